This design comes from an exercise in tuning for small area, a short achievable clock period and few clock cycles per item on the open sky130 flow, not from production work.
At most, simulation tests tie the RTL to the original design; equivalence was not proved.
Runs are listed by start time; runs that overlapped did not see each other's results, and the first one shown may already differ from the original design.
Not every run is shown, and edits may drop behaviour that the tests do not exercise.
Function not checked in runs 2 to 5, 7, 8, 11, 12, 15, 16, 18, 20, 24 to 26 and 31 to 34: the RTL went through the layout flow alone.

$ cat flow/design.v
`default_nettype none
package modexp_pkg;
  localparam int unsigned ModW   = 31;
  localparam int unsigned FieldW = 63;
  localparam logic [ModW-1:0] ModulusReset = 31'd1000000007;
  localparam logic [2:0] StIdle = 3'd0;
  localparam logic [2:0] StRed  = 3'd1;
  localparam logic [2:0] StChk  = 3'd2;
  localparam logic [2:0] StMul  = 3'd3;
  localparam logic [2:0] StDone = 3'd4;
  typedef logic [ModW-1:0] mod_t;
endpackage
`default_nettype wire
`default_nettype none
module modexp_mulser (
  input  wire                   clk_i,
  input  wire                   rst_ni,
  input  wire                   start_i,
  input  modexp_pkg::mod_t      a_i,
  input  modexp_pkg::mod_t      b_i,
  input  modexp_pkg::mod_t      m_i,
  output modexp_pkg::mod_t      prod_o,
  output logic                  done_o
);
  localparam int unsigned CntW = $clog2(modexp_pkg::ModW);
  modexp_pkg::mod_t            acc_q, acc_d;
  modexp_pkg::mod_t            a_q;
  modexp_pkg::mod_t            b_q;
  logic [CntW-1:0] cnt_q;
  logic            busy_q;
  logic            done_q;
  logic [modexp_pkg::ModW:0]   dbl, dbl_r, sum, sum_r;
  always_comb begin
    dbl   = {acc_q, 1'b0};
    dbl_r = (dbl >= {1'b0, m_i}) ? dbl - {1'b0, m_i} : dbl;
    sum   = dbl_r + (b_q[modexp_pkg::ModW-1] ? {1'b0, a_q} : '0);
    sum_r = (sum >= {1'b0, m_i}) ? sum - {1'b0, m_i} : sum;
    acc_d = sum_r[modexp_pkg::ModW-1:0];
  end
  always_ff @(posedge clk_i or negedge rst_ni) begin
    if (!rst_ni) begin
      busy_q <= 1'b0;
      done_q <= 1'b0;
      cnt_q  <= '0;
    end else begin
      done_q <= !start_i && busy_q && (cnt_q == CntW'(modexp_pkg::ModW - 1));
      if (start_i) begin
        busy_q <= 1'b1;
        cnt_q  <= '0;
      end else if (busy_q) begin
        cnt_q <= cnt_q + 1'b1;
        if (cnt_q == CntW'(modexp_pkg::ModW - 1)) begin
          busy_q <= 1'b0;
        end
      end
    end
  end
  always_ff @(posedge clk_i) begin
    if (start_i) begin
      acc_q <= '0;
      a_q   <= a_i;
      b_q   <= b_i;
    end else if (busy_q) begin
      acc_q <= acc_d;
      b_q   <= {b_q[modexp_pkg::ModW-2:0], 1'b0};
    end
  end
  assign prod_o = acc_q;
  assign done_o = done_q;
endmodule
`default_nettype wire
`default_nettype none
module modular_exponentiation_top #(
  parameter int unsigned EXP_WIDTH = 64
) (
  input  wire          clk_i,
  input  wire          rst_ni,
  input  wire          s_axis_tvalid,
  output logic         s_axis_tready,
  input  wire  [127:0] s_axis_tdata,    
  output logic         m_axis_tvalid,
  input  wire          m_axis_tready,
  output logic [31:0]  m_axis_tdata,    
  input  wire          cfg_valid_i,
  output logic         cfg_ready_o,
  input  wire  [30:0]  cfg_data_i       
);
  localparam int unsigned EW   = (EXP_WIDTH < modexp_pkg::FieldW) ? EXP_WIDTH : modexp_pkg::FieldW;
  localparam int unsigned RedW = $clog2(modexp_pkg::FieldW);
  logic [2:0]        st_q;
  modexp_pkg::mod_t              mod_q;
  modexp_pkg::mod_t              r_q, b_q;
  logic [EW-1:0]     e_q;
  logic [modexp_pkg::FieldW-1:0] sh_q;
  logic [RedW-1:0]   rcnt_q;
  logic              ovld_q;
  modexp_pkg::mod_t              out_q;
  logic              start;
  modexp_pkg::mod_t              prod_r, prod_b;
  logic              done_r, done_b;
  logic [modexp_pkg::ModW:0]     red_t, red_s;
  logic              in_acc;
  assign cfg_ready_o   = 1'b1;
  assign s_axis_tready = (st_q == modexp_pkg::StIdle);
  assign in_acc        = s_axis_tvalid && s_axis_tready;
  assign start         = (st_q == modexp_pkg::StChk) && (e_q != '0);
  always_comb begin
    red_t = {r_q, sh_q[modexp_pkg::FieldW-1]};
    red_s = (red_t >= {1'b0, mod_q}) ? red_t - {1'b0, mod_q} : red_t;
  end
  always_ff @(posedge clk_i or negedge rst_ni) begin
    if (!rst_ni) begin
      mod_q <= modexp_pkg::ModulusReset;
    end else if (cfg_valid_i) begin
      mod_q <= cfg_data_i;
    end
  end
  always_ff @(posedge clk_i or negedge rst_ni) begin
    if (!rst_ni) begin
      st_q   <= modexp_pkg::StIdle;
      ovld_q <= 1'b0;
      rcnt_q <= '0;
    end else begin
      if (m_axis_tvalid && m_axis_tready) ovld_q <= 1'b0;
      case (st_q)
        modexp_pkg::StIdle: begin
          if (in_acc) begin
            rcnt_q <= '0;
            st_q   <= (mod_q < modexp_pkg::ModW'(2)) ? modexp_pkg::StDone : modexp_pkg::StRed;
          end
        end
        modexp_pkg::StRed: begin
          rcnt_q <= rcnt_q + 1'b1;
          if (rcnt_q == RedW'(modexp_pkg::FieldW - 1)) st_q <= modexp_pkg::StChk;
        end
        modexp_pkg::StChk: begin
          st_q <= (e_q == '0) ? modexp_pkg::StDone : modexp_pkg::StMul;
        end
        modexp_pkg::StMul: begin
          if (done_r && done_b) st_q <= modexp_pkg::StChk;
        end
        modexp_pkg::StDone: begin
          if (!ovld_q) begin
            ovld_q <= 1'b1;
            st_q   <= modexp_pkg::StIdle;
          end
        end
        default: st_q <= modexp_pkg::StIdle;
      endcase
    end
  end
  always_ff @(posedge clk_i) begin
    case (st_q)
      modexp_pkg::StIdle: begin
        if (in_acc) begin
          sh_q <= s_axis_tdata[modexp_pkg::FieldW-1:0];
          e_q  <= s_axis_tdata[modexp_pkg::FieldW +: EW];
          r_q  <= '0;
          b_q  <= '0;
        end
      end
      modexp_pkg::StRed: begin
        sh_q <= {sh_q[modexp_pkg::FieldW-2:0], 1'b0};
        if (rcnt_q == RedW'(modexp_pkg::FieldW - 1)) begin
          b_q <= red_s[modexp_pkg::ModW-1:0];
          r_q <= modexp_pkg::ModW'(1);
        end else begin
          r_q <= red_s[modexp_pkg::ModW-1:0];
        end
      end
      modexp_pkg::StMul: begin
        if (done_r && done_b) begin
          if (e_q[0]) r_q <= prod_r;
          b_q <= prod_b;
          e_q <= e_q >> 1;
        end
      end
      modexp_pkg::StDone: begin
        if (!ovld_q) out_q <= (mod_q < modexp_pkg::ModW'(2)) ? '0 : r_q;
      end
      default: begin
      end
    endcase
  end
  modexp_mulser u_mul_r (
    .clk_i  (clk_i),
    .rst_ni (rst_ni),
    .start_i(start),
    .a_i    (r_q),
    .b_i    (b_q),
    .m_i    (mod_q),
    .prod_o (prod_r),
    .done_o (done_r)
  );
  modexp_mulser u_mul_b (
    .clk_i  (clk_i),
    .rst_ni (rst_ni),
    .start_i(start),
    .a_i    (b_q),
    .b_i    (b_q),
    .m_i    (mod_q),
    .prod_o (prod_b),
    .done_o (done_b)
  );
  assign m_axis_tvalid = ovld_q;
  assign m_axis_tdata  = {1'b0, out_q};
endmodule
`default_nettype wire
$ cat flow/run.sh
#!/bin/bash
# synth_recipe.tcl (not shown) runs the flow's synth.tcl, then flattens the netlist and writes it again
# the make line also repeats each setting of config.mk as NAME=value (left out here)
make -C /OpenROAD-flow-scripts/flow DESIGN_CONFIG=/design/flow/config.mk WORK_HOME=/design/flow/orfs CLKGATE_MAP_FILE= SYNTH_SCRIPT=/design/flow/synth_recipe.tcl finish
$ cat flow/config.mk
export PLATFORM = sky130hd
export DESIGN_NAME = modular_exponentiation_top
export DESIGN_NICKNAME = modular_exponentiation_top
export VERILOG_FILES = /design/flow/design.v
export SDC_FILE = /design/flow/constraint.sdc
export NUM_CORES = 4
export LEC_CHECK = 0
export CAP_MARGIN = 20
export CORE_MARGIN = 2
export CORE_UTILIZATION = 40
export SLEW_MARGIN = 20
$ cat flow/constraint.sdc
create_clock -name core_clock -period 10.0 [get_ports {clk_i}]
set_input_delay 2.0000 -clock core_clock [delete_from_list [all_inputs] [get_ports {clk_i}]]
set_output_delay 2.0000 -clock core_clock [all_outputs]
set_load 0.01 [all_outputs]
==> results of run 1 <==
## Yosys cell counts, drive strengths merged (7+ instances only)
library cell,n
a211oi,32
o21a,31
nor2b,52
o211ai,21
nand3,61
fa,7
nand4,40
a21oi,258
and2,70
inv,122
a31o,8
nor2,138
xor2,70
mux2i,70
xnor2,118
o2111ai,7
nand2,620
dfstp,16
clkbuf,118
mux2,67
nand2b,29
edfxtp,343
dfrtp,39
o31ai,11
a21o,105
a31oi,24
and3,24
dfxtp,62
nor4,30
or3,14
o21ai,308
a21boi,8
o21bai,31
ha,223
buf,21
nor3,38
## layout by cell type, fill, tap and decap left out, types with 16 or more instances in the layout
master	n
nand2b_1	29
mux2_2	67
xnor2_1	117
nor4_1	30
dfrtp_1	37
o21ai_0	298
a21o_1	105
clkbuf_16	54
mux2i_1	69
dfstp_2	16
buf_4	50
clkdlybuf4s50_1	192
nor3_1	37
o21bai_1	31
nand2_1	618
and2_1	69
edfxtp_1	343
nand3_1	61
dfxtp_1	62
nand4_1	40
xor2_1	70
inv_1	121
and3_1	24
a211oi_1	30
a21oi_1	256
nor2b_1	52
ha_1	223
nor2_1	135
a31oi_1	24
o21a_1	31
o211ai_1	21
## critical path, delay by kind of cell (launching register included)
| kind | cells | cell delay (ps) |
|---|---|---|
| AOI/OAI and AO/OA | 13 | 3910 |
| xor gates and xnor gates | 1 | 170 |
| adders and majority gates | 3 | 1260 |
| buffers and inverters | 4 | 940 |
| DFF | 1 | 640 |
| muxes | 2 | 540 |
| and+or+nand+nor | 6 | 1710 |
## final cells by class
class | count | area, um2 | share of cell area
Antenna cell | 4 | 10.0 | 0.000278
Clock buffer | 67 | 1460 | 0.0406
Clock inverter | 35 | 367 | 0.0102
Inverter | 122 | 460 | 0.0128
Multi-Input combinational cell | 2631 | 17000 | 0.474
Sequential cell | 460 | 12900 | 0.360
Tap cell | 1030 | 1290 | 0.0358
Timing Repair Buffer | 248 | 2400 | 0.0668
## final timing paths
check | slack [ps] | depth (start not counted) | from | to
worst max-delay path | 710 | 29 | mod_q[0] | u_mul_r.acc_q[0]
worst min-delay path | 450 | 0 | b_q[0] | u_mul_b.a_q[0]
worst max register to register | 710 | 29 | mod_q[0] | u_mul_r.acc_q[0]
worst min register to register | 450 | 0 | b_q[0] | u_mul_b.a_q[0]
max in group asynchronous | 7810 | 2 | rst_ni | u_mul_b.busy_q
min in group asynchronous | 1510 | 2 | rst_ni | mod_q[4]
## stage by stage
step	hold WS (ps)	util	instance area, um2	cells	setup WS (ps)
floorplan	417	-	30900	3352	2160
global placement	429	0.447	34100	4489	1100
detailed placement	432	0.447	34100	4489	1030
CTS	446	0.471	35900	4591	934
global route	453	0.472	36000	4596	162
finish	446	0.472	36000	4597	706
## kinds of logic after synthesis
| family | Yosys count | share of synthesized area |
|---|---|---|
| compound gates | 923 | 0.183 |
| xor+xnor | 188 | 0.0535 |
| fa+ha+maj | 230 | 0.0948 |
| buf+inv | 261 | 0.0331 |
| flops | 460 | 0.418 |
| mux | 137 | 0.0475 |
| other cells | 2 | 0.000243 |
| simple gates | 1151 | 0.170 |
## layer usage
metal,up-vias,share of wire,GRT usage
met5,-,0.00013,0
met4,2,0.030,0.0704
met3,123,0.059,0.0377
met2,672,0.45,0.362
met1,11919,0.46,0.310
li1,12529,-,-
==> notes.md, run 1 <==
Clock Skews=19.1 ps; critical path peak fanout=42; total track usage=0.226; status=finished clean; CP max stage delay=640 ps; Min-Delay Path Class=flip-flop to flip-flop; Core Footprint=76200 um2; Worst-Margin Slew=1020 ps; DRC Markers=0; ys flop type=edfxtp_1; Async SR Flop Fraction=0.120; post-synth top area share=0.333; dpl hpwl=68700 um; Post-DRT Antenna Nets=0; gpl congestion=0.913; clock buffer depth=3; Syn Inst Count=3352; wire per inst=19.7 um; Mapped Nets=3746; I/O pin total=199; Unique masters post-synth=87; critical path class=flip-flop to flip-flop; final WL=90600 um; worst rel slew slack=0.309; Root Buffer=clkbuf_16; Slew Limit Fails=0; Arr. time, crit path=9840 ps; final critical-path share of the clock period=0.929; cell accounting for the most synthesized area=edfxtp_1; clock slew at reported path FFs=60 ps; fillers=7323; area grow syn2layout=16.3%; unrepaired setup endpoints after global routing=no; largest net degree at the start of global routing=72; CTS tree=done; # rows=101; final setup violation count=0; Max Cap Viol=0; Nets=3911; TritonCTS Sinks=460; initial antenna violation count=8; Worst-Skew Late Latency=630 ps; synthesis-stage register bit count=460; top area cells in the synthesized netlist=edfxtp_1, ha_1, nand2_1; Hold Buf Count CTS=0; postcts setup bufs=0; drt first pass iters=7; Vias/cell=5.49; Die W=282 um; drt initial violations=1732; EDFF count, synth=343; routed vias=25245; Initial Util=0.406; Fmax achieved=0.108 GHz; number of global-route vias before repair=23933; DIE HEIGHT=282 um; CTS buffer count=54; final hold viol count=0; crit end category=flip-flop; startpoint types=flip-flop; H-tree levels=2; Required @ worst endpoint=10550 ps; fin crit period=9290 ps; first-pass GRT wire length=140000 um; critical path's slowest cell=dfstp_2; fraction of layout cells with a size suffix above 1=0.0744; DIE AREA=79500 um2; total negative slack=0 ps; Largest regs=e_q x63, sh_q x63; total grt overflow=0; I/O Buffers=194; register area share after synthesis=0.418; Syn. warnings=2; CTS resizes=0; Mean Syn Cell Area=9.22 um2; Mapped Area=30900 um2
Testbench counts, summed over its fixed seeds: cycles 226,289, items 192.
Power of run 1 is left out: the tool's default activity adds up to more than one toggle a clock period on the data nets, which glitch-free logic cannot reach.
--- run 2: outline of the changes from run 1 ---
flow/design.v: 208 -> 2232 lines; modules unchanged: 0
  modexp_mulser: edited, 56 -> 1963 lines, shown in part
  modular_exponentiation_top: edited, 135 -> 241 lines
  code outside the modules changed too, not shown
==> module modexp_mulser, changes in run 2, first 48 of 2015 lines <==
@@ -1,56 +1,1963 @@
 module modexp_mulser (
-  input  wire                   clk_i,
-  input  wire                   rst_ni,
-  input  wire                   start_i,
-  input  modexp_pkg::mod_t      a_i,
-  input  modexp_pkg::mod_t      b_i,
-  input  modexp_pkg::mod_t      m_i,
-  output modexp_pkg::mod_t      prod_o,
-  output logic                  done_o
+  input  wire [7:0]       est_i,
+  input  wire [2:0]       mbin_i,
+  output logic signed [3:0] q_o
 );
-  localparam int unsigned CntW = $clog2(modexp_pkg::ModW);
-  modexp_pkg::mod_t            acc_q, acc_d;
-  modexp_pkg::mod_t            a_q;
-  modexp_pkg::mod_t            b_q;
-  logic [CntW-1:0] cnt_q;
-  logic            busy_q;
-  logic            done_q;
-  logic [modexp_pkg::ModW:0]   dbl, dbl_r, sum, sum_r;
   always_comb begin
-    dbl   = {acc_q, 1'b0};
-    dbl_r = (dbl >= {1'b0, m_i}) ? dbl - {1'b0, m_i} : dbl;
-    sum   = dbl_r + (b_q[modexp_pkg::ModW-1] ? {1'b0, a_q} : '0);
-    sum_r = (sum >= {1'b0, m_i}) ? sum - {1'b0, m_i} : sum;
-    acc_d = sum_r[modexp_pkg::ModW-1:0];
+    case ({mbin_i, est_i})
+      {3'd0, 8'd128}: q_o = -4'sd4;
+      {3'd0, 8'd129}: q_o = -4'sd4;
+      {3'd0, 8'd130}: q_o = -4'sd4;
+      {3'd0, 8'd131}: q_o = -4'sd4;
+      {3'd0, 8'd132}: q_o = -4'sd4;
+      {3'd0, 8'd133}: q_o = -4'sd4;
+      {3'd0, 8'd134}: q_o = -4'sd4;
+      {3'd0, 8'd135}: q_o = -4'sd4;
+      {3'd0, 8'd136}: q_o = -4'sd4;
+      {3'd0, 8'd137}: q_o = -4'sd4;
+      {3'd0, 8'd138}: q_o = -4'sd4;
+      {3'd0, 8'd139}: q_o = -4'sd4;
+      {3'd0, 8'd140}: q_o = -4'sd4;
+      {3'd0, 8'd141}: q_o = -4'sd4;
+      {3'd0, 8'd142}: q_o = -4'sd4;
+      {3'd0, 8'd143}: q_o = -4'sd4;
+      {3'd0, 8'd144}: q_o = -4'sd4;
+      {3'd0, 8'd145}: q_o = -4'sd4;
+      {3'd0, 8'd146}: q_o = -4'sd4;
==> module modular_exponentiation_top as of run 2 <==
module modular_exponentiation_top #(
  parameter int unsigned EXP_WIDTH = 64
) (
  input  wire          clk_i,
  input  wire          rst_ni,
  input  wire          s_axis_tvalid,
  output logic         s_axis_tready,
  input  wire  [127:0] s_axis_tdata,    
  output logic         m_axis_tvalid,
  input  wire          m_axis_tready,
  output logic [31:0]  m_axis_tdata,    
  input  wire          cfg_valid_i,
  output logic         cfg_ready_o,
  input  wire  [30:0]  cfg_data_i       
);
  localparam int unsigned EW = (EXP_WIDTH < modexp_pkg::FieldW) ? EXP_WIDTH : modexp_pkg::FieldW;
  logic [3:0]         st_q, st_d;
  modexp_pkg::mod_t   mod_q;
  logic [4:0]         sh_q;           
  logic [34:0]        s_q, c_q;       
  logic [31:0]        r_q, b_q;       
  logic [2:0]         dig_q;          
  logic [4:0]         k_q;            
  logic               mulb_q;         
  logic signed [6:0]  eidx_q;         
  logic               ebit_q;         
  logic               found_q;        
  logic               ezero_q;        
  logic signed [1:0]  qf_q;           
  logic               sub_q;          
  logic               ovld_q;
  logic               acc_q;
  logic [63:0]        base;
  logic [63:0]        expo;
  assign base = {1'b0, s_axis_tdata[62:0]};
  assign expo = 64'(s_axis_tdata[modexp_pkg::FieldW +: EW]);
  assign cfg_ready_o   = 1'b1;
  assign s_axis_tready = acc_q;
  assign m_axis_tvalid = ovld_q;
  assign m_axis_tdata  = {1'b0, r_q[30:0]};
  logic        red, force_q;
  logic signed [3:0] q_tab, q;
  logic [7:0]  est;
  logic [31:0] y;
  logic        b_one, b_two, b_neg;
  logic [34:0] ysx, ymag, xy;
  logic [34:0] s4, c4, s1, c1, s2, c2, s3, c3;
  logic [34:0] row_l, row_h;
  logic [32:0] mag_l;
  logic        sub_l, sub_h, l_one, l_two, h_one;
  logic [34:0] sum;
  logic [31:0] r_new;
  assign red     = (st_q == modexp_pkg::StRed) || (st_q == modexp_pkg::StRedR) ||
                   (st_q == modexp_pkg::StOne);
  assign force_q = (st_q == modexp_pkg::StCor1) || (st_q == modexp_pkg::StCor2) ||
                   (st_q == modexp_pkg::StOne);
  assign est = s_q[34:27] + c_q[34:27];
  modexp_mulser u_qsel (
    .est_i (est),
    .mbin_i(mod_q[29:27]),
    .q_o   (q_tab)
  );
  always_comb begin
    if (force_q) q = (st_q == modexp_pkg::StCor2) ? {{2{qf_q[1]}}, qf_q} : 4'sd0;
    else         q = q_tab;
  end
  always_comb begin
    h_one = (q > 4'sd2) || (q < -4'sd2);
    sub_h = (q > 4'sd2);
    l_one = (q == 4'sd1) || (q == -4'sd1) || (q == 4'sd3) || (q == -4'sd3);
    l_two = (q == 4'sd2) || (q == -4'sd2);
    sub_l = (q == 4'sd1) || (q == 4'sd2) || (q == -4'sd3);
  end
  assign y     = mulb_q ? b_q : r_q;
  assign b_one = !red && (dig_q[1] ^ dig_q[0]);
  assign b_two = !red && ((dig_q == 3'b100) || (dig_q == 3'b011));
  assign b_neg = !red && dig_q[2];
  assign ysx   = {{3{y[31]}}, y};
  assign ymag  = b_two ? {ysx[33:0], 1'b0} : (b_one ? ysx : '0);
  assign xy    = b_neg ? ~ymag : ymag;
  assign s4 = {s_q[32:0], 1'b0, b_neg};
  assign c4 = {c_q[32:0], (red ? dig_q[1:0] : 2'b00)};
  assign s1 = s4 ^ c4 ^ xy;
  assign c1 = {((s4 & c4) | (s4 & xy) | (c4 & xy)), sub_l} ;
  assign mag_l = l_two ? {1'b0, mod_q, 1'b0} : (l_one ? {2'b00, mod_q} : '0);
  assign row_l = sub_l ? ~{mag_l, 2'b00} : {mag_l, 2'b00};
  assign s2 = s1 ^ c1 ^ row_l;
  assign c2 = {((s1 & c1) | (s1 & row_l) | (c1 & row_l)), sub_h};
  assign row_h = !h_one ? '0 : (sub_h ? ~{mod_q, 4'b0000} : {mod_q, 4'b0000});
  assign s3 = s2 ^ c2 ^ row_h;
  assign c3 = {((s2 & c2) | (s2 & row_h) | (c2 & row_h)), 1'b0};
  assign sum   = s_q + c_q;
  assign r_new = sum[33:2];
  logic step, clr, cpa, cpa_b;
  assign step = (st_q == modexp_pkg::StRed)  || (st_q == modexp_pkg::StRedR) ||
                (st_q == modexp_pkg::StMul)  || (st_q == modexp_pkg::StMulR) ||
                (st_q == modexp_pkg::StCor1) || (st_q == modexp_pkg::StCor2) ||
                (st_q == modexp_pkg::StOne);
  assign cpa   = (st_q == modexp_pkg::StCpaB) || (st_q == modexp_pkg::StCpaM) ||
                 (st_q == modexp_pkg::StZero) ||
                 ((st_q == modexp_pkg::StCpaF) && !(sub_q && sum[34]));
  assign cpa_b = (st_q == modexp_pkg::StCpaB);
  assign clr   = !step;
  logic       scan_done, scan_last;
  logic [3:0] loop_st;
  assign scan_done = found_q || ezero_q;
  always_comb begin
    if (found_q) loop_st = eidx_q[6] ? modexp_pkg::StFin : modexp_pkg::StMul;
    else         loop_st = modexp_pkg::StOne;
  end
  always_comb begin
    st_d = st_q;
    case (st_q)
      modexp_pkg::StIdle: begin
        if (s_axis_tvalid && (!ovld_q || m_axis_tready)) begin
          if (mod_q[30:1] == '0)  st_d = modexp_pkg::StZero;
          else if (!mod_q[30])    st_d = modexp_pkg::StNorm;
          else                    st_d = modexp_pkg::StRed;
        end
      end
      modexp_pkg::StNorm: if (mod_q[29]) st_d = modexp_pkg::StRed;
      modexp_pkg::StRed:  if (k_q == 5'd0) st_d = modexp_pkg::StRedR;
      modexp_pkg::StRedR: st_d = modexp_pkg::StCpaB;
      modexp_pkg::StCpaB: st_d = scan_done ? loop_st : modexp_pkg::StScnW;
      modexp_pkg::StScnW: if (scan_done) st_d = loop_st;
      modexp_pkg::StMul:  if (k_q == 5'd0) st_d = modexp_pkg::StMulR;
      modexp_pkg::StMulR: st_d = modexp_pkg::StCpaM;
      modexp_pkg::StCpaM: begin
        if (!mulb_q && ebit_q)    st_d = modexp_pkg::StMul;
        else if (eidx_q == 7'sd0) st_d = modexp_pkg::StFin;
        else                      st_d = modexp_pkg::StMul;
      end
      modexp_pkg::StFin: begin
        if (r_q[31] || (sh_q != 5'd0)) st_d = modexp_pkg::StCor1;
        else                           st_d = modexp_pkg::StAcc;
      end
      modexp_pkg::StCor1: st_d = modexp_pkg::StCor2;
      modexp_pkg::StCor2: st_d = modexp_pkg::StCpaF;
      modexp_pkg::StCpaF: st_d = modexp_pkg::StFin;
      modexp_pkg::StAcc:  if (s_axis_tvalid) st_d = modexp_pkg::StIdle;
      modexp_pkg::StZero: st_d = modexp_pkg::StAcc;
      modexp_pkg::StOne:  st_d = modexp_pkg::StCor2;
      default:            st_d = modexp_pkg::StIdle;
    endcase
  end
  always_ff @(posedge clk_i or negedge rst_ni) begin
    if (!rst_ni) begin
      st_q   <= modexp_pkg::StIdle;
      ovld_q <= 1'b0;
      acc_q  <= 1'b0;
    end else begin
      st_q  <= st_d;
      acc_q <= (st_d == modexp_pkg::StAcc);
      if (m_axis_tvalid && m_axis_tready) ovld_q <= 1'b0;
      if (s_axis_tvalid && s_axis_tready) ovld_q <= 1'b1;
    end
  end
  always_ff @(posedge clk_i or negedge rst_ni) begin
    if (!rst_ni) begin
      mod_q <= modexp_pkg::ModulusReset;
    end else if (cfg_valid_i) begin
      mod_q <= cfg_data_i;
    end else if (st_q == modexp_pkg::StNorm && !mod_q[30]) begin
      mod_q <= {mod_q[29:0], 1'b0};
    end else if (st_q == modexp_pkg::StFin && !r_q[31] && sh_q != 5'd0) begin
      mod_q <= {1'b0, mod_q[30:1]};
    end
  end
  logic [2:0] rwin, bwin;
  logic [32:0] rext;
  assign rext = {r_q, 1'b0};
  always_comb begin
    rwin = 3'b000;
    for (int j = 0; j < 15; j++) begin
      if (k_q == 5'(j + 1)) rwin = rext[2*j+2 -: 3];
    end
    bwin = 3'b000;
    for (int j = 0; j < 31; j++) begin
      if (k_q == 5'(j + 1)) bwin = {1'b0, base[2*j+1 -: 2]};
    end
  end
  logic esel;
  assign esel = expo[eidx_q[5:0]];
  always_ff @(posedge clk_i) begin
    if (clr) begin
      s_q <= '0;
      c_q <= '0;
    end else begin
      s_q <= s3;
      c_q <= c3;
    end
    if (cpa)   r_q <= r_new;
    if (cpa_b) b_q <= r_new;
    case (st_q)
      modexp_pkg::StIdle: begin
        dig_q <= {2'b00, base[62]};
        k_q   <= 5'd31;
      end
      modexp_pkg::StRed, modexp_pkg::StMul: begin
        dig_q <= (k_q == 5'd0) ? 3'b000 : ((st_q == modexp_pkg::StRed) ? bwin : rwin);
        k_q   <= k_q - 5'd1;
      end
      modexp_pkg::StCpaB, modexp_pkg::StCpaM: begin
        dig_q <= (st_q == modexp_pkg::StCpaB && scan_done && !found_q) ? 3'b001 : r_new[31:29];
        k_q   <= 5'd15;
      end
      modexp_pkg::StScnW: begin
        dig_q <= (scan_done && !found_q) ? 3'b001 : r_q[31:29];
        k_q   <= 5'd15;
      end
      modexp_pkg::StFin:  dig_q <= 3'b001;
      modexp_pkg::StNorm: ;
      default:            dig_q <= 3'b000;
    endcase
    if (st_q == modexp_pkg::StCpaM) mulb_q <= !mulb_q && ebit_q;
    else if (st_q == modexp_pkg::StCpaB || st_q == modexp_pkg::StScnW ||
             st_q == modexp_pkg::StFin) mulb_q <= 1'b0;
    ebit_q <= (st_q == modexp_pkg::StIdle) ? 1'b0 : esel;
    if (st_q == modexp_pkg::StIdle) begin
      eidx_q  <= 7'sd62;
      found_q <= 1'b0;
      ezero_q <= 1'b0;
    end else if (!scan_done) begin
      if (ebit_q)                 found_q <= 1'b1;
      else if (eidx_q == -7'sd1)  ezero_q <= 1'b1;
      else                        eidx_q  <= eidx_q - 7'sd1;
    end else if (st_q == modexp_pkg::StCpaM && !(!mulb_q && ebit_q)) begin
      eidx_q <= eidx_q - 7'sd1;
    end
    if (st_q == modexp_pkg::StIdle) sh_q <= 5'd0;
    else if (st_q == modexp_pkg::StNorm && !mod_q[30]) sh_q <= sh_q + 5'd1;
    else if (st_q == modexp_pkg::StFin && !r_q[31] && sh_q != 5'd0) sh_q <= sh_q - 5'd1;
    if (st_q == modexp_pkg::StFin) begin
      qf_q  <= r_q[31] ? -2'sd1 : 2'sd1;
      sub_q <= !r_q[31];
    end else if (st_q == modexp_pkg::StCpaB || st_q == modexp_pkg::StScnW) begin
      qf_q  <= 2'sd0;
      sub_q <= 1'b0;
    end
  end
endmodule
==> notes.md, run 2 <==
Syn. warnings=2; tool error=ERROR: TCL interpreter returned an error: Source files actually used in the design:; Exit stage=synthesis (1_2_yosys); status=did not finish
==> run 3, diff against run 2 <==
==> flow/design.v (replaced) <==
`default_nettype none
package modexp_pkg;
  localparam int unsigned ModW   = 31;
  localparam int unsigned FieldW = 63;
  localparam logic [ModW-1:0] ModulusReset = 31'd1000000007;
  localparam logic [3:0] StIdle = 4'd0;    
  localparam logic [3:0] StNorm = 4'd1;    
  localparam logic [3:0] StRed  = 4'd2;    
  localparam logic [3:0] StRedR = 4'd3;    
  localparam logic [3:0] StCpaB = 4'd4;    
  localparam logic [3:0] StScnW = 4'd5;    
  localparam logic [3:0] StMul  = 4'd6;    
  localparam logic [3:0] StMulR = 4'd7;    
  localparam logic [3:0] StCpaM = 4'd8;    
  localparam logic [3:0] StFin  = 4'd9;    
  localparam logic [3:0] StCor1 = 4'd10;   
  localparam logic [3:0] StCor2 = 4'd11;   
  localparam logic [3:0] StCpaF = 4'd12;   
  localparam logic [3:0] StAcc  = 4'd13;   
  localparam logic [3:0] StZero = 4'd14;   
  localparam logic [3:0] StOne  = 4'd15;   
  typedef logic [ModW-1:0] mod_t;
endpackage
`default_nettype wire
`default_nettype none
module modexp_mulser (
  input  wire  [7:0] est_i,
  input  wire  [2:0] mbin_i,
  output logic [7:0] t_o
);
  logic signed [7:0] est;
  assign est = est_i;
  assign t_o[0] = (mbin_i == 3'd0) ? (est >= -8'sd30) : (mbin_i == 3'd1) ? (est >= -8'sd34) : (mbin_i == 3'd2) ? (est >= -8'sd37) : (mbin_i == 3'd3) ? (est >= -8'sd41) : (mbin_i == 3'd4) ? (est >= -8'sd44) : (mbin_i == 3'd5) ? (est >= -8'sd48) : (mbin_i == 3'd6) ? (est >= -8'sd51) : (est >= -8'sd55);
  assign t_o[1] = (mbin_i == 3'd0) ? (est >= -8'sd22) : (mbin_i == 3'd1) ? (est >= -8'sd24) : (mbin_i == 3'd2) ? (est >= -8'sd27) : (mbin_i == 3'd3) ? (est >= -8'sd29) : (mbin_i == 3'd4) ? (est >= -8'sd32) : (mbin_i == 3'd5) ? (est >= -8'sd34) : (mbin_i == 3'd6) ? (est >= -8'sd37) : (est >= -8'sd39);
  assign t_o[2] = (mbin_i == 3'd0) ? (est >= -8'sd13) : (mbin_i == 3'd1) ? (est >= -8'sd15) : (mbin_i == 3'd2) ? (est >= -8'sd16) : (mbin_i == 3'd3) ? (est >= -8'sd18) : (mbin_i == 3'd4) ? (est >= -8'sd19) : (mbin_i == 3'd5) ? (est >= -8'sd21) : (mbin_i == 3'd6) ? (est >= -8'sd22) : (est >= -8'sd24);
  assign t_o[3] = (mbin_i == 3'd0) ? (est >= -8'sd5) : (mbin_i == 3'd1) ? (est >= -8'sd5) : (mbin_i == 3'd2) ? (est >= -8'sd6) : (mbin_i == 3'd3) ? (est >= -8'sd6) : (mbin_i == 3'd4) ? (est >= -8'sd7) : (mbin_i == 3'd5) ? (est >= -8'sd7) : (mbin_i == 3'd6) ? (est >= -8'sd8) : (est >= -8'sd8);
  assign t_o[4] = (mbin_i == 3'd0) ? (est >= 8'sd4) : (mbin_i == 3'd1) ? (est >= 8'sd4) : (mbin_i == 3'd2) ? (est >= 8'sd5) : (mbin_i == 3'd3) ? (est >= 8'sd5) : (mbin_i == 3'd4) ? (est >= 8'sd6) : (mbin_i == 3'd5) ? (est >= 8'sd6) : (mbin_i == 3'd6) ? (est >= 8'sd7) : (est >= 8'sd7);
  assign t_o[5] = (mbin_i == 3'd0) ? (est >= 8'sd12) : (mbin_i == 3'd1) ? (est >= 8'sd14) : (mbin_i == 3'd2) ? (est >= 8'sd15) : (mbin_i == 3'd3) ? (est >= 8'sd17) : (mbin_i == 3'd4) ? (est >= 8'sd18) : (mbin_i == 3'd5) ? (est >= 8'sd20) : (mbin_i == 3'd6) ? (est >= 8'sd21) : (est >= 8'sd23);
  assign t_o[6] = (mbin_i == 3'd0) ? (est >= 8'sd21) : (mbin_i == 3'd1) ? (est >= 8'sd23) : (mbin_i == 3'd2) ? (est >= 8'sd26) : (mbin_i == 3'd3) ? (est >= 8'sd28) : (mbin_i == 3'd4) ? (est >= 8'sd31) : (mbin_i == 3'd5) ? (est >= 8'sd33) : (mbin_i == 3'd6) ? (est >= 8'sd36) : (est >= 8'sd38);
  assign t_o[7] = (mbin_i == 3'd0) ? (est >= 8'sd29) : (mbin_i == 3'd1) ? (est >= 8'sd33) : (mbin_i == 3'd2) ? (est >= 8'sd36) : (mbin_i == 3'd3) ? (est >= 8'sd40) : (mbin_i == 3'd4) ? (est >= 8'sd43) : (mbin_i == 3'd5) ? (est >= 8'sd47) : (mbin_i == 3'd6) ? (est >= 8'sd50) : (est >= 8'sd54);
endmodule
`default_nettype wire
`default_nettype none
module modular_exponentiation_top #(
  parameter int unsigned EXP_WIDTH = 64
) (
  input  wire          clk_i,
  input  wire          rst_ni,
  input  wire          s_axis_tvalid,
  output logic         s_axis_tready,
  input  wire  [127:0] s_axis_tdata,    
  output logic         m_axis_tvalid,
  input  wire          m_axis_tready,
  output logic [31:0]  m_axis_tdata,    
  input  wire          cfg_valid_i,
  output logic         cfg_ready_o,
  input  wire  [30:0]  cfg_data_i       
);
  localparam int unsigned EW = (EXP_WIDTH < modexp_pkg::FieldW) ? EXP_WIDTH : modexp_pkg::FieldW;
  logic [3:0]         st_q, st_d;
  modexp_pkg::mod_t   mod_q;
  logic [4:0]         sh_q;           
  logic [34:0]        s_q, c_q;       
  logic [31:0]        r_q, b_q;       
  logic [2:0]         dig_q;          
  logic [4:0]         k_q;            
  logic               mulb_q;         
  logic signed [6:0]  eidx_q;         
  logic               ebit_q;         
  logic               found_q;        
  logic               ezero_q;        
  logic signed [1:0]  qf_q;           
  logic               sub_q;          
  logic               ovld_q;
  logic               acc_q;
  logic [63:0]        base;
  logic [63:0]        expo;
  assign base = {1'b0, s_axis_tdata[62:0]};
  assign expo = 64'(s_axis_tdata[modexp_pkg::FieldW +: EW]);
  assign cfg_ready_o   = 1'b1;
  assign s_axis_tready = acc_q;
  assign m_axis_tvalid = ovld_q;
  assign m_axis_tdata  = {1'b0, r_q[30:0]};
  logic        red, force_q;
  logic [7:0]  t_tab, t;
  logic [7:0]  est;
  logic [31:0] y;
  logic        b_one, b_two, b_neg;
  logic [34:0] ysx, ymag, xy;
  logic [34:0] s4, c4, s1, c1, s2, c2, s3, c3;
  logic [34:0] row_l, row_h;
  logic [32:0] mag_l;
  logic        sub_l, sub_h, l_one, l_two, h_one;
  logic [34:0] sum;
  logic [31:0] r_new;
  assign red     = (st_q == modexp_pkg::StRed) || (st_q == modexp_pkg::StRedR) ||
                   (st_q == modexp_pkg::StOne);
  assign force_q = (st_q == modexp_pkg::StCor1) || (st_q == modexp_pkg::StCor2) ||
                   (st_q == modexp_pkg::StOne);
  assign est = s_q[34:27] + c_q[34:27];
  modexp_mulser u_qsel (
    .est_i (est),
    .mbin_i(mod_q[29:27]),
    .t_o   (t_tab)
  );
  always_comb begin
    if (!force_q)                        t = t_tab;
    else if (st_q != modexp_pkg::StCor2) t = 8'b0000_1111;
    else if (qf_q == 2'sd1)              t = 8'b0001_1111;
    else if (qf_q == -2'sd1)             t = 8'b0000_0111;
    else                                 t = 8'b0000_1111;
  end
  always_comb begin
    h_one = t[6] | !t[1];
    sub_h = t[6];
    l_one = (t[0] & !t[1]) | (t[2] & !t[3]) | (t[4] & !t[5]) | (t[6] & !t[7]);
    l_two = (t[1] & !t[2]) | (t[5] & !t[6]);
    sub_l = (t[0] & !t[1]) | (t[4] & !t[6]);
  end
  assign y     = mulb_q ? b_q : r_q;
  assign b_one = !red && (dig_q[1] ^ dig_q[0]);
  assign b_two = !red && ((dig_q == 3'b100) || (dig_q == 3'b011));
  assign b_neg = !red && dig_q[2];
  assign ysx   = {{3{y[31]}}, y};
  assign ymag  = b_two ? {ysx[33:0], 1'b0} : (b_one ? ysx : '0);
  assign xy    = b_neg ? ~ymag : ymag;
  assign s4 = {s_q[32:0], 1'b0, b_neg};
  assign c4 = {c_q[32:0], (red ? dig_q[1:0] : 2'b00)};
  assign s1 = s4 ^ c4 ^ xy;
  assign c1 = {((s4 & c4) | (s4 & xy) | (c4 & xy)), sub_l} ;
  assign mag_l = l_two ? {1'b0, mod_q, 1'b0} : (l_one ? {2'b00, mod_q} : '0);
  assign row_l = sub_l ? ~{mag_l, 2'b00} : {mag_l, 2'b00};
  assign s2 = s1 ^ c1 ^ row_l;
  assign c2 = {((s1 & c1) | (s1 & row_l) | (c1 & row_l)), sub_h};
  assign row_h = !h_one ? '0 : (sub_h ? ~{mod_q, 4'b0000} : {mod_q, 4'b0000});
  assign s3 = s2 ^ c2 ^ row_h;
  assign c3 = {((s2 & c2) | (s2 & row_h) | (c2 & row_h)), 1'b0};
  assign sum   = s_q + c_q;
  assign r_new = sum[33:2];
  logic step, clr, cpa, cpa_b;
  assign step = (st_q == modexp_pkg::StRed)  || (st_q == modexp_pkg::StRedR) ||
                (st_q == modexp_pkg::StMul)  || (st_q == modexp_pkg::StMulR) ||
                (st_q == modexp_pkg::StCor1) || (st_q == modexp_pkg::StCor2) ||
                (st_q == modexp_pkg::StOne);
  assign cpa   = (st_q == modexp_pkg::StCpaB) || (st_q == modexp_pkg::StCpaM) ||
                 (st_q == modexp_pkg::StZero) ||
                 ((st_q == modexp_pkg::StCpaF) && !(sub_q && sum[34]));
  assign cpa_b = (st_q == modexp_pkg::StCpaB);
  assign clr   = !step;
  logic       scan_done, scan_last;
  logic [3:0] loop_st;
  assign scan_done = found_q || ezero_q;
  always_comb begin
    if (found_q) loop_st = eidx_q[6] ? modexp_pkg::StFin : modexp_pkg::StMul;
    else         loop_st = modexp_pkg::StOne;
  end
  always_comb begin
    st_d = st_q;
    case (st_q)
      modexp_pkg::StIdle: begin
        if (s_axis_tvalid && (!ovld_q || m_axis_tready)) begin
          if (mod_q[30:1] == '0)  st_d = modexp_pkg::StZero;
          else if (!mod_q[30])    st_d = modexp_pkg::StNorm;
          else                    st_d = modexp_pkg::StRed;
        end
      end
      modexp_pkg::StNorm: if (mod_q[29]) st_d = modexp_pkg::StRed;
      modexp_pkg::StRed:  if (k_q == 5'd0) st_d = modexp_pkg::StRedR;
      modexp_pkg::StRedR: st_d = modexp_pkg::StCpaB;
      modexp_pkg::StCpaB: st_d = scan_done ? loop_st : modexp_pkg::StScnW;
      modexp_pkg::StScnW: if (scan_done) st_d = loop_st;
      modexp_pkg::StMul:  if (k_q == 5'd0) st_d = modexp_pkg::StMulR;
      modexp_pkg::StMulR: st_d = modexp_pkg::StCpaM;
      modexp_pkg::StCpaM: begin
        if (!mulb_q && ebit_q)    st_d = modexp_pkg::StMul;
        else if (eidx_q == 7'sd0) st_d = modexp_pkg::StFin;
        else                      st_d = modexp_pkg::StMul;
      end
      modexp_pkg::StFin: begin
        if (r_q[31] || (sh_q != 5'd0)) st_d = modexp_pkg::StCor1;
        else                           st_d = modexp_pkg::StAcc;
      end
      modexp_pkg::StCor1: st_d = modexp_pkg::StCor2;
      modexp_pkg::StCor2: st_d = modexp_pkg::StCpaF;
      modexp_pkg::StCpaF: st_d = modexp_pkg::StFin;
      modexp_pkg::StAcc:  if (s_axis_tvalid) st_d = modexp_pkg::StIdle;
      modexp_pkg::StZero: st_d = modexp_pkg::StAcc;
      modexp_pkg::StOne:  st_d = modexp_pkg::StCor2;
      default:            st_d = modexp_pkg::StIdle;
    endcase
  end
  always_ff @(posedge clk_i or negedge rst_ni) begin
    if (!rst_ni) begin
      st_q   <= modexp_pkg::StIdle;
      ovld_q <= 1'b0;
      acc_q  <= 1'b0;
    end else begin
      st_q  <= st_d;
      acc_q <= (st_d == modexp_pkg::StAcc);
      if (m_axis_tvalid && m_axis_tready) ovld_q <= 1'b0;
      if (s_axis_tvalid && s_axis_tready) ovld_q <= 1'b1;
    end
  end
  always_ff @(posedge clk_i or negedge rst_ni) begin
    if (!rst_ni) begin
      mod_q <= modexp_pkg::ModulusReset;
    end else if (cfg_valid_i) begin
      mod_q <= cfg_data_i;
    end else if (st_q == modexp_pkg::StNorm && !mod_q[30]) begin
      mod_q <= {mod_q[29:0], 1'b0};
    end else if (st_q == modexp_pkg::StFin && !r_q[31] && sh_q != 5'd0) begin
      mod_q <= {1'b0, mod_q[30:1]};
    end
  end
  logic [2:0] rwin, bwin;
  logic [32:0] rext;
  assign rext = {r_q, 1'b0};
  always_comb begin
    rwin = 3'b000;
    for (int j = 0; j < 15; j++) begin
      if (k_q == 5'(j + 1)) rwin = rext[2*j+2 -: 3];
    end
    bwin = 3'b000;
    for (int j = 0; j < 31; j++) begin
      if (k_q == 5'(j + 1)) bwin = {1'b0, base[2*j+1 -: 2]};
    end
  end
  logic esel;
  assign esel = expo[eidx_q[5:0]];
  always_ff @(posedge clk_i) begin
    if (clr) begin
      s_q <= '0;
      c_q <= '0;
    end else begin
      s_q <= s3;
      c_q <= c3;
    end
    if (cpa)   r_q <= r_new;
    if (cpa_b) b_q <= r_new;
    case (st_q)
      modexp_pkg::StIdle: begin
        dig_q <= {2'b00, base[62]};
        k_q   <= 5'd31;
      end
      modexp_pkg::StRed, modexp_pkg::StMul: begin
        dig_q <= (k_q == 5'd0) ? 3'b000 : ((st_q == modexp_pkg::StRed) ? bwin : rwin);
        k_q   <= k_q - 5'd1;
      end
      modexp_pkg::StCpaB, modexp_pkg::StCpaM: begin
        dig_q <= (st_q == modexp_pkg::StCpaB && scan_done && !found_q) ? 3'b001 : r_new[31:29];
        k_q   <= 5'd15;
      end
      modexp_pkg::StScnW: begin
        dig_q <= (scan_done && !found_q) ? 3'b001 : r_q[31:29];
        k_q   <= 5'd15;
      end
      modexp_pkg::StFin:  dig_q <= 3'b001;
      modexp_pkg::StNorm: ;
      default:            dig_q <= 3'b000;
    endcase
    if (st_q == modexp_pkg::StCpaM) mulb_q <= !mulb_q && ebit_q;
    else if (st_q == modexp_pkg::StCpaB || st_q == modexp_pkg::StScnW ||
             st_q == modexp_pkg::StFin) mulb_q <= 1'b0;
    ebit_q <= (st_q == modexp_pkg::StIdle) ? 1'b0 : esel;
    if (st_q == modexp_pkg::StIdle) begin
      eidx_q  <= 7'sd62;
      found_q <= 1'b0;
      ezero_q <= 1'b0;
    end else if (!scan_done) begin
      if (ebit_q)                 found_q <= 1'b1;
      else if (eidx_q == -7'sd1)  ezero_q <= 1'b1;
      else                        eidx_q  <= eidx_q - 7'sd1;
    end else if (st_q == modexp_pkg::StCpaM && !(!mulb_q && ebit_q)) begin
      eidx_q <= eidx_q - 7'sd1;
    end
    if (st_q == modexp_pkg::StIdle) sh_q <= 5'd0;
    else if (st_q == modexp_pkg::StNorm && !mod_q[30]) sh_q <= sh_q + 5'd1;
    else if (st_q == modexp_pkg::StFin && !r_q[31] && sh_q != 5'd0) sh_q <= sh_q - 5'd1;
    if (st_q == modexp_pkg::StFin) begin
      qf_q  <= r_q[31] ? -2'sd1 : 2'sd1;
      sub_q <= !r_q[31];
    end else if (st_q == modexp_pkg::StCpaB || st_q == modexp_pkg::StScnW) begin
      qf_q  <= 2'sd0;
      sub_q <= 1'b0;
    end
  end
endmodule
`default_nettype wire
==> notes.md, run 3 <==
status=finished clean; initial antenna violation count=0; worst flop-to-flop path endpoint=s_q[32]; unrepaired setup endpoints after global routing=no; worst hold endpoint=ovld_q; TritonCTS Sinks=197; Mapped Nets=2232; DIE AREA=44400 um2; largest net degree at the start of global routing=64; Root Buffer=clkbuf_16; postcts setup bufs=0; CTS resizes=0; I/O pin total=199; commonest cells after routing, fill and taps aside=clkdlybuf4s50_1, inv_1, a21oi_1, nor2_1, nand2_1; min-delay src=acc_q; register area share after synthesis=0.287; fraction of layout cells with a size suffix above 1=0.0782; Largest regs=s_q x35, c_q x34; I/O Buffers=194; Syn. warnings=1; Arr. time, crit path=6900 ps; Min-Delay Path Depth=2; commonest non-fill, non-tap cell in the layout=clkdlybuf4s50_1; first-pass GRT wire length=78700 um; DIE HEIGHT=211 um; clock buffer depth=2; synthesis-stage register bit count=197; fillers=4058; # rows=75; final hold viol count=0; critical path peak fanout=33; gpl congestion=0.915; Die W=211 um; EDFF count, synth=76; routed vias=14044; drt first pass iters=5; CTS buffer count=17; total track usage=0.224; top area cells in the synthesized netlist=edfxtp_1, fa_1, dfxtp_1; Worst-Margin Slew=1120 ps; final setup violation count=0; fin worst setup slack=3440 ps; R2R depth=16; Initial Util=0.407; final critical-path share of the clock period=0.656; crit end category=flip-flop; worst rel slew slack=0.235; Vias/cell=5.57; total negative slack=0 ps; Core Footprint=42000 um2; Critical Path Start=s_q[27]; number of global-route vias before repair=14044; Post-DRT Antenna Nets=0; clock slew at reported path FFs=80 ps; placed cell count=2490; Clock Skews=11.0 ps; area grow syn2layout=14.8%; Hold Buf Count CTS=0; Fmax achieved=0.152 GHz; critical path class=flip-flop to flip-flop; ys flop type=dfxtp_1; most frequent cells after synthesis=inv_1, a21oi_1, nor2_1; Layout Cells excl Fill=2522; H-tree levels=4; post-placement setup slack=3500 ps; Worst-Skew Late Latency=450 ps; Nets=2282; Biggest register=s_q; startpoint types=flip-flop; Mean Syn Cell Area=8.91 um2; Worst R2R Setup Slack=3440 ps; Mapped Area=17100 um2; Required @ worst endpoint=10340 ps; CTS tree=done; Min-Delay Path Class=flip-flop to flip-flop; top-count cell post-synth=inv_1; dpl hpwl=37500 um; cell accounting for the most synthesized area=edfxtp_1; final WL=49500 um; total grt overflow=0; DRC Markers=0; drt initial violations=1145; post-synth top area share=0.133; wire per inst=19.6 um; Max Cap Viol=0; Slew Limit Fails=0; max reg flops=35; Async SR Flop Fraction=0.188; Worst R2R Start=s_q[27]; Antenna Cells=0; fin crit period=6560 ps; Unique masters post-synth=92; Syn Inst Count=1920
run 3: how the worst max path moves through the flow:
stage,cells after the start,to,slack (ps)
after CTS,16,s_q[32],3450
after global placement,16,s_q[32],3500
after floorplan,12,r_q[0],4510
after detailed placement,16,s_q[32],3500
final,16,s_q[32],3440
after global routing,16,s_q[32],3150
run 3: layer usage:
layer  GRT usage  part of all wire
met1       0.322              0.47
met5           0                 0
met2       0.361              0.46
met4      0.0420             0.012
met3      0.0342             0.062
run 3: per-stage QoR:
step           hold slack (ps)   util  area (um2)
3_3_place_gp               479  0.453       19000
5_1_grt                    539  0.467       19600
3_5_place_dp               478  0.453       19000
2_1_floorplan              474      -       17100
6_report                   498  0.467       19600
4_1_cts                    503  0.467       19600
run 3: layout make-up:
class	instances	area, um2	share of cell area
Clock inverter	15	185	0.00943
Multi-Input combinational cell	1372	10700	0.547
Timing Repair Buffer	213	2070	0.106
Clock buffer	17	425	0.0217
Tap cell	539	674	0.0343
Sequential cell	197	4910	0.250
Inverter	169	634	0.0323
run 3: cell families after synthesis:
| group | count (synthesis) | share of synthesized area |
|---|---|---|
| buffers and inverters | 351 | 0.0895 |
| multiplexers | 93 | 0.0693 |
| XOR/XNOR | 115 | 0.0589 |
| AO/OA/AOI/OAI | 500 | 0.195 |
| AND/OR/NAND/NOR | 514 | 0.148 |
| flip-flops | 197 | 0.287 |
| adder cells (fa/ha/maj) | 148 | 0.152 |
| other | 2 | 0.000439 |
run 3: worst max-delay path, stage by stage (launching register included):
cell and delay [ps]:
dfxtp_1 330, ha_1 270, fa_1 530, a211oi_2 350, nor2_1 160, nor2_1 710
o211ai_1 300, a211oi_1 480, a211oi_4 160, inv_2 580, o21bai_2 310, inv_2 770
xnor2_1 210, fa_1 590, inv_1 90, fa_1 460, and2_1 150
Power of run 3 is left out for the same reason.
==> run 4, diff against run 3 <==
--- a/flow/config.mk
+++ b/flow/config.mk
@@ -5,7 +5,9 @@
 export SDC_FILE = /design/flow/constraint.sdc
 export NUM_CORES = 4
 export LEC_CHECK = 0
+export ABC_CLOCK_PERIOD_IN_PS = 3000
 export CAP_MARGIN = 20
 export CORE_MARGIN = 2
 export CORE_UTILIZATION = 40
+export SETUP_SLACK_MARGIN = 5
 export SLEW_MARGIN = 20
==> notes.md, run 4 <==
status=finished clean; CP delay by family, top=adder cells; top-count cell post-synth=inv_1; worst flop-to-flop path endpoint=s_q[10]; Mapped Nets=2232; DIE AREA=44400 um2; R2R depth=19; drt first pass iters=6; Post-DRT Antenna Nets=0; XOR/XNOR Fraction of Synth Area=0.0589; Adder-Cell Fraction of Synth Area=0.152; Die W=211 um; crit path buf inv count=4; post-synth top area share=0.133; final WL=52600 um; ys flop type=dfxtp_1; # rows=75; unrepaired setup endpoints after global routing=yes; Worst R2R Start=s_q[27]; main combinational cell family by area after synthesis=compound AO/OA/AOI/OAI gates; DRC Markers=0; DIE HEIGHT=211 um; Arr. time, crit path=5360 ps; critical path peak fanout=8; Clock Skews=18.0 ps; CTS buffer count=17; worst rel slew slack=0.261; Slew Limit Fails=0; post-synthesis compound-gate area fraction=0.195; simple-gate share of the synthesized area=0.148; first-pass GRT wire length=79800 um; routed vias=14559; final core area utilization=0.493; Async SR Flop Fraction=0.188; commonest cells after routing, fill and taps aside=clkdlybuf4s50_1, inv_1, a21oi_1, nor2_1, nand2_1; total track usage=0.228; clock slew at reported path FFs=70 ps; most frequent cells after synthesis=inv_1, a21oi_1, nor2_1; drt initial violations=1431; Syn. warnings=1; number of global-route vias before repair=14218; commonest non-fill, non-tap cell in the layout=clkdlybuf4s50_1; top area cells in the synthesized netlist=edfxtp_1, fa_1, dfxtp_1; area grow syn2layout=21.2%; fin crit period=5010 ps; EDFF count, synth=76; initial antenna violation count=0; CTS tree=done; TritonCTS Sinks=197; dpl hpwl=37000 um; Mean Syn Cell Area=8.91 um2; Max Cap Viol=0; fraction of layout cells with a size suffix above 1=0.132; Critical Path Most Common Cell=fa_1; final hold viol count=0; H-tree levels=4; Initial Util=0.407; Min-Delay Path Class=flip-flop to flip-flop; Hold Buf Count CTS=0; clock buffer depth=2; register area share after synthesis=0.287; wire per inst=20.3 um; startpoint types=flip-flop; total grt overflow=0; crit end category=flip-flop; Core Footprint=42000 um2; I/O pin total=199; Mapped Area=17100 um2; final setup violation count=0; mux contribution to synthesized area=0.0693; Root Buffer=clkbuf_16; Syn Inst Count=1920; Critical Path Start=s_q[27]; cell accounting for the most synthesized area=edfxtp_1; I/O Buffers=194; critical-path cell list=ha_4 -> fa_2 -> a211oi_4 -> buf_4 -> o21a_4 -> or2_4 -> a31oi_1 -> a311o_1 -> a21oi_4 -> nor2_1 -> or4_4 -> buf_12 -> clkbuf_16 -> a22oi_2 -> xnor2_1 -> fa_1 -> inv_2 -> fa_1 -> and2_1; worst hold endpoint=ovld_q; Required @ worst endpoint=10350 ps; Nets=2347; Unique masters post-synth=92; Fmax achieved=0.200 GHz; final critical-path share of the clock period=0.501; Vias/cell=5.63; CP max stage delay=580 ps; synthesis-stage register bit count=197; gpl congestion=0.929; largest net degree at the start of global routing=64; Antenna Cells=0; Largest regs=s_q x35, c_q x34; Min-Delay Path Depth=2; min-delay src=ovld_q; critical path class=flip-flop to flip-flop; Biggest register=s_q; critical path's slowest cell=or4_4; Worst-Skew Late Latency=460 ps; Worst-Margin Slew=1100 ps; total negative slack=0 ps; max reg flops=35; Worst R2R Setup Slack=4990 ps
run 4: cell counts after synthesis:
Identical to the previous run, type by type.
run 4: cell type report:
| cell class | instances | area [um2] |
|---|---|---|
| timing repair inverter | 1 | 8.76 |
| clock inverter | 14 | 166 |
| sequential | 197 | 4920 |
| timing repair buffer | 273 | 2690 |
| tap | 539 | 674 |
| clock buffer | 18 | 429 |
| inverter | 169 | 652 |
| multi-input combinational | 1376 | 11200 |
| fill | 3899 | 21300 |
run 4: kinds of logic after synthesis:
logic type                 after synthesis
and+or+nand+nor                        514
AOI/OAI and AO/OA                      500
buffers and inverters                  351
DFF                                    197
adders and majority gates              148
xor gates and xnor gates               115
muxes                                   93
other                                    2
run 4: routing by layer:
| metal | wire length, um | vias up | part of all wire | global-route usage |
|---|---|---|---|---|
| met2 | 23900 | 517 | 0.46 | 0.358 |
| met5 | 0 | - | 0 | 0 |
| met1 | 24100 | 7090 | 0.46 | 0.330 |
| met3 | 3490 | 68 | 0.066 | 0.0381 |
| met4 | 1010 | 0 | 0.019 | 0.0505 |
| li1 | - | 6884 | - | - |
run 4: repair_timing:
item                                    in CTS  in global routing
gates resized for setup                     52                 55
cloned                                       1                  7
setup buffers                               17                 40
endpoints found under the setup margin      66                 64
pin swaps                                    6                 28
run 4: worst register-to-register path, cell delays in order (launching register included):
cell	delay, ps
dfxtp_4	360
ha_4	170
fa_2	430
a211oi_4	270
buf_4	150
o21a_4	190
or2_4	230
a31oi_1	70
a311o_1	400
a21oi_4	200
nor2_1	80
or4_4	580
buf_12	170
clkbuf_16	170
a22oi_2	180
xnor2_1	120
fa_1	540
inv_2	50
fa_1	420
and2_1	140
run 4: stage by stage:
stage	std cells	hold WS [ps]	instance area (um2)	worst slack [ps]
final	2587	511	20700	4990
after detailed placement	2490	487	19000	3450
after global routing	2587	536	20700	4910
after floorplan	1920	474	17100	5340
after global placement	2490	486	19000	3480
after CTS	2540	516	20000	5010
run 4: how the worst max path moves through the flow:
stage,slack [ps],cells after the start,to
3_5_place_dp,3450,16,s_q[32]
4_1_cts,5010,18,s_q[32]
6_report,4990,19,s_q[10]
5_1_grt,4910,19,s_q[10]
2_1_floorplan,5340,19,s_q[14]
3_3_place_gp,3480,16,s_q[32]
Power of run 4 is left out for the same reason.
==> run 5, diff against run 4 <==
--- a/flow/config.mk
+++ b/flow/config.mk
@@ -5,7 +5,6 @@
 export SDC_FILE = /design/flow/constraint.sdc
 export NUM_CORES = 4
 export LEC_CHECK = 0
-export ABC_CLOCK_PERIOD_IN_PS = 3000
 export CAP_MARGIN = 20
 export CORE_MARGIN = 2
 export CORE_UTILIZATION = 40
==> notes.md, run 5 <==
Worst R2R Start=s_q[27]; worst rel slew slack=0.261; crit end category=flip-flop; main combinational cell family by area after synthesis=compound AO/OA/AOI/OAI gates; Hold Buf Count CTS=0; Arr. time, crit path=5360 ps; simple-gate share of the synthesized area=0.148; Crit. path cell count=19; fillers=3899; Vias/cell=5.63; CP delay by family, top=adder cells; CP max stage delay=580 ps; Clock Skews=18.0 ps; Largest regs=s_q x35, c_q x34; Critical Path Most Common Cell=fa_1; total grt overflow=0; critical-path cell list=ha_4 -> fa_2 -> a211oi_4 -> buf_4 -> o21a_4 -> or2_4 -> a31oi_1 -> a311o_1 -> a21oi_4 -> nor2_1 -> or4_4 -> buf_12 -> clkbuf_16 -> a22oi_2 -> xnor2_1 -> fa_1 -> inv_2 -> fa_1 -> and2_1; EDFF count, synth=76; top-count cell post-synth=inv_1; final setup violation count=0; top area cells in the synthesized netlist=edfxtp_1, fa_1, dfxtp_1; initial antenna violation count=0; worst flop-to-flop path endpoint=s_q[10]; Worst R2R Setup Slack=4990 ps; drt initial violations=1431; Syn. warnings=1; commonest cells after routing, fill and taps aside=clkdlybuf4s50_1, inv_1, a21oi_1, nor2_1, nand2_1; Worst-Skew Late Latency=460 ps; fin crit period=5010 ps; routed vias=14559; Min-Delay Path Class=flip-flop to flip-flop; post-synth top area share=0.133; cell accounting for the most synthesized area=edfxtp_1; first-pass GRT wire length=79800 um; fraction of layout cells with a size suffix above 1=0.132; final WL=52600 um; Max Cap Viol=0; I/O Buffers=194; Syn Inst Count=1920; number of global-route vias before repair=14218; critical path peak fanout=8; Post-DRT Antenna Nets=0; commonest non-fill, non-tap cell in the layout=clkdlybuf4s50_1; DIE AREA=44400 um2; Nets=2347; Async SR Flop Fraction=0.188; TritonCTS Sinks=197; DRC Markers=0; total negative slack=0 ps; XOR/XNOR Fraction of Synth Area=0.0589; dpl hpwl=37000 um; Adder-Cell Fraction of Synth Area=0.152; crit path buf inv count=4; Unique masters post-synth=92; clock buffer depth=2; startpoint types=flip-flop; Critical path destination=s_q[10]; Mapped Nets=2232; status=finished clean; register area share after synthesis=0.287; post-synthesis compound-gate area fraction=0.195; Die W=211 um; final hold viol count=0; largest net degree at the start of global routing=64; wire per inst=20.3 um; ys flop type=dfxtp_1; Required @ worst endpoint=10350 ps; critical path's slowest cell=or4_4; mux contribution to synthesized area=0.0693; Mean Syn Cell Area=8.91 um2; Biggest register=s_q; CTS buffer count=17; Critical Path Start=s_q[27]; Root Buffer=clkbuf_16; Fmax achieved=0.200 GHz; synthesis-stage register bit count=197; Worst-Margin Slew=1100 ps; H-tree levels=4; most frequent cells after synthesis=inv_1, a21oi_1, nor2_1; post-placement setup slack=3450 ps; Initial Util=0.407; final core area utilization=0.493; Antenna Cells=0; clock slew at reported path FFs=70 ps; Min-Delay Path Depth=2; R2R depth=19; area grow syn2layout=21.2%; I/O pin total=199; max reg flops=35; DIE HEIGHT=211 um; gpl congestion=0.929; unrepaired setup endpoints after global routing=yes; total track usage=0.228; final critical-path share of the clock period=0.501; Mapped Area=17100 um2; Slew Limit Fails=0; Core Footprint=42000 um2; fin worst setup slack=4990 ps; CTS tree=done; critical path class=flip-flop to flip-flop; drt first pass iters=6; # rows=75
## run 5: cell counts in the layout (fill, tap and decap cells not counted)
No cell type changed its count.
## run 5: final cells by class
| type | count | area (um2) | area share |
|---|---|---|---|
| repair buffers | 273 | 2690 | 0.130 |
| clock inverters | 14 | 166 | 0.00802 |
| inverters | 169 | 652 | 0.0314 |
| flip-flops and latches | 197 | 4920 | 0.237 |
| multi-input cells | 1376 | 11200 | 0.540 |
| clock buffers | 18 | 429 | 0.0207 |
| repair inverters | 1 | 8.76 | 0.000422 |
| well taps | 539 | 674 | 0.0325 |
## run 5: layer usage
metal,GRT usage,wire length (um)
met1,0.330,24100
met2,0.358,23900
met3,0.0381,3490
met4,0.0505,1010
met5,0,0
## run 5: how the worst min path moves through the flow
stage	startpoint	endpoint	slack [ps]
floorplan	sh_q[3]	sh_q[3]	470
global placement	acc_q	ovld_q	490
detailed placement	acc_q	ovld_q	490
CTS	sh_q[1]	sh_q[1]	520
global route	acc_q	ovld_q	540
finish	ovld_q	ovld_q	510
## run 5: repair_timing
action,CTS,global route
cloned,1,7
gates resized for setup,52,55
pin swaps,6,28
setup buffers,17,40
setup endpoints to repair,66,64
## run 5: tightest hold or removal path: cells and delay by family (launching register included)
kind	cells	cell delay (ps)
flops	1	360
simple gates	2	120
## run 5: metrics by stage
step / hold slack (ps) / instance area, um2 / instances
final: 511 / 20700 / 2587
after global routing: 536 / 20700 / 2587
after CTS: 516 / 20000 / 2540
after detailed placement: 487 / 19000 / 2490
after global placement: 486 / 19000 / 2490
after floorplan: 474 / 17100 / 1920
## run 5: cell families after synthesis
| kind of cell | count (synthesis) |
|---|---|
| flip-flops | 197 |
| multiplexers | 93 |
| AND/OR/NAND/NOR | 514 |
| adder cells (fa/ha/maj) | 148 |
| XOR/XNOR | 115 |
| AO/OA/AOI/OAI | 500 |
| other | 2 |
| buffers and inverters | 351 |
Power of run 5 is left out for the same reason.
==> run 6, diff against run 5 <==
--- a/flow/design.v
+++ b/flow/design.v
@@ -29,15 +29,21 @@
   output logic [7:0] t_o
 );
   logic signed [7:0] est;
+  logic signed [7:0] th [8];
   assign est = est_i;
-  assign t_o[0] = (mbin_i == 3'd0) ? (est >= -8'sd30) : (mbin_i == 3'd1) ? (est >= -8'sd34) : (mbin_i == 3'd2) ? (est >= -8'sd37) : (mbin_i == 3'd3) ? (est >= -8'sd41) : (mbin_i == 3'd4) ? (est >= -8'sd44) : (mbin_i == 3'd5) ? (est >= -8'sd48) : (mbin_i == 3'd6) ? (est >= -8'sd51) : (est >= -8'sd55);
-  assign t_o[1] = (mbin_i == 3'd0) ? (est >= -8'sd22) : (mbin_i == 3'd1) ? (est >= -8'sd24) : (mbin_i == 3'd2) ? (est >= -8'sd27) : (mbin_i == 3'd3) ? (est >= -8'sd29) : (mbin_i == 3'd4) ? (est >= -8'sd32) : (mbin_i == 3'd5) ? (est >= -8'sd34) : (mbin_i == 3'd6) ? (est >= -8'sd37) : (est >= -8'sd39);
-  assign t_o[2] = (mbin_i == 3'd0) ? (est >= -8'sd13) : (mbin_i == 3'd1) ? (est >= -8'sd15) : (mbin_i == 3'd2) ? (est >= -8'sd16) : (mbin_i == 3'd3) ? (est >= -8'sd18) : (mbin_i == 3'd4) ? (est >= -8'sd19) : (mbin_i == 3'd5) ? (est >= -8'sd21) : (mbin_i == 3'd6) ? (est >= -8'sd22) : (est >= -8'sd24);
-  assign t_o[3] = (mbin_i == 3'd0) ? (est >= -8'sd5) : (mbin_i == 3'd1) ? (est >= -8'sd5) : (mbin_i == 3'd2) ? (est >= -8'sd6) : (mbin_i == 3'd3) ? (est >= -8'sd6) : (mbin_i == 3'd4) ? (est >= -8'sd7) : (mbin_i == 3'd5) ? (est >= -8'sd7) : (mbin_i == 3'd6) ? (est >= -8'sd8) : (est >= -8'sd8);
-  assign t_o[4] = (mbin_i == 3'd0) ? (est >= 8'sd4) : (mbin_i == 3'd1) ? (est >= 8'sd4) : (mbin_i == 3'd2) ? (est >= 8'sd5) : (mbin_i == 3'd3) ? (est >= 8'sd5) : (mbin_i == 3'd4) ? (est >= 8'sd6) : (mbin_i == 3'd5) ? (est >= 8'sd6) : (mbin_i == 3'd6) ? (est >= 8'sd7) : (est >= 8'sd7);
-  assign t_o[5] = (mbin_i == 3'd0) ? (est >= 8'sd12) : (mbin_i == 3'd1) ? (est >= 8'sd14) : (mbin_i == 3'd2) ? (est >= 8'sd15) : (mbin_i == 3'd3) ? (est >= 8'sd17) : (mbin_i == 3'd4) ? (est >= 8'sd18) : (mbin_i == 3'd5) ? (est >= 8'sd20) : (mbin_i == 3'd6) ? (est >= 8'sd21) : (est >= 8'sd23);
-  assign t_o[6] = (mbin_i == 3'd0) ? (est >= 8'sd21) : (mbin_i == 3'd1) ? (est >= 8'sd23) : (mbin_i == 3'd2) ? (est >= 8'sd26) : (mbin_i == 3'd3) ? (est >= 8'sd28) : (mbin_i == 3'd4) ? (est >= 8'sd31) : (mbin_i == 3'd5) ? (est >= 8'sd33) : (mbin_i == 3'd6) ? (est >= 8'sd36) : (est >= 8'sd38);
-  assign t_o[7] = (mbin_i == 3'd0) ? (est >= 8'sd29) : (mbin_i == 3'd1) ? (est >= 8'sd33) : (mbin_i == 3'd2) ? (est >= 8'sd36) : (mbin_i == 3'd3) ? (est >= 8'sd40) : (mbin_i == 3'd4) ? (est >= 8'sd43) : (mbin_i == 3'd5) ? (est >= 8'sd47) : (mbin_i == 3'd6) ? (est >= 8'sd50) : (est >= 8'sd54);
+  always_comb begin
+    th[0] = (mbin_i == 3'd0) ? -8'sd30 : (mbin_i == 3'd1) ? -8'sd34 : (mbin_i == 3'd2) ? -8'sd37 : (mbin_i == 3'd3) ? -8'sd41 : (mbin_i == 3'd4) ? -8'sd44 : (mbin_i == 3'd5) ? -8'sd48 : (mbin_i == 3'd6) ? -8'sd51 : -8'sd55;
+    th[1] = (mbin_i == 3'd0) ? -8'sd22 : (mbin_i == 3'd1) ? -8'sd24 : (mbin_i == 3'd2) ? -8'sd27 : (mbin_i == 3'd3) ? -8'sd29 : (mbin_i == 3'd4) ? -8'sd32 : (mbin_i == 3'd5) ? -8'sd34 : (mbin_i == 3'd6) ? -8'sd37 : -8'sd39;
+    th[2] = (mbin_i == 3'd0) ? -8'sd13 : (mbin_i == 3'd1) ? -8'sd15 : (mbin_i == 3'd2) ? -8'sd16 : (mbin_i == 3'd3) ? -8'sd18 : (mbin_i == 3'd4) ? -8'sd19 : (mbin_i == 3'd5) ? -8'sd21 : (mbin_i == 3'd6) ? -8'sd22 : -8'sd24;
+    th[3] = (mbin_i == 3'd0) ? -8'sd5 : (mbin_i == 3'd1) ? -8'sd5 : (mbin_i == 3'd2) ? -8'sd6 : (mbin_i == 3'd3) ? -8'sd6 : (mbin_i == 3'd4) ? -8'sd7 : (mbin_i == 3'd5) ? -8'sd7 : (mbin_i == 3'd6) ? -8'sd8 : -8'sd8;
+    th[4] = (mbin_i == 3'd0) ? 8'sd4 : (mbin_i == 3'd1) ? 8'sd4 : (mbin_i == 3'd2) ? 8'sd5 : (mbin_i == 3'd3) ? 8'sd5 : (mbin_i == 3'd4) ? 8'sd6 : (mbin_i == 3'd5) ? 8'sd6 : (mbin_i == 3'd6) ? 8'sd7 : 8'sd7;
+    th[5] = (mbin_i == 3'd0) ? 8'sd12 : (mbin_i == 3'd1) ? 8'sd14 : (mbin_i == 3'd2) ? 8'sd15 : (mbin_i == 3'd3) ? 8'sd17 : (mbin_i == 3'd4) ? 8'sd18 : (mbin_i == 3'd5) ? 8'sd20 : (mbin_i == 3'd6) ? 8'sd21 : 8'sd23;
+    th[6] = (mbin_i == 3'd0) ? 8'sd21 : (mbin_i == 3'd1) ? 8'sd23 : (mbin_i == 3'd2) ? 8'sd26 : (mbin_i == 3'd3) ? 8'sd28 : (mbin_i == 3'd4) ? 8'sd31 : (mbin_i == 3'd5) ? 8'sd33 : (mbin_i == 3'd6) ? 8'sd36 : 8'sd38;
+    th[7] = (mbin_i == 3'd0) ? 8'sd29 : (mbin_i == 3'd1) ? 8'sd33 : (mbin_i == 3'd2) ? 8'sd36 : (mbin_i == 3'd3) ? 8'sd40 : (mbin_i == 3'd4) ? 8'sd43 : (mbin_i == 3'd5) ? 8'sd47 : (mbin_i == 3'd6) ? 8'sd50 : 8'sd54;
+  end
+  for (genvar k = 0; k < 8; k++) begin : g_t
+    assign t_o[k] = (est >= th[k]);
+  end
 endmodule
 `default_nettype wire
 `default_nettype none
@@ -73,6 +79,7 @@
   logic               sub_q;          
   logic               ovld_q;
   logic               acc_q;
+  logic               first_q;        
   logic [63:0]        base;
   logic [63:0]        expo;
   assign base = {1'b0, s_axis_tdata[62:0]};
@@ -81,7 +88,7 @@
   assign s_axis_tready = acc_q;
   assign m_axis_tvalid = ovld_q;
   assign m_axis_tdata  = {1'b0, r_q[30:0]};
-  logic        red, force_q;
+  logic        red;
   logic [7:0]  t_tab, t;
   logic [7:0]  est;
   logic [31:0] y;
@@ -94,9 +101,7 @@
   logic [34:0] sum;
   logic [31:0] r_new;
   assign red     = (st_q == modexp_pkg::StRed) || (st_q == modexp_pkg::StRedR) ||
-                   (st_q == modexp_pkg::StOne);
-  assign force_q = (st_q == modexp_pkg::StCor1) || (st_q == modexp_pkg::StCor2) ||
-                   (st_q == modexp_pkg::StOne);
+                   (st_q == modexp_pkg::StOne) || (st_q == modexp_pkg::StZero);
   assign est = s_q[34:27] + c_q[34:27];
   modexp_mulser u_qsel (
     .est_i (est),
@@ -104,8 +109,8 @@
     .t_o   (t_tab)
   );
   always_comb begin
-    if (!force_q)                        t = t_tab;
-    else if (st_q != modexp_pkg::StCor2) t = 8'b0000_1111;
+    if (first_q)                         t = 8'b0000_1111;
+    else if (st_q != modexp_pkg::StCor2) t = t_tab;
     else if (qf_q == 2'sd1)              t = 8'b0001_1111;
     else if (qf_q == -2'sd1)             t = 8'b0000_0111;
     else                                 t = 8'b0000_1111;
@@ -124,8 +129,8 @@
   assign ysx   = {{3{y[31]}}, y};
   assign ymag  = b_two ? {ysx[33:0], 1'b0} : (b_one ? ysx : '0);
   assign xy    = b_neg ? ~ymag : ymag;
-  assign s4 = {s_q[32:0], 1'b0, b_neg};
-  assign c4 = {c_q[32:0], (red ? dig_q[1:0] : 2'b00)};
+  assign s4 = {(first_q ? 33'd0 : s_q[32:0]), 1'b0, b_neg};
+  assign c4 = {(first_q ? 33'd0 : c_q[32:0]), (red ? dig_q[1:0] : 2'b00)};
   assign s1 = s4 ^ c4 ^ xy;
   assign c1 = {((s4 & c4) | (s4 & xy) | (c4 & xy)), sub_l} ;
   assign mag_l = l_two ? {1'b0, mod_q, 1'b0} : (l_one ? {2'b00, mod_q} : '0);
@@ -137,16 +142,14 @@
   assign c3 = {((s2 & c2) | (s2 & row_h) | (c2 & row_h)), 1'b0};
   assign sum   = s_q + c_q;
   assign r_new = sum[33:2];
-  logic step, clr, cpa, cpa_b;
+  logic step, cpa, cpa_b;
   assign step = (st_q == modexp_pkg::StRed)  || (st_q == modexp_pkg::StRedR) ||
                 (st_q == modexp_pkg::StMul)  || (st_q == modexp_pkg::StMulR) ||
                 (st_q == modexp_pkg::StCor1) || (st_q == modexp_pkg::StCor2) ||
-                (st_q == modexp_pkg::StOne);
+                (st_q == modexp_pkg::StOne)  || (st_q == modexp_pkg::StZero);
   assign cpa   = (st_q == modexp_pkg::StCpaB) || (st_q == modexp_pkg::StCpaM) ||
-                 (st_q == modexp_pkg::StZero) ||
                  ((st_q == modexp_pkg::StCpaF) && !(sub_q && sum[34]));
   assign cpa_b = (st_q == modexp_pkg::StCpaB);
-  assign clr   = !step;
   logic       scan_done, scan_last;
   logic [3:0] loop_st;
   assign scan_done = found_q || ezero_q;
@@ -184,7 +187,7 @@
       modexp_pkg::StCor2: st_d = modexp_pkg::StCpaF;
       modexp_pkg::StCpaF: st_d = modexp_pkg::StFin;
       modexp_pkg::StAcc:  if (s_axis_tvalid) st_d = modexp_pkg::StIdle;
-      modexp_pkg::StZero: st_d = modexp_pkg::StAcc;
+      modexp_pkg::StZero: st_d = modexp_pkg::StCpaF;
       modexp_pkg::StOne:  st_d = modexp_pkg::StCor2;
       default:            st_d = modexp_pkg::StIdle;
     endcase
@@ -194,7 +197,9 @@
       st_q   <= modexp_pkg::StIdle;
       ovld_q <= 1'b0;
       acc_q  <= 1'b0;
+      first_q <= 1'b1;
     end else begin
+      first_q <= !step;
       st_q  <= st_d;
       acc_q <= (st_d == modexp_pkg::StAcc);
       if (m_axis_tvalid && m_axis_tready) ovld_q <= 1'b0;
@@ -228,18 +233,13 @@
   logic esel;
   assign esel = expo[eidx_q[5:0]];
   always_ff @(posedge clk_i) begin
-    if (clr) begin
-      s_q <= '0;
-      c_q <= '0;
-    end else begin
-      s_q <= s3;
-      c_q <= c3;
-    end
+    s_q <= s3;
+    c_q <= c3;
     if (cpa)   r_q <= r_new;
     if (cpa_b) b_q <= r_new;
     case (st_q)
       modexp_pkg::StIdle: begin
-        dig_q <= {2'b00, base[62]};
+        dig_q <= {2'b00, base[62] && (mod_q[30:1] != '0)};
         k_q   <= 5'd31;
       end
       modexp_pkg::StRed, modexp_pkg::StMul: begin
@@ -279,7 +279,8 @@
     if (st_q == modexp_pkg::StFin) begin
       qf_q  <= r_q[31] ? -2'sd1 : 2'sd1;
       sub_q <= !r_q[31];
-    end else if (st_q == modexp_pkg::StCpaB || st_q == modexp_pkg::StScnW) begin
+    end else if (st_q == modexp_pkg::StCpaB || st_q == modexp_pkg::StScnW ||
+                 st_q == modexp_pkg::StIdle) begin
       qf_q  <= 2'sd0;
       sub_q <= 1'b0;
     end
==> flow/flow/run.sh (new file) <==
#!/bin/bash
# Standard ORFS layout (standard.sh, standard synthesis) with a larger
# setup margin for timing repair; make's output goes to make_finish.log.
set -euo pipefail
bash standard.sh SETUP_SLACK_MARGIN=7 finish > make_finish.log 2>&1
==> flow/standard.sh (new file) <==
#!/bin/bash
# synth_recipe.tcl (not shown) runs the flow's synth.tcl, then flattens the netlist and writes it again
# the make line also repeats each setting of config.mk as NAME=value (left out here)
make -C /OpenROAD-flow-scripts/flow DESIGN_CONFIG=/design/flow/config.mk WORK_HOME=/design/flow/orfs CLKGATE_MAP_FILE= SYNTH_SCRIPT=/design/flow/synth_recipe.tcl "${@:-finish}"
--- a/flow/config.mk
+++ b/flow/config.mk
@@ -8,5 +8,4 @@
 export CAP_MARGIN = 20
 export CORE_MARGIN = 2
 export CORE_UTILIZATION = 40
-export SETUP_SLACK_MARGIN = 5
 export SLEW_MARGIN = 20
removed: flow/run.sh
==> notes.md, run 6 <==
status=finished clean; unrepaired setup endpoints after global routing=yes; drt first pass iters=5; CP max stage delay=540 ps; Crit. path cell count=19; Antenna Cells=0; Slew Limit Fails=0; Worst-Skew Late Latency=460 ps; critical path class=flip-flop to flip-flop; final WL=53200 um; commonest non-fill, non-tap cell in the layout=nand2_1; crit end category=flip-flop; CTS buffer count=17; top area cells in the synthesized netlist=edfxtp_1, fa_1, dfxtp_1; Die W=209 um; Arr. time, crit path=5010 ps; CP delay by family, top=adder cells; clock slew at reported path FFs=80 ps; Clock Skews=14.1 ps; Mean Syn Cell Area=9.10 um2; Async SR Flop Fraction=0.192; I/O Buffers=194; Core Footprint=41800 um2; Worst R2R Setup Slack=5390 ps; Min-Delay Path Depth=2; cell accounting for the most synthesized area=edfxtp_1; # rows=75; Unique masters post-synth=85; ys flop type=dfxtp_1; first-pass GRT wire length=81700 um; gpl congestion=0.889; Critical Path Start=c_q[27]; Max Cap Viol=0; DIE AREA=43800 um2; DIE HEIGHT=209 um; Mapped Area=16800 um2; H-tree levels=4; synthesis-stage register bit count=198; Vias/cell=5.52; final hold viol count=0; drt initial violations=1252; TritonCTS Sinks=198; Required @ worst endpoint=10400 ps; routed vias=14264; Critical path destination=s_q[12]; clock buffer depth=2; initial antenna violation count=1; critical-path cell list=ha_4 -> fa_2 -> a21o_1 -> a21oi_4 -> xnor2_4 -> ha_4 -> and3_4 -> a211o_4 -> a31oi_1 -> and4_4 -> buf_6 -> a211oi_4 -> buf_6 -> buf_12 -> buf_16 -> xnor2_2 -> fa_1 -> inv_2 -> fa_2; crit path buf inv count=5; min-delay src=acc_q; Hold Buf Count CTS=0; max reg flops=35; Largest regs=s_q x35, c_q x34; EDFF count, synth=76; Biggest register=s_q; number of global-route vias before repair=14330; Root Buffer=clkbuf_16; Min-Delay Path Class=flip-flop to flip-flop; critical path's slowest cell=fa_2; total negative slack=0 ps; final setup violation count=0; dpl hpwl=35300 um; area grow syn2layout=29.4%; sequential cell area=4970 um2; fin crit period=4610 ps; critical path peak fanout=8; register area share after synthesis=0.293; most frequent cells after synthesis=inv_1, nand2_1, o21ai_0; fillers=3770; Mapped Nets=2190; Fmax achieved=0.217 GHz; Nets=2371; Initial Util=0.403; worst flop-to-flop path endpoint=s_q[12]; DRC Markers=0; total track usage=0.240; worst hold slack=483 ps; Syn Inst Count=1850; commonest cells after routing, fill and taps aside=nand2_1, inv_1, o21ai_0, a21oi_1, buf_4; Syn. warnings=3; top-count cell post-synth=inv_1; final critical-path share of the clock period=0.461; total grt overflow=0; post-synth top area share=0.135; final core area utilization=0.522; worst rel slew slack=0.293; wire per inst=20.6 um; I/O pin total=199; Worst R2R Start=c_q[27]; Post-DRT Antenna Nets=0; CTS tree=done; multi-input logic area=11700 um2; largest net degree at the start of global routing=67; R2R depth=19; Worst-Margin Slew=1050 ps; startpoint types=flip-flop; fraction of layout cells with a size suffix above 1=0.303
run 6: stage by stage:
stage,cell area [um2],cells,setup WS (ps)
final,21800,2583,5390
after global routing,21800,2583,5290
after floorplan,17200,1850,5820
after global placement,19200,2436,4810
after detailed placement,19200,2436,4740
after CTS,20800,2545,5470
run 6: area by class of cell:
class | instances | area share
repair buffers | 328 | 0.145
well taps | 539 | 0.0309
clock buffers | 17 | 0.0195
inverters | 173 | 0.0307
flip-flops and latches | 198 | 0.228
multi-input cells | 1313 | 0.539
clock inverters | 15 | 0.00660
run 6: cell families after synthesis:
| family | synth area share |
|---|---|
| multiplexers | 0.0650 |
| buffers and inverters | 0.0905 |
| flip-flops | 0.293 |
| AND/OR/NAND/NOR | 0.136 |
| other | 0.000446 |
| AO/OA/AOI/OAI | 0.176 |
| adder cells (fa/ha/maj) | 0.175 |
| XOR/XNOR | 0.0645 |
run 6: repair_timing:
item / 4_1_cts / 5_1_grt
setup endpoints to repair: 182 / 145
gates cloned: 12 / 4
setup buffers: 65 / 34
gates resized for setup: 576 / 130
pin swaps: 111 / 76
run 6: worst register-to-register path, delay by kind of cell, from the launching register on:
| family | cells | cell delay (ps) |
|---|---|---|
| compound gates | 5 | 960 |
| simple gates | 2 | 410 |
| flops | 1 | 340 |
| fa+ha+maj | 5 | 1870 |
| buf+inv | 5 | 620 |
| xor+xnor | 2 | 350 |
run 6: worst min path at each step:
| stage | to | slack (ps) |
|---|---|---|
| after floorplan | sh_q[4] | 480 |
| after global placement | ovld_q | 470 |
| after detailed placement | ovld_q | 470 |
| after CTS | ovld_q | 490 |
| after global routing | ovld_q | 520 |
| final | ovld_q | 480 |
run 6: per-layer routing:
metal	global-route usage	part of all wire	wire length, um	up-vias
li1	-	-	-	6698
met1	0.332	0.45	24100	7051
met2	0.399	0.48	25300	452
met3	0.0316	0.052	2760	63
met4	0.0616	0.018	983	0
met5	0	0	0	-
Testbench counts for the RTL of run 6, summed over its fixed seeds: cycles 179,528, items 192.
Power of run 6 is not shown: the default activity estimate is doubtful for this run.
==> run 7, diff against run 6 <==
--- a/flow/design.v
+++ b/flow/design.v
@@ -25,21 +25,21 @@
 `default_nettype none
 module modexp_mulser (
   input  wire  [7:0] est_i,
-  input  wire  [2:0] mbin_i,
+  input  wire  [7:0] mbin_i,      
   output logic [7:0] t_o
 );
   logic signed [7:0] est;
   logic signed [7:0] th [8];
   assign est = est_i;
   always_comb begin
-    th[0] = (mbin_i == 3'd0) ? -8'sd30 : (mbin_i == 3'd1) ? -8'sd34 : (mbin_i == 3'd2) ? -8'sd37 : (mbin_i == 3'd3) ? -8'sd41 : (mbin_i == 3'd4) ? -8'sd44 : (mbin_i == 3'd5) ? -8'sd48 : (mbin_i == 3'd6) ? -8'sd51 : -8'sd55;
-    th[1] = (mbin_i == 3'd0) ? -8'sd22 : (mbin_i == 3'd1) ? -8'sd24 : (mbin_i == 3'd2) ? -8'sd27 : (mbin_i == 3'd3) ? -8'sd29 : (mbin_i == 3'd4) ? -8'sd32 : (mbin_i == 3'd5) ? -8'sd34 : (mbin_i == 3'd6) ? -8'sd37 : -8'sd39;
-    th[2] = (mbin_i == 3'd0) ? -8'sd13 : (mbin_i == 3'd1) ? -8'sd15 : (mbin_i == 3'd2) ? -8'sd16 : (mbin_i == 3'd3) ? -8'sd18 : (mbin_i == 3'd4) ? -8'sd19 : (mbin_i == 3'd5) ? -8'sd21 : (mbin_i == 3'd6) ? -8'sd22 : -8'sd24;
-    th[3] = (mbin_i == 3'd0) ? -8'sd5 : (mbin_i == 3'd1) ? -8'sd5 : (mbin_i == 3'd2) ? -8'sd6 : (mbin_i == 3'd3) ? -8'sd6 : (mbin_i == 3'd4) ? -8'sd7 : (mbin_i == 3'd5) ? -8'sd7 : (mbin_i == 3'd6) ? -8'sd8 : -8'sd8;
-    th[4] = (mbin_i == 3'd0) ? 8'sd4 : (mbin_i == 3'd1) ? 8'sd4 : (mbin_i == 3'd2) ? 8'sd5 : (mbin_i == 3'd3) ? 8'sd5 : (mbin_i == 3'd4) ? 8'sd6 : (mbin_i == 3'd5) ? 8'sd6 : (mbin_i == 3'd6) ? 8'sd7 : 8'sd7;
-    th[5] = (mbin_i == 3'd0) ? 8'sd12 : (mbin_i == 3'd1) ? 8'sd14 : (mbin_i == 3'd2) ? 8'sd15 : (mbin_i == 3'd3) ? 8'sd17 : (mbin_i == 3'd4) ? 8'sd18 : (mbin_i == 3'd5) ? 8'sd20 : (mbin_i == 3'd6) ? 8'sd21 : 8'sd23;
-    th[6] = (mbin_i == 3'd0) ? 8'sd21 : (mbin_i == 3'd1) ? 8'sd23 : (mbin_i == 3'd2) ? 8'sd26 : (mbin_i == 3'd3) ? 8'sd28 : (mbin_i == 3'd4) ? 8'sd31 : (mbin_i == 3'd5) ? 8'sd33 : (mbin_i == 3'd6) ? 8'sd36 : 8'sd38;
-    th[7] = (mbin_i == 3'd0) ? 8'sd29 : (mbin_i == 3'd1) ? 8'sd33 : (mbin_i == 3'd2) ? 8'sd36 : (mbin_i == 3'd3) ? 8'sd40 : (mbin_i == 3'd4) ? 8'sd43 : (mbin_i == 3'd5) ? 8'sd47 : (mbin_i == 3'd6) ? 8'sd50 : 8'sd54;
+    th[0] = ({8{mbin_i[0]}} & 8'he2) | ({8{mbin_i[1]}} & 8'hde) | ({8{mbin_i[2]}} & 8'hdb) | ({8{mbin_i[3]}} & 8'hd7) | ({8{mbin_i[4]}} & 8'hd4) | ({8{mbin_i[5]}} & 8'hd0) | ({8{mbin_i[6]}} & 8'hcd) | ({8{mbin_i[7]}} & 8'hc9);
+    th[1] = ({8{mbin_i[0]}} & 8'hea) | ({8{mbin_i[1]}} & 8'he8) | ({8{mbin_i[2]}} & 8'he5) | ({8{mbin_i[3]}} & 8'he3) | ({8{mbin_i[4]}} & 8'he0) | ({8{mbin_i[5]}} & 8'hde) | ({8{mbin_i[6]}} & 8'hdb) | ({8{mbin_i[7]}} & 8'hd9);
+    th[2] = ({8{mbin_i[0]}} & 8'hf3) | ({8{mbin_i[1]}} & 8'hf1) | ({8{mbin_i[2]}} & 8'hf0) | ({8{mbin_i[3]}} & 8'hee) | ({8{mbin_i[4]}} & 8'hed) | ({8{mbin_i[5]}} & 8'heb) | ({8{mbin_i[6]}} & 8'hea) | ({8{mbin_i[7]}} & 8'he8);
+    th[3] = ({8{mbin_i[0]}} & 8'hfb) | ({8{mbin_i[1]}} & 8'hfb) | ({8{mbin_i[2]}} & 8'hfa) | ({8{mbin_i[3]}} & 8'hfa) | ({8{mbin_i[4]}} & 8'hf9) | ({8{mbin_i[5]}} & 8'hf9) | ({8{mbin_i[6]}} & 8'hf8) | ({8{mbin_i[7]}} & 8'hf8);
+    th[4] = ({8{mbin_i[0]}} & 8'h04) | ({8{mbin_i[1]}} & 8'h04) | ({8{mbin_i[2]}} & 8'h05) | ({8{mbin_i[3]}} & 8'h05) | ({8{mbin_i[4]}} & 8'h06) | ({8{mbin_i[5]}} & 8'h06) | ({8{mbin_i[6]}} & 8'h07) | ({8{mbin_i[7]}} & 8'h07);
+    th[5] = ({8{mbin_i[0]}} & 8'h0c) | ({8{mbin_i[1]}} & 8'h0e) | ({8{mbin_i[2]}} & 8'h0f) | ({8{mbin_i[3]}} & 8'h11) | ({8{mbin_i[4]}} & 8'h12) | ({8{mbin_i[5]}} & 8'h14) | ({8{mbin_i[6]}} & 8'h15) | ({8{mbin_i[7]}} & 8'h17);
+    th[6] = ({8{mbin_i[0]}} & 8'h15) | ({8{mbin_i[1]}} & 8'h17) | ({8{mbin_i[2]}} & 8'h1a) | ({8{mbin_i[3]}} & 8'h1c) | ({8{mbin_i[4]}} & 8'h1f) | ({8{mbin_i[5]}} & 8'h21) | ({8{mbin_i[6]}} & 8'h24) | ({8{mbin_i[7]}} & 8'h26);
+    th[7] = ({8{mbin_i[0]}} & 8'h1d) | ({8{mbin_i[1]}} & 8'h21) | ({8{mbin_i[2]}} & 8'h24) | ({8{mbin_i[3]}} & 8'h28) | ({8{mbin_i[4]}} & 8'h2b) | ({8{mbin_i[5]}} & 8'h2f) | ({8{mbin_i[6]}} & 8'h32) | ({8{mbin_i[7]}} & 8'h36);
   end
   for (genvar k = 0; k < 8; k++) begin : g_t
     assign t_o[k] = (est >= th[k]);
@@ -80,6 +80,7 @@
   logic               ovld_q;
   logic               acc_q;
   logic               first_q;        
+  logic [7:0]         binh_q;         
   logic [63:0]        base;
   logic [63:0]        expo;
   assign base = {1'b0, s_axis_tdata[62:0]};
@@ -105,7 +106,7 @@
   assign est = s_q[34:27] + c_q[34:27];
   modexp_mulser u_qsel (
     .est_i (est),
-    .mbin_i(mod_q[29:27]),
+    .mbin_i(binh_q),
     .t_o   (t_tab)
   );
   always_comb begin
@@ -235,6 +236,7 @@
   always_ff @(posedge clk_i) begin
     s_q <= s3;
     c_q <= c3;
+    binh_q <= 8'b1 << mod_q[29:27];
     if (cpa)   r_q <= r_new;
     if (cpa_b) b_q <= r_new;
     case (st_q)
==> flow/run.sh (new file) <==
#!/bin/bash
# synth_recipe.tcl (not shown) runs the flow's synth.tcl, then flattens the netlist and writes it again
# the make line also repeats each setting of config.mk as NAME=value (left out here)
make -C /OpenROAD-flow-scripts/flow DESIGN_CONFIG=/design/flow/config.mk WORK_HOME=/design/flow/orfs CLKGATE_MAP_FILE= SYNTH_SCRIPT=/design/flow/synth_recipe.tcl finish
--- a/flow/config.mk
+++ b/flow/config.mk
@@ -8,4 +8,5 @@
 export CAP_MARGIN = 20
 export CORE_MARGIN = 2
 export CORE_UTILIZATION = 40
+export SETUP_SLACK_MARGIN = 5
 export SLEW_MARGIN = 20
removed: flow/flow/run.sh
removed: flow/standard.sh
==> notes.md, run 7 <==
status=finished clean; # rows=78; DIE AREA=47100 um2; drt initial violations=924; initial antenna violation count=0; crit path buf inv count=4; min-delay src=acc_q; EDFF count, synth=76; TritonCTS Sinks=206; Vias/cell=5.62; Syn. warnings=3; Min-Delay Path Depth=2; CP delay by family, top=adder cells; met2 usage=0.325; commonest non-fill, non-tap cell in the layout=clkdlybuf4s50_1; total grt overflow=0; worst hold endpoint=ovld_q; layer with the highest usage=met2; top-count cell post-synth=inv_1; clock buffer depth=3; I/O Buffers=194; max reg flops=35; Required @ worst endpoint=10420 ps; fraction of layout cells with a size suffix above 1=0.126; routed vias=15476; total track usage=0.213; Core Footprint=45100 um2; crit end category=flip-flop; Critical Path Most Common Cell=a21oi_1; clock slew at reported path FFs=60 ps; register area share after synthesis=0.281; cell accounting for the most synthesized area=edfxtp_1; final critical-path share of the clock period=0.494; Worst R2R Start=c_q[27]; met1 usage=0.313; synthesis-stage register bit count=206; Syn Inst Count=2045; DIE HEIGHT=217 um; final setup violation count=0; Max Cap Viol=0; Biggest register=s_q; largest net degree at the start of global routing=70; critical path class=flip-flop to flip-flop; CP max stage delay=600 ps; Async SR Flop Fraction=0.184; commonest cells after routing, fill and taps aside=clkdlybuf4s50_1, inv_1, nand2_1, a21oi_1, nor2_1; number of global-route vias before repair=14735; dpl hpwl=38500 um; Antenna Cells=0; Worst R2R Setup Slack=5060 ps; Clock Skews=13.4 ps; CTS tree=done; critical path's slowest cell=o41a_4; Mapped Nets=2390; wire per inst=19.4 um; fin crit period=4940 ps; I/O pin total=199; ys flop type=dfxtp_1; Die W=217 um; Arr. time, crit path=5360 ps; CTS buffer count=25; top area cells in the synthesized netlist=edfxtp_1, fa_1, dfxtp_1; Worst-Margin Slew=998 ps; DRC Markers=0; critical-path cell list=ha_4 -> fa_2 -> buf_4 -> xor2_4 -> ha_1 -> a21oi_1 -> a21oi_1 -> or4_4 -> nand3_4 -> inv_8 -> o41a_4 -> clkbuf_16 -> a21oi_1 -> a211oi_4 -> fa_1 -> inv_1 -> fa_1; Nets=2480; startpoint types=flip-flop; first-pass GRT wire length=81200 um; unrepaired setup endpoints after global routing=yes; final WL=53400 um; H-tree levels=1; total negative slack=0 ps; Mapped Area=18200 um2; Fmax achieved=0.202 GHz; met3 GRT Util=0.0328; Post-DRT Antenna Nets=0; Mean Syn Cell Area=8.88 um2; Slew Limit Fails=0; critical path peak fanout=10; Worst-Skew Late Latency=540 ps; Initial Util=0.403; most frequent cells after synthesis=inv_1, nand2_1, a21oi_1; worst rel slew slack=0.326; area grow syn2layout=22.4%; worst flop-to-flop path endpoint=s_q[18]; gpl congestion=0.871; R2R depth=17; Unique masters post-synth=88; Min-Delay Path Class=flip-flop to flip-flop; drt first pass iters=7; Largest regs=s_q x35, c_q x34; Root Buffer=clkbuf_16; final hold viol count=0; post-synth top area share=0.126
-- run 7: cell count changes in the layout (fill, tap and decap cells not counted), sizes merged, moves of 8 or more --
cell	change
and3	+28
buf	-172
clkdlybuf4s50	+140
nor2	+26
a21oi	+19
o211ai	+37
o21ai	-10
a22oi	-27
dlygate4sd2	-26
nor3	+13
xnor2	-37
dfxtp	+8
a211oi	+29
o2111a	+30
-- run 7: worst max path at each step --
| stage | from | end | slack, ps | cells past startpoint |
|---|---|---|---|---|
| after floorplan | s_q[27] | s_q[28] | 5150 | 18 |
| after global placement | s_q[27] | s_q[3] | 3950 | 16 |
| after detailed placement | s_q[27] | s_q[3] | 3930 | 16 |
| after CTS | s_q[27] | s_q[3] | 4950 | 18 |
| after global routing | c_q[27] | s_q[18] | 4920 | 17 |
| final | c_q[27] | s_q[18] | 5060 | 17 |
-- run 7: timing repair --
| action | in CTS | in global routing |
|---|---|---|
| hold buffers | 0 | 0 |
| cloned | 1 | 11 |
| endpoints found under the setup margin | 65 | 65 |
| pin swaps | 5 | 33 |
| setup buffers | 6 | 20 |
| resized for setup | 44 | 77 |
-- run 7: kinds of logic after synthesis --
family,Yosys count,share of synthesized area
flip-flops,206,0.281
AND/OR/NAND/NOR,563,0.158
multiplexers,88,0.0643
buffers and inverters,362,0.0837
XOR/XNOR,86,0.0415
adder cells (fa/ha/maj),181,0.166
other,2,0.000414
AO/OA/AOI/OAI,557,0.205
-- run 7: cell type report --
cell class	count	area [um2]
clock buffers	26	629
well taps	600	751
flip-flops and latches	206	5110
clock inverters	20	309
fillers	4190	22900
multi-input cells	1478	12100
repair buffers	257	2680
inverters	167	634
-- run 7: metal layers --
layer	share of wire	up-vias
met5	0	-
met4	0.030	0
met3	0.069	94
met2	0.44	513
met1	0.46	7451
li1	-	7418
-- run 7: stage by stage --
step                hold WS [ps]  area, um2  instances  utilization  worst slack [ps]
finish                       474      22200       2754        0.493              5060
global route                 516      22200       2754        0.493              4920
CTS                          479      21400       2723        0.476              4950
detailed placement           470      20200       2670        0.448              3930
global placement             467      20200       2670        0.448              3950
floorplan                    476      18200       2045            -              5150
-- run 7: worst reg2reg max path: stages (launching register included) --
cell and delay [ps]:
dfxtp_2 330, ha_4 160, fa_2 430, buf_4 180, xor2_4 270, ha_1 310
a21oi_1 130, a21oi_1 80, or4_4 470, nand3_4 130, inv_8 60, o41a_4 600
clkbuf_16 250, a21oi_1 260, a211oi_4 130, fa_1 500, inv_1 70, fa_1 460
Power of run 7 is not shown: the default activity estimate is doubtful for this run.
==> run 8, diff against run 7 <==
--- a/flow/design.v
+++ b/flow/design.v
@@ -95,10 +95,10 @@
   logic [31:0] y;
   logic        b_one, b_two, b_neg;
   logic [34:0] ysx, ymag, xy;
-  logic [34:0] s4, c4, s1, c1, s2, c2, s3, c3;
-  logic [34:0] row_l, row_h;
-  logic [32:0] mag_l;
-  logic        sub_l, sub_h, l_one, l_two, h_one;
+  logic [34:0] s4, c4, s1, c1, s3, c3;
+  logic [34:0] row;
+  logic [32:0] mag, m3_q;         
+  logic        q_1, q_2, q_3, q_4, q_p;
   logic [34:0] sum;
   logic [31:0] r_new;
   assign red     = (st_q == modexp_pkg::StRed) || (st_q == modexp_pkg::StRedR) ||
@@ -117,11 +117,11 @@
     else                                 t = 8'b0000_1111;
   end
   always_comb begin
-    h_one = t[6] | !t[1];
-    sub_h = t[6];
-    l_one = (t[0] & !t[1]) | (t[2] & !t[3]) | (t[4] & !t[5]) | (t[6] & !t[7]);
-    l_two = (t[1] & !t[2]) | (t[5] & !t[6]);
-    sub_l = (t[0] & !t[1]) | (t[4] & !t[6]);
+    q_1 = (t[4] & !t[5]) | (t[2] & !t[3]);
+    q_2 = (t[5] & !t[6]) | (t[1] & !t[2]);
+    q_3 = (t[6] & !t[7]) | (t[0] & !t[1]);
+    q_4 = t[7] | !t[0];
+    q_p = t[4];
   end
   assign y     = mulb_q ? b_q : r_q;
   assign b_one = !red && (dig_q[1] ^ dig_q[0]);
@@ -133,14 +133,12 @@
   assign s4 = {(first_q ? 33'd0 : s_q[32:0]), 1'b0, b_neg};
   assign c4 = {(first_q ? 33'd0 : c_q[32:0]), (red ? dig_q[1:0] : 2'b00)};
   assign s1 = s4 ^ c4 ^ xy;
-  assign c1 = {((s4 & c4) | (s4 & xy) | (c4 & xy)), sub_l} ;
-  assign mag_l = l_two ? {1'b0, mod_q, 1'b0} : (l_one ? {2'b00, mod_q} : '0);
-  assign row_l = sub_l ? ~{mag_l, 2'b00} : {mag_l, 2'b00};
-  assign s2 = s1 ^ c1 ^ row_l;
-  assign c2 = {((s1 & c1) | (s1 & row_l) | (c1 & row_l)), sub_h};
-  assign row_h = !h_one ? '0 : (sub_h ? ~{mod_q, 4'b0000} : {mod_q, 4'b0000});
-  assign s3 = s2 ^ c2 ^ row_h;
-  assign c3 = {((s2 & c2) | (s2 & row_h) | (c2 & row_h)), 1'b0};
+  assign c1 = {((s4 & c4) | (s4 & xy) | (c4 & xy)), q_p};
+  assign mag = ({33{q_1}} & {2'b00, mod_q}) | ({33{q_2}} & {1'b0, mod_q, 1'b0}) |
+               ({33{q_3}} & m3_q) | ({33{q_4}} & {mod_q, 2'b00});
+  assign row = q_p ? ~{mag, 2'b00} : {mag, 2'b00};
+  assign s3 = s1 ^ c1 ^ row;
+  assign c3 = {((s1 & c1) | (s1 & row) | (c1 & row)), 1'b0};
   assign sum   = s_q + c_q;
   assign r_new = sum[33:2];
   logic step, cpa, cpa_b;
@@ -237,6 +235,7 @@
     s_q <= s3;
     c_q <= c3;
     binh_q <= 8'b1 << mod_q[29:27];
+    m3_q   <= {2'b00, mod_q} + {1'b0, mod_q, 1'b0};
     if (cpa)   r_q <= r_new;
     if (cpa_b) b_q <= r_new;
     case (st_q)
==> notes.md, run 8 <==
total grt overflow=0; Async SR Flop Fraction=0.159; Max Cap Viol=0; placed cell count=2670; I/O pin total=199; Root Buffer=clkbuf_16; fillers=4321; dpl hpwl=36800 um; Arr. time, crit path=5210 ps; drt initial violations=1084; final setup violation count=0; Post-DRT Antenna Nets=0; Slew Limit Fails=0; total track usage=0.200; Core Footprint=45600 um2; Unique masters post-synth=79; gpl congestion=0.912; routed vias=15040; fin crit period=4770 ps; Required @ worst endpoint=10440 ps; DRC Markers=0; final critical-path share of the clock period=0.477; clock buffer depth=3; crit end category=flip-flop; cell accounting for the most synthesized area=dfxtp_1; Fmax achieved=0.210 GHz; top-count cell post-synth=a21oi_1; Biggest register=s_q; commonest cells after routing, fill and taps aside=clkdlybuf4s50_1, a21oi_1, nor2_1, nand2_1, ha_1; clock slew at reported path FFs=60 ps; Syn Inst Count=2002; largest net degree at the start of global routing=65; max reg flops=35; area grow syn2layout=17.7%; Min-Delay Path Class=flip-flop to flip-flop; Mapped Area=18600 um2; H-tree levels=1; Hold Buf Count CTS=0; Vias/cell=5.52; Mean Syn Cell Area=9.27 um2; critical path class=flip-flop to flip-flop; DIE HEIGHT=219 um; commonest non-fill, non-tap cell in the layout=clkdlybuf4s50_1; CTS buffer count=27; unrepaired setup endpoints after global routing=no; most frequent cells after synthesis=a21oi_1, nor2_1, nand2_1; worst rel slew slack=0.330; I/O Buffers=194; Mapped Nets=2363; number of global-route vias before repair=14611; Die W=219 um; startpoint types=flip-flop; final hold viol count=0; critical-path cell list=ha_2 -> inv_1 -> o21bai_1 -> a311oi_2 -> xnor2_2 -> inv_2 -> ha_1 -> inv_1 -> nor3_2 -> nand2_1 -> o21bai_1 -> or4_1 -> a21oi_4 -> a21o_1 -> buf_12 -> a221oi_1 -> xnor2_1 -> fa_1; total negative slack=0 ps; wire per inst=17.8 um; first-pass GRT wire length=78100 um; critical path's slowest cell=ha_2; Antenna Cells=0; Worst-Skew Late Latency=570 ps; initial antenna violation count=0; Initial Util=0.407; ys flop type=dfxtp_1; EDFF count, synth=76; CTS tree=done; critical path peak fanout=27; Layout Cells excl Fill=2724; synthesis-stage register bit count=239; Worst-Margin Slew=1000 ps; drt first pass iters=5; CP max stage delay=480 ps; status=finished clean; Clock Skews=18.4 ps; top area cells in the synthesized netlist=dfxtp_1, edfxtp_1, ha_1; Largest regs=s_q x35, c_q x34, m3_q x33; final WL=48400 um; Nets=2464; DIE AREA=48100 um2; fraction of layout cells with a size suffix above 1=0.0984; post-synth top area share=0.135; register area share after synthesis=0.310; # rows=78; Syn. warnings=3; TritonCTS Sinks=239
[run 8: final timing paths]
check                           cells after the start     from  slack [ps]  endpoint
worst max-delay path                               18  s_q[29]        5230    s_q[4]
worst min register to register                      2    acc_q         480    ovld_q
worst min-delay path                                2    acc_q         480    ovld_q
min in group asynchronous                           1   rst_ni        1570  mod_q[6]
worst max register to register                     18  s_q[29]        5230    s_q[4]
max in group asynchronous                           1   rst_ni        7830    ovld_q
[run 8: timing repair]
item,4_1_cts,5_1_grt
setup endpoints to repair,58,50
cloned,0,1
resized for setup,7,16
setup buffers,1,2
pin swaps,2,2
[run 8: area by class of cell]
class | count | area, um2 | area share
flip-flops and latches | 239 | 5760 | 0.264
clock buffers | 31 | 701 | 0.0321
repair buffers | 216 | 2110 | 0.0966
inverters | 79 | 297 | 0.0136
well taps | 600 | 751 | 0.0344
multi-input cells | 1540 | 12000 | 0.547
clock inverters | 19 | 270 | 0.0124
[run 8: per-layer routing]
layer,share of wire,global-route usage,vias up
met4,0.012,0.0394,0
met3,0.056,0.0261,38
li1,-,-,7397
met1,0.49,0.292,7227
met5,0,0,-
met2,0.45,0.315,378
[run 8: cell families after synthesis]
family,Yosys count,synth area share
flip-flops,239,0.310
adder cells (fa/ha/maj),197,0.160
AO/OA/AOI/OAI,583,0.215
XOR/XNOR,139,0.0656
AND/OR/NAND/NOR,561,0.146
multiplexers,57,0.0457
other,2,0.000405
buffers and inverters,224,0.0561
[run 8: worst max-delay path, delay by kind of cell, from the launching register on]
family                   cells  cell delay, ps
adder cells (fa/ha/maj)      3            1300
AO/OA/AOI/OAI                6            1120
AND/OR/NAND/NOR              3             780
XOR/XNOR                     2             600
buffers and inverters        4             490
flip-flops                   1             320
[run 8: through the flow]
step	hold slack, ps	util	setup slack, ps	cell area [um2]
after floorplan	435	-	5520	18600
after global placement	467	0.454	4540	20700
final	477	0.479	5230	21800
after detailed placement	469	0.454	4450	20700
after CTS	485	0.477	5030	21700
after global routing	497	0.479	5050	21800
Power of run 8 is not shown: the default activity estimate is doubtful for this run.
==> run 9, diff against run 8 <==
==> flow/design.v: back to that of run 6 <==
==> notes.md, run 9 <==
TritonCTS Sinks=198; synthesis-stage register bit count=198; dpl hpwl=34800 um; worst flop-to-flop path endpoint=s_q[25]; # rows=75; Worst R2R Setup Slack=5150 ps; total track usage=0.210; H-tree levels=4; fin crit period=4850 ps; EDFF count, synth=76; crit path buf inv count=3; commonest cells after routing, fill and taps aside=clkdlybuf4s50_1, inv_1, nand2_1, o21ai_0, a21oi_1; CTS tree=done; critical path class=flip-flop to flip-flop; Post-DRT Antenna Nets=0; placed cell count=2434; drt initial violations=1142; Nets=2264; Initial Util=0.403; sequential cell area=4950 um2; Core Footprint=41800 um2; Hold Buf Count CTS=0; multi-input logic area=10600 um2; drt first pass iters=5; Critical Path Most Common Cell=xnor2_1; Root Buffer=clkbuf_16; critical path's slowest cell=dfstp_4; post-synth top area share=0.135; clock buffer depth=2; Mapped Nets=2190; I/O Buffers=194; fillers=3938; Placement Cell Area=18800 um2; top area cells in the synthesized netlist=edfxtp_1, fa_1, dfxtp_1; DIE AREA=43800 um2; total grt overflow=0; Die W=209 um; total negative slack=0 ps; clock slew at reported path FFs=80 ps; Worst R2R Start=mod_q[27]; Vias/cell=5.40; R2R depth=17; ys flop type=dfxtp_1; Design Area, Final=19700 um2; top-count cell post-synth=inv_1; startpoint types=flip-flop; final hold viol count=0; Antenna Cells=0; Min-Delay Path Class=flip-flop to flip-flop; worst hold slack=496 ps; Max Cap Viol=0; Worst-Skew Late Latency=440 ps; Unique masters post-synth=85; Clock Skews=15.0 ps; number of global-route vias before repair=13279; gpl congestion=0.896; unrepaired setup endpoints after global routing=no; status=finished clean; Critical path destination=s_q[25]; worst rel slew slack=0.185; routed vias=13359; crit end category=flip-flop; critical path peak fanout=16; Biggest register=s_q; wire per inst=18.9 um; Worst-Margin Slew=1220 ps; Syn. warnings=3; Largest regs=s_q x35, c_q x34; Required @ worst endpoint=10320 ps; Critical Path Start=mod_q[27]; cell accounting for the most synthesized area=edfxtp_1; fraction of layout cells with a size suffix above 1=0.0924; Async SR Flop Fraction=0.192; I/O pin total=199; Arr. time, crit path=5170 ps; Mapped Area=16800 um2; Slew Limit Fails=0; Syn Inst Count=1850; Crit. path cell count=17; CTS buffer count=17; Layout Cells excl Fill=2476; area grow syn2layout=16.8%; final WL=46700 um; final setup violation count=0; Mean Syn Cell Area=9.10 um2; DRC Markers=0; first-pass GRT wire length=73500 um; register area share after synthesis=0.293; commonest non-fill, non-tap cell in the layout=clkdlybuf4s50_1; CP max stage delay=730 ps; initial antenna violation count=0; most frequent cells after synthesis=inv_1, nand2_1, o21ai_0; DIE HEIGHT=209 um; largest net degree at the start of global routing=67; max reg flops=35; final critical-path share of the clock period=0.485; CP delay by family, top=adder cells; critical-path cell list=xnor2_1 -> xnor2_1 -> inv_1 -> ha_1 -> nor2b_1 -> a221o_1 -> a211o_4 -> a31oi_1 -> and4_2 -> nor2_1 -> o211ai_4 -> clkbuf_16 -> a22oi_2 -> xnor2_1 -> fa_1 -> inv_1 -> fa_1; Fmax achieved=0.206 GHz
## run 9: changes by cell type in the layout (fill, tap and decap cells not counted), moves of 26 or more
cell | before | now
nor2_1 | 155 | 97
mux2i_1 | 7 | 34
o21ai_0 | 102 | 128
fa_1 | 67 | 98
dfxtp_1 | 125 | 83
inv_1 | 77 | 170
ha_1 | 126 | 71
a22o_1 | 31 | 0
a21oi_1 | 174 | 118
## run 9: layout make-up
class,instances,share of cell area
clock inverters,10,0.00426
clock buffers,22,0.0242
well taps,539,0.0343
flip-flops and latches,198,0.252
repair buffers,221,0.112
multi-input cells,1313,0.540
inverters,173,0.0330
## run 9: repair_timing
| action | in CTS | in global routing |
|---|---|---|
| endpoints found under the setup margin | 65 | 64 |
| gates cloned | 0 | 3 |
| setup buffers | 0 | 7 |
| pin swaps | 0 | 4 |
| gates resized for setup | 12 | 30 |
## run 9: cells by family (layout without fill, tap and decap cells)
family	Yosys count	after routing	share of synthesized area
AO/OA/AOI/OAI	462	462	0.176
XOR/XNOR	124	124	0.0645
adder cells (fa/ha/maj)	176	176	0.175
buffers and inverters	339	426	0.0905
flip-flops	198	198	0.293
multiplexers	81	81	0.0650
other	2	2	0.000446
AND/OR/NAND/NOR	468	468	0.136
## run 9: worst reg2reg max path: cells and delay by family (launching register included)
kind	cells	cell delay, ps
adders and majority gates	3	1310
AOI/OAI and AO/OA	5	1170
and+or+nand+nor	3	510
buffers and inverters	3	400
xor gates and xnor gates	3	610
DFF	1	730
## run 9: worst min path at each step
| stage | start | endpoint | slack [ps] | depth (start not counted) |
|---|---|---|---|---|
| after floorplan | sh_q[4] | sh_q[4] | 480 | 2 |
| after detailed placement | acc_q | ovld_q | 490 | 2 |
| after global routing | acc_q | ovld_q | 530 | 2 |
| after CTS | acc_q | ovld_q | 510 | 2 |
| after global placement | acc_q | ovld_q | 470 | 2 |
| final | acc_q | ovld_q | 500 | 2 |
## run 9: per-stage QoR
| step | worst slack (ps) | utilization |
|---|---|---|
| after floorplan | 5520 | - |
| after global routing | 4990 | 0.471 |
| after global placement | 4600 | 0.450 |
| after CTS | 5010 | 0.464 |
| after detailed placement | 4590 | 0.450 |
| final | 5150 | 0.471 |
## run 9: routing by layer
metal  part of all wire  vias up  GRT usage
met5                  0        -          0
met4              0.013        0     0.0505
met3              0.049       44     0.0266
met2               0.47      391      0.342
met1               0.47     6445      0.299
li1                   -     6479          -
Testbench counts for the RTL of run 9, summed over its fixed seeds: cycles 179,528, items 192.
Power of run 9 is not shown: the default activity estimate is doubtful for this run.
==> run 10, diff against run 9 <==
--- a/flow/config.mk
+++ b/flow/config.mk
@@ -7,6 +7,7 @@
 export LEC_CHECK = 0
 export CAP_MARGIN = 20
 export CORE_MARGIN = 2
-export CORE_UTILIZATION = 40
+export CORE_UTILIZATION = 60
+export PLACE_DENSITY = 0.7
 export SETUP_SLACK_MARGIN = 5
 export SLEW_MARGIN = 20
==> notes.md, run 10 <==
fin crit period=4870 ps; final setup violation count=0; # rows=61; multi-input logic area=10600 um2; fin worst setup slack=5130 ps; Unique masters post-synth=85; total track usage=0.295; final WL=43800 um; critical path peak fanout=8; top area cells in the synthesized netlist=edfxtp_1, fa_1, dfxtp_1; Biggest register=s_q; Hold Buf Count CTS=0; Post-DRT Antenna Nets=0; DIE HEIGHT=172 um; fillers=2220; I/O Buffers=194; critical path class=flip-flop to flip-flop; unrepaired setup endpoints after global routing=no; max reg flops=35; clock slew at reported path FFs=70 ps; sequential cell area=4940 um2; Syn Inst Count=1850; Vias/cell=5.84; register area share after synthesis=0.293; Required @ worst endpoint=10340 ps; post-placement setup slack=4560 ps; commonest cells after routing, fill and taps aside=clkdlybuf4s50_1, inv_1, nand2_1, o21ai_0, a21oi_1; ys flop type=dfxtp_1; commonest non-fill, non-tap cell in the layout=clkdlybuf4s50_1; area grow syn2layout=15.4%; routed vias=13483; Mapped Nets=2190; clock buffer depth=2; Clock Skews=13.9 ps; final critical-path share of the clock period=0.487; EDFF count, synth=76; Largest regs=s_q x35, c_q x34; fraction of layout cells with a size suffix above 1=0.0885; most frequent cells after synthesis=inv_1, nand2_1, o21ai_0; DRC Markers=0; first-pass GRT wire length=68400 um; Antenna Cells=0; worst rel slew slack=0.315; Root Buffer=clkbuf_16; number of global-route vias before repair=13166; Fmax achieved=0.205 GHz; Mapped Area=16800 um2; final hold viol count=0; Mean Syn Cell Area=9.10 um2; Worst R2R Start=s_q[27]; Arr. time, crit path=5210 ps; drt first pass iters=5; post-synth top area share=0.135; Async SR Flop Fraction=0.192; crit end category=flip-flop; largest net degree at the start of global routing=66; initial antenna violation count=0; dpl hpwl=32500 um; DIE AREA=29400 um2; wire per inst=18.9 um; synthesis-stage register bit count=198; CTS tree=done; CTS buffer count=17; Syn. warnings=3; startpoint types=flip-flop; Worst-Margin Slew=1020 ps; I/O pin total=199; Nets=2259; Critical Path Start=s_q[27]; drt initial violations=960; H-tree levels=4; top-count cell post-synth=inv_1; Core Footprint=27700 um2; gpl congestion=0.925; total grt overflow=0; min-delay src=acc_q; Slew Limit Fails=0; status=finished clean; Max Cap Viol=0; Initial Util=0.608; Die W=172 um; Min-Delay Path Class=flip-flop to flip-flop; cell accounting for the most synthesized area=edfxtp_1; total negative slack=0 ps; TritonCTS Sinks=198; Worst-Skew Late Latency=450 ps
## run 10: changes by cell type in the layout (fill, tap and decap cells not counted), moves of 2 or more
cell | before | now
ha_1 | 71 | 73
buf_6 | 2 | 0
buf_4 | 21 | 16
dfstp_4 | 3 | 1
buf_12 | 2 | 4
ha_4 | 3 | 0
dfstp_2 | 14 | 16
clkbuf_1 | 3 | 1
## run 10: per-stage QoR
stage	utilization	std cells	hold WS, ps	instance area, um2
after floorplan	-	1850	481	16800
after global placement	0.671	2273	459	18600
after detailed placement	0.671	2273	464	18600
after CTS	0.695	2305	483	19300
after global routing	0.702	2310	529	19400
final	0.702	2310	478	19400
## run 10: critical path, cell delays in order (launching register included)
cell      delay (ps)
dfxtp_1          320
ha_2             220
fa_2             430
a21o_1           210
a21oi_4          200
xnor2_4          150
ha_1             320
inv_1             60
o311ai_0         570
nor4b_1          120
a31oi_1          320
o211ai_4         200
buf_12           190
a22oi_1          170
xnor2_1          180
fa_1             480
fa_1             560
inv_1             50
## run 10: layout make-up
class,instances,area share
well taps,378,0.0243
clock buffers,22,0.0255
repair buffers,216,0.112
inverters,173,0.0334
flip-flops and latches,198,0.254
clock inverters,10,0.00618
multi-input cells,1313,0.544
## run 10: final timing paths
kind,end,slack (ps),cells after the start
worst min-delay path,ovld_q,480,2
worst min register to register,ovld_q,480,2
worst max register to register,s_q[3],5130,17
max in group asynchronous,mod_q[12],7750,1
worst max-delay path,s_q[3],5130,17
min in group asynchronous,st_q[3],1690,1
## run 10: what timing repair did
item / in CTS / in global routing
endpoints found under the hold margin: 0 / 0
endpoints found under the setup margin: 66 / 64
pin swaps: 0 / 5
resized for setup: 11 / 23
setup buffers: 0 / 3
cloned: 0 / 2
## run 10: layer usage
| layer | global-route usage | routed length (um) | vias up |
|---|---|---|---|
| li1 | - | - | 6462 |
| met2 | 0.478 | 20400 | 502 |
| met1 | 0.417 | 19500 | 6464 |
| met3 | 0.0442 | 3030 | 55 |
| met5 | 0 | 0 | - |
| met4 | 0.0748 | 827 | 0 |
## run 10: kinds of logic after synthesis
| kind of cell | Yosys count | share of synthesized area |
|---|---|---|
| simple gates | 468 | 0.136 |
| compound gates | 462 | 0.176 |
| buf+inv | 339 | 0.0905 |
| flops | 198 | 0.293 |
| fa+ha+maj | 176 | 0.175 |
| xor+xnor | 124 | 0.0645 |
| mux | 81 | 0.0650 |
| other cells | 2 | 0.000446 |
Power of run 10 is not shown: the default activity estimate is doubtful for this run.
==> run 11, diff against run 10 <==
--- a/flow/design.v
+++ b/flow/design.v
@@ -24,22 +24,22 @@
 `default_nettype wire
 `default_nettype none
 module modexp_mulser (
-  input  wire  [7:0] est_i,
-  input  wire  [2:0] mbin_i,
+  input  wire  [8:0] est_i,
+  input  wire  [7:0] mbin_i,      
   output logic [7:0] t_o
 );
-  logic signed [7:0] est;
-  logic signed [7:0] th [8];
+  logic signed [8:0] est;
+  logic signed [8:0] th [8];
   assign est = est_i;
   always_comb begin
-    th[0] = (mbin_i == 3'd0) ? -8'sd30 : (mbin_i == 3'd1) ? -8'sd34 : (mbin_i == 3'd2) ? -8'sd37 : (mbin_i == 3'd3) ? -8'sd41 : (mbin_i == 3'd4) ? -8'sd44 : (mbin_i == 3'd5) ? -8'sd48 : (mbin_i == 3'd6) ? -8'sd51 : -8'sd55;
-    th[1] = (mbin_i == 3'd0) ? -8'sd22 : (mbin_i == 3'd1) ? -8'sd24 : (mbin_i == 3'd2) ? -8'sd27 : (mbin_i == 3'd3) ? -8'sd29 : (mbin_i == 3'd4) ? -8'sd32 : (mbin_i == 3'd5) ? -8'sd34 : (mbin_i == 3'd6) ? -8'sd37 : -8'sd39;
-    th[2] = (mbin_i == 3'd0) ? -8'sd13 : (mbin_i == 3'd1) ? -8'sd15 : (mbin_i == 3'd2) ? -8'sd16 : (mbin_i == 3'd3) ? -8'sd18 : (mbin_i == 3'd4) ? -8'sd19 : (mbin_i == 3'd5) ? -8'sd21 : (mbin_i == 3'd6) ? -8'sd22 : -8'sd24;
-    th[3] = (mbin_i == 3'd0) ? -8'sd5 : (mbin_i == 3'd1) ? -8'sd5 : (mbin_i == 3'd2) ? -8'sd6 : (mbin_i == 3'd3) ? -8'sd6 : (mbin_i == 3'd4) ? -8'sd7 : (mbin_i == 3'd5) ? -8'sd7 : (mbin_i == 3'd6) ? -8'sd8 : -8'sd8;
-    th[4] = (mbin_i == 3'd0) ? 8'sd4 : (mbin_i == 3'd1) ? 8'sd4 : (mbin_i == 3'd2) ? 8'sd5 : (mbin_i == 3'd3) ? 8'sd5 : (mbin_i == 3'd4) ? 8'sd6 : (mbin_i == 3'd5) ? 8'sd6 : (mbin_i == 3'd6) ? 8'sd7 : 8'sd7;
-    th[5] = (mbin_i == 3'd0) ? 8'sd12 : (mbin_i == 3'd1) ? 8'sd14 : (mbin_i == 3'd2) ? 8'sd15 : (mbin_i == 3'd3) ? 8'sd17 : (mbin_i == 3'd4) ? 8'sd18 : (mbin_i == 3'd5) ? 8'sd20 : (mbin_i == 3'd6) ? 8'sd21 : 8'sd23;
-    th[6] = (mbin_i == 3'd0) ? 8'sd21 : (mbin_i == 3'd1) ? 8'sd23 : (mbin_i == 3'd2) ? 8'sd26 : (mbin_i == 3'd3) ? 8'sd28 : (mbin_i == 3'd4) ? 8'sd31 : (mbin_i == 3'd5) ? 8'sd33 : (mbin_i == 3'd6) ? 8'sd36 : 8'sd38;
-    th[7] = (mbin_i == 3'd0) ? 8'sd29 : (mbin_i == 3'd1) ? 8'sd33 : (mbin_i == 3'd2) ? 8'sd36 : (mbin_i == 3'd3) ? 8'sd40 : (mbin_i == 3'd4) ? 8'sd43 : (mbin_i == 3'd5) ? 8'sd47 : (mbin_i == 3'd6) ? 8'sd50 : 8'sd54;
+    th[0] = ({9{mbin_i[0]}} & 9'h1c4) | ({9{mbin_i[1]}} & 9'h1bd) | ({9{mbin_i[2]}} & 9'h1b6) | ({9{mbin_i[3]}} & 9'h1af) | ({9{mbin_i[4]}} & 9'h1a8) | ({9{mbin_i[5]}} & 9'h1a1) | ({9{mbin_i[6]}} & 9'h19a) | ({9{mbin_i[7]}} & 9'h193);
+    th[1] = ({9{mbin_i[0]}} & 9'h1d5) | ({9{mbin_i[1]}} & 9'h1d0) | ({9{mbin_i[2]}} & 9'h1cb) | ({9{mbin_i[3]}} & 9'h1c6) | ({9{mbin_i[4]}} & 9'h1c1) | ({9{mbin_i[5]}} & 9'h1bc) | ({9{mbin_i[6]}} & 9'h1b7) | ({9{mbin_i[7]}} & 9'h1b2);
+    th[2] = ({9{mbin_i[0]}} & 9'h1e6) | ({9{mbin_i[1]}} & 9'h1e3) | ({9{mbin_i[2]}} & 9'h1e0) | ({9{mbin_i[3]}} & 9'h1dd) | ({9{mbin_i[4]}} & 9'h1da) | ({9{mbin_i[5]}} & 9'h1d7) | ({9{mbin_i[6]}} & 9'h1d4) | ({9{mbin_i[7]}} & 9'h1d1);
+    th[3] = ({9{mbin_i[0]}} & 9'h1f7) | ({9{mbin_i[1]}} & 9'h1f6) | ({9{mbin_i[2]}} & 9'h1f5) | ({9{mbin_i[3]}} & 9'h1f4) | ({9{mbin_i[4]}} & 9'h1f3) | ({9{mbin_i[5]}} & 9'h1f2) | ({9{mbin_i[6]}} & 9'h1f1) | ({9{mbin_i[7]}} & 9'h1f0);
+    th[4] = ({9{mbin_i[0]}} & 9'h008) | ({9{mbin_i[1]}} & 9'h009) | ({9{mbin_i[2]}} & 9'h00a) | ({9{mbin_i[3]}} & 9'h00b) | ({9{mbin_i[4]}} & 9'h00c) | ({9{mbin_i[5]}} & 9'h00d) | ({9{mbin_i[6]}} & 9'h00e) | ({9{mbin_i[7]}} & 9'h00f);
+    th[5] = ({9{mbin_i[0]}} & 9'h019) | ({9{mbin_i[1]}} & 9'h01c) | ({9{mbin_i[2]}} & 9'h01f) | ({9{mbin_i[3]}} & 9'h022) | ({9{mbin_i[4]}} & 9'h025) | ({9{mbin_i[5]}} & 9'h028) | ({9{mbin_i[6]}} & 9'h02b) | ({9{mbin_i[7]}} & 9'h02e);
+    th[6] = ({9{mbin_i[0]}} & 9'h02a) | ({9{mbin_i[1]}} & 9'h02f) | ({9{mbin_i[2]}} & 9'h034) | ({9{mbin_i[3]}} & 9'h039) | ({9{mbin_i[4]}} & 9'h03e) | ({9{mbin_i[5]}} & 9'h043) | ({9{mbin_i[6]}} & 9'h048) | ({9{mbin_i[7]}} & 9'h04d);
+    th[7] = ({9{mbin_i[0]}} & 9'h03a) | ({9{mbin_i[1]}} & 9'h042) | ({9{mbin_i[2]}} & 9'h049) | ({9{mbin_i[3]}} & 9'h050) | ({9{mbin_i[4]}} & 9'h057) | ({9{mbin_i[5]}} & 9'h05e) | ({9{mbin_i[6]}} & 9'h065) | ({9{mbin_i[7]}} & 9'h06c);
   end
   for (genvar k = 0; k < 8; k++) begin : g_t
     assign t_o[k] = (est >= th[k]);
@@ -80,6 +80,7 @@
   logic               ovld_q;
   logic               acc_q;
   logic               first_q;        
+  logic [7:0]         binh_q;         
   logic [63:0]        base;
   logic [63:0]        expo;
   assign base = {1'b0, s_axis_tdata[62:0]};
@@ -90,22 +91,21 @@
   assign m_axis_tdata  = {1'b0, r_q[30:0]};
   logic        red;
   logic [7:0]  t_tab, t;
-  logic [7:0]  est;
+  logic [8:0]  est_q;            
   logic [31:0] y;
   logic        b_one, b_two, b_neg;
   logic [34:0] ysx, ymag, xy;
-  logic [34:0] s4, c4, s1, c1, s2, c2, s3, c3;
-  logic [34:0] row_l, row_h;
-  logic [32:0] mag_l;
-  logic        sub_l, sub_h, l_one, l_two, h_one;
+  logic [34:0] s4, c4, s1, c1, s3, c3;
+  logic [34:0] row;
+  logic [32:0] mag, m3_q;         
+  logic        q_1, q_2, q_3, q_4, q_p;
   logic [34:0] sum;
   logic [31:0] r_new;
   assign red     = (st_q == modexp_pkg::StRed) || (st_q == modexp_pkg::StRedR) ||
                    (st_q == modexp_pkg::StOne) || (st_q == modexp_pkg::StZero);
-  assign est = s_q[34:27] + c_q[34:27];
   modexp_mulser u_qsel (
-    .est_i (est),
-    .mbin_i(mod_q[29:27]),
+    .est_i (est_q),
+    .mbin_i(binh_q),
     .t_o   (t_tab)
   );
   always_comb begin
@@ -116,11 +116,11 @@
     else                                 t = 8'b0000_1111;
   end
   always_comb begin
-    h_one = t[6] | !t[1];
-    sub_h = t[6];
-    l_one = (t[0] & !t[1]) | (t[2] & !t[3]) | (t[4] & !t[5]) | (t[6] & !t[7]);
-    l_two = (t[1] & !t[2]) | (t[5] & !t[6]);
-    sub_l = (t[0] & !t[1]) | (t[4] & !t[6]);
+    q_1 = (t[4] & !t[5]) | (t[2] & !t[3]);
+    q_2 = (t[5] & !t[6]) | (t[1] & !t[2]);
+    q_3 = (t[6] & !t[7]) | (t[0] & !t[1]);
+    q_4 = t[7] | !t[0];
+    q_p = t[4];
   end
   assign y     = mulb_q ? b_q : r_q;
   assign b_one = !red && (dig_q[1] ^ dig_q[0]);
@@ -132,14 +132,12 @@
   assign s4 = {(first_q ? 33'd0 : s_q[32:0]), 1'b0, b_neg};
   assign c4 = {(first_q ? 33'd0 : c_q[32:0]), (red ? dig_q[1:0] : 2'b00)};
   assign s1 = s4 ^ c4 ^ xy;
-  assign c1 = {((s4 & c4) | (s4 & xy) | (c4 & xy)), sub_l} ;
-  assign mag_l = l_two ? {1'b0, mod_q, 1'b0} : (l_one ? {2'b00, mod_q} : '0);
-  assign row_l = sub_l ? ~{mag_l, 2'b00} : {mag_l, 2'b00};
-  assign s2 = s1 ^ c1 ^ row_l;
-  assign c2 = {((s1 & c1) | (s1 & row_l) | (c1 & row_l)), sub_h};
-  assign row_h = !h_one ? '0 : (sub_h ? ~{mod_q, 4'b0000} : {mod_q, 4'b0000});
-  assign s3 = s2 ^ c2 ^ row_h;
-  assign c3 = {((s2 & c2) | (s2 & row_h) | (c2 & row_h)), 1'b0};
+  assign c1 = {((s4 & c4) | (s4 & xy) | (c4 & xy)), q_p};
+  assign mag = ({33{q_1}} & {2'b00, mod_q}) | ({33{q_2}} & {1'b0, mod_q, 1'b0}) |
+               ({33{q_3}} & m3_q) | ({33{q_4}} & {mod_q, 2'b00});
+  assign row = q_p ? ~{mag, 2'b00} : {mag, 2'b00};
+  assign s3 = s1 ^ c1 ^ row;
+  assign c3 = {((s1 & c1) | (s1 & row) | (c1 & row)), 1'b0};
   assign sum   = s_q + c_q;
   assign r_new = sum[33:2];
   logic step, cpa, cpa_b;
@@ -233,8 +231,11 @@
   logic esel;
   assign esel = expo[eidx_q[5:0]];
   always_ff @(posedge clk_i) begin
-    s_q <= s3;
-    c_q <= c3;
+    s_q   <= s3;
+    c_q   <= c3;
+    est_q <= s1[34:26] + c1[34:26] + row[34:26];
+    binh_q <= 8'b1 << mod_q[29:27];
+    m3_q   <= {2'b00, mod_q} + {1'b0, mod_q, 1'b0};
     if (cpa)   r_q <= r_new;
     if (cpa_b) b_q <= r_new;
     case (st_q)
--- a/flow/config.mk
+++ b/flow/config.mk
@@ -9,5 +9,4 @@
 export CORE_MARGIN = 2
 export CORE_UTILIZATION = 60
 export PLACE_DENSITY = 0.7
-export SETUP_SLACK_MARGIN = 5
 export SLEW_MARGIN = 20
==> notes.md, run 11 <==
Largest regs=c_q x34, s_q x34, m3_q x33; CTS buffer count=28; commonest cells after routing, fill and taps aside=clkdlybuf4s50_1, nor2_1, a21oi_1, nand2_1, ha_1; Fmax achieved=0.154 GHz; critical path class=flip-flop to flip-flop; Clock Skews=10.6 ps; Hold Buf Count CTS=0; postcts setup bufs=0; # rows=64; EDFF count, synth=76; register area share after synthesis=0.317; Syn Inst Count=2022; ys flop type=dfxtp_1; Nets=2501; wire per inst=19.0 um; Unique masters post-synth=88; CTS tree=done; Vias/cell=6.08; total negative slack=0 ps; Arr. time, crit path=6930 ps; startpoint types=flip-flop; unrepaired setup endpoints after global routing=no; Die W=180 um; simple-gate share of the synthesized area=0.151; Mean Syn Cell Area=9.22 um2; fin crit period=6500 ps; DIE AREA=32500 um2; top-count cell post-synth=nor2_1; dpl hpwl=37200 um; initial antenna violation count=0; fin worst setup slack=3500 ps; synthesis-stage register bit count=247; Adder-Cell Fraction of Synth Area=0.166; CTS resizes=0; gpl congestion=0.934; clock buffer depth=3; Syn. warnings=3; post-placement setup slack=3630 ps; Core Footprint=30600 um2; I/O pin total=199; final hold viol count=0; fraction of layout cells with a size suffix above 1=0.0790; commonest non-fill, non-tap cell in the layout=clkdlybuf4s50_1; critical path's slowest cell=nor3_1; Max Cap Viol=0; crit end category=flip-flop; number of global-route vias before repair=15272; main combinational cell family by area after synthesis=compound AO/OA/AOI/OAI gates; worst rel slew slack=0.320; TritonCTS Sinks=247; Required @ worst endpoint=10430 ps; Worst-Margin Slew=1010 ps; final critical-path share of the clock period=0.650; top area cells in the synthesized netlist=dfxtp_1, edfxtp_1, ha_1; Worst R2R Setup Slack=3500 ps; DIE HEIGHT=180 um; Mapped Nets=2393; Async SR Flop Fraction=0.154; CP max stage delay=660 ps; final WL=48400 um; I/O Buffers=194; largest net degree at the start of global routing=69; Min-Delay Path Class=flip-flop to flip-flop; Mapped Area=18600 um2; H-tree levels=1; Post-DRT Antenna Nets=0; first-pass GRT wire length=79000 um; status=finished clean; area grow syn2layout=15.9%; Root Buffer=clkbuf_16; mux contribution to synthesized area=0.0476; post-synthesis compound-gate area fraction=0.197; DRC Markers=0; drt initial violations=1170; cell accounting for the most synthesized area=dfxtp_1; XOR/XNOR Fraction of Synth Area=0.0691; post-synth top area share=0.143; Worst-Skew Late Latency=550 ps; critical path peak fanout=30; final setup violation count=0; Antenna Cells=0; total track usage=0.296; Initial Util=0.609; drt first pass iters=8; routed vias=15480; Slew Limit Fails=0; most frequent cells after synthesis=nor2_1, a21oi_1, nand2_1; total grt overflow=0; critical-path cell list=or3_1 -> nor3_1 -> ha_1 -> nand3_1 -> nor3_1 -> a21oi_1 -> o211ai_1 -> a41oi_1 -> nor3_1 -> a21o_1 -> a21boi_0 -> xnor2_1 -> fa_1 -> ha_1 -> a21o_1 -> a21oi_1 -> o21bai_1 -> a21oi_1 -> o21ai_0 -> xnor2_1 -> xnor2_1; clock slew at reported path FFs=60 ps
==> run 11: cell count changes in the layout (fill, tap and decap cells not counted), moves of 33 or more <==
cell	change
a21oi_1	+49
a222oi_1	+33
dfxtp_1	+51
ha_1	+66
inv_1	-87
nor2_1	+73
==> run 11: through the flow <==
| stage | hold slack [ps] | util | cells | instance area (um2) |
|---|---|---|---|---|
| 2_1_floorplan | 433 | - | 2022 | 18600 |
| 3_3_place_gp | 467 | 0.674 | 2495 | 20600 |
| 3_5_place_dp | 481 | 0.674 | 2495 | 20600 |
| 4_1_cts | 495 | 0.706 | 2547 | 21600 |
| 5_1_grt | 522 | 0.706 | 2548 | 21600 |
| 6_report | 487 | 0.706 | 2548 | 21600 |
==> run 11: worst max-delay path, delay by kind of cell, from the launching register on <==
kind | cells | cell delay (ps)
adders and majority gates | 3 | 1170
AOI/OAI and AO/OA | 10 | 2190
xor gates and xnor gates | 3 | 700
DFF | 1 | 380
and+or+nand+nor | 5 | 1970
==> run 11: cell families (layout without fill, tap and decap cells) <==
group	Yosys count	in the layout
and+or+nand+nor	582	582
AOI/OAI and AO/OA	559	559
DFF	247	247
buffers and inverters	218	348
adders and majority gates	207	207
xor gates and xnor gates	147	147
muxes	60	60
other	2	2
==> run 11: worst paths after layout <==
| kind | from | to | cells after the start |
|---|---|---|---|
| worst max-delay path | binh_q[5] | est_q[8] | 21 |
| worst min-delay path | acc_q | ovld_q | 2 |
| worst max register to register | binh_q[5] | est_q[8] | 21 |
| worst min register to register | acc_q | ovld_q | 2 |
| max in group asynchronous | rst_ni | st_q[1] | 1 |
| min in group asynchronous | rst_ni | mod_q[26] | 1 |
==> run 11: final cells by class <==
cell class | instances | area, um2
Tap cell | 396 | 495
Fill cell | 2385 | 8980
Clock buffer | 36 | 752
Clock inverter | 16 | 215
Sequential cell | 247 | 5920
Inverter | 85 | 319
Timing Repair Buffer | 211 | 2060
Multi-Input combinational cell | 1557 | 11800
==> run 11: metal layers <==
layer | vias to the layer above | global-route usage | part of all wire
li1 | 7424 | - | -
met1 | 7451 | 0.413 | 0.44
met2 | 521 | 0.487 | 0.47
met3 | 84 | 0.0386 | 0.064
met4 | 0 | 0.0816 | 0.028
met5 | - | 0 | 0
Power of run 11 is not shown: the default activity estimate is doubtful for this run.
==> run 12, diff against run 11 <==
--- a/flow/config.mk
+++ b/flow/config.mk
@@ -9,4 +9,5 @@
 export CORE_MARGIN = 2
 export CORE_UTILIZATION = 60
 export PLACE_DENSITY = 0.7
+export SETUP_SLACK_MARGIN = 5
 export SLEW_MARGIN = 20
==> notes.md, run 12 <==
worst rel slew slack=0.279; final hold viol count=0; worst flop-to-flop path endpoint=est_q[7]; CP max stage delay=520 ps; Min-Delay Path Depth=2; met2 WL=23500 um; routed vias=15696; final WL=50300 um; DIE AREA=32500 um2; commonest cells after routing, fill and taps aside=clkdlybuf4s50_1, nor2_1, a21oi_1, nand2_1, ha_1; Fmax achieved=0.197 GHz; Initial Util=0.609; Syn. warnings=3; Slew Limit Fails=0; min-delay src=acc_q; H-tree levels=1; Unique masters post-synth=88; fillers=2324; fraction of layout cells with a size suffix above 1=0.118; dpl hpwl=37100 um; total grt overflow=0; clock buffer depth=3; met1 WL=22000 um; Syn Inst Count=2022; unrepaired setup endpoints after global routing=yes; total track usage=0.306; Nets=2534; DR top layer=met4; Core Footprint=30600 um2; clock slew at reported path FFs=60 ps; Worst R2R Setup Slack=4930 ps; Worst-Margin Slew=1070 ps; Largest regs=c_q x34, s_q x34, m3_q x33; ys flop type=dfxtp_1; CTS tree=done; Min-Delay Path Class=flip-flop to flip-flop; final setup violation count=0; number of global-route vias before repair=15592; drt initial violations=1195; Met3 Routed Length=3360 um; Worst-Skew Late Latency=550 ps; Worst R2R Start=binh_q[2]; Async SR Flop Fraction=0.154; final core area utilization=0.727; Mean Syn Cell Area=9.22 um2; critical-path cell list=or3_4 -> nor3_4 -> buf_6 -> ha_4 -> nand2_2 -> nor2_1 -> o21ai_0 -> o41a_1 -> o32ai_4 -> buf_6 -> a222oi_1 -> a21boi_2 -> xor2_2 -> fa_1 -> inv_2 -> ha_4 -> fa_2 -> a21o_1 -> a21oi_2 -> o21bai_1 -> a21oi_1 -> xnor2_1; commonest non-fill, non-tap cell in the layout=clkdlybuf4s50_1; Vias/cell=6.08; first-pass GRT wire length=81200 um; critical path class=flip-flop to flip-flop; final critical-path share of the clock period=0.507; DIE HEIGHT=180 um; CTS buffer count=28; wire per inst=19.5 um; Die W=180 um; top-count cell post-synth=nor2_1; most frequent cells after synthesis=nor2_1, a21oi_1, nand2_1; status=finished clean; Antenna Cells=0; Mapped Area=18600 um2; R2R depth=22; worst hold endpoint=ovld_q; Clock Skews=15.0 ps; largest net degree at the start of global routing=69; startpoint types=flip-flop; DRC Markers=0; I/O Buffers=194; initial antenna violation count=0; TritonCTS Sinks=247; # rows=64; I/O pin total=199; critical path's slowest cell=fa_1; critical path peak fanout=10; post-synth top area share=0.143; EDFF count, synth=76; drt first pass iters=10; Post-DRT Antenna Nets=0; Placement Cell Area=20600 um2; area grow syn2layout=19.4%; Arr. time, crit path=5490 ps; Mapped Nets=2393; top area cells in the synthesized netlist=dfxtp_1, edfxtp_1, ha_1; Root Buffer=clkbuf_16; Hold Buf Count CTS=0; crit end category=flip-flop; total negative slack=0 ps; register area share after synthesis=0.317; gpl congestion=0.921; cell accounting for the most synthesized area=dfxtp_1; worst hold slack=482 ps; Required @ worst endpoint=10430 ps; synthesis-stage register bit count=247; Design Area, Final=22300 um2; Max Cap Viol=0; fin crit period=5070 ps
[run 12: cell counts after synthesis]
Identical to the previous run, type by type.
[run 12: logic make-up after synthesis]
| family | after synthesis | synth area share |
|---|---|---|
| buffers and inverters | 218 | 0.0514 |
| AND/OR/NAND/NOR | 582 | 0.151 |
| other | 2 | 0.000403 |
| AO/OA/AOI/OAI | 559 | 0.197 |
| XOR/XNOR | 147 | 0.0691 |
| flip-flops | 247 | 0.317 |
| adder cells (fa/ha/maj) | 207 | 0.166 |
| multiplexers | 60 | 0.0476 |
[run 12: metrics by stage]
step	std cells	worst slack (ps)
2_1_floorplan	2022	4970
3_3_place_gp	2495	3980
3_5_place_dp	2495	3910
4_1_cts	2572	4980
5_1_grt	2581	4780
6_report	2581	4930
[run 12: layout make-up]
class	instances	area (um2)	share of cell area
Clock buffer	40	842	0.0378
Clock inverter	12	150	0.00675
Inverter	85	319	0.0143
Multi-Input combinational cell	1561	12200	0.548
Sequential cell	247	5930	0.267
Tap cell	396	495	0.0223
Timing Repair Buffer	240	2330	0.105
[run 12: worst max path at each step]
stage / startpoint / to / slack (ps) / cells past startpoint
final: binh_q[2] / est_q[7] / 4930 / 22
after CTS: binh_q[4] / est_q[7] / 4980 / 22
after floorplan: binh_q[2] / est_q[7] / 4970 / 24
after global placement: binh_q[2] / est_q[8] / 3980 / 21
after detailed placement: binh_q[2] / est_q[8] / 3910 / 21
after global routing: binh_q[2] / est_q[7] / 4780 / 22
[run 12: layer usage]
| metal | up-vias | global-route usage |
|---|---|---|
| met5 | - | 0 |
| li1 | 7498 | - |
| met2 | 609 | 0.510 |
| met3 | 99 | 0.0406 |
| met1 | 7490 | 0.420 |
| met4 | 0 | 0.0874 |
[run 12: what timing repair did]
item,CTS,global route
pin swaps,21,30
resized for setup,53,19
setup buffers,21,9
cloned,4,0
endpoints found under the hold margin,0,0
setup endpoints to repair,7,4
[run 12: critical path, delay by kind of cell (launching register included)]
kind	cells	cell delay [ps]
AO/OA/AOI/OAI	9	1900
adder cells (fa/ha/maj)	4	1270
AND/OR/NAND/NOR	4	810
flip-flops	1	370
XOR/XNOR	2	210
buffers and inverters	3	390
Power of run 12 is not shown: the default activity estimate is doubtful for this run.
==> run 13, diff against run 12 <==
==> flow/design.v: back to that of run 6 <==
--- a/flow/config.mk
+++ b/flow/config.mk
@@ -7,7 +7,6 @@
 export LEC_CHECK = 0
 export CAP_MARGIN = 20
 export CORE_MARGIN = 2
-export CORE_UTILIZATION = 60
-export PLACE_DENSITY = 0.7
-export SETUP_SLACK_MARGIN = 5
+export CORE_UTILIZATION = 40
+export SETUP_SLACK_MARGIN = 4
 export SLEW_MARGIN = 20
==> notes.md, run 13 <==
status=finished clean; startpoint types=flip-flop; top-count cell post-synth=inv_1; cell accounting for the most synthesized area=edfxtp_1; Mapped Nets=2190; wire per inst=18.5 um; ys flop type=dfxtp_1; I/O pin total=199; Mapped Area=16800 um2; critical-path cell list=ha_1 -> fa_1 -> a21o_1 -> a21oi_1 -> xnor2_1 -> ha_1 -> and3_1 -> a211o_1 -> a31oi_1 -> and4_1 -> nor2_1 -> o211ai_2 -> buf_4 -> a22oi_1 -> xnor2_1 -> fa_1 -> inv_1 -> fa_1; Antenna Cells=0; DIE AREA=43800 um2; Post-DRT Antenna Nets=0; gpl congestion=0.896; Critical path destination=s_q[22]; Critical Path Start=s_q[27]; Worst-Skew Late Latency=450 ps; CP delay by family, top=adder cells; Max Cap Viol=0; crit path buf inv count=2; register area share after synthesis=0.293; commonest non-fill, non-tap cell in the layout=clkdlybuf4s50_1; max reg flops=35; Syn Inst Count=1850; total negative slack=0 ps; worst rel slew slack=0.199; Die W=209 um; first-pass GRT wire length=73400 um; Largest regs=s_q x35, c_q x34; Slew Limit Fails=0; Critical Path Most Common Cell=fa_1; total track usage=0.210; Required @ worst endpoint=10390 ps; unrepaired setup endpoints after global routing=no; number of global-route vias before repair=13274; critical path peak fanout=31; Worst-Margin Slew=1200 ps; Nets=2254; Initial Util=0.403; Crit. path cell count=18; EDFF count, synth=76; clock slew at reported path FFs=80 ps; DIE HEIGHT=209 um; final setup violation count=0; dpl hpwl=34800 um; final critical-path share of the clock period=0.545; TritonCTS Sinks=198; total grt overflow=0; drt initial violations=1139; CTS resizes=0; CTS tree=done; DRC Markers=0; drt first pass iters=5; initial antenna violation count=0; Async SR Flop Fraction=0.192; CTS buffer count=17; top area cells in the synthesized netlist=edfxtp_1, fa_1, dfxtp_1; Core Footprint=41800 um2; I/O Buffers=194; area grow syn2layout=14.9%; Unique masters post-synth=85; crit end category=flip-flop; Min-Delay Path Class=flip-flop to flip-flop; CP max stage delay=560 ps; Clock Skews=15.5 ps; H-tree levels=4; routed vias=13251; fraction of layout cells with a size suffix above 1=0.0773; final WL=45600 um; Hold Buf Count CTS=0; worst hold slack=497 ps; Worst R2R Start=s_q[27]; clock buffer depth=2; Biggest register=s_q; critical path's slowest cell=fa_1; commonest cells after routing, fill and taps aside=clkdlybuf4s50_1, inv_1, nand2_1, o21ai_0, a21oi_1; Syn. warnings=3; fin crit period=5450 ps; worst flop-to-flop path endpoint=s_q[22]; Arr. time, crit path=5830 ps; post-synth top area share=0.135; Root Buffer=clkbuf_16; Vias/cell=5.37; most frequent cells after synthesis=inv_1, nand2_1, o21ai_0; critical path class=flip-flop to flip-flop; Fmax achieved=0.184 GHz; final hold viol count=0; # rows=75; largest net degree at the start of global routing=67; synthesis-stage register bit count=198; Mean Syn Cell Area=9.10 um2; fillers=3978; postcts setup bufs=0; R2R depth=18; Worst R2R Setup Slack=4550 ps
==> run 13: final cells by class <==
class,instances,area (um2),share of cell area
multi-input cells,1313,10500,0.541
clock inverters,10,83.8,0.00433
flip-flops and latches,198,4940,0.255
repair buffers,211,2060,0.107
well taps,539,674,0.0349
inverters,173,649,0.0336
clock buffers,22,475,0.0246
==> run 13: cells by family (layout without fill, tap and decap cells) <==
family,Yosys count,after routing,synth area share
simple gates,468,468,0.136
flops,198,198,0.293
buf+inv,339,416,0.0905
xor+xnor,124,124,0.0645
compound gates,462,462,0.176
mux,81,81,0.0650
fa+ha+maj,176,176,0.175
other cells,2,2,0.000446
==> run 13: layer usage <==
layer / track usage / share of wire / vias up
met5: 0 / 0 / -
met4: 0.0480 / 0.016 / 0
met3: 0.0266 / 0.047 / 49
met2: 0.343 / 0.46 / 356
met1: 0.299 / 0.48 / 6396
li1: - / - / 6450
==> run 13: how the worst min path moves through the flow <==
| stage | startpoint | end | cells after the start |
|---|---|---|---|
| 5_1_grt | acc_q | ovld_q | 2 |
| 4_1_cts | acc_q | ovld_q | 2 |
| 3_5_place_dp | acc_q | ovld_q | 2 |
| 2_1_floorplan | sh_q[4] | sh_q[4] | 2 |
| 6_report | acc_q | ovld_q | 2 |
| 3_3_place_gp | acc_q | ovld_q | 2 |
==> run 13: stage by stage <==
stage | area [um2] | instances | util | worst slack, ps
2_1_floorplan | 16800 | 1850 | - | 5520
3_3_place_gp | 18800 | 2434 | 0.450 | 4600
3_5_place_dp | 18800 | 2434 | 0.450 | 4590
4_1_cts | 19300 | 2466 | 0.463 | 4560
5_1_grt | 19300 | 2466 | 0.463 | 4300
6_report | 19300 | 2466 | 0.463 | 4550
==> run 13: worst min-delay path, delay by kind of cell (launching register included) <==
kind / cells / cell delay [ps]
and+or+nand+nor: 2 / 110
DFF: 1 / 360
Testbench counts for the RTL of run 13, summed over its fixed seeds: cycles 179,528, items 192.
Power of run 13 is not shown: the default activity estimate is doubtful for this run.
==> run 14, diff against run 13 <==
--- a/flow/config.mk
+++ b/flow/config.mk
@@ -5,8 +5,9 @@
 export SDC_FILE = /design/flow/constraint.sdc
 export NUM_CORES = 4
 export LEC_CHECK = 0
+export ABC_AREA = 1
 export CAP_MARGIN = 20
 export CORE_MARGIN = 2
 export CORE_UTILIZATION = 40
-export SETUP_SLACK_MARGIN = 4
+export SETUP_SLACK_MARGIN = 5
 export SLEW_MARGIN = 20
==> notes.md, run 14 <==
crit end category=flip-flop; Unique masters post-synth=67; fillers=3956; sequential cell area=4940 um2; largest net degree at the start of global routing=65; initial antenna violation count=0; TritonCTS Sinks=198; Biggest register=s_q; Syn. warnings=3; Largest regs=s_q x35, c_q x34; area grow syn2layout=19.0%; routed vias=14439; total negative slack=0 ps; Min-Delay Path Class=flip-flop to flip-flop; Async SR Flop Fraction=0.192; Initial Util=0.406; fraction of layout cells with a size suffix above 1=0.0720; cell accounting for the most synthesized area=edfxtp_1; unrepaired setup endpoints after global routing=no; final WL=48300 um; total track usage=0.223; I/O Buffers=194; ys flop type=dfxtp_1; Post-DRT Antenna Nets=0; Core Footprint=40900 um2; dpl hpwl=36100 um; final critical-path share of the clock period=0.480; clock buffer depth=2; first-pass GRT wire length=77200 um; worst rel slew slack=0.353; DIE HEIGHT=208 um; Worst-Skew Late Latency=450 ps; total grt overflow=0; critical path's slowest cell=o31ai_1; final setup violation count=0; final hold viol count=0; Max Cap Viol=0; Mapped Nets=2454; Fmax achieved=0.208 GHz; top-count cell post-synth=inv_1; Root Buffer=clkbuf_16; CTS tree=done; CTS buffer count=17; critical-path cell list=ha_1 -> nand2_1 -> o31ai_1 -> xor2_2 -> ha_1 -> a21oi_1 -> nand3_1 -> nand3_4 -> clkinv_4 -> o22ai_4 -> clkinvlp_4 -> buf_4 -> o22ai_1 -> xor2_1 -> fa_1 -> inv_1 -> fa_1; multi-input logic area=9820 um2; drt initial violations=930; H-tree levels=4; Vias/cell=5.16; Nets=2591; DRC Markers=0; register area share after synthesis=0.297; critical path class=flip-flop to flip-flop; synthesis-stage register bit count=198; clock slew at reported path FFs=80 ps; wire per inst=17.3 um; # rows=74; I/O pin total=199; startpoint types=flip-flop; CP max stage delay=500 ps; Required @ worst endpoint=10330 ps; DIE AREA=43100 um2; final core area utilization=0.483; fin crit period=4800 ps; Clock Skews=17.0 ps; Die W=208 um; top area cells in the synthesized netlist=edfxtp_1, fa_1, dfxtp_1; Syn Inst Count=2114; number of global-route vias before repair=14197; most frequent cells after synthesis=inv_1, nand2_1, nor2_1; status=finished clean; Antenna Cells=0; commonest cells after routing, fill and taps aside=inv_1, nand2_1, nor2_1, clkdlybuf4s50_1, o21ai_0; post-synth top area share=0.137; gpl congestion=0.891; critical path peak fanout=15; Slew Limit Fails=0; commonest non-fill, non-tap cell in the layout=inv_1; Mean Syn Cell Area=7.85 um2; Mapped Area=16600 um2; Arr. time, crit path=5130 ps; EDFF count, synth=76; drt first pass iters=5; max reg flops=35; Worst-Margin Slew=969 ps
run 14: changes by cell type after synthesis, moves of 26 or more:
| cell | previous run | this run |
|---|---|---|
| a21o_1 | 27 | 0 |
| xor2_1 | 21 | 100 |
| xnor2_1 | 103 | 15 |
| mux2_2 | 27 | 1 |
| buf_2 | 42 | 5 |
| nand2_1 | 159 | 307 |
| nor2_1 | 99 | 224 |
| o211ai_1 | 7 | 42 |
| nor2b_1 | 72 | 0 |
| inv_1 | 171 | 376 |
| a22oi_1 | 51 | 2 |
| o22ai_1 | 11 | 79 |
run 14: repair_timing:
action | in CTS | in global routing
gates resized for setup | 23 | 18
pin swaps | 4 | 8
hold buffers | 0 | 0
cloned | 3 | 0
setup endpoints to repair | 67 | 64
setup buffers | 12 | 7
run 14: layout make-up:
cell class | count | share of cell area
clock inverters | 11 | 0.00589
multi-input cells | 1417 | 0.497
clock buffers | 21 | 0.0255
repair buffers | 228 | 0.113
inverters | 388 | 0.0744
flip-flops and latches | 198 | 0.250
well taps | 532 | 0.0337
repair inverters | 1 | 0.000380
run 14: logic make-up after synthesis:
kind of cell               count (synthesis)  synth area share
and+or+nand+nor                          656             0.165
DFF                                      198             0.297
muxes                                     27            0.0164
adders and majority gates                176             0.177
other                                      2          0.000452
xor gates and xnor gates                 115            0.0607
buffers and inverters                    501             0.123
AOI/OAI and AO/OA                        439             0.159
run 14: worst paths after layout:
| kind | from | endpoint | slack (ps) | cells after the start |
|---|---|---|---|---|
| worst max register to register | s_q[30] | s_q[28] | 5200 | 17 |
| worst max-delay path | s_q[30] | s_q[28] | 5200 | 17 |
| worst min register to register | sh_q[4] | sh_q[4] | 460 | 1 |
| min in group asynchronous | rst_ni | mod_q[16] | 1690 | 1 |
| worst min-delay path | sh_q[4] | sh_q[4] | 460 | 1 |
| max in group asynchronous | rst_ni | st_q[1] | 7700 | 1 |
run 14: stage by stage:
step	setup slack (ps)	instance area, um2	hold slack (ps)	instances
finish	5200	19800	457	2796
global route	4940	19800	493	2796
CTS	5040	19600	461	2788
detailed placement	3400	18700	449	2741
global placement	3440	18700	441	2741
floorplan	5430	16600	423	2114
run 14: metal layers:
metal | track usage | vias up | wire (um)
li1 | - | 7108 | -
met1 | 0.317 | 6889 | 22900
met2 | 0.364 | 407 | 22200
met3 | 0.0303 | 35 | 2540
met4 | 0.0455 | 0 | 679
met5 | 0 | - | 0
run 14: critical path: cells and delay by family, from the launching register on:
kind            cells  cell delay [ps]
compound gates      4             1090
xor+xnor            2              620
fa+ha+maj           4             1550
buf+inv             4              610
flops               1              330
simple gates        3              460
Power of run 14 is left out: the tool's default activity adds up to more than one toggle a clock period on the data nets, which glitch-free logic cannot reach.
==> run 15, diff against run 14 <==
--- a/flow/design.v
+++ b/flow/design.v
@@ -28,22 +28,79 @@
   input  wire  [2:0] mbin_i,
   output logic [7:0] t_o
 );
-  logic signed [7:0] est;
-  logic signed [7:0] th [8];
-  assign est = est_i;
-  always_comb begin
-    th[0] = (mbin_i == 3'd0) ? -8'sd30 : (mbin_i == 3'd1) ? -8'sd34 : (mbin_i == 3'd2) ? -8'sd37 : (mbin_i == 3'd3) ? -8'sd41 : (mbin_i == 3'd4) ? -8'sd44 : (mbin_i == 3'd5) ? -8'sd48 : (mbin_i == 3'd6) ? -8'sd51 : -8'sd55;
-    th[1] = (mbin_i == 3'd0) ? -8'sd22 : (mbin_i == 3'd1) ? -8'sd24 : (mbin_i == 3'd2) ? -8'sd27 : (mbin_i == 3'd3) ? -8'sd29 : (mbin_i == 3'd4) ? -8'sd32 : (mbin_i == 3'd5) ? -8'sd34 : (mbin_i == 3'd6) ? -8'sd37 : -8'sd39;
-    th[2] = (mbin_i == 3'd0) ? -8'sd13 : (mbin_i == 3'd1) ? -8'sd15 : (mbin_i == 3'd2) ? -8'sd16 : (mbin_i == 3'd3) ? -8'sd18 : (mbin_i == 3'd4) ? -8'sd19 : (mbin_i == 3'd5) ? -8'sd21 : (mbin_i == 3'd6) ? -8'sd22 : -8'sd24;
-    th[3] = (mbin_i == 3'd0) ? -8'sd5 : (mbin_i == 3'd1) ? -8'sd5 : (mbin_i == 3'd2) ? -8'sd6 : (mbin_i == 3'd3) ? -8'sd6 : (mbin_i == 3'd4) ? -8'sd7 : (mbin_i == 3'd5) ? -8'sd7 : (mbin_i == 3'd6) ? -8'sd8 : -8'sd8;
-    th[4] = (mbin_i == 3'd0) ? 8'sd4 : (mbin_i == 3'd1) ? 8'sd4 : (mbin_i == 3'd2) ? 8'sd5 : (mbin_i == 3'd3) ? 8'sd5 : (mbin_i == 3'd4) ? 8'sd6 : (mbin_i == 3'd5) ? 8'sd6 : (mbin_i == 3'd6) ? 8'sd7 : 8'sd7;
-    th[5] = (mbin_i == 3'd0) ? 8'sd12 : (mbin_i == 3'd1) ? 8'sd14 : (mbin_i == 3'd2) ? 8'sd15 : (mbin_i == 3'd3) ? 8'sd17 : (mbin_i == 3'd4) ? 8'sd18 : (mbin_i == 3'd5) ? 8'sd20 : (mbin_i == 3'd6) ? 8'sd21 : 8'sd23;
-    th[6] = (mbin_i == 3'd0) ? 8'sd21 : (mbin_i == 3'd1) ? 8'sd23 : (mbin_i == 3'd2) ? 8'sd26 : (mbin_i == 3'd3) ? 8'sd28 : (mbin_i == 3'd4) ? 8'sd31 : (mbin_i == 3'd5) ? 8'sd33 : (mbin_i == 3'd6) ? 8'sd36 : 8'sd38;
-    th[7] = (mbin_i == 3'd0) ? 8'sd29 : (mbin_i == 3'd1) ? 8'sd33 : (mbin_i == 3'd2) ? 8'sd36 : (mbin_i == 3'd3) ? 8'sd40 : (mbin_i == 3'd4) ? 8'sd43 : (mbin_i == 3'd5) ? 8'sd47 : (mbin_i == 3'd6) ? 8'sd50 : 8'sd54;
-  end
-  for (genvar k = 0; k < 8; k++) begin : g_t
-    assign t_o[k] = (est >= th[k]);
-  end
+  function automatic logic ge_c(input logic [7:0] x, input logic [7:0] c);
+    logic [7:0] xo, co;
+    logic r;
+    xo = x ^ 8'h80;
+    co = c ^ 8'h80;
+    r  = 1'b1;
+    for (int i = 0; i < 8; i++) r = co[i] ? (xo[i] & r) : (xo[i] | r);
+    ge_c = r;
+  endfunction
+  assign t_o[0] = (mbin_i == 3'd0 && ge_c(est_i, 8'he2)) |
+      (mbin_i == 3'd1 && ge_c(est_i, 8'hde)) |
+      (mbin_i == 3'd2 && ge_c(est_i, 8'hdb)) |
+      (mbin_i == 3'd3 && ge_c(est_i, 8'hd7)) |
+      (mbin_i == 3'd4 && ge_c(est_i, 8'hd4)) |
+      (mbin_i == 3'd5 && ge_c(est_i, 8'hd0)) |
+      (mbin_i == 3'd6 && ge_c(est_i, 8'hcd)) |
+      (mbin_i == 3'd7 && ge_c(est_i, 8'hc9));
+  assign t_o[1] = (mbin_i == 3'd0 && ge_c(est_i, 8'hea)) |
+      (mbin_i == 3'd1 && ge_c(est_i, 8'he8)) |
+      (mbin_i == 3'd2 && ge_c(est_i, 8'he5)) |
+      (mbin_i == 3'd3 && ge_c(est_i, 8'he3)) |
+      (mbin_i == 3'd4 && ge_c(est_i, 8'he0)) |
+      (mbin_i == 3'd5 && ge_c(est_i, 8'hde)) |
+      (mbin_i == 3'd6 && ge_c(est_i, 8'hdb)) |
+      (mbin_i == 3'd7 && ge_c(est_i, 8'hd9));
+  assign t_o[2] = (mbin_i == 3'd0 && ge_c(est_i, 8'hf3)) |
+      (mbin_i == 3'd1 && ge_c(est_i, 8'hf1)) |
+      (mbin_i == 3'd2 && ge_c(est_i, 8'hf0)) |
+      (mbin_i == 3'd3 && ge_c(est_i, 8'hee)) |
+      (mbin_i == 3'd4 && ge_c(est_i, 8'hed)) |
+      (mbin_i == 3'd5 && ge_c(est_i, 8'heb)) |
+      (mbin_i == 3'd6 && ge_c(est_i, 8'hea)) |
+      (mbin_i == 3'd7 && ge_c(est_i, 8'he8));
+  assign t_o[3] = (mbin_i == 3'd0 && ge_c(est_i, 8'hfb)) |
+      (mbin_i == 3'd1 && ge_c(est_i, 8'hfb)) |
+      (mbin_i == 3'd2 && ge_c(est_i, 8'hfa)) |
+      (mbin_i == 3'd3 && ge_c(est_i, 8'hfa)) |
+      (mbin_i == 3'd4 && ge_c(est_i, 8'hf9)) |
+      (mbin_i == 3'd5 && ge_c(est_i, 8'hf9)) |
+      (mbin_i == 3'd6 && ge_c(est_i, 8'hf8)) |
+      (mbin_i == 3'd7 && ge_c(est_i, 8'hf8));
+  assign t_o[4] = (mbin_i == 3'd0 && ge_c(est_i, 8'h04)) |
+      (mbin_i == 3'd1 && ge_c(est_i, 8'h04)) |
+      (mbin_i == 3'd2 && ge_c(est_i, 8'h05)) |
+      (mbin_i == 3'd3 && ge_c(est_i, 8'h05)) |
+      (mbin_i == 3'd4 && ge_c(est_i, 8'h06)) |
+      (mbin_i == 3'd5 && ge_c(est_i, 8'h06)) |
+      (mbin_i == 3'd6 && ge_c(est_i, 8'h07)) |
+      (mbin_i == 3'd7 && ge_c(est_i, 8'h07));
+  assign t_o[5] = (mbin_i == 3'd0 && ge_c(est_i, 8'h0c)) |
+      (mbin_i == 3'd1 && ge_c(est_i, 8'h0e)) |
+      (mbin_i == 3'd2 && ge_c(est_i, 8'h0f)) |
+      (mbin_i == 3'd3 && ge_c(est_i, 8'h11)) |
+      (mbin_i == 3'd4 && ge_c(est_i, 8'h12)) |
+      (mbin_i == 3'd5 && ge_c(est_i, 8'h14)) |
+      (mbin_i == 3'd6 && ge_c(est_i, 8'h15)) |
+      (mbin_i == 3'd7 && ge_c(est_i, 8'h17));
+  assign t_o[6] = (mbin_i == 3'd0 && ge_c(est_i, 8'h15)) |
+      (mbin_i == 3'd1 && ge_c(est_i, 8'h17)) |
+      (mbin_i == 3'd2 && ge_c(est_i, 8'h1a)) |
+      (mbin_i == 3'd3 && ge_c(est_i, 8'h1c)) |
+      (mbin_i == 3'd4 && ge_c(est_i, 8'h1f)) |
+      (mbin_i == 3'd5 && ge_c(est_i, 8'h21)) |
+      (mbin_i == 3'd6 && ge_c(est_i, 8'h24)) |
+      (mbin_i == 3'd7 && ge_c(est_i, 8'h26));
+  assign t_o[7] = (mbin_i == 3'd0 && ge_c(est_i, 8'h1d)) |
+      (mbin_i == 3'd1 && ge_c(est_i, 8'h21)) |
+      (mbin_i == 3'd2 && ge_c(est_i, 8'h24)) |
+      (mbin_i == 3'd3 && ge_c(est_i, 8'h28)) |
+      (mbin_i == 3'd4 && ge_c(est_i, 8'h2b)) |
+      (mbin_i == 3'd5 && ge_c(est_i, 8'h2f)) |
+      (mbin_i == 3'd6 && ge_c(est_i, 8'h32)) |
+      (mbin_i == 3'd7 && ge_c(est_i, 8'h36));
 endmodule
 `default_nettype wire
 `default_nettype none
@@ -80,6 +137,7 @@
   logic               ovld_q;
   logic               acc_q;
   logic               first_q;        
+  logic [2:0]         mbin_q;         
   logic [63:0]        base;
   logic [63:0]        expo;
   assign base = {1'b0, s_axis_tdata[62:0]};
@@ -102,10 +160,25 @@
   logic [31:0] r_new;
   assign red     = (st_q == modexp_pkg::StRed) || (st_q == modexp_pkg::StRedR) ||
                    (st_q == modexp_pkg::StOne) || (st_q == modexp_pkg::StZero);
-  assign est = s_q[34:27] + c_q[34:27];
+  logic [7:0] ep, eg, ec;
+  always_comb begin
+    logic [7:0] gg, pp;
+    ep = s_q[34:27] ^ c_q[34:27];
+    eg = s_q[34:27] & c_q[34:27];
+    gg = eg;
+    pp = ep;
+    for (int d = 1; d < 8; d = d * 2) begin
+      for (int i = 7; i >= d; i--) begin
+        gg[i] = gg[i] | (pp[i] & gg[i-d]);
+        pp[i] = pp[i] & pp[i-d];
+      end
+    end
+    ec  = {gg[6:0], 1'b0};
+    est = ep ^ ec;
+  end
   modexp_mulser u_qsel (
     .est_i (est),
-    .mbin_i(mod_q[29:27]),
+    .mbin_i(mbin_q),
     .t_o   (t_tab)
   );
   always_comb begin
@@ -235,6 +308,7 @@
   always_ff @(posedge clk_i) begin
     s_q <= s3;
     c_q <= c3;
+    mbin_q <= mod_q[29:27];
     if (cpa)   r_q <= r_new;
     if (cpa_b) b_q <= r_new;
     case (st_q)
--- a/flow/config.mk
+++ b/flow/config.mk
@@ -5,7 +5,6 @@
 export SDC_FILE = /design/flow/constraint.sdc
 export NUM_CORES = 4
 export LEC_CHECK = 0
-export ABC_AREA = 1
 export CAP_MARGIN = 20
 export CORE_MARGIN = 2
 export CORE_UTILIZATION = 40
==> notes.md, run 15 <==
Largest regs=s_q x35, c_q x34; final WL=53500 um; critical path peak fanout=8; wire per inst=19.9 um; Mapped Area=17400 um2; Fmax achieved=0.204 GHz; cell accounting for the most synthesized area=edfxtp_1; commonest cells after routing, fill and taps aside=clkdlybuf4s50_1, nand2_1, inv_1, nor2_1, o21ai_0; TritonCTS Sinks=201; Die W=213 um; max reg flops=35; fin crit period=4900 ps; startpoint types=flip-flop; # rows=76; area grow syn2layout=20.6%; Design Area, Final=21000 um2; DIE AREA=45200 um2; synthesis-stage register bit count=201; Nets=2389; CP max stage delay=540 ps; final hold viol count=0; commonest non-fill, non-tap cell in the layout=clkdlybuf4s50_1; Core Footprint=43000 um2; post-synth top area share=0.131; DRC Markers=0; crit end category=flip-flop; Required @ worst endpoint=10400 ps; initial antenna violation count=2; Layout Cells excl Fill=2683; final critical-path share of the clock period=0.490; clock slew at reported path FFs=60 ps; drt first pass iters=5; unrepaired setup endpoints after global routing=yes; Worst-Margin Slew=992 ps; worst rel slew slack=0.339; Min-Delay Path Class=flip-flop to flip-flop; CTS buffer count=25; Placement Cell Area=19400 um2; Slew Limit Fails=0; I/O pin total=199; H-tree levels=1; Vias/cell=5.53; DIE HEIGHT=213 um; routed vias=14832; critical path's slowest cell=fa_1; EDFF count, synth=76; Mean Syn Cell Area=8.83 um2; gpl congestion=0.914; clock buffer depth=3; Mapped Nets=2282; total track usage=0.230; Syn. warnings=2; largest net degree at the start of global routing=69; Initial Util=0.405; CTS tree=done; top-count cell post-synth=nand2_1; Worst-Skew Late Latency=530 ps; Arr. time, crit path=5300 ps; Post-DRT Antenna Nets=0; critical-path cell list=ha_4 -> fa_2 -> a21o_1 -> a221oi_4 -> buf_6 -> xor2_4 -> o31ai_4 -> a221o_1 -> or4_4 -> a41oi_4 -> buf_12 -> a211o_4 -> buf_12 -> a22oi_2 -> xnor2_2 -> fa_1 -> inv_2 -> fa_1; placed cell count=2595; top area cells in the synthesized netlist=edfxtp_1, fa_1, dfxtp_1; first-pass GRT wire length=82000 um; Max Cap Viol=0; drt initial violations=984; status=finished clean; register area share after synthesis=0.287; total negative slack=0 ps; Root Buffer=clkbuf_16; ys flop type=dfxtp_1; Biggest register=s_q; Async SR Flop Fraction=0.189; number of global-route vias before repair=14849; fraction of layout cells with a size suffix above 1=0.125; Syn Inst Count=1971; dpl hpwl=39200 um; most frequent cells after synthesis=nand2_1, inv_1, nor2_1; final setup violation count=0; Unique masters post-synth=87; critical path class=flip-flop to flip-flop; Clock Skews=10.6 ps; total grt overflow=0; I/O Buffers=194
## run 15: logic make-up after synthesis
kind of cell | after synthesis | synth area share
and+or+nand+nor | 561 | 0.154
AOI/OAI and AO/OA | 502 | 0.195
other | 2 | 0.000432
xor gates and xnor gates | 128 | 0.0653
muxes | 85 | 0.0646
buffers and inverters | 345 | 0.0856
DFF | 201 | 0.287
adders and majority gates | 147 | 0.148
## run 15: worst max-delay path: cells and delay by family (launching register included)
kind | cells | cell delay, ps
XOR/XNOR | 2 | 420
adder cells (fa/ha/maj) | 4 | 1560
AND/OR/NAND/NOR | 1 | 500
buffers and inverters | 4 | 540
AO/OA/AOI/OAI | 7 | 1400
flip-flops | 1 | 330
## run 15: per-layer routing
layer  up-vias  part of all wire  GRT usage
met5         -                 0          0
met4         0             0.022     0.0605
met3        68             0.067     0.0316
met2       532              0.45      0.379
met1      7224              0.46      0.318
li1       7008                 -          -
## run 15: worst paths after layout
| check | depth (start not counted) | startpoint | end | slack [ps] |
|---|---|---|---|---|
| setup / recovery | 18 | c_q[27] | s_q[21] | 5100 |
| min in group asynchronous | 1 | rst_ni | ovld_q | 1410 |
| setup reg to reg | 18 | c_q[27] | s_q[21] | 5100 |
| hold / removal | 2 | acc_q | ovld_q | 480 |
| max in group asynchronous | 2 | rst_ni | mod_q[15] | 8020 |
| hold reg to reg | 2 | acc_q | ovld_q | 480 |
## run 15: per-stage QoR
step / util / setup slack (ps) / hold WS, ps
6_report: 0.488 / 5100 / 481
5_1_grt: 0.488 / 4970 / 507
4_1_cts: 0.477 / 5000 / 488
3_5_place_dp: 0.452 / 3940 / 480
3_3_place_gp: 0.452 / 3930 / 465
2_1_floorplan: - / 5440 / 394
## run 15: area by class of cell
class	count	area [um2]
Antenna cell	1	2.50
Clock buffer	32	676
Clock inverter	14	88.8
Fill cell	4111	22000
Inverter	167	647
Multi-Input combinational cell	1426	11300
Sequential cell	201	5000
Tap cell	585	732
Timing Repair Buffer	257	2550
## run 15: repair_timing
item	CTS	global route
cloned	1	2
endpoints found under the setup margin	66	65
hold endpoints to repair	0	0
gates resized for setup	37	46
hold buffers	0	0
setup buffers	14	23
pin swaps	7	29
Power of run 15 is left out for the same reason.
==> run 16, diff against run 15 <==
--- a/flow/design.v
+++ b/flow/design.v
@@ -28,79 +28,22 @@
   input  wire  [2:0] mbin_i,
   output logic [7:0] t_o
 );
-  function automatic logic ge_c(input logic [7:0] x, input logic [7:0] c);
-    logic [7:0] xo, co;
-    logic r;
-    xo = x ^ 8'h80;
-    co = c ^ 8'h80;
-    r  = 1'b1;
-    for (int i = 0; i < 8; i++) r = co[i] ? (xo[i] & r) : (xo[i] | r);
-    ge_c = r;
-  endfunction
-  assign t_o[0] = (mbin_i == 3'd0 && ge_c(est_i, 8'he2)) |
-      (mbin_i == 3'd1 && ge_c(est_i, 8'hde)) |
-      (mbin_i == 3'd2 && ge_c(est_i, 8'hdb)) |
-      (mbin_i == 3'd3 && ge_c(est_i, 8'hd7)) |
-      (mbin_i == 3'd4 && ge_c(est_i, 8'hd4)) |
-      (mbin_i == 3'd5 && ge_c(est_i, 8'hd0)) |
-      (mbin_i == 3'd6 && ge_c(est_i, 8'hcd)) |
-      (mbin_i == 3'd7 && ge_c(est_i, 8'hc9));
-  assign t_o[1] = (mbin_i == 3'd0 && ge_c(est_i, 8'hea)) |
-      (mbin_i == 3'd1 && ge_c(est_i, 8'he8)) |
-      (mbin_i == 3'd2 && ge_c(est_i, 8'he5)) |
-      (mbin_i == 3'd3 && ge_c(est_i, 8'he3)) |
-      (mbin_i == 3'd4 && ge_c(est_i, 8'he0)) |
-      (mbin_i == 3'd5 && ge_c(est_i, 8'hde)) |
-      (mbin_i == 3'd6 && ge_c(est_i, 8'hdb)) |
-      (mbin_i == 3'd7 && ge_c(est_i, 8'hd9));
-  assign t_o[2] = (mbin_i == 3'd0 && ge_c(est_i, 8'hf3)) |
-      (mbin_i == 3'd1 && ge_c(est_i, 8'hf1)) |
-      (mbin_i == 3'd2 && ge_c(est_i, 8'hf0)) |
-      (mbin_i == 3'd3 && ge_c(est_i, 8'hee)) |
-      (mbin_i == 3'd4 && ge_c(est_i, 8'hed)) |
-      (mbin_i == 3'd5 && ge_c(est_i, 8'heb)) |
-      (mbin_i == 3'd6 && ge_c(est_i, 8'hea)) |
-      (mbin_i == 3'd7 && ge_c(est_i, 8'he8));
-  assign t_o[3] = (mbin_i == 3'd0 && ge_c(est_i, 8'hfb)) |
-      (mbin_i == 3'd1 && ge_c(est_i, 8'hfb)) |
-      (mbin_i == 3'd2 && ge_c(est_i, 8'hfa)) |
-      (mbin_i == 3'd3 && ge_c(est_i, 8'hfa)) |
-      (mbin_i == 3'd4 && ge_c(est_i, 8'hf9)) |
-      (mbin_i == 3'd5 && ge_c(est_i, 8'hf9)) |
-      (mbin_i == 3'd6 && ge_c(est_i, 8'hf8)) |
-      (mbin_i == 3'd7 && ge_c(est_i, 8'hf8));
-  assign t_o[4] = (mbin_i == 3'd0 && ge_c(est_i, 8'h04)) |
-      (mbin_i == 3'd1 && ge_c(est_i, 8'h04)) |
-      (mbin_i == 3'd2 && ge_c(est_i, 8'h05)) |
-      (mbin_i == 3'd3 && ge_c(est_i, 8'h05)) |
-      (mbin_i == 3'd4 && ge_c(est_i, 8'h06)) |
-      (mbin_i == 3'd5 && ge_c(est_i, 8'h06)) |
-      (mbin_i == 3'd6 && ge_c(est_i, 8'h07)) |
-      (mbin_i == 3'd7 && ge_c(est_i, 8'h07));
-  assign t_o[5] = (mbin_i == 3'd0 && ge_c(est_i, 8'h0c)) |
-      (mbin_i == 3'd1 && ge_c(est_i, 8'h0e)) |
-      (mbin_i == 3'd2 && ge_c(est_i, 8'h0f)) |
-      (mbin_i == 3'd3 && ge_c(est_i, 8'h11)) |
-      (mbin_i == 3'd4 && ge_c(est_i, 8'h12)) |
-      (mbin_i == 3'd5 && ge_c(est_i, 8'h14)) |
-      (mbin_i == 3'd6 && ge_c(est_i, 8'h15)) |
-      (mbin_i == 3'd7 && ge_c(est_i, 8'h17));
-  assign t_o[6] = (mbin_i == 3'd0 && ge_c(est_i, 8'h15)) |
-      (mbin_i == 3'd1 && ge_c(est_i, 8'h17)) |
-      (mbin_i == 3'd2 && ge_c(est_i, 8'h1a)) |
-      (mbin_i == 3'd3 && ge_c(est_i, 8'h1c)) |
-      (mbin_i == 3'd4 && ge_c(est_i, 8'h1f)) |
-      (mbin_i == 3'd5 && ge_c(est_i, 8'h21)) |
-      (mbin_i == 3'd6 && ge_c(est_i, 8'h24)) |
-      (mbin_i == 3'd7 && ge_c(est_i, 8'h26));
-  assign t_o[7] = (mbin_i == 3'd0 && ge_c(est_i, 8'h1d)) |
-      (mbin_i == 3'd1 && ge_c(est_i, 8'h21)) |
-      (mbin_i == 3'd2 && ge_c(est_i, 8'h24)) |
-      (mbin_i == 3'd3 && ge_c(est_i, 8'h28)) |
-      (mbin_i == 3'd4 && ge_c(est_i, 8'h2b)) |
-      (mbin_i == 3'd5 && ge_c(est_i, 8'h2f)) |
-      (mbin_i == 3'd6 && ge_c(est_i, 8'h32)) |
-      (mbin_i == 3'd7 && ge_c(est_i, 8'h36));
+  logic signed [7:0] est;
+  logic signed [7:0] th [8];
+  assign est = est_i;
+  always_comb begin
+    th[0] = (mbin_i == 3'd0) ? -8'sd30 : (mbin_i == 3'd1) ? -8'sd34 : (mbin_i == 3'd2) ? -8'sd37 : (mbin_i == 3'd3) ? -8'sd41 : (mbin_i == 3'd4) ? -8'sd44 : (mbin_i == 3'd5) ? -8'sd48 : (mbin_i == 3'd6) ? -8'sd51 : -8'sd55;
+    th[1] = (mbin_i == 3'd0) ? -8'sd22 : (mbin_i == 3'd1) ? -8'sd24 : (mbin_i == 3'd2) ? -8'sd27 : (mbin_i == 3'd3) ? -8'sd29 : (mbin_i == 3'd4) ? -8'sd32 : (mbin_i == 3'd5) ? -8'sd34 : (mbin_i == 3'd6) ? -8'sd37 : -8'sd39;
+    th[2] = (mbin_i == 3'd0) ? -8'sd13 : (mbin_i == 3'd1) ? -8'sd15 : (mbin_i == 3'd2) ? -8'sd16 : (mbin_i == 3'd3) ? -8'sd18 : (mbin_i == 3'd4) ? -8'sd19 : (mbin_i == 3'd5) ? -8'sd21 : (mbin_i == 3'd6) ? -8'sd22 : -8'sd24;
+    th[3] = (mbin_i == 3'd0) ? -8'sd5 : (mbin_i == 3'd1) ? -8'sd5 : (mbin_i == 3'd2) ? -8'sd6 : (mbin_i == 3'd3) ? -8'sd6 : (mbin_i == 3'd4) ? -8'sd7 : (mbin_i == 3'd5) ? -8'sd7 : (mbin_i == 3'd6) ? -8'sd8 : -8'sd8;
+    th[4] = (mbin_i == 3'd0) ? 8'sd4 : (mbin_i == 3'd1) ? 8'sd4 : (mbin_i == 3'd2) ? 8'sd5 : (mbin_i == 3'd3) ? 8'sd5 : (mbin_i == 3'd4) ? 8'sd6 : (mbin_i == 3'd5) ? 8'sd6 : (mbin_i == 3'd6) ? 8'sd7 : 8'sd7;
+    th[5] = (mbin_i == 3'd0) ? 8'sd12 : (mbin_i == 3'd1) ? 8'sd14 : (mbin_i == 3'd2) ? 8'sd15 : (mbin_i == 3'd3) ? 8'sd17 : (mbin_i == 3'd4) ? 8'sd18 : (mbin_i == 3'd5) ? 8'sd20 : (mbin_i == 3'd6) ? 8'sd21 : 8'sd23;
+    th[6] = (mbin_i == 3'd0) ? 8'sd21 : (mbin_i == 3'd1) ? 8'sd23 : (mbin_i == 3'd2) ? 8'sd26 : (mbin_i == 3'd3) ? 8'sd28 : (mbin_i == 3'd4) ? 8'sd31 : (mbin_i == 3'd5) ? 8'sd33 : (mbin_i == 3'd6) ? 8'sd36 : 8'sd38;
+    th[7] = (mbin_i == 3'd0) ? 8'sd29 : (mbin_i == 3'd1) ? 8'sd33 : (mbin_i == 3'd2) ? 8'sd36 : (mbin_i == 3'd3) ? 8'sd40 : (mbin_i == 3'd4) ? 8'sd43 : (mbin_i == 3'd5) ? 8'sd47 : (mbin_i == 3'd6) ? 8'sd50 : 8'sd54;
+  end
+  for (genvar k = 0; k < 8; k++) begin : g_t
+    assign t_o[k] = (est >= th[k]);
+  end
 endmodule
 `default_nettype wire
 `default_nettype none
@@ -160,22 +103,7 @@
   logic [31:0] r_new;
   assign red     = (st_q == modexp_pkg::StRed) || (st_q == modexp_pkg::StRedR) ||
                    (st_q == modexp_pkg::StOne) || (st_q == modexp_pkg::StZero);
-  logic [7:0] ep, eg, ec;
-  always_comb begin
-    logic [7:0] gg, pp;
-    ep = s_q[34:27] ^ c_q[34:27];
-    eg = s_q[34:27] & c_q[34:27];
-    gg = eg;
-    pp = ep;
-    for (int d = 1; d < 8; d = d * 2) begin
-      for (int i = 7; i >= d; i--) begin
-        gg[i] = gg[i] | (pp[i] & gg[i-d]);
-        pp[i] = pp[i] & pp[i-d];
-      end
-    end
-    ec  = {gg[6:0], 1'b0};
-    est = ep ^ ec;
-  end
+  assign est = s_q[34:27] + c_q[34:27];
   modexp_mulser u_qsel (
     .est_i (est),
     .mbin_i(mbin_q),
==> notes.md, run 16 <==
H-tree levels=1; fin crit period=4760 ps; Mapped Nets=2202; Initial Util=0.407; top-count cell post-synth=inv_1; Die W=211 um; commonest cells after routing, fill and taps aside=clkdlybuf4s50_1, inv_1, nand2_1; Vias/cell=5.33; dpl hpwl=34900 um; critical path class=flip-flop to flip-flop; Hold Buf Count CTS=0; critical path's slowest cell=fa_1; CTS buffer count=24; Arr. time, crit path=5180 ps; Mapped Area=17100 um2; drt first pass iters=6; post-synth top area share=0.133; number of global-route vias before repair=13645; Clock Skews=7.91 ps; Unique masters post-synth=89; met1 WL=21700 um; Slew Limit Fails=0; DIE HEIGHT=211 um; commonest non-fill, non-tap cell in the layout=clkdlybuf4s50_1; Largest regs=s_q x35, c_q x34; CTS tree=done; register area share after synthesis=0.291; multi-input logic area=10800 um2; crit end category=flip-flop; critical-path cell list=ha_1 -> fa_2 -> nand2_1 -> nand2_1 -> a21oi_4 -> xnor2_4 -> ha_1 -> nand2b_1 -> a21oi_1 -> o31ai_1 -> o41ai_1 -> nand2_1 -> o2111ai_4 -> buf_12 -> a22oi_1 -> xnor2_1 -> fa_1 -> fa_1 -> inv_1; Post-DRT Antenna Nets=0; fraction of layout cells with a size suffix above 1=0.100; max reg flops=35; drt initial violations=843; I/O Buffers=194; total negative slack=0 ps; largest net degree at the start of global routing=68; CP delay by family, top=adder cells; sequential cell area=5000 um2; crit path buf inv count=2; DR top layer=met4; area grow syn2layout=16.5%; synthesis-stage register bit count=201; first-pass GRT wire length=73700 um; Worst-Margin Slew=1050 ps; ys flop type=dfxtp_1; gpl congestion=0.878; final WL=46100 um; EDFF count, synth=76; wire per inst=18.5 um; Root Buffer=clkbuf_16; routed vias=13264; cell accounting for the most synthesized area=edfxtp_1; Required @ worst endpoint=10420 ps; Met3 Routed Length=2340 um; final critical-path share of the clock period=0.476; fillers=3964; critical path peak fanout=16; worst rel slew slack=0.300; Worst-Skew Late Latency=520 ps; status=finished clean; Antenna Cells=0; DRC Markers=0; total track usage=0.205; clock slew at reported path FFs=50 ps; TritonCTS Sinks=201; # rows=75; Nets=2274; most frequent cells after synthesis=inv_1, nand2_1, nor2_1; Syn. warnings=3; top area cells in the synthesized netlist=edfxtp_1, fa_1, dfxtp_1; total grt overflow=0; clock buffer depth=3; Async SR Flop Fraction=0.189; I/O pin total=199; Max Cap Viol=0; Mean Syn Cell Area=9.21 um2; unrepaired setup endpoints after global routing=yes; Biggest register=s_q; final hold viol count=0; final setup violation count=0; Min-Delay Path Class=flip-flop to flip-flop; initial antenna violation count=0; CP max stage delay=550 ps; Critical Path Most Common Cell=nand2_1; Fmax achieved=0.210 GHz; Syn Inst Count=1862; startpoint types=flip-flop; Core Footprint=42100 um2; met2 WL=21200 um; DIE AREA=44500 um2
## run 16: cell count changes in the layout (fill, tap and decap cells not counted), sizes merged, moves of 8 or more
| cell | change |
|---|---|
| and3 | -9 |
| nand4 | -8 |
| buf | -47 |
| inv | +12 |
| nand2 | -21 |
| nor3 | -14 |
| ha | +29 |
| nor2 | -31 |
| o21ai | -15 |
## run 16: stage by stage
step	hold WS [ps]	instance area [um2]	utilization	worst slack, ps	std cells
6_report	488	20000	0.474	5240	2490
5_1_grt	508	20000	0.474	4940	2490
4_1_cts	494	19900	0.472	4990	2487
3_5_place_dp	484	19100	0.452	4640	2443
3_3_place_gp	469	19100	0.452	4680	2443
2_1_floorplan	395	17100	-	5600	1862
## run 16: what timing repair did
action | 4_1_cts | 5_1_grt
endpoints found under the hold margin | 0 | 0
pin swaps | 1 | 0
endpoints found under the setup margin | 65 | 64
cloned | 0 | 1
gates resized for setup | 8 | 10
setup buffers | 1 | 2
## run 16: worst paths after layout
kind | slack [ps] | endpoint | cells after the start | from
max | 5240 | s_q[3] | 19 | s_q[27]
min | 490 | ovld_q | 2 | acc_q
max reg2reg | 5240 | s_q[3] | 19 | s_q[27]
min reg2reg | 490 | ovld_q | 2 | acc_q
max in group asynchronous | 8090 | mod_q[22] | 1 | rst_ni
min in group asynchronous | 1490 | st_q[3] | 1 | rst_ni
## run 16: routing by layer
metal | global-route usage | up-vias
li1 | - | 6490
met1 | 0.289 | 6406
met2 | 0.335 | 317
met3 | 0.0299 | 51
met4 | 0.0437 | 0
met5 | 0 | -
## run 16: cell families (layout without fill, tap and decap cells)
group | Yosys count | in the layout | share of synthesized area
buffers and inverters | 342 | 431 | 0.0896
adder cells (fa/ha/maj) | 176 | 176 | 0.172
other | 2 | 2 | 0.000438
XOR/XNOR | 122 | 122 | 0.0632
flip-flops | 201 | 201 | 0.291
multiplexers | 85 | 85 | 0.0664
AO/OA/AOI/OAI | 455 | 455 | 0.183
AND/OR/NAND/NOR | 479 | 479 | 0.135
## run 16: area by class of cell
| cell class | instances | area share |
|---|---|---|
| multi-input combinational | 1319 | 0.539 |
| sequential | 201 | 0.250 |
| timing repair buffer | 210 | 0.105 |
| tap | 539 | 0.0338 |
| inverter | 178 | 0.0337 |
| clock buffer | 33 | 0.0335 |
| clock inverter | 10 | 0.00495 |
## run 16: worst min-delay path, stage by stage (launching register included)
cell and delay (ps):
dfrtp_1 340, nand2_1 50, nand2_1 60
Power of run 16 is not shown: the default activity estimate is doubtful for this run.
==> run 17, diff against run 16 <==
--- a/flow/design.v
+++ b/flow/design.v
@@ -95,10 +95,10 @@
   logic [31:0] y;
   logic        b_one, b_two, b_neg;
   logic [34:0] ysx, ymag, xy;
-  logic [34:0] s4, c4, s1, c1, s2, c2, s3, c3;
-  logic [34:0] row_l, row_h;
-  logic [32:0] mag_l;
-  logic        sub_l, sub_h, l_one, l_two, h_one;
+  logic [34:0] s4, c4, s1, c1, s3, c3;
+  logic [34:0] row;
+  logic [32:0] mag, m3_q;         
+  logic        q_1, q_2, q_3, q_4, q_p;
   logic [34:0] sum;
   logic [31:0] r_new;
   assign red     = (st_q == modexp_pkg::StRed) || (st_q == modexp_pkg::StRedR) ||
@@ -117,11 +117,11 @@
     else                                 t = 8'b0000_1111;
   end
   always_comb begin
-    h_one = t[6] | !t[1];
-    sub_h = t[6];
-    l_one = (t[0] & !t[1]) | (t[2] & !t[3]) | (t[4] & !t[5]) | (t[6] & !t[7]);
-    l_two = (t[1] & !t[2]) | (t[5] & !t[6]);
-    sub_l = (t[0] & !t[1]) | (t[4] & !t[6]);
+    q_1 = (t[4] & !t[5]) | (t[2] & !t[3]);
+    q_2 = (t[5] & !t[6]) | (t[1] & !t[2]);
+    q_3 = (t[6] & !t[7]) | (t[0] & !t[1]);
+    q_4 = t[7] | !t[0];
+    q_p = t[4];
   end
   assign y     = mulb_q ? b_q : r_q;
   assign b_one = !red && (dig_q[1] ^ dig_q[0]);
@@ -133,14 +133,12 @@
   assign s4 = {(first_q ? 33'd0 : s_q[32:0]), 1'b0, b_neg};
   assign c4 = {(first_q ? 33'd0 : c_q[32:0]), (red ? dig_q[1:0] : 2'b00)};
   assign s1 = s4 ^ c4 ^ xy;
-  assign c1 = {((s4 & c4) | (s4 & xy) | (c4 & xy)), sub_l} ;
-  assign mag_l = l_two ? {1'b0, mod_q, 1'b0} : (l_one ? {2'b00, mod_q} : '0);
-  assign row_l = sub_l ? ~{mag_l, 2'b00} : {mag_l, 2'b00};
-  assign s2 = s1 ^ c1 ^ row_l;
-  assign c2 = {((s1 & c1) | (s1 & row_l) | (c1 & row_l)), sub_h};
-  assign row_h = !h_one ? '0 : (sub_h ? ~{mod_q, 4'b0000} : {mod_q, 4'b0000});
-  assign s3 = s2 ^ c2 ^ row_h;
-  assign c3 = {((s2 & c2) | (s2 & row_h) | (c2 & row_h)), 1'b0};
+  assign c1 = {((s4 & c4) | (s4 & xy) | (c4 & xy)), q_p};
+  assign mag = ({33{q_1}} & {2'b00, mod_q}) | ({33{q_2}} & {1'b0, mod_q, 1'b0}) |
+               ({33{q_3}} & m3_q) | ({33{q_4}} & {mod_q, 2'b00});
+  assign row = q_p ? ~{mag, 2'b00} : {mag, 2'b00};
+  assign s3 = s1 ^ c1 ^ row;
+  assign c3 = {((s1 & c1) | (s1 & row) | (c1 & row)), 1'b0};
   assign sum   = s_q + c_q;
   assign r_new = sum[33:2];
   logic step, cpa, cpa_b;
@@ -237,6 +235,7 @@
     s_q <= s3;
     c_q <= c3;
     mbin_q <= mod_q[29:27];
+    m3_q   <= {2'b00, mod_q} + {1'b0, mod_q, 1'b0};
     if (cpa)   r_q <= r_new;
     if (cpa_b) b_q <= r_new;
     case (st_q)
==> notes.md, run 17 <==
Layout Cells excl Fill=2650; Mean Syn Cell Area=9.32 um2; total track usage=0.200; Fmax achieved=0.211 GHz; commonest cells after routing, fill and taps aside=clkdlybuf4s50_1, a21oi_1, nor2_1, nand2_1, ha_1; EDFF count, synth=76; top area cells in the synthesized netlist=dfxtp_1, edfxtp_1, ha_1; H-tree levels=1; Min-Delay Path Class=flip-flop to flip-flop; worst hold slack=482 ps; CTS tree=done; Biggest register=s_q; drt first pass iters=6; DRC Markers=0; initial antenna violation count=0; Die W=216 um; placed cell count=2590; fillers=4217; Initial Util=0.406; Unique masters post-synth=94; commonest non-fill, non-tap cell in the layout=clkdlybuf4s50_1; area grow syn2layout=17.6%; Arr. time, crit path=5170 ps; Worst-Margin Slew=1060 ps; max reg flops=35; TritonCTS Sinks=234; first-pass GRT wire length=76700 um; gpl congestion=0.884; number of global-route vias before repair=13947; fraction of layout cells with a size suffix above 1=0.0914; Syn. warnings=3; Core Footprint=44400 um2; Worst-Skew Late Latency=550 ps; routed vias=14487; Async SR Flop Fraction=0.162; Design Area, Final=21200 um2; register area share after synthesis=0.314; dpl hpwl=36200 um; critical path peak fanout=29; unrepaired setup endpoints after global routing=no; Root Buffer=clkbuf_16; drt initial violations=1177; top-count cell post-synth=a21oi_1; Clock Skews=16.3 ps; CTS buffer count=28; Required @ worst endpoint=10430 ps; Placement Cell Area=20100 um2; DIE HEIGHT=216 um; ys flop type=dfxtp_1; final critical-path share of the clock period=0.474; I/O pin total=199; Mapped Area=18000 um2; wire per inst=18.1 um; startpoint types=flip-flop; Nets=2390; cell accounting for the most synthesized area=dfxtp_1; Largest regs=s_q x35, c_q x34, m3_q x33; clock buffer depth=3; worst rel slew slack=0.291; Max Cap Viol=0; crit end category=flip-flop; fin crit period=4740 ps; synthesis-stage register bit count=234; final setup violation count=0; DIE AREA=46800 um2; Hold Buf Count CTS=0; post-synth top area share=0.133; final WL=47900 um; clock slew at reported path FFs=60 ps; Antenna Cells=0; status=finished clean; Slew Limit Fails=0; most frequent cells after synthesis=a21oi_1, nor2_1, nand2_1; Vias/cell=5.47; I/O Buffers=194; Mapped Nets=2289; total negative slack=0 ps; Post-DRT Antenna Nets=0; critical path class=flip-flop to flip-flop; Syn Inst Count=1935; # rows=77; largest net degree at the start of global routing=65; total grt overflow=0; final hold viol count=0
run 17: per-stage QoR:
| step | util | setup slack, ps |
|---|---|---|
| 2_1_floorplan | - | 5850 |
| 3_3_place_gp | 0.453 | 4460 |
| 3_5_place_dp | 0.453 | 4440 |
| 4_1_cts | 0.476 | 4980 |
| 5_1_grt | 0.478 | 4990 |
| 6_report | 0.478 | 5260 |
run 17: repair_timing:
action,CTS,global route
gates cloned,2,0
setup buffers,2,4
endpoints found under the setup margin,63,62
resized for setup,8,7
pin swaps,3,2
run 17: layout make-up:
class | instances | area [um2] | area share
Clock inverter | 9 | 61.3 | 0.00289
Tap cell | 592 | 741 | 0.0349
Clock buffer | 43 | 842 | 0.0397
Sequential cell | 234 | 5660 | 0.267
Multi-Input combinational cell | 1470 | 11500 | 0.540
Timing Repair Buffer | 214 | 2120 | 0.0999
Inverter | 88 | 330 | 0.0156
run 17: critical path: stages (launching register included):
cell      delay (ps)
dfxtp_1          320
ha_1             300
fa_1             530
nand3_1          110
nand2_1           70
xnor2_1          330
inv_2            160
ha_1             350
nand2b_1         150
a21oi_1          120
o31a_1           180
a41oi_1          180
a311oi_4         510
a21o_4           340
a21boi_0         170
xnor2_1          320
fa_1             470
run 17: kinds of logic after synthesis:
group	count (synthesis)	synth area share
compound gates	543	0.204
xor+xnor	145	0.0708
fa+ha+maj	190	0.160
buf+inv	233	0.0604
flops	234	0.314
mux	59	0.0482
other cells	2	0.000416
simple gates	529	0.143
run 17: path summary, 6_finish.rpt:
check | startpoint | cells past startpoint | to | slack (ps)
max in group asynchronous | rst_ni | 1 | ovld_q | 7820
worst max-delay path | s_q[27] | 16 | s_q[4] | 5260
worst min-delay path | mod_q[28] | 0 | mbin_q[1] | 480
worst max register to register | s_q[27] | 16 | s_q[4] | 5260
min in group asynchronous | rst_ni | 1 | mod_q[5] | 1590
worst min register to register | mod_q[28] | 0 | mbin_q[1] | 480
run 17: layer usage:
| layer | global-route usage | part of all wire | wire [um] |
|---|---|---|---|
| met1 | 0.290 | 0.48 | 23200 |
| met2 | 0.328 | 0.46 | 22000 |
| met3 | 0.0213 | 0.043 | 2080 |
| met4 | 0.0329 | 0.013 | 645 |
| met5 | 0 | 0 | 0 |
Testbench counts for the RTL of run 17, summed over its fixed seeds: cycles 179,520, items 192.
Power of run 17 is not shown: the default activity estimate is doubtful for this run.
==> run 18, diff against run 17 <==
--- a/flow/design.v
+++ b/flow/design.v
@@ -95,10 +95,10 @@
   logic [31:0] y;
   logic        b_one, b_two, b_neg;
   logic [34:0] ysx, ymag, xy;
-  logic [34:0] s4, c4, s1, c1, s3, c3;
-  logic [34:0] row;
-  logic [32:0] mag, m3_q;         
-  logic        q_1, q_2, q_3, q_4, q_p;
+  logic [34:0] s4, c4, s1, c1, s2, c2, s3, c3;
+  logic [34:0] row_l, row_h;
+  logic [32:0] mag_l;
+  logic        sub_l, sub_h, l_one, l_two, h_one;
   logic [34:0] sum;
   logic [31:0] r_new;
   assign red     = (st_q == modexp_pkg::StRed) || (st_q == modexp_pkg::StRedR) ||
@@ -117,11 +117,11 @@
     else                                 t = 8'b0000_1111;
   end
   always_comb begin
-    q_1 = (t[4] & !t[5]) | (t[2] & !t[3]);
-    q_2 = (t[5] & !t[6]) | (t[1] & !t[2]);
-    q_3 = (t[6] & !t[7]) | (t[0] & !t[1]);
-    q_4 = t[7] | !t[0];
-    q_p = t[4];
+    h_one = t[6] | !t[1];
+    sub_h = t[6];
+    l_one = (t[0] & !t[1]) | (t[2] & !t[3]) | (t[4] & !t[5]) | (t[6] & !t[7]);
+    l_two = (t[1] & !t[2]) | (t[5] & !t[6]);
+    sub_l = (t[0] & !t[1]) | (t[4] & !t[6]);
   end
   assign y     = mulb_q ? b_q : r_q;
   assign b_one = !red && (dig_q[1] ^ dig_q[0]);
@@ -133,12 +133,14 @@
   assign s4 = {(first_q ? 33'd0 : s_q[32:0]), 1'b0, b_neg};
   assign c4 = {(first_q ? 33'd0 : c_q[32:0]), (red ? dig_q[1:0] : 2'b00)};
   assign s1 = s4 ^ c4 ^ xy;
-  assign c1 = {((s4 & c4) | (s4 & xy) | (c4 & xy)), q_p};
-  assign mag = ({33{q_1}} & {2'b00, mod_q}) | ({33{q_2}} & {1'b0, mod_q, 1'b0}) |
-               ({33{q_3}} & m3_q) | ({33{q_4}} & {mod_q, 2'b00});
-  assign row = q_p ? ~{mag, 2'b00} : {mag, 2'b00};
-  assign s3 = s1 ^ c1 ^ row;
-  assign c3 = {((s1 & c1) | (s1 & row) | (c1 & row)), 1'b0};
+  assign c1 = {((s4 & c4) | (s4 & xy) | (c4 & xy)), sub_l} ;
+  assign mag_l = l_two ? {1'b0, mod_q, 1'b0} : (l_one ? {2'b00, mod_q} : '0);
+  assign row_l = sub_l ? ~{mag_l, 2'b00} : {mag_l, 2'b00};
+  assign s2 = s1 ^ c1 ^ row_l;
+  assign c2 = {((s1 & c1) | (s1 & row_l) | (c1 & row_l)), sub_h};
+  assign row_h = !h_one ? '0 : (sub_h ? ~{mod_q, 4'b0000} : {mod_q, 4'b0000});
+  assign s3 = s2 ^ c2 ^ row_h;
+  assign c3 = {((s2 & c2) | (s2 & row_h) | (c2 & row_h)), 1'b0};
   assign sum   = s_q + c_q;
   assign r_new = sum[33:2];
   logic step, cpa, cpa_b;
@@ -235,7 +237,6 @@
     s_q <= s3;
     c_q <= c3;
     mbin_q <= mod_q[29:27];
-    m3_q   <= {2'b00, mod_q} + {1'b0, mod_q, 1'b0};
     if (cpa)   r_q <= r_new;
     if (cpa_b) b_q <= r_new;
     case (st_q)
==> flow/flow/run.sh (new file) <==
#!/bin/bash
# Standard ORFS layout (standard.sh, standard synthesis) with a larger
# setup margin for timing repair; make's output goes to make_finish.log.
set -euo pipefail
bash standard.sh SETUP_SLACK_MARGIN=6 finish > make_finish.log 2>&1
==> flow/standard.sh (new file) <==
#!/bin/bash
# synth_recipe.tcl (not shown) runs the flow's synth.tcl, then flattens the netlist and writes it again
# the make line also repeats each setting of config.mk as NAME=value (left out here)
make -C /OpenROAD-flow-scripts/flow DESIGN_CONFIG=/design/flow/config.mk WORK_HOME=/design/flow/orfs CLKGATE_MAP_FILE= SYNTH_SCRIPT=/design/flow/synth_recipe.tcl "${@:-finish}"
--- a/flow/config.mk
+++ b/flow/config.mk
@@ -8,5 +8,4 @@
 export CAP_MARGIN = 20
 export CORE_MARGIN = 2
 export CORE_UTILIZATION = 40
-export SETUP_SLACK_MARGIN = 5
 export SLEW_MARGIN = 20
removed: flow/run.sh
==> notes.md, run 18 <==
fillers=3843; H-tree levels=1; min-delay src=mod_q[28]; Min-Delay Path Class=flip-flop to flip-flop; final critical-path share of the clock period=0.441; worst hold endpoint=mbin_q[1]; Initial Util=0.407; Syn. warnings=3; total negative slack=0 ps; cell accounting for the most synthesized area=edfxtp_1; final WL=49100 um; unrepaired setup endpoints after global routing=yes; CP max stage delay=510 ps; final setup violation count=0; Worst R2R Start=c_q[27]; total track usage=0.215; dpl hpwl=35100 um; synthesis-stage register bit count=201; most frequent cells after synthesis=inv_1, nand2_1, nor2_1; largest net degree at the start of global routing=68; clock buffer depth=3; fraction of layout cells with a size suffix above 1=0.171; DIE AREA=44500 um2; commonest non-fill, non-tap cell in the layout=clkdlybuf4s50_1; first-pass GRT wire length=76500 um; Arr. time, crit path=4880 ps; post-synth top area share=0.133; DRC Markers=0; XOR/XNOR Fraction of Synth Area=0.0632; Mean Syn Cell Area=9.21 um2; CTS buffer count=25; Max Cap Viol=0; final hold viol count=0; CTS tree=done; fin crit period=4410 ps; TritonCTS Sinks=201; Clock Skews=10.4 ps; simple-gate share of the synthesized area=0.135; main combinational cell family by area after synthesis=compound AO/OA/AOI/OAI gates; Hold Buf Count CTS=0; Min-Delay Path Depth=0; Worst-Skew Late Latency=530 ps; commonest cells after routing, fill and taps aside=clkdlybuf4s50_1, nand2_1, inv_1, nor2_1, o21ai_0; Vias/cell=5.40; Die W=211 um; post-placement setup slack=4890 ps; status=finished clean; Required @ worst endpoint=10470 ps; Fmax achieved=0.227 GHz; Mapped Area=17100 um2; critical path class=flip-flop to flip-flop; register area share after synthesis=0.291; sequential cell area=5000 um2; gpl congestion=0.879; max reg flops=35; Core Footprint=42100 um2; number of global-route vias before repair=13739; Antenna Cells=0; Root Buffer=clkbuf_16; crit end category=flip-flop; startpoint types=flip-flop; CP delay by family, top=adder cells; critical-path cell list=ha_4 -> fa_2 -> xor2_4 -> ha_4 -> nor2b_1 -> a221o_1 -> a21oi_2 -> o211a_4 -> a41oi_2 -> a22oi_2 -> o2111ai_4 -> buf_12 -> buf_16 -> a22oi_2 -> xnor2_2 -> fa_1 -> inv_2 -> fa_2; wire per inst=19.4 um; initial antenna violation count=0; DIE HEIGHT=211 um; worst flop-to-flop path endpoint=s_q[10]; Nets=2316; post-synthesis compound-gate area fraction=0.183; Adder-Cell Fraction of Synth Area=0.172; Syn Inst Count=1862; multi-input logic area=11200 um2; Largest regs=s_q x35, c_q x34; mux contribution to synthesized area=0.0664; critical path's slowest cell=fa_2; Mapped Nets=2202; Worst R2R Setup Slack=5590 ps; routed vias=13663; R2R depth=18; Slew Limit Fails=0; Async SR Flop Fraction=0.189; clock slew at reported path FFs=60 ps; top area cells in the synthesized netlist=edfxtp_1, fa_1, dfxtp_1; Worst-Margin Slew=1100 ps; ys flop type=dfxtp_1; Post-DRT Antenna Nets=0; fin worst setup slack=5590 ps; crit path buf inv count=3; area grow syn2layout=22.1%; drt initial violations=945; Unique masters post-synth=89; I/O pin total=199; top-count cell post-synth=inv_1; EDFF count, synth=76; drt first pass iters=5; I/O Buffers=194; Biggest register=s_q; total grt overflow=0; # rows=75; worst rel slew slack=0.270; critical path peak fanout=8
-- run 18: changes by cell type after synthesis, sizes merged, moves of 30 or more --
cell    before  now
a21oi      182  117
a222oi      30    0
dfxtp      120   87
fa          68   99
ha         122   77
inv         87  177
nand2      127  158
nor2       162  116
o21ai       86  118
-- run 18: per-stage QoR --
stage	instances	instance area, um2	utilization	hold slack [ps]
floorplan	1862	17200	-	395
global placement	2443	19100	0.454	463
detailed placement	2443	19100	0.454	481
CTS	2518	20600	0.490	492
global route	2532	20900	0.497	495
finish	2532	20900	0.497	484
-- run 18: worst max-delay path by stage --
stage / to / cells after the start / from / slack (ps)
finish: s_q[10] / 18 / c_q[27] / 5590
global route: s_q[10] / 18 / c_q[27] / 5460
CTS: s_q[20] / 20 / c_q[27] / 5610
detailed placement: s_q[3] / 16 / s_q[27] / 4890
global placement: s_q[3] / 16 / s_q[27] / 5030
floorplan: s_q[23] / 19 / s_q[27] / 5920
-- run 18: cells by family (layout without fill, tap and decap cells) --
kind of cell	count (synthesis)	after routing
flops	201	201
fa+ha+maj	176	176
other cells	2	2
mux	85	85
simple gates	479	479
buf+inv	342	472
xor+xnor	122	122
compound gates	455	456
-- run 18: layout make-up --
cell class,count,area share
clock buffers,36,0.0358
clock inverters,8,0.00173
inverters,178,0.0332
multi-input cells,1320,0.536
flip-flops and latches,201,0.239
well taps,539,0.0322
repair buffers,248,0.121
repair inverters,2,0.000837
-- run 18: worst register-to-register path, delay by kind of cell (launching register included) --
| kind | cells | cell delay, ps |
|---|---|---|
| compound gates | 7 | 1360 |
| xor+xnor | 2 | 330 |
| fa+ha+maj | 5 | 1890 |
| buf+inv | 3 | 390 |
| flops | 1 | 330 |
| simple gates | 1 | 40 |
-- run 18: timing repair --
action / 4_1_cts / 5_1_grt
setup endpoints to repair: 66 / 100
gates cloned: 4 / 2
resized for setup: 88 / 48
setup buffers: 27 / 12
pin swaps: 47 / 35
-- run 18: metal layers --
metal	track usage	up-vias	routed length (um)
li1	-	6572	-
met1	0.302	6669	22500
met2	0.360	368	23300
met3	0.0263	54	2490
met4	0.0374	0	800
met5	0	-	0
Power of run 18 is left out: the tool's default activity adds up to more than one toggle a clock period on the data nets, which glitch-free logic cannot reach.
==> run 19, diff against run 18 <==
--- a/flow/design.v
+++ b/flow/design.v
@@ -95,10 +95,10 @@
   logic [31:0] y;
   logic        b_one, b_two, b_neg;
   logic [34:0] ysx, ymag, xy;
-  logic [34:0] s4, c4, s1, c1, s2, c2, s3, c3;
-  logic [34:0] row_l, row_h;
-  logic [32:0] mag_l;
-  logic        sub_l, sub_h, l_one, l_two, h_one;
+  logic [34:0] s4, c4, s1, c1, s3, c3;
+  logic [34:0] row;
+  logic [32:0] mag, m3_q;         
+  logic        q_1, q_2, q_3, q_4, q_p;
   logic [34:0] sum;
   logic [31:0] r_new;
   assign red     = (st_q == modexp_pkg::StRed) || (st_q == modexp_pkg::StRedR) ||
@@ -117,11 +117,11 @@
     else                                 t = 8'b0000_1111;
   end
   always_comb begin
-    h_one = t[6] | !t[1];
-    sub_h = t[6];
-    l_one = (t[0] & !t[1]) | (t[2] & !t[3]) | (t[4] & !t[5]) | (t[6] & !t[7]);
-    l_two = (t[1] & !t[2]) | (t[5] & !t[6]);
-    sub_l = (t[0] & !t[1]) | (t[4] & !t[6]);
+    q_1 = (t[4] & !t[5]) | (t[2] & !t[3]);
+    q_2 = (t[5] & !t[6]) | (t[1] & !t[2]);
+    q_3 = (t[6] & !t[7]) | (t[0] & !t[1]);
+    q_4 = t[7] | !t[0];
+    q_p = t[4];
   end
   assign y     = mulb_q ? b_q : r_q;
   assign b_one = !red && (dig_q[1] ^ dig_q[0]);
@@ -133,14 +133,12 @@
   assign s4 = {(first_q ? 33'd0 : s_q[32:0]), 1'b0, b_neg};
   assign c4 = {(first_q ? 33'd0 : c_q[32:0]), (red ? dig_q[1:0] : 2'b00)};
   assign s1 = s4 ^ c4 ^ xy;
-  assign c1 = {((s4 & c4) | (s4 & xy) | (c4 & xy)), sub_l} ;
-  assign mag_l = l_two ? {1'b0, mod_q, 1'b0} : (l_one ? {2'b00, mod_q} : '0);
-  assign row_l = sub_l ? ~{mag_l, 2'b00} : {mag_l, 2'b00};
-  assign s2 = s1 ^ c1 ^ row_l;
-  assign c2 = {((s1 & c1) | (s1 & row_l) | (c1 & row_l)), sub_h};
-  assign row_h = !h_one ? '0 : (sub_h ? ~{mod_q, 4'b0000} : {mod_q, 4'b0000});
-  assign s3 = s2 ^ c2 ^ row_h;
-  assign c3 = {((s2 & c2) | (s2 & row_h) | (c2 & row_h)), 1'b0};
+  assign c1 = {((s4 & c4) | (s4 & xy) | (c4 & xy)), q_p};
+  assign mag = ({33{q_1}} & {2'b00, mod_q}) | ({33{q_2}} & {1'b0, mod_q, 1'b0}) |
+               ({33{q_3}} & m3_q) | ({33{q_4}} & {mod_q, 2'b00});
+  assign row = q_p ? ~{mag, 2'b00} : {mag, 2'b00};
+  assign s3 = s1 ^ c1 ^ row;
+  assign c3 = {((s1 & c1) | (s1 & row) | (c1 & row)), 1'b0};
   assign sum   = s_q + c_q;
   assign r_new = sum[33:2];
   logic step, cpa, cpa_b;
@@ -237,6 +235,7 @@
     s_q <= s3;
     c_q <= c3;
     mbin_q <= mod_q[29:27];
+    m3_q   <= {2'b00, mod_q} + {1'b0, mod_q, 1'b0};
     if (cpa)   r_q <= r_new;
     if (cpa_b) b_q <= r_new;
     case (st_q)
==> flow/flow/run.sh (replaced) <==
#!/bin/bash
# Standard ORFS layout (standard.sh, standard synthesis) with a larger
# setup margin for timing repair; make's output goes to make_finish.log.
set -euo pipefail
bash standard.sh SETUP_SLACK_MARGIN=7 finish > make_finish.log 2>&1
==> notes.md, run 19 <==
routed vias=15232; largest net degree at the start of global routing=65; unrepaired setup endpoints after global routing=yes; first-pass GRT wire length=82200 um; ys flop type=dfxtp_1; EDFF count, synth=76; synthesis-stage register bit count=234; commonest cells after routing, fill and taps aside=a21oi_1, nor2_1, nand2_1, buf_4, dfxtp_1; Hold Buf Count CTS=0; wire per inst=19.3 um; CTS buffer count=28; startpoint types=flip-flop; H-tree levels=1; number of global-route vias before repair=15016; final setup violation count=0; Die W=216 um; Mapped Area=18000 um2; top area cells in the synthesized netlist=dfxtp_1, edfxtp_1, ha_1; max reg flops=35; Worst R2R Start=c_q[27]; crit end category=flip-flop; final critical-path share of the clock period=0.428; Fmax achieved=0.234 GHz; initial antenna violation count=1; most frequent cells after synthesis=a21oi_1, nor2_1, nand2_1; Mapped Nets=2289; Critical Path Start=c_q[27]; critical path's slowest cell=fa_2; Worst R2R Setup Slack=5720 ps; top-count cell post-synth=a21oi_1; dpl hpwl=36100 um; cell accounting for the most synthesized area=dfxtp_1; Largest regs=s_q x35, c_q x34, m3_q x33; CP delay by family, top=adder cells; post-placement setup slack=4990 ps; drt first pass iters=7; Clock Skews=26.2 ps; critical-path cell list=ha_4 -> fa_2 -> xor2_4 -> buf_4 -> ha_4 -> nor2b_1 -> a221o_1 -> a21o_1 -> a21oi_2 -> o2111ai_2 -> o32ai_4 -> buf_6 -> buf_12 -> a222oi_1 -> a21boi_2 -> xnor2_2 -> fa_2; commonest non-fill, non-tap cell in the layout=a21oi_1; DRC Markers=0; post-synth top area share=0.133; Worst-Margin Slew=884 ps; final hold viol count=0; TritonCTS Sinks=234; DIE AREA=46800 um2; Unique masters post-synth=94; area grow syn2layout=30.2%; Post-DRT Antenna Nets=0; DIE HEIGHT=216 um; Vias/cell=5.48; total track usage=0.218; CTS tree=done; min-delay src=acc_q; Syn Inst Count=1935; clock buffer depth=3; CP max stage delay=490 ps; Slew Limit Fails=0; status=finished clean; Mean Syn Cell Area=9.32 um2; Max Cap Viol=0; Worst-Skew Late Latency=560 ps; Placement Cell Area=20500 um2; Arr. time, crit path=4720 ps; total grt overflow=0; Nets=2519; # rows=77; worst rel slew slack=0.411; drt initial violations=1152; Async SR Flop Fraction=0.162; Required @ worst endpoint=10440 ps; fillers=4021; critical path class=flip-flop to flip-flop; Biggest register=s_q; register area share after synthesis=0.314; Design Area, Final=23500 um2; gpl congestion=0.869; Antenna Cells=0; clock slew at reported path FFs=60 ps; critical path peak fanout=17; I/O pin total=199; crit path buf inv count=3; final WL=53600 um; final core area utilization=0.529; fin worst setup slack=5720 ps; fin crit period=4280 ps; Syn. warnings=3; Root Buffer=clkbuf_16; Min-Delay Path Class=flip-flop to flip-flop; Core Footprint=44400 um2; total negative slack=0 ps; I/O Buffers=194; Initial Util=0.406; fraction of layout cells with a size suffix above 1=0.286
run 19: cell count changes after synthesis, sizes merged, moves of 32 or more:
cell   change
o21ai     -32
inv       -90
ha        +45
dfxtp     +33
nor2      +46
a21oi     +65
run 19: area by class of cell:
| type | count | area [um2] | share of cell area |
|---|---|---|---|
| inverters | 88 | 344 | 0.0146 |
| multi-input cells | 1471 | 12800 | 0.545 |
| repair buffers | 342 | 3110 | 0.132 |
| flip-flops and latches | 234 | 5690 | 0.242 |
| clock inverters | 12 | 70.1 | 0.00298 |
| clock buffers | 39 | 742 | 0.0316 |
| well taps | 592 | 741 | 0.0315 |
run 19: logic make-up (layout without fill, tap and decap cells):
logic type | after synthesis | after routing | share of synthesized area
multiplexers | 59 | 59 | 0.0482
other | 2 | 2 | 0.000416
AND/OR/NAND/NOR | 529 | 531 | 0.143
buffers and inverters | 233 | 481 | 0.0604
adder cells (fa/ha/maj) | 190 | 190 | 0.160
AO/OA/AOI/OAI | 543 | 544 | 0.204
flip-flops | 234 | 234 | 0.314
XOR/XNOR | 145 | 145 | 0.0708
run 19: path summary, 6_finish.rpt:
check	to	cells past startpoint
worst max-delay path	s_q[4]	17
worst min-delay path	ovld_q	2
worst max register to register	s_q[4]	17
worst min register to register	ovld_q	2
max in group asynchronous	st_q[3]	1
min in group asynchronous	mod_q[10]	1
run 19: what timing repair did:
| action | in CTS | in global routing |
|---|---|---|
| setup buffers | 77 | 46 |
| pin swaps | 91 | 85 |
| hold endpoints to repair | 0 | 0 |
| cloned | 7 | 4 |
| gates resized for setup | 484 | 136 |
| setup endpoints to repair | 187 | 171 |
run 19: metrics by stage:
stage,hold slack (ps),cells
after floorplan,422,1935
after global placement,470,2593
after detailed placement,480,2593
after CTS,494,2728
after global routing,509,2778
final,483,2778
run 19: worst reg2reg max path, cell delays in order, from the launching register on:
cell	delay, ps
dfxtp_2	330
ha_4	170
fa_2	470
xor2_4	260
buf_4	180
ha_4	280
nor2b_1	50
a221o_1	290
a21o_1	170
a21oi_2	150
o2111ai_2	190
o32ai_4	300
buf_6	150
buf_12	140
a222oi_1	100
a21boi_2	190
xnor2_2	280
fa_2	490
run 19: metal layers:
metal | vias to the layer above | part of all wire | GRT usage | wire length [um]
met5 | - | 0 | 0 | 0
met2 | 392 | 0.47 | 0.355 | 25200
met3 | 57 | 0.045 | 0.0243 | 2420
met1 | 7378 | 0.46 | 0.307 | 24800
met4 | 0 | 0.020 | 0.0566 | 1080
li1 | 7405 | - | - | -
Testbench counts for the RTL of run 19, summed over its fixed seeds: cycles 179,520, items 192.
Power of run 19 is not shown: the default activity estimate is doubtful for this run.
==> run 20, diff against run 19 <==
--- a/flow/design.v
+++ b/flow/design.v
@@ -28,22 +28,79 @@
   input  wire  [2:0] mbin_i,
   output logic [7:0] t_o
 );
-  logic signed [7:0] est;
-  logic signed [7:0] th [8];
-  assign est = est_i;
-  always_comb begin
-    th[0] = (mbin_i == 3'd0) ? -8'sd30 : (mbin_i == 3'd1) ? -8'sd34 : (mbin_i == 3'd2) ? -8'sd37 : (mbin_i == 3'd3) ? -8'sd41 : (mbin_i == 3'd4) ? -8'sd44 : (mbin_i == 3'd5) ? -8'sd48 : (mbin_i == 3'd6) ? -8'sd51 : -8'sd55;
-    th[1] = (mbin_i == 3'd0) ? -8'sd22 : (mbin_i == 3'd1) ? -8'sd24 : (mbin_i == 3'd2) ? -8'sd27 : (mbin_i == 3'd3) ? -8'sd29 : (mbin_i == 3'd4) ? -8'sd32 : (mbin_i == 3'd5) ? -8'sd34 : (mbin_i == 3'd6) ? -8'sd37 : -8'sd39;
-    th[2] = (mbin_i == 3'd0) ? -8'sd13 : (mbin_i == 3'd1) ? -8'sd15 : (mbin_i == 3'd2) ? -8'sd16 : (mbin_i == 3'd3) ? -8'sd18 : (mbin_i == 3'd4) ? -8'sd19 : (mbin_i == 3'd5) ? -8'sd21 : (mbin_i == 3'd6) ? -8'sd22 : -8'sd24;
-    th[3] = (mbin_i == 3'd0) ? -8'sd5 : (mbin_i == 3'd1) ? -8'sd5 : (mbin_i == 3'd2) ? -8'sd6 : (mbin_i == 3'd3) ? -8'sd6 : (mbin_i == 3'd4) ? -8'sd7 : (mbin_i == 3'd5) ? -8'sd7 : (mbin_i == 3'd6) ? -8'sd8 : -8'sd8;
-    th[4] = (mbin_i == 3'd0) ? 8'sd4 : (mbin_i == 3'd1) ? 8'sd4 : (mbin_i == 3'd2) ? 8'sd5 : (mbin_i == 3'd3) ? 8'sd5 : (mbin_i == 3'd4) ? 8'sd6 : (mbin_i == 3'd5) ? 8'sd6 : (mbin_i == 3'd6) ? 8'sd7 : 8'sd7;
-    th[5] = (mbin_i == 3'd0) ? 8'sd12 : (mbin_i == 3'd1) ? 8'sd14 : (mbin_i == 3'd2) ? 8'sd15 : (mbin_i == 3'd3) ? 8'sd17 : (mbin_i == 3'd4) ? 8'sd18 : (mbin_i == 3'd5) ? 8'sd20 : (mbin_i == 3'd6) ? 8'sd21 : 8'sd23;
-    th[6] = (mbin_i == 3'd0) ? 8'sd21 : (mbin_i == 3'd1) ? 8'sd23 : (mbin_i == 3'd2) ? 8'sd26 : (mbin_i == 3'd3) ? 8'sd28 : (mbin_i == 3'd4) ? 8'sd31 : (mbin_i == 3'd5) ? 8'sd33 : (mbin_i == 3'd6) ? 8'sd36 : 8'sd38;
-    th[7] = (mbin_i == 3'd0) ? 8'sd29 : (mbin_i == 3'd1) ? 8'sd33 : (mbin_i == 3'd2) ? 8'sd36 : (mbin_i == 3'd3) ? 8'sd40 : (mbin_i == 3'd4) ? 8'sd43 : (mbin_i == 3'd5) ? 8'sd47 : (mbin_i == 3'd6) ? 8'sd50 : 8'sd54;
-  end
-  for (genvar k = 0; k < 8; k++) begin : g_t
-    assign t_o[k] = (est >= th[k]);
-  end
+  function automatic logic ge_c(input logic [7:0] x, input logic [7:0] c);
+    logic [7:0] xo, co;
+    logic r;
+    xo = x ^ 8'h80;
+    co = c ^ 8'h80;
+    r  = 1'b1;
+    for (int i = 0; i < 8; i++) r = co[i] ? (xo[i] & r) : (xo[i] | r);
+    ge_c = r;
+  endfunction
+  assign t_o[0] = (mbin_i == 3'd0 && ge_c(est_i, 8'he2)) |
+      (mbin_i == 3'd1 && ge_c(est_i, 8'hde)) |
+      (mbin_i == 3'd2 && ge_c(est_i, 8'hdb)) |
+      (mbin_i == 3'd3 && ge_c(est_i, 8'hd7)) |
+      (mbin_i == 3'd4 && ge_c(est_i, 8'hd4)) |
+      (mbin_i == 3'd5 && ge_c(est_i, 8'hd0)) |
+      (mbin_i == 3'd6 && ge_c(est_i, 8'hcd)) |
+      (mbin_i == 3'd7 && ge_c(est_i, 8'hc9));
+  assign t_o[1] = (mbin_i == 3'd0 && ge_c(est_i, 8'hea)) |
+      (mbin_i == 3'd1 && ge_c(est_i, 8'he8)) |
+      (mbin_i == 3'd2 && ge_c(est_i, 8'he5)) |
+      (mbin_i == 3'd3 && ge_c(est_i, 8'he3)) |
+      (mbin_i == 3'd4 && ge_c(est_i, 8'he0)) |
+      (mbin_i == 3'd5 && ge_c(est_i, 8'hde)) |
+      (mbin_i == 3'd6 && ge_c(est_i, 8'hdb)) |
+      (mbin_i == 3'd7 && ge_c(est_i, 8'hd9));
+  assign t_o[2] = (mbin_i == 3'd0 && ge_c(est_i, 8'hf3)) |
+      (mbin_i == 3'd1 && ge_c(est_i, 8'hf1)) |
+      (mbin_i == 3'd2 && ge_c(est_i, 8'hf0)) |
+      (mbin_i == 3'd3 && ge_c(est_i, 8'hee)) |
+      (mbin_i == 3'd4 && ge_c(est_i, 8'hed)) |
+      (mbin_i == 3'd5 && ge_c(est_i, 8'heb)) |
+      (mbin_i == 3'd6 && ge_c(est_i, 8'hea)) |
+      (mbin_i == 3'd7 && ge_c(est_i, 8'he8));
+  assign t_o[3] = (mbin_i == 3'd0 && ge_c(est_i, 8'hfb)) |
+      (mbin_i == 3'd1 && ge_c(est_i, 8'hfb)) |
+      (mbin_i == 3'd2 && ge_c(est_i, 8'hfa)) |
+      (mbin_i == 3'd3 && ge_c(est_i, 8'hfa)) |
+      (mbin_i == 3'd4 && ge_c(est_i, 8'hf9)) |
+      (mbin_i == 3'd5 && ge_c(est_i, 8'hf9)) |
+      (mbin_i == 3'd6 && ge_c(est_i, 8'hf8)) |
+      (mbin_i == 3'd7 && ge_c(est_i, 8'hf8));
+  assign t_o[4] = (mbin_i == 3'd0 && ge_c(est_i, 8'h04)) |
+      (mbin_i == 3'd1 && ge_c(est_i, 8'h04)) |
+      (mbin_i == 3'd2 && ge_c(est_i, 8'h05)) |
+      (mbin_i == 3'd3 && ge_c(est_i, 8'h05)) |
+      (mbin_i == 3'd4 && ge_c(est_i, 8'h06)) |
+      (mbin_i == 3'd5 && ge_c(est_i, 8'h06)) |
+      (mbin_i == 3'd6 && ge_c(est_i, 8'h07)) |
+      (mbin_i == 3'd7 && ge_c(est_i, 8'h07));
+  assign t_o[5] = (mbin_i == 3'd0 && ge_c(est_i, 8'h0c)) |
+      (mbin_i == 3'd1 && ge_c(est_i, 8'h0e)) |
+      (mbin_i == 3'd2 && ge_c(est_i, 8'h0f)) |
+      (mbin_i == 3'd3 && ge_c(est_i, 8'h11)) |
+      (mbin_i == 3'd4 && ge_c(est_i, 8'h12)) |
+      (mbin_i == 3'd5 && ge_c(est_i, 8'h14)) |
+      (mbin_i == 3'd6 && ge_c(est_i, 8'h15)) |
+      (mbin_i == 3'd7 && ge_c(est_i, 8'h17));
+  assign t_o[6] = (mbin_i == 3'd0 && ge_c(est_i, 8'h15)) |
+      (mbin_i == 3'd1 && ge_c(est_i, 8'h17)) |
+      (mbin_i == 3'd2 && ge_c(est_i, 8'h1a)) |
+      (mbin_i == 3'd3 && ge_c(est_i, 8'h1c)) |
+      (mbin_i == 3'd4 && ge_c(est_i, 8'h1f)) |
+      (mbin_i == 3'd5 && ge_c(est_i, 8'h21)) |
+      (mbin_i == 3'd6 && ge_c(est_i, 8'h24)) |
+      (mbin_i == 3'd7 && ge_c(est_i, 8'h26));
+  assign t_o[7] = (mbin_i == 3'd0 && ge_c(est_i, 8'h1d)) |
+      (mbin_i == 3'd1 && ge_c(est_i, 8'h21)) |
+      (mbin_i == 3'd2 && ge_c(est_i, 8'h24)) |
+      (mbin_i == 3'd3 && ge_c(est_i, 8'h28)) |
+      (mbin_i == 3'd4 && ge_c(est_i, 8'h2b)) |
+      (mbin_i == 3'd5 && ge_c(est_i, 8'h2f)) |
+      (mbin_i == 3'd6 && ge_c(est_i, 8'h32)) |
+      (mbin_i == 3'd7 && ge_c(est_i, 8'h36));
 endmodule
 `default_nettype wire
 `default_nettype none
@@ -103,7 +160,22 @@
   logic [31:0] r_new;
   assign red     = (st_q == modexp_pkg::StRed) || (st_q == modexp_pkg::StRedR) ||
                    (st_q == modexp_pkg::StOne) || (st_q == modexp_pkg::StZero);
-  assign est = s_q[34:27] + c_q[34:27];
+  logic [7:0] ep, eg, ec;
+  always_comb begin
+    logic [7:0] gg, pp;
+    ep = s_q[34:27] ^ c_q[34:27];
+    eg = s_q[34:27] & c_q[34:27];
+    gg = eg;
+    pp = ep;
+    for (int d = 1; d < 8; d = d * 2) begin
+      for (int i = 7; i >= d; i--) begin
+        gg[i] = gg[i] | (pp[i] & gg[i-d]);
+        pp[i] = pp[i] & pp[i-d];
+      end
+    end
+    ec  = {gg[6:0], 1'b0};
+    est = ep ^ ec;
+  end
   modexp_mulser u_qsel (
     .est_i (est),
     .mbin_i(mbin_q),
==> flow/flow/run.sh (replaced) <==
#!/bin/bash
# Standard ORFS layout (standard.sh, standard synthesis) with a larger
# setup margin for timing repair; make's output goes to make_finish.log.
set -euo pipefail
bash standard.sh SETUP_SLACK_MARGIN=6 finish > make_finish.log 2>&1
==> notes.md, run 20 <==
gpl congestion=0.878; Slew Limit Fails=0; unrepaired setup endpoints after global routing=yes; Syn. warnings=2; register area share after synthesis=0.305; H-tree levels=1; total grt overflow=0; Unique masters post-synth=91; Arr. time, crit path=4610 ps; status=finished clean; Worst-Skew Late Latency=570 ps; final hold viol count=0; Min-Delay Path Class=flip-flop to flip-flop; top-count cell post-synth=nor2_1; crit end category=flip-flop; clock slew at reported path FFs=60 ps; cell accounting for the most synthesized area=dfxtp_1; Post-DRT Antenna Nets=0; first-pass GRT wire length=86000 um; startpoint types=flip-flop; final critical-path share of the clock period=0.416; Mean Syn Cell Area=9.10 um2; Die W=219 um; Fmax achieved=0.240 GHz; commonest cells after routing, fill and taps aside=clkdlybuf4s50_1, nor2_1, a21oi_1, nand2_1, dfxtp_1; area grow syn2layout=25.2%; Largest regs=s_q x35, c_q x34, m3_q x33; DRC Markers=0; critical path peak fanout=8; # rows=78; Mapped Area=18500 um2; wire per inst=19.8 um; routed vias=15907; ys flop type=dfxtp_1; drt initial violations=1222; DIE AREA=48100 um2; Clock Skews=12.8 ps; total negative slack=0 ps; final WL=55800 um; Critical Path Most Common Cell=buf_12; Max Cap Viol=0; CTS tree=done; final setup violation count=0; fin crit period=4160 ps; commonest non-fill, non-tap cell in the layout=clkdlybuf4s50_1; critical path's slowest cell=fa_1; number of global-route vias before repair=15553; clock buffer depth=3; Core Footprint=45600 um2; total track usage=0.224; Antenna Cells=0; Worst-Margin Slew=1080 ps; I/O Buffers=194; most frequent cells after synthesis=nor2_1, a21oi_1, nand2_1; Async SR Flop Fraction=0.162; Root Buffer=clkbuf_16; Vias/cell=5.65; critical path class=flip-flop to flip-flop; dpl hpwl=40200 um; CTS buffer count=29; CP max stage delay=440 ps; Required @ worst endpoint=10450 ps; initial antenna violation count=0; worst rel slew slack=0.276; drt first pass iters=5; Hold Buf Count CTS=0; Nets=2518; critical-path cell list=ha_4 -> fa_2 -> xor2_1 -> buf_6 -> buf_12 -> nor2_4 -> o41ai_2 -> a32oi_2 -> o211ai_1 -> a221oi_2 -> buf_4 -> a31oi_4 -> buf_12 -> clkbuf_16 -> o2bb2ai_1 -> a221oi_4 -> xnor2_1 -> fa_1; post-synth top area share=0.130; DIE HEIGHT=219 um; Initial Util=0.407; synthesis-stage register bit count=234; TritonCTS Sinks=234; Mapped Nets=2363; Syn Inst Count=2037; Biggest register=s_q; top area cells in the synthesized netlist=dfxtp_1, edfxtp_1, fa_1; fraction of layout cells with a size suffix above 1=0.154; largest net degree at the start of global routing=67; I/O pin total=199; EDFF count, synth=76; max reg flops=35
[run 20: changes by cell type after synthesis, sizes merged, moves of 26 or more]
cell and delta:
o21ai +26, a21boi -30, a222oi -26, a221oi +26, ha -28, o2bb2ai +27
[run 20: critical path: cells and delay by family (launching register included)]
kind / cells / cell delay [ps]
AO/OA/AOI/OAI: 7 / 1260
XOR/XNOR: 2 / 440
flip-flops: 1 / 330
AND/OR/NAND/NOR: 1 / 140
adder cells (fa/ha/maj): 3 / 1040
buffers and inverters: 5 / 800
[run 20: path summary, 6_finish.rpt]
path	startpoint	end	slack, ps	cells after the start
max in group asynchronous	rst_ni	st_q[2]	7790	1
min	mod_q[0]	m3_q[0]	470	0
min in group asynchronous	rst_ni	mod_q[30]	1580	1
max reg2reg	s_q[27]	s_q[9]	5840	18
min reg2reg	mod_q[0]	m3_q[0]	470	0
max	s_q[27]	s_q[9]	5840	18
[run 20: cells by family after synthesis]
| group | count (synthesis) | share of synthesized area |
|---|---|---|
| DFF | 234 | 0.305 |
| and+or+nand+nor | 598 | 0.157 |
| adders and majority gates | 162 | 0.137 |
| AOI/OAI and AO/OA | 600 | 0.225 |
| xor gates and xnor gates | 144 | 0.0680 |
| buffers and inverters | 237 | 0.0583 |
| muxes | 60 | 0.0487 |
| other | 2 | 0.000405 |
[run 20: final cells by class]
cell class	instances	area [um2]
clock buffer	31	743
clock inverter	22	249
fill	4198	22400
inverter	88	330
multi-input combinational	1567	12700
sequential	234	5670
tap	600	751
timing repair buffer	272	2790
[run 20: what timing repair did]
item / in CTS / in global routing
cloned: 3 / 5
pin swaps: 24 / 47
resized for setup: 72 / 90
setup endpoints to repair: 92 / 98
setup buffers: 32 / 14
[run 20: metal layers]
metal	vias to the layer above	global-route usage	routed length, um
met4	0	0.0457	951
met5	-	0	0
met1	7630	0.313	25700
li1	7668	-	-
met2	534	0.369	25900
met3	75	0.0302	3280
[run 20: per-stage QoR]
| stage | instances | instance area (um2) | utilization | hold WS [ps] | setup slack [ps] |
|---|---|---|---|---|---|
| 4_1_cts | 2795 | 22400 | 0.491 | 473 | 5910 |
| 3_3_place_gp | 2707 | 20700 | 0.455 | 460 | 4970 |
| 6_report | 2814 | 23200 | 0.509 | 474 | 5840 |
| 3_5_place_dp | 2707 | 20700 | 0.455 | 464 | 5040 |
| 5_1_grt | 2814 | 23200 | 0.509 | 482 | 5720 |
| 2_1_floorplan | 2037 | 18500 | - | 423 | 6130 |
Power of run 20 is not shown: the default activity estimate is doubtful for this run.
==> run 21, diff against run 20 <==
==> flow/design.v: back to that of run 17 <==
==> flow/flow/run.sh (replaced) <==
#!/bin/bash
# Standard ORFS layout (standard.sh, standard synthesis) with a larger
# setup margin for timing repair; make's output goes to make_finish.log.
set -euo pipefail
bash standard.sh SETUP_SLACK_MARGIN=5.5 finish > make_finish.log 2>&1
==> notes.md, run 21 <==
Max Cap Viol=0; unrepaired setup endpoints after global routing=no; ys flop type=dfxtp_1; Unique masters post-synth=94; commonest cells after routing, fill and taps aside=clkdlybuf4s50_1, a21oi_1, nor2_1, nand2_1, dfxtp_1; routed vias=14616; critical path peak fanout=8; Root Buffer=clkbuf_16; status=finished clean; Syn Inst Count=1935; cell accounting for the most synthesized area=dfxtp_1; Biggest register=s_q; total grt overflow=0; total negative slack=0 ps; final hold viol count=0; clock buffer depth=3; Min-Delay Path Depth=0; startpoint types=flip-flop; fin crit period=4380 ps; Antenna Cells=0; drt first pass iters=6; Slew Limit Fails=0; area grow syn2layout=19.9%; Mapped Area=18000 um2; crit end category=flip-flop; DIE AREA=46800 um2; final core area utilization=0.487; CTS tree=done; Fmax achieved=0.228 GHz; Arr. time, crit path=4810 ps; total track usage=0.201; initial antenna violation count=0; Post-DRT Antenna Nets=0; clock slew at reported path FFs=60 ps; Vias/cell=5.47; post-synth top area share=0.133; TritonCTS Sinks=234; Core Footprint=44400 um2; Worst-Margin Slew=1050 ps; Mean Syn Cell Area=9.32 um2; Nets=2410; Critical Path Start=s_q[27]; commonest non-fill, non-tap cell in the layout=clkdlybuf4s50_1; DIE HEIGHT=216 um; largest net degree at the start of global routing=65; EDFF count, synth=76; Mapped Nets=2289; Clock Skews=17.6 ps; H-tree levels=1; worst rel slew slack=0.298; min-delay src=mod_q[28]; fraction of layout cells with a size suffix above 1=0.108; final setup violation count=0; I/O pin total=199; Worst R2R Start=s_q[27]; register area share after synthesis=0.314; Initial Util=0.406; synthesis-stage register bit count=234; gpl congestion=0.884; Required @ worst endpoint=10430 ps; Worst-Skew Late Latency=550 ps; critical path class=flip-flop to flip-flop; first-pass GRT wire length=76800 um; Min-Delay Path Class=flip-flop to flip-flop; final WL=49000 um; R2R depth=15; # rows=77; Largest regs=s_q x35, c_q x34, m3_q x33; CTS buffer count=28; max reg flops=35; top area cells in the synthesized netlist=dfxtp_1, edfxtp_1, ha_1; Syn. warnings=3; I/O Buffers=194; wire per inst=18.4 um; DRC Markers=0; Hold Buf Count CTS=0; Die W=216 um; drt initial violations=1158; dpl hpwl=36200 um; number of global-route vias before repair=13948; Async SR Flop Fraction=0.162; top-count cell post-synth=a21oi_1; final critical-path share of the clock period=0.438; most frequent cells after synthesis=a21oi_1, nor2_1, nand2_1
run 21: changes by cell type after synthesis, sizes merged, moves of 11 or more:
cell,previous run,this run
a21boi,2,32
a21oi,171,182
a221oi,34,8
a222oi,4,30
ha,94,122
nand2,150,127
nor2,187,162
o21ai,112,86
o2bb2ai,28,1
run 21: worst paths after layout:
check | slack (ps) | to
max | 5620 | s_q[13]
min | 480 | mbin_q[1]
max reg2reg | 5620 | s_q[13]
min reg2reg | 480 | mbin_q[1]
max in group asynchronous | 7830 | ovld_q
min in group asynchronous | 1590 | mod_q[5]
run 21: kinds of logic after synthesis:
kind of cell / share of synthesized area
AOI/OAI and AO/OA: 0.204
DFF: 0.314
xor gates and xnor gates: 0.0708
muxes: 0.0482
and+or+nand+nor: 0.143
buffers and inverters: 0.0604
adders and majority gates: 0.160
other: 0.000416
run 21: timing repair:
action                                 4_1_cts  5_1_grt
pin swaps                                    5       11
gates resized for setup                     21       20
gates cloned                                 2        3
setup buffers                                4       19
setup endpoints to repair                   65       56
endpoints found under the hold margin        0        0
run 21: worst max-delay path: stages, from the launching register on:
cell and delay, ps:
dfxtp_1 330, ha_4 180, fa_2 440, buf_12 150, xor2_4 290, ha_1 300
a21oi_1 150, a21oi_1 100, o31a_1 300, or4_4 560, o32ai_4 250, clkbuf_16 250
a222oi_1 90, a21boi_2 190, xnor2_2 220, fa_1 450
run 21: layout make-up:
type | count | area [um2]
clock inverter | 9 | 61.3
sequential | 234 | 5660
clock buffer | 43 | 842
timing repair buffer | 232 | 2330
tap | 592 | 741
multi-input combinational | 1472 | 11700
inverter | 88 | 330
fill | 4173 | 22800
run 21: routing by layer:
layer  vias to the layer above  global-route usage  part of all wire
li1                       7191                   -                 -
met1                      7004               0.290              0.48
met2                       364               0.329              0.46
met3                        57              0.0211             0.042
met4                         0              0.0326             0.017
met5                         -                   0                 0
run 21: through the flow:
stage	instance area (um2)	instances	hold slack, ps	setup slack [ps]
5_1_grt	21600	2670	496	5490
4_1_cts	21300	2648	487	5520
3_3_place_gp	20100	2590	478	4460
3_5_place_dp	20100	2590	482	4440
6_report	21600	2670	481	5620
2_1_floorplan	18000	1935	422	5850
Testbench counts for the RTL of run 21, summed over its fixed seeds: cycles 179,520, items 192.
Power of run 21 is not shown: the default activity estimate is doubtful for this run.
==> run 22, diff against run 21 <==
==> flow/flow/run.sh (replaced) <==
#!/bin/bash
# Standard ORFS layout (standard.sh, standard synthesis) with a larger
# setup margin for timing repair; make's output goes to make_finish.log.
set -euo pipefail
bash standard.sh SETUP_SLACK_MARGIN=6 finish > make_finish.log 2>&1
==> notes.md, run 22 <==
Min-Delay Path Depth=0; initial antenna violation count=0; DIE HEIGHT=216 um; Largest regs=s_q x35, c_q x34, m3_q x33; fraction of layout cells with a size suffix above 1=0.134; commonest non-fill, non-tap cell in the layout=clkdlybuf4s50_1; Die W=216 um; DIE AREA=46800 um2; clock buffer depth=3; Root Buffer=clkbuf_16; drt initial violations=1205; wire per inst=18.7 um; total negative slack=0 ps; Antenna Cells=0; first-pass GRT wire length=79800 um; Mean Syn Cell Area=9.32 um2; Clock Skews=28.5 ps; dpl hpwl=36700 um; Post-DRT Antenna Nets=0; CTS buffer count=27; max reg flops=35; Fmax achieved=0.238 GHz; synthesis-stage register bit count=234; Biggest register=s_q; number of global-route vias before repair=14566; Slew Limit Fails=0; I/O Buffers=194; ys flop type=dfxtp_1; Worst R2R Setup Slack=5800 ps; fillers=4124; Min-Delay Path Class=flip-flop to flip-flop; Initial Util=0.406; Unique masters post-synth=94; Async SR Flop Fraction=0.162; Max Cap Viol=0; DRC Markers=0; H-tree levels=1; gpl congestion=0.884; critical path class=flip-flop to flip-flop; routed vias=14854; clock slew at reported path FFs=60 ps; Nets=2421; final setup violation count=0; Required @ worst endpoint=10440 ps; total track usage=0.210; Mapped Nets=2289; area grow syn2layout=21.5%; # rows=77; drt first pass iters=6; Arr. time, crit path=4640 ps; Core Footprint=44400 um2; most frequent cells after synthesis=a21oi_1, nor2_1, nand2_1; critical path peak fanout=8; final hold viol count=0; crit end category=flip-flop; fin crit period=4200 ps; Vias/cell=5.54; post-synth top area share=0.133; total grt overflow=0; final critical-path share of the clock period=0.420; unrepaired setup endpoints after global routing=yes; register area share after synthesis=0.314; TritonCTS Sinks=234; Syn. warnings=3; CTS tree=done; commonest cells after routing, fill and taps aside=clkdlybuf4s50_1, a21oi_1, nor2_1, nand2_1, dfxtp_1; worst rel slew slack=0.345; Worst-Skew Late Latency=570 ps; Mapped Area=18000 um2; R2R depth=16; final WL=50200 um; status=finished clean; I/O pin total=199; startpoint types=flip-flop; EDFF count, synth=76; Worst-Margin Slew=974 ps; top area cells in the synthesized netlist=dfxtp_1, edfxtp_1, ha_1; largest net degree at the start of global routing=65; top-count cell post-synth=a21oi_1; Syn Inst Count=1935; cell accounting for the most synthesized area=dfxtp_1
[run 22: cell counts after synthesis]
No cell type changed its count.
[run 22: path summary, 6_finish.rpt]
path                       startpoint        to
max                           c_q[27]    s_q[5]
min                          mod_q[0]   m3_q[0]
max reg2reg                   c_q[27]    s_q[5]
min reg2reg                  mod_q[0]   m3_q[0]
max in group asynchronous      rst_ni   st_q[3]
min in group asynchronous      rst_ni  mod_q[8]
[run 22: cells by family (layout without fill, tap and decap cells)]
| kind of cell | after synthesis | count (layout) | synth area share |
|---|---|---|---|
| buffers and inverters | 233 | 383 | 0.0604 |
| and+or+nand+nor | 529 | 529 | 0.143 |
| AOI/OAI and AO/OA | 543 | 546 | 0.204 |
| muxes | 59 | 59 | 0.0482 |
| xor gates and xnor gates | 145 | 145 | 0.0708 |
| other | 2 | 2 | 0.000416 |
| DFF | 234 | 234 | 0.314 |
| adders and majority gates | 190 | 190 | 0.160 |
[run 22: layer usage]
metal,track usage,vias to the layer above,wire (um)
met5,0,-,0
met4,0.0370,0,684
met3,0.0236,50,2480
met2,0.348,397,23400
met1,0.298,7202,23700
li1,-,7205,-
[run 22: repair_timing]
item	CTS	global route
setup buffers	24	9
gates resized for setup	59	47
cloned	5	0
endpoints found under the setup margin	67	67
pin swaps	20	31
hold buffers	0	0
[run 22: cell type report]
class,instances,area (um2),share of cell area
well taps,592,741,0.0338
clock buffers,34,712,0.0325
flip-flops and latches,234,5660,0.258
repair buffers,245,2450,0.112
clock inverters,16,168,0.00765
multi-input cells,1471,11900,0.541
inverters,88,330,0.0151
[run 22: critical path, stage by stage (launching register included)]
cell and delay, ps:
dfxtp_2 330, ha_4 160, fa_2 380, buf_12 150, xor2_4 340, ha_4 270
a21oi_2 120, a21oi_2 60, o31a_1 260, or4_4 560, o32ai_4 190, buf_12 160
buf_16 120, a222oi_1 80, a21boi_2 190, xnor2_2 220, fa_2 470
[run 22: through the flow]
step                hold WS (ps)  utilization  instance area, um2  worst slack, ps  cells
CTS                          490        0.487               21600             5740   2671
finish                       492        0.493               21900             5800   2680
detailed placement           480        0.453               20100             4560   2592
global placement             471        0.453               20100             4590   2592
global route                 502        0.493               21900             5660   2680
floorplan                    422            -               18100             6020   1935
Power of run 22 is not shown: the default activity estimate is doubtful for this run.
==> run 23, diff against run 22 <==
--- a/flow/config.mk
+++ b/flow/config.mk
@@ -5,7 +5,7 @@
 export SDC_FILE = /design/flow/constraint.sdc
 export NUM_CORES = 4
 export LEC_CHECK = 0
-export CAP_MARGIN = 20
+export CAP_MARGIN = 0
 export CORE_MARGIN = 2
 export CORE_UTILIZATION = 40
-export SLEW_MARGIN = 20
+export SLEW_MARGIN = 0
==> notes.md, run 23 <==
Slew Limit Fails=0; post-synth top area share=0.133; commonest cells after routing, fill and taps aside=clkdlybuf4s50_1, a21oi_1, nor2_1, nand2_1, dfxtp_1; total grt overflow=0; EDFF count, synth=76; Worst R2R Setup Slack=5800 ps; dpl hpwl=36700 um; final setup violation count=0; R2R depth=16; total track usage=0.210; worst flop-to-flop path endpoint=s_q[5]; final hold viol count=0; CP max stage delay=560 ps; Core Footprint=44400 um2; H-tree levels=1; drt first pass iters=6; synthesis-stage register bit count=234; final critical-path share of the clock period=0.420; commonest non-fill, non-tap cell in the layout=clkdlybuf4s50_1; Syn. warnings=3; Critical Path Start=c_q[27]; final WL=50200 um; Largest regs=s_q x35, c_q x34, m3_q x33; largest net degree at the start of global routing=65; clock buffer depth=3; Async SR Flop Fraction=0.162; I/O Buffers=194; most frequent cells after synthesis=a21oi_1, nor2_1, nand2_1; DIE AREA=46800 um2; register area share after synthesis=0.314; worst rel slew slack=0.225; Max Cap Viol=0; Worst-Margin Slew=1160 ps; Antenna Cells=0; total negative slack=0 ps; cell accounting for the most synthesized area=dfxtp_1; fraction of layout cells with a size suffix above 1=0.133; # rows=77; Unique masters post-synth=94; Hold Buf Count CTS=0; Root Buffer=clkbuf_16; critical-path cell list=ha_4 -> fa_2 -> buf_12 -> xor2_4 -> ha_4 -> a21oi_2 -> a21oi_2 -> o31a_1 -> or4_4 -> o32ai_4 -> buf_12 -> buf_16 -> a222oi_1 -> a21boi_2 -> xnor2_2 -> fa_2; crit end category=flip-flop; Vias/cell=5.54; DIE HEIGHT=216 um; DRC Markers=0; Syn Inst Count=1935; drt initial violations=1207; critical path class=flip-flop to flip-flop; max reg flops=35; initial antenna violation count=0; startpoint types=flip-flop; Mapped Area=18000 um2; I/O pin total=199; unrepaired setup endpoints after global routing=yes; Worst-Skew Late Latency=570 ps; Min-Delay Path Class=flip-flop to flip-flop; gpl congestion=0.884; wire per inst=18.7 um; top-count cell post-synth=a21oi_1; clock slew at reported path FFs=60 ps; TritonCTS Sinks=234; Arr. time, crit path=4640 ps; critical path's slowest cell=or4_4; number of global-route vias before repair=14566; Fmax achieved=0.238 GHz; fin crit period=4200 ps; top area cells in the synthesized netlist=dfxtp_1, edfxtp_1, ha_1; Mean Syn Cell Area=9.32 um2; Nets=2421; Required @ worst endpoint=10440 ps; Critical path destination=s_q[5]; Initial Util=0.406; Post-DRT Antenna Nets=0; critical path peak fanout=8; status=finished clean; Mapped Nets=2289; Clock Skews=28.9 ps; CTS buffer count=27; ys flop type=dfxtp_1; Die W=216 um; Worst R2R Start=c_q[27]; area grow syn2layout=21.5%; CTS tree=done; Biggest register=s_q; first-pass GRT wire length=79800 um; routed vias=14841
## run 23: cell counts after synthesis
No cell type changed its count.
## run 23: cell families after synthesis
family | Yosys count | share of synthesized area
other cells | 2 | 0.000416
simple gates | 529 | 0.143
compound gates | 543 | 0.204
mux | 59 | 0.0482
fa+ha+maj | 190 | 0.160
buf+inv | 233 | 0.0604
xor+xnor | 145 | 0.0708
flops | 234 | 0.314
## run 23: what timing repair did
action / CTS / global route
pin swaps: 20 / 31
setup buffers: 24 / 9
resized for setup: 59 / 47
cloned: 5 / 0
endpoints found under the setup margin: 67 / 67
## run 23: worst min-delay path by stage
stage	start	endpoint	slack, ps	cells past startpoint
floorplan	mod_q[29]	mbin_q[2]	420	0
global placement	acc_q	ovld_q	470	2
detailed placement	mod_q[0]	m3_q[0]	480	0
CTS	mod_q[27]	mbin_q[0]	490	0
global route	mod_q[28]	mbin_q[1]	500	0
finish	mod_q[0]	m3_q[0]	490	0
## run 23: per-layer routing
layer / track usage / wire length (um)
met1: 0.298 / 23700
met4: 0.0370 / 684
met2: 0.348 / 23400
met3: 0.0236 / 2440
met5: 0 / 0
## run 23: final cells by class
cell class / count / area, um2
sequential: 234 / 5660
clock buffer: 34 / 712
inverter: 88 / 330
multi-input combinational: 1471 / 11900
timing repair buffer: 245 / 2450
tap: 592 / 741
clock inverter: 16 / 168
fill: 4123 / 22500
## run 23: worst max-delay path, delay by kind of cell, from the launching register on
| family | cells | cell delay, ps |
|---|---|---|
| AO/OA/AOI/OAI | 6 | 900 |
| XOR/XNOR | 2 | 560 |
| adder cells (fa/ha/maj) | 4 | 1280 |
| buffers and inverters | 3 | 430 |
| flip-flops | 1 | 330 |
| AND/OR/NAND/NOR | 1 | 560 |
## run 23: through the flow
stage	utilization	hold WS (ps)	area, um2	worst slack [ps]	cells
after global routing	0.493	502	21900	5660	2680
after CTS	0.487	490	21600	5740	2671
after floorplan	-	422	18100	6020	1935
after detailed placement	0.453	480	20100	4560	2592
after global placement	0.453	471	20100	4590	2592
final	0.493	492	21900	5800	2680
Power of run 23 is not shown: the default activity estimate is doubtful for this run.
==> run 24, diff against run 23 <==
--- a/flow/design.v
+++ b/flow/design.v
@@ -24,22 +24,22 @@
 `default_nettype wire
 `default_nettype none
 module modexp_mulser (
-  input  wire  [7:0] est_i,
+  input  wire  [8:0] est_i,
   input  wire  [2:0] mbin_i,
   output logic [7:0] t_o
 );
-  logic signed [7:0] est;
-  logic signed [7:0] th [8];
+  logic signed [8:0] est;
+  logic signed [8:0] th [8];
   assign est = est_i;
   always_comb begin
-    th[0] = (mbin_i == 3'd0) ? -8'sd30 : (mbin_i == 3'd1) ? -8'sd34 : (mbin_i == 3'd2) ? -8'sd37 : (mbin_i == 3'd3) ? -8'sd41 : (mbin_i == 3'd4) ? -8'sd44 : (mbin_i == 3'd5) ? -8'sd48 : (mbin_i == 3'd6) ? -8'sd51 : -8'sd55;
-    th[1] = (mbin_i == 3'd0) ? -8'sd22 : (mbin_i == 3'd1) ? -8'sd24 : (mbin_i == 3'd2) ? -8'sd27 : (mbin_i == 3'd3) ? -8'sd29 : (mbin_i == 3'd4) ? -8'sd32 : (mbin_i == 3'd5) ? -8'sd34 : (mbin_i == 3'd6) ? -8'sd37 : -8'sd39;
-    th[2] = (mbin_i == 3'd0) ? -8'sd13 : (mbin_i == 3'd1) ? -8'sd15 : (mbin_i == 3'd2) ? -8'sd16 : (mbin_i == 3'd3) ? -8'sd18 : (mbin_i == 3'd4) ? -8'sd19 : (mbin_i == 3'd5) ? -8'sd21 : (mbin_i == 3'd6) ? -8'sd22 : -8'sd24;
-    th[3] = (mbin_i == 3'd0) ? -8'sd5 : (mbin_i == 3'd1) ? -8'sd5 : (mbin_i == 3'd2) ? -8'sd6 : (mbin_i == 3'd3) ? -8'sd6 : (mbin_i == 3'd4) ? -8'sd7 : (mbin_i == 3'd5) ? -8'sd7 : (mbin_i == 3'd6) ? -8'sd8 : -8'sd8;
-    th[4] = (mbin_i == 3'd0) ? 8'sd4 : (mbin_i == 3'd1) ? 8'sd4 : (mbin_i == 3'd2) ? 8'sd5 : (mbin_i == 3'd3) ? 8'sd5 : (mbin_i == 3'd4) ? 8'sd6 : (mbin_i == 3'd5) ? 8'sd6 : (mbin_i == 3'd6) ? 8'sd7 : 8'sd7;
-    th[5] = (mbin_i == 3'd0) ? 8'sd12 : (mbin_i == 3'd1) ? 8'sd14 : (mbin_i == 3'd2) ? 8'sd15 : (mbin_i == 3'd3) ? 8'sd17 : (mbin_i == 3'd4) ? 8'sd18 : (mbin_i == 3'd5) ? 8'sd20 : (mbin_i == 3'd6) ? 8'sd21 : 8'sd23;
-    th[6] = (mbin_i == 3'd0) ? 8'sd21 : (mbin_i == 3'd1) ? 8'sd23 : (mbin_i == 3'd2) ? 8'sd26 : (mbin_i == 3'd3) ? 8'sd28 : (mbin_i == 3'd4) ? 8'sd31 : (mbin_i == 3'd5) ? 8'sd33 : (mbin_i == 3'd6) ? 8'sd36 : 8'sd38;
-    th[7] = (mbin_i == 3'd0) ? 8'sd29 : (mbin_i == 3'd1) ? 8'sd33 : (mbin_i == 3'd2) ? 8'sd36 : (mbin_i == 3'd3) ? 8'sd40 : (mbin_i == 3'd4) ? 8'sd43 : (mbin_i == 3'd5) ? 8'sd47 : (mbin_i == 3'd6) ? 8'sd50 : 8'sd54;
+    th[0] = (mbin_i == 3'd0) ? -9'sd60 : (mbin_i == 3'd1) ? -9'sd67 : (mbin_i == 3'd2) ? -9'sd74 : (mbin_i == 3'd3) ? -9'sd81 : (mbin_i == 3'd4) ? -9'sd88 : (mbin_i == 3'd5) ? -9'sd95 : (mbin_i == 3'd6) ? -9'sd102 : -9'sd109;
+    th[1] = (mbin_i == 3'd0) ? -9'sd43 : (mbin_i == 3'd1) ? -9'sd48 : (mbin_i == 3'd2) ? -9'sd53 : (mbin_i == 3'd3) ? -9'sd58 : (mbin_i == 3'd4) ? -9'sd63 : (mbin_i == 3'd5) ? -9'sd68 : (mbin_i == 3'd6) ? -9'sd73 : -9'sd78;
+    th[2] = (mbin_i == 3'd0) ? -9'sd26 : (mbin_i == 3'd1) ? -9'sd29 : (mbin_i == 3'd2) ? -9'sd32 : (mbin_i == 3'd3) ? -9'sd35 : (mbin_i == 3'd4) ? -9'sd38 : (mbin_i == 3'd5) ? -9'sd41 : (mbin_i == 3'd6) ? -9'sd44 : -9'sd47;
+    th[3] = (mbin_i == 3'd0) ? -9'sd9 : (mbin_i == 3'd1) ? -9'sd10 : (mbin_i == 3'd2) ? -9'sd11 : (mbin_i == 3'd3) ? -9'sd12 : (mbin_i == 3'd4) ? -9'sd13 : (mbin_i == 3'd5) ? -9'sd14 : (mbin_i == 3'd6) ? -9'sd15 : -9'sd16;
+    th[4] = (mbin_i == 3'd0) ? 9'sd8 : (mbin_i == 3'd1) ? 9'sd9 : (mbin_i == 3'd2) ? 9'sd10 : (mbin_i == 3'd3) ? 9'sd11 : (mbin_i == 3'd4) ? 9'sd12 : (mbin_i == 3'd5) ? 9'sd13 : (mbin_i == 3'd6) ? 9'sd14 : 9'sd15;
+    th[5] = (mbin_i == 3'd0) ? 9'sd25 : (mbin_i == 3'd1) ? 9'sd28 : (mbin_i == 3'd2) ? 9'sd31 : (mbin_i == 3'd3) ? 9'sd34 : (mbin_i == 3'd4) ? 9'sd37 : (mbin_i == 3'd5) ? 9'sd40 : (mbin_i == 3'd6) ? 9'sd43 : 9'sd46;
+    th[6] = (mbin_i == 3'd0) ? 9'sd42 : (mbin_i == 3'd1) ? 9'sd47 : (mbin_i == 3'd2) ? 9'sd52 : (mbin_i == 3'd3) ? 9'sd57 : (mbin_i == 3'd4) ? 9'sd62 : (mbin_i == 3'd5) ? 9'sd67 : (mbin_i == 3'd6) ? 9'sd72 : 9'sd77;
+    th[7] = (mbin_i == 3'd0) ? 9'sd58 : (mbin_i == 3'd1) ? 9'sd66 : (mbin_i == 3'd2) ? 9'sd73 : (mbin_i == 3'd3) ? 9'sd80 : (mbin_i == 3'd4) ? 9'sd87 : (mbin_i == 3'd5) ? 9'sd94 : (mbin_i == 3'd6) ? 9'sd101 : 9'sd108;
   end
   for (genvar k = 0; k < 8; k++) begin : g_t
     assign t_o[k] = (est >= th[k]);
@@ -91,7 +91,7 @@
   assign m_axis_tdata  = {1'b0, r_q[30:0]};
   logic        red;
   logic [7:0]  t_tab, t;
-  logic [7:0]  est;
+  logic [8:0]  est_q, est_d;     
   logic [31:0] y;
   logic        b_one, b_two, b_neg;
   logic [34:0] ysx, ymag, xy;
@@ -103,9 +103,8 @@
   logic [31:0] r_new;
   assign red     = (st_q == modexp_pkg::StRed) || (st_q == modexp_pkg::StRedR) ||
                    (st_q == modexp_pkg::StOne) || (st_q == modexp_pkg::StZero);
-  assign est = s_q[34:27] + c_q[34:27];
   modexp_mulser u_qsel (
-    .est_i (est),
+    .est_i (est_q),
     .mbin_i(mbin_q),
     .t_o   (t_tab)
   );
@@ -139,6 +138,25 @@
   assign row = q_p ? ~{mag, 2'b00} : {mag, 2'b00};
   assign s3 = s1 ^ c1 ^ row;
   assign c3 = {((s1 & c1) | (s1 & row) | (c1 & row)), 1'b0};
+  always_comb begin
+    logic [8:0] ea, eb, ec, es, ecy, ep, eg, gg, pp;
+    ea  = s1[34:26];
+    eb  = c1[34:26];
+    ec  = row[34:26];
+    es  = ea ^ eb ^ ec;
+    ecy = {((ea[7:0] & eb[7:0]) | (ea[7:0] & ec[7:0]) | (eb[7:0] & ec[7:0])), 1'b0};
+    ep  = es ^ ecy;
+    eg  = es & ecy;
+    gg  = eg;
+    pp  = ep;
+    for (int d = 1; d < 9; d = d * 2) begin
+      for (int i = 8; i >= d; i--) begin
+        gg[i] = gg[i] | (pp[i] & gg[i-d]);
+        pp[i] = pp[i] & pp[i-d];
+      end
+    end
+    est_d = ep ^ {gg[7:0], 1'b0};
+  end
   assign sum   = s_q + c_q;
   assign r_new = sum[33:2];
   logic step, cpa, cpa_b;
@@ -232,8 +250,9 @@
   logic esel;
   assign esel = expo[eidx_q[5:0]];
   always_ff @(posedge clk_i) begin
-    s_q <= s3;
-    c_q <= c3;
+    s_q   <= s3;
+    c_q   <= c3;
+    est_q <= est_d;
     mbin_q <= mod_q[29:27];
     m3_q   <= {2'b00, mod_q} + {1'b0, mod_q, 1'b0};
     if (cpa)   r_q <= r_new;
--- a/flow/config.mk
+++ b/flow/config.mk
@@ -5,7 +5,7 @@
 export SDC_FILE = /design/flow/constraint.sdc
 export NUM_CORES = 4
 export LEC_CHECK = 0
-export CAP_MARGIN = 0
+export CAP_MARGIN = 20
 export CORE_MARGIN = 2
 export CORE_UTILIZATION = 40
-export SLEW_MARGIN = 0
+export SLEW_MARGIN = 20
==> notes.md, run 24 <==
Antenna Cells=0; DRC Markers=0; largest net degree at the start of global routing=70; synthesis-stage register bit count=242; H-tree levels=1; total negative slack=0 ps; TritonCTS Sinks=242; drt initial violations=1224; worst rel slew slack=0.272; startpoint types=flip-flop; most frequent cells after synthesis=nand2_1, a21oi_1, nor2_1; Arr. time, crit path=5170 ps; Mapped Area=18600 um2; Syn. warnings=3; drt first pass iters=9; # rows=79; Syn Inst Count=2067; Initial Util=0.402; DR top layer=met4; Async SR Flop Fraction=0.157; fraction of layout cells with a size suffix above 1=0.110; Fmax achieved=0.211 GHz; Vias/cell=5.44; critical path class=flip-flop to flip-flop; dpl hpwl=38100 um; final WL=51400 um; post-synth top area share=0.138; Worst-Skew Late Latency=570 ps; DIE HEIGHT=220 um; initial antenna violation count=0; crit end category=flip-flop; total track usage=0.209; commonest non-fill, non-tap cell in the layout=nand2_1; post-placement setup slack=4450 ps; Mapped Nets=2434; EDFF count, synth=76; critical path peak fanout=20; Min-Delay Path Class=flip-flop to flip-flop; Met3 Routed Length=2760 um; Largest regs=c_q x34, s_q x34, m3_q x33; Die W=220 um; top area cells in the synthesized netlist=dfxtp_1, edfxtp_1, ha_1; first-pass GRT wire length=80900 um; Mean Syn Cell Area=9.01 um2; Max Cap Viol=0; number of global-route vias before repair=15042; status=finished clean; fin worst setup slack=5270 ps; I/O pin total=199; unrepaired setup endpoints after global routing=yes; clock buffer depth=3; gpl congestion=0.897; Required @ worst endpoint=10440 ps; top-count cell post-synth=nand2_1; Slew Limit Fails=0; Core Footprint=46300 um2; met2 WL=23200 um; ys flop type=dfxtp_1; Critical Path Start=st_q[2]; register area share after synthesis=0.312; critical-path cell list=and4b_1 -> nor2_1 -> nand2_1 -> nor3b_2 -> a21o_4 -> o32ai_4 -> buf_6 -> a222oi_1 -> nand2_1 -> xor2_1 -> fa_1 -> ha_4 -> inv_2 -> fa_2 -> inv_2 -> a21oi_2 -> o21bai_1 -> a21o_1 -> a21oi_2 -> xnor2_1; wire per inst=18.1 um; total grt overflow=0; area grow syn2layout=21.1%; met1 WL=24000 um; clock slew at reported path FFs=60 ps; Clock Skews=26.1 ps; Unique masters post-synth=91; Worst R2R Start=st_q[2]; commonest cells after routing, fill and taps aside=nand2_1, clkdlybuf4s50_1, nor2_1, a21oi_1, ha_1; Worst-Margin Slew=1090 ps; CP max stage delay=590 ps; min-delay src=acc_q; final critical-path share of the clock period=0.473; Root Buffer=clkbuf_16; routed vias=15428; critical path's slowest cell=fa_1; Post-DRT Antenna Nets=0; I/O Buffers=194; CTS tree=done; final hold viol count=0; cell accounting for the most synthesized area=dfxtp_1; DIE AREA=48300 um2; fin crit period=4730 ps; Nets=2575; CTS buffer count=29; final setup violation count=0
==> run 24: cell types whose count changed after synthesis, sizes merged, moves of 12 or more <==
cell    previous run  this run
xor2              25        46
a21boi            32         2
xnor2            120        99
nor2             162       174
nand2            127       200
o21ai             86       112
inv               87       122
ha               122       135
==> run 24: area by class of cell <==
| cell class | count | area [um2] |
|---|---|---|
| inverters | 122 | 458 |
| clock buffers | 37 | 797 |
| fillers | 4356 | 23700 |
| flip-flops and latches | 242 | 5840 |
| multi-input cells | 1570 | 12100 |
| repair buffers | 243 | 2390 |
| clock inverters | 16 | 219 |
| well taps | 607 | 759 |
==> run 24: metrics by stage <==
step / instance area, um2 / util / instances / hold slack, ps
finish: 22500 / 0.487 / 2837 / 479
global route: 22500 / 0.487 / 2837 / 500
CTS: 22300 / 0.483 / 2831 / 488
detailed placement: 20900 / 0.452 / 2751 / 482
global placement: 20900 / 0.452 / 2751 / 466
floorplan: 18700 / - / 2067 / 423
==> run 24: timing repair <==
item | CTS | global route
gates cloned | 3 | 0
hold buffers | 0 | 0
endpoints found under the setup margin | 55 | 23
gates resized for setup | 44 | 35
pin swaps | 38 | 31
setup buffers | 24 | 6
==> run 24: worst paths after layout <==
check | end | slack, ps | cells past startpoint
max reg2reg | est_q[7] | 5270 | 20
min | ovld_q | 480 | 2
min reg2reg | ovld_q | 480 | 2
max | est_q[7] | 5270 | 20
min in group asynchronous | mod_q[10] | 1570 | 1
max in group asynchronous | st_q[2] | 7730 | 1
==> run 24: logic make-up (layout without fill, tap and decap cells) <==
family | Yosys count | in the layout | synth area share
adder cells (fa/ha/maj) | 203 | 203 | 0.164
XOR/XNOR | 145 | 145 | 0.0682
multiplexers | 53 | 53 | 0.0433
other | 2 | 2 | 0.000403
AO/OA/AOI/OAI | 536 | 537 | 0.188
flip-flops | 242 | 242 | 0.312
AND/OR/NAND/NOR | 629 | 630 | 0.163
buffers and inverters | 257 | 418 | 0.0606
==> run 24: per-layer routing <==
metal / vias up / global-route usage
li1: 7591 / -
met1: 7352 / 0.294
met2: 414 / 0.344
met3: 71 / 0.0244
met4: 0 / 0.0497
met5: - / 0
==> run 24: worst max-delay path: cells and delay by family, from the launching register on <==
kind,cells,cell delay [ps]
AO/OA/AOI/OAI,7,1070
XOR/XNOR,2,290
adder cells (fa/ha/maj),3,1130
buffers and inverters,3,250
flip-flops,1,550
AND/OR/NAND/NOR,5,1290
Power of run 24 is not shown: the default activity estimate is doubtful for this run.
==> run 25, diff against run 24 <==
--- a/flow/design.v
+++ b/flow/design.v
@@ -24,22 +24,22 @@
 `default_nettype wire
 `default_nettype none
 module modexp_mulser (
-  input  wire  [8:0] est_i,
+  input  wire  [7:0] est_i,
   input  wire  [2:0] mbin_i,
   output logic [7:0] t_o
 );
-  logic signed [8:0] est;
-  logic signed [8:0] th [8];
+  logic signed [7:0] est;
+  logic signed [7:0] th [8];
   assign est = est_i;
   always_comb begin
-    th[0] = (mbin_i == 3'd0) ? -9'sd60 : (mbin_i == 3'd1) ? -9'sd67 : (mbin_i == 3'd2) ? -9'sd74 : (mbin_i == 3'd3) ? -9'sd81 : (mbin_i == 3'd4) ? -9'sd88 : (mbin_i == 3'd5) ? -9'sd95 : (mbin_i == 3'd6) ? -9'sd102 : -9'sd109;
-    th[1] = (mbin_i == 3'd0) ? -9'sd43 : (mbin_i == 3'd1) ? -9'sd48 : (mbin_i == 3'd2) ? -9'sd53 : (mbin_i == 3'd3) ? -9'sd58 : (mbin_i == 3'd4) ? -9'sd63 : (mbin_i == 3'd5) ? -9'sd68 : (mbin_i == 3'd6) ? -9'sd73 : -9'sd78;
-    th[2] = (mbin_i == 3'd0) ? -9'sd26 : (mbin_i == 3'd1) ? -9'sd29 : (mbin_i == 3'd2) ? -9'sd32 : (mbin_i == 3'd3) ? -9'sd35 : (mbin_i == 3'd4) ? -9'sd38 : (mbin_i == 3'd5) ? -9'sd41 : (mbin_i == 3'd6) ? -9'sd44 : -9'sd47;
-    th[3] = (mbin_i == 3'd0) ? -9'sd9 : (mbin_i == 3'd1) ? -9'sd10 : (mbin_i == 3'd2) ? -9'sd11 : (mbin_i == 3'd3) ? -9'sd12 : (mbin_i == 3'd4) ? -9'sd13 : (mbin_i == 3'd5) ? -9'sd14 : (mbin_i == 3'd6) ? -9'sd15 : -9'sd16;
-    th[4] = (mbin_i == 3'd0) ? 9'sd8 : (mbin_i == 3'd1) ? 9'sd9 : (mbin_i == 3'd2) ? 9'sd10 : (mbin_i == 3'd3) ? 9'sd11 : (mbin_i == 3'd4) ? 9'sd12 : (mbin_i == 3'd5) ? 9'sd13 : (mbin_i == 3'd6) ? 9'sd14 : 9'sd15;
-    th[5] = (mbin_i == 3'd0) ? 9'sd25 : (mbin_i == 3'd1) ? 9'sd28 : (mbin_i == 3'd2) ? 9'sd31 : (mbin_i == 3'd3) ? 9'sd34 : (mbin_i == 3'd4) ? 9'sd37 : (mbin_i == 3'd5) ? 9'sd40 : (mbin_i == 3'd6) ? 9'sd43 : 9'sd46;
-    th[6] = (mbin_i == 3'd0) ? 9'sd42 : (mbin_i == 3'd1) ? 9'sd47 : (mbin_i == 3'd2) ? 9'sd52 : (mbin_i == 3'd3) ? 9'sd57 : (mbin_i == 3'd4) ? 9'sd62 : (mbin_i == 3'd5) ? 9'sd67 : (mbin_i == 3'd6) ? 9'sd72 : 9'sd77;
-    th[7] = (mbin_i == 3'd0) ? 9'sd58 : (mbin_i == 3'd1) ? 9'sd66 : (mbin_i == 3'd2) ? 9'sd73 : (mbin_i == 3'd3) ? 9'sd80 : (mbin_i == 3'd4) ? 9'sd87 : (mbin_i == 3'd5) ? 9'sd94 : (mbin_i == 3'd6) ? 9'sd101 : 9'sd108;
+    th[0] = (mbin_i == 3'd0) ? -8'sd30 : (mbin_i == 3'd1) ? -8'sd34 : (mbin_i == 3'd2) ? -8'sd37 : (mbin_i == 3'd3) ? -8'sd41 : (mbin_i == 3'd4) ? -8'sd44 : (mbin_i == 3'd5) ? -8'sd48 : (mbin_i == 3'd6) ? -8'sd51 : -8'sd55;
+    th[1] = (mbin_i == 3'd0) ? -8'sd22 : (mbin_i == 3'd1) ? -8'sd24 : (mbin_i == 3'd2) ? -8'sd27 : (mbin_i == 3'd3) ? -8'sd29 : (mbin_i == 3'd4) ? -8'sd32 : (mbin_i == 3'd5) ? -8'sd34 : (mbin_i == 3'd6) ? -8'sd37 : -8'sd39;
+    th[2] = (mbin_i == 3'd0) ? -8'sd13 : (mbin_i == 3'd1) ? -8'sd15 : (mbin_i == 3'd2) ? -8'sd16 : (mbin_i == 3'd3) ? -8'sd18 : (mbin_i == 3'd4) ? -8'sd19 : (mbin_i == 3'd5) ? -8'sd21 : (mbin_i == 3'd6) ? -8'sd22 : -8'sd24;
+    th[3] = (mbin_i == 3'd0) ? -8'sd5 : (mbin_i == 3'd1) ? -8'sd5 : (mbin_i == 3'd2) ? -8'sd6 : (mbin_i == 3'd3) ? -8'sd6 : (mbin_i == 3'd4) ? -8'sd7 : (mbin_i == 3'd5) ? -8'sd7 : (mbin_i == 3'd6) ? -8'sd8 : -8'sd8;
+    th[4] = (mbin_i == 3'd0) ? 8'sd4 : (mbin_i == 3'd1) ? 8'sd4 : (mbin_i == 3'd2) ? 8'sd5 : (mbin_i == 3'd3) ? 8'sd5 : (mbin_i == 3'd4) ? 8'sd6 : (mbin_i == 3'd5) ? 8'sd6 : (mbin_i == 3'd6) ? 8'sd7 : 8'sd7;
+    th[5] = (mbin_i == 3'd0) ? 8'sd12 : (mbin_i == 3'd1) ? 8'sd14 : (mbin_i == 3'd2) ? 8'sd15 : (mbin_i == 3'd3) ? 8'sd17 : (mbin_i == 3'd4) ? 8'sd18 : (mbin_i == 3'd5) ? 8'sd20 : (mbin_i == 3'd6) ? 8'sd21 : 8'sd23;
+    th[6] = (mbin_i == 3'd0) ? 8'sd21 : (mbin_i == 3'd1) ? 8'sd23 : (mbin_i == 3'd2) ? 8'sd26 : (mbin_i == 3'd3) ? 8'sd28 : (mbin_i == 3'd4) ? 8'sd31 : (mbin_i == 3'd5) ? 8'sd33 : (mbin_i == 3'd6) ? 8'sd36 : 8'sd38;
+    th[7] = (mbin_i == 3'd0) ? 8'sd29 : (mbin_i == 3'd1) ? 8'sd33 : (mbin_i == 3'd2) ? 8'sd36 : (mbin_i == 3'd3) ? 8'sd40 : (mbin_i == 3'd4) ? 8'sd43 : (mbin_i == 3'd5) ? 8'sd47 : (mbin_i == 3'd6) ? 8'sd50 : 8'sd54;
   end
   for (genvar k = 0; k < 8; k++) begin : g_t
     assign t_o[k] = (est >= th[k]);
@@ -91,7 +91,7 @@
   assign m_axis_tdata  = {1'b0, r_q[30:0]};
   logic        red;
   logic [7:0]  t_tab, t;
-  logic [8:0]  est_q, est_d;     
+  logic [7:0]  est;
   logic [31:0] y;
   logic        b_one, b_two, b_neg;
   logic [34:0] ysx, ymag, xy;
@@ -101,20 +101,16 @@
   logic        q_1, q_2, q_3, q_4, q_p;
   logic [34:0] sum;
   logic [31:0] r_new;
-  assign red     = (st_q == modexp_pkg::StRed) || (st_q == modexp_pkg::StRedR) ||
-                   (st_q == modexp_pkg::StOne) || (st_q == modexp_pkg::StZero);
+  logic       red_q, frc_q;
+  logic [7:0] tf_q;
+  assign red = red_q;
+  assign est = s_q[34:27] + c_q[34:27];
   modexp_mulser u_qsel (
-    .est_i (est_q),
+    .est_i (est),
     .mbin_i(mbin_q),
     .t_o   (t_tab)
   );
-  always_comb begin
-    if (first_q)                         t = 8'b0000_1111;
-    else if (st_q != modexp_pkg::StCor2) t = t_tab;
-    else if (qf_q == 2'sd1)              t = 8'b0001_1111;
-    else if (qf_q == -2'sd1)             t = 8'b0000_0111;
-    else                                 t = 8'b0000_1111;
-  end
+  assign t = frc_q ? tf_q : t_tab;
   always_comb begin
     q_1 = (t[4] & !t[5]) | (t[2] & !t[3]);
     q_2 = (t[5] & !t[6]) | (t[1] & !t[2]);
@@ -138,25 +134,6 @@
   assign row = q_p ? ~{mag, 2'b00} : {mag, 2'b00};
   assign s3 = s1 ^ c1 ^ row;
   assign c3 = {((s1 & c1) | (s1 & row) | (c1 & row)), 1'b0};
-  always_comb begin
-    logic [8:0] ea, eb, ec, es, ecy, ep, eg, gg, pp;
-    ea  = s1[34:26];
-    eb  = c1[34:26];
-    ec  = row[34:26];
-    es  = ea ^ eb ^ ec;
-    ecy = {((ea[7:0] & eb[7:0]) | (ea[7:0] & ec[7:0]) | (eb[7:0] & ec[7:0])), 1'b0};
-    ep  = es ^ ecy;
-    eg  = es & ecy;
-    gg  = eg;
-    pp  = ep;
-    for (int d = 1; d < 9; d = d * 2) begin
-      for (int i = 8; i >= d; i--) begin
-        gg[i] = gg[i] | (pp[i] & gg[i-d]);
-        pp[i] = pp[i] & pp[i-d];
-      end
-    end
-    est_d = ep ^ {gg[7:0], 1'b0};
-  end
   assign sum   = s_q + c_q;
   assign r_new = sum[33:2];
   logic step, cpa, cpa_b;
@@ -215,8 +192,17 @@
       ovld_q <= 1'b0;
       acc_q  <= 1'b0;
       first_q <= 1'b1;
+      red_q   <= 1'b0;
+      frc_q   <= 1'b1;
+      tf_q    <= 8'b0000_1111;
     end else begin
       first_q <= !step;
+      red_q   <= (st_d == modexp_pkg::StRed) || (st_d == modexp_pkg::StRedR) ||
+                 (st_d == modexp_pkg::StOne) || (st_d == modexp_pkg::StZero);
+      frc_q   <= !step || (st_d == modexp_pkg::StCor2);
+      if (step && qf_q == 2'sd1)       tf_q <= 8'b0001_1111;
+      else if (step && qf_q == -2'sd1) tf_q <= 8'b0000_0111;
+      else                             tf_q <= 8'b0000_1111;
       st_q  <= st_d;
       acc_q <= (st_d == modexp_pkg::StAcc);
       if (m_axis_tvalid && m_axis_tready) ovld_q <= 1'b0;
@@ -250,9 +236,8 @@
   logic esel;
   assign esel = expo[eidx_q[5:0]];
   always_ff @(posedge clk_i) begin
-    s_q   <= s3;
-    c_q   <= c3;
-    est_q <= est_d;
+    s_q <= s3;
+    c_q <= c3;
     mbin_q <= mod_q[29:27];
     m3_q   <= {2'b00, mod_q} + {1'b0, mod_q, 1'b0};
     if (cpa)   r_q <= r_new;
==> notes.md, run 25 <==
DRC Markers=0; Met3 Routed Length=3490 um; post-synthesis compound-gate area fraction=0.223; Nets=2642; Mapped Nets=2515; H-tree levels=1; Root Buffer=clkbuf_16; routed vias=16883; Largest regs=s_q x35, c_q x34, m3_q x33; DIE HEIGHT=224 um; Biggest register=s_q; I/O Buffers=194; top area cells in the synthesized netlist=dfxtp_1, edfxtp_1, ha_1; fin crit period=4300 ps; Worst-Margin Slew=1080 ps; final WL=57600 um; top-count cell post-synth=nand2_1; TritonCTS Sinks=238; Mean Syn Cell Area=8.98 um2; met1 WL=25600 um; Core Footprint=47800 um2; total negative slack=0 ps; drt initial violations=1224; area grow syn2layout=25.6%; number of global-route vias before repair=16620; critical path class=flip-flop to flip-flop; ys flop type=dfxtp_1; Max Cap Viol=0; Min-Delay Path Class=flip-flop to flip-flop; Initial Util=0.406; max reg flops=35; commonest non-fill, non-tap cell in the layout=nand2_1; DIE AREA=50300 um2; Antenna Cells=0; clock buffer depth=3; Clock Skews=33.7 ps; Fmax achieved=0.233 GHz; Hold Buf Count CTS=0; Syn Inst Count=2160; register area share after synthesis=0.297; mux contribution to synthesized area=0.0604; critical path peak fanout=7; met2 WL=26200 um; CTS tree=done; cell accounting for the most synthesized area=dfxtp_1; dpl hpwl=39300 um; first-pass GRT wire length=89400 um; initial antenna violation count=0; I/O pin total=199; Mapped Area=19400 um2; Worst-Skew Late Latency=580 ps; total track usage=0.219; simple-gate share of the synthesized area=0.161; crit end category=flip-flop; Async SR Flop Fraction=0.176; Worst R2R Setup Slack=5700 ps; total grt overflow=0; final setup violation count=0; startpoint types=flip-flop; worst rel slew slack=0.274; final critical-path share of the clock period=0.430; Required @ worst endpoint=10460 ps; wire per inst=19.7 um; unrepaired setup endpoints after global routing=yes; post-synth top area share=0.124; main combinational cell family by area after synthesis=compound AO/OA/AOI/OAI gates; synthesis-stage register bit count=238; Post-DRT Antenna Nets=0; largest net degree at the start of global routing=65; clock slew at reported path FFs=60 ps; fillers=4392; fraction of layout cells with a size suffix above 1=0.167; Vias/cell=5.77; XOR/XNOR Fraction of Synth Area=0.0478; Adder-Cell Fraction of Synth Area=0.149; EDFF count, synth=76; commonest cells after routing, fill and taps aside=nand2_1, clkdlybuf4s50_1, nor2_1, o21ai_0, a21oi_1; DR top layer=met4; Slew Limit Fails=0; # rows=80; Die W=224 um; gpl congestion=0.899; worst hold slack=458 ps; status=finished clean; CTS buffer count=28; Arr. time, crit path=4760 ps; Syn. warnings=3; drt first pass iters=5; most frequent cells after synthesis=nand2_1, o21ai_0, nor2_1; final hold viol count=0; Unique masters post-synth=87
[run 25: cell count changes after synthesis, sizes merged, moves of 28 or more]
cell,change
a21oi,-51
a222oi,-32
a41oi,+28
and3,+34
clkbuf,+59
inv,-37
mux2i,+40
nor2,-41
o211ai,+34
o2bb2a,+28
[run 25: path summary, 6_finish.rpt]
check / to / depth (start not counted) / from
max: s_q[3] / 16 / c_q[28]
min: tf_q[3] / 1 / qf_q[1]
max reg2reg: s_q[3] / 16 / c_q[28]
min reg2reg: tf_q[3] / 1 / qf_q[1]
max in group asynchronous: ovld_q / 2 / rst_ni
min in group asynchronous: mod_q[7] / 2 / rst_ni
[run 25: per-layer routing]
layer | vias to the layer above | global-route usage
li1 | 8040 | -
met1 | 8085 | 0.299
met2 | 615 | 0.357
met3 | 143 | 0.0302
met4 | 0 | 0.0733
met5 | - | 0
[run 25: kinds of logic (layout without fill, tap and decap cells)]
family / after synthesis / count (layout)
simple gates: 650 / 654
compound gates: 611 / 612
buf+inv: 274 / 418
flops: 238 / 238
fa+ha+maj: 191 / 191
xor+xnor: 106 / 106
mux: 88 / 88
other cells: 2 / 2
[run 25: worst max-delay path, stage by stage, from the launching register on]
cell	delay [ps]
dfxtp_4	350
ha_4	230
a21o_1	180
a21o_4	220
a211o_1	310
a211oi_4	350
ha_1	340
nand3_2	120
nor2_4	50
o311ai_4	320
a221oi_4	70
buf_12	170
buf_6	160
a21o_4	230
a222oi_1	480
mux2i_4	170
fa_1	440
[run 25: area by class of cell]
class / instances / area (um2) / share of cell area
well taps: 615 / 769 / 0.0316
flip-flops and latches: 238 / 5770 / 0.237
multi-input cells: 1653 / 13600 / 0.560
clock buffers: 36 / 818 / 0.0336
repair buffers: 279 / 2890 / 0.118
inverters: 87 / 343 / 0.0141
clock inverters: 16 / 138 / 0.00565
[run 25: through the flow]
| stage | instances | utilization | setup slack [ps] | area [um2] |
|---|---|---|---|---|
| after floorplan | 2160 | - | 6040 | 19400 |
| final | 2924 | 0.509 | 5700 | 24400 |
| after global placement | 2805 | 0.450 | 4960 | 21500 |
| after global routing | 2924 | 0.509 | 5620 | 24400 |
| after CTS | 2898 | 0.492 | 5800 | 23500 |
| after detailed placement | 2805 | 0.450 | 4960 | 21500 |
[run 25: what timing repair did]
action                                  in CTS  in global routing
gates cloned                                10                  5
pin swaps                                   73                 81
gates resized for setup                    116                115
setup buffers                               31                 21
endpoints found under the setup margin      67                 98
endpoints found under the hold margin        0                  0
Power of run 25 is not shown: the default activity estimate is doubtful for this run.
==> run 26, diff against run 25 <==
--- a/flow/design.v
+++ b/flow/design.v
@@ -24,22 +24,22 @@
 `default_nettype wire
 `default_nettype none
 module modexp_mulser (
-  input  wire  [7:0] est_i,
+  input  wire  [8:0] est_i,
   input  wire  [2:0] mbin_i,
   output logic [7:0] t_o
 );
-  logic signed [7:0] est;
-  logic signed [7:0] th [8];
+  logic signed [8:0] est;
+  logic signed [8:0] th [8];
   assign est = est_i;
   always_comb begin
-    th[0] = (mbin_i == 3'd0) ? -8'sd30 : (mbin_i == 3'd1) ? -8'sd34 : (mbin_i == 3'd2) ? -8'sd37 : (mbin_i == 3'd3) ? -8'sd41 : (mbin_i == 3'd4) ? -8'sd44 : (mbin_i == 3'd5) ? -8'sd48 : (mbin_i == 3'd6) ? -8'sd51 : -8'sd55;
-    th[1] = (mbin_i == 3'd0) ? -8'sd22 : (mbin_i == 3'd1) ? -8'sd24 : (mbin_i == 3'd2) ? -8'sd27 : (mbin_i == 3'd3) ? -8'sd29 : (mbin_i == 3'd4) ? -8'sd32 : (mbin_i == 3'd5) ? -8'sd34 : (mbin_i == 3'd6) ? -8'sd37 : -8'sd39;
-    th[2] = (mbin_i == 3'd0) ? -8'sd13 : (mbin_i == 3'd1) ? -8'sd15 : (mbin_i == 3'd2) ? -8'sd16 : (mbin_i == 3'd3) ? -8'sd18 : (mbin_i == 3'd4) ? -8'sd19 : (mbin_i == 3'd5) ? -8'sd21 : (mbin_i == 3'd6) ? -8'sd22 : -8'sd24;
-    th[3] = (mbin_i == 3'd0) ? -8'sd5 : (mbin_i == 3'd1) ? -8'sd5 : (mbin_i == 3'd2) ? -8'sd6 : (mbin_i == 3'd3) ? -8'sd6 : (mbin_i == 3'd4) ? -8'sd7 : (mbin_i == 3'd5) ? -8'sd7 : (mbin_i == 3'd6) ? -8'sd8 : -8'sd8;
-    th[4] = (mbin_i == 3'd0) ? 8'sd4 : (mbin_i == 3'd1) ? 8'sd4 : (mbin_i == 3'd2) ? 8'sd5 : (mbin_i == 3'd3) ? 8'sd5 : (mbin_i == 3'd4) ? 8'sd6 : (mbin_i == 3'd5) ? 8'sd6 : (mbin_i == 3'd6) ? 8'sd7 : 8'sd7;
-    th[5] = (mbin_i == 3'd0) ? 8'sd12 : (mbin_i == 3'd1) ? 8'sd14 : (mbin_i == 3'd2) ? 8'sd15 : (mbin_i == 3'd3) ? 8'sd17 : (mbin_i == 3'd4) ? 8'sd18 : (mbin_i == 3'd5) ? 8'sd20 : (mbin_i == 3'd6) ? 8'sd21 : 8'sd23;
-    th[6] = (mbin_i == 3'd0) ? 8'sd21 : (mbin_i == 3'd1) ? 8'sd23 : (mbin_i == 3'd2) ? 8'sd26 : (mbin_i == 3'd3) ? 8'sd28 : (mbin_i == 3'd4) ? 8'sd31 : (mbin_i == 3'd5) ? 8'sd33 : (mbin_i == 3'd6) ? 8'sd36 : 8'sd38;
-    th[7] = (mbin_i == 3'd0) ? 8'sd29 : (mbin_i == 3'd1) ? 8'sd33 : (mbin_i == 3'd2) ? 8'sd36 : (mbin_i == 3'd3) ? 8'sd40 : (mbin_i == 3'd4) ? 8'sd43 : (mbin_i == 3'd5) ? 8'sd47 : (mbin_i == 3'd6) ? 8'sd50 : 8'sd54;
+    th[0] = (mbin_i == 3'd0) ? -9'sd60 : (mbin_i == 3'd1) ? -9'sd67 : (mbin_i == 3'd2) ? -9'sd74 : (mbin_i == 3'd3) ? -9'sd81 : (mbin_i == 3'd4) ? -9'sd88 : (mbin_i == 3'd5) ? -9'sd95 : (mbin_i == 3'd6) ? -9'sd102 : -9'sd109;
+    th[1] = (mbin_i == 3'd0) ? -9'sd43 : (mbin_i == 3'd1) ? -9'sd48 : (mbin_i == 3'd2) ? -9'sd53 : (mbin_i == 3'd3) ? -9'sd58 : (mbin_i == 3'd4) ? -9'sd63 : (mbin_i == 3'd5) ? -9'sd68 : (mbin_i == 3'd6) ? -9'sd73 : -9'sd78;
+    th[2] = (mbin_i == 3'd0) ? -9'sd26 : (mbin_i == 3'd1) ? -9'sd29 : (mbin_i == 3'd2) ? -9'sd32 : (mbin_i == 3'd3) ? -9'sd35 : (mbin_i == 3'd4) ? -9'sd38 : (mbin_i == 3'd5) ? -9'sd41 : (mbin_i == 3'd6) ? -9'sd44 : -9'sd47;
+    th[3] = (mbin_i == 3'd0) ? -9'sd9 : (mbin_i == 3'd1) ? -9'sd10 : (mbin_i == 3'd2) ? -9'sd11 : (mbin_i == 3'd3) ? -9'sd12 : (mbin_i == 3'd4) ? -9'sd13 : (mbin_i == 3'd5) ? -9'sd14 : (mbin_i == 3'd6) ? -9'sd15 : -9'sd16;
+    th[4] = (mbin_i == 3'd0) ? 9'sd8 : (mbin_i == 3'd1) ? 9'sd9 : (mbin_i == 3'd2) ? 9'sd10 : (mbin_i == 3'd3) ? 9'sd11 : (mbin_i == 3'd4) ? 9'sd12 : (mbin_i == 3'd5) ? 9'sd13 : (mbin_i == 3'd6) ? 9'sd14 : 9'sd15;
+    th[5] = (mbin_i == 3'd0) ? 9'sd25 : (mbin_i == 3'd1) ? 9'sd28 : (mbin_i == 3'd2) ? 9'sd31 : (mbin_i == 3'd3) ? 9'sd34 : (mbin_i == 3'd4) ? 9'sd37 : (mbin_i == 3'd5) ? 9'sd40 : (mbin_i == 3'd6) ? 9'sd43 : 9'sd46;
+    th[6] = (mbin_i == 3'd0) ? 9'sd42 : (mbin_i == 3'd1) ? 9'sd47 : (mbin_i == 3'd2) ? 9'sd52 : (mbin_i == 3'd3) ? 9'sd57 : (mbin_i == 3'd4) ? 9'sd62 : (mbin_i == 3'd5) ? 9'sd67 : (mbin_i == 3'd6) ? 9'sd72 : 9'sd77;
+    th[7] = (mbin_i == 3'd0) ? 9'sd58 : (mbin_i == 3'd1) ? 9'sd66 : (mbin_i == 3'd2) ? 9'sd73 : (mbin_i == 3'd3) ? 9'sd80 : (mbin_i == 3'd4) ? 9'sd87 : (mbin_i == 3'd5) ? 9'sd94 : (mbin_i == 3'd6) ? 9'sd101 : 9'sd108;
   end
   for (genvar k = 0; k < 8; k++) begin : g_t
     assign t_o[k] = (est >= th[k]);
@@ -91,7 +91,7 @@
   assign m_axis_tdata  = {1'b0, r_q[30:0]};
   logic        red;
   logic [7:0]  t_tab, t;
-  logic [7:0]  est;
+  logic [8:0]  est_q, est_d;     
   logic [31:0] y;
   logic        b_one, b_two, b_neg;
   logic [34:0] ysx, ymag, xy;
@@ -104,9 +104,8 @@
   logic       red_q, frc_q;
   logic [7:0] tf_q;
   assign red = red_q;
-  assign est = s_q[34:27] + c_q[34:27];
   modexp_mulser u_qsel (
-    .est_i (est),
+    .est_i (est_q),
     .mbin_i(mbin_q),
     .t_o   (t_tab)
   );
@@ -134,6 +133,25 @@
   assign row = q_p ? ~{mag, 2'b00} : {mag, 2'b00};
   assign s3 = s1 ^ c1 ^ row;
   assign c3 = {((s1 & c1) | (s1 & row) | (c1 & row)), 1'b0};
+  always_comb begin
+    logic [8:0] ea, eb, ec, es, ecy, ep, eg, gg, pp;
+    ea  = s1[34:26];
+    eb  = c1[34:26];
+    ec  = row[34:26];
+    es  = ea ^ eb ^ ec;
+    ecy = {((ea[7:0] & eb[7:0]) | (ea[7:0] & ec[7:0]) | (eb[7:0] & ec[7:0])), 1'b0};
+    ep  = es ^ ecy;
+    eg  = es & ecy;
+    gg  = eg;
+    pp  = ep;
+    for (int d = 1; d < 9; d = d * 2) begin
+      for (int i = 8; i >= d; i--) begin
+        gg[i] = gg[i] | (pp[i] & gg[i-d]);
+        pp[i] = pp[i] & pp[i-d];
+      end
+    end
+    est_d = ep ^ {gg[7:0], 1'b0};
+  end
   assign sum   = s_q + c_q;
   assign r_new = sum[33:2];
   logic step, cpa, cpa_b;
@@ -236,8 +254,9 @@
   logic esel;
   assign esel = expo[eidx_q[5:0]];
   always_ff @(posedge clk_i) begin
-    s_q <= s3;
-    c_q <= c3;
+    s_q   <= s3;
+    c_q   <= c3;
+    est_q <= est_d;
     mbin_q <= mod_q[29:27];
     m3_q   <= {2'b00, mod_q} + {1'b0, mod_q, 1'b0};
     if (cpa)   r_q <= r_new;
==> notes.md, run 26 <==
most frequent cells after synthesis=a21oi_1, nand2_1, nor2_1; Mapped Nets=2432; largest net degree at the start of global routing=65; post-synth top area share=0.137; top-count cell post-synth=a21oi_1; total negative slack=0 ps; Fmax achieved=0.225 GHz; DIE HEIGHT=220 um; gpl congestion=0.938; Layout Cells excl Fill=2845; Arr. time, crit path=4880 ps; DIE AREA=48400 um2; Antenna Cells=0; crit end category=flip-flop; drt initial violations=1053; status=finished clean; final critical-path share of the clock period=0.444; first-pass GRT wire length=83400 um; cell accounting for the most synthesized area=dfxtp_1; Nets=2582; dpl hpwl=40200 um; Syn Inst Count=2067; Core Footprint=46400 um2; Placement Cell Area=20900 um2; Post-DRT Antenna Nets=0; Mean Syn Cell Area=9.03 um2; Slew Limit Fails=0; Syn. warnings=3; drt first pass iters=5; top area cells in the synthesized netlist=dfxtp_1, edfxtp_1, ha_1; CP max stage delay=520 ps; met1 usage=0.288; worst rel slew slack=0.327; critical path's slowest cell=fa_1; final hold viol count=0; Vias/cell=5.45; Async SR Flop Fraction=0.171; met3 GRT Util=0.0279; Initial Util=0.403; Largest regs=c_q x34, s_q x34, m3_q x33; final setup violation count=0; critical path peak fanout=6; clock slew at reported path FFs=60 ps; routed vias=15502; DRC Markers=0; critical path class=flip-flop to flip-flop; total track usage=0.221; Min-Delay Path Class=flip-flop to flip-flop; EDFF count, synth=76; H-tree levels=1; # rows=79; I/O Buffers=194; Worst-Margin Slew=1010 ps; critical-path cell list=inv_4 -> ha_4 -> or3b_1 -> a21oi_1 -> o21a_1 -> o211ai_2 -> a31oi_4 -> o221ai_4 -> buf_4 -> a222oi_1 -> a21oi_1 -> a31oi_1 -> fa_1 -> ha_4 -> a21oi_2 -> o21bai_1 -> a21oi_2 -> o21ai_2 -> xnor2_2 -> xnor2_1; total grt overflow=0; clock buffer depth=3; CTS buffer count=27; synthesis-stage register bit count=246; final WL=54800 um; Max Cap Viol=0; CTS tree=done; Unique masters post-synth=88; Die W=220 um; wire per inst=19.3 um; I/O pin total=199; fraction of layout cells with a size suffix above 1=0.119; Design Area, Final=22700 um2; register area share after synthesis=0.317; Root Buffer=clkbuf_16; unrepaired setup endpoints after global routing=yes; Required @ worst endpoint=10440 ps; TritonCTS Sinks=246; initial antenna violation count=0; fin crit period=4440 ps; number of global-route vias before repair=15023; commonest cells after routing, fill and taps aside=a21oi_1, clkdlybuf4s50_1, nand2_1, nor2_1, ha_1; ys flop type=dfxtp_1; Worst-Skew Late Latency=560 ps; placed cell count=2748; Clock Skews=16.9 ps; Mapped Area=18700 um2; met2 usage=0.374; area grow syn2layout=21.4%; layer with the highest usage=met2; startpoint types=flip-flop
## run 26: cell count changes in the layout (fill, tap and decap cells not counted), moves of 29 or more
cell | before | now
o21ai_0 | 125 | 88
nand2_1 | 222 | 174
mux2i_1 | 43 | 14
o211ai_1 | 45 | 13
a21oi_1 | 124 | 192
a222oi_1 | 1 | 31
nor2_1 | 127 | 159
## run 26: layout make-up
type,instances,area [um2]
fill,4345,23700
multi-input combinational,1567,12100
sequential,246,5930
timing repair buffer,257,2540
tap,607,759
clock buffer,32,726
inverter,118,450
clock inverter,18,149
## run 26: critical path: cells and delay by family (launching register included)
family                   cells  cell delay (ps)
AO/OA/AOI/OAI               12             2040
flip-flops                   1              420
buffers and inverters        2              250
adder cells (fa/ha/maj)      3             1040
AND/OR/NAND/NOR              1              330
XOR/XNOR                     2              260
## run 26: logic make-up (layout without fill, tap and decap cells)
family,count (synthesis),in the layout,share of synthesized area
AOI/OAI and AO/OA,571,575,0.200
xor gates and xnor gates,123,123,0.0577
adders and majority gates,201,201,0.162
buffers and inverters,258,425,0.0612
DFF,246,246,0.317
muxes,57,57,0.0449
other,2,2,0.000402
and+or+nand+nor,609,609,0.156
## run 26: path summary, 6_finish.rpt
kind | start | to | slack (ps) | cells after the start
worst max-delay path | mbin_q[0] | est_q[8] | 5560 | 20
min in group asynchronous | rst_ni | mod_q[7] | 1430 | 1
worst min-delay path | qf_q[1] | tf_q[4] | 440 | 1
worst max register to register | mbin_q[0] | est_q[8] | 5560 | 20
max in group asynchronous | rst_ni | st_q[0] | 8140 | 1
worst min register to register | qf_q[1] | tf_q[4] | 440 | 1
## run 26: per-stage QoR
stage          hold WS, ps  setup WS, ps  utilization
2_1_floorplan          402          5730            -
6_report               437          5560        0.489
5_1_grt                462          5390        0.489
3_5_place_dp           421          4720        0.452
4_1_cts                434          5610        0.485
3_3_place_gp           427          4760        0.451
## run 26: repair_timing
item,4_1_cts,5_1_grt
endpoints found under the setup margin,9,27
setup buffers,33,6
hold buffers,0,0
gates cloned,7,0
gates resized for setup,60,24
pin swaps,37,30
## run 26: metal layers
metal	part of all wire	vias up	routed length, um
met2	0.46	467	25200
met3	0.059	86	3250
li1	-	7675	-
met5	0	-	0
met1	0.45	7274	24400
met4	0.036	0	1990
Power of run 26 is not shown: the default activity estimate is doubtful for this run.
==> run 27, diff against run 26 <==
==> flow/design.v: back to that of run 17 <==
--- a/flow/config.mk
+++ b/flow/config.mk
@@ -8,4 +8,5 @@
 export CAP_MARGIN = 20
 export CORE_MARGIN = 2
 export CORE_UTILIZATION = 40
+export PLACE_DENSITY = 0.5
 export SLEW_MARGIN = 20
==> notes.md, run 27 <==
status=finished clean; number of global-route vias before repair=14543; dpl hpwl=37900 um; Critical Path Start=c_q[27]; Antenna Cells=0; Unique masters post-synth=94; unrepaired setup endpoints after global routing=yes; Post-DRT Antenna Nets=0; Placement Cell Area=20100 um2; Syn Inst Count=1935; critical path peak fanout=7; Async SR Flop Fraction=0.162; commonest cells after routing, fill and taps aside=clkdlybuf4s50_1, a21oi_1, nor2_1, nand2_1, dfxtp_1; TritonCTS Sinks=234; Mean Syn Cell Area=9.32 um2; Nets=2429; Mapped Nets=2289; crit path buf inv count=3; top area cells in the synthesized netlist=dfxtp_1, edfxtp_1, ha_1; clock slew at reported path FFs=60 ps; synthesis-stage register bit count=234; Fmax achieved=0.234 GHz; Worst R2R Start=c_q[27]; largest net degree at the start of global routing=65; Worst-Margin Slew=1070 ps; Root Buffer=clkbuf_16; final core area utilization=0.500; register area share after synthesis=0.314; final WL=51600 um; Vias/cell=5.46; final critical-path share of the clock period=0.427; fillers=4159; ys flop type=dfxtp_1; Mapped Area=18000 um2; fraction of layout cells with a size suffix above 1=0.146; CTS buffer count=29; total track usage=0.218; cell accounting for the most synthesized area=dfxtp_1; wire per inst=19.2 um; Largest regs=s_q x35, c_q x34, m3_q x33; Clock Skews=19.1 ps; critical-path cell list=ha_4 -> fa_2 -> buf_6 -> xor2_4 -> ha_4 -> a21oi_4 -> a21oi_2 -> o31a_1 -> or4_4 -> buf_6 -> o32ai_4 -> clkbuf_16 -> a222oi_1 -> a21boi_2 -> xnor2_1 -> fa_2; top-count cell post-synth=a21oi_1; crit end category=flip-flop; clock buffer depth=3; Slew Limit Fails=0; fin crit period=4270 ps; total grt overflow=0; CP delay by family, top=adder cells; DIE AREA=46800 um2; most frequent cells after synthesis=a21oi_1, nor2_1, nand2_1; Biggest register=s_q; commonest non-fill, non-tap cell in the layout=clkdlybuf4s50_1; CTS tree=done; Design Area, Final=22200 um2; Die W=216 um; critical path class=flip-flop to flip-flop; initial antenna violation count=0; Worst-Skew Late Latency=570 ps; drt first pass iters=7; Syn. warnings=3; Initial Util=0.406; worst hold slack=472 ps; total negative slack=0 ps; EDFF count, synth=76; routed vias=14674; critical path's slowest cell=or4_4; Min-Delay Path Class=flip-flop to flip-flop; Arr. time, crit path=4710 ps; first-pass GRT wire length=81800 um; worst rel slew slack=0.285; post-synth top area share=0.133; area grow syn2layout=23.2%; DIE HEIGHT=216 um; max reg flops=35; H-tree levels=1; drt initial violations=1047; final hold viol count=0; min-delay src=acc_q; startpoint types=flip-flop; gpl congestion=0.886; I/O Buffers=194; DRC Markers=0; final setup violation count=0; CP max stage delay=550 ps; I/O pin total=199; # rows=77; Required @ worst endpoint=10450 ps; Core Footprint=44400 um2; Max Cap Viol=0
## run 27: cell types whose count changed in the layout (fill, tap and decap cells not counted), moves of 16 or more
| cell | delta |
|---|---|
| nand2_1 | -47 |
| a21oi_1 | -21 |
| fa_2 | +18 |
| xnor2_1 | +23 |
| a21boi_2 | +22 |
| ha_1 | -16 |
| nor2b_1 | -16 |
| fa_1 | -18 |
| a22oi_1 | +19 |
| inv_1 | -22 |
| a31oi_1 | -19 |
## run 27: cells by family (layout without fill, tap and decap cells)
group / after synthesis / count (layout) / share of synthesized area
compound gates: 543 / 544 / 0.204
simple gates: 529 / 529 / 0.143
flops: 234 / 234 / 0.314
buf+inv: 233 / 395 / 0.0604
fa+ha+maj: 190 / 190 / 0.160
xor+xnor: 145 / 145 / 0.0708
mux: 59 / 59 / 0.0482
other cells: 2 / 2 / 0.000416
## run 27: timing repair
action,CTS,global route
cloned,5,1
hold buffers,0,0
resized for setup,79,45
pin swaps,34,40
setup buffers,29,6
setup endpoints to repair,67,68
## run 27: final timing paths
| check | slack (ps) | cells past startpoint | to |
|---|---|---|---|
| worst max-delay path | 5730 | 16 | s_q[14] |
| worst min-delay path | 470 | 2 | ovld_q |
| worst max register to register | 5730 | 16 | s_q[14] |
| worst min register to register | 470 | 2 | ovld_q |
| max in group asynchronous | 7780 | 1 | st_q[1] |
| min in group asynchronous | 1590 | 1 | st_q[0] |
## run 27: worst min-delay path: stages (launching register included)
cell,delay (ps)
dfrtp_1,340
nand2_1,50
nand2_1,50
## run 27: stage by stage
step                std cells  worst slack (ps)
CTS                      2683              5780
finish                   2690              5730
global route             2690              5610
detailed placement       2595              4340
global placement         2595              4380
floorplan                1935              6020
## run 27: final cells by class
cell class                 count  area, um2  share of cell area
sequential                   234       5660               0.255
timing repair buffer         253       2580               0.116
tap                          592        741              0.0333
inverter                      88        330              0.0149
clock buffer                  38        821              0.0369
multi-input combinational   1469      11900               0.534
clock inverter                16        208             0.00935
## run 27: metal layers
| layer | up-vias | GRT usage | share of wire |
|---|---|---|---|
| li1 | 7229 | - | - |
| met5 | - | 0 | 0 |
| met3 | 49 | 0.0227 | 0.040 |
| met2 | 308 | 0.355 | 0.46 |
| met4 | 0 | 0.0411 | 0.014 |
| met1 | 7088 | 0.316 | 0.49 |
Testbench counts for the RTL of run 27, summed over its fixed seeds: cycles 179,520, items 192.
Power of run 27 is not shown: the default activity estimate is doubtful for this run.
==> run 28, diff against run 27 <==
--- a/flow/config.mk
+++ b/flow/config.mk
@@ -8,5 +8,5 @@
 export CAP_MARGIN = 20
 export CORE_MARGIN = 2
 export CORE_UTILIZATION = 40
-export PLACE_DENSITY = 0.5
+export PLACE_DENSITY = 0.75
 export SLEW_MARGIN = 20
==> notes.md, run 28 <==
status=finished clean; top-count cell post-synth=a21oi_1; # rows=77; cell accounting for the most synthesized area=dfxtp_1; EDFF count, synth=76; simple-gate share of the synthesized area=0.143; I/O pin total=199; unrepaired setup endpoints after global routing=yes; Root Buffer=clkbuf_16; Slew Limit Fails=0; Biggest register=s_q; clock slew at reported path FFs=60 ps; Placement Cell Area=20100 um2; Arr. time, crit path=4830 ps; clock buffer depth=3; CTS buffer count=27; startpoint types=flip-flop; Worst R2R Setup Slack=5590 ps; Adder-Cell Fraction of Synth Area=0.160; Required @ worst endpoint=10420 ps; Syn. warnings=3; fillers=3892; commonest non-fill, non-tap cell in the layout=clkdlybuf4s50_1; total negative slack=0 ps; Core Footprint=44400 um2; area grow syn2layout=23.3%; final WL=50900 um; dpl hpwl=35600 um; Clock Skews=8.96 ps; largest net degree at the start of global routing=70; final critical-path share of the clock period=0.441; Nets=2431; Vias/cell=5.66; ys flop type=dfxtp_1; total track usage=0.207; synthesis-stage register bit count=234; Largest regs=s_q x35, c_q x34, m3_q x33; Async SR Flop Fraction=0.162; drt initial violations=1461; final hold viol count=0; Fmax achieved=0.227 GHz; multi-input logic area=12000 um2; Die W=216 um; I/O Buffers=194; commonest cells after routing, fill and taps aside=clkdlybuf4s50_1, a21oi_1, nor2_1, nand2_1, dfxtp_1; mux contribution to synthesized area=0.0482; Min-Delay Path Class=flip-flop to flip-flop; total grt overflow=0; wire per inst=18.9 um; drt first pass iters=7; Max Cap Viol=0; sequential cell area=5660 um2; Mapped Area=18000 um2; Syn Inst Count=1935; first-pass GRT wire length=78900 um; TritonCTS Sinks=234; routed vias=15207; Mean Syn Cell Area=9.32 um2; Worst-Margin Slew=1030 ps; fin crit period=4410 ps; worst rel slew slack=0.315; Hold Buf Count CTS=0; most frequent cells after synthesis=a21oi_1, nor2_1, nand2_1; crit end category=flip-flop; Antenna Cells=0; Design Area, Final=22200 um2; Worst-Skew Late Latency=540 ps; post-synth top area share=0.133; CTS tree=done; number of global-route vias before repair=14714; main combinational cell family by area after synthesis=compound AO/OA/AOI/OAI gates; gpl congestion=0.922; H-tree levels=1; final setup violation count=0; DIE AREA=46800 um2; max reg flops=35; DRC Markers=0; critical path peak fanout=6; Mapped Nets=2289; top area cells in the synthesized netlist=dfxtp_1, edfxtp_1, ha_1; Unique masters post-synth=94; DIE HEIGHT=216 um; Post-DRT Antenna Nets=0; initial antenna violation count=0; post-synthesis compound-gate area fraction=0.204; XOR/XNOR Fraction of Synth Area=0.0708; Initial Util=0.406; fraction of layout cells with a size suffix above 1=0.156; critical path class=flip-flop to flip-flop; register area share after synthesis=0.314
run 28: cell counts after synthesis:
Identical to the previous run, type by type.
run 28: critical path: stages, from the launching register on:
cell and delay [ps]:
dfxtp_2 340, ha_4 170, fa_2 380, buf_12 150
xor2_4 210, buf_6 140, ha_4 270, nor2b_1 50
a221o_1 280, a21o_1 170, a21oi_2 180, o2111ai_4 160
buf_6 190, o32ai_4 250, buf_6 190, clkbuf_16 150
a222oi_1 80, a21boi_1 170, xnor2_1 290, fa_1 470
run 28: worst paths after layout:
check / startpoint / to / cells after the start
worst min-delay path: acc_q / ovld_q / 2
worst min register to register: acc_q / ovld_q / 2
min in group asynchronous: rst_ni / mod_q[8] / 1
worst max-delay path: s_q[27] / s_q[16] / 19
max in group asynchronous: rst_ni / st_q[3] / 1
worst max register to register: s_q[27] / s_q[16] / 19
run 28: logic make-up after synthesis:
group,count (synthesis)
fa+ha+maj,190
xor+xnor,145
simple gates,529
compound gates,543
mux,59
buf+inv,233
flops,234
other cells,2
run 28: layer usage:
layer | global-route usage | vias up | share of wire
met5 | 0 | - | 0
met4 | 0.0452 | 0 | 0.027
met3 | 0.0272 | 83 | 0.062
met2 | 0.338 | 538 | 0.46
met1 | 0.292 | 7356 | 0.45
li1 | - | 7230 | -
run 28: through the flow:
| stage | hold slack [ps] | utilization | cells | setup slack, ps |
|---|---|---|---|---|
| 4_1_cts | 487 | 0.490 | 2665 | 5760 |
| 2_1_floorplan | 422 | - | 1935 | 6020 |
| 3_5_place_dp | 478 | 0.453 | 2591 | 4600 |
| 5_1_grt | 496 | 0.501 | 2689 | 5490 |
| 6_report | 487 | 0.501 | 2689 | 5590 |
| 3_3_place_gp | 468 | 0.453 | 2591 | 4660 |
run 28: repair_timing:
action,in CTS,in global routing
setup endpoints to repair,67,67
cloned,4,3
pin swaps,20,29
resized for setup,94,54
setup buffers,21,21
hold endpoints to repair,0,0
run 28: area by class of cell:
cell class              instances  area share
clock buffers                  36      0.0337
inverters                      88      0.0149
clock inverters                13     0.00692
well taps                     592      0.0333
repair buffers                254       0.116
multi-input cells            1472       0.540
flip-flops and latches        234       0.255
Power of run 28 is not shown: the default activity estimate is doubtful for this run.
==> run 29, diff against run 28 <==
--- a/flow/config.mk
+++ b/flow/config.mk
@@ -7,6 +7,5 @@
 export LEC_CHECK = 0
 export CAP_MARGIN = 20
 export CORE_MARGIN = 2
-export CORE_UTILIZATION = 40
-export PLACE_DENSITY = 0.75
+export CORE_UTILIZATION = 30
 export SLEW_MARGIN = 20
==> notes.md, run 29 <==
Clock Skews=8.22 ps; Largest regs=s_q x35, c_q x34, m3_q x33; Vias/cell=5.20; commonest non-fill, non-tap cell in the layout=clkdlybuf4s50_1; Max Cap Viol=0; CTS tree=done; # rows=89; crit end category=flip-flop; ys flop type=dfxtp_1; placed cell count=2772; met1 WL=23800 um; top area cells in the synthesized netlist=dfxtp_1, edfxtp_1, ha_1; Worst-Skew Late Latency=550 ps; Fmax achieved=0.233 GHz; wire per inst=18.4 um; clock slew at reported path FFs=60 ps; register area share after synthesis=0.314; Nets=2434; Mapped Nets=2289; final setup violation count=0; Core Footprint=59200 um2; Syn Inst Count=1935; drt initial violations=1091; H-tree levels=1; DIE HEIGHT=249 um; Arr. time, crit path=4720 ps; fraction of layout cells with a size suffix above 1=0.145; total negative slack=0 ps; top-count cell post-synth=a21oi_1; critical path peak fanout=5; Worst-Margin Slew=1050 ps; critical path class=flip-flop to flip-flop; cell accounting for the most synthesized area=dfxtp_1; Met3 Routed Length=3000 um; fin crit period=4300 ps; total grt overflow=0; worst rel slew slack=0.300; DRC Markers=0; final WL=52800 um; number of global-route vias before repair=14828; Post-DRT Antenna Nets=0; Die W=249 um; Root Buffer=clkbuf_16; routed vias=14940; CTS buffer count=27; TritonCTS Sinks=234; Layout Cells excl Fill=2872; I/O pin total=199; clock buffer depth=3; DIE AREA=62100 um2; Antenna Cells=0; worst hold slack=484 ps; Async SR Flop Fraction=0.162; synthesis-stage register bit count=234; first-pass GRT wire length=83300 um; Mapped Area=18000 um2; post-synth top area share=0.133; largest net degree at the start of global routing=65; Slew Limit Fails=0; Unique masters post-synth=94; area grow syn2layout=23.9%; Min-Delay Path Class=flip-flop to flip-flop; met2 WL=24600 um; fillers=5870; initial antenna violation count=0; Mean Syn Cell Area=9.32 um2; Worst R2R Setup Slack=5700 ps; unrepaired setup endpoints after global routing=yes; most frequent cells after synthesis=a21oi_1, nor2_1, nand2_1; DR top layer=met4; gpl congestion=0.883; Initial Util=0.305; max reg flops=35; Biggest register=s_q; final hold viol count=0; total track usage=0.165; startpoint types=flip-flop; EDFF count, synth=76; commonest cells after routing, fill and taps aside=clkdlybuf4s50_1, a21oi_1, nor2_1, nand2_1, dfxtp_1; dpl hpwl=38200 um; drt first pass iters=6; Required @ worst endpoint=10420 ps; status=finished clean; final critical-path share of the clock period=0.430; Syn. warnings=3; I/O Buffers=194
## run 29: cell type report
type	instances	area (um2)	share of cell area
repair buffers	257	2620	0.117
flip-flops and latches	234	5660	0.253
clock inverters	9	46.3	0.00207
multi-input cells	1472	12000	0.535
clock buffers	39	752	0.0336
inverters	88	330	0.0148
well taps	773	967	0.0433
## run 29: critical path, stage by stage, from the launching register on
cell and delay [ps]:
dfxtp_2 340, ha_4 170, fa_2 380, buf_6 150
xor2_4 200, buf_6 140, ha_4 280, inv_2 30
a221o_1 300, a21o_1 170, a21oi_2 200, o2111ai_4 180
o32ai_4 320, buf_6 180, buf_12 130, a222oi_1 70
a21boi_2 180, xnor2_2 260, fa_2 490
## run 29: final timing paths
| kind | cells after the start | start | end |
|---|---|---|---|
| max in group asynchronous | 1 | rst_ni | st_q[1] |
| min in group asynchronous | 1 | rst_ni | mod_q[6] |
| worst max register to register | 18 | s_q[27] | s_q[4] |
| worst min register to register | 2 | acc_q | ovld_q |
| worst min-delay path | 2 | acc_q | ovld_q |
| worst max-delay path | 18 | s_q[27] | s_q[4] |
## run 29: logic make-up (layout without fill, tap and decap cells)
family,count (synthesis),after routing,synth area share
XOR/XNOR,145,145,0.0708
AND/OR/NAND/NOR,529,531,0.143
adder cells (fa/ha/maj),190,190,0.160
multiplexers,59,59,0.0482
other,2,2,0.000416
AO/OA/AOI/OAI,543,545,0.204
flip-flops,234,234,0.314
buffers and inverters,233,393,0.0604
## run 29: what timing repair did
action / in CTS / in global routing
pin swaps: 35 / 42
setup buffers: 39 / 6
hold buffers: 0 / 0
gates resized for setup: 63 / 70
gates cloned: 6 / 1
endpoints found under the setup margin: 67 / 68
## run 29: routing by layer
layer  up-vias  GRT usage
met5         -          0
li1       7230          -
met2       462      0.276
met3        72     0.0264
met4         0     0.0418
met1      7176      0.221
## run 29: stage by stage
stage | instance area (um2) | setup slack, ps | utilization
2_1_floorplan | 18100 | 6020 | -
3_3_place_gp | 20300 | 4580 | 0.343
3_5_place_dp | 20400 | 4490 | 0.344
4_1_cts | 22000 | 5710 | 0.371
5_1_grt | 22300 | 5570 | 0.377
6_report | 22300 | 5700 | 0.377
Power of run 29 is not shown: the default activity estimate is doubtful for this run.
==> run 30, diff against run 29 <==
--- a/flow/config.mk
+++ b/flow/config.mk
@@ -5,7 +5,8 @@
 export SDC_FILE = /design/flow/constraint.sdc
 export NUM_CORES = 4
 export LEC_CHECK = 0
+export ABC_AREA = 1
 export CAP_MARGIN = 20
 export CORE_MARGIN = 2
-export CORE_UTILIZATION = 30
+export CORE_UTILIZATION = 40
 export SLEW_MARGIN = 20
==> notes.md, run 30 <==
critical-path cell list=ha_4 -> fa_2 -> buf_12 -> xnor2_4 -> inv_4 -> buf_6 -> buf_4 -> ha_4 -> a21oi_2 -> a31oi_2 -> o311ai_2 -> nand4_1 -> nand2_4 -> buf_12 -> nand2_2 -> o21ai_1 -> a21oi_1 -> o21ai_1 -> xor2_1 -> fa_1; top-count cell post-synth=nand2_1; final WL=52800 um; Initial Util=0.403; worst rel slew slack=0.291; Worst-Skew Late Latency=560 ps; Nets=2801; drt initial violations=1063; dpl hpwl=37300 um; Min-Delay Path Class=flip-flop to flip-flop; # rows=77; total track usage=0.223; DRC Markers=0; Core Footprint=44000 um2; Unique masters post-synth=60; Adder-Cell Fraction of Synth Area=0.163; Syn Inst Count=2239; main combinational cell family by area after synthesis=compound AO/OA/AOI/OAI gates; ys flop type=dfxtp_1; max reg flops=35; clock buffer depth=3; final critical-path share of the clock period=0.414; TritonCTS Sinks=234; Async SR Flop Fraction=0.162; Biggest register=s_q; critical path class=flip-flop to flip-flop; final setup violation count=0; clock slew at reported path FFs=60 ps; crit path buf inv count=5; fraction of layout cells with a size suffix above 1=0.162; XOR/XNOR Fraction of Synth Area=0.0706; cell accounting for the most synthesized area=dfxtp_1; Clock Skews=15.2 ps; critical path's slowest cell=fa_1; gpl congestion=0.891; most frequent cells after synthesis=nand2_1, inv_1, nor2_1; Slew Limit Fails=0; total grt overflow=0; commonest cells after routing, fill and taps aside=nand2_1, inv_1, nor2_1, clkdlybuf4s50_1, a21oi_1; routed vias=15787; Mean Syn Cell Area=7.92 um2; largest net degree at the start of global routing=65; Mapped Area=17700 um2; post-synthesis compound-gate area fraction=0.168; register area share after synthesis=0.319; CTS buffer count=28; status=finished clean; Mapped Nets=2593; DIE AREA=46000 um2; I/O Buffers=194; CTS tree=done; fin crit period=4140 ps; Vias/cell=5.16; top area cells in the synthesized netlist=dfxtp_1, edfxtp_1, ha_1; unrepaired setup endpoints after global routing=yes; Fmax achieved=0.242 GHz; Required @ worst endpoint=10440 ps; DIE HEIGHT=215 um; CP delay by family, top=adder cells; Die W=215 um; Post-DRT Antenna Nets=0; first-pass GRT wire length=84000 um; I/O pin total=199; Syn. warnings=3; Hold Buf Count CTS=0; number of global-route vias before repair=15908; Worst-Margin Slew=1060 ps; post-synth top area share=0.135; Antenna Cells=0; mux contribution to synthesized area=0.0149; Largest regs=s_q x35, c_q x34, m3_q x33; Max Cap Viol=0; final hold viol count=0; H-tree levels=1; synthesis-stage register bit count=234; startpoint types=flip-flop; critical path peak fanout=5; Root Buffer=clkbuf_16; commonest non-fill, non-tap cell in the layout=nand2_1; area grow syn2layout=27.8%; crit end category=flip-flop; CP max stage delay=480 ps; simple-gate share of the synthesized area=0.167; total negative slack=0 ps; Arr. time, crit path=4580 ps; EDFF count, synth=76; initial antenna violation count=0; wire per inst=17.2 um; drt first pass iters=7
run 30: area by class of cell:
class                   instances  area (um2)
fillers                      4131       21400
well taps                     592         741
repair buffers                279        2830
clock buffers                  37         764
flip-flops and latches        234        5680
inverters                     317        1220
clock inverters                15         163
repair inverters                1        8.76
multi-input cells            1586       11300
run 30: kinds of logic (layout without fill, tap and decap cells):
group           count (synthesis)  in the layout
fa+ha+maj                     190            190
xor+xnor                      140            140
other cells                     2              2
flops                         234            234
mux                            26             26
compound gates                494            494
simple gates                  731            734
buf+inv                       422            649
run 30: path summary, 6_finish.rpt:
| check | from | end | slack [ps] | cells past startpoint |
|---|---|---|---|---|
| max in group asynchronous | rst_ni | mod_q[30] | 7750 | 1 |
| min in group asynchronous | rst_ni | mod_q[12] | 1610 | 1 |
| setup reg to reg | s_q[27] | s_q[5] | 5860 | 20 |
| hold reg to reg | mod_q[0] | m3_q[0] | 430 | 0 |
| hold / removal | mod_q[0] | m3_q[0] | 430 | 0 |
| setup / recovery | s_q[27] | s_q[5] | 5860 | 20 |
run 30: repair_timing:
item | CTS | global route
setup endpoints to repair | 99 | 108
pin swaps | 76 | 103
resized for setup | 140 | 144
gates cloned | 9 | 1
setup buffers | 42 | 25
run 30: metal layers:
metal / routed length (um) / track usage / share of wire / up-vias
met5: 0 / 0 / 0 / -
met4: 1440 / 0.0648 / 0.027 / 0
met3: 2480 / 0.0298 / 0.047 / 91
met2: 24800 / 0.376 / 0.47 / 400
met1: 24000 / 0.299 / 0.46 / 7480
li1: - / - / - / 7816
run 30: worst reg2reg max path, stage by stage, from the launching register on:
cell      delay (ps)
dfxtp_2          340
ha_4             160
fa_2             380
buf_12           150
xnor2_4          190
inv_4             80
buf_6            130
buf_4            140
ha_4             150
a21oi_2          140
a31oi_2          130
o311ai_2         320
nand4_1          230
nand2_4          190
buf_12           150
nand2_2           50
o21ai_1           80
a21oi_1           60
o21ai_1          120
xor2_1           370
fa_1             480
run 30: through the flow:
step           hold WS, ps  instances  cell area, um2  worst slack [ps]  utilization
2_1_floorplan          419       2239           17700              6070            -
3_3_place_gp           435       2931           20000              4930        0.454
3_5_place_dp           436       2931           20000              4930        0.454
4_1_cts                441       3034           21900              5910        0.497
5_1_grt                437       3061           22700              5720        0.515
6_report               428       3061           22700              5860        0.515
Power of run 30 is not shown: default switching activity piles up to over one toggle a cycle in this logic, so the estimate is an artifact.
==> run 31, diff against run 30 <==
--- a/flow/design.v
+++ b/flow/design.v
@@ -24,25 +24,44 @@
 `default_nettype wire
 `default_nettype none
 module modexp_mulser (
-  input  wire  [7:0] est_i,
+  input  wire  [7:0] s_i,         
+  input  wire  [7:0] c_i,         
   input  wire  [2:0] mbin_i,
   output logic [7:0] t_o
 );
-  logic signed [7:0] est;
-  logic signed [7:0] th [8];
-  assign est = est_i;
-  always_comb begin
-    th[0] = (mbin_i == 3'd0) ? -8'sd30 : (mbin_i == 3'd1) ? -8'sd34 : (mbin_i == 3'd2) ? -8'sd37 : (mbin_i == 3'd3) ? -8'sd41 : (mbin_i == 3'd4) ? -8'sd44 : (mbin_i == 3'd5) ? -8'sd48 : (mbin_i == 3'd6) ? -8'sd51 : -8'sd55;
-    th[1] = (mbin_i == 3'd0) ? -8'sd22 : (mbin_i == 3'd1) ? -8'sd24 : (mbin_i == 3'd2) ? -8'sd27 : (mbin_i == 3'd3) ? -8'sd29 : (mbin_i == 3'd4) ? -8'sd32 : (mbin_i == 3'd5) ? -8'sd34 : (mbin_i == 3'd6) ? -8'sd37 : -8'sd39;
-    th[2] = (mbin_i == 3'd0) ? -8'sd13 : (mbin_i == 3'd1) ? -8'sd15 : (mbin_i == 3'd2) ? -8'sd16 : (mbin_i == 3'd3) ? -8'sd18 : (mbin_i == 3'd4) ? -8'sd19 : (mbin_i == 3'd5) ? -8'sd21 : (mbin_i == 3'd6) ? -8'sd22 : -8'sd24;
-    th[3] = (mbin_i == 3'd0) ? -8'sd5 : (mbin_i == 3'd1) ? -8'sd5 : (mbin_i == 3'd2) ? -8'sd6 : (mbin_i == 3'd3) ? -8'sd6 : (mbin_i == 3'd4) ? -8'sd7 : (mbin_i == 3'd5) ? -8'sd7 : (mbin_i == 3'd6) ? -8'sd8 : -8'sd8;
-    th[4] = (mbin_i == 3'd0) ? 8'sd4 : (mbin_i == 3'd1) ? 8'sd4 : (mbin_i == 3'd2) ? 8'sd5 : (mbin_i == 3'd3) ? 8'sd5 : (mbin_i == 3'd4) ? 8'sd6 : (mbin_i == 3'd5) ? 8'sd6 : (mbin_i == 3'd6) ? 8'sd7 : 8'sd7;
-    th[5] = (mbin_i == 3'd0) ? 8'sd12 : (mbin_i == 3'd1) ? 8'sd14 : (mbin_i == 3'd2) ? 8'sd15 : (mbin_i == 3'd3) ? 8'sd17 : (mbin_i == 3'd4) ? 8'sd18 : (mbin_i == 3'd5) ? 8'sd20 : (mbin_i == 3'd6) ? 8'sd21 : 8'sd23;
-    th[6] = (mbin_i == 3'd0) ? 8'sd21 : (mbin_i == 3'd1) ? 8'sd23 : (mbin_i == 3'd2) ? 8'sd26 : (mbin_i == 3'd3) ? 8'sd28 : (mbin_i == 3'd4) ? 8'sd31 : (mbin_i == 3'd5) ? 8'sd33 : (mbin_i == 3'd6) ? 8'sd36 : 8'sd38;
-    th[7] = (mbin_i == 3'd0) ? 8'sd29 : (mbin_i == 3'd1) ? 8'sd33 : (mbin_i == 3'd2) ? 8'sd36 : (mbin_i == 3'd3) ? 8'sd40 : (mbin_i == 3'd4) ? 8'sd43 : (mbin_i == 3'd5) ? 8'sd47 : (mbin_i == 3'd6) ? 8'sd50 : 8'sd54;
-  end
-  for (genvar k = 0; k < 8; k++) begin : g_t
-    assign t_o[k] = (est >= th[k]);
+  logic [7:0] th [8];
+  logic [7:0] raw;
+  always_comb begin
+    th[0] = (mbin_i == 3'd0) ? 8'he2 : (mbin_i == 3'd1) ? 8'hde : (mbin_i == 3'd2) ? 8'hdb : (mbin_i == 3'd3) ? 8'hd7 : (mbin_i == 3'd4) ? 8'hd4 : (mbin_i == 3'd5) ? 8'hd0 : (mbin_i == 3'd6) ? 8'hcd : 8'hc9;
+    th[1] = (mbin_i == 3'd0) ? 8'hea : (mbin_i == 3'd1) ? 8'he8 : (mbin_i == 3'd2) ? 8'he5 : (mbin_i == 3'd3) ? 8'he3 : (mbin_i == 3'd4) ? 8'he0 : (mbin_i == 3'd5) ? 8'hde : (mbin_i == 3'd6) ? 8'hdb : 8'hd9;
+    th[2] = (mbin_i == 3'd0) ? 8'hf3 : (mbin_i == 3'd1) ? 8'hf1 : (mbin_i == 3'd2) ? 8'hf0 : (mbin_i == 3'd3) ? 8'hee : (mbin_i == 3'd4) ? 8'hed : (mbin_i == 3'd5) ? 8'heb : (mbin_i == 3'd6) ? 8'hea : 8'he8;
+    th[3] = (mbin_i == 3'd0) ? 8'hfb : (mbin_i == 3'd1) ? 8'hfb : (mbin_i == 3'd2) ? 8'hfa : (mbin_i == 3'd3) ? 8'hfa : (mbin_i == 3'd4) ? 8'hf9 : (mbin_i == 3'd5) ? 8'hf9 : (mbin_i == 3'd6) ? 8'hf8 : 8'hf8;
+    th[4] = (mbin_i == 3'd0) ? 8'h04 : (mbin_i == 3'd1) ? 8'h04 : (mbin_i == 3'd2) ? 8'h05 : (mbin_i == 3'd3) ? 8'h05 : (mbin_i == 3'd4) ? 8'h06 : (mbin_i == 3'd5) ? 8'h06 : (mbin_i == 3'd6) ? 8'h07 : 8'h07;
+    th[5] = (mbin_i == 3'd0) ? 8'h0c : (mbin_i == 3'd1) ? 8'h0e : (mbin_i == 3'd2) ? 8'h0f : (mbin_i == 3'd3) ? 8'h11 : (mbin_i == 3'd4) ? 8'h12 : (mbin_i == 3'd5) ? 8'h14 : (mbin_i == 3'd6) ? 8'h15 : 8'h17;
+    th[6] = (mbin_i == 3'd0) ? 8'h15 : (mbin_i == 3'd1) ? 8'h17 : (mbin_i == 3'd2) ? 8'h1a : (mbin_i == 3'd3) ? 8'h1c : (mbin_i == 3'd4) ? 8'h1f : (mbin_i == 3'd5) ? 8'h21 : (mbin_i == 3'd6) ? 8'h24 : 8'h26;
+    th[7] = (mbin_i == 3'd0) ? 8'h1d : (mbin_i == 3'd1) ? 8'h21 : (mbin_i == 3'd2) ? 8'h24 : (mbin_i == 3'd3) ? 8'h28 : (mbin_i == 3'd4) ? 8'h2b : (mbin_i == 3'd5) ? 8'h2f : (mbin_i == 3'd6) ? 8'h32 : 8'h36;
+  end
+  always_comb begin
+    for (int k = 0; k < 8; k++) begin
+      logic [7:0] x, y, z, g, p;
+      z = ~th[k];
+      x = s_i ^ c_i ^ z;
+      y = {((s_i[6:0] & c_i[6:0]) | (s_i[6:0] & z[6:0]) | (c_i[6:0] & z[6:0])), 1'b1};
+      g = x & y;
+      p = x ^ y;
+      for (int d = 1; d < 8; d = d * 2) begin
+        for (int i = 6; i >= d; i--) begin
+          g[i] = g[i] | (p[i] & g[i-d]);
+          p[i] = p[i] & p[i-d];
+        end
+      end
+      raw[k] = !(x[7] ^ y[7] ^ g[6]);
+    end
+  end
+  always_comb begin
+    t_o    = raw;
+    t_o[0] = raw[0] | raw[4];
+    t_o[7] = raw[7] & raw[3];
   end
 endmodule
 `default_nettype wire
@@ -91,7 +110,6 @@
   assign m_axis_tdata  = {1'b0, r_q[30:0]};
   logic        red;
   logic [7:0]  t_tab, t;
-  logic [7:0]  est;
   logic [31:0] y;
   logic        b_one, b_two, b_neg;
   logic [34:0] ysx, ymag, xy;
@@ -103,9 +121,9 @@
   logic [31:0] r_new;
   assign red     = (st_q == modexp_pkg::StRed) || (st_q == modexp_pkg::StRedR) ||
                    (st_q == modexp_pkg::StOne) || (st_q == modexp_pkg::StZero);
-  assign est = s_q[34:27] + c_q[34:27];
   modexp_mulser u_qsel (
-    .est_i (est),
+    .s_i   (s_q[34:27]),
+    .c_i   (c_q[34:27]),
     .mbin_i(mbin_q),
     .t_o   (t_tab)
   );
==> flow/flow/run.sh (replaced) <==
#!/bin/bash
# Standard ORFS layout (standard.sh, standard synthesis) with a larger
# setup margin for timing repair; make's output goes to make_finish.log.
set -euo pipefail
bash standard.sh SETUP_SLACK_MARGIN=6.5 finish > make_finish.log 2>&1
--- a/flow/config.mk
+++ b/flow/config.mk
@@ -5,7 +5,6 @@
 export SDC_FILE = /design/flow/constraint.sdc
 export NUM_CORES = 4
 export LEC_CHECK = 0
-export ABC_AREA = 1
 export CAP_MARGIN = 20
 export CORE_MARGIN = 2
 export CORE_UTILIZATION = 40
==> notes.md, run 31 <==
status=finished clean; fraction of layout cells with a size suffix above 1=0.153; Initial Util=0.404; post-placement setup slack=4710 ps; most frequent cells after synthesis=inv_1, o21ai_0, nand2_1; ys flop type=dfxtp_1; Crit. path cell count=14; first-pass GRT wire length=89300 um; H-tree levels=1; crit end category=flip-flop; Mapped Area=19800 um2; Vias/cell=5.47; register area share after synthesis=0.286; Mapped Nets=2581; commonest cells after routing, fill and taps aside=nand2_1, inv_1, nor2_1, clkdlybuf4s50_1, ha_1; R2R depth=14; Unique masters post-synth=90; DIE AREA=51300 um2; startpoint types=flip-flop; worst rel slew slack=0.348; gpl congestion=0.921; # rows=81; commonest non-fill, non-tap cell in the layout=nand2_1; sequential cell area=5680 um2; DIE HEIGHT=226 um; Antenna Cells=0; Syn. warnings=3; Worst-Skew Late Latency=570 ps; EDFF count, synth=76; TritonCTS Sinks=234; fin crit period=4390 ps; initial antenna violation count=0; Post-DRT Antenna Nets=0; Die W=226 um; clock slew at reported path FFs=60 ps; final WL=58000 um; I/O Buffers=194; critical-path cell list=or3_4 -> fa_2 -> ha_4 -> o211ai_1 -> a21oi_2 -> or3_4 -> a2111oi_4 -> buf_4 -> buf_6 -> o32a_4 -> buf_6 -> o21ai_2 -> xnor2_2 -> fa_2; top area cells in the synthesized netlist=dfxtp_1, edfxtp_1, fa_1; fillers=4446; multi-input logic area=13900 um2; unrepaired setup endpoints after global routing=yes; number of global-route vias before repair=16241; drt first pass iters=5; wire per inst=19.2 um; total grt overflow=0; dpl hpwl=42600 um; drt initial violations=1373; post-synth top area share=0.121; Root Buffer=clkbuf_16; Syn Inst Count=2175; fin worst setup slack=5610 ps; Core Footprint=49000 um2; top-count cell post-synth=inv_1; Min-Delay Path Class=flip-flop to flip-flop; final critical-path share of the clock period=0.439; CP delay by family, top=adder cells; critical path's slowest cell=fa_2; I/O pin total=199; Async SR Flop Fraction=0.162; Largest regs=s_q x35, c_q x34, m3_q x33; final hold viol count=0; largest net degree at the start of global routing=71; Worst-Margin Slew=978 ps; crit path buf inv count=3; Min-Delay Path Depth=0; final setup violation count=0; Slew Limit Fails=0; cell accounting for the most synthesized area=dfxtp_1; Biggest register=s_q; Arr. time, crit path=4840 ps; DRC Markers=0; area grow syn2layout=24.6%; Mean Syn Cell Area=9.10 um2; synthesis-stage register bit count=234; total negative slack=0 ps; Clock Skews=27.0 ps; CTS tree=done; critical path peak fanout=8; max reg flops=35; Fmax achieved=0.228 GHz; total track usage=0.220; CP max stage delay=590 ps; Max Cap Viol=0; routed vias=16541; critical path class=flip-flop to flip-flop; Required @ worst endpoint=10450 ps; clock buffer depth=3; Nets=2743; CTS buffer count=28
==> run 31: changes by cell type after synthesis, sizes merged, moves of 31 or more <==
cell / change
xor2: -94
o22ai: -34
o2111ai: +31
xnor2: +106
a22oi: +32
nor2: -84
nand2: -205
inv: -142
nor2b: +75
==> run 31: stage by stage <==
step | hold slack, ps | std cells | utilization | cell area, um2
global placement | 461 | 2914 | 0.454 | 22200
finish | 473 | 3023 | 0.504 | 24700
floorplan | 423 | 2175 | - | 20000
detailed placement | 463 | 2914 | 0.454 | 22200
CTS | 470 | 3004 | 0.486 | 23800
global route | 493 | 3023 | 0.504 | 24700
==> run 31: worst paths after layout <==
check | from | end | slack, ps
max in group asynchronous | rst_ni | st_q[0] | 7780
hold / removal | mod_q[0] | m3_q[0] | 470
min in group asynchronous | rst_ni | mod_q[3] | 1570
setup / recovery | mbin_q[2] | s_q[2] | 5610
setup reg to reg | mbin_q[2] | s_q[2] | 5610
hold reg to reg | mod_q[0] | m3_q[0] | 470
==> run 31: layout make-up <==
class / instances / area share
clock inverter: 12 / 0.00482
inverter: 173 / 0.0270
timing repair buffer: 270 / 0.108
clock buffer: 40 / 0.0315
multi-input combinational: 1630 / 0.565
tap: 664 / 0.0337
sequential: 234 / 0.230
==> run 31: cell families (layout without fill, tap and decap cells) <==
logic type | count (synthesis) | count (layout) | share of synthesized area
xor+xnor | 152 | 152 | 0.0684
other cells | 2 | 2 | 0.000379
buf+inv | 315 | 495 | 0.0678
simple gates | 571 | 571 | 0.142
flops | 234 | 234 | 0.286
mux | 84 | 84 | 0.0557
compound gates | 575 | 579 | 0.190
fa+ha+maj | 242 | 242 | 0.190
==> run 31: routing by layer <==
layer	global-route usage	vias up	share of wire
li1	-	7967	-
met1	0.312	7995	0.46
met2	0.352	495	0.46
met3	0.0286	84	0.056
met4	0.0588	0	0.026
met5	0	-	0
==> run 31: worst register-to-register path, delay by kind of cell, from the launching register on <==
family	cells	cell delay, ps
adders and majority gates	3	1280
AOI/OAI and AO/OA	5	1110
and+or+nand+nor	2	780
buffers and inverters	3	460
DFF	1	370
xor gates and xnor gates	1	280
==> run 31: what timing repair did <==
action	4_1_cts	5_1_grt
setup buffers	31	16
pin swaps	33	69
endpoints found under the setup margin	136	105
gates cloned	7	3
gates resized for setup	114	154
hold buffers	0	0
Power of run 31 is left out for the same reason.
==> run 32, diff against run 31 <==
==> flow/flow/run.sh (replaced) <==
#!/bin/bash
# Standard ORFS layout (standard.sh, standard synthesis) with a larger
# setup margin for timing repair; make's output goes to make_finish.log.
set -euo pipefail
bash standard.sh SETUP_SLACK_MARGIN=6 finish > make_finish.log 2>&1
==> notes.md, run 32 <==
Async SR Flop Fraction=0.162; first-pass GRT wire length=89200 um; Max Cap Viol=0; most frequent cells after synthesis=inv_1, o21ai_0, nand2_1; Syn. warnings=3; drt initial violations=1255; # rows=81; post-synth top area share=0.121; routed vias=16614; max reg flops=35; register area share after synthesis=0.286; Worst R2R Setup Slack=5810 ps; TritonCTS Sinks=234; min-delay src=mod_q[0]; Unique masters post-synth=90; largest net degree at the start of global routing=71; initial antenna violation count=0; final critical-path share of the clock period=0.419; Vias/cell=5.50; worst rel slew slack=0.308; Mean Syn Cell Area=9.10 um2; fillers=4454; unrepaired setup endpoints after global routing=yes; dpl hpwl=42100 um; Largest regs=s_q x35, c_q x34, m3_q x33; Clock Skews=22.0 ps; DIE HEIGHT=226 um; Min-Delay Path Depth=0; drt first pass iters=7; Mapped Nets=2581; cell accounting for the most synthesized area=dfxtp_1; status=finished clean; area grow syn2layout=23.6%; top area cells in the synthesized netlist=dfxtp_1, edfxtp_1, fa_1; worst hold endpoint=m3_q[0]; R2R depth=14; wire per inst=18.9 um; Arr. time, crit path=4630 ps; startpoint types=flip-flop; critical path's slowest cell=fa_1; Fmax achieved=0.239 GHz; fin crit period=4190 ps; EDFF count, synth=76; critical path class=flip-flop to flip-flop; I/O Buffers=194; Slew Limit Fails=0; final hold viol count=0; Worst-Skew Late Latency=560 ps; Root Buffer=clkbuf_16; CTS tree=done; total negative slack=0 ps; synthesis-stage register bit count=234; Required @ worst endpoint=10440 ps; Worst R2R Start=mbin_q[1]; DRC Markers=0; Mapped Area=19800 um2; Core Footprint=49000 um2; Nets=2739; clock buffer depth=3; Biggest register=s_q; fraction of layout cells with a size suffix above 1=0.153; I/O pin total=199; number of global-route vias before repair=16474; worst flop-to-flop path endpoint=s_q[20]; gpl congestion=0.914; DIE AREA=51300 um2; critical-path cell list=or3_4 -> fa_1 -> ha_1 -> a21o_1 -> a21o_1 -> or3_4 -> a2111oi_4 -> buf_4 -> buf_6 -> o32a_4 -> buf_12 -> o2111ai_4 -> xnor2_2 -> fa_2; final WL=57000 um; total track usage=0.219; crit path buf inv count=3; CP delay by family, top=adder cells; crit end category=flip-flop; Antenna Cells=0; sequential cell area=5690 um2; Post-DRT Antenna Nets=0; top-count cell post-synth=inv_1; total grt overflow=0; Initial Util=0.404; final setup violation count=0; H-tree levels=1; ys flop type=dfxtp_1; multi-input logic area=13800 um2; CTS buffer count=28; clock slew at reported path FFs=60 ps; CP max stage delay=470 ps; commonest cells after routing, fill and taps aside=clkdlybuf4s50_1, nand2_1, inv_1, nor2_1, ha_1; Worst-Margin Slew=1040 ps; commonest non-fill, non-tap cell in the layout=clkdlybuf4s50_1; Die W=226 um; Syn Inst Count=2175; critical path peak fanout=7; Min-Delay Path Class=flip-flop to flip-flop
[run 32: changes by cell type in the layout (fill, tap and decap cells not counted), sizes merged, moves of 2 or more]
cell	before	now
buf	74	71
bufinv	2	0
clkbuf	43	49
clkdlybuf4s50	152	192
clkinv	10	5
clkinvlp	5	7
dlygate4sd2	33	0
dlymetal6s2s	7	0
inv	168	166
[run 32: final cells by class]
cell class,count,share of cell area
clock buffer,47,0.0358
timing repair buffer,265,0.106
clock inverter,5,0.00174
sequential,234,0.233
multi-input combinational,1631,0.562
inverter,173,0.0275
tap,664,0.0339
[run 32: worst max path at each step]
stage,start,to,cells after the start
2_1_floorplan,mbin_q[1],s_q[20],15
3_3_place_gp,mbin_q[2],s_q[27],14
3_5_place_dp,mbin_q[2],s_q[27],14
4_1_cts,mbin_q[2],s_q[11],17
5_1_grt,mbin_q[2],s_q[30],15
6_report,mbin_q[1],s_q[20],14
[run 32: per-stage QoR]
stage          area, um2  utilization  cells  setup slack [ps]  hold WS, ps
4_1_cts            24000        0.491   3006              5820          489
2_1_floorplan      19800            -   2175              6010          423
6_report           24500        0.500   3019              5810          492
3_3_place_gp       22100        0.452   2913              4900          481
5_1_grt            24500        0.500   3019              5670          486
3_5_place_dp       22100        0.452   2913              4890          483
[run 32: routing by layer]
| metal | part of all wire | up-vias | routed length, um | global-route usage |
|---|---|---|---|---|
| met5 | 0 | - | 0 | 0 |
| met4 | 0.026 | 0 | 1470 | 0.0628 |
| met3 | 0.052 | 85 | 2960 | 0.0272 |
| met2 | 0.46 | 491 | 26300 | 0.357 |
| met1 | 0.46 | 8056 | 26400 | 0.306 |
| li1 | - | 7982 | - | - |
[run 32: what timing repair did]
| action | CTS | global route |
|---|---|---|
| hold buffers | 0 | 0 |
| setup buffers | 31 | 11 |
| resized for setup | 144 | 80 |
| pin swaps | 41 | 47 |
| gates cloned | 10 | 2 |
| setup endpoints to repair | 66 | 69 |
[run 32: logic make-up (layout without fill, tap and decap cells)]
kind of cell | Yosys count | after routing | share of synthesized area
buffers and inverters | 315 | 490 | 0.0678
AO/OA/AOI/OAI | 575 | 580 | 0.190
flip-flops | 234 | 234 | 0.286
AND/OR/NAND/NOR | 571 | 571 | 0.142
XOR/XNOR | 152 | 152 | 0.0684
other | 2 | 2 | 0.000379
adder cells (fa/ha/maj) | 242 | 242 | 0.190
multiplexers | 84 | 84 | 0.0557
Power of run 32 is left out for the same reason.
==> run 33, diff against run 32 <==
--- a/flow/design.v
+++ b/flow/design.v
@@ -24,44 +24,25 @@
 `default_nettype wire
 `default_nettype none
 module modexp_mulser (
-  input  wire  [7:0] s_i,         
-  input  wire  [7:0] c_i,         
+  input  wire  [7:0] est_i,
   input  wire  [2:0] mbin_i,
   output logic [7:0] t_o
 );
-  logic [7:0] th [8];
-  logic [7:0] raw;
+  logic signed [7:0] est;
+  logic signed [7:0] th [8];
+  assign est = est_i;
   always_comb begin
-    th[0] = (mbin_i == 3'd0) ? 8'he2 : (mbin_i == 3'd1) ? 8'hde : (mbin_i == 3'd2) ? 8'hdb : (mbin_i == 3'd3) ? 8'hd7 : (mbin_i == 3'd4) ? 8'hd4 : (mbin_i == 3'd5) ? 8'hd0 : (mbin_i == 3'd6) ? 8'hcd : 8'hc9;
-    th[1] = (mbin_i == 3'd0) ? 8'hea : (mbin_i == 3'd1) ? 8'he8 : (mbin_i == 3'd2) ? 8'he5 : (mbin_i == 3'd3) ? 8'he3 : (mbin_i == 3'd4) ? 8'he0 : (mbin_i == 3'd5) ? 8'hde : (mbin_i == 3'd6) ? 8'hdb : 8'hd9;
-    th[2] = (mbin_i == 3'd0) ? 8'hf3 : (mbin_i == 3'd1) ? 8'hf1 : (mbin_i == 3'd2) ? 8'hf0 : (mbin_i == 3'd3) ? 8'hee : (mbin_i == 3'd4) ? 8'hed : (mbin_i == 3'd5) ? 8'heb : (mbin_i == 3'd6) ? 8'hea : 8'he8;
-    th[3] = (mbin_i == 3'd0) ? 8'hfb : (mbin_i == 3'd1) ? 8'hfb : (mbin_i == 3'd2) ? 8'hfa : (mbin_i == 3'd3) ? 8'hfa : (mbin_i == 3'd4) ? 8'hf9 : (mbin_i == 3'd5) ? 8'hf9 : (mbin_i == 3'd6) ? 8'hf8 : 8'hf8;
-    th[4] = (mbin_i == 3'd0) ? 8'h04 : (mbin_i == 3'd1) ? 8'h04 : (mbin_i == 3'd2) ? 8'h05 : (mbin_i == 3'd3) ? 8'h05 : (mbin_i == 3'd4) ? 8'h06 : (mbin_i == 3'd5) ? 8'h06 : (mbin_i == 3'd6) ? 8'h07 : 8'h07;
-    th[5] = (mbin_i == 3'd0) ? 8'h0c : (mbin_i == 3'd1) ? 8'h0e : (mbin_i == 3'd2) ? 8'h0f : (mbin_i == 3'd3) ? 8'h11 : (mbin_i == 3'd4) ? 8'h12 : (mbin_i == 3'd5) ? 8'h14 : (mbin_i == 3'd6) ? 8'h15 : 8'h17;
-    th[6] = (mbin_i == 3'd0) ? 8'h15 : (mbin_i == 3'd1) ? 8'h17 : (mbin_i == 3'd2) ? 8'h1a : (mbin_i == 3'd3) ? 8'h1c : (mbin_i == 3'd4) ? 8'h1f : (mbin_i == 3'd5) ? 8'h21 : (mbin_i == 3'd6) ? 8'h24 : 8'h26;
-    th[7] = (mbin_i == 3'd0) ? 8'h1d : (mbin_i == 3'd1) ? 8'h21 : (mbin_i == 3'd2) ? 8'h24 : (mbin_i == 3'd3) ? 8'h28 : (mbin_i == 3'd4) ? 8'h2b : (mbin_i == 3'd5) ? 8'h2f : (mbin_i == 3'd6) ? 8'h32 : 8'h36;
+    th[0] = (mbin_i == 3'd0) ? -8'sd30 : (mbin_i == 3'd1) ? -8'sd34 : (mbin_i == 3'd2) ? -8'sd37 : (mbin_i == 3'd3) ? -8'sd41 : (mbin_i == 3'd4) ? -8'sd44 : (mbin_i == 3'd5) ? -8'sd48 : (mbin_i == 3'd6) ? -8'sd51 : -8'sd55;
+    th[1] = (mbin_i == 3'd0) ? -8'sd22 : (mbin_i == 3'd1) ? -8'sd24 : (mbin_i == 3'd2) ? -8'sd27 : (mbin_i == 3'd3) ? -8'sd29 : (mbin_i == 3'd4) ? -8'sd32 : (mbin_i == 3'd5) ? -8'sd34 : (mbin_i == 3'd6) ? -8'sd37 : -8'sd39;
+    th[2] = (mbin_i == 3'd0) ? -8'sd13 : (mbin_i == 3'd1) ? -8'sd15 : (mbin_i == 3'd2) ? -8'sd16 : (mbin_i == 3'd3) ? -8'sd18 : (mbin_i == 3'd4) ? -8'sd19 : (mbin_i == 3'd5) ? -8'sd21 : (mbin_i == 3'd6) ? -8'sd22 : -8'sd24;
+    th[3] = (mbin_i == 3'd0) ? -8'sd5 : (mbin_i == 3'd1) ? -8'sd5 : (mbin_i == 3'd2) ? -8'sd6 : (mbin_i == 3'd3) ? -8'sd6 : (mbin_i == 3'd4) ? -8'sd7 : (mbin_i == 3'd5) ? -8'sd7 : (mbin_i == 3'd6) ? -8'sd8 : -8'sd8;
+    th[4] = (mbin_i == 3'd0) ? 8'sd4 : (mbin_i == 3'd1) ? 8'sd4 : (mbin_i == 3'd2) ? 8'sd5 : (mbin_i == 3'd3) ? 8'sd5 : (mbin_i == 3'd4) ? 8'sd6 : (mbin_i == 3'd5) ? 8'sd6 : (mbin_i == 3'd6) ? 8'sd7 : 8'sd7;
+    th[5] = (mbin_i == 3'd0) ? 8'sd12 : (mbin_i == 3'd1) ? 8'sd14 : (mbin_i == 3'd2) ? 8'sd15 : (mbin_i == 3'd3) ? 8'sd17 : (mbin_i == 3'd4) ? 8'sd18 : (mbin_i == 3'd5) ? 8'sd20 : (mbin_i == 3'd6) ? 8'sd21 : 8'sd23;
+    th[6] = (mbin_i == 3'd0) ? 8'sd21 : (mbin_i == 3'd1) ? 8'sd23 : (mbin_i == 3'd2) ? 8'sd26 : (mbin_i == 3'd3) ? 8'sd28 : (mbin_i == 3'd4) ? 8'sd31 : (mbin_i == 3'd5) ? 8'sd33 : (mbin_i == 3'd6) ? 8'sd36 : 8'sd38;
+    th[7] = (mbin_i == 3'd0) ? 8'sd29 : (mbin_i == 3'd1) ? 8'sd33 : (mbin_i == 3'd2) ? 8'sd36 : (mbin_i == 3'd3) ? 8'sd40 : (mbin_i == 3'd4) ? 8'sd43 : (mbin_i == 3'd5) ? 8'sd47 : (mbin_i == 3'd6) ? 8'sd50 : 8'sd54;
   end
-  always_comb begin
-    for (int k = 0; k < 8; k++) begin
-      logic [7:0] x, y, z, g, p;
-      z = ~th[k];
-      x = s_i ^ c_i ^ z;
-      y = {((s_i[6:0] & c_i[6:0]) | (s_i[6:0] & z[6:0]) | (c_i[6:0] & z[6:0])), 1'b1};
-      g = x & y;
-      p = x ^ y;
-      for (int d = 1; d < 8; d = d * 2) begin
-        for (int i = 6; i >= d; i--) begin
-          g[i] = g[i] | (p[i] & g[i-d]);
-          p[i] = p[i] & p[i-d];
-        end
-      end
-      raw[k] = !(x[7] ^ y[7] ^ g[6]);
-    end
-  end
-  always_comb begin
-    t_o    = raw;
-    t_o[0] = raw[0] | raw[4];
-    t_o[7] = raw[7] & raw[3];
+  for (genvar k = 0; k < 8; k++) begin : g_t
+    assign t_o[k] = (est >= th[k]);
   end
 endmodule
 `default_nettype wire
@@ -110,20 +91,22 @@
   assign m_axis_tdata  = {1'b0, r_q[30:0]};
   logic        red;
   logic [7:0]  t_tab, t;
+  logic [7:0]  est;
   logic [31:0] y;
   logic        b_one, b_two, b_neg;
   logic [34:0] ysx, ymag, xy;
   logic [34:0] s4, c4, s1, c1, s3, c3;
   logic [34:0] row;
-  logic [32:0] mag, m3_q;         
-  logic        q_1, q_2, q_3, q_4, q_p;
+  logic [32:0] m3_q;              
+  logic [34:0] m1, m2, m3, m4;
+  logic        qp1, qp2, qp3, qp4, qn1, qn2, qn3, qn4, q_p;
   logic [34:0] sum;
   logic [31:0] r_new;
   assign red     = (st_q == modexp_pkg::StRed) || (st_q == modexp_pkg::StRedR) ||
                    (st_q == modexp_pkg::StOne) || (st_q == modexp_pkg::StZero);
+  assign est = s_q[34:27] + c_q[34:27];
   modexp_mulser u_qsel (
-    .s_i   (s_q[34:27]),
-    .c_i   (c_q[34:27]),
+    .est_i (est),
     .mbin_i(mbin_q),
     .t_o   (t_tab)
   );
@@ -135,10 +118,14 @@
     else                                 t = 8'b0000_1111;
   end
   always_comb begin
-    q_1 = (t[4] & !t[5]) | (t[2] & !t[3]);
-    q_2 = (t[5] & !t[6]) | (t[1] & !t[2]);
-    q_3 = (t[6] & !t[7]) | (t[0] & !t[1]);
-    q_4 = t[7] | !t[0];
+    qp1 = t[4] & !t[5];
+    qp2 = t[5] & !t[6];
+    qp3 = t[6] & !t[7];
+    qp4 = t[7];
+    qn1 = t[2] & !t[3];
+    qn2 = t[1] & !t[2];
+    qn3 = t[0] & !t[1];
+    qn4 = !t[0];
     q_p = t[4];
   end
   assign y     = mulb_q ? b_q : r_q;
@@ -152,9 +139,12 @@
   assign c4 = {(first_q ? 33'd0 : c_q[32:0]), (red ? dig_q[1:0] : 2'b00)};
   assign s1 = s4 ^ c4 ^ xy;
   assign c1 = {((s4 & c4) | (s4 & xy) | (c4 & xy)), q_p};
-  assign mag = ({33{q_1}} & {2'b00, mod_q}) | ({33{q_2}} & {1'b0, mod_q, 1'b0}) |
-               ({33{q_3}} & m3_q) | ({33{q_4}} & {mod_q, 2'b00});
-  assign row = q_p ? ~{mag, 2'b00} : {mag, 2'b00};
+  assign m1  = {2'b00, mod_q, 2'b00};
+  assign m2  = {1'b0, mod_q, 3'b000};
+  assign m3  = {m3_q, 2'b00};
+  assign m4  = {mod_q, 4'b0000};
+  assign row = ({35{qp1}} & ~m1) | ({35{qp2}} & ~m2) | ({35{qp3}} & ~m3) | ({35{qp4}} & ~m4) |
+               ({35{qn1}} &  m1) | ({35{qn2}} &  m2) | ({35{qn3}} &  m3) | ({35{qn4}} &  m4);
   assign s3 = s1 ^ c1 ^ row;
   assign c3 = {((s1 & c1) | (s1 & row) | (c1 & row)), 1'b0};
   assign sum   = s_q + c_q;
==> flow/flow/run.sh (replaced) <==
#!/bin/bash
# Standard ORFS layout (standard.sh, standard synthesis) with a larger
# setup margin for timing repair; make's output goes to make_finish.log.
set -euo pipefail
bash standard.sh SETUP_SLACK_MARGIN=6.5 finish > make_finish.log 2>&1
==> notes.md, run 33 <==
status=finished clean; critical path's slowest cell=fa_2; DIE AREA=49600 um2; I/O Buffers=194; first-pass GRT wire length=95500 um; commonest non-fill, non-tap cell in the layout=nor2_1; drt initial violations=1371; min-delay src=acc_q; worst rel slew slack=0.329; Root Buffer=clkbuf_16; Max Cap Viol=0; final hold viol count=0; Worst-Margin Slew=998 ps; wire per inst=21.6 um; post-synth top area share=0.126; number of global-route vias before repair=16438; commonest cells after routing, fill and taps aside=nor2_1, nand2_1, a21oi_1, dfxtp_1, ha_1; Syn Inst Count=2081; Slew Limit Fails=0; Required @ worst endpoint=10520 ps; Unique masters post-synth=94; Layout Cells excl Fill=2860; drt first pass iters=5; I/O pin total=199; Fmax achieved=0.248 GHz; DRC Markers=0; final critical-path share of the clock period=0.403; Post-DRT Antenna Nets=0; top-count cell post-synth=nor2_1; R2R depth=13; CP max stage delay=540 ps; Biggest register=s_q; Vias/cell=5.84; ys flop type=dfxtp_1; post-placement setup slack=5200 ps; TritonCTS Sinks=234; synthesis-stage register bit count=234; worst hold endpoint=ovld_q; critical-path cell list=ha_4 -> fa_2 -> a21o_1 -> a21oi_4 -> xnor2_4 -> ha_4 -> o21a_1 -> a211o_4 -> nand4b_4 -> o221ai_1 -> a21o_1 -> a2111o_1 -> fa_2; total track usage=0.243; Worst-Skew Late Latency=580 ps; Arr. time, crit path=4550 ps; critical path peak fanout=8; Mean Syn Cell Area=9.20 um2; Die W=223 um; Async SR Flop Fraction=0.162; max reg flops=35; fillers=4355; Min-Delay Path Class=flip-flop to flip-flop; Clock Skews=20.5 ps; gpl congestion=0.884; largest net degree at the start of global routing=69; Min-Delay Path Depth=2; EDFF count, synth=76; CTS buffer count=29; most frequent cells after synthesis=nor2_1, a21oi_1, nand2_1; Nets=2576; top area cells in the synthesized netlist=dfxtp_1, edfxtp_1, ha_1; total negative slack=0 ps; total grt overflow=0; Mapped Area=19100 um2; worst hold slack=506 ps; final WL=61600 um; unrepaired setup endpoints after global routing=yes; fraction of layout cells with a size suffix above 1=0.171; Hold Buf Count CTS=0; final setup violation count=0; cell accounting for the most synthesized area=dfxtp_1; Worst R2R Start=c_q[27]; Largest regs=s_q x35, c_q x34, m3_q x33; register area share after synthesis=0.296; critical path class=flip-flop to flip-flop; worst flop-to-flop path endpoint=s_q[7]; DIE HEIGHT=223 um; fin crit period=4030 ps; Mapped Nets=2436; initial antenna violation count=1; placed cell count=2733; routed vias=16693; area grow syn2layout=25.9%; clock buffer depth=3; CTS tree=done; # rows=80; fin worst setup slack=5970 ps; Syn. warnings=3; Worst R2R Setup Slack=5970 ps; H-tree levels=1; crit end category=flip-flop; dpl hpwl=42000 um; Initial Util=0.403; startpoint types=flip-flop; Core Footprint=47400 um2; clock slew at reported path FFs=60 ps
## run 33: cell type report
| cell class | instances | area [um2] | share of cell area |
|---|---|---|---|
| multi-input cells | 1583 | 13300 | 0.552 |
| flip-flops and latches | 234 | 5660 | 0.235 |
| repair buffers | 281 | 2900 | 0.120 |
| clock buffers | 43 | 901 | 0.0374 |
| well taps | 615 | 769 | 0.0319 |
| inverters | 92 | 345 | 0.0143 |
| clock inverters | 11 | 211 | 0.00878 |
| diodes | 1 | 2.50 | 0.000104 |
## run 33: per-stage QoR
| step | cell area [um2] | util |
|---|---|---|
| floorplan | 19300 | - |
| global placement | 21400 | 0.450 |
| detailed placement | 21400 | 0.450 |
| CTS | 23600 | 0.498 |
| global route | 24100 | 0.508 |
| finish | 24100 | 0.508 |
## run 33: worst max-delay path by stage
| stage | start | endpoint | slack (ps) |
|---|---|---|---|
| floorplan | c_q[27] | s_q[10] | 6260 |
| finish | c_q[27] | s_q[7] | 5970 |
| global placement | st_q[1] | s_q[4] | 5260 |
| detailed placement | st_q[1] | s_q[6] | 5200 |
| CTS | s_q[27] | s_q[32] | 5980 |
| global route | s_q[27] | s_q[6] | 5870 |
## run 33: cells by family after synthesis
kind of cell	count (synthesis)	synth area share
DFF	234	0.296
and+or+nand+nor	582	0.150
adders and majority gates	191	0.152
other	2	0.000392
AOI/OAI and AO/OA	575	0.210
buffers and inverters	271	0.0643
muxes	122	0.0794
xor gates and xnor gates	104	0.0476
## run 33: worst max-delay path, delay by kind of cell (launching register included)
| kind | cells | cell delay [ps] |
|---|---|---|
| xor+xnor | 1 | 220 |
| fa+ha+maj | 4 | 1370 |
| simple gates | 1 | 290 |
| flops | 1 | 340 |
| compound gates | 7 | 1720 |
## run 33: metal layers
layer | track usage | routed length, um | vias to the layer above
met4 | 0.0760 | 2370 | 0
met5 | 0 | 0 | -
met1 | 0.324 | 26900 | 8122
met2 | 0.408 | 28700 | 602
met3 | 0.0356 | 3680 | 129
li1 | - | - | 7840
## run 33: timing repair
item / CTS / global route
setup buffers: 53 / 7
endpoints found under the setup margin: 150 / 118
endpoints found under the hold margin: 0 / 0
pin swaps: 59 / 23
resized for setup: 181 / 99
gates cloned: 12 / 0
Power of run 33 is not shown: the default activity estimate is doubtful for this run.
==> run 34, diff against run 33 <==
==> flow/flow/run.sh (replaced) <==
#!/bin/bash
# Standard ORFS layout (standard.sh, standard synthesis) with a larger
# setup margin for timing repair; make's output goes to make_finish.log.
set -euo pipefail
bash standard.sh SETUP_SLACK_MARGIN=6 finish > make_finish.log 2>&1
==> notes.md, run 34 <==
Worst R2R Start=c_q[27]; DIE AREA=49600 um2; number of global-route vias before repair=16148; Post-DRT Antenna Nets=0; clock slew at reported path FFs=60 ps; Mean Syn Cell Area=9.20 um2; TritonCTS Sinks=234; Async SR Flop Fraction=0.162; EDFF count, synth=76; final setup violation count=0; met1 WL=26000 um; Worst-Margin Slew=977 ps; Worst-Skew Late Latency=570 ps; Min-Delay Path Class=flip-flop to flip-flop; drt initial violations=1289; min-delay src=mod_q[27]; Arr. time, crit path=4690 ps; register area share after synthesis=0.296; worst rel slew slack=0.349; main combinational cell family by area after synthesis=compound AO/OA/AOI/OAI gates; max reg flops=35; CTS buffer count=27; fin crit period=4190 ps; dpl hpwl=40800 um; Root Buffer=clkbuf_16; Largest regs=s_q x35, c_q x34, m3_q x33; final hold viol count=0; total grt overflow=0; Met3 Routed Length=3370 um; Die W=223 um; Clock Skews=25.3 ps; Mapped Area=19100 um2; Required @ worst endpoint=10500 ps; fillers=4413; post-synth top area share=0.126; worst hold endpoint=mbin_q[0]; Syn Inst Count=2081; Antenna Cells=0; fraction of layout cells with a size suffix above 1=0.133; mux contribution to synthesized area=0.0794; total negative slack=0 ps; Min-Delay Path Depth=0; post-placement setup slack=4810 ps; Vias/cell=5.78; critical path class=flip-flop to flip-flop; total track usage=0.228; placed cell count=2737; Core Footprint=47400 um2; drt first pass iters=5; final critical-path share of the clock period=0.419; cell accounting for the most synthesized area=dfxtp_1; I/O pin total=199; DIE HEIGHT=223 um; post-synthesis compound-gate area fraction=0.210; Adder-Cell Fraction of Synth Area=0.152; Mapped Nets=2436; I/O Buffers=194; Syn. warnings=3; clock buffer depth=3; DRC Markers=0; worst flop-to-flop path endpoint=s_q[28]; initial antenna violation count=0; critical path peak fanout=8; Max Cap Viol=0; Placement Cell Area=21200 um2; most frequent cells after synthesis=nor2_1, a21oi_1, nand2_1; Design Area, Final=23200 um2; XOR/XNOR Fraction of Synth Area=0.0476; first-pass GRT wire length=90600 um; crit end category=flip-flop; Layout Cells excl Fill=2832; gpl congestion=0.898; Initial Util=0.403; largest net degree at the start of global routing=69; top area cells in the synthesized netlist=dfxtp_1, edfxtp_1, ha_1; ys flop type=dfxtp_1; final WL=57900 um; Fmax achieved=0.239 GHz; routed vias=16378; met2 WL=26700 um; simple-gate share of the synthesized area=0.150; commonest cells after routing, fill and taps aside=clkdlybuf4s50_1, nor2_1, nand2_1, a21oi_1, dfxtp_1; R2R depth=15; Unique masters post-synth=94; unrepaired setup endpoints after global routing=yes; H-tree levels=1; Biggest register=s_q; DR top layer=met4; top-count cell post-synth=nor2_1; area grow syn2layout=21.3%; commonest non-fill, non-tap cell in the layout=clkdlybuf4s50_1; Slew Limit Fails=0; Worst R2R Setup Slack=5810 ps; fin worst setup slack=5810 ps; startpoint types=flip-flop; status=finished clean; # rows=80; Nets=2551; wire per inst=20.5 um; CTS tree=done; synthesis-stage register bit count=234
run 34: cell type report:
class                           count  area [um2]  share of cell area
Clock inverter                     19         139             0.00598
Timing Repair Buffer              258        2600               0.112
Inverter                           92         345              0.0149
Tap cell                          615         769              0.0331
Clock buffer                       31         711              0.0306
Sequential cell                   234        5660               0.244
Multi-Input combinational cell   1583       13000               0.560
run 34: worst max-delay path by stage:
stage / slack (ps) / startpoint / end / depth (start not counted)
2_1_floorplan: 6040 / s_q[27] / s_q[32] / 14
3_3_place_gp: 4980 / c_q[31] / s_q[7] / 11
3_5_place_dp: 4810 / s_q[31] / s_q[8] / 11
4_1_cts: 5860 / c_q[27] / s_q[9] / 14
5_1_grt: 5760 / c_q[27] / s_q[28] / 15
6_report: 5810 / c_q[27] / s_q[28] / 15
run 34: critical path, cell delays in order (launching register included):
cell,delay (ps)
dfxtp_4,360
ha_4,160
fa_2,400
buf_6,150
a21o_1,180
a21oi_4,220
xnor2_4,230
ha_1,310
o21a_1,180
a211o_4,420
nand4b_4,230
buf_4,150
o221ai_2,80
a21o_1,160
a2111o_1,330
fa_2,540
run 34: what timing repair did:
action                     in CTS  in global routing
gates cloned                    9                  1
pin swaps                      42                 17
setup buffers                  27                  8
resized for setup              92                 41
setup endpoints to repair      96                100
hold buffers                    0                  0
run 34: logic make-up (layout without fill, tap and decap cells):
logic type               after synthesis  after routing
AND/OR/NAND/NOR                      582            585
AO/OA/AOI/OAI                        575            579
XOR/XNOR                             104            104
adder cells (fa/ha/maj)              191            191
buffers and inverters                271            400
other                                  2              2
multiplexers                         122            122
flip-flops                           234            234
run 34: per-layer routing:
metal,track usage,vias to the layer above
li1,-,7781
met1,0.315,7948
met2,0.371,537
met3,0.0268,112
met4,0.0747,0
met5,0,-
run 34: stage by stage:
step,hold slack [ps],util
6_report,504,0.489
5_1_grt,523,0.489
4_1_cts,507,0.484
3_5_place_dp,479,0.447
3_3_place_gp,480,0.447
2_1_floorplan,413,-
Power of run 34 is not shown: the default activity estimate is doubtful for this run.
==> run 35, diff against run 34 <==
--- a/flow/design.v
+++ b/flow/design.v
@@ -97,9 +97,8 @@
   logic [34:0] ysx, ymag, xy;
   logic [34:0] s4, c4, s1, c1, s3, c3;
   logic [34:0] row;
-  logic [32:0] m3_q;              
-  logic [34:0] m1, m2, m3, m4;
-  logic        qp1, qp2, qp3, qp4, qn1, qn2, qn3, qn4, q_p;
+  logic [32:0] mag, m3_q;         
+  logic        q_1, q_2, q_3, q_4, q_p;
   logic [34:0] sum;
   logic [31:0] r_new;
   assign red     = (st_q == modexp_pkg::StRed) || (st_q == modexp_pkg::StRedR) ||
@@ -118,14 +117,10 @@
     else                                 t = 8'b0000_1111;
   end
   always_comb begin
-    qp1 = t[4] & !t[5];
-    qp2 = t[5] & !t[6];
-    qp3 = t[6] & !t[7];
-    qp4 = t[7];
-    qn1 = t[2] & !t[3];
-    qn2 = t[1] & !t[2];
-    qn3 = t[0] & !t[1];
-    qn4 = !t[0];
+    q_1 = (t[4] & !t[5]) | (t[2] & !t[3]);
+    q_2 = (t[5] & !t[6]) | (t[1] & !t[2]);
+    q_3 = (t[6] & !t[7]) | (t[0] & !t[1]);
+    q_4 = t[7] | !t[0];
     q_p = t[4];
   end
   assign y     = mulb_q ? b_q : r_q;
@@ -139,12 +134,9 @@
   assign c4 = {(first_q ? 33'd0 : c_q[32:0]), (red ? dig_q[1:0] : 2'b00)};
   assign s1 = s4 ^ c4 ^ xy;
   assign c1 = {((s4 & c4) | (s4 & xy) | (c4 & xy)), q_p};
-  assign m1  = {2'b00, mod_q, 2'b00};
-  assign m2  = {1'b0, mod_q, 3'b000};
-  assign m3  = {m3_q, 2'b00};
-  assign m4  = {mod_q, 4'b0000};
-  assign row = ({35{qp1}} & ~m1) | ({35{qp2}} & ~m2) | ({35{qp3}} & ~m3) | ({35{qp4}} & ~m4) |
-               ({35{qn1}} &  m1) | ({35{qn2}} &  m2) | ({35{qn3}} &  m3) | ({35{qn4}} &  m4);
+  assign mag = ({33{q_1}} & {2'b00, mod_q}) | ({33{q_2}} & {1'b0, mod_q, 1'b0}) |
+               ({33{q_3}} & m3_q) | ({33{q_4}} & {mod_q, 2'b00});
+  assign row = q_p ? ~{mag, 2'b00} : {mag, 2'b00};
   assign s3 = s1 ^ c1 ^ row;
   assign c3 = {((s1 & c1) | (s1 & row) | (c1 & row)), 1'b0};
   assign sum   = s_q + c_q;
--- a/flow/config.mk
+++ b/flow/config.mk
@@ -9,3 +9,4 @@
 export CORE_MARGIN = 2
 export CORE_UTILIZATION = 40
 export SLEW_MARGIN = 20
+export TNS_END_PERCENT = 30
==> notes.md, run 35 <==
I/O pin total=199; EDFF count, synth=76; Post-DRT Antenna Nets=0; Max Cap Viol=0; Mapped Area=18000 um2; Initial Util=0.406; Vias/cell=5.51; Required @ worst endpoint=10420 ps; final WL=50400 um; Fmax achieved=0.236 GHz; Root Buffer=clkbuf_16; drt initial violations=1098; Mapped Nets=2289; # rows=77; clock slew at reported path FFs=60 ps; CTS buffer count=28; crit end category=flip-flop; critical path peak fanout=8; dpl hpwl=36700 um; Worst R2R Setup Slack=5750 ps; max reg flops=35; status=finished clean; Layout Cells excl Fill=2687; fin crit period=4250 ps; register area share after synthesis=0.314; H-tree levels=1; DIE AREA=46800 um2; worst flop-to-flop path endpoint=s_q[31]; Min-Delay Path Class=flip-flop to flip-flop; commonest non-fill, non-tap cell in the layout=clkdlybuf4s50_1; Unique masters post-synth=94; Slew Limit Fails=0; Antenna Cells=0; routed vias=14793; commonest cells after routing, fill and taps aside=clkdlybuf4s50_1, a21oi_1, nor2_1, nand2_1, dfxtp_1; Design Area, Final=22000 um2; most frequent cells after synthesis=a21oi_1, nor2_1, nand2_1; Mean Syn Cell Area=9.32 um2; TritonCTS Sinks=234; Worst-Margin Slew=960 ps; total negative slack=0 ps; DRC Markers=0; area grow syn2layout=21.9%; Nets=2427; worst rel slew slack=0.355; DIE HEIGHT=216 um; ys flop type=dfxtp_1; Min-Delay Path Depth=2; final hold viol count=0; top-count cell post-synth=a21oi_1; number of global-route vias before repair=14472; placed cell count=2590; initial antenna violation count=0; wire per inst=18.7 um; gpl congestion=0.887; worst hold endpoint=ovld_q; Biggest register=s_q; cell accounting for the most synthesized area=dfxtp_1; unrepaired setup endpoints after global routing=yes; Worst-Skew Late Latency=560 ps; CTS tree=done; first-pass GRT wire length=79200 um; synthesis-stage register bit count=234; final setup violation count=0; fillers=4067; total track usage=0.209; Syn. warnings=3; total grt overflow=0; min-delay src=acc_q; R2R depth=18; critical path class=flip-flop to flip-flop; Worst R2R Start=s_q[27]; Core Footprint=44400 um2; largest net degree at the start of global routing=65; Clock Skews=28.8 ps; Arr. time, crit path=4670 ps; Largest regs=s_q x35, c_q x34, m3_q x33; fraction of layout cells with a size suffix above 1=0.130; post-synth top area share=0.133; Syn Inst Count=1935; Die W=216 um; Placement Cell Area=20100 um2; drt first pass iters=6; I/O Buffers=194; Async SR Flop Fraction=0.162; clock buffer depth=3; startpoint types=flip-flop; final critical-path share of the clock period=0.425; top area cells in the synthesized netlist=dfxtp_1, edfxtp_1, ha_1
==> run 35: cell count changes after synthesis, sizes merged, moves of 7 or more <==
cell    change
o211ai      +7
xnor2      +36
a222oi     +30
a21boi     +22
a21oi      +48
o221ai     -30
mux2i      -59
clkbuf     -38
a31oi       -7
a2111o     -27
o21ai      -16
a21o       -35
nand3      -25
==> run 35: final cells by class <==
class	count	area, um2	area share
tap	592	741	0.0337
multi-input combinational	1471	11900	0.539
timing repair buffer	250	2510	0.114
sequential	234	5660	0.257
clock buffer	46	838	0.0381
clock inverter	6	58.8	0.00267
inverter	88	330	0.0150
==> run 35: timing repair <==
action | in CTS | in global routing
pin swaps | 25 | 35
resized for setup | 45 | 45
hold buffers | 0 | 0
setup endpoints to repair | 67 | 67
gates cloned | 4 | 1
setup buffers | 21 | 18
==> run 35: how the worst max path moves through the flow <==
stage | from | to | slack [ps] | depth (start not counted)
global placement | s_q[27] | s_q[4] | 4550 | 16
CTS | c_q[27] | s_q[32] | 5810 | 16
finish | s_q[27] | s_q[31] | 5750 | 18
global route | s_q[27] | s_q[31] | 5620 | 18
floorplan | s_q[27] | s_q[15] | 5990 | 17
detailed placement | s_q[27] | s_q[4] | 4470 | 16
==> run 35: per-stage QoR <==
| step | util | hold slack (ps) | setup WS, ps |
|---|---|---|---|
| floorplan | - | 422 | 5990 |
| global placement | 0.453 | 471 | 4550 |
| detailed placement | 0.453 | 476 | 4470 |
| CTS | 0.486 | 485 | 5810 |
| global route | 0.495 | 487 | 5620 |
| finish | 0.495 | 480 | 5750 |
==> run 35: cells by family (layout without fill, tap and decap cells) <==
group                    after synthesis  in the layout  share of synthesized area
AO/OA/AOI/OAI                        543            546                      0.204
XOR/XNOR                             145            145                     0.0708
adder cells (fa/ha/maj)              190            190                      0.160
buffers and inverters                233            390                     0.0604
flip-flops                           234            234                      0.314
multiplexers                          59             59                     0.0482
other                                  2              2                   0.000416
AND/OR/NAND/NOR                      529            529                      0.143
==> run 35: metal layers <==
layer	share of wire	up-vias	wire, um	track usage
li1	-	7231	-	-
met1	0.47	7090	23900	0.297
met2	0.46	404	23000	0.340
met3	0.046	68	2340	0.0236
met4	0.023	0	1150	0.0475
met5	0	-	0	0
==> run 35: worst max-delay path, cell delays in order (launching register included) <==
cell	delay [ps]
dfxtp_2	330
ha_4	160
fa_2	380
buf_12	150
xor2_4	220
ha_4	320
inv_2	30
a221o_1	300
a21o_1	160
a21oi_2	180
o2111ai_4	150
buf_6	190
o32ai_4	250
buf_6	160
clkbuf_16	150
a222oi_1	80
a21boi_1	160
xnor2_1	270
fa_1	470
Testbench counts for the RTL of run 35, summed over its fixed seeds: cycles 179,520, items 192.
Power of run 35 is not shown: the default activity estimate is doubtful for this run.
==> run 36, diff against run 35 <==
--- a/flow/config.mk
+++ b/flow/config.mk
@@ -9,4 +9,4 @@
 export CORE_MARGIN = 2
 export CORE_UTILIZATION = 40
 export SLEW_MARGIN = 20
-export TNS_END_PERCENT = 30
+export TNS_END_PERCENT = 10
==> notes.md, run 36 <==
status=finished clean; largest net degree at the start of global routing=68; total track usage=0.210; most frequent cells after synthesis=a21oi_1, nor2_1, nand2_1; Worst R2R Start=c_q[27]; fin crit period=4270 ps; wire per inst=18.6 um; DIE HEIGHT=216 um; commonest cells after routing, fill and taps aside=clkdlybuf4s50_1, a21oi_1, nor2_1, nand2_1, dfxtp_1; Async SR Flop Fraction=0.162; Largest regs=s_q x35, c_q x34, m3_q x33; Placement Cell Area=20100 um2; Worst R2R Setup Slack=5730 ps; critical-path cell list=ha_4 -> fa_2 -> nand3_2 -> nand2_2 -> xnor2_2 -> inv_2 -> ha_4 -> nand2b_4 -> a21oi_2 -> o31a_1 -> or4_4 -> buf_6 -> o32ai_4 -> clkbuf_16 -> a222oi_1 -> a21boi_2 -> xnor2_2 -> fa_1; clock slew at reported path FFs=60 ps; total grt overflow=0; routed vias=14819; drt initial violations=1074; final hold viol count=0; Die W=216 um; gpl congestion=0.882; dpl hpwl=36800 um; final WL=49800 um; Unique masters post-synth=94; final critical-path share of the clock period=0.427; Core Footprint=44400 um2; Arr. time, crit path=4710 ps; fraction of layout cells with a size suffix above 1=0.120; worst rel slew slack=0.313; CTS buffer count=29; unrepaired setup endpoints after global routing=yes; CP delay by family, top=adder cells; top-count cell post-synth=a21oi_1; CTS tree=done; Nets=2413; DIE AREA=46800 um2; # rows=77; area grow syn2layout=21.0%; I/O pin total=199; drt first pass iters=6; Vias/cell=5.54; Mapped Nets=2289; Root Buffer=clkbuf_16; Mapped Area=18000 um2; Antenna Cells=0; Min-Delay Path Class=flip-flop to flip-flop; number of global-route vias before repair=14796; Slew Limit Fails=0; R2R depth=18; Design Area, Final=21800 um2; Syn Inst Count=1935; ys flop type=dfxtp_1; critical path class=flip-flop to flip-flop; critical path peak fanout=7; max reg flops=35; crit end category=flip-flop; I/O Buffers=194; Required @ worst endpoint=10430 ps; critical path's slowest cell=or4_4; cell accounting for the most synthesized area=dfxtp_1; Hold Buf Count CTS=0; Worst-Margin Slew=1020 ps; Fmax achieved=0.234 GHz; Clock Skews=16.8 ps; worst hold endpoint=m3_q[0]; DRC Markers=0; Biggest register=s_q; Syn. warnings=3; fillers=4061; Post-DRT Antenna Nets=0; synthesis-stage register bit count=234; Mean Syn Cell Area=9.32 um2; CP max stage delay=550 ps; min-delay src=mod_q[0]; TritonCTS Sinks=234; post-synth top area share=0.133; Critical Path Start=c_q[27]; Max Cap Viol=0; Worst-Skew Late Latency=570 ps; top area cells in the synthesized netlist=dfxtp_1, edfxtp_1, ha_1; EDFF count, synth=76; startpoint types=flip-flop; crit path buf inv count=3; commonest non-fill, non-tap cell in the layout=clkdlybuf4s50_1; final setup violation count=0; clock buffer depth=3; Initial Util=0.406; worst flop-to-flop path endpoint=s_q[22]; Min-Delay Path Depth=0; H-tree levels=1; first-pass GRT wire length=79600 um; initial antenna violation count=0; register area share after synthesis=0.314; total negative slack=0 ps
-- run 36: cell types whose count changed in the layout (fill, tap and decap cells not counted), sizes merged --
cell      previous run  this run
buf                 57        42
bufinv               0         5
clkbuf              47        38
clkinv               7        10
inv                 87        88
clkinvlp             0         2
-- run 36: timing repair --
item,4_1_cts,5_1_grt
gates cloned,4,1
resized for setup,51,16
pin swaps,18,11
setup endpoints to repair,67,70
setup buffers,16,8
-- run 36: metal layers --
layer | part of all wire | routed length (um) | global-route usage | vias up
met5 | 0 | 0 | 0 | -
met3 | 0.058 | 2870 | 0.0321 | 87
li1 | - | - | - | 7198
met2 | 0.45 | 22400 | 0.337 | 441
met4 | 0.024 | 1170 | 0.0527 | 0
met1 | 0.47 | 23300 | 0.295 | 7093
-- run 36: how the worst max path moves through the flow --
stage,to,slack [ps],depth (start not counted)
floorplan,s_q[32],5990,17
global placement,s_q[4],4540,16
detailed placement,s_q[4],4500,16
CTS,s_q[10],5750,18
global route,s_q[10],5570,18
finish,s_q[22],5730,18
-- run 36: kinds of logic (layout without fill, tap and decap cells) --
family / after synthesis / after routing / share of synthesized area
other cells: 2 / 2 / 0.000416
xor+xnor: 145 / 145 / 0.0708
buf+inv: 233 / 377 / 0.0604
compound gates: 543 / 546 / 0.204
fa+ha+maj: 190 / 190 / 0.160
simple gates: 529 / 529 / 0.143
flops: 234 / 234 / 0.314
mux: 59 / 59 / 0.0482
-- run 36: metrics by stage --
step	cells	hold WS, ps	setup WS (ps)	utilization
detailed placement	2591	477	4500	0.453
CTS	2665	483	5750	0.488
floorplan	1935	422	5990	-
global route	2674	493	5570	0.492
finish	2674	483	5730	0.492
global placement	2591	468	4540	0.453
-- run 36: area by class of cell --
class	instances	area [um2]	share of cell area
Clock buffer	37	796	0.0364
Tap cell	592	741	0.0339
Inverter	88	330	0.0151
Timing Repair Buffer	235	2330	0.107
Multi-Input combinational cell	1471	11800	0.539
Clock inverter	17	216	0.00991
Sequential cell	234	5660	0.259
Power of run 36 is not shown: the default activity estimate is doubtful for this run.

static timing again, ports no longer ideal:
In the flow no input, the clock included, has a driving cell. The finished layouts below were timed again as built, in two steps.
Step 1: set_driving_cell puts a clkbuf_16 on clk_i and a buf_2 on each other input, an assumption about the parent block.
Step 2, shift: input delay + t, output delay - t, t = (earliest + latest rising clock arrival at the registers) / 2. This alone moves slack from input paths to output paths.
Slacks: ideal / step 1 / step 2; pairs: ideal / step 1.
run	t (ns)	slack for setup (ns)	hold WS [ns]	latest minus earliest clock arrival (ns)	slew at the worst register clock pin (ns)
run 1	0.682	0.706 / 0.706 / 0.706	0.446 / 0.446 / 0.446	0.022 / 0.022	0.07 / 0.07
run 3	0.498	3.436 / 3.436 / 3.436	0.498 / 0.498 / 0.498	0.012 / 0.012	0.08 / 0.08
run 4	0.502	4.995 / 4.995 / 4.995	0.511 / 0.511 / 0.511	0.018 / 0.018	0.08 / 0.08
run 5	0.502	4.995 / 4.995 / 4.995	0.511 / 0.511 / 0.511	0.018 / 0.018	0.08 / 0.08
run 6	0.507	5.388 / 5.388 / 5.388	0.483 / 0.483 / 0.483	0.014 / 0.014	0.08 / 0.08
run 7	0.585	5.061 / 5.061 / 5.061	0.474 / 0.474 / 0.474	0.014 / 0.013	0.07 / 0.07
run 8	0.609	5.235 / 5.235 / 5.235	0.477 / 0.477 / 0.477	0.018 / 0.019	0.06 / 0.06
run 9	0.487	5.152 / 5.152 / 5.152	0.496 / 0.496 / 0.496	0.015 / 0.015	0.08 / 0.08
run 10	0.489	5.125 / 5.125 / 5.125	0.478 / 0.478 / 0.478	0.014 / 0.014	0.08 / 0.08
run 11	0.591	3.501 / 3.501 / 3.501	0.487 / 0.487 / 0.487	0.011 / 0.011	0.06 / 0.06
run 12	0.591	4.934 / 4.934 / 4.824	0.482 / 0.482 / 0.482	0.015 / 0.015	0.07 / 0.07
run 13	0.490	4.554 / 4.554 / 4.554	0.497 / 0.497 / 0.497	0.016 / 0.016	0.08 / 0.08
run 14	0.493	5.196 / 5.196 / 5.023	0.457 / 0.457 / 0.457	0.018 / 0.018	0.08 / 0.08
run 15	0.577	5.099 / 5.099 / 5.099	0.481 / 0.481 / 0.481	0.011 / 0.011	0.06 / 0.06
run 16	0.568	5.239 / 5.239 / 5.239	0.488 / 0.488 / 0.488	0.010 / 0.010	0.06 / 0.06
run 17	0.593	5.265 / 5.265 / 5.265	0.482 / 0.482 / 0.482	0.021 / 0.020	0.06 / 0.06
run 18	0.575	5.590 / 5.590 / 5.590	0.484 / 0.484 / 0.484	0.010 / 0.010	0.06 / 0.06
run 19	0.601	5.718 / 5.718 / 5.718	0.483 / 0.483 / 0.483	0.026 / 0.026	0.06 / 0.06
run 20	0.615	5.841 / 5.841 / 5.519	0.474 / 0.474 / 0.474	0.014 / 0.013	0.06 / 0.06
run 21	0.594	5.622 / 5.622 / 5.559	0.481 / 0.481 / 0.481	0.018 / 0.018	0.06 / 0.06
run 22	0.609	5.797 / 5.797 / 5.579	0.492 / 0.492 / 0.492	0.029 / 0.029	0.06 / 0.06
run 23	0.609	5.798 / 5.798 / 5.579	0.492 / 0.492 / 0.492	0.029 / 0.029	0.06 / 0.06
run 24	0.609	5.268 / 5.268 / 5.268	0.479 / 0.479 / 0.479	0.026 / 0.026	0.06 / 0.06
run 25	0.616	5.702 / 5.702 / 5.586	0.458 / 0.458 / 0.458	0.033 / 0.034	0.06 / 0.06
run 26	0.601	5.555 / 5.555 / 5.517	0.437 / 0.437 / 0.437	0.017 / 0.017	0.06 / 0.06
run 27	0.611	5.732 / 5.732 / 5.587	0.472 / 0.472 / 0.472	0.020 / 0.019	0.06 / 0.06
run 28	0.589	5.589 / 5.589 / 5.589	0.487 / 0.487 / 0.487	0.009 / 0.009	0.06 / 0.06
run 29	0.597	5.700 / 5.700 / 5.577	0.484 / 0.484 / 0.484	0.010 / 0.010	0.06 / 0.06
run 30	0.609	5.860 / 5.860 / 5.467	0.428 / 0.428 / 0.428	0.015 / 0.015	0.06 / 0.06
run 31	0.609	5.607 / 5.607 / 5.607	0.473 / 0.473 / 0.473	0.027 / 0.027	0.06 / 0.06
run 32	0.604	5.812 / 5.812 / 5.514	0.492 / 0.492 / 0.492	0.022 / 0.022	0.06 / 0.06
run 33	0.621	5.970 / 5.970 / 5.905	0.506 / 0.506 / 0.506	0.020 / 0.021	0.07 / 0.07
run 34	0.616	5.809 / 5.809 / 5.494	0.504 / 0.504 / 0.504	0.026 / 0.026	0.06 / 0.06
run 35	0.600	5.755 / 5.755 / 5.561	0.480 / 0.480 / 0.480	0.029 / 0.028	0.06 / 0.06
run 36	0.617	5.725 / 5.725 / 5.556	0.483 / 0.483 / 0.483	0.017 / 0.017	0.06 / 0.06
After both steps setup and hold are still met in every run listed. The setup slack of run 30, which loses most, moves by 0.000 ns with the drivers and by -0.393 ns with both steps.
